This is an optimization exercise on Yosys and OpenROAD, whose aim is small area and few clock cycles per item, not a production implementation. Where RTL was checked, it was by simulation tests only, not by an equivalence proof against the original. Runs are listed by start time; runs that overlapped did not see each other's results, and the first one shown may already differ from the original design. Some runs may be left out. An edit can pass the tests and still lose a function that they never use. Only the layout flow was run in runs 22 to 24; the RTL was not checked for function there.

**design.v**
```verilog
`timescale 1ns / 1ps
module svv_prep (
  input  logic         clk_i,
  input  logic         rst_ni,
  input  logic         mono_i,
  input  logic [13:0]  sfx_sq_i,
  input  logic [13:0]  master_sq_i,
  input  logic         up_valid_i,
  output logic         up_ready_o,
  input  logic [6:0]   voice_level_i,
  input  logic [6:0]   cmd_volume_i,
  input  logic [6:0]   cmd_pan_i,
  input  logic [6:0]   tone_volume_i,
  input  logic [6:0]   tone_pan_i,
  input  logic [6:0]   program_volume_i,
  output logic         dn_valid_o,
  input  logic         dn_ready_i,
  output logic [13:0]  dn_left_o,
  output logic [13:0]  dn_right_o,
  output logic [13:0]  dn_kind_o,
  output logic [97:0]  dn_coef_o
);
  localparam logic [6:0] PanRightFrom = 7'h41;
  localparam logic [6:0] PanLeftBelow = 7'h3f;
  localparam logic [6:0] PanFull      = 7'h7f;
  localparam logic [1:0] OpPass       = 2'd0;
  localparam logic [1:0] OpPanLeft    = 2'd1;
  localparam logic [1:0] OpPanRight   = 2'd2;
  localparam logic [1:0] OpGain       = 2'd3;
  logic         valid_q;
  logic [13:0]  left_q, right_q;
  logic [13:0]  kind_q;
  logic [97:0]  coef_q;
  logic [13:0]  left_d;
  logic [13:0]  kind_d;
  logic [97:0]  coef_d;
  function automatic logic [13:0] sq7(input logic [6:0] v);
    sq7 = {7'd0, v} * {7'd0, v};
  endfunction
  function automatic logic [15:0] pan_op(input logic [6:0] pan, input logic mono);
    logic [6:0] d;
    d = PanFull - pan;
    pan_op = {OpPass, sq7(pan)};
    if (!mono) begin
      if (pan >= PanRightFrom) begin
        pan_op = {OpPanLeft, sq7(d)};
      end else if (pan < PanLeftBelow) begin
        pan_op = {OpPanRight, sq7(pan)};
      end
    end
  endfunction
  assign up_ready_o = !valid_q || dn_ready_i;
  always_comb begin
    left_d = sq7(voice_level_i);
    {kind_d[1:0],   coef_d[13:0]}  = pan_op(cmd_pan_i, mono_i);
    {kind_d[3:2],   coef_d[27:14]} = {OpGain, sq7(tone_volume_i)};
    {kind_d[5:4],   coef_d[41:28]} = pan_op(tone_pan_i, mono_i);
    {kind_d[7:6],   coef_d[55:42]} = {OpGain, sq7(cmd_volume_i)};
    {kind_d[9:8],   coef_d[69:56]} = {OpGain, sq7(program_volume_i)};
    {kind_d[11:10], coef_d[83:70]} = {OpGain, sfx_sq_i};
    {kind_d[13:12], coef_d[97:84]} = {OpGain, master_sq_i};
  end
  always_ff @(posedge clk_i or negedge rst_ni) begin
    if (!rst_ni) begin
      valid_q <= 1'b0;
    end else if (up_ready_o) begin
      valid_q <= up_valid_i;
    end
  end
  always_ff @(posedge clk_i) begin
    if (up_ready_o && up_valid_i) begin
      left_q  <= left_d;
      right_q <= left_d;
      kind_q  <= kind_d;
      coef_q  <= coef_d;
    end
  end
  assign dn_valid_o = valid_q;
  assign dn_left_o  = left_q;
  assign dn_right_o = right_q;
  assign dn_kind_o  = kind_q;
  assign dn_coef_o  = coef_q;
endmodule
`timescale 1ns / 1ps
module svv_cell #(
  parameter int Idx = 0
) (
  input  logic         clk_i,
  input  logic         rst_ni,
  input  logic         up_valid_i,
  output logic         up_ready_o,
  input  logic [13:0]  up_left_i,
  input  logic [13:0]  up_right_i,
  input  logic [13:0]  up_kind_i,
  input  logic [97:0]  up_coef_i,
  output logic         dn_valid_o,
  input  logic         dn_ready_i,
  output logic [13:0]  dn_left_o,
  output logic [13:0]  dn_right_o,
  output logic [13:0]  dn_kind_o,
  output logic [97:0]  dn_coef_o
);
  localparam int PanShift  = 12;
  localparam int GainShift = 14;
  localparam logic [1:0] OpPanLeft  = 2'd1;
  localparam logic [1:0] OpPanRight = 2'd2;
  localparam logic [1:0] OpGain     = 2'd3;
  logic         valid_q;
  logic [13:0]  left_q, right_q;
  logic [13:0]  kind_q;
  logic [97:0]  coef_q;
  logic [13:0]  left_d, right_d;
  logic [1:0]   kind;
  logic [13:0]  coef;
  logic [27:0]  prod_l;
  logic [27:0]  prod_r;
  assign up_ready_o = !valid_q || dn_ready_i;
  assign kind       = up_kind_i[2*Idx +: 2];
  assign coef       = up_coef_i[14*Idx +: 14];
  assign prod_l     = {14'd0, up_left_i} * {14'd0, coef};
  assign prod_r     = {14'd0, up_right_i} * {14'd0, coef};
  always_comb begin
    left_d  = up_left_i;
    right_d = up_right_i;
    case (kind)
      OpPanLeft: begin
        left_d = prod_r[PanShift +: 14];
      end
      OpPanRight: begin
        right_d = prod_l[PanShift +: 14];
      end
      OpGain: begin
        left_d  = prod_l[GainShift +: 14];
        right_d = prod_r[GainShift +: 14];
      end
      default: begin
      end
    endcase
  end
  always_ff @(posedge clk_i or negedge rst_ni) begin
    if (!rst_ni) begin
      valid_q <= 1'b0;
    end else if (up_ready_o) begin
      valid_q <= up_valid_i;
    end
  end
  always_ff @(posedge clk_i) begin
    if (up_ready_o && up_valid_i) begin
      left_q  <= left_d;
      right_q <= right_d;
      kind_q  <= up_kind_i;
      coef_q  <= up_coef_i;
    end
  end
  assign dn_valid_o = valid_q;
  assign dn_left_o  = left_q;
  assign dn_right_o = right_q;
  assign dn_kind_o  = kind_q;
  assign dn_coef_o  = coef_q;
endmodule
`timescale 1ns / 1ps
module stereo_voice_volume_pan_law (
  input  logic        clk_i,
  input  logic        rst_ni,
  input  logic        in_valid_i,
  output logic        in_ready_o,
  input  logic [6:0]  in_voice_level_i,
  input  logic [6:0]  in_cmd_volume_i,
  input  logic [6:0]  in_cmd_pan_i,
  input  logic [6:0]  in_tone_volume_i,
  input  logic [6:0]  in_tone_pan_i,
  input  logic [6:0]  in_program_volume_i,
  output logic        out_valid_o,
  input  logic        out_ready_i,
  output logic [13:0] out_left_level_o,
  output logic [13:0] out_right_level_o,
  input  logic        cfg_we_i,
  input  logic [1:0]  cfg_idx_i,
  input  logic [6:0]  cfg_data_i
);
  localparam int NumOps = 7;
  localparam logic [1:0]  CfgMono   = 2'd0;
  localparam logic [1:0]  CfgSfx    = 2'd1;
  localparam logic [1:0]  CfgMaster = 2'd2;
  localparam logic [13:0] FullGain  = 14'd16129;
  logic        mono_q;
  logic [13:0] sfx_sq_q;
  logic [13:0] master_sq_q;
  logic [13:0] cfg_sq;
  logic [NumOps:0]       valid_w;
  logic [NumOps:0]       ready_w;
  logic [14*NumOps+13:0] left_w;
  logic [14*NumOps+13:0] right_w;
  logic [14*NumOps+13:0] kind_w;
  logic [98*NumOps+97:0] coef_w;
  assign cfg_sq = {7'd0, cfg_data_i} * {7'd0, cfg_data_i};
  always_ff @(posedge clk_i or negedge rst_ni) begin
    if (!rst_ni) begin
      mono_q      <= 1'b0;
      sfx_sq_q    <= FullGain;
      master_sq_q <= FullGain;
    end else if (cfg_we_i) begin
      case (cfg_idx_i)
        CfgMono:   mono_q      <= cfg_data_i[0];
        CfgSfx:    sfx_sq_q    <= cfg_sq;
        CfgMaster: master_sq_q <= cfg_sq;
        default: begin
        end
      endcase
    end
  end
  svv_prep u_prep (
    .clk_i            (clk_i),
    .rst_ni           (rst_ni),
    .mono_i           (mono_q),
    .sfx_sq_i         (sfx_sq_q),
    .master_sq_i      (master_sq_q),
    .up_valid_i       (in_valid_i),
    .up_ready_o       (in_ready_o),
    .voice_level_i    (in_voice_level_i),
    .cmd_volume_i     (in_cmd_volume_i),
    .cmd_pan_i        (in_cmd_pan_i),
    .tone_volume_i    (in_tone_volume_i),
    .tone_pan_i       (in_tone_pan_i),
    .program_volume_i (in_program_volume_i),
    .dn_valid_o       (valid_w[0]),
    .dn_ready_i       (ready_w[0]),
    .dn_left_o        (left_w[13:0]),
    .dn_right_o       (right_w[13:0]),
    .dn_kind_o        (kind_w[13:0]),
    .dn_coef_o        (coef_w[97:0])
  );
  for (genvar k = 0; k < NumOps; k++) begin : g_cell
    svv_cell #(
      .Idx (k)
    ) u_cell (
      .clk_i      (clk_i),
      .rst_ni     (rst_ni),
      .up_valid_i (valid_w[k]),
      .up_ready_o (ready_w[k]),
      .up_left_i  (left_w[14*k +: 14]),
      .up_right_i (right_w[14*k +: 14]),
      .up_kind_i  (kind_w[14*k +: 14]),
      .up_coef_i  (coef_w[98*k +: 98]),
      .dn_valid_o (valid_w[k+1]),
      .dn_ready_i (ready_w[k+1]),
      .dn_left_o  (left_w[14*(k+1) +: 14]),
      .dn_right_o (right_w[14*(k+1) +: 14]),
      .dn_kind_o  (kind_w[14*(k+1) +: 14]),
      .dn_coef_o  (coef_w[98*(k+1) +: 98])
    );
  end
  assign ready_w[NumOps]   = out_ready_i;
  assign out_valid_o       = valid_w[NumOps];
  assign out_left_level_o  = left_w[14*NumOps +: 14];
  assign out_right_level_o = right_w[14*NumOps +: 14];
endmodule
```
**run.sh**
```bash
#!/bin/bash
# synth_recipe.tcl (not shown) runs the flow's synth.tcl, then flattens the netlist and writes it again
# the make line also repeats each setting of config.mk as NAME=value (left out here)
make -C /OpenROAD-flow-scripts/flow DESIGN_CONFIG=/design/flow/config.mk WORK_HOME=/design/flow/orfs CLKGATE_MAP_FILE= SYNTH_SCRIPT=/design/flow/synth_recipe.tcl finish
```
**config.mk**
```make
export PLATFORM = sky130hd
export DESIGN_NAME = stereo_voice_volume_pan_law
export DESIGN_NICKNAME = stereo_voice_volume_pan_law
export VERILOG_FILES = /design/flow/design.v
export SDC_FILE = /design/flow/constraint.sdc
export NUM_CORES = 4
export LEC_CHECK = 0
export CAP_MARGIN = 20
export CORE_MARGIN = 2
export CORE_UTILIZATION = 40
export SLEW_MARGIN = 20
```
**constraint.sdc**
```tcl
create_clock -name core_clock -period 7.0 [get_ports {clk_i}]
set_input_delay 1.4000 -clock core_clock [delete_from_list [all_inputs] [get_ports {clk_i}]]
set_output_delay 1.4000 -clock core_clock [all_outputs]
set_load 0.01 [all_outputs]
```
==> results by group, run 1 <==
GRT
  – Initial antenna violation count: 15
  – Largest net degree at the start of global routing: between 80 and 90
  – Gr ovfl total: 0
  – Global-route wire length before repair: 413000 um
  – Total track usage: 18.78%
  – Vias in the first global route: 79.47k

Timing
  – Skew final: 0.08253 ns
  – Slew @ Worst Pin: 1.103 ns
  – Min Tclk post-route: 6.647 ns
  – Hold WS: 0.3949 ns
  – Setup TNS: 0 ns
  – Final Max Tran Viols: 0
  – Period Utilization, post-route: 94.96%
  – Endpoints failing setup: 0
  – Fin. Hold Viols: 0
  – RSZ-0062 raised after global routing: no
  – Maximum clock frequency: 0.1504 GHz
  – Slew headroom: 26.30%

Critical path
  – CP Launch Type: register
  – Kind of critical path: register to register
  – Cell mode on critical path: fa_1
  – Worst-path cell chain: nand2_1 > fa_1 > inv_1 > fa_1 > inv_1 > fa_1 > inv_1 > fa_1 > inv_1 > fa_1 > inv_1 > fa_1 > ha_1 > a211o_1 > a211oi_1 > a21boi_1 > o31a_1 > o21a_1 > o211ai_1 > a2111o_1 > o211a_1
  – Cell family with most CP delay: adder cells
  – Slowest cell on crit path: edfxtp_1
  – Critical Path AT: 7.10 ns
  – CP bufs+invs: 5
  – Worst Path Max Fanout: 13
  – Worst path max stage delay: 0.66 ns
  – CP Capture Type: register
  – CP Data Required Time: 7.45 ns

Floorplanning
  – Core footprint: 265600 um2
  – I/O Pins: 86
  – Initial core utilization: 40.31%
  – Die X: between 500 and 600 um
  – Cell Rows: about 190
  – Die height: around 520 um
  – Die area: 271800 um2

Logic synthesis
  – Post-synth cell types: 78
  – Multiplexer share of the synthesized area: 0.3658%
  – Synthesis-stage register bit count: approximately 620
  – EDFF count, synth: 581
  – XOR/XNOR Fraction of Synth Area: 2.438%
  – Mapped Cells: 11.02k
  – Synthesized area per cell: 9.717 um2
  – Complex-gate fraction of the synthesized area: under 10%
  – Post-synthesis sequential area ratio: roughly 17%
  – Simple-gate area share of the yosys netlist: 14.54%
  – Cell Area, Synth: 107100 um2
  – Adder-cell share of the synthesized area: 51.29%
  – Main synth FF type: edfxtp_1
  – Largest family of logic cells by synthesized area: adder cells
  – Synth warn: 9
  – Async set or reset register ratio after synthesis: 5.682%

Final layout
  – Most common cell after layout, fill and taps aside: inv_1
  – Share of post-route cells with drive strength above 1: 3.959%
  – # nets final: 14.33k
  – Most frequent cells in the layout: inv_1 (2307), fa_1 (1807), nand2_1 (1581)
  – Final Util: 43.42%
  – Fin cells: 14.58k
  – Synthesis-to-finish area growth: 7.701%

Detailed routing
  – Vias/cell: around 5
  – Iter 0 DRT Violations: 4106
  – Drc violations: 0
  – First drt pass iteration count: 5
  – Mean routed wirelength per cell: ~17 um
  – Vias: 72.51k
  – Routed Antenna Nets: 0
  – Wirelength, routed: between 200000 and 250000 um

Clock tree
  – Root buffer cell: clkbuf_16
  – CTS sink count: 616
  – Clock tree buffer depth: 3
  – TritonCTS clock tree: built
  – Htree depth: 3
  – Total clock buffers created by CTS: a little under 80
  – Worst-path clk slew: approximately 0.060 ns
  – Skew-Pair Late Insertion Delay: 0.75 ns

Placement
  – Placed cell count: 14.41k
  – Final GP Congestion: approximately 0.9
  – Detailed Place HPWL: 200500 um
  – Port Buffers: 85

Min path
  – Worst hold path class: register to register

Outcome
  – Status: timing/DRC/antenna clean

Flow run
  – Max-Cap Viols: 0
==> flip-flops by register name, indices dropped and copies added, names as in the netlist <==
signal and flops:
mono_q 1, g_cell.u_cell.kind_q 4, g_cell.u_cell.left_q 98, u_prep.coef_q 91
g_cell.u_cell.coef_q 273, u_prep.left_q 13, g_cell.u_cell.right_q 98, u_prep.kind_q 4
u_prep.valid_q 1, master_sq_q 13, g_cell.u_cell.valid_q 7, sfx_sq_q 13
==> logic make-up (layout without fill, tap and decap cells) <==
family / Yosys count / after routing
compound gates: 726 / 726
xor+xnor: 298 / 298
fa+ha+maj: 3304 / 3304
buf+inv: 2796 / 2771
flops: 616 / 616
mux: 37 / 37
other cells: 1 / 53
simple gates: 3239 / 3239
==> worst paths after layout <==
check	startpoint	to	slack (ns)	cells past startpoint
setup / recovery	g_cell[0].u_cell.right_q[5]	g_cell[1].u_cell.right_q[13]	0.35	21
hold / removal	g_cell[4].u_cell.coef_q[90]	g_cell[5].u_cell.coef_q[90]	0.39	0
setup reg to reg	g_cell[0].u_cell.right_q[5]	g_cell[1].u_cell.right_q[13]	0.35	21
hold reg to reg	g_cell[4].u_cell.coef_q[90]	g_cell[5].u_cell.coef_q[90]	0.39	0
max in group asynchronous	rst_ni	master_sq_q[7]	5.61	1
min in group asynchronous	rst_ni	u_prep.valid_q	0.81	1
==> per-layer routing <==
| layer | global-route usage (%) | wire length (um) | share of wire (%) |
|---|---|---|---|
| met5 | 0 | 35 | 0.014 |
| met4 | 4.680 | 6111 | 2.5 |
| met3 | 2.129 | 10640 | 4.3 |
| met2 | 33.45 | 125400 | 50 |
| met1 | 24.21 | 106300 | 43 |
==> cell usage after synthesis, types with 25 or more instances <==
cell type | count | area [um2]
xnor2_1 | 212 | 1857
o21ai_0 | 147 | 735.7
a211oi_1 | 27 | 202.7
o21a_1 | 31 | 232.7
nand2_1 | 1581 | 5934
fa_1 | 1807 | 36170
a21oi_1 | 208 | 1041
a31oi_1 | 31 | 193.9
ha_1 | 1497 | 18730
o21bai_1 | 38 | 285.3
clkbuf_1 | 480 | 1802
a21o_1 | 76 | 570.6
nor3_1 | 81 | 405.4
nor2_1 | 251 | 942.2
inv_1 | 2307 | 8660
o211ai_1 | 25 | 187.7
nand2b_1 | 34 | 212.7
edfxtp_1 | 581 | 17450
and2_1 | 1084 | 6782
nor2b_1 | 36 | 225.2
xor2_1 | 86 | 753.2
nand3_1 | 64 | 320.3
==> metrics by stage <==
stage,cell area (um2),setup slack [ns]
final,115300,0.3528
after global routing,115300,0.03195
after CTS,115200,0.09591
after detailed placement,112400,0.1801
after global placement,112400,0.2452
after floorplan,107200,0.7750
==> cell type report <==
cell class	count	area [um2]
antenna	7	17.52
clock buffer	93	2079
clock inverter	53	684.4
fill	25340	150300
inverter	2311	8675
multi-input combinational	7650	78440
sequential	616	18340
tap	3533	4420
timing repair buffer	314	2639
==> timing repair <==
action / 4_1_cts / 5_1_grt
setup buffers: 0 / 13
resized for setup: 0 / 5
setup endpoints to repair: 0 / 19
hold buffers: 0 / 0
Testbench counts, summed over its fixed seeds: cycles 9,672, items 9,600.
Power of run 1 is not shown: default switching activity piles up to over one toggle a cycle in this logic, so the estimate is an artifact.
==> run 2: changes to the inputs <==
==> design.v (replaced) <==
`timescale 1ns / 1ps
module svv_sq7 (input logic [6:0] a, output logic [13:0] y);
  logic t1, t2, t3, t4, t5, t6, t7, t8, t9, t10, t11, t12, t13, t14, t15, t16;
  logic t17, t18, t19, t20, t21, t22, t23, t24, t25, t26, t27, t28, t29, t30, t31, t32;
  logic t33, t34, t35, t36, t37, t38, t39, t40, t41, t42, t43, t44, t45, t46, t47, t48;
  logic t49, t50, t51, t52;
  assign t1 = a[0];
  assign t2 = a[0] & a[1];
  assign t3 = a[1];
  assign t4 = a[0] & a[2];
  assign t5 = a[0] & a[3];
  assign t6 = a[1] & a[2];
  assign t7 = a[2];
  assign t8 = a[0] & a[4];
  assign t9 = a[1] & a[3];
  assign t10 = a[0] & a[5];
  assign t11 = a[1] & a[4];
  assign t12 = a[2] & a[3];
  assign t13 = a[3];
  assign t14 = a[0] & a[6];
  assign t15 = a[1] & a[5];
  assign t16 = a[2] & a[4];
  assign t17 = a[1] & a[6];
  assign t18 = a[2] & a[5];
  assign t19 = a[3] & a[4];
  assign t20 = a[4];
  assign t21 = a[2] & a[6];
  assign t22 = a[3] & a[5];
  assign t23 = a[3] & a[6];
  assign t24 = a[4] & a[5];
  assign t25 = a[5];
  assign t26 = a[4] & a[6];
  assign t27 = a[5] & a[6];
  assign t28 = a[6];
  svv_ha u_t29 (.a(t10), .b(t11), .s(t29), .co(t30));
  svv_ha u_t31 (.a(t14), .b(t15), .s(t31), .co(t32));
  svv_fa u_t33 (.a(t17), .b(t18), .c(t19), .s(t33), .co(t34));
  svv_ha u_t35 (.a(t5), .b(t6), .s(t35), .co(t36));
  svv_ha u_t37 (.a(t8), .b(t9), .s(t37), .co(t38));
  svv_fa u_t39 (.a(t29), .b(t12), .c(t13), .s(t39), .co(t40));
  svv_fa u_t41 (.a(t30), .b(t31), .c(t16), .s(t41), .co(t42));
  svv_fa u_t43 (.a(t32), .b(t33), .c(t20), .s(t43), .co(t44));
  svv_fa u_t45 (.a(t34), .b(t21), .c(t22), .s(t45), .co(t46));
  svv_fa u_t47 (.a(t23), .b(t24), .c(t25), .s(t47), .co(t48));
  svv_ha u_t49 (.a(t2), .b(t3), .s(t49), .co(t50));
  svv_ha u_t51 (.a(t4), .b(t50), .s(t51), .co(t52));
  wire [9:0] ra = {1'b0, t27, t48, t46, t44, t42, t40, t38, t36, t35};
  wire [9:0] rb = {1'b0, t28, t26, t47, t45, t43, t41, t39, t37, t7};
  wire [9:0] sh = ra + rb + {9'd0, t52};
  assign y = {sh[9], sh[8], sh[7], sh[6], sh[5], sh[4], sh[3], sh[2], sh[1], sh[0], t51, t49, 1'b0, t1};
endmodule
module svv_sq6 (input logic [5:0] a, output logic [11:0] y);
  logic t1, t2, t3, t4, t5, t6, t7, t8, t9, t10, t11, t12, t13, t14, t15, t16;
  logic t17, t18, t19, t20, t21, t22, t23, t24, t25, t26, t27, t28, t29, t30, t31, t32;
  logic t33, t34, t35, t36, t37;
  assign t1 = a[0];
  assign t2 = a[0] & a[1];
  assign t3 = a[1];
  assign t4 = a[0] & a[2];
  assign t5 = a[0] & a[3];
  assign t6 = a[1] & a[2];
  assign t7 = a[2];
  assign t8 = a[0] & a[4];
  assign t9 = a[1] & a[3];
  assign t10 = a[0] & a[5];
  assign t11 = a[1] & a[4];
  assign t12 = a[2] & a[3];
  assign t13 = a[3];
  assign t14 = a[1] & a[5];
  assign t15 = a[2] & a[4];
  assign t16 = a[2] & a[5];
  assign t17 = a[3] & a[4];
  assign t18 = a[4];
  assign t19 = a[3] & a[5];
  assign t20 = a[4] & a[5];
  assign t21 = a[5];
  svv_ha u_t22 (.a(t10), .b(t11), .s(t22), .co(t23));
  svv_ha u_t24 (.a(t5), .b(t6), .s(t24), .co(t25));
  svv_ha u_t26 (.a(t8), .b(t9), .s(t26), .co(t27));
  svv_fa u_t28 (.a(t22), .b(t12), .c(t13), .s(t28), .co(t29));
  svv_fa u_t30 (.a(t23), .b(t14), .c(t15), .s(t30), .co(t31));
  svv_fa u_t32 (.a(t16), .b(t17), .c(t18), .s(t32), .co(t33));
  svv_ha u_t34 (.a(t2), .b(t3), .s(t34), .co(t35));
  svv_ha u_t36 (.a(t4), .b(t35), .s(t36), .co(t37));
  wire [7:0] ra = {1'b0, t20, t33, t31, t29, t27, t25, t24};
  wire [7:0] rb = {1'b0, t21, t19, t32, t30, t28, t26, t7};
  wire [7:0] sh = ra + rb + {7'd0, t37};
  assign y = {sh[7], sh[6], sh[5], sh[4], sh[3], sh[2], sh[1], sh[0], t36, t34, 1'b0, t1};
endmodule
`timescale 1ns / 1ps
module svv_mul_g (input logic [13:0] a, input logic [13:0] b, output logic [13:0] y);
  logic t1, t2, t3, t4, t5, t6, t7, t8, t9, t10, t11, t12, t13, t14, t15, t16;
  logic t17, t18, t19, t20, t21, t22, t23, t24, t25, t26, t27, t28, t29, t30, t31, t32;
  logic t33, t34, t35, t36, t37, t38, t39, t40, t41, t42, t43, t44, t45, t46, t47, t48;
  logic t49, t50, t51, t52, t53, t54, t55, t56, t57, t58, t59, t60, t61, t62, t63, t64;
  logic t65, t66, t67, t68, t69, t70, t71, t72, t73, t74, t75, t76, t77, t78, t79, t80;
  logic t81, t82, t83, t84, t85, t86, t87, t88, t89, t90, t91, t92, t93, t94, t95, t96;
  logic t97, t98, t99, t100, t101, t102, t103, t104, t105, t106, t107, t108, t109, t110, t111, t112;
  logic t113, t114, t115, t116, t117, t118, t119, t120, t121, t122, t123, t124, t125, t126, t127, t128;
  logic t129, t130, t131, t132, t133, t134, t135, t136, t137, t138, t139, t140, t141, t142, t143, t144;
  logic t145, t146, t147, t148, t149, t150, t151, t152, t153, t154, t155, t156, t157, t158, t159, t160;
  logic t161, t162, t163, t164, t165, t166, t167, t168, t169, t170, t171, t172, t173, t174, t175, t176;
  logic t177, t178, t179, t180, t181, t182, t183, t184, t185, t186, t187, t188, t189, t190, t191, t192;
  logic t193, t194, t195, t196, t197, t198, t199, t200, t201, t202, t203, t204, t205, t206, t207, t208;
  logic t209, t210, t211, t212, t213, t214, t215, t216, t217, t218, t219, t220, t221, t222, t223, t224;
  logic t225, t226, t227, t228, t229, t230, t231, t232, t233, t234, t235, t236, t237, t238, t239, t240;
  logic t241, t242, t243, t244, t245, t246, t247, t248, t249, t250, t251, t252, t253, t254, t255, t256;
  logic t257, t258, t259, t260, t261, t262, t263, t264, t265, t266, t267, t268, t269, t270, t271, t272;
  logic t273, t274, t275, t276, t277, t278, t279, t280, t281, t282, t283, t284, t285, t286, t287, t288;
  logic t289, t290, t291, t292, t293, t294, t295, t296, t297, t298, t299, t300, t301, t302, t303, t304;
  logic t305, t306, t307, t308, t309, t310, t311, t312, t313, t314, t315, t316, t317, t318, t319, t320;
  logic t321, t322, t323, t324, t325, t326, t327, t328, t329, t330, t331, t332, t333, t334, t335, t336;
  logic t337, t338, t339, t340, t341, t342, t343, t344, t345, t346, t347, t348, t349, t350, t351, t352;
  logic t353, t354, t355, t356, t357, t358, t359, t360, t361, t362, t363, t364, t365, t366, t367, t368;
  logic t369, t370, t371, t372, t373, t374, t375, t376, t377, t378, t379, t380, t381, t382, t383, t384;
  logic t385, t386, t387, t388, t389, t390, t391, t392, t393, t394, t395, t396, t397, t398, t399, t400;
  logic t401, t402, t403, t404, t405, t406, t407, t408, t409, t410, t411, t412, t413, t414, t415, t416;
  logic t417, t418, t419, t420, t421, t422, t423, t424, t425, t426, t427, t428, t429, t430, t431, t432;
  logic t433, t434, t435, t436, t437, t438, t439, t440, t441, t442, t443, t444, t445, t446, t447, t448;
  logic t449, t450, t451, t452, t453, t454, t455, t456, t457, t458, t459, t460, t461, t462, t463, t464;
  logic t465, t466, t467, t468, t469, t470, t471, t472, t473, t474, t475, t476, t477, t478, t479, t480;
  assign t1 = a[0] & b[0];
  assign t2 = a[1] & b[0];
  assign t3 = a[0] & b[2];
  assign t4 = a[2] & b[0];
  assign t5 = a[0] & b[3];
  assign t6 = a[1] & b[2];
  assign t7 = a[3] & b[0];
  assign t8 = a[0] & b[4];
  assign t9 = a[1] & b[3];
  assign t10 = a[2] & b[2];
  assign t11 = a[4] & b[0];
  assign t12 = a[0] & b[5];
  assign t13 = a[1] & b[4];
  assign t14 = a[2] & b[3];
  assign t15 = a[3] & b[2];
  assign t16 = a[5] & b[0];
  assign t17 = a[0] & b[6];
  assign t18 = a[1] & b[5];
  assign t19 = a[2] & b[4];
  assign t20 = a[3] & b[3];
  assign t21 = a[4] & b[2];
  assign t22 = a[6] & b[0];
  assign t23 = a[0] & b[7];
  assign t24 = a[1] & b[6];
  assign t25 = a[2] & b[5];
  assign t26 = a[3] & b[4];
  assign t27 = a[4] & b[3];
  assign t28 = a[5] & b[2];
  assign t29 = a[7] & b[0];
  assign t30 = a[0] & b[8];
  assign t31 = a[1] & b[7];
  assign t32 = a[2] & b[6];
  assign t33 = a[3] & b[5];
  assign t34 = a[4] & b[4];
  assign t35 = a[5] & b[3];
  assign t36 = a[6] & b[2];
  assign t37 = a[8] & b[0];
  assign t38 = a[0] & b[9];
  assign t39 = a[1] & b[8];
  assign t40 = a[2] & b[7];
  assign t41 = a[3] & b[6];
  assign t42 = a[4] & b[5];
  assign t43 = a[5] & b[4];
  assign t44 = a[6] & b[3];
  assign t45 = a[7] & b[2];
  assign t46 = a[9] & b[0];
  assign t47 = a[0] & b[10];
  assign t48 = a[1] & b[9];
  assign t49 = a[2] & b[8];
  assign t50 = a[3] & b[7];
  assign t51 = a[4] & b[6];
  assign t52 = a[5] & b[5];
  assign t53 = a[6] & b[4];
  assign t54 = a[7] & b[3];
  assign t55 = a[8] & b[2];
  assign t56 = a[10] & b[0];
  assign t57 = a[0] & b[11];
  assign t58 = a[1] & b[10];
  assign t59 = a[2] & b[9];
  assign t60 = a[3] & b[8];
  assign t61 = a[4] & b[7];
  assign t62 = a[5] & b[6];
  assign t63 = a[6] & b[5];
  assign t64 = a[7] & b[4];
  assign t65 = a[8] & b[3];
  assign t66 = a[9] & b[2];
  assign t67 = a[11] & b[0];
  assign t68 = a[0] & b[12];
  assign t69 = a[1] & b[11];
  assign t70 = a[2] & b[10];
  assign t71 = a[3] & b[9];
  assign t72 = a[4] & b[8];
  assign t73 = a[5] & b[7];
  assign t74 = a[6] & b[6];
  assign t75 = a[7] & b[5];
  assign t76 = a[8] & b[4];
  assign t77 = a[9] & b[3];
  assign t78 = a[10] & b[2];
  assign t79 = a[12] & b[0];
  assign t80 = a[0] & b[13];
  assign t81 = a[1] & b[12];
  assign t82 = a[2] & b[11];
  assign t83 = a[3] & b[10];
  assign t84 = a[4] & b[9];
  assign t85 = a[5] & b[8];
  assign t86 = a[6] & b[7];
  assign t87 = a[7] & b[6];
  assign t88 = a[8] & b[5];
  assign t89 = a[9] & b[4];
  assign t90 = a[10] & b[3];
  assign t91 = a[11] & b[2];
  assign t92 = a[13] & b[0];
  assign t93 = a[1] & b[13];
  assign t94 = a[2] & b[12];
  assign t95 = a[3] & b[11];
  assign t96 = a[4] & b[10];
  assign t97 = a[5] & b[9];
  assign t98 = a[6] & b[8];
  assign t99 = a[7] & b[7];
  assign t100 = a[8] & b[6];
  assign t101 = a[9] & b[5];
  assign t102 = a[10] & b[4];
  assign t103 = a[11] & b[3];
  assign t104 = a[12] & b[2];
  assign t105 = a[2] & b[13];
  assign t106 = a[3] & b[12];
  assign t107 = a[4] & b[11];
  assign t108 = a[5] & b[10];
  assign t109 = a[6] & b[9];
  assign t110 = a[7] & b[8];
  assign t111 = a[8] & b[7];
  assign t112 = a[9] & b[6];
  assign t113 = a[10] & b[5];
  assign t114 = a[11] & b[4];
  assign t115 = a[12] & b[3];
  assign t116 = a[13] & b[2];
  assign t117 = a[3] & b[13];
  assign t118 = a[4] & b[12];
  assign t119 = a[5] & b[11];
  assign t120 = a[6] & b[10];
  assign t121 = a[7] & b[9];
  assign t122 = a[8] & b[8];
  assign t123 = a[9] & b[7];
  assign t124 = a[10] & b[6];
  assign t125 = a[11] & b[5];
  assign t126 = a[12] & b[4];
  assign t127 = a[13] & b[3];
  assign t128 = a[4] & b[13];
  assign t129 = a[5] & b[12];
  assign t130 = a[6] & b[11];
  assign t131 = a[7] & b[10];
  assign t132 = a[8] & b[9];
  assign t133 = a[9] & b[8];
  assign t134 = a[10] & b[7];
  assign t135 = a[11] & b[6];
  assign t136 = a[12] & b[5];
  assign t137 = a[13] & b[4];
  assign t138 = a[5] & b[13];
  assign t139 = a[6] & b[12];
  assign t140 = a[7] & b[11];
  assign t141 = a[8] & b[10];
  assign t142 = a[9] & b[9];
  assign t143 = a[10] & b[8];
  assign t144 = a[11] & b[7];
  assign t145 = a[12] & b[6];
  assign t146 = a[13] & b[5];
  assign t147 = a[6] & b[13];
  assign t148 = a[7] & b[12];
  assign t149 = a[8] & b[11];
  assign t150 = a[9] & b[10];
  assign t151 = a[10] & b[9];
  assign t152 = a[11] & b[8];
  assign t153 = a[12] & b[7];
  assign t154 = a[13] & b[6];
  assign t155 = a[7] & b[13];
  assign t156 = a[8] & b[12];
  assign t157 = a[9] & b[11];
  assign t158 = a[10] & b[10];
  assign t159 = a[11] & b[9];
  assign t160 = a[12] & b[8];
  assign t161 = a[13] & b[7];
  assign t162 = a[8] & b[13];
  assign t163 = a[9] & b[12];
  assign t164 = a[10] & b[11];
  assign t165 = a[11] & b[10];
  assign t166 = a[12] & b[9];
  assign t167 = a[13] & b[8];
  assign t168 = a[9] & b[13];
  assign t169 = a[10] & b[12];
  assign t170 = a[11] & b[11];
  assign t171 = a[12] & b[10];
  assign t172 = a[13] & b[9];
  assign t173 = a[10] & b[13];
  assign t174 = a[11] & b[12];
  assign t175 = a[12] & b[11];
  assign t176 = a[13] & b[10];
  assign t177 = a[11] & b[13];
  assign t178 = a[12] & b[12];
  assign t179 = a[13] & b[11];
  assign t180 = a[12] & b[13];
  assign t181 = a[13] & b[12];
  assign t182 = a[13] & b[13];
  svv_ha u_t183 (.a(t47), .b(t48), .s(t183), .co(t184));
  svv_fa u_t185 (.a(t57), .b(t58), .c(t59), .s(t185), .co(t186));
  svv_ha u_t187 (.a(t60), .b(t61), .s(t187), .co(t188));
  svv_fa u_t189 (.a(t68), .b(t69), .c(t70), .s(t189), .co(t190));
  svv_fa u_t191 (.a(t71), .b(t72), .c(t73), .s(t191), .co(t192));
  svv_ha u_t193 (.a(t74), .b(t75), .s(t193), .co(t194));
  svv_fa u_t195 (.a(t80), .b(t81), .c(t82), .s(t195), .co(t196));
  svv_fa u_t197 (.a(t83), .b(t84), .c(t85), .s(t197), .co(t198));
  svv_fa u_t199 (.a(t86), .b(t87), .c(t88), .s(t199), .co(t200));
  svv_ha u_t201 (.a(t89), .b(t90), .s(t201), .co(t202));
  svv_fa u_t203 (.a(t93), .b(t94), .c(t95), .s(t203), .co(t204));
  svv_fa u_t205 (.a(t96), .b(t97), .c(t98), .s(t205), .co(t206));
  svv_fa u_t207 (.a(t99), .b(t100), .c(t101), .s(t207), .co(t208));
  svv_ha u_t209 (.a(t102), .b(t103), .s(t209), .co(t210));
  svv_fa u_t211 (.a(t105), .b(t106), .c(t107), .s(t211), .co(t212));
  svv_fa u_t213 (.a(t108), .b(t109), .c(t110), .s(t213), .co(t214));
  svv_fa u_t215 (.a(t111), .b(t112), .c(t113), .s(t215), .co(t216));
  svv_ha u_t217 (.a(t114), .b(t115), .s(t217), .co(t218));
  svv_fa u_t219 (.a(t117), .b(t118), .c(t119), .s(t219), .co(t220));
  svv_fa u_t221 (.a(t120), .b(t121), .c(t122), .s(t221), .co(t222));
  svv_fa u_t223 (.a(t123), .b(t124), .c(t125), .s(t223), .co(t224));
  svv_fa u_t225 (.a(t128), .b(t129), .c(t130), .s(t225), .co(t226));
  svv_fa u_t227 (.a(t131), .b(t132), .c(t133), .s(t227), .co(t228));
  svv_fa u_t229 (.a(t138), .b(t139), .c(t140), .s(t229), .co(t230));
  svv_ha u_t231 (.a(t23), .b(t24), .s(t231), .co(t232));
  svv_fa u_t233 (.a(t30), .b(t31), .c(t32), .s(t233), .co(t234));
  svv_ha u_t235 (.a(t33), .b(t34), .s(t235), .co(t236));
  svv_fa u_t237 (.a(t38), .b(t39), .c(t40), .s(t237), .co(t238));
  svv_fa u_t239 (.a(t41), .b(t42), .c(t43), .s(t239), .co(t240));
  svv_ha u_t241 (.a(t44), .b(t45), .s(t241), .co(t242));
  svv_fa u_t243 (.a(t183), .b(t49), .c(t50), .s(t243), .co(t244));
  svv_fa u_t245 (.a(t51), .b(t52), .c(t53), .s(t245), .co(t246));
  svv_fa u_t247 (.a(t54), .b(t55), .c(t56), .s(t247), .co(t248));
  svv_fa u_t249 (.a(t184), .b(t185), .c(t187), .s(t249), .co(t250));
  svv_fa u_t251 (.a(t62), .b(t63), .c(t64), .s(t251), .co(t252));
  svv_fa u_t253 (.a(t65), .b(t66), .c(t67), .s(t253), .co(t254));
  svv_fa u_t255 (.a(t186), .b(t188), .c(t189), .s(t255), .co(t256));
  svv_fa u_t257 (.a(t191), .b(t193), .c(t76), .s(t257), .co(t258));
  svv_fa u_t259 (.a(t77), .b(t78), .c(t79), .s(t259), .co(t260));
  svv_fa u_t261 (.a(t190), .b(t192), .c(t194), .s(t261), .co(t262));
  svv_fa u_t263 (.a(t195), .b(t197), .c(t199), .s(t263), .co(t264));
  svv_fa u_t265 (.a(t201), .b(t91), .c(t92), .s(t265), .co(t266));
  svv_fa u_t267 (.a(t196), .b(t198), .c(t200), .s(t267), .co(t268));
  svv_fa u_t269 (.a(t202), .b(t203), .c(t205), .s(t269), .co(t270));
  svv_fa u_t271 (.a(t207), .b(t209), .c(t104), .s(t271), .co(t272));
  svv_fa u_t273 (.a(t204), .b(t206), .c(t208), .s(t273), .co(t274));
  svv_fa u_t275 (.a(t210), .b(t211), .c(t213), .s(t275), .co(t276));
  svv_fa u_t277 (.a(t215), .b(t217), .c(t116), .s(t277), .co(t278));
  svv_fa u_t279 (.a(t212), .b(t214), .c(t216), .s(t279), .co(t280));
  svv_fa u_t281 (.a(t218), .b(t219), .c(t221), .s(t281), .co(t282));
  svv_fa u_t283 (.a(t223), .b(t126), .c(t127), .s(t283), .co(t284));
  svv_fa u_t285 (.a(t220), .b(t222), .c(t224), .s(t285), .co(t286));
  svv_fa u_t287 (.a(t225), .b(t227), .c(t134), .s(t287), .co(t288));
  svv_fa u_t289 (.a(t135), .b(t136), .c(t137), .s(t289), .co(t290));
  svv_fa u_t291 (.a(t226), .b(t228), .c(t229), .s(t291), .co(t292));
  svv_fa u_t293 (.a(t141), .b(t142), .c(t143), .s(t293), .co(t294));
  svv_fa u_t295 (.a(t144), .b(t145), .c(t146), .s(t295), .co(t296));
  svv_fa u_t297 (.a(t230), .b(t147), .c(t148), .s(t297), .co(t298));
  svv_fa u_t299 (.a(t149), .b(t150), .c(t151), .s(t299), .co(t300));
  svv_fa u_t301 (.a(t152), .b(t153), .c(t154), .s(t301), .co(t302));
  svv_fa u_t303 (.a(t155), .b(t156), .c(t157), .s(t303), .co(t304));
  svv_fa u_t305 (.a(t158), .b(t159), .c(t160), .s(t305), .co(t306));
  svv_fa u_t307 (.a(t162), .b(t163), .c(t164), .s(t307), .co(t308));
  svv_ha u_t309 (.a(t12), .b(t13), .s(t309), .co(t310));
  svv_fa u_t311 (.a(t17), .b(t18), .c(t19), .s(t311), .co(t312));
  svv_ha u_t313 (.a(t20), .b(t21), .s(t313), .co(t314));
  svv_fa u_t315 (.a(t231), .b(t25), .c(t26), .s(t315), .co(t316));
  svv_fa u_t317 (.a(t27), .b(t28), .c(t29), .s(t317), .co(t318));
  svv_fa u_t319 (.a(t232), .b(t233), .c(t235), .s(t319), .co(t320));
  svv_fa u_t321 (.a(t35), .b(t36), .c(t37), .s(t321), .co(t322));
  svv_fa u_t323 (.a(t234), .b(t236), .c(t237), .s(t323), .co(t324));
  svv_fa u_t325 (.a(t239), .b(t241), .c(t46), .s(t325), .co(t326));
  svv_fa u_t327 (.a(t238), .b(t240), .c(t242), .s(t327), .co(t328));
  svv_fa u_t329 (.a(t243), .b(t245), .c(t247), .s(t329), .co(t330));
  svv_fa u_t331 (.a(t244), .b(t246), .c(t248), .s(t331), .co(t332));
  svv_fa u_t333 (.a(t249), .b(t251), .c(t253), .s(t333), .co(t334));
  svv_fa u_t335 (.a(t250), .b(t252), .c(t254), .s(t335), .co(t336));
  svv_fa u_t337 (.a(t255), .b(t257), .c(t259), .s(t337), .co(t338));
  svv_fa u_t339 (.a(t256), .b(t258), .c(t260), .s(t339), .co(t340));
  svv_fa u_t341 (.a(t261), .b(t263), .c(t265), .s(t341), .co(t342));
  svv_fa u_t343 (.a(t262), .b(t264), .c(t266), .s(t343), .co(t344));
  svv_fa u_t345 (.a(t267), .b(t269), .c(t271), .s(t345), .co(t346));
  svv_fa u_t347 (.a(t268), .b(t270), .c(t272), .s(t347), .co(t348));
  svv_fa u_t349 (.a(t273), .b(t275), .c(t277), .s(t349), .co(t350));
  svv_fa u_t351 (.a(t274), .b(t276), .c(t278), .s(t351), .co(t352));
  svv_fa u_t353 (.a(t279), .b(t281), .c(t283), .s(t353), .co(t354));
  svv_fa u_t355 (.a(t280), .b(t282), .c(t284), .s(t355), .co(t356));
  svv_fa u_t357 (.a(t285), .b(t287), .c(t289), .s(t357), .co(t358));
  svv_fa u_t359 (.a(t286), .b(t288), .c(t290), .s(t359), .co(t360));
  svv_fa u_t361 (.a(t291), .b(t293), .c(t295), .s(t361), .co(t362));
  svv_fa u_t363 (.a(t292), .b(t294), .c(t296), .s(t363), .co(t364));
  svv_fa u_t365 (.a(t297), .b(t299), .c(t301), .s(t365), .co(t366));
  svv_fa u_t367 (.a(t298), .b(t300), .c(t302), .s(t367), .co(t368));
  svv_fa u_t369 (.a(t303), .b(t305), .c(t161), .s(t369), .co(t370));
  svv_fa u_t371 (.a(t304), .b(t306), .c(t307), .s(t371), .co(t372));
  svv_fa u_t373 (.a(t165), .b(t166), .c(t167), .s(t373), .co(t374));
  svv_fa u_t375 (.a(t308), .b(t168), .c(t169), .s(t375), .co(t376));
  svv_fa u_t377 (.a(t170), .b(t171), .c(t172), .s(t377), .co(t378));
  svv_fa u_t379 (.a(t173), .b(t174), .c(t175), .s(t379), .co(t380));
  svv_ha u_t381 (.a(t8), .b(t9), .s(t381), .co(t382));
  svv_fa u_t383 (.a(t309), .b(t14), .c(t15), .s(t383), .co(t384));
  svv_fa u_t385 (.a(t310), .b(t311), .c(t313), .s(t385), .co(t386));
  svv_fa u_t387 (.a(t312), .b(t314), .c(t315), .s(t387), .co(t388));
  svv_fa u_t389 (.a(t316), .b(t318), .c(t319), .s(t389), .co(t390));
  svv_fa u_t391 (.a(t320), .b(t322), .c(t323), .s(t391), .co(t392));
  svv_fa u_t393 (.a(t324), .b(t326), .c(t327), .s(t393), .co(t394));
  svv_fa u_t395 (.a(t328), .b(t330), .c(t331), .s(t395), .co(t396));
  svv_fa u_t397 (.a(t332), .b(t334), .c(t335), .s(t397), .co(t398));
  svv_fa u_t399 (.a(t336), .b(t338), .c(t339), .s(t399), .co(t400));
  svv_fa u_t401 (.a(t340), .b(t342), .c(t343), .s(t401), .co(t402));
  svv_fa u_t403 (.a(t344), .b(t346), .c(t347), .s(t403), .co(t404));
  svv_fa u_t405 (.a(t348), .b(t350), .c(t351), .s(t405), .co(t406));
  svv_fa u_t407 (.a(t352), .b(t354), .c(t355), .s(t407), .co(t408));
  svv_fa u_t409 (.a(t356), .b(t358), .c(t359), .s(t409), .co(t410));
  svv_fa u_t411 (.a(t360), .b(t362), .c(t363), .s(t411), .co(t412));
  svv_fa u_t413 (.a(t364), .b(t366), .c(t367), .s(t413), .co(t414));
  svv_fa u_t415 (.a(t368), .b(t370), .c(t371), .s(t415), .co(t416));
  svv_fa u_t417 (.a(t372), .b(t374), .c(t375), .s(t417), .co(t418));
  svv_fa u_t419 (.a(t376), .b(t378), .c(t379), .s(t419), .co(t420));
  svv_fa u_t421 (.a(t380), .b(t177), .c(t178), .s(t421), .co(t422));
  svv_ha u_t423 (.a(t5), .b(t6), .s(t423), .co(t424));
  svv_fa u_t425 (.a(t381), .b(t10), .c(t11), .s(t425), .co(t426));
  svv_fa u_t427 (.a(t382), .b(t383), .c(t16), .s(t427), .co(t428));
  svv_fa u_t429 (.a(t384), .b(t385), .c(t22), .s(t429), .co(t430));
  svv_fa u_t431 (.a(t386), .b(t387), .c(t317), .s(t431), .co(t432));
  svv_fa u_t433 (.a(t388), .b(t389), .c(t321), .s(t433), .co(t434));
  svv_fa u_t435 (.a(t390), .b(t391), .c(t325), .s(t435), .co(t436));
  svv_fa u_t437 (.a(t392), .b(t393), .c(t329), .s(t437), .co(t438));
  svv_fa u_t439 (.a(t394), .b(t395), .c(t333), .s(t439), .co(t440));
  svv_fa u_t441 (.a(t396), .b(t397), .c(t337), .s(t441), .co(t442));
  svv_fa u_t443 (.a(t398), .b(t399), .c(t341), .s(t443), .co(t444));
  svv_fa u_t445 (.a(t400), .b(t401), .c(t345), .s(t445), .co(t446));
  svv_fa u_t447 (.a(t402), .b(t403), .c(t349), .s(t447), .co(t448));
  svv_fa u_t449 (.a(t404), .b(t405), .c(t353), .s(t449), .co(t450));
  svv_fa u_t451 (.a(t406), .b(t407), .c(t357), .s(t451), .co(t452));
  svv_fa u_t453 (.a(t408), .b(t409), .c(t361), .s(t453), .co(t454));
  svv_fa u_t455 (.a(t410), .b(t411), .c(t365), .s(t455), .co(t456));
  svv_fa u_t457 (.a(t412), .b(t413), .c(t369), .s(t457), .co(t458));
  svv_fa u_t459 (.a(t414), .b(t415), .c(t373), .s(t459), .co(t460));
  svv_fa u_t461 (.a(t416), .b(t417), .c(t377), .s(t461), .co(t462));
  svv_fa u_t463 (.a(t418), .b(t419), .c(t176), .s(t463), .co(t464));
  svv_fa u_t465 (.a(t420), .b(t421), .c(t179), .s(t465), .co(t466));
  svv_fa u_t467 (.a(t422), .b(t180), .c(t181), .s(t467), .co(t468));
  svv_ha u_t469 (.a(t3), .b(t4), .s(t469), .co(t470));
  svv_fa u_t471 (.a(t423), .b(t7), .c(t470), .s(t471), .co(t472));
  svv_fa u_t473 (.a(t424), .b(t425), .c(t472), .s(t473), .co(t474));
  svv_fa u_t475 (.a(t426), .b(t427), .c(t474), .s(t475), .co(t476));
  svv_fa u_t477 (.a(t428), .b(t429), .c(t476), .s(t477), .co(t478));
  svv_fa u_t479 (.a(t430), .b(t431), .c(t478), .s(t479), .co(t480));
  wire [19:0] ra = {1'b0, t468, t466, t464, t462, t460, t458, t456, t454, t452, t450, t448, t446, t444, t442, t440, t438, t436, t434, t432};
  wire [19:0] rb = {1'b0, t182, t467, t465, t463, t461, t459, t457, t455, t453, t451, t449, t447, t445, t443, t441, t439, t437, t435, t433};
  wire [19:0] sh = ra + rb + {19'd0, t480};
  assign y = {sh[19], sh[18], sh[17], sh[16], sh[15], sh[14], sh[13], sh[12], sh[11], sh[10], sh[9], sh[8], sh[7], sh[6]};
endmodule
module svv_mul_p (input logic [13:0] a, input logic [11:0] b, output logic [13:0] y);
  logic t1, t2, t3, t4, t5, t6, t7, t8, t9, t10, t11, t12, t13, t14, t15, t16;
  logic t17, t18, t19, t20, t21, t22, t23, t24, t25, t26, t27, t28, t29, t30, t31, t32;
  logic t33, t34, t35, t36, t37, t38, t39, t40, t41, t42, t43, t44, t45, t46, t47, t48;
  logic t49, t50, t51, t52, t53, t54, t55, t56, t57, t58, t59, t60, t61, t62, t63, t64;
  logic t65, t66, t67, t68, t69, t70, t71, t72, t73, t74, t75, t76, t77, t78, t79, t80;
  logic t81, t82, t83, t84, t85, t86, t87, t88, t89, t90, t91, t92, t93, t94, t95, t96;
  logic t97, t98, t99, t100, t101, t102, t103, t104, t105, t106, t107, t108, t109, t110, t111, t112;
  logic t113, t114, t115, t116, t117, t118, t119, t120, t121, t122, t123, t124, t125, t126, t127, t128;
  logic t129, t130, t131, t132, t133, t134, t135, t136, t137, t138, t139, t140, t141, t142, t143, t144;
  logic t145, t146, t147, t148, t149, t150, t151, t152, t153, t154, t155, t156, t157, t158, t159, t160;
  logic t161, t162, t163, t164, t165, t166, t167, t168, t169, t170, t171, t172, t173, t174, t175, t176;
  logic t177, t178, t179, t180, t181, t182, t183, t184, t185, t186, t187, t188, t189, t190, t191, t192;
  logic t193, t194, t195, t196, t197, t198, t199, t200, t201, t202, t203, t204, t205, t206, t207, t208;
  logic t209, t210, t211, t212, t213, t214, t215, t216, t217, t218, t219, t220, t221, t222, t223, t224;
  logic t225, t226, t227, t228, t229, t230, t231, t232, t233, t234, t235, t236, t237, t238, t239, t240;
  logic t241, t242, t243, t244, t245, t246, t247, t248, t249, t250, t251, t252, t253, t254, t255, t256;
  logic t257, t258, t259, t260, t261, t262, t263, t264, t265, t266, t267, t268, t269, t270, t271, t272;
  logic t273, t274, t275, t276, t277, t278, t279, t280, t281, t282, t283, t284, t285, t286, t287, t288;
  logic t289, t290, t291, t292, t293, t294, t295, t296, t297, t298, t299, t300, t301, t302, t303, t304;
  logic t305, t306, t307, t308, t309, t310, t311, t312, t313, t314, t315, t316, t317, t318, t319, t320;
  logic t321, t322, t323, t324, t325, t326, t327, t328, t329, t330, t331, t332, t333, t334, t335, t336;
  logic t337, t338, t339, t340, t341, t342, t343, t344, t345, t346, t347, t348, t349, t350, t351, t352;
  logic t353, t354, t355, t356, t357, t358, t359, t360, t361, t362, t363, t364, t365, t366, t367, t368;
  logic t369, t370, t371, t372, t373, t374, t375, t376, t377, t378, t379, t380, t381, t382, t383, t384;
  logic t385, t386, t387, t388, t389, t390, t391, t392, t393, t394, t395, t396, t397, t398, t399, t400;
  assign t1 = a[0] & b[0];
  assign t2 = a[1] & b[0];
  assign t3 = a[0] & b[2];
  assign t4 = a[2] & b[0];
  assign t5 = a[0] & b[3];
  assign t6 = a[1] & b[2];
  assign t7 = a[3] & b[0];
  assign t8 = a[0] & b[4];
  assign t9 = a[1] & b[3];
  assign t10 = a[2] & b[2];
  assign t11 = a[4] & b[0];
  assign t12 = a[0] & b[5];
  assign t13 = a[1] & b[4];
  assign t14 = a[2] & b[3];
  assign t15 = a[3] & b[2];
  assign t16 = a[5] & b[0];
  assign t17 = a[0] & b[6];
  assign t18 = a[1] & b[5];
  assign t19 = a[2] & b[4];
  assign t20 = a[3] & b[3];
  assign t21 = a[4] & b[2];
  assign t22 = a[6] & b[0];
  assign t23 = a[0] & b[7];
  assign t24 = a[1] & b[6];
  assign t25 = a[2] & b[5];
  assign t26 = a[3] & b[4];
  assign t27 = a[4] & b[3];
  assign t28 = a[5] & b[2];
  assign t29 = a[7] & b[0];
  assign t30 = a[0] & b[8];
  assign t31 = a[1] & b[7];
  assign t32 = a[2] & b[6];
  assign t33 = a[3] & b[5];
  assign t34 = a[4] & b[4];
  assign t35 = a[5] & b[3];
  assign t36 = a[6] & b[2];
  assign t37 = a[8] & b[0];
  assign t38 = a[0] & b[9];
  assign t39 = a[1] & b[8];
  assign t40 = a[2] & b[7];
  assign t41 = a[3] & b[6];
  assign t42 = a[4] & b[5];
  assign t43 = a[5] & b[4];
  assign t44 = a[6] & b[3];
  assign t45 = a[7] & b[2];
  assign t46 = a[9] & b[0];
  assign t47 = a[0] & b[10];
  assign t48 = a[1] & b[9];
  assign t49 = a[2] & b[8];
  assign t50 = a[3] & b[7];
  assign t51 = a[4] & b[6];
  assign t52 = a[5] & b[5];
  assign t53 = a[6] & b[4];
  assign t54 = a[7] & b[3];
  assign t55 = a[8] & b[2];
  assign t56 = a[10] & b[0];
  assign t57 = a[0] & b[11];
  assign t58 = a[1] & b[10];
  assign t59 = a[2] & b[9];
  assign t60 = a[3] & b[8];
  assign t61 = a[4] & b[7];
  assign t62 = a[5] & b[6];
  assign t63 = a[6] & b[5];
  assign t64 = a[7] & b[4];
  assign t65 = a[8] & b[3];
  assign t66 = a[9] & b[2];
  assign t67 = a[11] & b[0];
  assign t68 = a[1] & b[11];
  assign t69 = a[2] & b[10];
  assign t70 = a[3] & b[9];
  assign t71 = a[4] & b[8];
  assign t72 = a[5] & b[7];
  assign t73 = a[6] & b[6];
  assign t74 = a[7] & b[5];
  assign t75 = a[8] & b[4];
  assign t76 = a[9] & b[3];
  assign t77 = a[10] & b[2];
  assign t78 = a[12] & b[0];
  assign t79 = a[2] & b[11];
  assign t80 = a[3] & b[10];
  assign t81 = a[4] & b[9];
  assign t82 = a[5] & b[8];
  assign t83 = a[6] & b[7];
  assign t84 = a[7] & b[6];
  assign t85 = a[8] & b[5];
  assign t86 = a[9] & b[4];
  assign t87 = a[10] & b[3];
  assign t88 = a[11] & b[2];
  assign t89 = a[13] & b[0];
  assign t90 = a[3] & b[11];
  assign t91 = a[4] & b[10];
  assign t92 = a[5] & b[9];
  assign t93 = a[6] & b[8];
  assign t94 = a[7] & b[7];
  assign t95 = a[8] & b[6];
  assign t96 = a[9] & b[5];
  assign t97 = a[10] & b[4];
  assign t98 = a[11] & b[3];
  assign t99 = a[12] & b[2];
  assign t100 = a[4] & b[11];
  assign t101 = a[5] & b[10];
  assign t102 = a[6] & b[9];
  assign t103 = a[7] & b[8];
  assign t104 = a[8] & b[7];
  assign t105 = a[9] & b[6];
  assign t106 = a[10] & b[5];
  assign t107 = a[11] & b[4];
  assign t108 = a[12] & b[3];
  assign t109 = a[13] & b[2];
  assign t110 = a[5] & b[11];
  assign t111 = a[6] & b[10];
  assign t112 = a[7] & b[9];
  assign t113 = a[8] & b[8];
  assign t114 = a[9] & b[7];
  assign t115 = a[10] & b[6];
  assign t116 = a[11] & b[5];
  assign t117 = a[12] & b[4];
  assign t118 = a[13] & b[3];
  assign t119 = a[6] & b[11];
  assign t120 = a[7] & b[10];
  assign t121 = a[8] & b[9];
  assign t122 = a[9] & b[8];
  assign t123 = a[10] & b[7];
  assign t124 = a[11] & b[6];
  assign t125 = a[12] & b[5];
  assign t126 = a[13] & b[4];
  assign t127 = a[7] & b[11];
  assign t128 = a[8] & b[10];
  assign t129 = a[9] & b[9];
  assign t130 = a[10] & b[8];
  assign t131 = a[11] & b[7];
  assign t132 = a[12] & b[6];
  assign t133 = a[13] & b[5];
  assign t134 = a[8] & b[11];
  assign t135 = a[9] & b[10];
  assign t136 = a[10] & b[9];
  assign t137 = a[11] & b[8];
  assign t138 = a[12] & b[7];
  assign t139 = a[13] & b[6];
  assign t140 = a[9] & b[11];
  assign t141 = a[10] & b[10];
  assign t142 = a[11] & b[9];
  assign t143 = a[12] & b[8];
  assign t144 = a[13] & b[7];
  assign t145 = a[10] & b[11];
  assign t146 = a[11] & b[10];
  assign t147 = a[12] & b[9];
  assign t148 = a[13] & b[8];
  assign t149 = a[11] & b[11];
  assign t150 = a[12] & b[10];
  assign t151 = a[13] & b[9];
  assign t152 = a[12] & b[11];
  assign t153 = a[13] & b[10];
  assign t154 = a[13] & b[11];
  svv_ha u_t155 (.a(t47), .b(t48), .s(t155), .co(t156));
  svv_fa u_t157 (.a(t57), .b(t58), .c(t59), .s(t157), .co(t158));
  svv_ha u_t159 (.a(t60), .b(t61), .s(t159), .co(t160));
  svv_fa u_t161 (.a(t68), .b(t69), .c(t70), .s(t161), .co(t162));
  svv_fa u_t163 (.a(t71), .b(t72), .c(t73), .s(t163), .co(t164));
  svv_fa u_t165 (.a(t79), .b(t80), .c(t81), .s(t165), .co(t166));
  svv_fa u_t167 (.a(t82), .b(t83), .c(t84), .s(t167), .co(t168));
  svv_fa u_t169 (.a(t90), .b(t91), .c(t92), .s(t169), .co(t170));
  svv_ha u_t171 (.a(t93), .b(t94), .s(t171), .co(t172));
  svv_fa u_t173 (.a(t100), .b(t101), .c(t102), .s(t173), .co(t174));
  svv_ha u_t175 (.a(t103), .b(t104), .s(t175), .co(t176));
  svv_fa u_t177 (.a(t110), .b(t111), .c(t112), .s(t177), .co(t178));
  svv_ha u_t179 (.a(t23), .b(t24), .s(t179), .co(t180));
  svv_fa u_t181 (.a(t30), .b(t31), .c(t32), .s(t181), .co(t182));
  svv_ha u_t183 (.a(t33), .b(t34), .s(t183), .co(t184));
  svv_fa u_t185 (.a(t38), .b(t39), .c(t40), .s(t185), .co(t186));
  svv_fa u_t187 (.a(t41), .b(t42), .c(t43), .s(t187), .co(t188));
  svv_ha u_t189 (.a(t44), .b(t45), .s(t189), .co(t190));
  svv_fa u_t191 (.a(t155), .b(t49), .c(t50), .s(t191), .co(t192));
  svv_fa u_t193 (.a(t51), .b(t52), .c(t53), .s(t193), .co(t194));
  svv_fa u_t195 (.a(t54), .b(t55), .c(t56), .s(t195), .co(t196));
  svv_fa u_t197 (.a(t156), .b(t157), .c(t159), .s(t197), .co(t198));
  svv_fa u_t199 (.a(t62), .b(t63), .c(t64), .s(t199), .co(t200));
  svv_fa u_t201 (.a(t65), .b(t66), .c(t67), .s(t201), .co(t202));
  svv_fa u_t203 (.a(t158), .b(t160), .c(t161), .s(t203), .co(t204));
  svv_fa u_t205 (.a(t163), .b(t74), .c(t75), .s(t205), .co(t206));
  svv_fa u_t207 (.a(t76), .b(t77), .c(t78), .s(t207), .co(t208));
  svv_fa u_t209 (.a(t162), .b(t164), .c(t165), .s(t209), .co(t210));
  svv_fa u_t211 (.a(t167), .b(t85), .c(t86), .s(t211), .co(t212));
  svv_fa u_t213 (.a(t87), .b(t88), .c(t89), .s(t213), .co(t214));
  svv_fa u_t215 (.a(t166), .b(t168), .c(t169), .s(t215), .co(t216));
  svv_fa u_t217 (.a(t171), .b(t95), .c(t96), .s(t217), .co(t218));
  svv_fa u_t219 (.a(t97), .b(t98), .c(t99), .s(t219), .co(t220));
  svv_fa u_t221 (.a(t170), .b(t172), .c(t173), .s(t221), .co(t222));
  svv_fa u_t223 (.a(t175), .b(t105), .c(t106), .s(t223), .co(t224));
  svv_fa u_t225 (.a(t107), .b(t108), .c(t109), .s(t225), .co(t226));
  svv_fa u_t227 (.a(t174), .b(t176), .c(t177), .s(t227), .co(t228));
  svv_fa u_t229 (.a(t113), .b(t114), .c(t115), .s(t229), .co(t230));
  svv_fa u_t231 (.a(t116), .b(t117), .c(t118), .s(t231), .co(t232));
  svv_fa u_t233 (.a(t178), .b(t119), .c(t120), .s(t233), .co(t234));
  svv_fa u_t235 (.a(t121), .b(t122), .c(t123), .s(t235), .co(t236));
  svv_fa u_t237 (.a(t124), .b(t125), .c(t126), .s(t237), .co(t238));
  svv_fa u_t239 (.a(t127), .b(t128), .c(t129), .s(t239), .co(t240));
  svv_fa u_t241 (.a(t130), .b(t131), .c(t132), .s(t241), .co(t242));
  svv_fa u_t243 (.a(t134), .b(t135), .c(t136), .s(t243), .co(t244));
  svv_ha u_t245 (.a(t12), .b(t13), .s(t245), .co(t246));
  svv_fa u_t247 (.a(t17), .b(t18), .c(t19), .s(t247), .co(t248));
  svv_ha u_t249 (.a(t20), .b(t21), .s(t249), .co(t250));
  svv_fa u_t251 (.a(t179), .b(t25), .c(t26), .s(t251), .co(t252));
  svv_fa u_t253 (.a(t27), .b(t28), .c(t29), .s(t253), .co(t254));
  svv_fa u_t255 (.a(t180), .b(t181), .c(t183), .s(t255), .co(t256));
  svv_fa u_t257 (.a(t35), .b(t36), .c(t37), .s(t257), .co(t258));
  svv_fa u_t259 (.a(t182), .b(t184), .c(t185), .s(t259), .co(t260));
  svv_fa u_t261 (.a(t187), .b(t189), .c(t46), .s(t261), .co(t262));
  svv_fa u_t263 (.a(t186), .b(t188), .c(t190), .s(t263), .co(t264));
  svv_fa u_t265 (.a(t191), .b(t193), .c(t195), .s(t265), .co(t266));
  svv_fa u_t267 (.a(t192), .b(t194), .c(t196), .s(t267), .co(t268));
  svv_fa u_t269 (.a(t197), .b(t199), .c(t201), .s(t269), .co(t270));
  svv_fa u_t271 (.a(t198), .b(t200), .c(t202), .s(t271), .co(t272));
  svv_fa u_t273 (.a(t203), .b(t205), .c(t207), .s(t273), .co(t274));
  svv_fa u_t275 (.a(t204), .b(t206), .c(t208), .s(t275), .co(t276));
  svv_fa u_t277 (.a(t209), .b(t211), .c(t213), .s(t277), .co(t278));
  svv_fa u_t279 (.a(t210), .b(t212), .c(t214), .s(t279), .co(t280));
  svv_fa u_t281 (.a(t215), .b(t217), .c(t219), .s(t281), .co(t282));
  svv_fa u_t283 (.a(t216), .b(t218), .c(t220), .s(t283), .co(t284));
  svv_fa u_t285 (.a(t221), .b(t223), .c(t225), .s(t285), .co(t286));
  svv_fa u_t287 (.a(t222), .b(t224), .c(t226), .s(t287), .co(t288));
  svv_fa u_t289 (.a(t227), .b(t229), .c(t231), .s(t289), .co(t290));
  svv_fa u_t291 (.a(t228), .b(t230), .c(t232), .s(t291), .co(t292));
  svv_fa u_t293 (.a(t233), .b(t235), .c(t237), .s(t293), .co(t294));
  svv_fa u_t295 (.a(t234), .b(t236), .c(t238), .s(t295), .co(t296));
  svv_fa u_t297 (.a(t239), .b(t241), .c(t133), .s(t297), .co(t298));
  svv_fa u_t299 (.a(t240), .b(t242), .c(t243), .s(t299), .co(t300));
  svv_fa u_t301 (.a(t137), .b(t138), .c(t139), .s(t301), .co(t302));
  svv_fa u_t303 (.a(t244), .b(t140), .c(t141), .s(t303), .co(t304));
  svv_fa u_t305 (.a(t142), .b(t143), .c(t144), .s(t305), .co(t306));
  svv_fa u_t307 (.a(t145), .b(t146), .c(t147), .s(t307), .co(t308));
  svv_ha u_t309 (.a(t8), .b(t9), .s(t309), .co(t310));
  svv_fa u_t311 (.a(t245), .b(t14), .c(t15), .s(t311), .co(t312));
  svv_fa u_t313 (.a(t246), .b(t247), .c(t249), .s(t313), .co(t314));
  svv_fa u_t315 (.a(t248), .b(t250), .c(t251), .s(t315), .co(t316));
  svv_fa u_t317 (.a(t252), .b(t254), .c(t255), .s(t317), .co(t318));
  svv_fa u_t319 (.a(t256), .b(t258), .c(t259), .s(t319), .co(t320));
  svv_fa u_t321 (.a(t260), .b(t262), .c(t263), .s(t321), .co(t322));
  svv_fa u_t323 (.a(t264), .b(t266), .c(t267), .s(t323), .co(t324));
  svv_fa u_t325 (.a(t268), .b(t270), .c(t271), .s(t325), .co(t326));
  svv_fa u_t327 (.a(t272), .b(t274), .c(t275), .s(t327), .co(t328));
  svv_fa u_t329 (.a(t276), .b(t278), .c(t279), .s(t329), .co(t330));
  svv_fa u_t331 (.a(t280), .b(t282), .c(t283), .s(t331), .co(t332));
  svv_fa u_t333 (.a(t284), .b(t286), .c(t287), .s(t333), .co(t334));
  svv_fa u_t335 (.a(t288), .b(t290), .c(t291), .s(t335), .co(t336));
  svv_fa u_t337 (.a(t292), .b(t294), .c(t295), .s(t337), .co(t338));
  svv_fa u_t339 (.a(t296), .b(t298), .c(t299), .s(t339), .co(t340));
  svv_fa u_t341 (.a(t300), .b(t302), .c(t303), .s(t341), .co(t342));
  svv_fa u_t343 (.a(t304), .b(t306), .c(t307), .s(t343), .co(t344));
  svv_fa u_t345 (.a(t308), .b(t149), .c(t150), .s(t345), .co(t346));
  svv_ha u_t347 (.a(t5), .b(t6), .s(t347), .co(t348));
  svv_fa u_t349 (.a(t309), .b(t10), .c(t11), .s(t349), .co(t350));
  svv_fa u_t351 (.a(t310), .b(t311), .c(t16), .s(t351), .co(t352));
  svv_fa u_t353 (.a(t312), .b(t313), .c(t22), .s(t353), .co(t354));
  svv_fa u_t355 (.a(t314), .b(t315), .c(t253), .s(t355), .co(t356));
  svv_fa u_t357 (.a(t316), .b(t317), .c(t257), .s(t357), .co(t358));
  svv_fa u_t359 (.a(t318), .b(t319), .c(t261), .s(t359), .co(t360));
  svv_fa u_t361 (.a(t320), .b(t321), .c(t265), .s(t361), .co(t362));
  svv_fa u_t363 (.a(t322), .b(t323), .c(t269), .s(t363), .co(t364));
  svv_fa u_t365 (.a(t324), .b(t325), .c(t273), .s(t365), .co(t366));
  svv_fa u_t367 (.a(t326), .b(t327), .c(t277), .s(t367), .co(t368));
  svv_fa u_t369 (.a(t328), .b(t329), .c(t281), .s(t369), .co(t370));
  svv_fa u_t371 (.a(t330), .b(t331), .c(t285), .s(t371), .co(t372));
  svv_fa u_t373 (.a(t332), .b(t333), .c(t289), .s(t373), .co(t374));
  svv_fa u_t375 (.a(t334), .b(t335), .c(t293), .s(t375), .co(t376));
  svv_fa u_t377 (.a(t336), .b(t337), .c(t297), .s(t377), .co(t378));
  svv_fa u_t379 (.a(t338), .b(t339), .c(t301), .s(t379), .co(t380));
  svv_fa u_t381 (.a(t340), .b(t341), .c(t305), .s(t381), .co(t382));
  svv_fa u_t383 (.a(t342), .b(t343), .c(t148), .s(t383), .co(t384));
  svv_fa u_t385 (.a(t344), .b(t345), .c(t151), .s(t385), .co(t386));
  svv_fa u_t387 (.a(t346), .b(t152), .c(t153), .s(t387), .co(t388));
  svv_ha u_t389 (.a(t3), .b(t4), .s(t389), .co(t390));
  svv_fa u_t391 (.a(t347), .b(t7), .c(t390), .s(t391), .co(t392));
  svv_fa u_t393 (.a(t348), .b(t349), .c(t392), .s(t393), .co(t394));
  svv_fa u_t395 (.a(t350), .b(t351), .c(t394), .s(t395), .co(t396));
  svv_fa u_t397 (.a(t352), .b(t353), .c(t396), .s(t397), .co(t398));
  svv_fa u_t399 (.a(t354), .b(t355), .c(t398), .s(t399), .co(t400));
  wire [17:0] ra = {1'b0, t388, t386, t384, t382, t380, t378, t376, t374, t372, t370, t368, t366, t364, t362, t360, t358, t356};
  wire [17:0] rb = {1'b0, t154, t387, t385, t383, t381, t379, t377, t375, t373, t371, t369, t367, t365, t363, t361, t359, t357};
  wire [17:0] sh = ra + rb + {17'd0, t400};
  assign y = {sh[17], sh[16], sh[15], sh[14], sh[13], sh[12], sh[11], sh[10], sh[9], sh[8], sh[7], sh[6], sh[5], sh[4]};
endmodule
module svv_mul_x (input logic [13:0] a, input logic [13:0] b, output logic [15:0] y);
  logic t1, t2, t3, t4, t5, t6, t7, t8, t9, t10, t11, t12, t13, t14, t15, t16;
  logic t17, t18, t19, t20, t21, t22, t23, t24, t25, t26, t27, t28, t29, t30, t31, t32;
  logic t33, t34, t35, t36, t37, t38, t39, t40, t41, t42, t43, t44, t45, t46, t47, t48;
  logic t49, t50, t51, t52, t53, t54, t55, t56, t57, t58, t59, t60, t61, t62, t63, t64;
  logic t65, t66, t67, t68, t69, t70, t71, t72, t73, t74, t75, t76, t77, t78, t79, t80;
  logic t81, t82, t83, t84, t85, t86, t87, t88, t89, t90, t91, t92, t93, t94, t95, t96;
  logic t97, t98, t99, t100, t101, t102, t103, t104, t105, t106, t107, t108, t109, t110, t111, t112;
  logic t113, t114, t115, t116, t117, t118, t119, t120, t121, t122, t123, t124, t125, t126, t127, t128;
  logic t129, t130, t131, t132, t133, t134, t135, t136, t137, t138, t139, t140, t141, t142, t143, t144;
  logic t145, t146, t147, t148, t149, t150, t151, t152, t153, t154, t155, t156, t157, t158, t159, t160;
  logic t161, t162, t163, t164, t165, t166, t167, t168, t169, t170, t171, t172, t173, t174, t175, t176;
  logic t177, t178, t179, t180, t181, t182, t183, t184, t185, t186, t187, t188, t189, t190, t191, t192;
  logic t193, t194, t195, t196, t197, t198, t199, t200, t201, t202, t203, t204, t205, t206, t207, t208;
  logic t209, t210, t211, t212, t213, t214, t215, t216, t217, t218, t219, t220, t221, t222, t223, t224;
  logic t225, t226, t227, t228, t229, t230, t231, t232, t233, t234, t235, t236, t237, t238, t239, t240;
  logic t241, t242, t243, t244, t245, t246, t247, t248, t249, t250, t251, t252, t253, t254, t255, t256;
  logic t257, t258, t259, t260, t261, t262, t263, t264, t265, t266, t267, t268, t269, t270, t271, t272;
  logic t273, t274, t275, t276, t277, t278, t279, t280, t281, t282, t283, t284, t285, t286, t287, t288;
  logic t289, t290, t291, t292, t293, t294, t295, t296, t297, t298, t299, t300, t301, t302, t303, t304;
  logic t305, t306, t307, t308, t309, t310, t311, t312, t313, t314, t315, t316, t317, t318, t319, t320;
  logic t321, t322, t323, t324, t325, t326, t327, t328, t329, t330, t331, t332, t333, t334, t335, t336;
  logic t337, t338, t339, t340, t341, t342, t343, t344, t345, t346, t347, t348, t349, t350, t351, t352;
  logic t353, t354, t355, t356, t357, t358, t359, t360, t361, t362, t363, t364, t365, t366, t367, t368;
  logic t369, t370, t371, t372, t373, t374, t375, t376, t377, t378, t379, t380, t381, t382, t383, t384;
  logic t385, t386, t387, t388, t389, t390, t391, t392, t393, t394, t395, t396, t397, t398, t399, t400;
  logic t401, t402, t403, t404, t405, t406, t407, t408, t409, t410, t411, t412, t413, t414, t415, t416;
  logic t417, t418, t419, t420, t421, t422, t423, t424, t425, t426, t427, t428, t429, t430, t431, t432;
  logic t433, t434, t435, t436, t437, t438, t439, t440, t441, t442, t443, t444, t445, t446, t447, t448;
  logic t449, t450, t451, t452, t453, t454, t455, t456, t457, t458, t459, t460, t461, t462, t463, t464;
  logic t465, t466, t467, t468, t469, t470, t471, t472, t473, t474, t475, t476, t477, t478, t479, t480;
  assign t1 = a[0] & b[0];
  assign t2 = a[1] & b[0];
  assign t3 = a[0] & b[2];
  assign t4 = a[2] & b[0];
  assign t5 = a[0] & b[3];
  assign t6 = a[1] & b[2];
  assign t7 = a[3] & b[0];
  assign t8 = a[0] & b[4];
  assign t9 = a[1] & b[3];
  assign t10 = a[2] & b[2];
  assign t11 = a[4] & b[0];
  assign t12 = a[0] & b[5];
  assign t13 = a[1] & b[4];
  assign t14 = a[2] & b[3];
  assign t15 = a[3] & b[2];
  assign t16 = a[5] & b[0];
  assign t17 = a[0] & b[6];
  assign t18 = a[1] & b[5];
  assign t19 = a[2] & b[4];
  assign t20 = a[3] & b[3];
  assign t21 = a[4] & b[2];
  assign t22 = a[6] & b[0];
  assign t23 = a[0] & b[7];
  assign t24 = a[1] & b[6];
  assign t25 = a[2] & b[5];
  assign t26 = a[3] & b[4];
  assign t27 = a[4] & b[3];
  assign t28 = a[5] & b[2];
  assign t29 = a[7] & b[0];
  assign t30 = a[0] & b[8];
  assign t31 = a[1] & b[7];
  assign t32 = a[2] & b[6];
  assign t33 = a[3] & b[5];
  assign t34 = a[4] & b[4];
  assign t35 = a[5] & b[3];
  assign t36 = a[6] & b[2];
  assign t37 = a[8] & b[0];
  assign t38 = a[0] & b[9];
  assign t39 = a[1] & b[8];
  assign t40 = a[2] & b[7];
  assign t41 = a[3] & b[6];
  assign t42 = a[4] & b[5];
  assign t43 = a[5] & b[4];
  assign t44 = a[6] & b[3];
  assign t45 = a[7] & b[2];
  assign t46 = a[9] & b[0];
  assign t47 = a[0] & b[10];
  assign t48 = a[1] & b[9];
  assign t49 = a[2] & b[8];
  assign t50 = a[3] & b[7];
  assign t51 = a[4] & b[6];
  assign t52 = a[5] & b[5];
  assign t53 = a[6] & b[4];
  assign t54 = a[7] & b[3];
  assign t55 = a[8] & b[2];
  assign t56 = a[10] & b[0];
  assign t57 = a[0] & b[11];
  assign t58 = a[1] & b[10];
  assign t59 = a[2] & b[9];
  assign t60 = a[3] & b[8];
  assign t61 = a[4] & b[7];
  assign t62 = a[5] & b[6];
  assign t63 = a[6] & b[5];
  assign t64 = a[7] & b[4];
  assign t65 = a[8] & b[3];
  assign t66 = a[9] & b[2];
  assign t67 = a[11] & b[0];
  assign t68 = a[0] & b[12];
  assign t69 = a[1] & b[11];
  assign t70 = a[2] & b[10];
  assign t71 = a[3] & b[9];
  assign t72 = a[4] & b[8];
  assign t73 = a[5] & b[7];
  assign t74 = a[6] & b[6];
  assign t75 = a[7] & b[5];
  assign t76 = a[8] & b[4];
  assign t77 = a[9] & b[3];
  assign t78 = a[10] & b[2];
  assign t79 = a[12] & b[0];
  assign t80 = a[0] & b[13];
  assign t81 = a[1] & b[12];
  assign t82 = a[2] & b[11];
  assign t83 = a[3] & b[10];
  assign t84 = a[4] & b[9];
  assign t85 = a[5] & b[8];
  assign t86 = a[6] & b[7];
  assign t87 = a[7] & b[6];
  assign t88 = a[8] & b[5];
  assign t89 = a[9] & b[4];
  assign t90 = a[10] & b[3];
  assign t91 = a[11] & b[2];
  assign t92 = a[13] & b[0];
  assign t93 = a[1] & b[13];
  assign t94 = a[2] & b[12];
  assign t95 = a[3] & b[11];
  assign t96 = a[4] & b[10];
  assign t97 = a[5] & b[9];
  assign t98 = a[6] & b[8];
  assign t99 = a[7] & b[7];
  assign t100 = a[8] & b[6];
  assign t101 = a[9] & b[5];
  assign t102 = a[10] & b[4];
  assign t103 = a[11] & b[3];
  assign t104 = a[12] & b[2];
  assign t105 = a[2] & b[13];
  assign t106 = a[3] & b[12];
  assign t107 = a[4] & b[11];
  assign t108 = a[5] & b[10];
  assign t109 = a[6] & b[9];
  assign t110 = a[7] & b[8];
  assign t111 = a[8] & b[7];
  assign t112 = a[9] & b[6];
  assign t113 = a[10] & b[5];
  assign t114 = a[11] & b[4];
  assign t115 = a[12] & b[3];
  assign t116 = a[13] & b[2];
  assign t117 = a[3] & b[13];
  assign t118 = a[4] & b[12];
  assign t119 = a[5] & b[11];
  assign t120 = a[6] & b[10];
  assign t121 = a[7] & b[9];
  assign t122 = a[8] & b[8];
  assign t123 = a[9] & b[7];
  assign t124 = a[10] & b[6];
  assign t125 = a[11] & b[5];
  assign t126 = a[12] & b[4];
  assign t127 = a[13] & b[3];
  assign t128 = a[4] & b[13];
  assign t129 = a[5] & b[12];
  assign t130 = a[6] & b[11];
  assign t131 = a[7] & b[10];
  assign t132 = a[8] & b[9];
  assign t133 = a[9] & b[8];
  assign t134 = a[10] & b[7];
  assign t135 = a[11] & b[6];
  assign t136 = a[12] & b[5];
  assign t137 = a[13] & b[4];
  assign t138 = a[5] & b[13];
  assign t139 = a[6] & b[12];
  assign t140 = a[7] & b[11];
  assign t141 = a[8] & b[10];
  assign t142 = a[9] & b[9];
  assign t143 = a[10] & b[8];
  assign t144 = a[11] & b[7];
  assign t145 = a[12] & b[6];
  assign t146 = a[13] & b[5];
  assign t147 = a[6] & b[13];
  assign t148 = a[7] & b[12];
  assign t149 = a[8] & b[11];
  assign t150 = a[9] & b[10];
  assign t151 = a[10] & b[9];
  assign t152 = a[11] & b[8];
  assign t153 = a[12] & b[7];
  assign t154 = a[13] & b[6];
  assign t155 = a[7] & b[13];
  assign t156 = a[8] & b[12];
  assign t157 = a[9] & b[11];
  assign t158 = a[10] & b[10];
  assign t159 = a[11] & b[9];
  assign t160 = a[12] & b[8];
  assign t161 = a[13] & b[7];
  assign t162 = a[8] & b[13];
  assign t163 = a[9] & b[12];
  assign t164 = a[10] & b[11];
  assign t165 = a[11] & b[10];
  assign t166 = a[12] & b[9];
  assign t167 = a[13] & b[8];
  assign t168 = a[9] & b[13];
  assign t169 = a[10] & b[12];
  assign t170 = a[11] & b[11];
  assign t171 = a[12] & b[10];
  assign t172 = a[13] & b[9];
  assign t173 = a[10] & b[13];
  assign t174 = a[11] & b[12];
  assign t175 = a[12] & b[11];
  assign t176 = a[13] & b[10];
  assign t177 = a[11] & b[13];
  assign t178 = a[12] & b[12];
  assign t179 = a[13] & b[11];
  assign t180 = a[12] & b[13];
  assign t181 = a[13] & b[12];
  assign t182 = a[13] & b[13];
  svv_ha u_t183 (.a(t47), .b(t48), .s(t183), .co(t184));
  svv_fa u_t185 (.a(t57), .b(t58), .c(t59), .s(t185), .co(t186));
  svv_ha u_t187 (.a(t60), .b(t61), .s(t187), .co(t188));
  svv_fa u_t189 (.a(t68), .b(t69), .c(t70), .s(t189), .co(t190));
  svv_fa u_t191 (.a(t71), .b(t72), .c(t73), .s(t191), .co(t192));
  svv_ha u_t193 (.a(t74), .b(t75), .s(t193), .co(t194));
  svv_fa u_t195 (.a(t80), .b(t81), .c(t82), .s(t195), .co(t196));
  svv_fa u_t197 (.a(t83), .b(t84), .c(t85), .s(t197), .co(t198));
  svv_fa u_t199 (.a(t86), .b(t87), .c(t88), .s(t199), .co(t200));
  svv_ha u_t201 (.a(t89), .b(t90), .s(t201), .co(t202));
  svv_fa u_t203 (.a(t93), .b(t94), .c(t95), .s(t203), .co(t204));
  svv_fa u_t205 (.a(t96), .b(t97), .c(t98), .s(t205), .co(t206));
  svv_fa u_t207 (.a(t99), .b(t100), .c(t101), .s(t207), .co(t208));
  svv_ha u_t209 (.a(t102), .b(t103), .s(t209), .co(t210));
  svv_fa u_t211 (.a(t105), .b(t106), .c(t107), .s(t211), .co(t212));
  svv_fa u_t213 (.a(t108), .b(t109), .c(t110), .s(t213), .co(t214));
  svv_fa u_t215 (.a(t111), .b(t112), .c(t113), .s(t215), .co(t216));
  svv_ha u_t217 (.a(t114), .b(t115), .s(t217), .co(t218));
  svv_fa u_t219 (.a(t117), .b(t118), .c(t119), .s(t219), .co(t220));
  svv_fa u_t221 (.a(t120), .b(t121), .c(t122), .s(t221), .co(t222));
  svv_fa u_t223 (.a(t123), .b(t124), .c(t125), .s(t223), .co(t224));
  svv_fa u_t225 (.a(t128), .b(t129), .c(t130), .s(t225), .co(t226));
  svv_fa u_t227 (.a(t131), .b(t132), .c(t133), .s(t227), .co(t228));
  svv_fa u_t229 (.a(t138), .b(t139), .c(t140), .s(t229), .co(t230));
  svv_ha u_t231 (.a(t23), .b(t24), .s(t231), .co(t232));
  svv_fa u_t233 (.a(t30), .b(t31), .c(t32), .s(t233), .co(t234));
  svv_ha u_t235 (.a(t33), .b(t34), .s(t235), .co(t236));
  svv_fa u_t237 (.a(t38), .b(t39), .c(t40), .s(t237), .co(t238));
  svv_fa u_t239 (.a(t41), .b(t42), .c(t43), .s(t239), .co(t240));
  svv_ha u_t241 (.a(t44), .b(t45), .s(t241), .co(t242));
  svv_fa u_t243 (.a(t183), .b(t49), .c(t50), .s(t243), .co(t244));
  svv_fa u_t245 (.a(t51), .b(t52), .c(t53), .s(t245), .co(t246));
  svv_fa u_t247 (.a(t54), .b(t55), .c(t56), .s(t247), .co(t248));
  svv_fa u_t249 (.a(t184), .b(t185), .c(t187), .s(t249), .co(t250));
  svv_fa u_t251 (.a(t62), .b(t63), .c(t64), .s(t251), .co(t252));
  svv_fa u_t253 (.a(t65), .b(t66), .c(t67), .s(t253), .co(t254));
  svv_fa u_t255 (.a(t186), .b(t188), .c(t189), .s(t255), .co(t256));
  svv_fa u_t257 (.a(t191), .b(t193), .c(t76), .s(t257), .co(t258));
  svv_fa u_t259 (.a(t77), .b(t78), .c(t79), .s(t259), .co(t260));
  svv_fa u_t261 (.a(t190), .b(t192), .c(t194), .s(t261), .co(t262));
  svv_fa u_t263 (.a(t195), .b(t197), .c(t199), .s(t263), .co(t264));
  svv_fa u_t265 (.a(t201), .b(t91), .c(t92), .s(t265), .co(t266));
  svv_fa u_t267 (.a(t196), .b(t198), .c(t200), .s(t267), .co(t268));
  svv_fa u_t269 (.a(t202), .b(t203), .c(t205), .s(t269), .co(t270));
  svv_fa u_t271 (.a(t207), .b(t209), .c(t104), .s(t271), .co(t272));
  svv_fa u_t273 (.a(t204), .b(t206), .c(t208), .s(t273), .co(t274));
  svv_fa u_t275 (.a(t210), .b(t211), .c(t213), .s(t275), .co(t276));
  svv_fa u_t277 (.a(t215), .b(t217), .c(t116), .s(t277), .co(t278));
  svv_fa u_t279 (.a(t212), .b(t214), .c(t216), .s(t279), .co(t280));
  svv_fa u_t281 (.a(t218), .b(t219), .c(t221), .s(t281), .co(t282));
  svv_fa u_t283 (.a(t223), .b(t126), .c(t127), .s(t283), .co(t284));
  svv_fa u_t285 (.a(t220), .b(t222), .c(t224), .s(t285), .co(t286));
  svv_fa u_t287 (.a(t225), .b(t227), .c(t134), .s(t287), .co(t288));
  svv_fa u_t289 (.a(t135), .b(t136), .c(t137), .s(t289), .co(t290));
  svv_fa u_t291 (.a(t226), .b(t228), .c(t229), .s(t291), .co(t292));
  svv_fa u_t293 (.a(t141), .b(t142), .c(t143), .s(t293), .co(t294));
  svv_fa u_t295 (.a(t144), .b(t145), .c(t146), .s(t295), .co(t296));
  svv_fa u_t297 (.a(t230), .b(t147), .c(t148), .s(t297), .co(t298));
  svv_fa u_t299 (.a(t149), .b(t150), .c(t151), .s(t299), .co(t300));
  svv_fa u_t301 (.a(t152), .b(t153), .c(t154), .s(t301), .co(t302));
  svv_fa u_t303 (.a(t155), .b(t156), .c(t157), .s(t303), .co(t304));
  svv_fa u_t305 (.a(t158), .b(t159), .c(t160), .s(t305), .co(t306));
  svv_fa u_t307 (.a(t162), .b(t163), .c(t164), .s(t307), .co(t308));
  svv_ha u_t309 (.a(t12), .b(t13), .s(t309), .co(t310));
  svv_fa u_t311 (.a(t17), .b(t18), .c(t19), .s(t311), .co(t312));
  svv_ha u_t313 (.a(t20), .b(t21), .s(t313), .co(t314));
  svv_fa u_t315 (.a(t231), .b(t25), .c(t26), .s(t315), .co(t316));
  svv_fa u_t317 (.a(t27), .b(t28), .c(t29), .s(t317), .co(t318));
  svv_fa u_t319 (.a(t232), .b(t233), .c(t235), .s(t319), .co(t320));
  svv_fa u_t321 (.a(t35), .b(t36), .c(t37), .s(t321), .co(t322));
  svv_fa u_t323 (.a(t234), .b(t236), .c(t237), .s(t323), .co(t324));
  svv_fa u_t325 (.a(t239), .b(t241), .c(t46), .s(t325), .co(t326));
  svv_fa u_t327 (.a(t238), .b(t240), .c(t242), .s(t327), .co(t328));
  svv_fa u_t329 (.a(t243), .b(t245), .c(t247), .s(t329), .co(t330));
  svv_fa u_t331 (.a(t244), .b(t246), .c(t248), .s(t331), .co(t332));
  svv_fa u_t333 (.a(t249), .b(t251), .c(t253), .s(t333), .co(t334));
  svv_fa u_t335 (.a(t250), .b(t252), .c(t254), .s(t335), .co(t336));
  svv_fa u_t337 (.a(t255), .b(t257), .c(t259), .s(t337), .co(t338));
  svv_fa u_t339 (.a(t256), .b(t258), .c(t260), .s(t339), .co(t340));
  svv_fa u_t341 (.a(t261), .b(t263), .c(t265), .s(t341), .co(t342));
  svv_fa u_t343 (.a(t262), .b(t264), .c(t266), .s(t343), .co(t344));
  svv_fa u_t345 (.a(t267), .b(t269), .c(t271), .s(t345), .co(t346));
  svv_fa u_t347 (.a(t268), .b(t270), .c(t272), .s(t347), .co(t348));
  svv_fa u_t349 (.a(t273), .b(t275), .c(t277), .s(t349), .co(t350));
  svv_fa u_t351 (.a(t274), .b(t276), .c(t278), .s(t351), .co(t352));
  svv_fa u_t353 (.a(t279), .b(t281), .c(t283), .s(t353), .co(t354));
  svv_fa u_t355 (.a(t280), .b(t282), .c(t284), .s(t355), .co(t356));
  svv_fa u_t357 (.a(t285), .b(t287), .c(t289), .s(t357), .co(t358));
  svv_fa u_t359 (.a(t286), .b(t288), .c(t290), .s(t359), .co(t360));
  svv_fa u_t361 (.a(t291), .b(t293), .c(t295), .s(t361), .co(t362));
  svv_fa u_t363 (.a(t292), .b(t294), .c(t296), .s(t363), .co(t364));
  svv_fa u_t365 (.a(t297), .b(t299), .c(t301), .s(t365), .co(t366));
  svv_fa u_t367 (.a(t298), .b(t300), .c(t302), .s(t367), .co(t368));
  svv_fa u_t369 (.a(t303), .b(t305), .c(t161), .s(t369), .co(t370));
  svv_fa u_t371 (.a(t304), .b(t306), .c(t307), .s(t371), .co(t372));
  svv_fa u_t373 (.a(t165), .b(t166), .c(t167), .s(t373), .co(t374));
  svv_fa u_t375 (.a(t308), .b(t168), .c(t169), .s(t375), .co(t376));
  svv_fa u_t377 (.a(t170), .b(t171), .c(t172), .s(t377), .co(t378));
  svv_fa u_t379 (.a(t173), .b(t174), .c(t175), .s(t379), .co(t380));
  svv_ha u_t381 (.a(t8), .b(t9), .s(t381), .co(t382));
  svv_fa u_t383 (.a(t309), .b(t14), .c(t15), .s(t383), .co(t384));
  svv_fa u_t385 (.a(t310), .b(t311), .c(t313), .s(t385), .co(t386));
  svv_fa u_t387 (.a(t312), .b(t314), .c(t315), .s(t387), .co(t388));
  svv_fa u_t389 (.a(t316), .b(t318), .c(t319), .s(t389), .co(t390));
  svv_fa u_t391 (.a(t320), .b(t322), .c(t323), .s(t391), .co(t392));
  svv_fa u_t393 (.a(t324), .b(t326), .c(t327), .s(t393), .co(t394));
  svv_fa u_t395 (.a(t328), .b(t330), .c(t331), .s(t395), .co(t396));
  svv_fa u_t397 (.a(t332), .b(t334), .c(t335), .s(t397), .co(t398));
  svv_fa u_t399 (.a(t336), .b(t338), .c(t339), .s(t399), .co(t400));
  svv_fa u_t401 (.a(t340), .b(t342), .c(t343), .s(t401), .co(t402));
  svv_fa u_t403 (.a(t344), .b(t346), .c(t347), .s(t403), .co(t404));
  svv_fa u_t405 (.a(t348), .b(t350), .c(t351), .s(t405), .co(t406));
  svv_fa u_t407 (.a(t352), .b(t354), .c(t355), .s(t407), .co(t408));
  svv_fa u_t409 (.a(t356), .b(t358), .c(t359), .s(t409), .co(t410));
  svv_fa u_t411 (.a(t360), .b(t362), .c(t363), .s(t411), .co(t412));
  svv_fa u_t413 (.a(t364), .b(t366), .c(t367), .s(t413), .co(t414));
  svv_fa u_t415 (.a(t368), .b(t370), .c(t371), .s(t415), .co(t416));
  svv_fa u_t417 (.a(t372), .b(t374), .c(t375), .s(t417), .co(t418));
  svv_fa u_t419 (.a(t376), .b(t378), .c(t379), .s(t419), .co(t420));
  svv_fa u_t421 (.a(t380), .b(t177), .c(t178), .s(t421), .co(t422));
  svv_ha u_t423 (.a(t5), .b(t6), .s(t423), .co(t424));
  svv_fa u_t425 (.a(t381), .b(t10), .c(t11), .s(t425), .co(t426));
  svv_fa u_t427 (.a(t382), .b(t383), .c(t16), .s(t427), .co(t428));
  svv_fa u_t429 (.a(t384), .b(t385), .c(t22), .s(t429), .co(t430));
  svv_fa u_t431 (.a(t386), .b(t387), .c(t317), .s(t431), .co(t432));
  svv_fa u_t433 (.a(t388), .b(t389), .c(t321), .s(t433), .co(t434));
  svv_fa u_t435 (.a(t390), .b(t391), .c(t325), .s(t435), .co(t436));
  svv_fa u_t437 (.a(t392), .b(t393), .c(t329), .s(t437), .co(t438));
  svv_fa u_t439 (.a(t394), .b(t395), .c(t333), .s(t439), .co(t440));
  svv_fa u_t441 (.a(t396), .b(t397), .c(t337), .s(t441), .co(t442));
  svv_fa u_t443 (.a(t398), .b(t399), .c(t341), .s(t443), .co(t444));
  svv_fa u_t445 (.a(t400), .b(t401), .c(t345), .s(t445), .co(t446));
  svv_fa u_t447 (.a(t402), .b(t403), .c(t349), .s(t447), .co(t448));
  svv_fa u_t449 (.a(t404), .b(t405), .c(t353), .s(t449), .co(t450));
  svv_fa u_t451 (.a(t406), .b(t407), .c(t357), .s(t451), .co(t452));
  svv_fa u_t453 (.a(t408), .b(t409), .c(t361), .s(t453), .co(t454));
  svv_fa u_t455 (.a(t410), .b(t411), .c(t365), .s(t455), .co(t456));
  svv_fa u_t457 (.a(t412), .b(t413), .c(t369), .s(t457), .co(t458));
  svv_fa u_t459 (.a(t414), .b(t415), .c(t373), .s(t459), .co(t460));
  svv_fa u_t461 (.a(t416), .b(t417), .c(t377), .s(t461), .co(t462));
  svv_fa u_t463 (.a(t418), .b(t419), .c(t176), .s(t463), .co(t464));
  svv_fa u_t465 (.a(t420), .b(t421), .c(t179), .s(t465), .co(t466));
  svv_fa u_t467 (.a(t422), .b(t180), .c(t181), .s(t467), .co(t468));
  svv_ha u_t469 (.a(t3), .b(t4), .s(t469), .co(t470));
  svv_fa u_t471 (.a(t423), .b(t7), .c(t470), .s(t471), .co(t472));
  svv_fa u_t473 (.a(t424), .b(t425), .c(t472), .s(t473), .co(t474));
  svv_fa u_t475 (.a(t426), .b(t427), .c(t474), .s(t475), .co(t476));
  svv_fa u_t477 (.a(t428), .b(t429), .c(t476), .s(t477), .co(t478));
  svv_fa u_t479 (.a(t430), .b(t431), .c(t478), .s(t479), .co(t480));
  wire [19:0] ra = {1'b0, t468, t466, t464, t462, t460, t458, t456, t454, t452, t450, t448, t446, t444, t442, t440, t438, t436, t434, t432};
  wire [19:0] rb = {1'b0, t182, t467, t465, t463, t461, t459, t457, t455, t453, t451, t449, t447, t445, t443, t441, t439, t437, t435, t433};
  wire [19:0] sh = ra + rb + {19'd0, t480};
  assign y = {sh[19], sh[18], sh[17], sh[16], sh[15], sh[14], sh[13], sh[12], sh[11], sh[10], sh[9], sh[8], sh[7], sh[6], sh[5], sh[4]};
endmodule
module svv_fa (input logic a, input logic b, input logic c, output logic s, output logic co);
  assign s  = a ^ b ^ c;
  assign co = (a & b) | (a & c) | (b & c);
endmodule
module svv_ha (input logic a, input logic b, output logic s, output logic co);
  assign s  = a ^ b;
  assign co = a & b;
endmodule
`timescale 1ns / 1ps
module stereo_voice_volume_pan_law (
  input  logic        clk_i,
  input  logic        rst_ni,
  input  logic        in_valid_i,
  output logic        in_ready_o,
  input  logic [6:0]  in_voice_level_i,
  input  logic [6:0]  in_cmd_volume_i,
  input  logic [6:0]  in_cmd_pan_i,
  input  logic [6:0]  in_tone_volume_i,
  input  logic [6:0]  in_tone_pan_i,
  input  logic [6:0]  in_program_volume_i,
  output logic        out_valid_o,
  input  logic        out_ready_i,
  output logic [13:0] out_left_level_o,
  output logic [13:0] out_right_level_o,
  input  logic        cfg_we_i,
  input  logic [1:0]  cfg_idx_i,
  input  logic [6:0]  cfg_data_i
);
  localparam logic [1:0]  CfgMono   = 2'd0;
  localparam logic [1:0]  CfgSfx    = 2'd1;
  localparam logic [1:0]  CfgMaster = 2'd2;
  localparam logic [13:0] FullGain  = 14'd16129;
  logic [7:0] vld_q;       
  logic       adv;         
  logic       busy;        
  logic       dirty_q;     
  logic       take;
  assign adv        = !vld_q[7] || out_ready_i;
  assign busy       = |vld_q[6:0];
  assign in_ready_o = adv && (!dirty_q || !busy);
  assign take       = in_valid_i && in_ready_o;
  always_ff @(posedge clk_i or negedge rst_ni) begin
    if (!rst_ni) begin
      vld_q <= '0;
    end else if (adv) begin
      vld_q <= {vld_q[6:0], take};
    end
  end
  logic        mono_q;
  logic [13:0] sfx_sq_q, master_sq_q;     
  logic [13:0] sfx_use_q, master_use_q;   
  logic [13:0] cfg_sq;
  svv_sq7 u_cfg_sq (.a(cfg_data_i), .y(cfg_sq));
  always_ff @(posedge clk_i or negedge rst_ni) begin
    if (!rst_ni) begin
      mono_q       <= 1'b0;
      sfx_sq_q     <= FullGain;
      master_sq_q  <= FullGain;
      sfx_use_q    <= FullGain;
      master_use_q <= FullGain;
      dirty_q      <= 1'b0;
    end else begin
      if (dirty_q && !busy) begin
        sfx_use_q    <= sfx_sq_q;
        master_use_q <= master_sq_q;
      end
      if (cfg_we_i && (cfg_idx_i == CfgSfx || cfg_idx_i == CfgMaster)) begin
        dirty_q <= 1'b1;
      end else if (!busy) begin
        dirty_q <= 1'b0;
      end
      if (cfg_we_i) begin
        case (cfg_idx_i)
          CfgMono:   mono_q      <= cfg_data_i[0];
          CfgSfx:    sfx_sq_q    <= cfg_sq;
          CfgMaster: master_sq_q <= cfg_sq;
          default: begin
          end
        endcase
      end
    end
  end
  logic [5:0]  c0, d0;
  logic [13:0] a0;
  logic [11:0] csq0;
  assign c0 = in_cmd_pan_i[6]  ? ~in_cmd_pan_i[5:0]  : in_cmd_pan_i[5:0];
  assign d0 = in_tone_pan_i[6] ? ~in_tone_pan_i[5:0] : in_tone_pan_i[5:0];
  svv_sq7 u_vsq (.a(in_voice_level_i), .y(a0));
  svv_sq6 u_csq (.a(c0), .y(csq0));
  logic [13:0] a_q1;
  logic [11:0] csq_q1;
  logic        p1on_q1, p1l_q1;    
  logic        p2on_q1, p2l_q1;    
  logic [5:0]  d_q1;
  logic [6:0]  tv_q1, cv_q1, pv_q1;
  always_ff @(posedge clk_i) begin
    if (adv) begin
      a_q1    <= a0;
      csq_q1  <= csq0;
      p1on_q1 <= !mono_q && (c0 != 6'd63);
      p1l_q1  <= in_cmd_pan_i[6];
      p2on_q1 <= !mono_q && (d0 != 6'd63);
      p2l_q1  <= in_tone_pan_i[6];
      d_q1    <= d0;
      tv_q1   <= in_tone_volume_i;
      cv_q1   <= in_cmd_volume_i;
      pv_q1   <= in_program_volume_i;
    end
  end
  logic [13:0] x1, l1, r1, tsq1;
  svv_mul_p u_m1 (.a(a_q1), .b(csq_q1), .y(x1));
  svv_sq7 u_tsq (.a(tv_q1), .y(tsq1));
  assign l1 = (p1on_q1 && p1l_q1)  ? x1 : a_q1;
  assign r1 = (p1on_q1 && !p1l_q1) ? x1 : a_q1;
  logic [13:0] src_q2, oth_q2, tsq_q2;
  logic        p2on_q2, p2l_q2;
  logic [5:0]  d_q2;
  logic [6:0]  cv_q2, pv_q2;
  always_ff @(posedge clk_i) begin
    if (adv) begin
      src_q2  <= (p2on_q1 && p2l_q1) ? r1 : l1;
      oth_q2  <= (p2on_q1 && p2l_q1) ? l1 : r1;
      tsq_q2  <= tsq1;
      p2on_q2 <= p2on_q1;
      p2l_q2  <= p2l_q1;
      d_q2    <= d_q1;
      cv_q2   <= cv_q1;
      pv_q2   <= pv_q1;
    end
  end
  logic [13:0] g2;
  logic [11:0] dsq2;
  svv_mul_g u_m2 (.a(src_q2), .b(tsq_q2), .y(g2));
  svv_sq6 u_dsq (.a(d_q2), .y(dsq2));
  logic [13:0] g_q3, oth_q3, k_q3;
  logic        p2on_q3, p2l_q3;
  logic [6:0]  cv_q3, pv_q3;
  always_ff @(posedge clk_i) begin
    if (adv) begin
      g_q3    <= g2;
      oth_q3  <= oth_q2;
      k_q3    <= p2on_q2 ? {2'd0, dsq2} : tsq_q2;
      p2on_q3 <= p2on_q2;
      p2l_q3  <= p2l_q2;
      cv_q3   <= cv_q2;
      pv_q3   <= pv_q2;
    end
  end
  logic [15:0] x3;
  logic [13:0] y3, l3, r3, cvsq3;
  svv_mul_x u_m3 (.a(p2on_q3 ? g_q3 : oth_q3), .b(k_q3), .y(x3));
  svv_sq7 u_cvsq (.a(cv_q3), .y(cvsq3));
  assign y3 = p2on_q3 ? x3[13:0] : x3[15:2];
  assign l3 = (p2on_q3 && p2l_q3) ? y3 : g_q3;
  assign r3 = (p2on_q3 && p2l_q3) ? g_q3 : y3;
  logic [13:0] l_q4, r_q4, cvsq_q4;
  logic [6:0]  pv_q4;
  always_ff @(posedge clk_i) begin
    if (adv) begin
      l_q4    <= l3;
      r_q4    <= r3;
      cvsq_q4 <= cvsq3;
      pv_q4   <= pv_q3;
    end
  end
  logic [13:0] l4, r4, pvsq4;
  svv_mul_g u_m4l (.a(l_q4), .b(cvsq_q4), .y(l4));
  svv_mul_g u_m4r (.a(r_q4), .b(cvsq_q4), .y(r4));
  svv_sq7 u_pvsq (.a(pv_q4), .y(pvsq4));
  logic [13:0] l_q5, r_q5, pvsq_q5;
  always_ff @(posedge clk_i) begin
    if (adv) begin
      l_q5    <= l4;
      r_q5    <= r4;
      pvsq_q5 <= pvsq4;
    end
  end
  logic [13:0] l5, r5;
  svv_mul_g u_m5l (.a(l_q5), .b(pvsq_q5), .y(l5));
  svv_mul_g u_m5r (.a(r_q5), .b(pvsq_q5), .y(r5));
  logic [13:0] l_q6, r_q6;
  always_ff @(posedge clk_i) begin
    if (adv) begin
      l_q6 <= l5;
      r_q6 <= r5;
    end
  end
  logic [13:0] l6, r6;
  svv_mul_g u_m6l (.a(l_q6), .b(sfx_use_q), .y(l6));
  svv_mul_g u_m6r (.a(r_q6), .b(sfx_use_q), .y(r6));
  logic [13:0] l_q7, r_q7;
  always_ff @(posedge clk_i) begin
    if (adv) begin
      l_q7 <= l6;
      r_q7 <= r6;
    end
  end
  logic [13:0] l7, r7;
  svv_mul_g u_m7l (.a(l_q7), .b(master_use_q), .y(l7));
  svv_mul_g u_m7r (.a(r_q7), .b(master_use_q), .y(r7));
  logic [13:0] l_q8, r_q8;
  always_ff @(posedge clk_i) begin
    if (adv) begin
      l_q8 <= l7;
      r_q8 <= r7;
    end
  end
  assign out_valid_o       = vld_q[7];
  assign out_left_level_o  = l_q8;
  assign out_right_level_o = r_q8;
endmodule
--- a/config.mk
+++ b/config.mk
@@ -9,3 +9,5 @@
 export CORE_MARGIN = 2
 export CORE_UTILIZATION = 40
 export SLEW_MARGIN = 20
+export SYNTH_HIERARCHICAL = 1
+export SYNTH_MINIMUM_KEEP_SIZE = 0
==> results by group, run 2 <==
Outcome
  – Status: timing/DRC/antenna clean (unchanged)

Timing
  – Setup TNS: 0 ns (unchanged)
  – Maximum clock frequency: 0.1657 GHz (was 0.1504 GHz)
  – Skew final: 0.05309 ns (was 0.08253 ns)
  – RSZ-0062 raised after global routing: no (unchanged)
  – Slew @ Worst Pin: 1.158 ns (was 1.103 ns)
  – Period Utilization, post-route: 86.23% (was 94.96%)
  – Slew headroom: 22.78% (was 26.30%)
  – Final WS setup: 0.9642 ns (was 0.3528 ns)
  – Final Max Tran Viols: 0 (unchanged)
  – Min Tclk post-route: 6.036 ns (was 6.647 ns)
  – Endpoints failing setup: 0 (unchanged)
  – Fin. Hold Viols: 0 (unchanged)

Floorplanning
  – Die height: 431.0 um (was 521.3 um)
  – Initial core utilization: 40.31% (about the same)
  – Core footprint: 180900 um2 (was 265600 um2)
  – Die X: 431.0 um (was 521.3 um)
  – Die area: 185800 um2 (was 271800 um2)
  – Cell Rows: 156 (was 189)
  – I/O Pins: 86 (unchanged)

GRT
  – Total track usage: 19.42% (was 18.78%)
  – Gr ovfl total: 0 (unchanged)
  – Initial antenna violation count: 2 (was 15)
  – Global-route wire length before repair: 289300 um (was 413000 um)
  – Vias in the first global route: 51.99k (was 79.47k)
  – Largest net degree at the start of global routing: 158 (was 83)

Detailed routing
  – Vias: 45.93k (was 72.51k)
  – Vias/cell: 5.370 (was 4.974)
  – First drt pass iteration count: 7 (was 5)
  – Iter 0 DRT Violations: 2332 (was 4106)
  – Wirelength, routed: 175900 um (was 248500 um)
  – Mean routed wirelength per cell: 20.57 um (was 17.05 um)
  – Drc violations: 0 (unchanged)
  – Routed Antenna Nets: 0 (unchanged)

Clock tree
  – Postcts setup bufs: 0 (unchanged)
  – CTS sink count: 411 (was 616)
  – Root buffer cell: clkbuf_16 (unchanged)
  – Skew-Pair Late Insertion Delay: 0.69 ns (was 0.75 ns)
  – Htree depth: 2 (was 3)
  – CTS resizes: 0 (unchanged)
  – Clock tree buffer depth: 3 (unchanged)
  – Total clock buffers created by CTS: 54 (was 79)
  – TritonCTS clock tree: built (unchanged)
  – Worst-path clk slew: 0.07 ns (was 0.06 ns)
  – CTS Hold Buffers Added: 0 (unchanged)

Flow run
  – Max-Cap Viols: 0 (unchanged)

Placement
  – Port Buffers: 85 (unchanged)
  – Post-place setup slack: 1.032 ns (was 0.1801 ns)
  – Detailed Place HPWL: 131400 um (was 200500 um)
  – Placed Area: 75320 um2 (was 112400 um2)
  – Final GP Congestion: 0.8384 (was 0.8930)

Critical path
  – CP bufs+invs: 1 (was 5)
  – Worst Path Max Fanout: 31 (was 13)
  – Cell family with most CP delay: adder cells (unchanged)
  – CP Launch Type: register (unchanged)
  – Kind of critical path: register to register (unchanged)
  – CP Capture Type: register (unchanged)
  – Worst path max stage delay: 0.67 ns (was 0.66 ns)
  – Worst-path cell chain: buf_4 > mux2_2 > and2_1 > ha_1 > fa_1 > fa_1 > fa_1 > fa_1 > ha_1 > a21oi_1 > o21ai_0 > a21oi_2 > o21ai_2 > a221oi_2 > xnor2_1 > mux2i_1 > a21oi_1 (was nand2_1 > fa_1 > inv_1 > fa_1 > inv_1 > fa_1 > inv_1 > fa_1 > inv_1 > fa_1 > inv_1 > fa_1 > ha_1 > a211o_1 > a211oi_1 > a21boi_1 > o31a_1 > o21a_1 > o211ai_1 > a2111o_1 > o211a_1)
  – Reg2Reg Depth: 17 (was 21)
  – CP Data Required Time: 7.51 ns (was 7.45 ns)
  – Cell mode on critical path: fa_1 (unchanged)
  – Slowest cell on crit path: edfxtp_1 (unchanged)
  – Critical Path AT: 6.55 ns (was 7.10 ns)
  – Stages on the worst setup path: 17 (was 21)

Logic synthesis
  – Synthesized area per cell: 11.49 um2 (was 9.717 um2)
  – Cell Area, Synth: 72930 um2 (was 107100 um2)
  – Mapped Cells: 6348 (was 11.02k)
  – Synth warn: 7 (was 9)

Final layout
  – Synthesis-to-finish area growth: 5.721% (was 7.701%)
  – Most frequent cells in the layout: and2_1 (2111), fa_1 (1511), ha_1 (447) (was inv_1 (2307), fa_1 (1807), nand2_1 (1581))
  – Fin area: 77110 um2 (was 115300 um2)
  – Share of post-route cells with drive strength above 1: 5.728% (was 3.959%)
  – # nets final: 8150 (was 14.33k)
  – Most common cell after layout, fill and taps aside: and2_1 (was inv_1)

Min path
  – Hold path depth: 0 (unchanged)
  – Worst hold path class: register to register (unchanged)
-- run 2: through the flow --
stage / util [%] / cells / hold slack, ns
floorplan: - / 6348 / 0.4003
global placement: 41.63 / 8450 / 0.4003
detailed placement: 41.63 / 8450 / 0.4045
CTS: 42.61 / 8550 / 0.3952
global route: 42.61 / 8550 / 0.4006
finish: 42.61 / 8553 / 0.3968
-- run 2: cell type report --
type | instances | area (um2)
Sequential cell | 411 | 12070
Inverter | 42 | 173.9
Timing Repair Buffer | 110 | 1046
Antenna cell | 3 | 7.507
Multi-Input combinational cell | 5517 | 59070
Clock buffer | 61 | 1409
Fill cell | 16870 | 103800
Clock inverter | 39 | 367.9
Tap cell | 2370 | 2965
-- run 2: per-layer routing --
metal,wire [um],vias up,global-route usage (%),share of wire (%)
met3,6517,199,2.034,3.7
met4,4131,2,5.033,2.3
li1,-,20470,-,-
met2,88880,940,34.34,51
met5,13,-,0,0.0074
met1,76400,24320,25.38,43
-- run 2: path summary, 6_finish.rpt --
check	from	endpoint	slack, ns
hold / removal	oth_q2[1]	oth_q3[1]	0.40
min in group asynchronous	rst_ni	master_sq_q[4]	0.94
max in group asynchronous	rst_ni	sfx_sq_q[4]	5.53
setup reg to reg	p2on_q3	r_q4[12]	0.96
setup / recovery	p2on_q3	r_q4[12]	0.96
hold reg to reg	oth_q2[1]	oth_q3[1]	0.40
Testbench counts for the RTL of run 2, summed over its fixed seeds: cycles 9,672, items 9,600.
Power of run 2 is left out for the same reason.
--- run 3: outline of the changes from run 2 ---
design.v: 1343 -> 1351 lines; modules unchanged: 2
  svv_sq7: edited, 50 -> 57 lines
  svv_sq7f: new, 54 lines
  svv_sq6: edited, 38 -> 43 lines
  svv_mul_g: edited, 367 -> 367 lines, not shown
  svv_mul_x: edited, 367 -> 367 lines, shown in part
  svv_mul_vc: new, 81 lines, not shown
  svv_sq13: new, 170 lines, not shown
  stereo_voice_volume_pan_law: edited, 202 -> 201 lines
  removed: svv_mul_p
==> module svv_sq7, changes in run 3 <==
@@ -2,7 +2,8 @@
   logic t1, t2, t3, t4, t5, t6, t7, t8, t9, t10, t11, t12, t13, t14, t15, t16;
   logic t17, t18, t19, t20, t21, t22, t23, t24, t25, t26, t27, t28, t29, t30, t31, t32;
   logic t33, t34, t35, t36, t37, t38, t39, t40, t41, t42, t43, t44, t45, t46, t47, t48;
-  logic t49, t50, t51, t52;
+  logic t49, t50, t51, t52, t53, t54, t55, t56, t57, t58, t59, t60, t61, t62, t63, t64;
+  logic t65, t66, t67, t68, t69, t70;
   assign t1 = a[0];
   assign t2 = a[0] & a[1];
   assign t3 = a[1];
@@ -43,8 +44,14 @@
   svv_fa u_t47 (.a(t23), .b(t24), .c(t25), .s(t47), .co(t48));
   svv_ha u_t49 (.a(t2), .b(t3), .s(t49), .co(t50));
   svv_ha u_t51 (.a(t4), .b(t50), .s(t51), .co(t52));
-  wire [9:0] ra = {1'b0, t27, t48, t46, t44, t42, t40, t38, t36, t35};
-  wire [9:0] rb = {1'b0, t28, t26, t47, t45, t43, t41, t39, t37, t7};
-  wire [9:0] sh = ra + rb + {9'd0, t52};
-  assign y = {sh[9], sh[8], sh[7], sh[6], sh[5], sh[4], sh[3], sh[2], sh[1], sh[0], t51, t49, 1'b0, t1};
+  svv_fa u_t53 (.a(t35), .b(t7), .c(t52), .s(t53), .co(t54));
+  svv_fa u_t55 (.a(t36), .b(t37), .c(t54), .s(t55), .co(t56));
+  svv_fa u_t57 (.a(t38), .b(t39), .c(t56), .s(t57), .co(t58));
+  svv_fa u_t59 (.a(t40), .b(t41), .c(t58), .s(t59), .co(t60));
+  svv_fa u_t61 (.a(t42), .b(t43), .c(t60), .s(t61), .co(t62));
+  svv_fa u_t63 (.a(t44), .b(t45), .c(t62), .s(t63), .co(t64));
+  svv_fa u_t65 (.a(t46), .b(t47), .c(t64), .s(t65), .co(t66));
+  svv_fa u_t67 (.a(t48), .b(t26), .c(t66), .s(t67), .co(t68));
+  svv_fa u_t69 (.a(t27), .b(t28), .c(t68), .s(t69), .co(t70));
+  assign y = {t70, t69, t67, t65, t63, t61, t59, t57, t55, t53, t51, t49, 1'b0, t1};
 endmodule
==> module svv_sq7f as of run 3 <==
module svv_sq7f (input logic [6:0] a, output logic [13:0] y);
  logic t1, t2, t3, t4, t5, t6, t7, t8, t9, t10, t11, t12, t13, t14, t15, t16;
  logic t17, t18, t19, t20, t21, t22, t23, t24, t25, t26, t27, t28, t29, t30, t31, t32;
  logic t33, t34, t35, t36, t37, t38, t39, t40, t41, t42, t43, t44, t45, t46, t47, t48;
  logic t49, t50, t51, t52, t53, t54, t55, t56, t57, t58, t59, t60;
  assign t1 = a[0];
  assign t2 = a[0] & a[1];
  assign t3 = a[1];
  assign t4 = a[0] & a[2];
  assign t5 = a[0] & a[3];
  assign t6 = a[1] & a[2];
  assign t7 = a[2];
  assign t8 = a[0] & a[4];
  assign t9 = a[1] & a[3];
  assign t10 = a[0] & a[5];
  assign t11 = a[1] & a[4];
  assign t12 = a[2] & a[3];
  assign t13 = a[3];
  assign t14 = a[0] & a[6];
  assign t15 = a[1] & a[5];
  assign t16 = a[2] & a[4];
  assign t17 = a[1] & a[6];
  assign t18 = a[2] & a[5];
  assign t19 = a[3] & a[4];
  assign t20 = a[4];
  assign t21 = a[2] & a[6];
  assign t22 = a[3] & a[5];
  assign t23 = a[3] & a[6];
  assign t24 = a[4] & a[5];
  assign t25 = a[5];
  assign t26 = a[4] & a[6];
  assign t27 = a[5] & a[6];
  assign t28 = a[6];
  svv_ha u_t29 (.a(t10), .b(t11), .s(t29), .co(t30));
  svv_ha u_t31 (.a(t14), .b(t15), .s(t31), .co(t32));
  svv_fa u_t33 (.a(t17), .b(t18), .c(t19), .s(t33), .co(t34));
  svv_ha u_t35 (.a(t5), .b(t6), .s(t35), .co(t36));
  svv_ha u_t37 (.a(t8), .b(t9), .s(t37), .co(t38));
  svv_fa u_t39 (.a(t29), .b(t12), .c(t13), .s(t39), .co(t40));
  svv_fa u_t41 (.a(t30), .b(t31), .c(t16), .s(t41), .co(t42));
  svv_fa u_t43 (.a(t32), .b(t33), .c(t20), .s(t43), .co(t44));
  svv_fa u_t45 (.a(t34), .b(t21), .c(t22), .s(t45), .co(t46));
  svv_fa u_t47 (.a(t23), .b(t24), .c(t25), .s(t47), .co(t48));
  svv_ha u_t49 (.a(t2), .b(t3), .s(t49), .co(t50));
  svv_ha u_t51 (.a(t4), .b(t50), .s(t51), .co(t52));
  svv_fa u_t53 (.a(t35), .b(t7), .c(t52), .s(t53), .co(t54));
  svv_fa u_t55 (.a(t36), .b(t37), .c(t54), .s(t55), .co(t56));
  svv_fa u_t57 (.a(t38), .b(t39), .c(t56), .s(t57), .co(t58));
  svv_fa u_t59 (.a(t40), .b(t41), .c(t58), .s(t59), .co(t60));
  wire [5:0] ra = {1'b0, t27, t48, t46, t44, t42};
  wire [5:0] rb = {1'b0, t28, t26, t47, t45, t43};
  wire [5:0] sh = ra + rb + {5'd0, t60};
  assign y = {sh[5], sh[4], sh[3], sh[2], sh[1], sh[0], t59, t57, t55, t53, t51, t49, 1'b0, t1};
endmodule
==> module svv_sq6 as of run 3 <==
module svv_sq6 (input logic [5:0] a, output logic [11:0] y);
  logic t1, t2, t3, t4, t5, t6, t7, t8, t9, t10, t11, t12, t13, t14, t15, t16;
  logic t17, t18, t19, t20, t21, t22, t23, t24, t25, t26, t27, t28, t29, t30, t31, t32;
  logic t33, t34, t35, t36, t37, t38, t39, t40, t41, t42, t43, t44, t45, t46, t47, t48;
  logic t49, t50, t51;
  assign t1 = a[0];
  assign t2 = a[0] & a[1];
  assign t3 = a[1];
  assign t4 = a[0] & a[2];
  assign t5 = a[0] & a[3];
  assign t6 = a[1] & a[2];
  assign t7 = a[2];
  assign t8 = a[0] & a[4];
  assign t9 = a[1] & a[3];
  assign t10 = a[0] & a[5];
  assign t11 = a[1] & a[4];
  assign t12 = a[2] & a[3];
  assign t13 = a[3];
  assign t14 = a[1] & a[5];
  assign t15 = a[2] & a[4];
  assign t16 = a[2] & a[5];
  assign t17 = a[3] & a[4];
  assign t18 = a[4];
  assign t19 = a[3] & a[5];
  assign t20 = a[4] & a[5];
  assign t21 = a[5];
  svv_ha u_t22 (.a(t10), .b(t11), .s(t22), .co(t23));
  svv_ha u_t24 (.a(t5), .b(t6), .s(t24), .co(t25));
  svv_ha u_t26 (.a(t8), .b(t9), .s(t26), .co(t27));
  svv_fa u_t28 (.a(t22), .b(t12), .c(t13), .s(t28), .co(t29));
  svv_fa u_t30 (.a(t23), .b(t14), .c(t15), .s(t30), .co(t31));
  svv_fa u_t32 (.a(t16), .b(t17), .c(t18), .s(t32), .co(t33));
  svv_ha u_t34 (.a(t2), .b(t3), .s(t34), .co(t35));
  svv_ha u_t36 (.a(t4), .b(t35), .s(t36), .co(t37));
  svv_fa u_t38 (.a(t24), .b(t7), .c(t37), .s(t38), .co(t39));
  svv_fa u_t40 (.a(t25), .b(t26), .c(t39), .s(t40), .co(t41));
  svv_fa u_t42 (.a(t27), .b(t28), .c(t41), .s(t42), .co(t43));
  svv_fa u_t44 (.a(t29), .b(t30), .c(t43), .s(t44), .co(t45));
  svv_fa u_t46 (.a(t31), .b(t32), .c(t45), .s(t46), .co(t47));
  svv_fa u_t48 (.a(t33), .b(t19), .c(t47), .s(t48), .co(t49));
  svv_fa u_t50 (.a(t20), .b(t21), .c(t49), .s(t50), .co(t51));
  assign y = {t51, t50, t48, t46, t44, t42, t40, t38, t36, t34, 1'b0, t1};
endmodule
==> module svv_mul_x as of run 3, first 18 of 367 lines <==
module svv_mul_x (input logic [13:0] a, input logic [13:0] b, output logic [15:0] y);
  logic t1, t2, t3, t4, t5, t6, t7, t8, t9, t10, t11, t12, t13, t14, t15, t16;
  logic t17, t18, t19, t20, t21, t22, t23, t24, t25, t26, t27, t28, t29, t30, t31, t32;
  logic t33, t34, t35, t36, t37, t38, t39, t40, t41, t42, t43, t44, t45, t46, t47, t48;
  logic t49, t50, t51, t52, t53, t54, t55, t56, t57, t58, t59, t60, t61, t62, t63, t64;
  logic t65, t66, t67, t68, t69, t70, t71, t72, t73, t74, t75, t76, t77, t78, t79, t80;
  logic t81, t82, t83, t84, t85, t86, t87, t88, t89, t90, t91, t92, t93, t94, t95, t96;
  logic t97, t98, t99, t100, t101, t102, t103, t104, t105, t106, t107, t108, t109, t110, t111, t112;
  logic t113, t114, t115, t116, t117, t118, t119, t120, t121, t122, t123, t124, t125, t126, t127, t128;
  logic t129, t130, t131, t132, t133, t134, t135, t136, t137, t138, t139, t140, t141, t142, t143, t144;
  logic t145, t146, t147, t148, t149, t150, t151, t152, t153, t154, t155, t156, t157, t158, t159, t160;
  logic t161, t162, t163, t164, t165, t166, t167, t168, t169, t170, t171, t172, t173, t174, t175, t176;
  logic t177, t178, t179, t180, t181, t182, t183, t184, t185, t186, t187, t188, t189, t190, t191, t192;
  logic t193, t194, t195, t196, t197, t198, t199, t200, t201, t202, t203, t204, t205, t206, t207, t208;
  logic t209, t210, t211, t212, t213, t214, t215, t216, t217, t218, t219, t220, t221, t222, t223, t224;
  logic t225, t226, t227, t228, t229, t230, t231, t232, t233, t234, t235, t236, t237, t238, t239, t240;
  logic t241, t242, t243, t244, t245, t246, t247, t248, t249, t250, t251, t252, t253, t254, t255, t256;
  logic t257, t258, t259, t260, t261, t262, t263, t264, t265, t266, t267, t268, t269, t270, t271, t272;
==> module stereo_voice_volume_pan_law, changes in run 3 <==
@@ -41,7 +41,7 @@
   logic [13:0] sfx_sq_q, master_sq_q;     
   logic [13:0] sfx_use_q, master_use_q;   
   logic [13:0] cfg_sq;
-  svv_sq7 u_cfg_sq (.a(cfg_data_i), .y(cfg_sq));
+  svv_sq7f u_cfg_sq (.a(cfg_data_i), .y(cfg_sq));
   always_ff @(posedge clk_i or negedge rst_ni) begin
     if (!rst_ni) begin
       mono_q       <= 1'b0;
@@ -72,22 +72,20 @@
     end
   end
   logic [5:0]  c0, d0;
-  logic [13:0] a0;
-  logic [11:0] csq0;
+  logic [12:0] vc0;
   assign c0 = in_cmd_pan_i[6]  ? ~in_cmd_pan_i[5:0]  : in_cmd_pan_i[5:0];
   assign d0 = in_tone_pan_i[6] ? ~in_tone_pan_i[5:0] : in_tone_pan_i[5:0];
-  svv_sq7 u_vsq (.a(in_voice_level_i), .y(a0));
-  svv_sq6 u_csq (.a(c0), .y(csq0));
-  logic [13:0] a_q1;
-  logic [11:0] csq_q1;
+  svv_mul_vc u_vc (.a(in_voice_level_i), .b(c0), .y(vc0));
+  logic [6:0]  v_q1;
+  logic [12:0] vc_q1;
   logic        p1on_q1, p1l_q1;    
   logic        p2on_q1, p2l_q1;    
   logic [5:0]  d_q1;
   logic [6:0]  tv_q1, cv_q1, pv_q1;
   always_ff @(posedge clk_i) begin
     if (adv) begin
-      a_q1    <= a0;
-      csq_q1  <= csq0;
+      v_q1    <= in_voice_level_i;
+      vc_q1   <= vc0;
       p1on_q1 <= !mono_q && (c0 != 6'd63);
       p1l_q1  <= in_cmd_pan_i[6];
       p2on_q1 <= !mono_q && (d0 != 6'd63);
@@ -98,11 +96,12 @@
       pv_q1   <= in_program_volume_i;
     end
   end
-  logic [13:0] x1, l1, r1, tsq1;
-  svv_mul_p u_m1 (.a(a_q1), .b(csq_q1), .y(x1));
-  svv_sq7 u_tsq (.a(tv_q1), .y(tsq1));
-  assign l1 = (p1on_q1 && p1l_q1)  ? x1 : a_q1;
-  assign r1 = (p1on_q1 && !p1l_q1) ? x1 : a_q1;
+  logic [13:0] a1, x1, l1, r1, tsq1;
+  svv_sq7  u_vsq (.a(v_q1), .y(a1));
+  svv_sq13 u_m1 (.a(vc_q1), .y(x1));
+  svv_sq7  u_tsq (.a(tv_q1), .y(tsq1));
+  assign l1 = (p1on_q1 && p1l_q1)  ? x1 : a1;
+  assign r1 = (p1on_q1 && !p1l_q1) ? x1 : a1;
   logic [13:0] src_q2, oth_q2, tsq_q2;
   logic        p2on_q2, p2l_q2;
   logic [5:0]  d_q2;
==> results by group, run 3 <==
Outcome
  – Status: timing/DRC/antenna clean (unchanged)

Clock tree
  – CTS resizes: 0 (unchanged)
  – TritonCTS clock tree: built (unchanged)
  – Clock tree buffer depth: 3 (unchanged)
  – Root buffer cell: clkbuf_16 (unchanged)
  – Htree depth: 2 (unchanged)
  – Total clock buffers created by CTS: 53 (was 54)
  – Postcts setup bufs: 0 (unchanged)
  – Worst-path clk slew: 0.06 ns (was 0.07 ns)
  – CTS Hold Buffers Added: 0 (unchanged)
  – CTS sink count: 406 (was 411)
  – Skew-Pair Late Insertion Delay: 0.69 ns (about the same)

Final layout
  – Area of the multi-input gates: 54110 um2 (was 59070 um2)
  – Fill cells: 15.66k (was 16.87k)
  – Register Area: 11920 um2 (was 12070 um2)
  – Most common cell after layout, fill and taps aside: nand2_1 (was and2_1)
  – # nets final: 8121 (was 8150)
  – Synthesis-to-finish area growth: 7.122% (was 5.721%)
  – # diodes: 0 (was 3)
  – Share of post-route cells with drive strength above 1: 6.280% (was 5.728%)
  – Most frequent cells in the layout: nand2_1 (2034), fa_1 (1660), edfxtp_1 (344) (was and2_1 (2111), fa_1 (1511), ha_1 (447))

Min path
  – Worst hold path class: register to register (unchanged)

Timing
  – Final Max Tran Viols: 0 (unchanged)
  – Maximum clock frequency: 0.1649 GHz (was 0.1657 GHz)
  – Period Utilization, post-route: 86.64% (was 86.23%)
  – Setup TNS: 0 ns (unchanged)
  – Slew @ Worst Pin: 1.147 ns (was 1.158 ns)
  – Endpoints failing setup: 0 (unchanged)
  – Fin. Hold Viols: 0 (unchanged)
  – Min Tclk post-route: 6.065 ns (was 6.036 ns)
  – Slew headroom: 23.51% (was 22.78%)
  – RSZ-0062 raised after global routing: no (unchanged)
  – Skew final: 0.03540 ns (was 0.05309 ns)

GRT
  – Largest net degree at the start of global routing: 139 (was 158)
  – Total track usage: 20.35% (was 19.42%)
  – Gr ovfl total: 0 (unchanged)
  – Global-route wire length before repair: 281100 um (was 289300 um)
  – Vias in the first global route: 51.32k (was 51.99k)
  – Initial antenna violation count: 0 (was 2)

Flow run
  – Max-Cap Viols: 0 (unchanged)

Detailed routing
  – Vias/cell: 5.462 (was 5.370)
  – First drt pass iteration count: 7 (unchanged)
  – Vias: 45.87k (was 45.93k)
  – Iter 0 DRT Violations: 3263 (was 2332)
  – Wirelength, routed: 172700 um (was 175900 um)
  – Routed Antenna Nets: 0 (unchanged)
  – Drc violations: 0 (unchanged)
  – Mean routed wirelength per cell: 20.57 um (about the same)

Placement
  – Detailed Place HPWL: 131400 um (about the same)
  – Port Buffers: 85 (unchanged)
  – Final GP Congestion: 0.9048 (was 0.8384)

Critical path
  – Critical Path AT: 6.57 ns (was 6.55 ns)
  – CP Launch Type: register (unchanged)
  – Worst Path Max Fanout: 15 (was 31)
  – CP Data Required Time: 7.50 ns (was 7.51 ns)
  – CP Capture Type: register (unchanged)
  – Kind of critical path: register to register (unchanged)

Logic synthesis
  – Synthesized area per cell: 10.94 um2 (was 11.49 um2)
  – Cell Area, Synth: 67640 um2 (was 72930 um2)
  – Synth warn: 7 (unchanged)
  – Mapped Cells: 6181 (was 6348)

Floorplanning
  – Initial core utilization: 40.36% (was 40.31%)
  – Die X: 415.2 um (was 431.0 um)
  – Core footprint: 167600 um2 (was 180900 um2)
  – Cell Rows: 150 (was 156)
  – Die height: 415.2 um (was 431.0 um)
  – I/O Pins: 86 (unchanged)
  – Die area: 172400 um2 (was 185800 um2)
-- run 3: per-stage QoR --
stage / utilization (%) / area, um2 / worst slack, ns / hold slack (ns) / std cells
global route: 43.23 / 72450 / 0.6174 / 0.4259 / 8398
finish: 43.23 / 72450 / 0.9353 / 0.4101 / 8398
CTS: 43.23 / 72450 / 0.9349 / 0.4179 / 8398
global placement: 42.19 / 70710 / 1.070 / 0.4027 / 8298
detailed placement: 42.19 / 70710 / 0.9777 / 0.4045 / 8298
floorplan: - / 68190 / 0.5673 / 0.4003 / 6327
-- run 3: path summary, 6_finish.rpt --
| path | startpoint | endpoint | slack, ns | depth (start not counted) |
|---|---|---|---|---|
| max | p2on_q3 | r_q4[7] | 0.94 | 16 |
| min | pv_q3[0] | pv_q4[0] | 0.41 | 0 |
| max reg2reg | p2on_q3 | r_q4[7] | 0.94 | 16 |
| min reg2reg | pv_q3[0] | pv_q4[0] | 0.41 | 0 |
| max in group asynchronous | rst_ni | sfx_use_q[2] | 5.51 | 2 |
| min in group asynchronous | rst_ni | mono_q | 0.93 | 2 |
-- run 3: area by class of cell --
cell class / count / area share, %
clock buffer: 59 / 1.919
clock inverter: 41 / 0.4870
inverter: 70 / 0.3851
multi-input combinational: 5428 / 74.68
sequential: 406 / 16.45
tap: 2204 / 3.806
timing repair buffer: 190 / 2.273
-- run 3: metal layers --
layer	vias up	part of all wire [%]	routed length [um]	track usage [%]
met1	24470	41	71650	26.56
met2	1456	51	87360	35.55
li1	19670	-	-	-
met5	-	0	0	0
met4	0	3.0	5225	6.470
met3	267	4.9	8490	2.159
-- run 3: worst max-delay path: stages (launching register included) --
cell	delay, ns
edfxtp_1	0.74
mux2_2	0.52
nand2_1	0.12
fa_1	0.47
fa_1	0.58
fa_1	0.44
fa_1	0.42
fa_1	0.39
fa_1	0.39
a211oi_2	0.41
o211ai_1	0.22
a21boi_1	0.30
o21ai_1	0.15
a21oi_1	0.19
xor2_1	0.26
mux2i_1	0.11
a21oi_1	0.18
Testbench counts for the RTL of run 3, summed over its fixed seeds: cycles 9,672, items 9,600.
Power of run 3 is left out for the same reason.
==> run 4: changes to the inputs <==
--- a/design.v
+++ b/design.v
@@ -1171,12 +1171,12 @@
   localparam logic [1:0]  CfgSfx    = 2'd1;
   localparam logic [1:0]  CfgMaster = 2'd2;
   localparam logic [13:0] FullGain  = 14'd16129;
-  logic [7:0] vld_q;       
+  logic [6:0] vld_q;       
   logic       adv;         
   logic       busy;        
   logic       dirty_q;     
   logic       take;
-  assign adv        = !vld_q[7] || out_ready_i;
+  assign adv        = !vld_q[6] || out_ready_i;
   assign busy       = |vld_q[6:0];
   assign in_ready_o = adv && (!dirty_q || !busy);
   assign take       = in_valid_i && in_ready_o;
@@ -1184,7 +1184,7 @@
     if (!rst_ni) begin
       vld_q <= '0;
     end else if (adv) begin
-      vld_q <= {vld_q[6:0], take};
+      vld_q <= {vld_q[5:0], take};
     end
   end
   logic        mono_q;
@@ -1335,17 +1335,7 @@
       r_q7 <= r6;
     end
   end
-  logic [13:0] l7, r7;
-  svv_mul_g u_m7l (.a(l_q7), .b(master_use_q), .y(l7));
-  svv_mul_g u_m7r (.a(r_q7), .b(master_use_q), .y(r7));
-  logic [13:0] l_q8, r_q8;
-  always_ff @(posedge clk_i) begin
-    if (adv) begin
-      l_q8 <= l7;
-      r_q8 <= r7;
-    end
-  end
-  assign out_valid_o       = vld_q[7];
-  assign out_left_level_o  = l_q8;
-  assign out_right_level_o = r_q8;
+  svv_mul_g u_m7l (.a(l_q7), .b(master_use_q), .y(out_left_level_o));
+  svv_mul_g u_m7r (.a(r_q7), .b(master_use_q), .y(out_right_level_o));
+  assign out_valid_o = vld_q[6];
 endmodule
==> results by group, run 4 <==
Detailed routing
  – Iter 0 DRT Violations: 3275 (was 3263)
  – Routed Antenna Nets: 0 (unchanged)
  – Drc violations: 0 (unchanged)
  – Wirelength, routed: 173700 um (was 172700 um)
  – Vias/cell: 5.438 (was 5.462)
  – Vias: 46.17k (was 45.87k)
  – First drt pass iteration count: 6 (was 7)
  – Mean routed wirelength per cell: 20.46 um (was 20.57 um)

GRT
  – Total track usage: 20.85% (was 20.35%)
  – Initial antenna violation count: 1 (was 0)
  – Vias in the first global route: 51.34k (was 51.32k)
  – Gr ovfl total: 0 (unchanged)
  – Global-route wire length before repair: 281200 um (was 281100 um)
  – Largest net degree at the start of global routing: 191 (was 139)

Timing
  – Final Max Tran Viols: 0 (unchanged)
  – Final WS setup: -0.2271 ns (was 0.9353 ns)
  – RSZ-0062 raised after global routing: yes (was no)
  – Fin. Hold Viols: 0 (unchanged)
  – Min Tclk post-route: 7.227 ns (was 6.065 ns)
  – Endpoints failing setup: 8 (was 0)
  – Slew @ Worst Pin: 1.028 ns (was 1.147 ns)
  – Maximum clock frequency: 0.1384 GHz (was 0.1649 GHz)
  – Slew headroom: 31.49% (was 23.51%)
  – Skew final: 0.05042 ns (was 0.03540 ns)
  – Period Utilization, post-route: 103.2% (was 86.64%)

Clock tree
  – Clock tree buffer depth: 3 (unchanged)
  – CTS Hold Buffers Added: 0 (unchanged)
  – Skew-Pair Late Insertion Delay: 0.65 ns (was 0.69 ns)
  – Total clock buffers created by CTS: 47 (was 53)
  – Htree depth: 2 (unchanged)
  – Root buffer cell: clkbuf_16 (unchanged)
  – TritonCTS clock tree: built (unchanged)
  – Worst-path clk slew: 0.07 ns (was 0.06 ns)
  – CTS sink count: 377 (was 406)

Critical path
  – Critical Path AT: 5.83 ns (was 6.57 ns)
  – Kind of critical path: register to output port (was register to register)
  – CP Data Required Time: 5.60 ns (was 7.50 ns)
  – CP Launch Type: register (unchanged)
  – Worst Path Max Fanout: 4 (was 15)
  – CP Capture Type: output port (was register)

Outcome
  – Status: finished with violations (was timing/DRC/antenna clean)
  – Layout check faults: setup timing

Placement
  – Placed Area: 70660 um2 (was 70710 um2)
  – Port Buffers: 85 (unchanged)
  – Final GP Congestion: 0.8973 (was 0.9048)
  – Post-place setup slack: -0.1766 ns (was 0.9777 ns)
  – Detailed Place HPWL: 133600 um (was 131400 um)

Final layout
  – Most common cell after layout, fill and taps aside: nand2_1 (unchanged)
  – Share of post-route cells with drive strength above 1: 10.94% (was 6.280%)
  – # nets final: 8235 (was 8121)
  – Synthesis-to-finish area growth: 9.740% (was 7.122%)
  – Most frequent cells in the layout: nand2_1 (2022), fa_1 (1583), edfxtp_1 (316) (was nand2_1 (2034), fa_1 (1660), edfxtp_1 (344))
  – Fin area: 73260 um2 (was 72450 um2)

Logic synthesis
  – Mapped Cells: 6149 (was 6181)
  – Synth warn: 7 (unchanged)
  – Cell Area, Synth: 66760 um2 (was 67640 um2)
  – Synthesized area per cell: 10.86 um2 (was 10.94 um2)

Floorplanning
  – Die area: 170200 um2 (was 172400 um2)
  – Die X: 412.5 um (was 415.2 um)
  – Initial core utilization: 40.37% (was 40.36%)
  – Cell Rows: 149 (was 150)
  – Die height: 412.5 um (was 415.2 um)
  – I/O Pins: 86 (unchanged)
  – Core footprint: 165400 um2 (was 167600 um2)

Min path
  – Worst hold path class: register to register (unchanged)

Flow run
  – Max-Cap Viols: 0 (unchanged)
run 4: cell count changes in the layout (fill, tap and decap cells not counted), moves of 13 or more:
cell and change:
buf_2 +21, buf_4 +126, buf_6 +14, clkdlybuf4s50_1 -28
edfxtp_1 -28, fa_1 -77, fa_2 +77, ha_1 -15
ha_4 +13
run 4: worst max-delay path, cell delays in order (launching register included):
cell,delay [ns]
dfstp_2,0.57
buf_6,0.11
nand2_1,0.06
fa_1,0.56
fa_2,0.45
fa_2,0.37
fa_1,0.55
fa_1,0.43
ha_1,0.30
buf_4,0.15
a31o_1,0.20
a41o_2,0.26
a211o_1,0.35
or3b_4,0.40
a221oi_2,0.26
buf_2,0.17
run 4: what timing repair did:
action / CTS / global route
pin swaps: 57 / 75
setup buffers: 24 / 26
resized for setup: 196 / 103
setup endpoints to repair: 28 / 28
run 4: final timing paths:
kind                       depth (start not counted)  slack, ns               endpoint             start
max                                               15      -0.23  out_right_level_o[13]  master_use_q[10]
min                                                0       0.41              oth_q3[3]         oth_q2[3]
max reg2reg                                       17       0.62               r_q4[13]           p2on_q3
min reg2reg                                        0       0.41              oth_q3[3]         oth_q2[3]
max in group asynchronous                          2       5.48        master_use_q[7]            rst_ni
min in group asynchronous                          2       0.93        master_use_q[2]            rst_ni
run 4: stage by stage:
step | utilization, % | hold WS [ns] | setup TNS (ns) | std cells
final | 44.30 | 0.4110 | -0.7767 | 8489
after global routing | 44.30 | 0.4225 | -3.469 | 8488
after CTS | 44.03 | 0.4068 | -1.044 | 8467
after detailed placement | 42.73 | 0.4045 | -0.2618 | 8358
after global placement | 42.73 | 0.4024 | -0.3749 | 8358
after floorplan | - | 0.4003 | 0 | 6295
run 4: final cells by class:
| class | instances | area (um2) |
|---|---|---|
| antenna | 1 | 2.502 |
| clock buffer | 56 | 1251 |
| fill | 15380 | 92100 |
| multi-input combinational | 5425 | 54780 |
| sequential | 377 | 11050 |
| timing repair buffer | 342 | 2858 |
| tap | 2189 | 2739 |
| clock inverter | 29 | 309.0 |
| inverter | 70 | 275.3 |
run 4: layer usage:
metal	wire length (um)	vias up	global-route usage, %
li1	-	19850	-
met1	72190	24380	27.90
met2	86440	1636	35.65
met3	9644	302	2.304
met4	5442	0	6.368
met5	0	-	0
Testbench counts for the RTL of run 4, summed over its fixed seeds: cycles 9,664, items 9,600.
Power of run 4 is left out for the same reason.
==> run 5: changes to the inputs <==
--- a/design.v
+++ b/design.v
@@ -1171,12 +1171,12 @@
   localparam logic [1:0]  CfgSfx    = 2'd1;
   localparam logic [1:0]  CfgMaster = 2'd2;
   localparam logic [13:0] FullGain  = 14'd16129;
-  logic [6:0] vld_q;       
+  logic [7:0] vld_q;       
   logic       adv;         
   logic       busy;        
   logic       dirty_q;     
   logic       take;
-  assign adv        = !vld_q[6] || out_ready_i;
+  assign adv        = !vld_q[7] || out_ready_i;
   assign busy       = |vld_q[6:0];
   assign in_ready_o = adv && (!dirty_q || !busy);
   assign take       = in_valid_i && in_ready_o;
@@ -1184,7 +1184,7 @@
     if (!rst_ni) begin
       vld_q <= '0;
     end else if (adv) begin
-      vld_q <= {vld_q[5:0], take};
+      vld_q <= {vld_q[6:0], take};
     end
   end
   logic        mono_q;
@@ -1335,7 +1335,17 @@
       r_q7 <= r6;
     end
   end
-  svv_mul_g u_m7l (.a(l_q7), .b(master_use_q), .y(out_left_level_o));
-  svv_mul_g u_m7r (.a(r_q7), .b(master_use_q), .y(out_right_level_o));
-  assign out_valid_o = vld_q[6];
+  logic [13:0] l7, r7;
+  svv_mul_g u_m7l (.a(l_q7), .b(master_use_q), .y(l7));
+  svv_mul_g u_m7r (.a(r_q7), .b(master_use_q), .y(r7));
+  logic [13:0] l_q8, r_q8;
+  always_ff @(posedge clk_i) begin
+    if (adv) begin
+      l_q8 <= l7;
+      r_q8 <= r7;
+    end
+  end
+  assign out_valid_o       = vld_q[7];
+  assign out_left_level_o  = l_q8;
+  assign out_right_level_o = r_q8;
 endmodule
--- a/config.mk
+++ b/config.mk
@@ -8,6 +8,7 @@
 export CAP_MARGIN = 20
 export CORE_MARGIN = 2
 export CORE_UTILIZATION = 40
+export CTS_BUF_LIST = sky130_fd_sc_hd__clkbuf_4
 export SLEW_MARGIN = 20
 export SYNTH_HIERARCHICAL = 1
 export SYNTH_MINIMUM_KEEP_SIZE = 0
==> results by group, run 5 <==
Critical path
  – CP bufs+invs: 0 (was 3)
  – Critical Path AT: 6.98 ns (was 5.83 ns)
  – Cell mode on critical path: fa_1 (unchanged)
  – CP Launch Type: register (unchanged)
  – Slowest cell on crit path: edfxtp_1 (was dfstp_2)
  – Worst path max stage delay: 0.73 ns (was 0.57 ns)
  – Kind of critical path: register to register (was register to output port)
  – Worst-path cell chain: mux2_2 > nand2_1 > fa_1 > fa_1 > fa_1 > fa_1 > fa_1 > fa_1 > a211oi_2 > o211ai_1 > a21boi_1 > o21ai_1 > a21oi_1 > xor2_1 > mux2i_1 > a21oi_1 (was buf_6 > nand2_1 > fa_1 > fa_2 > fa_2 > fa_1 > fa_1 > ha_1 > buf_4 > a31o_1 > a41o_2 > a211o_1 > or3b_4 > a221oi_2 > buf_2)
  – Cell family with most CP delay: adder cells (unchanged)
  – CP Capture Type: register (was output port)
  – Worst Path Max Fanout: 15 (was 4)
  – CP Data Required Time: 7.93 ns (was 5.60 ns)

Logic synthesis
  – Synthesized area per cell: 10.94 um2 (was 10.86 um2)
  – Mapped Cells: 6181 (was 6149)
  – Cell Area, Synth: 67640 um2 (was 66760 um2)
  – Synth warn: 7 (unchanged)

Final layout
  – Share of post-route cells with drive strength above 1: 7.708% (was 10.94%)
  – # nets final: 8187 (was 8235)
  – Fill cells: 15.76k (was 15.38k)
  – Register Area: 11920 um2 (was 11050 um2)
  – Synthesis-to-finish area growth: 6.745% (was 9.740%)
  – Most frequent cells in the layout: nand2_1 (2034), fa_1 (1660), edfxtp_1 (344) (was nand2_1 (2022), fa_1 (1583), edfxtp_1 (316))
  – Area of the multi-input gates: 54110 um2 (was 54780 um2)
  – Most common cell after layout, fill and taps aside: nand2_1 (unchanged)

Clock tree
  – Postcts setup bufs: 0 (was 24)
  – Worst-path clk slew: 0.07 ns (about the same)
  – CTS sink count: 406 (was 377)
  – Clock tree buffer depth: 3 (unchanged)
  – CTS Hold Buffers Added: 0 (unchanged)
  – TritonCTS clock tree: built (unchanged)
  – Total clock buffers created by CTS: 119 (was 47)
  – CTS resizes: 0 (was 196)
  – Htree depth: 3 (was 2)
  – Skew-Pair Late Insertion Delay: 1.15 ns (was 0.65 ns)
  – Root buffer cell: clkbuf_4 (was clkbuf_16)

Timing
  – Setup TNS: 0 ns (was -0.7767 ns)
  – Slew @ Worst Pin: 1.109 ns (was 1.028 ns)
  – Min Tclk post-route: 6.046 ns (was 7.227 ns)
  – Final WS setup: 0.9540 ns (was -0.2271 ns)
  – Maximum clock frequency: 0.1654 GHz (was 0.1384 GHz)
  – Skew final: 0.1449 ns (was 0.05042 ns)
  – Period Utilization, post-route: 86.37% (was 103.2%)
  – Slew headroom: 26.06% (was 31.49%)
  – Endpoints failing setup: 0 (was 8)
  – Final Max Tran Viols: 0 (unchanged)
  – RSZ-0062 raised after global routing: no (was yes)
  – Fin. Hold Viols: 0 (unchanged)

Floorplanning
  – Die X: 415.2 um (was 412.5 um)
  – Core footprint: 167600 um2 (was 165400 um2)
  – Initial core utilization: 40.36% (was 40.37%)
  – I/O Pins: 86 (unchanged)
  – Die area: 172400 um2 (was 170200 um2)
  – Cell Rows: 150 (was 149)
  – Die height: 415.2 um (was 412.5 um)

GRT
  – Grt met2 use: 35.35% (was 35.65%)
  – Vias in the first global route: 51.76k (was 51.34k)
  – Largest net degree at the start of global routing: 139 (was 191)
  – Initial antenna violation count: 3 (was 1)
  – M1 GR Usage: 26.40% (was 27.90%)
  – Global-route wire length before repair: 281600 um (was 281200 um)
  – Met3 Usage GRT: 2.713% (was 2.304%)
  – Global route hottest layer: met2 (unchanged)
  – Total track usage: 20.44% (was 20.85%)
  – Gr ovfl total: 0 (unchanged)

Placement
  – Post-place setup slack: 0.9777 ns (was -0.1766 ns)
  – Detailed Place HPWL: 131400 um (was 133600 um)
  – Port Buffers: 85 (unchanged)
  – Final GP Congestion: 0.9048 (was 0.8973)

Detailed routing
  – Vias/cell: 5.445 (was 5.438)
  – First drt pass iteration count: 8 (was 6)
  – Wirelength, routed: 172600 um (was 173700 um)
  – Iter 0 DRT Violations: 3236 (was 3275)
  – Mean routed wirelength per cell: 20.27 um (was 20.46 um)
  – Routed Antenna Nets: 0 (unchanged)
  – Vias: 46.37k (was 46.17k)
  – Drc violations: 0 (unchanged)

Min path
  – Worst hold path class: register to register (unchanged)

Flow run
  – Max-Cap Viols: 0 (unchanged)

Outcome
  – Status: timing/DRC/antenna clean (was finished with violations)
-- run 5: per-stage QoR --
step                utilization, %  cells  hold WS [ns]  cell area (um2)
floorplan                        -   6327        0.4003            68190
global placement             42.19   8298        0.4027            70710
detailed placement           42.19   8298        0.4045            70710
CTS                          43.07   8509        0.3464            72180
global route                 43.08   8513        0.4274            72190
finish                       43.08   8515        0.4183            72200
-- run 5: final cells by class --
cell class,count,share of cell area (%)
Multi-Input combinational cell,5428,74.95
Clock buffer,163,1.695
Antenna cell,6,0.02080
Tap cell,2204,3.820
Inverter,70,0.3865
Sequential cell,406,16.51
Clock inverter,48,0.3449
Timing Repair Buffer,190,2.281
-- run 5: path summary, 6_finish.rpt --
path / from / endpoint / slack, ns / cells past startpoint
max: p2on_q3 / r_q4[7] / 0.95 / 16
min: pv_q3[0] / pv_q4[0] / 0.42 / 0
max reg2reg: p2on_q3 / r_q4[7] / 0.95 / 16
min reg2reg: pv_q3[0] / pv_q4[0] / 0.42 / 0
max in group asynchronous: rst_ni / vld_q[5] / 5.90 / 2
min in group asynchronous: rst_ni / sfx_use_q[2] / 0.49 / 2
-- run 5: routing by layer --
| layer | part of all wire (%) | routed length, um | vias to the layer above |
|---|---|---|---|
| met1 | 41 | 70860 | 24580 |
| met5 | 0 | 0 | - |
| met3 | 5.3 | 9116 | 323 |
| li1 | - | - | 19890 |
| met4 | 3.3 | 5752 | 0 |
| met2 | 50 | 86830 | 1577 |
Testbench counts for the RTL of run 5, summed over its fixed seeds: cycles 9,672, items 9,600.
Power of run 5 is left out for the same reason.
==> run 6: changes to the inputs <==
--- a/config.mk
+++ b/config.mk
@@ -7,8 +7,8 @@
 export LEC_CHECK = 0
 export CAP_MARGIN = 20
 export CORE_MARGIN = 2
-export CORE_UTILIZATION = 40
-export CTS_BUF_LIST = sky130_fd_sc_hd__clkbuf_4
+export CORE_UTILIZATION = 55
+export CTS_BUF_LIST = sky130_fd_sc_hd__clkbuf_2 sky130_fd_sc_hd__clkbuf_4
 export SLEW_MARGIN = 20
 export SYNTH_HIERARCHICAL = 1
 export SYNTH_MINIMUM_KEEP_SIZE = 0
==> results by group, run 6 <==
Final layout
  – Fin area: 71490 um2 (was 72200 um2)
  – Most frequent cells in the layout: nand2_1 (2034), fa_1 (1660), edfxtp_1 (344) (unchanged)
  – Most common cell after layout, fill and taps aside: nand2_1 (unchanged)
  – # nets final: 8176 (was 8187)
  – Fin cells: 7922 (was 8515)
  – Synthesis-to-finish area growth: 5.701% (was 6.745%)
  – Share of post-route cells with drive strength above 1: 7.535% (was 7.708%)
  – Fill cells: 10.32k (was 15.76k)

Critical path
  – Worst Path Max Fanout: 14 (was 15)
  – CP Data Required Time: 7.89 ns (was 7.93 ns)
  – Cell mode on critical path: fa_1 (unchanged)
  – Worst-path cell chain: mux2_2 > nand2_1 > fa_1 > fa_1 > fa_1 > fa_1 > fa_1 > ha_1 > a21oi_1 > nand2_1 > a211oi_1 > nor2_1 > nor2_1 > xor2_1 > mux2i_1 > a21oi_1 (was mux2_2 > nand2_1 > fa_1 > fa_1 > fa_1 > fa_1 > fa_1 > fa_1 > a211oi_2 > o211ai_1 > a21boi_1 > o21ai_1 > a21oi_1 > xor2_1 > mux2i_1 > a21oi_1)
  – Worst path max stage delay: 0.71 ns (was 0.73 ns)
  – CP Launch Type: register (unchanged)
  – CP bufs+invs: 0 (unchanged)
  – Launch point of the worst reg-to-reg path: p2on_q3 (unchanged)
  – Cell family with most CP delay: adder cells (unchanged)
  – Kind of critical path: register to register (unchanged)
  – R2R Setup Slk: 0.92 ns (was 0.95 ns)
  – CP Capture Type: register (unchanged)
  – RR Endpoint: r_q4[10] (was r_q4[7])
  – Critical Path AT: 6.97 ns (was 6.98 ns)
  – Reg2Reg Depth: 16 (unchanged)
  – Slowest cell on crit path: edfxtp_1 (unchanged)

Min path
  – Worst hold path class: input port to asynchronous set/reset pin (was register to register)

Placement
  – Placed cell count: 7714 (was 8298)
  – Detailed Place HPWL: 131300 um (was 131400 um)
  – Final GP Congestion: 0.9021 (was 0.9048)
  – Port Buffers: 85 (unchanged)
  – Placed Area: 69970 um2 (was 70710 um2)
  – Post-place setup slack: 1.035 ns (was 0.9777 ns)

Timing
  – Slew headroom: 32.95% (was 26.06%)
  – RSZ-0062 raised after global routing: no (unchanged)
  – Fin. Hold Viols: 0 (unchanged)
  – Min Tclk post-route: 6.075 ns (was 6.046 ns)
  – Period Utilization, post-route: 86.79% (was 86.37%)
  – Slew @ Worst Pin: 1.006 ns (was 1.109 ns)
  – Skew final: 0.1190 ns (was 0.1449 ns)
  – Setup TNS: 0 ns (unchanged)
  – Final WS setup: 0.9248 ns (was 0.9540 ns)
  – Final Max Tran Viols: 0 (unchanged)
  – Endpoints failing setup: 0 (unchanged)
  – Maximum clock frequency: 0.1646 GHz (was 0.1654 GHz)

Clock tree
  – Htree depth: 3 (unchanged)
  – Skew-Pair Late Insertion Delay: 1.09 ns (was 1.15 ns)
  – Worst-path clk slew: 0.08 ns (was 0.07 ns)
  – CTS Hold Buffers Added: 0 (unchanged)
  – Total clock buffers created by CTS: 113 (was 119)
  – Postcts setup bufs: 0 (unchanged)
  – CTS sink count: 406 (unchanged)
  – TritonCTS clock tree: built (unchanged)
  – Root buffer cell: clkbuf_4 (unchanged)
  – Clock tree buffer depth: 3 (unchanged)
  – CTS resizes: 0 (unchanged)

Detailed routing
  – Wirelength, routed: 170900 um (was 172600 um)
  – Iter 0 DRT Violations: 3016 (was 3236)
  – Drc violations: 0 (unchanged)
  – First drt pass iteration count: 5 (was 8)
  – Routed Antenna Nets: 0 (unchanged)
  – Mean routed wirelength per cell: 21.57 um (was 20.27 um)
  – Vias: 45.84k (was 46.37k)
  – Vias/cell: 5.786 (was 5.445)

Logic synthesis
  – Synth warn: 7 (unchanged)
  – Mapped Cells: 6181 (unchanged)
  – Cell Area, Synth: 67640 um2 (unchanged)
  – Synthesized area per cell: 10.94 um2 (unchanged)

GRT
  – Gr ovfl total: 0 (unchanged)
  – Vias in the first global route: 50.94k (was 51.76k)
  – M1 GR Usage: 37.66% (was 26.40%)
  – Grt met2 use: 48.03% (was 35.35%)
  – Initial antenna violation count: 2 (was 3)
  – Global-route wire length before repair: 278900 um (was 281600 um)
  – Largest net degree at the start of global routing: 119 (was 139)
  – Global route hottest layer: met2 (unchanged)
  – Total track usage: 28.27% (was 20.44%)
  – Met3 Usage GRT: 4.159% (was 2.713%)

Floorplanning
  – Die X: 354.7 um (was 415.2 um)
  – Initial core utilization: 55.50% (was 40.36%)
  – Core footprint: 121900 um2 (was 167600 um2)
  – Cell Rows: 128 (was 150)
  – Die height: 354.7 um (was 415.2 um)
  – I/O Pins: 86 (unchanged)
  – Die area: 125800 um2 (was 172400 um2)

Flow run
  – Max-Cap Viols: 0 (unchanged)

Outcome
  – Status: timing/DRC/antenna clean (unchanged)
==> run 6: changes by cell type in the layout (fill, tap and decap cells not counted), sizes merged <==
cell	before	now
clkbuf	163	157
clkinv	43	35
bufinv	0	4
inv	75	74
buf	106	101
clkinvlp	0	2
==> run 6: area by class of cell <==
class	instances	area, um2	share of cell area [%]
clock buffers	157	1179	1.649
flip-flops and latches	406	11920	16.67
repair buffers	185	1634	2.286
diodes	6	15.01	0.02100
well taps	1625	2033	2.844
multi-input cells	5428	54110	75.69
clock inverters	45	325.3	0.4550
inverters	70	279.0	0.3903
==> run 6: worst max path at each step <==
stage / depth (start not counted) / end / slack [ns] / start
2_1_floorplan: 3 / cv_q1[0] / 0.57 / out_ready_i
3_3_place_gp: 16 / r_q4[10] / 1.12 / p2on_q3
3_5_place_dp: 16 / r_q4[7] / 1.03 / p2on_q3
4_1_cts: 16 / r_q4[7] / 0.95 / p2on_q3
5_1_grt: 16 / r_q4[10] / 0.59 / p2on_q3
6_report: 16 / r_q4[10] / 0.92 / p2on_q3
==> run 6: metal layers <==
layer	up-vias	share of wire (%)
met5	-	0
met4	0	3.2
met3	273	5.5
met2	1494	50
met1	24230	41
li1	19840	-
==> run 6: stage by stage <==
stage | utilization [%] | hold WS, ns
2_1_floorplan | - | 0.4003
3_3_place_gp | 57.41 | 0.4015
3_5_place_dp | 57.41 | 0.4045
4_1_cts | 58.65 | 0.08669
5_1_grt | 58.66 | 0.1045
6_report | 58.66 | 0.2055
Power of run 6 is left out for the same reason.
==> run 7: changes to the inputs <==
--- a/design.v
+++ b/design.v
@@ -367,36 +367,45 @@
   assign t180 = ~(a[12] & b[13]);
   assign t181 = ~(a[13] & b[12]);
   assign t182 = ~(a[13] & b[13]);
-  svv_fa u_t183 (.a(t47), .b(t48), .c(1'b1), .s(t183), .co(t184));
+  svv_xn u_t183 (.a(t47), .b(t48), .y(t183));
+  svv_or u_t184 (.a(t47), .b(t48), .y(t184));
   svv_fa u_t185 (.a(t57), .b(t58), .c(t59), .s(t185), .co(t186));
-  svv_fa u_t187 (.a(t60), .b(t61), .c(1'b1), .s(t187), .co(t188));
+  svv_xn u_t187 (.a(t60), .b(t61), .y(t187));
+  svv_or u_t188 (.a(t60), .b(t61), .y(t188));
   svv_fa u_t189 (.a(t68), .b(t69), .c(t70), .s(t189), .co(t190));
   svv_fa u_t191 (.a(t71), .b(t72), .c(t73), .s(t191), .co(t192));
-  svv_fa u_t193 (.a(t74), .b(t75), .c(1'b1), .s(t193), .co(t194));
+  svv_xn u_t193 (.a(t74), .b(t75), .y(t193));
+  svv_or u_t194 (.a(t74), .b(t75), .y(t194));
   svv_fa u_t195 (.a(t80), .b(t81), .c(t82), .s(t195), .co(t196));
   svv_fa u_t197 (.a(t83), .b(t84), .c(t85), .s(t197), .co(t198));
   svv_fa u_t199 (.a(t86), .b(t87), .c(t88), .s(t199), .co(t200));
-  svv_fa u_t201 (.a(t89), .b(t90), .c(1'b1), .s(t201), .co(t202));
+  svv_xn u_t201 (.a(t89), .b(t90), .y(t201));
+  svv_or u_t202 (.a(t89), .b(t90), .y(t202));
   svv_fa u_t203 (.a(t93), .b(t94), .c(t95), .s(t203), .co(t204));
   svv_fa u_t205 (.a(t96), .b(t97), .c(t98), .s(t205), .co(t206));
   svv_fa u_t207 (.a(t99), .b(t100), .c(t101), .s(t207), .co(t208));
-  svv_fa u_t209 (.a(t102), .b(t103), .c(1'b1), .s(t209), .co(t210));
+  svv_xn u_t209 (.a(t102), .b(t103), .y(t209));
+  svv_or u_t210 (.a(t102), .b(t103), .y(t210));
   svv_fa u_t211 (.a(t105), .b(t106), .c(t107), .s(t211), .co(t212));
   svv_fa u_t213 (.a(t108), .b(t109), .c(t110), .s(t213), .co(t214));
   svv_fa u_t215 (.a(t111), .b(t112), .c(t113), .s(t215), .co(t216));
-  svv_fa u_t217 (.a(t114), .b(t115), .c(1'b1), .s(t217), .co(t218));
+  svv_xn u_t217 (.a(t114), .b(t115), .y(t217));
+  svv_or u_t218 (.a(t114), .b(t115), .y(t218));
   svv_fa u_t219 (.a(t117), .b(t118), .c(t119), .s(t219), .co(t220));
   svv_fa u_t221 (.a(t120), .b(t121), .c(t122), .s(t221), .co(t222));
   svv_fa u_t223 (.a(t123), .b(t124), .c(t125), .s(t223), .co(t224));
   svv_fa u_t225 (.a(t128), .b(t129), .c(t130), .s(t225), .co(t226));
   svv_fa u_t227 (.a(t131), .b(t132), .c(t133), .s(t227), .co(t228));
   svv_fa u_t229 (.a(t138), .b(t139), .c(t140), .s(t229), .co(t230));
-  svv_fa u_t231 (.a(t23), .b(t24), .c(1'b1), .s(t231), .co(t232));
+  svv_xn u_t231 (.a(t23), .b(t24), .y(t231));
+  svv_or u_t232 (.a(t23), .b(t24), .y(t232));
   svv_fa u_t233 (.a(t30), .b(t31), .c(t32), .s(t233), .co(t234));
-  svv_fa u_t235 (.a(t33), .b(t34), .c(1'b1), .s(t235), .co(t236));
+  svv_xn u_t235 (.a(t33), .b(t34), .y(t235));
+  svv_or u_t236 (.a(t33), .b(t34), .y(t236));
   svv_fa u_t237 (.a(t38), .b(t39), .c(t40), .s(t237), .co(t238));
   svv_fa u_t239 (.a(t41), .b(t42), .c(t43), .s(t239), .co(t240));
-  svv_fa u_t241 (.a(t44), .b(t45), .c(1'b1), .s(t241), .co(t242));
+  svv_xn u_t241 (.a(t44), .b(t45), .y(t241));
+  svv_or u_t242 (.a(t44), .b(t45), .y(t242));
   svv_fa u_t243 (.a(t183), .b(t49), .c(t50), .s(t243), .co(t244));
   svv_fa u_t245 (.a(t51), .b(t52), .c(t53), .s(t245), .co(t246));
   svv_fa u_t247 (.a(t54), .b(t55), .c(t56), .s(t247), .co(t248));
@@ -430,9 +439,11 @@
   svv_fa u_t303 (.a(t155), .b(t156), .c(t157), .s(t303), .co(t304));
   svv_fa u_t305 (.a(t158), .b(t159), .c(t160), .s(t305), .co(t306));
   svv_fa u_t307 (.a(t162), .b(t163), .c(t164), .s(t307), .co(t308));
-  svv_fa u_t309 (.a(t12), .b(t13), .c(1'b1), .s(t309), .co(t310));
+  svv_xn u_t309 (.a(t12), .b(t13), .y(t309));
+  svv_or u_t310 (.a(t12), .b(t13), .y(t310));
   svv_fa u_t311 (.a(t17), .b(t18), .c(t19), .s(t311), .co(t312));
-  svv_fa u_t313 (.a(t20), .b(t21), .c(1'b1), .s(t313), .co(t314));
+  svv_xn u_t313 (.a(t20), .b(t21), .y(t313));
+  svv_or u_t314 (.a(t20), .b(t21), .y(t314));
   svv_fa u_t315 (.a(t231), .b(t25), .c(t26), .s(t315), .co(t316));
   svv_fa u_t317 (.a(t27), .b(t28), .c(t29), .s(t317), .co(t318));
   svv_fa u_t319 (.a(t232), .b(t233), .c(t235), .s(t319), .co(t320));
@@ -466,7 +477,8 @@
   svv_fa u_t375 (.a(t308), .b(t168), .c(t169), .s(t375), .co(t376));
   svv_fa u_t377 (.a(t170), .b(t171), .c(t172), .s(t377), .co(t378));
   svv_fa u_t379 (.a(t173), .b(t174), .c(t175), .s(t379), .co(t380));
-  svv_fa u_t381 (.a(t8), .b(t9), .c(1'b1), .s(t381), .co(t382));
+  svv_xn u_t381 (.a(t8), .b(t9), .y(t381));
+  svv_or u_t382 (.a(t8), .b(t9), .y(t382));
   svv_fa u_t383 (.a(t309), .b(t14), .c(t15), .s(t383), .co(t384));
   svv_fa u_t385 (.a(t310), .b(t311), .c(t313), .s(t385), .co(t386));
   svv_fa u_t387 (.a(t312), .b(t314), .c(t315), .s(t387), .co(t388));
@@ -487,7 +499,8 @@
   svv_fa u_t417 (.a(t372), .b(t374), .c(t375), .s(t417), .co(t418));
   svv_fa u_t419 (.a(t376), .b(t378), .c(t379), .s(t419), .co(t420));
   svv_fa u_t421 (.a(t380), .b(t177), .c(t178), .s(t421), .co(t422));
-  svv_fa u_t423 (.a(t5), .b(t6), .c(1'b1), .s(t423), .co(t424));
+  svv_xn u_t423 (.a(t5), .b(t6), .y(t423));
+  svv_or u_t424 (.a(t5), .b(t6), .y(t424));
   svv_fa u_t425 (.a(t381), .b(t10), .c(t11), .s(t425), .co(t426));
   svv_fa u_t427 (.a(t382), .b(t383), .c(t16), .s(t427), .co(t428));
   svv_fa u_t429 (.a(t384), .b(t385), .c(t22), .s(t429), .co(t430));
@@ -510,7 +523,8 @@
   svv_fa u_t463 (.a(t418), .b(t419), .c(t176), .s(t463), .co(t464));
   svv_fa u_t465 (.a(t420), .b(t421), .c(t179), .s(t465), .co(t466));
   svv_fa u_t467 (.a(t422), .b(t180), .c(t181), .s(t467), .co(t468));
-  svv_fa u_t469 (.a(t3), .b(t4), .c(1'b1), .s(t469), .co(t470));
+  svv_xn u_t469 (.a(t3), .b(t4), .y(t469));
+  svv_or u_t470 (.a(t3), .b(t4), .y(t470));
   svv_fa u_t471 (.a(t423), .b(t7), .c(t470), .s(t471), .co(t472));
   svv_fa u_t473 (.a(t424), .b(t425), .c(t472), .s(t473), .co(t474));
   svv_fa u_t475 (.a(t426), .b(t427), .c(t474), .s(t475), .co(t476));
@@ -734,36 +748,45 @@
   assign t180 = ~(a[12] & b[13]);
   assign t181 = ~(a[13] & b[12]);
   assign t182 = ~(a[13] & b[13]);
-  svv_fa u_t183 (.a(t47), .b(t48), .c(1'b1), .s(t183), .co(t184));
+  svv_xn u_t183 (.a(t47), .b(t48), .y(t183));
+  svv_or u_t184 (.a(t47), .b(t48), .y(t184));
   svv_fa u_t185 (.a(t57), .b(t58), .c(t59), .s(t185), .co(t186));
-  svv_fa u_t187 (.a(t60), .b(t61), .c(1'b1), .s(t187), .co(t188));
+  svv_xn u_t187 (.a(t60), .b(t61), .y(t187));
+  svv_or u_t188 (.a(t60), .b(t61), .y(t188));
   svv_fa u_t189 (.a(t68), .b(t69), .c(t70), .s(t189), .co(t190));
   svv_fa u_t191 (.a(t71), .b(t72), .c(t73), .s(t191), .co(t192));
-  svv_fa u_t193 (.a(t74), .b(t75), .c(1'b1), .s(t193), .co(t194));
+  svv_xn u_t193 (.a(t74), .b(t75), .y(t193));
+  svv_or u_t194 (.a(t74), .b(t75), .y(t194));
   svv_fa u_t195 (.a(t80), .b(t81), .c(t82), .s(t195), .co(t196));
   svv_fa u_t197 (.a(t83), .b(t84), .c(t85), .s(t197), .co(t198));
   svv_fa u_t199 (.a(t86), .b(t87), .c(t88), .s(t199), .co(t200));
-  svv_fa u_t201 (.a(t89), .b(t90), .c(1'b1), .s(t201), .co(t202));
+  svv_xn u_t201 (.a(t89), .b(t90), .y(t201));
+  svv_or u_t202 (.a(t89), .b(t90), .y(t202));
   svv_fa u_t203 (.a(t93), .b(t94), .c(t95), .s(t203), .co(t204));
   svv_fa u_t205 (.a(t96), .b(t97), .c(t98), .s(t205), .co(t206));
   svv_fa u_t207 (.a(t99), .b(t100), .c(t101), .s(t207), .co(t208));
-  svv_fa u_t209 (.a(t102), .b(t103), .c(1'b1), .s(t209), .co(t210));
+  svv_xn u_t209 (.a(t102), .b(t103), .y(t209));
+  svv_or u_t210 (.a(t102), .b(t103), .y(t210));
   svv_fa u_t211 (.a(t105), .b(t106), .c(t107), .s(t211), .co(t212));
   svv_fa u_t213 (.a(t108), .b(t109), .c(t110), .s(t213), .co(t214));
   svv_fa u_t215 (.a(t111), .b(t112), .c(t113), .s(t215), .co(t216));
-  svv_fa u_t217 (.a(t114), .b(t115), .c(1'b1), .s(t217), .co(t218));
+  svv_xn u_t217 (.a(t114), .b(t115), .y(t217));
+  svv_or u_t218 (.a(t114), .b(t115), .y(t218));
   svv_fa u_t219 (.a(t117), .b(t118), .c(t119), .s(t219), .co(t220));
   svv_fa u_t221 (.a(t120), .b(t121), .c(t122), .s(t221), .co(t222));
   svv_fa u_t223 (.a(t123), .b(t124), .c(t125), .s(t223), .co(t224));
   svv_fa u_t225 (.a(t128), .b(t129), .c(t130), .s(t225), .co(t226));
   svv_fa u_t227 (.a(t131), .b(t132), .c(t133), .s(t227), .co(t228));
   svv_fa u_t229 (.a(t138), .b(t139), .c(t140), .s(t229), .co(t230));
-  svv_fa u_t231 (.a(t23), .b(t24), .c(1'b1), .s(t231), .co(t232));
+  svv_xn u_t231 (.a(t23), .b(t24), .y(t231));
+  svv_or u_t232 (.a(t23), .b(t24), .y(t232));
   svv_fa u_t233 (.a(t30), .b(t31), .c(t32), .s(t233), .co(t234));
-  svv_fa u_t235 (.a(t33), .b(t34), .c(1'b1), .s(t235), .co(t236));
+  svv_xn u_t235 (.a(t33), .b(t34), .y(t235));
+  svv_or u_t236 (.a(t33), .b(t34), .y(t236));
   svv_fa u_t237 (.a(t38), .b(t39), .c(t40), .s(t237), .co(t238));
   svv_fa u_t239 (.a(t41), .b(t42), .c(t43), .s(t239), .co(t240));
-  svv_fa u_t241 (.a(t44), .b(t45), .c(1'b1), .s(t241), .co(t242));
+  svv_xn u_t241 (.a(t44), .b(t45), .y(t241));
+  svv_or u_t242 (.a(t44), .b(t45), .y(t242));
   svv_fa u_t243 (.a(t183), .b(t49), .c(t50), .s(t243), .co(t244));
   svv_fa u_t245 (.a(t51), .b(t52), .c(t53), .s(t245), .co(t246));
   svv_fa u_t247 (.a(t54), .b(t55), .c(t56), .s(t247), .co(t248));
@@ -797,9 +820,11 @@
   svv_fa u_t303 (.a(t155), .b(t156), .c(t157), .s(t303), .co(t304));
   svv_fa u_t305 (.a(t158), .b(t159), .c(t160), .s(t305), .co(t306));
   svv_fa u_t307 (.a(t162), .b(t163), .c(t164), .s(t307), .co(t308));
-  svv_fa u_t309 (.a(t12), .b(t13), .c(1'b1), .s(t309), .co(t310));
+  svv_xn u_t309 (.a(t12), .b(t13), .y(t309));
+  svv_or u_t310 (.a(t12), .b(t13), .y(t310));
   svv_fa u_t311 (.a(t17), .b(t18), .c(t19), .s(t311), .co(t312));
-  svv_fa u_t313 (.a(t20), .b(t21), .c(1'b1), .s(t313), .co(t314));
+  svv_xn u_t313 (.a(t20), .b(t21), .y(t313));
+  svv_or u_t314 (.a(t20), .b(t21), .y(t314));
   svv_fa u_t315 (.a(t231), .b(t25), .c(t26), .s(t315), .co(t316));
   svv_fa u_t317 (.a(t27), .b(t28), .c(t29), .s(t317), .co(t318));
   svv_fa u_t319 (.a(t232), .b(t233), .c(t235), .s(t319), .co(t320));
@@ -833,7 +858,8 @@
   svv_fa u_t375 (.a(t308), .b(t168), .c(t169), .s(t375), .co(t376));
   svv_fa u_t377 (.a(t170), .b(t171), .c(t172), .s(t377), .co(t378));
   svv_fa u_t379 (.a(t173), .b(t174), .c(t175), .s(t379), .co(t380));
-  svv_fa u_t381 (.a(t8), .b(t9), .c(1'b1), .s(t381), .co(t382));
+  svv_xn u_t381 (.a(t8), .b(t9), .y(t381));
+  svv_or u_t382 (.a(t8), .b(t9), .y(t382));
   svv_fa u_t383 (.a(t309), .b(t14), .c(t15), .s(t383), .co(t384));
   svv_fa u_t385 (.a(t310), .b(t311), .c(t313), .s(t385), .co(t386));
   svv_fa u_t387 (.a(t312), .b(t314), .c(t315), .s(t387), .co(t388));
@@ -854,7 +880,8 @@
   svv_fa u_t417 (.a(t372), .b(t374), .c(t375), .s(t417), .co(t418));
   svv_fa u_t419 (.a(t376), .b(t378), .c(t379), .s(t419), .co(t420));
   svv_fa u_t421 (.a(t380), .b(t177), .c(t178), .s(t421), .co(t422));
-  svv_fa u_t423 (.a(t5), .b(t6), .c(1'b1), .s(t423), .co(t424));
+  svv_xn u_t423 (.a(t5), .b(t6), .y(t423));
+  svv_or u_t424 (.a(t5), .b(t6), .y(t424));
   svv_fa u_t425 (.a(t381), .b(t10), .c(t11), .s(t425), .co(t426));
   svv_fa u_t427 (.a(t382), .b(t383), .c(t16), .s(t427), .co(t428));
   svv_fa u_t429 (.a(t384), .b(t385), .c(t22), .s(t429), .co(t430));
@@ -877,7 +904,8 @@
   svv_fa u_t463 (.a(t418), .b(t419), .c(t176), .s(t463), .co(t464));
   svv_fa u_t465 (.a(t420), .b(t421), .c(t179), .s(t465), .co(t466));
   svv_fa u_t467 (.a(t422), .b(t180), .c(t181), .s(t467), .co(t468));
-  svv_fa u_t469 (.a(t3), .b(t4), .c(1'b1), .s(t469), .co(t470));
+  svv_xn u_t469 (.a(t3), .b(t4), .y(t469));
+  svv_or u_t470 (.a(t3), .b(t4), .y(t470));
   svv_fa u_t471 (.a(t423), .b(t7), .c(t470), .s(t471), .co(t472));
   svv_fa u_t473 (.a(t424), .b(t425), .c(t472), .s(t473), .co(t474));
   svv_fa u_t475 (.a(t426), .b(t427), .c(t474), .s(t475), .co(t476));
@@ -937,22 +965,27 @@
   assign t40 = ~(a[5] & b[5]);
   assign t41 = ~(a[6] & b[4]);
   assign t42 = ~(a[6] & b[5]);
-  svv_fa u_t43 (.a(t11), .b(t12), .c(1'b1), .s(t43), .co(t44));
+  svv_xn u_t43 (.a(t11), .b(t12), .y(t43));
+  svv_or u_t44 (.a(t11), .b(t12), .y(t44));
   svv_fa u_t45 (.a(t16), .b(t17), .c(t18), .s(t45), .co(t46));
-  svv_fa u_t47 (.a(t19), .b(t20), .c(1'b1), .s(t47), .co(t48));
+  svv_xn u_t47 (.a(t19), .b(t20), .y(t47));
+  svv_or u_t48 (.a(t19), .b(t20), .y(t48));
   svv_fa u_t49 (.a(t22), .b(t23), .c(t24), .s(t49), .co(t50));
   svv_fa u_t51 (.a(t25), .b(t26), .c(t27), .s(t51), .co(t52));
   svv_fa u_t53 (.a(t28), .b(t29), .c(t30), .s(t53), .co(t54));
-  svv_fa u_t55 (.a(t31), .b(t32), .c(1'b1), .s(t55), .co(t56));
+  svv_xn u_t55 (.a(t31), .b(t32), .y(t55));
+  svv_or u_t56 (.a(t31), .b(t32), .y(t56));
   svv_fa u_t57 (.a(t33), .b(t34), .c(t35), .s(t57), .co(t58));
-  svv_fa u_t59 (.a(t7), .b(t8), .c(1'b1), .s(t59), .co(t60));
+  svv_xn u_t59 (.a(t7), .b(t8), .y(t59));
+  svv_or u_t60 (.a(t7), .b(t8), .y(t60));
   svv_fa u_t61 (.a(t43), .b(t13), .c(t14), .s(t61), .co(t62));
   svv_fa u_t63 (.a(t44), .b(t45), .c(t47), .s(t63), .co(t64));
   svv_fa u_t65 (.a(t46), .b(t48), .c(t49), .s(t65), .co(t66));
   svv_fa u_t67 (.a(t50), .b(t52), .c(t53), .s(t67), .co(t68));
   svv_fa u_t69 (.a(t54), .b(t56), .c(t57), .s(t69), .co(t70));
   svv_fa u_t71 (.a(t58), .b(t37), .c(t38), .s(t71), .co(t72));
-  svv_fa u_t73 (.a(t4), .b(t5), .c(1'b1), .s(t73), .co(t74));
+  svv_xn u_t73 (.a(t4), .b(t5), .y(t73));
+  svv_or u_t74 (.a(t4), .b(t5), .y(t74));
   svv_fa u_t75 (.a(t59), .b(t9), .c(t10), .s(t75), .co(t76));
   svv_fa u_t77 (.a(t60), .b(t61), .c(t15), .s(t77), .co(t78));
   svv_fa u_t79 (.a(t62), .b(t63), .c(t21), .s(t79), .co(t80));
@@ -961,7 +994,8 @@
   svv_fa u_t85 (.a(t68), .b(t69), .c(t36), .s(t85), .co(t86));
   svv_fa u_t87 (.a(t70), .b(t71), .c(t39), .s(t87), .co(t88));
   svv_fa u_t89 (.a(t72), .b(t40), .c(t41), .s(t89), .co(t90));
-  svv_fa u_t91 (.a(t2), .b(t3), .c(1'b1), .s(t91), .co(t92));
+  svv_xn u_t91 (.a(t2), .b(t3), .y(t91));
+  svv_or u_t92 (.a(t2), .b(t3), .y(t92));
   svv_fa u_t93 (.a(t73), .b(t6), .c(t92), .s(t93), .co(t94));
   svv_fa u_t95 (.a(t74), .b(t75), .c(t94), .s(t95), .co(t96));
   wire [8:0] ra = {1'b1, t90, t88, t86, t84, t82, t80, t78, t76};
@@ -1075,15 +1109,21 @@
   assign t89 = ~(a[10] & a[12]);
   assign t90 = ~(a[11] & a[12]);
   assign t91 = ~(a[12]);
-  svv_fa u_t92 (.a(t37), .b(t38), .c(1'b1), .s(t92), .co(t93));
-  svv_fa u_t94 (.a(t44), .b(t45), .c(1'b1), .s(t94), .co(t95));
+  svv_xn u_t92 (.a(t37), .b(t38), .y(t92));
+  svv_or u_t93 (.a(t37), .b(t38), .y(t93));
+  svv_xn u_t94 (.a(t44), .b(t45), .y(t94));
+  svv_or u_t95 (.a(t44), .b(t45), .y(t95));
   svv_fa u_t96 (.a(t50), .b(t51), .c(t52), .s(t96), .co(t97));
-  svv_fa u_t98 (.a(t17), .b(t18), .c(1'b1), .s(t98), .co(t99));
-  svv_fa u_t100 (.a(t22), .b(t23), .c(1'b1), .s(t100), .co(t101));
+  svv_xn u_t98 (.a(t17), .b(t18), .y(t98));
+  svv_or u_t99 (.a(t17), .b(t18), .y(t99));
+  svv_xn u_t100 (.a(t22), .b(t23), .y(t100));
+  svv_or u_t101 (.a(t22), .b(t23), .y(t101));
   svv_fa u_t102 (.a(t26), .b(t27), .c(t28), .s(t102), .co(t103));
-  svv_fa u_t104 (.a(t29), .b(t30), .c(1'b1), .s(t104), .co(t105));
+  svv_xn u_t104 (.a(t29), .b(t30), .y(t104));
+  svv_or u_t105 (.a(t29), .b(t30), .y(t105));
   svv_fa u_t106 (.a(t32), .b(t33), .c(t34), .s(t106), .co(t107));
-  svv_fa u_t108 (.a(t35), .b(t36), .c(1'b1), .s(t108), .co(t109));
+  svv_xn u_t108 (.a(t35), .b(t36), .y(t108));
+  svv_or u_t109 (.a(t35), .b(t36), .y(t109));
   svv_fa u_t110 (.a(t92), .b(t39), .c(t40), .s(t110), .co(t111));
   svv_fa u_t112 (.a(t41), .b(t42), .c(t43), .s(t112), .co(t113));
   svv_fa u_t114 (.a(t93), .b(t94), .c(t46), .s(t114), .co(t115));
@@ -1096,8 +1136,10 @@
   svv_fa u_t128 (.a(t65), .b(t66), .c(t67), .s(t128), .co(t129));
   svv_fa u_t130 (.a(t68), .b(t69), .c(t70), .s(t130), .co(t131));
   svv_fa u_t132 (.a(t72), .b(t73), .c(t74), .s(t132), .co(t133));
-  svv_fa u_t134 (.a(t10), .b(t11), .c(1'b1), .s(t134), .co(t135));
-  svv_fa u_t136 (.a(t14), .b(t15), .c(1'b1), .s(t136), .co(t137));
+  svv_xn u_t134 (.a(t10), .b(t11), .y(t134));
+  svv_or u_t135 (.a(t10), .b(t11), .y(t135));
+  svv_xn u_t136 (.a(t14), .b(t15), .y(t136));
+  svv_or u_t137 (.a(t14), .b(t15), .y(t137));
   svv_fa u_t138 (.a(t98), .b(t19), .c(t20), .s(t138), .co(t139));
   svv_fa u_t140 (.a(t99), .b(t100), .c(t24), .s(t140), .co(t141));
   svv_fa u_t142 (.a(t101), .b(t102), .c(t104), .s(t142), .co(t143));
@@ -1111,8 +1153,10 @@
   svv_fa u_t158 (.a(t131), .b(t132), .c(t75), .s(t158), .co(t159));
   svv_fa u_t160 (.a(t133), .b(t77), .c(t78), .s(t160), .co(t161));
   svv_fa u_t162 (.a(t80), .b(t81), .c(t82), .s(t162), .co(t163));
-  svv_fa u_t164 (.a(t5), .b(t6), .c(1'b1), .s(t164), .co(t165));
-  svv_fa u_t166 (.a(t8), .b(t9), .c(1'b1), .s(t166), .co(t167));
+  svv_xn u_t164 (.a(t5), .b(t6), .y(t164));
+  svv_or u_t165 (.a(t5), .b(t6), .y(t165));
+  svv_xn u_t166 (.a(t8), .b(t9), .y(t166));
+  svv_or u_t167 (.a(t8), .b(t9), .y(t167));
   svv_fa u_t168 (.a(t134), .b(t12), .c(t13), .s(t168), .co(t169));
   svv_fa u_t170 (.a(t135), .b(t136), .c(t16), .s(t170), .co(t171));
   svv_fa u_t172 (.a(t137), .b(t138), .c(t21), .s(t172), .co(t173));
@@ -1130,8 +1174,10 @@
   svv_fa u_t196 (.a(t161), .b(t162), .c(t83), .s(t196), .co(t197));
   svv_fa u_t198 (.a(t163), .b(t84), .c(t85), .s(t198), .co(t199));
   svv_fa u_t200 (.a(t86), .b(t87), .c(t88), .s(t200), .co(t201));
-  svv_fa u_t202 (.a(t2), .b(t3), .c(1'b1), .s(t202), .co(t203));
-  svv_fa u_t204 (.a(t4), .b(t203), .c(1'b1), .s(t204), .co(t205));
+  svv_xn u_t202 (.a(t2), .b(t3), .y(t202));
+  svv_or u_t203 (.a(t2), .b(t3), .y(t203));
+  svv_xn u_t204 (.a(t4), .b(t203), .y(t204));
+  svv_or u_t205 (.a(t4), .b(t203), .y(t205));
   svv_fa u_t206 (.a(t164), .b(t7), .c(t205), .s(t206), .co(t207));
   svv_fa u_t208 (.a(t165), .b(t166), .c(t207), .s(t208), .co(t209));
   wire [19:0] ra = {1'b1, t90, t201, t199, t197, t195, t193, t191, t189, t187, t185, t183, t181, t179, t177, t175, t173, t171, t169, t167};
@@ -1147,6 +1193,12 @@
   assign s  = a ^ b;
   assign co = a & b;
 endmodule
+module svv_xn (input logic a, input logic b, output logic y);
+  assign y = ~(a ^ b);
+endmodule
+module svv_or (input logic a, input logic b, output logic y);
+  assign y = a | b;
+endmodule
 `timescale 1ns / 1ps
 module stereo_voice_volume_pan_law (
   input  logic        clk_i,
--- a/config.mk
+++ b/config.mk
@@ -7,8 +7,7 @@
 export LEC_CHECK = 0
 export CAP_MARGIN = 20
 export CORE_MARGIN = 2
-export CORE_UTILIZATION = 55
-export CTS_BUF_LIST = sky130_fd_sc_hd__clkbuf_2 sky130_fd_sc_hd__clkbuf_4
+export CORE_UTILIZATION = 40
 export SLEW_MARGIN = 20
 export SYNTH_HIERARCHICAL = 1
 export SYNTH_MINIMUM_KEEP_SIZE = 0
==> results by group, run 7 <==
Clock tree
  – Worst-path clk slew: 0.07 ns (was 0.08 ns)
  – Root buffer cell: clkbuf_16 (was clkbuf_4)
  – Total clock buffers created by CTS: 51 (was 113)
  – Htree depth: 2 (was 3)
  – Clock tree buffer depth: 3 (unchanged)
  – TritonCTS clock tree: built (unchanged)
  – CTS Hold Buffers Added: 0 (unchanged)
  – Postcts setup bufs: 0 (unchanged)
  – CTS sink count: 406 (unchanged)
  – Skew-Pair Late Insertion Delay: 0.66 ns (was 1.09 ns)
  – CTS resizes: 0 (unchanged)

GRT
  – Largest net degree at the start of global routing: 159 (was 119)
  – Initial antenna violation count: 2 (unchanged)
  – Global-route wire length before repair: 275600 um (was 278900 um)
  – Gr ovfl total: 0 (unchanged)
  – Total track usage: 20.32% (was 28.27%)
  – Vias in the first global route: 50.63k (was 50.94k)

Timing
  – Setup TNS: 0 ns (unchanged)
  – Min Tclk post-route: 5.908 ns (was 6.075 ns)
  – RSZ-0062 raised after global routing: no (unchanged)
  – Skew final: 0.03432 ns (was 0.1190 ns)
  – Slew @ Worst Pin: 0.9455 ns (was 1.006 ns)
  – Maximum clock frequency: 0.1693 GHz (was 0.1646 GHz)
  – Final Max Tran Viols: 0 (unchanged)
  – Fin. Hold Viols: 0 (unchanged)
  – Endpoints failing setup: 0 (unchanged)
  – Period Utilization, post-route: 84.40% (was 86.79%)
  – Slew headroom: 36.97% (was 32.95%)

Critical path
  – CP Capture Type: register (unchanged)
  – Worst Path Max Fanout: 13 (was 14)
  – Reg2Reg Depth: 16 (unchanged)
  – CP Data Required Time: 7.51 ns (was 7.89 ns)
  – Launch point of the worst reg-to-reg path: p2on_q3 (unchanged)
  – Kind of critical path: register to register (unchanged)
  – RR Endpoint: r_q4[13] (was r_q4[10])
  – R2R Setup Slk: 1.09 ns (was 0.92 ns)
  – CP Launch Type: register (unchanged)
  – Critical Path AT: 6.42 ns (was 6.97 ns)

Detailed routing
  – Wirelength, routed: 169000 um (was 170900 um)
  – First drt pass iteration count: 6 (was 5)
  – Drc violations: 0 (unchanged)
  – Vias/cell: 5.459 (was 5.786)
  – Mean routed wirelength per cell: 20.26 um (was 21.57 um)
  – Iter 0 DRT Violations: 3172 (was 3016)
  – Vias: 45.52k (was 45.84k)
  – Routed Antenna Nets: 0 (unchanged)

Flow run
  – Max-Cap Viols: 0 (unchanged)

Final layout
  – Final Util: 42.73% (was 58.66%)
  – Synthesis-to-finish area growth: 5.934% (was 5.701%)
  – Fin cells: 8339 (was 7922)
  – Most common cell after layout, fill and taps aside: nand2_1 (unchanged)
  – # diodes: 0 (was 6)
  – Area of the multi-input gates: 52620 um2 (was 54110 um2)
  – Register Area: 11920 um2 (unchanged)
  – Share of post-route cells with drive strength above 1: 5.707% (was 7.535%)
  – Most frequent cells in the layout: nand2_1 (2034), fa_1 (1502), edfxtp_1 (344) (was nand2_1 (2034), fa_1 (1660), edfxtp_1 (344))
  – Fill cells: 15.58k (was 10.32k)
  – Fin area: 70650 um2 (was 71490 um2)
  – # nets final: 7921 (was 8176)

Floorplanning
  – I/O Pins: 86 (unchanged)
  – Die area: 170000 um2 (was 125800 um2)
  – Initial core utilization: 40.33% (was 55.50%)
  – Core footprint: 165400 um2 (was 121900 um2)
  – Die X: 412.3 um (was 354.7 um)
  – Cell Rows: 149 (was 128)
  – Die height: 412.3 um (was 354.7 um)

Min path
  – Hold path depth: 0
  – Worst hold path class: register to register (was input port to asynchronous set/reset pin)
  – Hold Path End: oth_q3[10]
  – HP Start: oth_q2[10]

Logic synthesis
  – Cell Area, Synth: 66700 um2 (was 67640 um2)
  – Synth warn: 7 (unchanged)
  – Mapped Cells: 6315 (was 6181)
  – Synthesized area per cell: 10.56 um2 (was 10.94 um2)

Placement
  – Placed Area: 68990 um2 (was 69970 um2)
  – Detailed Place HPWL: 127400 um (was 131300 um)
  – Placed cell count: 8243 (was 7714)
  – Final GP Congestion: 0.8812 (was 0.9021)
  – Port Buffers: 85 (unchanged)

Outcome
  – Status: timing/DRC/antenna clean (unchanged)
## run 7: cell count changes in the layout (fill, tap and decap cells not counted), sizes merged
cell,change
xnor2,+146
clkinvlp,+5
buf,-23
clkinv,-15
bufinv,-1
clkbuf,-95
conb,-158
or2,+158
diode,-6
fa,-158
## run 7: per-layer routing
| metal | vias up | wire length [um] | global-route usage, % | share of wire [%] |
|---|---|---|---|---|
| li1 | 19940 | - | - | - |
| met1 | 23860 | 68880 | 25.79 | 41 |
| met2 | 1461 | 85680 | 35.81 | 51 |
| met3 | 264 | 9305 | 2.731 | 5.5 |
| met4 | 2 | 5086 | 6.462 | 3.0 |
| met5 | - | 13 | 0 | 0.0077 |
## run 7: final cells by class
| class | instances | share of cell area [%] |
|---|---|---|
| timing repair buffer | 162 | 2.033 |
| sequential | 406 | 16.87 |
| tap | 2189 | 3.877 |
| inverter | 70 | 0.3949 |
| multi-input combinational | 5416 | 74.48 |
| clock inverter | 34 | 0.4073 |
| clock buffer | 62 | 1.943 |
## run 7: stage by stage
step	setup WS (ns)	hold slack (ns)
2_1_floorplan	0.5673	0.4003
6_report	1.092	0.4106
4_1_cts	1.098	0.4170
3_5_place_dp	1.127	0.4045
3_3_place_gp	1.169	0.4012
5_1_grt	0.7889	0.4151
## run 7: worst max path at each step
stage	startpoint	to	slack, ns	depth (start not counted)
6_report	p2on_q3	r_q4[13]	1.09	16
3_5_place_dp	p2on_q3	r_q4[13]	1.13	16
3_3_place_gp	p2on_q3	r_q4[13]	1.17	16
5_1_grt	p2on_q3	r_q4[13]	0.79	17
2_1_floorplan	out_ready_i	cv_q1[0]	0.57	3
4_1_cts	pvsq_q5[11]	l_q6[13]	1.10	14
## run 7: critical path: stages (launching register included)
cell	delay [ns]
edfxtp_1	0.69
mux2_2	0.52
nand2_1	0.15
fa_1	0.59
fa_1	0.45
fa_1	0.46
fa_1	0.55
fa_1	0.42
ha_1	0.38
a21o_1	0.20
a21oi_2	0.13
o21ai_1	0.08
a221o_2	0.42
a21oi_2	0.16
xor2_1	0.25
mux2i_1	0.11
a21oi_1	0.19
Testbench counts for the RTL of run 7, summed over its fixed seeds: cycles 9,672, items 9,600.
Power of run 7 is left out for the same reason.
--- run 8: outline of the changes from run 7 ---
design.v: 1403 -> 1302 lines; modules unchanged: 7
  svv_mul_g: edited, 381 -> 354 lines, shown in part
  svv_mul_x: edited, 381 -> 350 lines, not shown
  svv_sq13: edited, 182 -> 179 lines
  svv_maj: new, 3 lines
  stereo_voice_volume_pan_law: edited, 201 -> 212 lines
  removed: svv_sq7f
==> module svv_mul_g as of run 8, first 18 of 354 lines <==
module svv_mul_g (input logic [13:0] a, input logic [13:0] b, output logic [13:0] y);
  logic t1, t2, t3, t4, t5, t6, t7, t8, t9, t10, t11, t12, t13, t14, t15, t16;
  logic t17, t18, t19, t20, t21, t22, t23, t24, t25, t26, t27, t28, t29, t30, t31, t32;
  logic t33, t34, t35, t36, t37, t38, t39, t40, t41, t42, t43, t44, t45, t46, t47, t48;
  logic t49, t50, t51, t52, t53, t54, t55, t56, t57, t58, t59, t60, t61, t62, t63, t64;
  logic t65, t66, t67, t68, t69, t70, t71, t72, t73, t74, t75, t76, t77, t78, t79, t80;
  logic t81, t82, t83, t84, t85, t86, t87, t88, t89, t90, t91, t92, t93, t94, t95, t96;
  logic t97, t98, t99, t100, t101, t102, t103, t104, t105, t106, t107, t108, t109, t110, t111, t112;
  logic t113, t114, t115, t116, t117, t118, t119, t120, t121, t122, t123, t124, t125, t126, t127, t128;
  logic t129, t130, t131, t132, t133, t134, t135, t136, t137, t138, t139, t140, t141, t142, t143, t144;
  logic t145, t146, t147, t148, t149, t150, t151, t152, t153, t154, t155, t156, t157, t158, t159, t160;
  logic t161, t162, t163, t164, t165, t166, t167, t168, t169, t170, t171, t172, t173, t174, t175, t176;
  logic t177, t178, t179, t180, t181, t182, t183, t184, t185, t186, t187, t188, t189, t190, t191, t192;
  logic t193, t194, t195, t196, t197, t198, t199, t200, t201, t202, t203, t204, t205, t206, t207, t208;
  logic t209, t210, t211, t212, t213, t214, t215, t216, t217, t218, t219, t220, t221, t222, t223, t224;
  logic t225, t226, t227, t228, t229, t230, t231, t232, t233, t234, t235, t236, t237, t238, t239, t240;
  logic t241, t242, t243, t244, t245, t246, t247, t248, t249, t250, t251, t252, t253, t254, t255, t256;
  logic t257, t258, t259, t260, t261, t262, t263, t264, t265, t266, t267, t268, t269, t270, t271, t272;
==> module svv_sq13, changes in run 8 <==
@@ -11,8 +11,7 @@
   logic t145, t146, t147, t148, t149, t150, t151, t152, t153, t154, t155, t156, t157, t158, t159, t160;
   logic t161, t162, t163, t164, t165, t166, t167, t168, t169, t170, t171, t172, t173, t174, t175, t176;
   logic t177, t178, t179, t180, t181, t182, t183, t184, t185, t186, t187, t188, t189, t190, t191, t192;
-  logic t193, t194, t195, t196, t197, t198, t199, t200, t201, t202, t203, t204, t205, t206, t207, t208;
-  logic t209;
+  logic t193, t194, t195, t196, t197, t198, t199, t200, t201, t202, t203, t204, t205;
   assign t1 = ~(a[0]);
   assign t2 = ~(a[0] & a[1]);
   assign t3 = ~(a[1]);
@@ -169,14 +168,12 @@
   svv_fa u_t196 (.a(t161), .b(t162), .c(t83), .s(t196), .co(t197));
   svv_fa u_t198 (.a(t163), .b(t84), .c(t85), .s(t198), .co(t199));
   svv_fa u_t200 (.a(t86), .b(t87), .c(t88), .s(t200), .co(t201));
-  svv_xn u_t202 (.a(t2), .b(t3), .y(t202));
-  svv_or u_t203 (.a(t2), .b(t3), .y(t203));
-  svv_xn u_t204 (.a(t4), .b(t203), .y(t204));
-  svv_or u_t205 (.a(t4), .b(t203), .y(t205));
-  svv_fa u_t206 (.a(t164), .b(t7), .c(t205), .s(t206), .co(t207));
-  svv_fa u_t208 (.a(t165), .b(t166), .c(t207), .s(t208), .co(t209));
+  assign t202 = t2 | t3;
+  assign t203 = t4 | t202;
+  svv_maj u_t204 (.a(t164), .b(t7), .c(t203), .y(t204));
+  svv_maj u_t205 (.a(t165), .b(t166), .c(t204), .y(t205));
   wire [19:0] ra = {1'b1, t90, t201, t199, t197, t195, t193, t191, t189, t187, t185, t183, t181, t179, t177, t175, t173, t171, t169, t167};
   wire [19:0] rb = {1'b1, t91, t89, t200, t198, t196, t194, t192, t190, t188, t186, t184, t182, t180, t178, t176, t174, t172, t170, t168};
-  wire [19:0] sh = ~(ra + rb + {19'd0, t209});
+  wire [19:0] sh = ~(ra + rb + {19'd0, t205});
   assign y = {sh[19], sh[18], sh[17], sh[16], sh[15], sh[14], sh[13], sh[12], sh[11], sh[10], sh[9], sh[8], sh[7], sh[6]};
 endmodule
==> module svv_maj as of run 8 <==
module svv_maj (input logic a, input logic b, input logic c, output logic y);
  assign y = (a & b) | (a & c) | (b & c);
endmodule
==> module stereo_voice_volume_pan_law, changes in run 8 <==
@@ -20,15 +20,15 @@
   localparam logic [1:0]  CfgMono   = 2'd0;
   localparam logic [1:0]  CfgSfx    = 2'd1;
   localparam logic [1:0]  CfgMaster = 2'd2;
-  localparam logic [13:0] FullGain  = 14'd16129;
   logic [7:0] vld_q;       
   logic       adv;         
   logic       busy;        
-  logic       dirty_q;     
+  logic       stale_s_q;   
+  logic       stale_m_q;   
   logic       take;
   assign adv        = !vld_q[7] || out_ready_i;
   assign busy       = |vld_q[6:0];
-  assign in_ready_o = adv && (!dirty_q || !busy);
+  assign in_ready_o = adv && (busy ? !(stale_s_q || stale_m_q) : !(stale_s_q && stale_m_q));
   assign take       = in_valid_i && in_ready_o;
   always_ff @(posedge clk_i or negedge rst_ni) begin
     if (!rst_ni) begin
@@ -38,37 +38,48 @@
     end
   end
   logic        mono_q;
-  logic [13:0] sfx_sq_q, master_sq_q;     
+  logic [6:0]  sfx_q, master_q;           
   logic [13:0] sfx_use_q, master_use_q;   
   logic [13:0] cfg_sq;
-  svv_sq7f u_cfg_sq (.a(cfg_data_i), .y(cfg_sq));
+  logic        copy_s, copy_m;
+  assign copy_s = !busy && stale_s_q;
+  assign copy_m = !busy && stale_m_q && !stale_s_q;
+  svv_sq7 u_cfg_sq (.a(stale_s_q ? sfx_q : master_q), .y(cfg_sq));
   always_ff @(posedge clk_i or negedge rst_ni) begin
     if (!rst_ni) begin
-      mono_q       <= 1'b0;
-      sfx_sq_q     <= FullGain;
-      master_sq_q  <= FullGain;
-      sfx_use_q    <= FullGain;
-      master_use_q <= FullGain;
-      dirty_q      <= 1'b0;
+      mono_q    <= 1'b0;
+      sfx_q     <= 7'd127;
+      master_q  <= 7'd127;
+      stale_s_q <= 1'b1;
+      stale_m_q <= 1'b1;
     end else begin
-      if (dirty_q && !busy) begin
-        sfx_use_q    <= sfx_sq_q;
-        master_use_q <= master_sq_q;
+      if (cfg_we_i && cfg_idx_i == CfgSfx) begin
+        stale_s_q <= 1'b1;
+      end else if (copy_s) begin
+        stale_s_q <= 1'b0;
       end
-      if (cfg_we_i && (cfg_idx_i == CfgSfx || cfg_idx_i == CfgMaster)) begin
-        dirty_q <= 1'b1;
-      end else if (!busy) begin
-        dirty_q <= 1'b0;
+      if (cfg_we_i && cfg_idx_i == CfgMaster) begin
+        stale_m_q <= 1'b1;
+      end else if (copy_m) begin
+        stale_m_q <= 1'b0;
       end
       if (cfg_we_i) begin
         case (cfg_idx_i)
-          CfgMono:   mono_q      <= cfg_data_i[0];
-          CfgSfx:    sfx_sq_q    <= cfg_sq;
-          CfgMaster: master_sq_q <= cfg_sq;
+          CfgMono:   mono_q   <= cfg_data_i[0];
+          CfgSfx:    sfx_q    <= cfg_data_i;
+          CfgMaster: master_q <= cfg_data_i;
           default: begin
           end
         endcase
       end
+    end
+  end
+  always_ff @(posedge clk_i) begin
+    if (copy_s) begin
+      sfx_use_q <= cfg_sq;
+    end
+    if (copy_m) begin
+      master_use_q <= cfg_sq;
     end
   end
   logic [5:0]  c0, d0;
==> results by group, run 8 <==
Outcome
  – Status: timing/DRC/antenna clean (unchanged)

Detailed routing
  – Vias: 42.41k (was 45.52k)
  – Iter 0 DRT Violations: 2670 (was 3172)
  – Vias/cell: 5.510 (was 5.459)
  – Mean routed wirelength per cell: 19.70 um (was 20.26 um)
  – Routed Antenna Nets: 0 (unchanged)
  – Wirelength, routed: 151600 um (was 169000 um)
  – Drc violations: 0 (unchanged)
  – First drt pass iteration count: 6 (unchanged)

Floorplanning
  – Die height: 397.5 um (was 412.3 um)
  – Initial core utilization: 40.25% (was 40.33%)
  – Core footprint: 153900 um2 (was 165400 um2)
  – I/O Pins: 86 (unchanged)
  – Die X: 397.5 um (was 412.3 um)
  – Die area: 158000 um2 (was 170000 um2)
  – Cell Rows: 144 (was 149)

GRT
  – Gr ovfl total: 0 (unchanged)
  – Vias in the first global route: 46.28k (was 50.63k)
  – Met3 Usage GRT: 2.445% (was 2.731%)
  – Grt met2 use: 33.21% (was 35.81%)
  – Largest net degree at the start of global routing: 140 (was 159)
  – Global route hottest layer: met2 (unchanged)
  – M1 GR Usage: 26.57% (was 25.79%)
  – Total track usage: 19.55% (was 20.32%)
  – Global-route wire length before repair: 249000 um (was 275600 um)
  – Initial antenna violation count: 0 (was 2)

Critical path
  – Worst-path cell chain: buf_4 > mux2_2 > nand2_1 > or2_1 > fa_1 > fa_1 > fa_1 > fa_1 > ha_1 > a21o_1 > a21oi_2 > o21ai_1 > a221o_2 > a21oi_2 > xor2_1 > mux2i_1 > a21oi_1 (was mux2_2 > nand2_1 > fa_1 > fa_1 > fa_1 > fa_1 > fa_1 > ha_1 > a21o_1 > a21oi_2 > o21ai_1 > a221o_2 > a21oi_2 > xor2_1 > mux2i_1 > a21oi_1)
  – CP Launch Type: register (unchanged)
  – Cell mode on critical path: fa_1 (unchanged)
  – Worst path max stage delay: 0.66 ns (was 0.69 ns)
  – Reg2Reg Depth: 17 (was 16)
  – Worst Path Max Fanout: 33 (was 13)
  – Critical Path AT: 6.39 ns (was 6.42 ns)
  – Kind of critical path: register to register (unchanged)
  – CP Data Required Time: 7.50 ns (was 7.51 ns)
  – Stages on the worst setup path: 17 (was 16)
  – CP bufs+invs: 1 (was 0)
  – Cell family with most CP delay: adder cells (unchanged)
  – CP Capture Type: register (unchanged)
  – Slowest cell on crit path: edfxtp_1 (unchanged)

Clock tree
  – Worst-path clk slew: 0.06 ns (was 0.07 ns)
  – Total clock buffers created by CTS: 51 (unchanged)
  – CTS resizes: 0 (unchanged)
  – Postcts setup bufs: 0 (unchanged)
  – CTS sink count: 395 (was 406)
  – CTS Hold Buffers Added: 0 (unchanged)
  – Htree depth: 2 (unchanged)
  – TritonCTS clock tree: built (unchanged)
  – Clock tree buffer depth: 3 (unchanged)
  – Skew-Pair Late Insertion Delay: 0.66 ns (about the same)
  – Root buffer cell: clkbuf_16 (unchanged)

Placement
  – Post-place setup slack: 1.179 ns (was 1.127 ns)
  – Detailed Place HPWL: 114500 um (was 127400 um)
  – Final GP Congestion: 0.8634 (was 0.8812)
  – Port Buffers: 85 (unchanged)
  – Placed cell count: 7602 (was 8243)

Timing
  – Final Max Tran Viols: 0 (unchanged)
  – Fin. Hold Viols: 0 (unchanged)
  – Endpoints failing setup: 0 (unchanged)
  – RSZ-0062 raised after global routing: no (unchanged)
  – Slew @ Worst Pin: 1.143 ns (was 0.9455 ns)
  – Period Utilization, post-route: 84.13% (was 84.40%)
  – Skew final: 0.02259 ns (was 0.03432 ns)
  – Min Tclk post-route: 5.889 ns (was 5.908 ns)
  – Maximum clock frequency: 0.1698 GHz (was 0.1693 GHz)
  – Slew headroom: 23.79% (was 36.97%)
  – Final WS setup: 1.111 ns (was 1.092 ns)
  – Setup TNS: 0 ns (unchanged)

Final layout
  – Fin cells: 7697 (was 8339)
  – Synthesis-to-finish area growth: 6.142% (was 5.934%)
  – Register Area: 11760 um2 (was 11920 um2)
  – Most frequent cells in the layout: nand2_1 (1773), fa_1 (1323), edfxtp_1 (370) (was nand2_1 (2034), fa_1 (1502), edfxtp_1 (344))
  – # nets final: 7205 (was 7921)
  – Share of post-route cells with drive strength above 1: 6.793% (was 5.707%)
  – Most common cell after layout, fill and taps aside: nand2_1 (unchanged)
  – # diodes: 0 (unchanged)
  – Fill cells: 14.60k (was 15.58k)
  – Area of the multi-input gates: 48170 um2 (was 52620 um2)

Min path
  – Hold path depth: 0 (unchanged)
  – Worst hold path class: register to register (unchanged)

Logic synthesis
  – Synthesized area per cell: 10.63 um2 (was 10.56 um2)
  – Cell Area, Synth: 61930 um2 (was 66700 um2)
  – Synth warn: 7 (unchanged)
  – Mapped Cells: 5825 (was 6315)

Flow run
  – Max-Cap Viols: 0 (unchanged)
==> run 8: layer usage <==
metal / vias to the layer above / share of wire, %
met5: - / 0
met4: 0 / 2.3
met3: 194 / 5.6
met2: 1300 / 49
met1: 22260 / 43
li1: 18660 / -
==> run 8: final cells by class <==
cell class	count	share of cell area (%)
clock buffer	60	1.993
multi-input combinational	4982	73.27
clock inverter	34	0.6947
inverter	33	0.1884
timing repair buffer	149	2.075
sequential	395	17.88
tap	2044	3.891
==> run 8: final timing paths <==
check	start	end	slack, ns
setup / recovery	p2on_q3	r_q4[13]	1.11
hold / removal	cv_q2[4]	cv_q3[4]	0.41
setup reg to reg	p2on_q3	r_q4[13]	1.11
hold reg to reg	cv_q2[4]	cv_q3[4]	0.41
max in group asynchronous	rst_ni	sfx_q[0]	5.59
min in group asynchronous	rst_ni	vld_q[7]	1.11
==> run 8: metrics by stage <==
stage / cell area (um2) / util [%] / hold slack, ns
final: 65730 / 42.72 / 0.4098
after CTS: 65720 / 42.71 / 0.4127
after floorplan: 61930 / - / 0.4003
after detailed placement: 63950 / 41.56 / 0.4045
after global placement: 63950 / 41.56 / 0.4019
after global routing: 65730 / 42.72 / 0.4206
Testbench counts for the RTL of run 8, summed over its fixed seeds: cycles 9,672, items 9,600.
Power of run 8 is left out for the same reason.
==> run 9: changes to the inputs <==
--- a/design.v
+++ b/design.v
@@ -454,6 +454,356 @@
   wire [15:0] sh = ~(ra + rb + {15'd0, t437});
   assign y = {sh[15], sh[14], sh[13], sh[12], sh[11], sh[10], sh[9], sh[8], sh[7], sh[6], sh[5], sh[4], sh[3], sh[2]};
 endmodule
+module svv_mul_o (input logic [13:0] a, input logic [13:0] b, output logic [13:0] y);
+  logic t1, t2, t3, t4, t5, t6, t7, t8, t9, t10, t11, t12, t13, t14, t15, t16;
+  logic t17, t18, t19, t20, t21, t22, t23, t24, t25, t26, t27, t28, t29, t30, t31, t32;
+  logic t33, t34, t35, t36, t37, t38, t39, t40, t41, t42, t43, t44, t45, t46, t47, t48;
+  logic t49, t50, t51, t52, t53, t54, t55, t56, t57, t58, t59, t60, t61, t62, t63, t64;
+  logic t65, t66, t67, t68, t69, t70, t71, t72, t73, t74, t75, t76, t77, t78, t79, t80;
+  logic t81, t82, t83, t84, t85, t86, t87, t88, t89, t90, t91, t92, t93, t94, t95, t96;
+  logic t97, t98, t99, t100, t101, t102, t103, t104, t105, t106, t107, t108, t109, t110, t111, t112;
+  logic t113, t114, t115, t116, t117, t118, t119, t120, t121, t122, t123, t124, t125, t126, t127, t128;
+  logic t129, t130, t131, t132, t133, t134, t135, t136, t137, t138, t139, t140, t141, t142, t143, t144;
+  logic t145, t146, t147, t148, t149, t150, t151, t152, t153, t154, t155, t156, t157, t158, t159, t160;
+  logic t161, t162, t163, t164, t165, t166, t167, t168, t169, t170, t171, t172, t173, t174, t175, t176;
+  logic t177, t178, t179, t180, t181, t182, t183, t184, t185, t186, t187, t188, t189, t190, t191, t192;
+  logic t193, t194, t195, t196, t197, t198, t199, t200, t201, t202, t203, t204, t205, t206, t207, t208;
+  logic t209, t210, t211, t212, t213, t214, t215, t216, t217, t218, t219, t220, t221, t222, t223, t224;
+  logic t225, t226, t227, t228, t229, t230, t231, t232, t233, t234, t235, t236, t237, t238, t239, t240;
+  logic t241, t242, t243, t244, t245, t246, t247, t248, t249, t250, t251, t252, t253, t254, t255, t256;
+  logic t257, t258, t259, t260, t261, t262, t263, t264, t265, t266, t267, t268, t269, t270, t271, t272;
+  logic t273, t274, t275, t276, t277, t278, t279, t280, t281, t282, t283, t284, t285, t286, t287, t288;
+  logic t289, t290, t291, t292, t293, t294, t295, t296, t297, t298, t299, t300, t301, t302, t303, t304;
+  logic t305, t306, t307, t308, t309, t310, t311, t312, t313, t314, t315, t316, t317, t318, t319, t320;
+  logic t321, t322, t323, t324, t325, t326, t327, t328, t329, t330, t331, t332, t333, t334, t335, t336;
+  logic t337, t338, t339, t340, t341, t342, t343, t344, t345, t346, t347, t348, t349, t350, t351, t352;
+  logic t353, t354, t355, t356, t357, t358, t359, t360, t361, t362, t363, t364, t365, t366, t367, t368;
+  logic t369, t370, t371, t372, t373, t374, t375, t376, t377, t378, t379, t380, t381, t382, t383, t384;
+  logic t385, t386, t387, t388, t389, t390, t391, t392, t393, t394, t395, t396, t397, t398, t399, t400;
+  logic t401, t402, t403, t404, t405, t406, t407, t408, t409, t410, t411, t412, t413, t414, t415, t416;
+  logic t417, t418, t419, t420, t421, t422, t423, t424, t425, t426, t427, t428, t429, t430, t431, t432;
+  logic t433;
+  assign t1 = ~(a[0] & b[0]);
+  assign t2 = ~(a[1] & b[0]);
+  assign t3 = ~((a[2] & b[0]) | (a[0] & b[2]));
+  assign t4 = ~(a[0] & b[3]);
+  assign t5 = ~((a[3] & b[0]) | (a[1] & b[2]));
+  assign t6 = ~(a[0] & b[4]);
+  assign t7 = ~(a[1] & b[3]);
+  assign t8 = ~((a[4] & b[0]) | (a[2] & b[2]));
+  assign t9 = ~(a[0] & b[5]);
+  assign t10 = ~(a[1] & b[4]);
+  assign t11 = ~(a[2] & b[3]);
+  assign t12 = ~((a[5] & b[0]) | (a[3] & b[2]));
+  assign t13 = ~(a[0] & b[6]);
+  assign t14 = ~(a[1] & b[5]);
+  assign t15 = ~(a[2] & b[4]);
+  assign t16 = ~(a[3] & b[3]);
+  assign t17 = ~((a[6] & b[0]) | (a[4] & b[2]));
+  assign t18 = ~(a[0] & b[7]);
+  assign t19 = ~(a[1] & b[6]);
+  assign t20 = ~(a[2] & b[5]);
+  assign t21 = ~(a[3] & b[4]);
+  assign t22 = ~(a[4] & b[3]);
+  assign t23 = ~((a[7] & b[0]) | (a[5] & b[2]));
+  assign t24 = ~(a[0] & b[8]);
+  assign t25 = ~(a[1] & b[7]);
+  assign t26 = ~(a[2] & b[6]);
+  assign t27 = ~(a[3] & b[5]);
+  assign t28 = ~(a[4] & b[4]);
+  assign t29 = ~(a[5] & b[3]);
+  assign t30 = ~((a[8] & b[0]) | (a[6] & b[2]));
+  assign t31 = ~(a[0] & b[9]);
+  assign t32 = ~(a[1] & b[8]);
+  assign t33 = ~(a[2] & b[7]);
+  assign t34 = ~(a[3] & b[6]);
+  assign t35 = ~(a[4] & b[5]);
+  assign t36 = ~(a[5] & b[4]);
+  assign t37 = ~(a[6] & b[3]);
+  assign t38 = ~((a[9] & b[0]) | (a[7] & b[2]));
+  assign t39 = ~(a[0] & b[10]);
+  assign t40 = ~(a[1] & b[9]);
+  assign t41 = ~(a[2] & b[8]);
+  assign t42 = ~(a[3] & b[7]);
+  assign t43 = ~(a[4] & b[6]);
+  assign t44 = ~(a[5] & b[5]);
+  assign t45 = ~(a[6] & b[4]);
+  assign t46 = ~(a[7] & b[3]);
+  assign t47 = ~((a[10] & b[0]) | (a[8] & b[2]));
+  assign t48 = ~(a[0] & b[11]);
+  assign t49 = ~(a[1] & b[10]);
+  assign t50 = ~(a[2] & b[9]);
+  assign t51 = ~(a[3] & b[8]);
+  assign t52 = ~(a[4] & b[7]);
+  assign t53 = ~(a[5] & b[6]);
+  assign t54 = ~(a[6] & b[5]);
+  assign t55 = ~(a[7] & b[4]);
+  assign t56 = ~(a[8] & b[3]);
+  assign t57 = ~((a[11] & b[0]) | (a[9] & b[2]));
+  assign t58 = ~(a[0] & b[12]);
+  assign t59 = ~(a[1] & b[11]);
+  assign t60 = ~(a[2] & b[10]);
+  assign t61 = ~(a[3] & b[9]);
+  assign t62 = ~(a[4] & b[8]);
+  assign t63 = ~(a[5] & b[7]);
+  assign t64 = ~(a[6] & b[6]);
+  assign t65 = ~(a[7] & b[5]);
+  assign t66 = ~(a[8] & b[4]);
+  assign t67 = ~(a[9] & b[3]);
+  assign t68 = ~((a[12] & b[0]) | (a[10] & b[2]));
+  assign t69 = ~(a[0] & b[13]);
+  assign t70 = ~(a[1] & b[12]);
+  assign t71 = ~(a[2] & b[11]);
+  assign t72 = ~(a[3] & b[10]);
+  assign t73 = ~(a[4] & b[9]);
+  assign t74 = ~(a[5] & b[8]);
+  assign t75 = ~(a[6] & b[7]);
+  assign t76 = ~(a[7] & b[6]);
+  assign t77 = ~(a[8] & b[5]);
+  assign t78 = ~(a[9] & b[4]);
+  assign t79 = ~(a[10] & b[3]);
+  assign t80 = ~((a[13] & b[0]) | (a[11] & b[2]));
+  assign t81 = ~(a[1] & b[13]);
+  assign t82 = ~(a[2] & b[12]);
+  assign t83 = ~(a[3] & b[11]);
+  assign t84 = ~(a[4] & b[10]);
+  assign t85 = ~(a[5] & b[9]);
+  assign t86 = ~(a[6] & b[8]);
+  assign t87 = ~(a[7] & b[7]);
+  assign t88 = ~(a[8] & b[6]);
+  assign t89 = ~(a[9] & b[5]);
+  assign t90 = ~(a[10] & b[4]);
+  assign t91 = ~((a[11] & b[3]) | (a[12] & b[2]));
+  assign t92 = ~(a[2] & b[13]);
+  assign t93 = ~(a[3] & b[12]);
+  assign t94 = ~(a[4] & b[11]);
+  assign t95 = ~(a[5] & b[10]);
+  assign t96 = ~(a[6] & b[9]);
+  assign t97 = ~(a[7] & b[8]);
+  assign t98 = ~(a[8] & b[7]);
+  assign t99 = ~(a[9] & b[6]);
+  assign t100 = ~(a[10] & b[5]);
+  assign t101 = ~(a[11] & b[4]);
+  assign t102 = ~((a[12] & b[3]) | (a[13] & b[2]));
+  assign t103 = ~(a[3] & b[13]);
+  assign t104 = ~(a[4] & b[12]);
+  assign t105 = ~(a[5] & b[11]);
+  assign t106 = ~(a[6] & b[10]);
+  assign t107 = ~(a[7] & b[9]);
+  assign t108 = ~(a[8] & b[8]);
+  assign t109 = ~(a[9] & b[7]);
+  assign t110 = ~(a[10] & b[6]);
+  assign t111 = ~(a[11] & b[5]);
+  assign t112 = ~(a[12] & b[4]);
+  assign t113 = ~(a[13] & b[3]);
+  assign t114 = ~(a[4] & b[13]);
+  assign t115 = ~(a[5] & b[12]);
+  assign t116 = ~(a[6] & b[11]);
+  assign t117 = ~(a[7] & b[10]);
+  assign t118 = ~(a[8] & b[9]);
+  assign t119 = ~(a[9] & b[8]);
+  assign t120 = ~(a[10] & b[7]);
+  assign t121 = ~(a[11] & b[6]);
+  assign t122 = ~(a[12] & b[5]);
+  assign t123 = ~(a[13] & b[4]);
+  assign t124 = ~(a[5] & b[13]);
+  assign t125 = ~(a[6] & b[12]);
+  assign t126 = ~(a[7] & b[11]);
+  assign t127 = ~(a[8] & b[10]);
+  assign t128 = ~(a[9] & b[9]);
+  assign t129 = ~(a[10] & b[8]);
+  assign t130 = ~(a[11] & b[7]);
+  assign t131 = ~(a[12] & b[6]);
+  assign t132 = ~(a[13] & b[5]);
+  assign t133 = ~(a[6] & b[13]);
+  assign t134 = ~(a[7] & b[12]);
+  assign t135 = ~(a[8] & b[11]);
+  assign t136 = ~(a[9] & b[10]);
+  assign t137 = ~(a[10] & b[9]);
+  assign t138 = ~(a[11] & b[8]);
+  assign t139 = ~(a[12] & b[7]);
+  assign t140 = ~(a[13] & b[6]);
+  assign t141 = ~(a[7] & b[13]);
+  assign t142 = ~(a[8] & b[12]);
+  assign t143 = ~(a[9] & b[11]);
+  assign t144 = ~(a[10] & b[10]);
+  assign t145 = ~(a[11] & b[9]);
+  assign t146 = ~(a[12] & b[8]);
+  assign t147 = ~(a[13] & b[7]);
+  assign t148 = ~(a[8] & b[13]);
+  assign t149 = ~(a[9] & b[12]);
+  assign t150 = ~(a[10] & b[11]);
+  assign t151 = ~(a[11] & b[10]);
+  assign t152 = ~(a[12] & b[9]);
+  assign t153 = ~(a[13] & b[8]);
+  assign t154 = ~(a[9] & b[13]);
+  assign t155 = ~(a[10] & b[12]);
+  assign t156 = ~(a[11] & b[11]);
+  assign t157 = ~(a[12] & b[10]);
+  assign t158 = ~(a[13] & b[9]);
+  assign t159 = ~(a[10] & b[13]);
+  assign t160 = ~(a[11] & b[12]);
+  assign t161 = ~(a[12] & b[11]);
+  assign t162 = ~(a[13] & b[10]);
+  assign t163 = ~(a[11] & b[13]);
+  assign t164 = ~(a[12] & b[12]);
+  assign t165 = ~(a[13] & b[11]);
+  assign t166 = ~(a[12] & b[13]);
+  assign t167 = ~(a[13] & b[12]);
+  assign t168 = ~(a[13] & b[13]);
+  svv_xn u_t169 (.a(t48), .b(t49), .y(t169));
+  svv_or u_t170 (.a(t48), .b(t49), .y(t170));
+  svv_fa u_t171 (.a(t58), .b(t59), .c(t60), .s(t171), .co(t172));
+  svv_xn u_t173 (.a(t61), .b(t62), .y(t173));
+  svv_or u_t174 (.a(t61), .b(t62), .y(t174));
+  svv_fa u_t175 (.a(t69), .b(t70), .c(t71), .s(t175), .co(t176));
+  svv_fa u_t177 (.a(t72), .b(t73), .c(t74), .s(t177), .co(t178));
+  svv_xn u_t179 (.a(t75), .b(t76), .y(t179));
+  svv_or u_t180 (.a(t75), .b(t76), .y(t180));
+  svv_fa u_t181 (.a(t81), .b(t82), .c(t83), .s(t181), .co(t182));
+  svv_fa u_t183 (.a(t84), .b(t85), .c(t86), .s(t183), .co(t184));
+  svv_xn u_t185 (.a(t87), .b(t88), .y(t185));
+  svv_or u_t186 (.a(t87), .b(t88), .y(t186));
+  svv_fa u_t187 (.a(t92), .b(t93), .c(t94), .s(t187), .co(t188));
+  svv_fa u_t189 (.a(t95), .b(t96), .c(t97), .s(t189), .co(t190));
+  svv_xn u_t191 (.a(t98), .b(t99), .y(t191));
+  svv_or u_t192 (.a(t98), .b(t99), .y(t192));
+  svv_fa u_t193 (.a(t103), .b(t104), .c(t105), .s(t193), .co(t194));
+  svv_fa u_t195 (.a(t106), .b(t107), .c(t108), .s(t195), .co(t196));
+  svv_xn u_t197 (.a(t109), .b(t110), .y(t197));
+  svv_or u_t198 (.a(t109), .b(t110), .y(t198));
+  svv_fa u_t199 (.a(t114), .b(t115), .c(t116), .s(t199), .co(t200));
+  svv_fa u_t201 (.a(t117), .b(t118), .c(t119), .s(t201), .co(t202));
+  svv_fa u_t203 (.a(t124), .b(t125), .c(t126), .s(t203), .co(t204));
+  svv_xn u_t205 (.a(t24), .b(t25), .y(t205));
+  svv_or u_t206 (.a(t24), .b(t25), .y(t206));
+  svv_fa u_t207 (.a(t31), .b(t32), .c(t33), .s(t207), .co(t208));
+  svv_xn u_t209 (.a(t34), .b(t35), .y(t209));
+  svv_or u_t210 (.a(t34), .b(t35), .y(t210));
+  svv_fa u_t211 (.a(t39), .b(t40), .c(t41), .s(t211), .co(t212));
+  svv_fa u_t213 (.a(t42), .b(t43), .c(t44), .s(t213), .co(t214));
+  svv_xn u_t215 (.a(t45), .b(t46), .y(t215));
+  svv_or u_t216 (.a(t45), .b(t46), .y(t216));
+  svv_fa u_t217 (.a(t169), .b(t50), .c(t51), .s(t217), .co(t218));
+  svv_fa u_t219 (.a(t52), .b(t53), .c(t54), .s(t219), .co(t220));
+  svv_fa u_t221 (.a(t55), .b(t56), .c(t57), .s(t221), .co(t222));
+  svv_fa u_t223 (.a(t170), .b(t171), .c(t173), .s(t223), .co(t224));
+  svv_fa u_t225 (.a(t63), .b(t64), .c(t65), .s(t225), .co(t226));
+  svv_fa u_t227 (.a(t66), .b(t67), .c(t68), .s(t227), .co(t228));
+  svv_fa u_t229 (.a(t172), .b(t174), .c(t175), .s(t229), .co(t230));
+  svv_fa u_t231 (.a(t177), .b(t179), .c(t77), .s(t231), .co(t232));
+  svv_fa u_t233 (.a(t78), .b(t79), .c(t80), .s(t233), .co(t234));
+  svv_fa u_t235 (.a(t176), .b(t178), .c(t180), .s(t235), .co(t236));
+  svv_fa u_t237 (.a(t181), .b(t183), .c(t185), .s(t237), .co(t238));
+  svv_fa u_t239 (.a(t89), .b(t90), .c(t91), .s(t239), .co(t240));
+  svv_fa u_t241 (.a(t182), .b(t184), .c(t186), .s(t241), .co(t242));
+  svv_fa u_t243 (.a(t187), .b(t189), .c(t191), .s(t243), .co(t244));
+  svv_fa u_t245 (.a(t100), .b(t101), .c(t102), .s(t245), .co(t246));
+  svv_fa u_t247 (.a(t188), .b(t190), .c(t192), .s(t247), .co(t248));
+  svv_fa u_t249 (.a(t193), .b(t195), .c(t197), .s(t249), .co(t250));
+  svv_fa u_t251 (.a(t111), .b(t112), .c(t113), .s(t251), .co(t252));
+  svv_fa u_t253 (.a(t194), .b(t196), .c(t198), .s(t253), .co(t254));
+  svv_fa u_t255 (.a(t199), .b(t201), .c(t120), .s(t255), .co(t256));
+  svv_fa u_t257 (.a(t121), .b(t122), .c(t123), .s(t257), .co(t258));
+  svv_fa u_t259 (.a(t200), .b(t202), .c(t203), .s(t259), .co(t260));
+  svv_fa u_t261 (.a(t127), .b(t128), .c(t129), .s(t261), .co(t262));
+  svv_fa u_t263 (.a(t130), .b(t131), .c(t132), .s(t263), .co(t264));
+  svv_fa u_t265 (.a(t204), .b(t133), .c(t134), .s(t265), .co(t266));
+  svv_fa u_t267 (.a(t135), .b(t136), .c(t137), .s(t267), .co(t268));
+  svv_fa u_t269 (.a(t138), .b(t139), .c(t140), .s(t269), .co(t270));
+  svv_fa u_t271 (.a(t141), .b(t142), .c(t143), .s(t271), .co(t272));
+  svv_fa u_t273 (.a(t144), .b(t145), .c(t146), .s(t273), .co(t274));
+  svv_fa u_t275 (.a(t148), .b(t149), .c(t150), .s(t275), .co(t276));
+  svv_xn u_t277 (.a(t13), .b(t14), .y(t277));
+  svv_or u_t278 (.a(t13), .b(t14), .y(t278));
+  svv_fa u_t279 (.a(t18), .b(t19), .c(t20), .s(t279), .co(t280));
+  svv_xn u_t281 (.a(t21), .b(t22), .y(t281));
+  svv_or u_t282 (.a(t21), .b(t22), .y(t282));
+  svv_fa u_t283 (.a(t205), .b(t26), .c(t27), .s(t283), .co(t284));
+  svv_fa u_t285 (.a(t28), .b(t29), .c(t30), .s(t285), .co(t286));
+  svv_fa u_t287 (.a(t206), .b(t207), .c(t209), .s(t287), .co(t288));
+  svv_fa u_t289 (.a(t36), .b(t37), .c(t38), .s(t289), .co(t290));
+  svv_fa u_t291 (.a(t208), .b(t210), .c(t211), .s(t291), .co(t292));
+  svv_fa u_t293 (.a(t213), .b(t215), .c(t47), .s(t293), .co(t294));
+  svv_fa u_t295 (.a(t212), .b(t214), .c(t216), .s(t295), .co(t296));
+  svv_fa u_t297 (.a(t217), .b(t219), .c(t221), .s(t297), .co(t298));
+  svv_fa u_t299 (.a(t218), .b(t220), .c(t222), .s(t299), .co(t300));
+  svv_fa u_t301 (.a(t223), .b(t225), .c(t227), .s(t301), .co(t302));
+  svv_fa u_t303 (.a(t224), .b(t226), .c(t228), .s(t303), .co(t304));
+  svv_fa u_t305 (.a(t229), .b(t231), .c(t233), .s(t305), .co(t306));
+  svv_fa u_t307 (.a(t230), .b(t232), .c(t234), .s(t307), .co(t308));
+  svv_fa u_t309 (.a(t235), .b(t237), .c(t239), .s(t309), .co(t310));
+  svv_fa u_t311 (.a(t236), .b(t238), .c(t240), .s(t311), .co(t312));
+  svv_fa u_t313 (.a(t241), .b(t243), .c(t245), .s(t313), .co(t314));
+  svv_fa u_t315 (.a(t242), .b(t244), .c(t246), .s(t315), .co(t316));
+  svv_fa u_t317 (.a(t247), .b(t249), .c(t251), .s(t317), .co(t318));
+  svv_fa u_t319 (.a(t248), .b(t250), .c(t252), .s(t319), .co(t320));
+  svv_fa u_t321 (.a(t253), .b(t255), .c(t257), .s(t321), .co(t322));
+  svv_fa u_t323 (.a(t254), .b(t256), .c(t258), .s(t323), .co(t324));
+  svv_fa u_t325 (.a(t259), .b(t261), .c(t263), .s(t325), .co(t326));
+  svv_fa u_t327 (.a(t260), .b(t262), .c(t264), .s(t327), .co(t328));
+  svv_fa u_t329 (.a(t265), .b(t267), .c(t269), .s(t329), .co(t330));
+  svv_fa u_t331 (.a(t266), .b(t268), .c(t270), .s(t331), .co(t332));
+  svv_fa u_t333 (.a(t271), .b(t273), .c(t147), .s(t333), .co(t334));
+  svv_fa u_t335 (.a(t272), .b(t274), .c(t275), .s(t335), .co(t336));
+  svv_fa u_t337 (.a(t151), .b(t152), .c(t153), .s(t337), .co(t338));
+  svv_fa u_t339 (.a(t276), .b(t154), .c(t155), .s(t339), .co(t340));
+  svv_fa u_t341 (.a(t156), .b(t157), .c(t158), .s(t341), .co(t342));
+  svv_fa u_t343 (.a(t159), .b(t160), .c(t161), .s(t343), .co(t344));
+  svv_xn u_t345 (.a(t9), .b(t10), .y(t345));
+  svv_or u_t346 (.a(t9), .b(t10), .y(t346));
+  svv_fa u_t347 (.a(t277), .b(t15), .c(t16), .s(t347), .co(t348));
+  svv_fa u_t349 (.a(t278), .b(t279), .c(t281), .s(t349), .co(t350));
+  svv_fa u_t351 (.a(t280), .b(t282), .c(t283), .s(t351), .co(t352));
+  svv_fa u_t353 (.a(t284), .b(t286), .c(t287), .s(t353), .co(t354));
+  svv_fa u_t355 (.a(t288), .b(t290), .c(t291), .s(t355), .co(t356));
+  svv_fa u_t357 (.a(t292), .b(t294), .c(t295), .s(t357), .co(t358));
+  svv_fa u_t359 (.a(t296), .b(t298), .c(t299), .s(t359), .co(t360));
+  svv_fa u_t361 (.a(t300), .b(t302), .c(t303), .s(t361), .co(t362));
+  svv_fa u_t363 (.a(t304), .b(t306), .c(t307), .s(t363), .co(t364));
+  svv_fa u_t365 (.a(t308), .b(t310), .c(t311), .s(t365), .co(t366));
+  svv_fa u_t367 (.a(t312), .b(t314), .c(t315), .s(t367), .co(t368));
+  svv_fa u_t369 (.a(t316), .b(t318), .c(t319), .s(t369), .co(t370));
+  svv_fa u_t371 (.a(t320), .b(t322), .c(t323), .s(t371), .co(t372));
+  svv_fa u_t373 (.a(t324), .b(t326), .c(t327), .s(t373), .co(t374));
+  svv_fa u_t375 (.a(t328), .b(t330), .c(t331), .s(t375), .co(t376));
+  svv_fa u_t377 (.a(t332), .b(t334), .c(t335), .s(t377), .co(t378));
+  svv_fa u_t379 (.a(t336), .b(t338), .c(t339), .s(t379), .co(t380));
+  svv_fa u_t381 (.a(t340), .b(t342), .c(t343), .s(t381), .co(t382));
+  svv_fa u_t383 (.a(t344), .b(t163), .c(t164), .s(t383), .co(t384));
+  svv_xn u_t385 (.a(t6), .b(t7), .y(t385));
+  svv_or u_t386 (.a(t6), .b(t7), .y(t386));
+  svv_fa u_t387 (.a(t345), .b(t11), .c(t12), .s(t387), .co(t388));
+  svv_fa u_t389 (.a(t346), .b(t347), .c(t17), .s(t389), .co(t390));
+  svv_fa u_t391 (.a(t348), .b(t349), .c(t23), .s(t391), .co(t392));
+  svv_fa u_t393 (.a(t350), .b(t351), .c(t285), .s(t393), .co(t394));
+  svv_fa u_t395 (.a(t352), .b(t353), .c(t289), .s(t395), .co(t396));
+  svv_fa u_t397 (.a(t354), .b(t355), .c(t293), .s(t397), .co(t398));
+  svv_fa u_t399 (.a(t356), .b(t357), .c(t297), .s(t399), .co(t400));
+  svv_fa u_t401 (.a(t358), .b(t359), .c(t301), .s(t401), .co(t402));
+  svv_fa u_t403 (.a(t360), .b(t361), .c(t305), .s(t403), .co(t404));
+  svv_fa u_t405 (.a(t362), .b(t363), .c(t309), .s(t405), .co(t406));
+  svv_fa u_t407 (.a(t364), .b(t365), .c(t313), .s(t407), .co(t408));
+  svv_fa u_t409 (.a(t366), .b(t367), .c(t317), .s(t409), .co(t410));
+  svv_fa u_t411 (.a(t368), .b(t369), .c(t321), .s(t411), .co(t412));
+  svv_fa u_t413 (.a(t370), .b(t371), .c(t325), .s(t413), .co(t414));
+  svv_fa u_t415 (.a(t372), .b(t373), .c(t329), .s(t415), .co(t416));
+  svv_fa u_t417 (.a(t374), .b(t375), .c(t333), .s(t417), .co(t418));
+  svv_fa u_t419 (.a(t376), .b(t377), .c(t337), .s(t419), .co(t420));
+  svv_fa u_t421 (.a(t378), .b(t379), .c(t341), .s(t421), .co(t422));
+  svv_fa u_t423 (.a(t380), .b(t381), .c(t162), .s(t423), .co(t424));
+  svv_fa u_t425 (.a(t382), .b(t383), .c(t165), .s(t425), .co(t426));
+  svv_fa u_t427 (.a(t384), .b(t166), .c(t167), .s(t427), .co(t428));
+  assign t429 = t4 | t5;
+  svv_maj u_t430 (.a(t385), .b(t8), .c(t429), .y(t430));
+  svv_maj u_t431 (.a(t386), .b(t387), .c(t430), .y(t431));
+  svv_maj u_t432 (.a(t388), .b(t389), .c(t431), .y(t432));
+  svv_maj u_t433 (.a(t390), .b(t391), .c(t432), .y(t433));
+  wire [19:0] ra = {1'b1, t428, t426, t424, t422, t420, t418, t416, t414, t412, t410, t408, t406, t404, t402, t400, t398, t396, t394, t392};
+  wire [19:0] rb = {1'b1, t168, t427, t425, t423, t421, t419, t417, t415, t413, t411, t409, t407, t405, t403, t401, t399, t397, t395, t393};
+  wire [19:0] sh = ~(ra + rb + {19'd0, t433});
+  assign y = {sh[19], sh[18], sh[17], sh[16], sh[15], sh[14], sh[13], sh[12], sh[11], sh[10], sh[9], sh[8], sh[7], sh[6]};
+endmodule
 module svv_mul_x (input logic [13:0] a, input logic [13:0] b, output logic [15:0] y);
   logic t1, t2, t3, t4, t5, t6, t7, t8, t9, t10, t11, t12, t13, t14, t15, t16;
   logic t17, t18, t19, t20, t21, t22, t23, t24, t25, t26, t27, t28, t29, t30, t31, t32;
@@ -1110,13 +1460,13 @@
   localparam logic [1:0]  CfgMono   = 2'd0;
   localparam logic [1:0]  CfgSfx    = 2'd1;
   localparam logic [1:0]  CfgMaster = 2'd2;
-  logic [7:0] vld_q;       
+  logic [6:0] vld_q;       
   logic       adv;         
   logic       busy;        
   logic       stale_s_q;   
   logic       stale_m_q;   
   logic       take;
-  assign adv        = !vld_q[7] || out_ready_i;
+  assign adv        = !vld_q[6] || out_ready_i;
   assign busy       = |vld_q[6:0];
   assign in_ready_o = adv && (busy ? !(stale_s_q || stale_m_q) : !(stale_s_q && stale_m_q));
   assign take       = in_valid_i && in_ready_o;
@@ -1124,7 +1474,7 @@
     if (!rst_ni) begin
       vld_q <= '0;
     end else if (adv) begin
-      vld_q <= {vld_q[6:0], take};
+      vld_q <= {vld_q[5:0], take};
     end
   end
   logic        mono_q;
@@ -1286,17 +1636,7 @@
       r_q7 <= r6;
     end
   end
-  logic [13:0] l7, r7;
-  svv_mul_g u_m7l (.a(l_q7), .b(master_use_q), .y(l7));
-  svv_mul_g u_m7r (.a(r_q7), .b(master_use_q), .y(r7));
-  logic [13:0] l_q8, r_q8;
-  always_ff @(posedge clk_i) begin
-    if (adv) begin
-      l_q8 <= l7;
-      r_q8 <= r7;
-    end
-  end
-  assign out_valid_o       = vld_q[7];
-  assign out_left_level_o  = l_q8;
-  assign out_right_level_o = r_q8;
+  svv_mul_o u_m7l (.a(l_q7), .b(master_use_q), .y(out_left_level_o));
+  svv_mul_o u_m7r (.a(r_q7), .b(master_use_q), .y(out_right_level_o));
+  assign out_valid_o = vld_q[6];
 endmodule
==> results by group, run 9 <==
Final layout
  – # nets final: 7274 (was 7205)
  – Most frequent cells in the layout: nand2_1 (1769), fa_1 (1301), edfxtp_1 (342) (was nand2_1 (1773), fa_1 (1323), edfxtp_1 (370))
  – Share of post-route cells with drive strength above 1: 9.336% (was 6.793%)
  – # diodes: 0 (unchanged)
  – Synthesis-to-finish area growth: 7.806% (was 6.142%)
  – Fin cells: 7739 (was 7697)
  – Fill cells: 14.20k (was 14.60k)
  – Most common cell after layout, fill and taps aside: nand2_1 (unchanged)

Detailed routing
  – Vias/cell: 5.504 (was 5.510)
  – Mean routed wirelength per cell: 19.46 um (was 19.70 um)
  – Iter 0 DRT Violations: 2969 (was 2670)
  – First drt pass iteration count: 7 (was 6)
  – Vias: 42.59k (was 42.41k)
  – Routed Antenna Nets: 0 (unchanged)
  – Wirelength, routed: 150600 um (was 151600 um)
  – Drc violations: 0 (unchanged)

Critical path
  – Launch point of the worst reg-to-reg path: p2on_q3 (unchanged)
  – CP Data Required Time: 5.60 ns (was 7.50 ns)
  – Cell mode on critical path: fa_1 (unchanged)
  – Kind of critical path: register to output port (was register to register)
  – Crit. Startpoint: master_use_q[11] (was p2on_q3)
  – Worst Path Max Fanout: 7 (was 33)
  – CP Launch Type: register (unchanged)
  – Worst path max stage delay: 0.57 ns (was 0.66 ns)
  – Slowest cell on crit path: fa_1 (was edfxtp_1)
  – Critical Path AT: 5.46 ns (was 6.39 ns)
  – CP Capture Type: output port (was register)
  – Worst-path cell chain: buf_4 > clkbuf_16 > nand2_1 > fa_1 > fa_1 > fa_1 > fa_1 > fa_1 > ha_4 > a211oi_1 > nand2_1 > o21ai_4 > a211oi_2 > o21a_1 > or2_1 > dlygate4sd2_1 (was buf_4 > mux2_2 > nand2_1 > or2_1 > fa_1 > fa_1 > fa_1 > fa_1 > ha_1 > a21o_1 > a21oi_2 > o21ai_1 > a221o_2 > a21oi_2 > xor2_1 > mux2i_1 > a21oi_1)

Clock tree
  – Total clock buffers created by CTS: 46 (was 51)
  – CTS Hold Buffers Added: 0 (unchanged)
  – CTS sink count: 366 (was 395)
  – TritonCTS clock tree: built (unchanged)
  – Htree depth: 2 (unchanged)
  – Clock tree buffer depth: 3 (unchanged)
  – Worst-path clk slew: 0.07 ns (was 0.06 ns)
  – Root buffer cell: clkbuf_16 (unchanged)
  – Skew-Pair Late Insertion Delay: 0.64 ns (was 0.66 ns)

GRT
  – Largest net degree at the start of global routing: 81 (was 140)
  – Total track usage: 19.57% (was 19.55%)
  – Initial antenna violation count: 0 (unchanged)
  – Vias in the first global route: 46.52k (was 46.28k)
  – Gr ovfl total: 0 (unchanged)
  – Global-route wire length before repair: 248700 um (was 249000 um)

Placement
  – Final GP Congestion: 0.8483 (was 0.8634)
  – Post-place setup slack: 0.1829 ns (was 1.179 ns)
  – Detailed Place HPWL: 113600 um (was 114500 um)
  – Port Buffers: 85 (unchanged)
  – Placed cell count: 7608 (was 7602)

Timing
  – Maximum clock frequency: 0.1458 GHz (was 0.1698 GHz)
  – Slew headroom: 30.54% (was 23.79%)
  – Slew @ Worst Pin: 1.042 ns (was 1.143 ns)
  – Period Utilization, post-route: 97.96% (was 84.13%)
  – Final Max Tran Viols: 0 (unchanged)
  – Skew final: 0.02552 ns (was 0.02259 ns)
  – Min Tclk post-route: 6.857 ns (was 5.889 ns)
  – Final WS setup: 0.1426 ns (was 1.111 ns)
  – Fin. Hold Viols: 0 (unchanged)
  – RSZ-0062 raised after global routing: yes (was no)
  – Endpoints failing setup: 0 (unchanged)

Outcome
  – Status: timing/DRC/antenna clean (unchanged)

Floorplanning
  – Die area: 156100 um2 (was 158000 um2)
  – I/O Pins: 86 (unchanged)
  – Cell Rows: 143 (was 144)
  – Core footprint: 151900 um2 (was 153900 um2)
  – Die height: 395.0 um (was 397.5 um)
  – Initial core utilization: 40.27% (was 40.25%)
  – Die X: 395.0 um (was 397.5 um)

Logic synthesis
  – Mapped Cells: 5805 (was 5825)
  – Synth warn: 7 (unchanged)
  – Cell Area, Synth: 61160 um2 (was 61930 um2)
  – Synthesized area per cell: 10.54 um2 (was 10.63 um2)

Min path
  – Worst hold path class: register to register (unchanged)
  – HP Start: pv_q3[5] (was cv_q2[4])

Flow run
  – Max-Cap Viols: 0 (unchanged)
-- run 9: layer usage --
layer | track usage, % | wire length, um
met2 | 33.28 | 73980
met1 | 26.83 | 65280
met3 | 2.352 | 8707
met5 | 0 | 0
met4 | 4.335 | 2644
-- run 9: path summary, 6_finish.rpt --
check | cells after the start | slack (ns) | end
setup reg to reg | 17 | 0.88 | r_q4[11]
hold / removal | 0 | 0.41 | pv_q4[5]
min in group asynchronous | 1 | 0.76 | mono_q
max in group asynchronous | 1 | 5.87 | stale_s_q
setup / recovery | 16 | 0.14 | out_left_level_o[9]
hold reg to reg | 0 | 0.41 | pv_q4[5]
-- run 9: area by class of cell --
type,count,area (um2),area share [%]
Tap cell,2030,2540,3.852
Inverter,39,146.4,0.2220
Clock inverter,34,341.6,0.5180
Clock buffer,50,1166,1.768
Timing Repair Buffer,229,2175,3.298
Multi-Input combinational cell,4991,48680,73.83
Sequential cell,366,10890,16.52
-- run 9: through the flow --
stage / hold slack, ns / util, % / cell area (um2) / TNS [ns]
2_1_floorplan: 0.4003 / - / 61170 / 0
4_1_cts: 0.4099 / 43.16 / 65560 / -0.03209
3_3_place_gp: 0.4005 / 41.82 / 63520 / 0
5_1_grt: 0.4193 / 43.41 / 65940 / -0.1499
6_report: 0.4128 / 43.41 / 65940 / 0
3_5_place_dp: 0.4045 / 41.82 / 63520 / 0
-- run 9: repair_timing --
item	CTS	global route
setup buffers	23	16
pin swaps	12	44
endpoints found under the setup margin	22	19
cloned	5	2
resized for setup	63	62
-- run 9: critical path, delay by kind of cell, from the launching register on --
kind | cells | cell delay, ns
flip-flops | 1 | 0.41
AO/OA/AOI/OAI | 4 | 0.73
buffers and inverters | 3 | 0.63
AND/OR/NAND/NOR | 3 | 0.42
adder cells (fa/ha/maj) | 6 | 2.64
Testbench counts for the RTL of run 9, summed over its fixed seeds: cycles 9,664, items 9,600.
Power of run 9 is left out for the same reason.
==> run 10: changes to the inputs <==
==> design.v: back to that of run 8 <==
--- a/config.mk
+++ b/config.mk
@@ -8,6 +8,9 @@
 export CAP_MARGIN = 20
 export CORE_MARGIN = 2
 export CORE_UTILIZATION = 40
+export CTS_BUF_LIST = sky130_fd_sc_hd__clkbuf_8
+export CTS_CLUSTER_DIAMETER = 60
+export CTS_CLUSTER_SIZE = 12
 export SLEW_MARGIN = 20
 export SYNTH_HIERARCHICAL = 1
 export SYNTH_MINIMUM_KEEP_SIZE = 0
==> results by group, run 10 <==
Floorplanning
  – Initial core utilization: 40.25% (was 40.27%)
  – I/O Pins: 86 (unchanged)
  – Cell Rows: 144 (was 143)
  – Die X: 397.5 um (was 395.0 um)
  – Die height: 397.5 um (was 395.0 um)
  – Core footprint: 153900 um2 (was 151900 um2)
  – Die area: 158000 um2 (was 156100 um2)

Min path
  – Hold Path End: cv_q3[0] (was pv_q4[5])
  – Hold path depth: 0 (unchanged)
  – HP Start: cv_q2[0] (was pv_q3[5])
  – Worst hold path class: register to register (unchanged)

Timing
  – Min Tclk post-route: 5.890 ns (was 6.857 ns)
  – Final Max Tran Viols: 0 (unchanged)
  – Setup TNS: 0 ns (unchanged)
  – Endpoints failing setup: 0 (unchanged)
  – Hold WS: 0.4134 ns (was 0.4128 ns)
  – Slew @ Worst Pin: 1.143 ns (was 1.042 ns)
  – Fin. Hold Viols: 0 (unchanged)
  – Maximum clock frequency: 0.1698 GHz (was 0.1458 GHz)
  – Slew headroom: 23.81% (was 30.54%)
  – Period Utilization, post-route: 84.14% (was 97.96%)
  – RSZ-0062 raised after global routing: no (was yes)
  – Skew final: 0.04130 ns (was 0.02552 ns)

Final layout
  – # nets final: 7209 (was 7274)
  – Fin cells: 7704 (was 7739)
  – Most common cell after layout, fill and taps aside: nand2_1 (unchanged)
  – Most frequent cells in the layout: nand2_1 (1773), fa_1 (1323), edfxtp_1 (370) (was nand2_1 (1769), fa_1 (1301), edfxtp_1 (342))
  – Share of post-route cells with drive strength above 1: 6.998% (was 9.336%)
  – Synthesis-to-finish area growth: 5.194% (was 7.806%)
  – Fill cells: 14.69k (was 14.20k)

Placement
  – Final GP Congestion: 0.8634 (was 0.8483)
  – Detailed Place HPWL: 114500 um (was 113600 um)
  – Placed cell count: 7602 (was 7608)
  – Port Buffers: 85 (unchanged)

Detailed routing
  – Wirelength, routed: 150900 um (was 150600 um)
  – Drc violations: 0 (unchanged)
  – First drt pass iteration count: 6 (was 7)
  – Mean routed wirelength per cell: 19.58 um (was 19.46 um)
  – Routed Antenna Nets: 0 (unchanged)
  – Vias/cell: 5.506 (was 5.504)
  – Vias: 42.42k (was 42.59k)
  – Iter 0 DRT Violations: 2721 (was 2969)

Critical path
  – CP bufs+invs: 1 (was 3)
  – Reg2Reg Depth: 17 (unchanged)
  – Kind of critical path: register to register (was register to output port)
  – Critical Path AT: 6.50 ns (was 5.46 ns)
  – CP Data Required Time: 7.61 ns (was 5.60 ns)
  – Worst-path cell chain: buf_4 > mux2_2 > nand2_1 > or2_1 > fa_1 > fa_1 > fa_1 > fa_1 > ha_1 > a21o_1 > a21oi_2 > o21ai_1 > a221o_2 > a21oi_2 > xor2_1 > mux2i_1 > a21oi_1 (was buf_4 > clkbuf_16 > nand2_1 > fa_1 > fa_1 > fa_1 > fa_1 > fa_1 > ha_4 > a211oi_1 > nand2_1 > o21ai_4 > a211oi_2 > o21a_1 > or2_1 > dlygate4sd2_1)
  – RR Endpoint: r_q4[13] (was r_q4[11])
  – Launch point of the worst reg-to-reg path: p2on_q3 (unchanged)
  – Cell mode on critical path: fa_1 (unchanged)
  – CP Capture Type: register (was output port)
  – Worst Path Max Fanout: 33 (was 7)
  – CP Launch Type: register (unchanged)
  – Cell family with most CP delay: adder cells (unchanged)
  – Worst path max stage delay: 0.66 ns (was 0.57 ns)
  – Slowest cell on crit path: edfxtp_1 (was fa_1)
  – R2R Setup Slk: 1.11 ns (was 0.88 ns)

GRT
  – Largest net degree at the start of global routing: 140 (was 81)
  – Global-route wire length before repair: 248200 um (was 248700 um)
  – Vias in the first global route: 46.22k (was 46.52k)
  – Total track usage: 19.48% (was 19.57%)
  – Initial antenna violation count: 1 (was 0)
  – Gr ovfl total: 0 (unchanged)

Logic synthesis
  – Synth warn: 7 (unchanged)
  – Synthesized area per cell: 10.63 um2 (was 10.54 um2)
  – Cell Area, Synth: 61930 um2 (was 61160 um2)
  – Mapped Cells: 5825 (was 5805)

Clock tree
  – CTS resizes: 0 (was 63)
  – CTS Hold Buffers Added: 0 (unchanged)
  – Htree depth: 2 (unchanged)
  – Skew-Pair Late Insertion Delay: 0.77 ns (was 0.64 ns)
  – Root buffer cell: clkbuf_8 (was clkbuf_16)
  – CTS sink count: 395 (was 366)
  – Postcts setup bufs: 0 (was 23)
  – TritonCTS clock tree: built (unchanged)
  – Total clock buffers created by CTS: 55 (was 46)
  – Clock tree buffer depth: 3 (unchanged)
  – Worst-path clk slew: 0.08 ns (was 0.07 ns)

Outcome
  – Status: timing/DRC/antenna clean (unchanged)

Flow run
  – Max-Cap Viols: 0 (unchanged)
[run 10: metal layers]
| layer | up-vias | GRT usage, % | wire [um] |
|---|---|---|---|
| met5 | - | 0 | 0 |
| li1 | 18670 | - | - |
| met2 | 1364 | 33.04 | 74130 |
| met3 | 190 | 2.478 | 9109 |
| met1 | 22200 | 26.54 | 64350 |
| met4 | 0 | 4.715 | 3279 |
[run 10: per-stage QoR]
stage / utilization [%] / instance area, um2 / worst slack, ns
2_1_floorplan: - / 61930 / 1.395
4_1_cts: 42.33 / 65130 / 1.156
6_report: 42.34 / 65150 / 1.110
5_1_grt: 42.34 / 65150 / 0.6885
3_3_place_gp: 41.56 / 63950 / 1.138
3_5_place_dp: 41.56 / 63950 / 1.179
[run 10: layout make-up]
| class | instances | area [um2] | share of cell area (%) |
|---|---|---|---|
| timing repair buffer | 149 | 1364 | 2.093 |
| antenna | 1 | 2.502 | 0.003841 |
| inverter | 33 | 123.9 | 0.1901 |
| tap | 2044 | 2557 | 3.926 |
| clock buffer | 57 | 784.5 | 1.204 |
| multi-input combinational | 4982 | 48170 | 73.93 |
| clock inverter | 43 | 392.9 | 0.6031 |
| sequential | 395 | 11760 | 18.05 |
[run 10: worst reg2reg max path: cells and delay by family (launching register included)]
family / cells / cell delay (ns)
AOI/OAI and AO/OA: 6 / 1.16
xor gates and xnor gates: 1 / 0.26
adders and majority gates: 5 / 2.30
buffers and inverters: 1 / 0.42
DFF: 1 / 0.66
muxes: 2 / 0.56
and+or+nand+nor: 2 / 0.40
[run 10: worst max-delay path by stage]
stage | start | endpoint | slack (ns) | cells after the start
2_1_floorplan | p2on_q3 | l_q4[13] | 1.40 | 19
3_3_place_gp | in_cmd_pan_i[6] | vc_q1[10] | 1.14 | 13
3_5_place_dp | p2on_q3 | r_q4[13] | 1.18 | 17
4_1_cts | p2on_q3 | r_q4[13] | 1.16 | 17
5_1_grt | p2on_q3 | r_q4[7] | 0.69 | 16
6_report | p2on_q3 | r_q4[13] | 1.11 | 17
Testbench counts for the RTL of run 10, summed over its fixed seeds: cycles 9,672, items 9,600.
Power of run 10 is left out for the same reason.
==> run 11: changes to the inputs <==
--- a/design.v
+++ b/design.v
@@ -128,7 +128,7 @@
   logic t385, t386, t387, t388, t389, t390, t391, t392, t393, t394, t395, t396, t397, t398, t399, t400;
   logic t401, t402, t403, t404, t405, t406, t407, t408, t409, t410, t411, t412, t413, t414, t415, t416;
   logic t417, t418, t419, t420, t421, t422, t423, t424, t425, t426, t427, t428, t429, t430, t431, t432;
-  logic t433, t434, t435, t436, t437;
+  logic t433, t434, t435, t436, t437, t438, t439;
   assign t1 = ~(a[0] & b[0]);
   assign t2 = ~(a[1] & b[0]);
   assign t3 = ~((a[2] & b[0]) | (a[0] & b[2]));
@@ -449,12 +449,14 @@
   svv_maj u_t435 (.a(t394), .b(t395), .c(t434), .y(t435));
   svv_maj u_t436 (.a(t396), .b(t397), .c(t435), .y(t436));
   svv_maj u_t437 (.a(t398), .b(t399), .c(t436), .y(t437));
-  wire [15:0] ra = {1'b1, t428, t426, t424, t422, t420, t418, t416, t414, t412, t410, t408, t406, t404, t402, t400};
-  wire [15:0] rb = {1'b1, t168, t427, t425, t423, t421, t419, t417, t415, t413, t411, t409, t407, t405, t403, t401};
-  wire [15:0] sh = ~(ra + rb + {15'd0, t437});
-  assign y = {sh[15], sh[14], sh[13], sh[12], sh[11], sh[10], sh[9], sh[8], sh[7], sh[6], sh[5], sh[4], sh[3], sh[2]};
+  svv_maj u_t438 (.a(t400), .b(t401), .c(t437), .y(t438));
+  svv_maj u_t439 (.a(t402), .b(t403), .c(t438), .y(t439));
+  wire [13:0] ra = {1'b1, t428, t426, t424, t422, t420, t418, t416, t414, t412, t410, t408, t406, t404};
+  wire [13:0] rb = {1'b1, t168, t427, t425, t423, t421, t419, t417, t415, t413, t411, t409, t407, t405};
+  wire [13:0] sh = ~(ra + rb + {13'd0, t439});
+  assign y = {sh[13], sh[12], sh[11], sh[10], sh[9], sh[8], sh[7], sh[6], sh[5], sh[4], sh[3], sh[2], sh[1], sh[0]};
 endmodule
-module svv_mul_x (input logic [13:0] a, input logic [13:0] b, output logic [15:0] y);
+module svv_mul_x (input logic [13:0] a, input logic [13:0] b, output logic [13:0] y);
   logic t1, t2, t3, t4, t5, t6, t7, t8, t9, t10, t11, t12, t13, t14, t15, t16;
   logic t17, t18, t19, t20, t21, t22, t23, t24, t25, t26, t27, t28, t29, t30, t31, t32;
   logic t33, t34, t35, t36, t37, t38, t39, t40, t41, t42, t43, t44, t45, t46, t47, t48;
@@ -482,7 +484,7 @@
   logic t385, t386, t387, t388, t389, t390, t391, t392, t393, t394, t395, t396, t397, t398, t399, t400;
   logic t401, t402, t403, t404, t405, t406, t407, t408, t409, t410, t411, t412, t413, t414, t415, t416;
   logic t417, t418, t419, t420, t421, t422, t423, t424, t425, t426, t427, t428, t429, t430, t431, t432;
-  logic t433;
+  logic t433, t434, t435, t436, t437;
   assign t1 = ~(a[0] & b[0]);
   assign t2 = ~(a[1] & b[0]);
   assign t3 = ~((a[2] & b[0]) | (a[0] & b[2]));
@@ -799,10 +801,14 @@
   svv_maj u_t431 (.a(t386), .b(t387), .c(t430), .y(t431));
   svv_maj u_t432 (.a(t388), .b(t389), .c(t431), .y(t432));
   svv_maj u_t433 (.a(t390), .b(t391), .c(t432), .y(t433));
-  wire [19:0] ra = {1'b1, t428, t426, t424, t422, t420, t418, t416, t414, t412, t410, t408, t406, t404, t402, t400, t398, t396, t394, t392};
-  wire [19:0] rb = {1'b1, t168, t427, t425, t423, t421, t419, t417, t415, t413, t411, t409, t407, t405, t403, t401, t399, t397, t395, t393};
-  wire [19:0] sh = ~(ra + rb + {19'd0, t433});
-  assign y = {sh[19], sh[18], sh[17], sh[16], sh[15], sh[14], sh[13], sh[12], sh[11], sh[10], sh[9], sh[8], sh[7], sh[6], sh[5], sh[4]};
+  svv_maj u_t434 (.a(t392), .b(t393), .c(t433), .y(t434));
+  svv_maj u_t435 (.a(t394), .b(t395), .c(t434), .y(t435));
+  svv_maj u_t436 (.a(t396), .b(t397), .c(t435), .y(t436));
+  svv_maj u_t437 (.a(t398), .b(t399), .c(t436), .y(t437));
+  wire [15:0] ra = {1'b1, t428, t426, t424, t422, t420, t418, t416, t414, t412, t410, t408, t406, t404, t402, t400};
+  wire [15:0] rb = {1'b1, t168, t427, t425, t423, t421, t419, t417, t415, t413, t411, t409, t407, t405, t403, t401};
+  wire [15:0] sh = ~(ra + rb + {15'd0, t437});
+  assign y = {sh[15], sh[14], sh[13], sh[12], sh[11], sh[10], sh[9], sh[8], sh[7], sh[6], sh[5], sh[4], sh[3], sh[2]};
 endmodule
 module svv_mul_vc (input logic [6:0] a, input logic [5:0] b, output logic [12:0] y);
   logic t1, t2, t3, t4, t5, t6, t7, t8, t9, t10, t11, t12, t13, t14, t15, t16;
@@ -811,6 +817,7 @@
   logic t49, t50, t51, t52, t53, t54, t55, t56, t57, t58, t59, t60, t61, t62, t63, t64;
   logic t65, t66, t67, t68, t69, t70, t71, t72, t73, t74, t75, t76, t77, t78, t79, t80;
   logic t81, t82, t83, t84, t85, t86, t87, t88, t89, t90, t91, t92, t93, t94, t95, t96;
+  logic t97, t98, t99, t100, t101, t102, t103, t104;
   assign t1 = ~(a[0] & b[0]);
   assign t2 = ~(a[0] & b[1]);
   assign t3 = ~(a[1] & b[0]);
@@ -886,10 +893,14 @@
   svv_or u_t92 (.a(t2), .b(t3), .y(t92));
   svv_fa u_t93 (.a(t73), .b(t6), .c(t92), .s(t93), .co(t94));
   svv_fa u_t95 (.a(t74), .b(t75), .c(t94), .s(t95), .co(t96));
-  wire [8:0] ra = {1'b1, t90, t88, t86, t84, t82, t80, t78, t76};
-  wire [8:0] rb = {1'b1, t42, t89, t87, t85, t83, t81, t79, t77};
-  wire [8:0] sh = ~(ra + rb + {8'd0, t96});
-  assign y = {sh[8], sh[7], sh[6], sh[5], sh[4], sh[3], sh[2], sh[1], sh[0], ~t95, ~t93, ~t91, ~t1};
+  svv_fa u_t97 (.a(t76), .b(t77), .c(t96), .s(t97), .co(t98));
+  svv_fa u_t99 (.a(t78), .b(t79), .c(t98), .s(t99), .co(t100));
+  svv_fa u_t101 (.a(t80), .b(t81), .c(t100), .s(t101), .co(t102));
+  svv_fa u_t103 (.a(t82), .b(t83), .c(t102), .s(t103), .co(t104));
+  wire [4:0] ra = {1'b1, t90, t88, t86, t84};
+  wire [4:0] rb = {1'b1, t42, t89, t87, t85};
+  wire [4:0] sh = ~(ra + rb + {4'd0, t104});
+  assign y = {sh[4], sh[3], sh[2], sh[1], sh[0], ~t103, ~t101, ~t99, ~t97, ~t95, ~t93, ~t91, ~t1};
 endmodule
 module svv_sq13 (input logic [12:0] a, output logic [13:0] y);
   logic t1, t2, t3, t4, t5, t6, t7, t8, t9, t10, t11, t12, t13, t14, t15, t16;
@@ -904,7 +915,8 @@
   logic t145, t146, t147, t148, t149, t150, t151, t152, t153, t154, t155, t156, t157, t158, t159, t160;
   logic t161, t162, t163, t164, t165, t166, t167, t168, t169, t170, t171, t172, t173, t174, t175, t176;
   logic t177, t178, t179, t180, t181, t182, t183, t184, t185, t186, t187, t188, t189, t190, t191, t192;
-  logic t193, t194, t195, t196, t197, t198, t199, t200, t201, t202, t203, t204, t205;
+  logic t193, t194, t195, t196, t197, t198, t199, t200, t201, t202, t203, t204, t205, t206, t207, t208;
+  logic t209, t210, t211, t212, t213, t214, t215;
   assign t1 = ~(a[0]);
   assign t2 = ~(a[0] & a[1]);
   assign t3 = ~(a[1]);
@@ -1065,10 +1077,18 @@
   assign t203 = t4 | t202;
   svv_maj u_t204 (.a(t164), .b(t7), .c(t203), .y(t204));
   svv_maj u_t205 (.a(t165), .b(t166), .c(t204), .y(t205));
-  wire [19:0] ra = {1'b1, t90, t201, t199, t197, t195, t193, t191, t189, t187, t185, t183, t181, t179, t177, t175, t173, t171, t169, t167};
-  wire [19:0] rb = {1'b1, t91, t89, t200, t198, t196, t194, t192, t190, t188, t186, t184, t182, t180, t178, t176, t174, t172, t170, t168};
-  wire [19:0] sh = ~(ra + rb + {19'd0, t205});
-  assign y = {sh[19], sh[18], sh[17], sh[16], sh[15], sh[14], sh[13], sh[12], sh[11], sh[10], sh[9], sh[8], sh[7], sh[6]};
+  svv_maj u_t206 (.a(t167), .b(t168), .c(t205), .y(t206));
+  svv_maj u_t207 (.a(t169), .b(t170), .c(t206), .y(t207));
+  svv_maj u_t208 (.a(t171), .b(t172), .c(t207), .y(t208));
+  svv_maj u_t209 (.a(t173), .b(t174), .c(t208), .y(t209));
+  svv_maj u_t210 (.a(t175), .b(t176), .c(t209), .y(t210));
+  svv_maj u_t211 (.a(t177), .b(t178), .c(t210), .y(t211));
+  svv_fa u_t212 (.a(t179), .b(t180), .c(t211), .s(t212), .co(t213));
+  svv_fa u_t214 (.a(t181), .b(t182), .c(t213), .s(t214), .co(t215));
+  wire [11:0] ra = {1'b1, t90, t201, t199, t197, t195, t193, t191, t189, t187, t185, t183};
+  wire [11:0] rb = {1'b1, t91, t89, t200, t198, t196, t194, t192, t190, t188, t186, t184};
+  wire [11:0] sh = ~(ra + rb + {11'd0, t215});
+  assign y = {sh[11], sh[10], sh[9], sh[8], sh[7], sh[6], sh[5], sh[4], sh[3], sh[2], sh[1], sh[0], ~t214, ~t212};
 endmodule
 module svv_fa (input logic a, input logic b, input logic c, output logic s, output logic co);
   assign s  = a ^ b ^ c;
@@ -1177,9 +1197,13 @@
   assign c0 = in_cmd_pan_i[6]  ? ~in_cmd_pan_i[5:0]  : in_cmd_pan_i[5:0];
   assign d0 = in_tone_pan_i[6] ? ~in_tone_pan_i[5:0] : in_tone_pan_i[5:0];
   svv_mul_vc u_vc (.a(in_voice_level_i), .b(c0), .y(vc0));
+  logic p1on0, p1l0, p2swap0;
+  assign p1on0   = !mono_q && (c0 != 6'd63);
+  assign p1l0    = in_cmd_pan_i[6];
+  assign p2swap0 = !mono_q && (d0 != 6'd63) && in_tone_pan_i[6];
   logic [6:0]  v_q1;
   logic [12:0] vc_q1;
-  logic        p1on_q1, p1l_q1;    
+  logic        sx_q1, ox_q1;       
   logic        p2on_q1, p2l_q1;    
   logic [5:0]  d_q1;
   logic [6:0]  tv_q1, cv_q1, pv_q1;
@@ -1187,8 +1211,8 @@
     if (adv) begin
       v_q1    <= in_voice_level_i;
       vc_q1   <= vc0;
-      p1on_q1 <= !mono_q && (c0 != 6'd63);
-      p1l_q1  <= in_cmd_pan_i[6];
+      sx_q1   <= p1on0 && (p1l0 != p2swap0);
+      ox_q1   <= p1on0 && (p1l0 == p2swap0);
       p2on_q1 <= !mono_q && (d0 != 6'd63);
       p2l_q1  <= in_tone_pan_i[6];
       d_q1    <= d0;
@@ -1197,20 +1221,18 @@
       pv_q1   <= in_program_volume_i;
     end
   end
-  logic [13:0] a1, x1, l1, r1, tsq1;
+  logic [13:0] a1, x1, tsq1;
   svv_sq7  u_vsq (.a(v_q1), .y(a1));
   svv_sq13 u_m1 (.a(vc_q1), .y(x1));
   svv_sq7  u_tsq (.a(tv_q1), .y(tsq1));
-  assign l1 = (p1on_q1 && p1l_q1)  ? x1 : a1;
-  assign r1 = (p1on_q1 && !p1l_q1) ? x1 : a1;
   logic [13:0] src_q2, oth_q2, tsq_q2;
   logic        p2on_q2, p2l_q2;
   logic [5:0]  d_q2;
   logic [6:0]  cv_q2, pv_q2;
   always_ff @(posedge clk_i) begin
     if (adv) begin
-      src_q2  <= (p2on_q1 && p2l_q1) ? r1 : l1;
-      oth_q2  <= (p2on_q1 && p2l_q1) ? l1 : r1;
+      src_q2  <= sx_q1 ? x1 : a1;
+      oth_q2  <= ox_q1 ? x1 : a1;
       tsq_q2  <= tsq1;
       p2on_q2 <= p2on_q1;
       p2l_q2  <= p2l_q1;
@@ -1230,18 +1252,16 @@
     if (adv) begin
       g_q3    <= g2;
       oth_q3  <= oth_q2;
-      k_q3    <= p2on_q2 ? {2'd0, dsq2} : tsq_q2;
+      k_q3    <= p2on_q2 ? {dsq2, 2'd0} : tsq_q2;
       p2on_q3 <= p2on_q2;
       p2l_q3  <= p2l_q2;
       cv_q3   <= cv_q2;
       pv_q3   <= pv_q2;
     end
   end
-  logic [15:0] x3;
   logic [13:0] y3, l3, r3, cvsq3;
-  svv_mul_x u_m3 (.a(p2on_q3 ? g_q3 : oth_q3), .b(k_q3), .y(x3));
+  svv_mul_x u_m3 (.a(p2on_q3 ? g_q3 : oth_q3), .b(k_q3), .y(y3));
   svv_sq7 u_cvsq (.a(cv_q3), .y(cvsq3));
-  assign y3 = p2on_q3 ? x3[13:0] : x3[15:2];
   assign l3 = (p2on_q3 && p2l_q3) ? y3 : g_q3;
   assign r3 = (p2on_q3 && p2l_q3) ? g_q3 : y3;
   logic [13:0] l_q4, r_q4, cvsq_q4;
--- a/config.mk
+++ b/config.mk
@@ -8,9 +8,6 @@
 export CAP_MARGIN = 20
 export CORE_MARGIN = 2
 export CORE_UTILIZATION = 40
-export CTS_BUF_LIST = sky130_fd_sc_hd__clkbuf_8
-export CTS_CLUSTER_DIAMETER = 60
-export CTS_CLUSTER_SIZE = 12
 export SLEW_MARGIN = 20
 export SYNTH_HIERARCHICAL = 1
 export SYNTH_MINIMUM_KEEP_SIZE = 0
==> results by group, run 11 <==
Clock tree
  – Root buffer cell: clkbuf_16 (was clkbuf_8)
  – CTS resizes: 0 (unchanged)
  – Postcts setup bufs: 0 (unchanged)
  – Total clock buffers created by CTS: 50 (was 55)
  – CTS Hold Buffers Added: 0 (unchanged)
  – Worst-path clk slew: 0.07 ns (was 0.08 ns)
  – Clock tree buffer depth: 3 (unchanged)
  – TritonCTS clock tree: built (unchanged)
  – CTS sink count: 395 (unchanged)
  – Skew-Pair Late Insertion Delay: 0.64 ns (was 0.77 ns)
  – Htree depth: 2 (unchanged)

Timing
  – Skew final: 0.01958 ns (was 0.04130 ns)
  – Setup TNS: 0 ns (unchanged)
  – Period Utilization, post-route: 94.99% (was 84.14%)
  – Endpoints failing setup: 0 (unchanged)
  – Fin. Hold Viols: 0 (unchanged)
  – Slew headroom: 38.11% (was 23.81%)
  – Maximum clock frequency: 0.1504 GHz (was 0.1698 GHz)
  – Final Max Tran Viols: 0 (unchanged)
  – Min Tclk post-route: 6.649 ns (was 5.890 ns)
  – RSZ-0062 raised after global routing: no (unchanged)
  – Slew @ Worst Pin: 0.9284 ns (was 1.143 ns)

Critical path
  – CP Data Required Time: 7.38 ns (was 7.61 ns)
  – Worst path max stage delay: 0.62 ns (was 0.66 ns)
  – RR Endpoint: r_q6[12] (was r_q4[13])
  – Reg2Reg Depth: 18 (was 17)
  – Kind of critical path: register to register (unchanged)
  – R2R Setup Slk: 0.35 ns (was 1.11 ns)
  – CP Capture Type: register (unchanged)
  – Slowest cell on crit path: edfxtp_1 (unchanged)
  – Worst Path Max Fanout: 11 (was 33)
  – Worst-path cell chain: nand2_1 > fa_1 > fa_1 > fa_1 > maj3_2 > maj3_2 > maj3_2 > maj3_2 > maj3_2 > maj3_2 > maj3_2 > fa_1 > fa_1 > a211oi_1 > nor2_1 > o41ai_1 > o2111ai_1 > xnor2_1 (was buf_4 > mux2_2 > nand2_1 > or2_1 > fa_1 > fa_1 > fa_1 > fa_1 > ha_1 > a21o_1 > a21oi_2 > o21ai_1 > a221o_2 > a21oi_2 > xor2_1 > mux2i_1 > a21oi_1)
  – CP bufs+invs: 0 (was 1)
  – Launch point of the worst reg-to-reg path: r_q5[0] (was p2on_q3)
  – Critical Path AT: 7.02 ns (was 6.50 ns)
  – CP Launch Type: register (unchanged)
  – Cell family with most CP delay: adder cells (unchanged)
  – Cell mode on critical path: maj3_2 (was fa_1)

Detailed routing
  – First drt pass iteration count: 6 (unchanged)
  – Vias/cell: 5.410 (was 5.506)
  – Drc violations: 0 (unchanged)
  – Routed Antenna Nets: 0 (unchanged)
  – Mean routed wirelength per cell: 20.20 um (was 19.58 um)
  – Iter 0 DRT Violations: 2910 (was 2721)
  – Vias: 41.01k (was 42.42k)
  – Wirelength, routed: 153100 um (was 150900 um)

Logic synthesis
  – Mapped Cells: 5556 (was 5825)
  – Synthesized area per cell: 10.89 um2 (was 10.63 um2)
  – Synth warn: 7 (unchanged)
  – Cell Area, Synth: 60490 um2 (was 61930 um2)

GRT
  – Vias in the first global route: 44.84k (was 46.22k)
  – Initial antenna violation count: 0 (was 1)
  – Global-route wire length before repair: 249100 um (was 248200 um)
  – Largest net degree at the start of global routing: 170 (was 140)
  – Gr ovfl total: 0 (unchanged)
  – Total track usage: 20.38% (was 19.48%)

Placement
  – Detailed Place HPWL: 119000 um (was 114500 um)
  – Port Buffers: 85 (unchanged)
  – Final GP Congestion: 0.8857 (was 0.8634)

Floorplanning
  – Die area: 154400 um2 (was 158000 um2)
  – Core footprint: 150000 um2 (was 153900 um2)
  – Initial core utilization: 40.34% (was 40.25%)
  – Die height: 392.9 um (was 397.5 um)
  – Die X: 392.9 um (was 397.5 um)
  – Cell Rows: 142 (was 144)
  – I/O Pins: 86 (unchanged)

Final layout
  – # diodes: 0 (was 1)
  – Most common cell after layout, fill and taps aside: nand2_1 (unchanged)
  – Most frequent cells in the layout: nand2_1 (1749), fa_1 (1349), edfxtp_1 (370) (was nand2_1 (1773), fa_1 (1323), edfxtp_1 (370))
  – Fill cells: 14.09k (was 14.69k)
  – Synthesis-to-finish area growth: 8.150% (was 5.194%)
  – Share of post-route cells with drive strength above 1: 10.53% (was 6.998%)
  – Register Area: 11760 um2 (unchanged)
  – # nets final: 7099 (was 7209)
  – Area of the multi-input gates: 46750 um2 (was 48170 um2)

Outcome
  – Status: timing/DRC/antenna clean (unchanged)

Min path
  – HP Start: cv_q2[0] (unchanged)
  – Hold Path End: cv_q3[0] (unchanged)
  – Worst hold path class: register to register (unchanged)
  – Hold path depth: 0 (unchanged)

Flow run
  – Max-Cap Viols: 0 (unchanged)
## run 11: stage by stage
step	util (%)	std cells	worst slack [ns]	hold slack [ns]	instance area, um2
after floorplan	-	5556	0.5295	0.4003	60490
after global placement	42.50	7488	0.4282	0.4008	63730
after detailed placement	42.50	7488	0.3561	0.4045	63730
after CTS	43.63	7579	0.3584	0.4181	65420
after global routing	43.63	7579	0.05557	0.4236	65420
final	43.63	7579	0.3509	0.4173	65420
## run 11: worst max-delay path by stage
stage / startpoint / to / cells after the start
6_report: r_q5[0] / r_q6[12] / 18
5_1_grt: l_q4[1] / l_q5[10] / 19
4_1_cts: src_q2[0] / g_q3[12] / 18
3_5_place_dp: in_cmd_pan_i[6] / vc_q1[12] / 14
3_3_place_gp: in_cmd_pan_i[6] / vc_q1[12] / 15
2_1_floorplan: cvsq_q4[7] / l_q5[8] / 18
## run 11: layout make-up
type | instances | share of cell area (%)
timing repair buffer | 289 | 3.672
sequential | 395 | 17.97
inverter | 76 | 0.4609
clock inverter | 32 | 0.5470
clock buffer | 59 | 2.035
tap | 2016 | 3.856
multi-input combinational | 4712 | 71.46
## run 11: metal layers
layer	part of all wire, %	vias to the layer above	routed length (um)	track usage, %
li1	-	17980	-	-
met1	43	21440	65140	27.69
met2	49	1384	75500	34.51
met3	5.6	197	8573	2.371
met4	2.6	0	3908	5.670
met5	0	-	0	0
Testbench counts for the RTL of run 11, summed over its fixed seeds: cycles 9,672, items 9,600.
Power of run 11 is left out for the same reason.
==> run 12: changes to the inputs <==
==> flow/run.sh (new file) <==
#!/bin/bash
# The standard layout (standard.sh, all steps) with three settings of its own:
#  - each port gets a sky130_fd_sc_hd__buf_1 as its buffer (the standard flow
#    picks a larger delay buffer);
#  - clock tree synthesis uses clkbuf_8 leaf clusters of at most 12 sinks and
#    inserts no dummy loads;
#  - after global routing, gates on paths with positive slack are downsized
#    (RECOVER_POWER).
# standard.sh's full output goes to standard.log in this folder.
set -euo pipefail
export BUFFER_PORTS_ARGS="-buffer_cell sky130_fd_sc_hd__buf_1"
export CTS_ARGS="-sink_clustering_enable -repair_clock_nets -dont_use_dummy_load -buf_list sky130_fd_sc_hd__clkbuf_8 -sink_clustering_size 12 -sink_clustering_max_diameter 60"
export RECOVER_POWER=100
bash standard.sh finish > standard.log 2>&1
==> standard.sh (new file) <==
#!/bin/bash
# synth_recipe.tcl (not shown) runs the flow's synth.tcl, then flattens the netlist and writes it again
# the make line also repeats each setting of config.mk as NAME=value (left out here)
make -C /OpenROAD-flow-scripts/flow DESIGN_CONFIG=/design/flow/config.mk WORK_HOME=/design/flow/orfs CLKGATE_MAP_FILE= SYNTH_SCRIPT=/design/flow/synth_recipe.tcl "${@:-finish}"
--- a/config.mk
+++ b/config.mk
@@ -8,6 +8,9 @@
 export CAP_MARGIN = 20
 export CORE_MARGIN = 2
 export CORE_UTILIZATION = 40
+export CTS_BUF_LIST = sky130_fd_sc_hd__clkbuf_8
+export CTS_CLUSTER_DIAMETER = 60
+export CTS_CLUSTER_SIZE = 12
 export SLEW_MARGIN = 20
 export SYNTH_HIERARCHICAL = 1
 export SYNTH_MINIMUM_KEEP_SIZE = 0
removed: run.sh
==> results by group, run 12 <==
Outcome
  – Status: finished with violations (was timing/DRC/antenna clean)
  – Layout check faults: capacitance limit, slew limit

Clock tree
  – Skew-Pair Late Insertion Delay: 0.78 ns (was 0.64 ns)
  – Root buffer cell: clkbuf_8 (was clkbuf_16)
  – Htree depth: 2 (unchanged)
  – TritonCTS clock tree: built (unchanged)
  – CTS Hold Buffers Added: 0 (unchanged)
  – Clock tree buffer depth: 3 (unchanged)
  – Total clock buffers created by CTS: 56 (was 50)
  – Worst-path clk slew: 0.08 ns (was 0.07 ns)
  – CTS sink count: 395 (unchanged)

Timing
  – Slew headroom: -150.0% (was 38.11%)
  – Final Max Tran Viols: 298 (was 0)
  – Endpoints failing setup: 0 (unchanged)
  – Period Utilization, post-route: 96.44% (was 94.99%)
  – Min Tclk post-route: 6.750 ns (was 6.649 ns)
  – Skew final: 0.1397 ns (was 0.01958 ns)
  – Slew @ Worst Pin: 3.750 ns (was 0.9284 ns)
  – RSZ-0062 raised after global routing: no (unchanged)
  – Fin. Hold Viols: 0 (unchanged)
  – Setup TNS: 0 ns (unchanged)
  – Maximum clock frequency: 0.1481 GHz (was 0.1504 GHz)

Logic synthesis
  – Synthesized area per cell: 10.89 um2 (unchanged)
  – Cell Area, Synth: 60490 um2 (unchanged)
  – Synth warn: 7 (unchanged)
  – Mapped Cells: 5556 (unchanged)

Critical path
  – CP bufs+invs: 0 (unchanged)
  – Kind of critical path: register to register (unchanged)
  – Cell mode on critical path: fa_1 (was maj3_2)
  – CP Data Required Time: 7.50 ns (was 7.38 ns)
  – CP Capture Type: register (unchanged)
  – Worst Path Max Fanout: 11 (unchanged)
  – Worst-path cell chain: nand2_1 > fa_1 > fa_1 > fa_1 > maj3_1 > maj3_1 > maj3_1 > maj3_2 > maj3_2 > maj3_2 > maj3_2 > fa_1 > fa_1 > a211oi_1 > nor2_1 > o41ai_1 > o2111ai_1 > xnor2_1 (was nand2_1 > fa_1 > fa_1 > fa_1 > maj3_2 > maj3_2 > maj3_2 > maj3_2 > maj3_2 > maj3_2 > maj3_2 > fa_1 > fa_1 > a211oi_1 > nor2_1 > o41ai_1 > o2111ai_1 > xnor2_1)
  – Worst path max stage delay: 0.60 ns (was 0.62 ns)
  – Critical Path AT: 7.25 ns (was 7.02 ns)
  – CP Launch Type: register (unchanged)
  – Cell family with most CP delay: adder cells (unchanged)
  – Slowest cell on crit path: fa_1 (was edfxtp_1)

Flow run
  – Max-Cap Viols: 2 (was 0)

GRT
  – Vias in the first global route: 44.60k (was 44.84k)
  – Gr ovfl total: 0 (unchanged)
  – Global-route wire length before repair: 245900 um (was 249100 um)
  – Total track usage: 20.14% (was 20.38%)
  – Largest net degree at the start of global routing: 168 (was 170)
  – Initial antenna violation count: 7 (was 0)

Placement
  – Final GP Congestion: 0.8689 (was 0.8857)
  – Detailed Place HPWL: 117700 um (was 119000 um)
  – Port Buffers: 85 (unchanged)

Detailed routing
  – Drc violations: 0 (unchanged)
  – Wirelength, routed: 151000 um (was 153100 um)
  – Iter 0 DRT Violations: 3095 (was 2910)
  – Routed Antenna Nets: 0 (unchanged)
  – Mean routed wirelength per cell: 20.03 um (was 20.20 um)
  – Vias: 40.92k (was 41.01k)
  – Vias/cell: 5.430 (was 5.410)
  – First drt pass iteration count: 5 (was 6)

Final layout
  – Fill cells: 14.26k (was 14.09k)
  – Most frequent cells in the layout: nand2_1 (1749), fa_1 (1349), edfxtp_1 (370) (unchanged)
  – Share of post-route cells with drive strength above 1: 8.702% (was 10.53%)
  – # nets final: 7093 (was 7099)
  – Most common cell after layout, fill and taps aside: nand2_1 (unchanged)
  – Synthesis-to-finish area growth: 5.326% (was 8.150%)

Min path
  – Worst hold path class: register to register (unchanged)

Floorplanning
  – Die height: 392.9 um (unchanged)
  – Initial core utilization: 40.34% (unchanged)
  – I/O Pins: 86 (unchanged)
  – Cell Rows: 142 (unchanged)
  – Core footprint: 150000 um2 (unchanged)
  – Die area: 154400 um2 (unchanged)
  – Die X: 392.9 um (unchanged)
## run 12: final cells by class
type | instances | area [um2] | area share, %
diodes | 4 | 10.01 | 0.01571
clock buffers | 56 | 770.7 | 1.210
inverters | 76 | 289.0 | 0.4537
multi-input cells | 4712 | 46610 | 73.16
flip-flops and latches | 395 | 11760 | 18.45
well taps | 2016 | 2522 | 3.959
repair buffers | 277 | 1749 | 2.745
## run 12: what timing repair did
action,4_1_cts,5_1_grt
resized for setup,0,0
setup buffers,0,3
setup endpoints to repair,0,1
## run 12: worst paths after layout
check | start | to | slack (ns) | depth (start not counted)
min | pv_q3[2] | pv_q4[2] | 0.38 | 0
max | l_q7[0] | l_q8[12] | 0.25 | 18
min reg2reg | pv_q3[2] | pv_q4[2] | 0.38 | 0
max in group asynchronous | rst_ni | mono_q | 5.18 | 2
max reg2reg | l_q7[0] | l_q8[12] | 0.25 | 18
min in group asynchronous | rst_ni | vld_q[7] | 1.06 | 2
## run 12: per-stage QoR
stage	util, %	area (um2)	cells	hold WS, ns	worst slack (ns)
floorplan	-	60490	5556	0.4003	0.5295
CTS	42.58	63850	7529	0.3721	0.3292
finish	42.49	63710	7536	0.3777	0.2495
global route	42.49	63710	7536	0.3950	0.02945
global placement	42.06	63080	7473	0.4011	0.4508
detailed placement	42.06	63080	7473	0.4045	0.3917
## run 12: worst register-to-register path: cells and delay by family (launching register included)
kind	cells	cell delay (ns)
xor gates and xnor gates	1	0.17
and+or+nand+nor	2	0.22
AOI/OAI and AO/OA	3	0.77
adders and majority gates	12	4.79
DFF	1	0.54
## run 12: per-layer routing
metal  part of all wire (%)  track usage (%)  vias to the layer above
met3                    6.0            2.552                      218
met4                    2.7            5.643                        2
met5                  0.011                0                        -
li1                       -                -                    17900
met1                     42            27.24                    21490
met2                     49            34.06                     1317
Power of run 12 is left out for the same reason.
==> run 13: changes to the inputs <==
==> flow/run.sh (replaced) <==
#!/bin/bash
# The standard layout (standard.sh, all steps) with two settings of its own:
#  - each port gets a sky130_fd_sc_hd__buf_1 as its buffer (the standard flow
#    picks a larger delay buffer);
#  - clock tree synthesis uses clkbuf_8 leaf clusters of at most 12 sinks and
#    inserts no dummy loads.
# standard.sh's full output goes to standard.log in this folder.
set -euo pipefail
export BUFFER_PORTS_ARGS="-buffer_cell sky130_fd_sc_hd__buf_1"
export CTS_ARGS="-sink_clustering_enable -repair_clock_nets -dont_use_dummy_load -buf_list sky130_fd_sc_hd__clkbuf_8 -sink_clustering_size 12 -sink_clustering_max_diameter 60"
bash standard.sh finish > standard.log 2>&1
--- a/config.mk
+++ b/config.mk
@@ -11,6 +11,7 @@
 export CTS_BUF_LIST = sky130_fd_sc_hd__clkbuf_8
 export CTS_CLUSTER_DIAMETER = 60
 export CTS_CLUSTER_SIZE = 12
+export GPL_TIMING_DRIVEN = 0
 export SLEW_MARGIN = 20
 export SYNTH_HIERARCHICAL = 1
 export SYNTH_MINIMUM_KEEP_SIZE = 0
==> results by group, run 13 <==
Outcome
  – Status: timing/DRC/antenna clean (was finished with violations)

Logic synthesis
  – Synthesized area per cell: 10.89 um2 (unchanged)
  – Mapped Cells: 5556 (unchanged)
  – Cell Area, Synth: 60490 um2 (unchanged)
  – Synth warn: 7 (unchanged)

Detailed routing
  – Routed Antenna Nets: 0 (unchanged)
  – Wirelength, routed: 152900 um (was 151000 um)
  – Vias: 41.69k (was 40.92k)
  – Vias/cell: 5.361 (was 5.430)
  – First drt pass iteration count: 6 (was 5)
  – Mean routed wirelength per cell: 19.66 um (was 20.03 um)
  – Iter 0 DRT Violations: 2807 (was 3095)
  – Drc violations: 0 (unchanged)

GRT
  – Total track usage: 20.36% (was 20.14%)
  – Largest net degree at the start of global routing: 139 (was 168)
  – Initial antenna violation count: 1 (was 7)
  – Vias in the first global route: 45.90k (was 44.60k)
  – Global-route wire length before repair: 248800 um (was 245900 um)
  – Gr ovfl total: 0 (unchanged)

Min path
  – Worst hold path class: register to register (unchanged)
  – Hold Path End: oth_q3[4] (was pv_q4[2])
  – HP Start: oth_q2[4] (was pv_q3[2])
  – Hold path depth: 0 (unchanged)

Critical path
  – CP Data Required Time: 7.44 ns (was 7.50 ns)
  – Cell family with most CP delay: adder cells (unchanged)
  – Cell mode on critical path: fa_1 (unchanged)
  – Launch point of the worst reg-to-reg path: pvsq_q5[10] (was l_q7[0])
  – Worst path max stage delay: 0.76 ns (was 0.60 ns)
  – Worst Path Max Fanout: 10 (was 11)
  – CP bufs+invs: 1 (was 0)
  – Worst-path cell chain: clkbuf_2 > nand2_1 > fa_1 > fa_1 > fa_1 > fa_1 > maj3_2 > maj3_2 > maj3_2 > maj3_2 > fa_2 > fa_1 > a211oi_2 > nor2_1 > o41ai_2 > o2111ai_1 > xnor2_1 (was nand2_1 > fa_1 > fa_1 > fa_1 > maj3_1 > maj3_1 > maj3_1 > maj3_2 > maj3_2 > maj3_2 > maj3_2 > fa_1 > fa_1 > a211oi_1 > nor2_1 > o41ai_1 > o2111ai_1 > xnor2_1)
  – RR Endpoint: r_q6[12] (was l_q8[12])
  – CP Capture Type: register (unchanged)
  – R2R Setup Slk: 0.16 ns (was 0.25 ns)
  – Reg2Reg Depth: 17 (was 18)
  – CP Launch Type: register (unchanged)
  – Stages on the worst setup path: 17 (was 18)
  – Slowest cell on crit path: edfxtp_1 (was fa_1)
  – Kind of critical path: register to register (unchanged)
  – Critical Path AT: 7.28 ns (was 7.25 ns)

Timing
  – Slew headroom: 50.69% (was -150.0%)
  – Slew @ Worst Pin: 0.7397 ns (was 3.750 ns)
  – Endpoints failing setup: 0 (unchanged)
  – Period Utilization, post-route: 97.69% (was 96.44%)
  – Skew final: 0.1107 ns (was 0.1397 ns)
  – Maximum clock frequency: 0.1462 GHz (was 0.1481 GHz)
  – Fin. Hold Viols: 0 (unchanged)
  – Min Tclk post-route: 6.838 ns (was 6.750 ns)
  – RSZ-0062 raised after global routing: yes (was no)
  – Final Max Tran Viols: 0 (was 298)

Clock tree
  – Clock tree buffer depth: 3 (unchanged)
  – TritonCTS clock tree: built (unchanged)
  – CTS sink count: 395 (unchanged)
  – Htree depth: 2 (unchanged)
  – Root buffer cell: clkbuf_8 (unchanged)
  – Worst-path clk slew: 0.08 ns (about the same)
  – Total clock buffers created by CTS: 52 (was 56)
  – Skew-Pair Late Insertion Delay: 0.74 ns (was 0.78 ns)

Floorplanning
  – Cell Rows: 142 (unchanged)
  – Die area: 154400 um2 (unchanged)
  – I/O Pins: 86 (unchanged)
  – Initial core utilization: 40.34% (unchanged)
  – Die X: 392.9 um (unchanged)
  – Core footprint: 150000 um2 (unchanged)
  – Die height: 392.9 um (unchanged)

Final layout
  – # nets final: 7336 (was 7093)
  – Synthesis-to-finish area growth: 7.517% (was 5.326%)
  – Most frequent cells in the layout: nand2_1 (1749), fa_1 (1343), edfxtp_1 (370) (was nand2_1 (1749), fa_1 (1349), edfxtp_1 (370))
  – Final Util: 43.37% (was 42.49%)
  – Most common cell after layout, fill and taps aside: nand2_1 (unchanged)
  – Share of post-route cells with drive strength above 1: 10.51% (was 8.702%)

Placement
  – Port Buffers: 85 (unchanged)
  – Final GP Congestion: 0.9001 (was 0.8689)
  – Detailed Place HPWL: 120700 um (was 117700 um)

Flow run
  – Max-Cap Viols: 0 (was 2)
[run 13: cell types whose count changed in the layout (fill, tap and decap cells not counted), sizes merged]
cell and change:
clkbuf +246, clkinvlp -1, buf -3, diode -2, clkinv +1
[run 13: per-layer routing]
layer	wire length, um	track usage (%)	vias to the layer above
met2	76080	35.13	1332
li1	-	-	18420
met3	9186	3.044	260
met4	4788	6.040	0
met5	0	0	-
met1	62830	26.49	21680
[run 13: repair_timing]
item,CTS,global route
hold endpoints to repair,0,0
pin swaps,0,4
resized for setup,35,121
setup endpoints to repair,48,33
hold buffers,0,0
setup buffers,59,20
[run 13: worst reg2reg max path: stages, from the launching register on]
cell       delay, ns
edfxtp_1        0.76
clkbuf_2        0.40
nand2_1         0.13
fa_1            0.57
fa_1            0.44
fa_1            0.53
fa_1            0.43
maj3_2          0.34
maj3_2          0.32
maj3_2          0.31
maj3_2          0.33
fa_2            0.38
fa_1            0.45
a211oi_2        0.25
nor2_1          0.09
o41ai_2         0.42
o2111ai_1       0.21
xnor2_1         0.17
[run 13: worst max path at each step]
stage | from | to | slack (ns)
floorplan | cvsq_q4[7] | l_q5[8] | 0.53
finish | pvsq_q5[10] | r_q6[12] | 0.16
global placement | out_ready_i | vc_q1[1] | -1.49
detailed placement | pvsq_q5[7] | r_q6[12] | -0.49
global route | sfx_use_q[6] | l_q7[12] | -0.04
CTS | tsq_q2[4] | g_q3[12] | 0.002
[run 13: metrics by stage]
step	hold WS [ns]	cells	worst slack, ns	TNS, ns	cell area [um2]
floorplan	0.4003	5556	0.5295	0	60490
global placement	0.4003	7657	-1.490	-509.33	63330
detailed placement	0.4045	7660	-0.4877	-9.077	63410
CTS	0.4229	7763	0.002475	0	64730
global route	0.4291	7777	-0.03802	-0.06436	65040
finish	0.4210	7777	0.1620	0	65040
[run 13: final cells by class]
class | count | area [um2]
Fill cell | 14280 | 84920
Multi-Input combinational cell | 4712 | 46840
Sequential cell | 395 | 11760
Tap cell | 2016 | 2522
Buffer | 357 | 1763
Timing Repair Buffer | 167 | 1139
Clock buffer | 52 | 715.7
Inverter | 76 | 297.8
Antenna cell | 2 | 5.005
Power of run 13 is left out for the same reason.
==> run 14: changes to the inputs <==
==> run.sh (new file) <==
#!/bin/bash
# synth_recipe.tcl (not shown) runs the flow's synth.tcl, then flattens the netlist and writes it again
# the make line also repeats each setting of config.mk as NAME=value (left out here)
make -C /OpenROAD-flow-scripts/flow DESIGN_CONFIG=/design/flow/config.mk WORK_HOME=/design/flow/orfs CLKGATE_MAP_FILE= SYNTH_SCRIPT=/design/flow/synth_recipe.tcl finish
removed: flow/run.sh
removed: standard.sh
==> results by group, run 14 <==
Outcome
  – Status: timing/DRC/antenna clean (unchanged)

Min path
  – HP Start: d_q1[5] (was oth_q2[4])
  – Worst hold path class: register to register (unchanged)

Critical path
  – Slowest cell on crit path: edfxtp_1 (unchanged)
  – Crit. Startpoint: master_use_q[10] (was pvsq_q5[10])
  – Worst-path cell chain: buf_1 > nand2_1 > fa_1 > fa_1 > fa_1 > fa_1 > maj3_2 > maj3_2 > maj3_2 > maj3_2 > fa_1 > fa_1 > a211oi_1 > nor2_1 > o41ai_2 > o2111ai_1 > xnor2_1 (was clkbuf_2 > nand2_1 > fa_1 > fa_1 > fa_1 > fa_1 > maj3_2 > maj3_2 > maj3_2 > maj3_2 > fa_2 > fa_1 > a211oi_2 > nor2_1 > o41ai_2 > o2111ai_1 > xnor2_1)
  – Worst Path Max Fanout: 10 (unchanged)
  – RR Endpoint: r_q8[12] (was r_q6[12])
  – R2R Setup Slk: 0.18 ns (was 0.16 ns)
  – Critical Path AT: 7.31 ns (was 7.28 ns)
  – Cell mode on critical path: fa_1 (unchanged)
  – Worst path max stage delay: 0.70 ns (was 0.76 ns)
  – End of the critical path: r_q8[12] (was r_q6[12])
  – Kind of critical path: register to register (unchanged)
  – Reg2Reg Depth: 17 (unchanged)
  – CP Data Required Time: 7.49 ns (was 7.44 ns)
  – CP Launch Type: register (unchanged)
  – Launch point of the worst reg-to-reg path: master_use_q[10] (was pvsq_q5[10])
  – CP Capture Type: register (unchanged)

Floorplanning
  – Die height: 392.9 um (unchanged)
  – Initial core utilization: 40.34% (unchanged)
  – Cell Rows: 142 (unchanged)
  – I/O Pins: 86 (unchanged)
  – Die X: 392.9 um (unchanged)
  – Die area: 154400 um2 (unchanged)
  – Core footprint: 150000 um2 (unchanged)

Timing
  – Skew final: 0.06710 ns (was 0.1107 ns)
  – Slew @ Worst Pin: 0.8053 ns (was 0.7397 ns)
  – Maximum clock frequency: 0.1467 GHz (was 0.1462 GHz)
  – Hold WS: 0.4133 ns (was 0.4210 ns)
  – RSZ-0062 raised after global routing: yes (unchanged)
  – Endpoints failing setup: 0 (unchanged)
  – Final Max Tran Viols: 0 (unchanged)
  – Fin. Hold Viols: 0 (unchanged)
  – Period Utilization, post-route: 97.38% (was 97.69%)
  – Slew headroom: 46.32% (was 50.69%)
  – Min Tclk post-route: 6.817 ns (was 6.838 ns)

Final layout
  – Fin area: 66080 um2 (was 65040 um2)
  – # nets final: 7345 (was 7336)
  – Most common cell after layout, fill and taps aside: nand2_1 (unchanged)
  – Synthesis-to-finish area growth: 9.238% (was 7.517%)
  – Most frequent cells in the layout: nand2_1 (1749), fa_1 (1344), edfxtp_1 (370) (was nand2_1 (1749), fa_1 (1343), edfxtp_1 (370))
  – Share of post-route cells with drive strength above 1: 11.11% (was 10.51%)
  – Fin cells: 7824 (was 7777)
  – Fill cells: 14.23k (was 14.28k)

Placement
  – Placed Area: 63940 um2 (was 63410 um2)
  – Port Buffers: 85 (unchanged)
  – Placed cell count: 7660 (unchanged)
  – Final GP Congestion: 0.8841 (was 0.9001)
  – Detailed Place HPWL: 120400 um (was 120700 um)

Clock tree
  – Clock tree buffer depth: 3 (unchanged)
  – Skew-Pair Late Insertion Delay: 0.80 ns (was 0.74 ns)
  – CTS sink count: 395 (unchanged)
  – Total clock buffers created by CTS: 53 (was 52)
  – Htree depth: 2 (unchanged)
  – Worst-path clk slew: 0.08 ns (about the same)
  – Root buffer cell: clkbuf_8 (unchanged)
  – TritonCTS clock tree: built (unchanged)

Logic synthesis
  – Synthesized area per cell: 10.89 um2 (unchanged)
  – Cell Area, Synth: 60490 um2 (unchanged)
  – Mapped Cells: 5556 (unchanged)
  – Synth warn: 7 (unchanged)

Detailed routing
  – Iter 0 DRT Violations: 2982 (was 2807)
  – Routed Antenna Nets: 0 (unchanged)
  – Mean routed wirelength per cell: 19.57 um (was 19.66 um)
  – Vias: 41.97k (was 41.69k)
  – Vias/cell: 5.364 (was 5.361)
  – First drt pass iteration count: 6 (unchanged)
  – Drc violations: 0 (unchanged)
  – Wirelength, routed: 153100 um (was 152900 um)

GRT
  – Vias in the first global route: 45.87k (was 45.90k)
  – Global-route wire length before repair: 249900 um (was 248800 um)
  – Gr ovfl total: 0 (unchanged)
  – Initial antenna violation count: 5 (was 1)
  – Largest net degree at the start of global routing: 136 (was 139)
  – Total track usage: 20.50% (was 20.36%)

Flow run
  – Max-Cap Viols: 0 (unchanged)
run 14: how the worst min path moves through the flow:
stage / end / depth (start not counted) / slack [ns]
floorplan: cv_q2[0] / 0 / 0.40
global placement: oth_q3[1] / 0 / 0.40
detailed placement: cv_q2[1] / 0 / 0.40
CTS: pv_q2[1] / 0 / 0.42
global route: pv_q2[1] / 0 / 0.43
finish: d_q2[5] / 0 / 0.41
run 14: final cells by class:
| cell class | count | area [um2] | share of cell area [%] |
|---|---|---|---|
| inverter | 76 | 297.8 | 0.4507 |
| antenna | 2 | 5.005 | 0.007574 |
| clock inverter | 38 | 410.4 | 0.6211 |
| multi-input combinational | 4712 | 46840 | 70.89 |
| clock buffer | 53 | 729.5 | 1.104 |
| timing repair buffer | 178 | 1772 | 2.681 |
| sequential | 395 | 11760 | 17.79 |
| buffer | 354 | 1744 | 2.640 |
| tap | 2016 | 2522 | 3.817 |
run 14: metrics by stage:
step                utilization (%)   TNS, ns  setup WS (ns)
finish                        44.07         0         0.1832
global route                  44.07  -0.08229       -0.06406
CTS                           43.84         0       0.004889
floorplan                         -         0         0.5295
global placement              42.59   -667.83         -1.963
detailed placement            42.64    -10.69        -0.5020
run 14: per-layer routing:
metal	track usage (%)	vias to the layer above	wire length (um)
li1	-	18490	-
met1	27.18	21820	63480
met2	34.61	1414	75610
met3	3.250	249	9564
met4	6.172	4	4411
met5	0	-	25
run 14: repair_timing:
item / CTS / global route
gates resized for setup: 40 / 107
hold buffers: 0 / 0
setup endpoints to repair: 47 / 36
setup buffers: 62 / 28
pin swaps: 0 / 0
cloned: 0 / 0
run 14: critical path, delay by kind of cell, from the launching register on:
kind / cells / cell delay, ns
adder cells (fa/ha/maj): 10 / 4.13
AO/OA/AOI/OAI: 3 / 0.76
flip-flops: 1 / 0.70
buffers and inverters: 1 / 0.55
AND/OR/NAND/NOR: 2 / 0.27
XOR/XNOR: 1 / 0.16
Power of run 14 is left out for the same reason.
==> run 15: changes to the inputs <==
--- a/config.mk
+++ b/config.mk
@@ -11,7 +11,6 @@
 export CTS_BUF_LIST = sky130_fd_sc_hd__clkbuf_8
 export CTS_CLUSTER_DIAMETER = 60
 export CTS_CLUSTER_SIZE = 12
-export GPL_TIMING_DRIVEN = 0
 export SLEW_MARGIN = 20
 export SYNTH_HIERARCHICAL = 1
 export SYNTH_MINIMUM_KEEP_SIZE = 0
==> results by group, run 15 <==
Outcome
  – Status: timing/DRC/antenna clean (unchanged)

Floorplanning
  – I/O Pins: 86 (unchanged)
  – Cell Rows: 142 (unchanged)
  – Initial core utilization: 40.34% (unchanged)
  – Die height: 392.9 um (unchanged)
  – Die area: 154400 um2 (unchanged)
  – Die X: 392.9 um (unchanged)
  – Core footprint: 150000 um2 (unchanged)

Clock tree
  – Skew-Pair Late Insertion Delay: 0.77 ns (was 0.80 ns)
  – TritonCTS clock tree: built (unchanged)
  – CTS Hold Buffers Added: 0 (unchanged)
  – Worst-path clk slew: 0.08 ns (about the same)
  – Clock tree buffer depth: 3 (unchanged)
  – Total clock buffers created by CTS: 57 (was 53)
  – Htree depth: 2 (unchanged)
  – Postcts setup bufs: 0 (was 62)
  – CTS sink count: 395 (unchanged)
  – CTS resizes: 0 (was 40)
  – Root buffer cell: clkbuf_8 (unchanged)

Timing
  – Skew final: 0.06874 ns (was 0.06710 ns)
  – Final WS setup: 0.3380 ns (was 0.1832 ns)
  – RSZ-0062 raised after global routing: no (was yes)
  – Fin. Hold Viols: 0 (unchanged)
  – Maximum clock frequency: 0.1501 GHz (was 0.1467 GHz)
  – Period Utilization, post-route: 95.17% (was 97.38%)
  – Slew headroom: 38.64% (was 46.32%)
  – Min Tclk post-route: 6.662 ns (was 6.817 ns)
  – Setup TNS: 0 ns (unchanged)
  – Slew @ Worst Pin: 0.9204 ns (was 0.8053 ns)
  – Final Max Tran Viols: 0 (unchanged)
  – Endpoints failing setup: 0 (unchanged)

Placement
  – Detailed Place HPWL: 119000 um (was 120400 um)
  – Final GP Congestion: 0.8857 (was 0.8841)
  – Post-place setup slack: 0.3561 ns (was -0.5020 ns)
  – Placed cell count: 7488 (was 7660)
  – Port Buffers: 85 (unchanged)

Detailed routing
  – Drc violations: 0 (unchanged)
  – Vias/cell: 5.395 (was 5.364)
  – Iter 0 DRT Violations: 2982 (unchanged)
  – Wirelength, routed: 152700 um (was 153100 um)
  – First drt pass iteration count: 5 (was 6)
  – Vias: 40.97k (was 41.97k)
  – Mean routed wirelength per cell: 20.11 um (was 19.57 um)
  – Routed Antenna Nets: 0 (unchanged)

Critical path
  – Launch point of the worst reg-to-reg path: cvsq_q4[6] (was master_use_q[10])
  – CP bufs+invs: 0 (was 1)
  – Critical Path AT: 7.20 ns (was 7.31 ns)
  – End of the critical path: l_q5[10] (was r_q8[12])
  – R2R Setup Slk: 0.34 ns (was 0.18 ns)
  – Worst-path cell chain: nand2_1 > fa_1 > fa_1 > fa_1 > maj3_2 > maj3_2 > maj3_2 > maj3_2 > maj3_2 > maj3_2 > maj3_2 > fa_1 > fa_1 > a21o_1 > and4_1 > o2111a_1 > o21ai_0 > nor3b_1 (was buf_1 > nand2_1 > fa_1 > fa_1 > fa_1 > fa_1 > maj3_2 > maj3_2 > maj3_2 > maj3_2 > fa_1 > fa_1 > a211oi_1 > nor2_1 > o41ai_2 > o2111ai_1 > xnor2_1)
  – Stages on the worst setup path: 18 (was 17)
  – CP Capture Type: register (unchanged)
  – CP Data Required Time: 7.54 ns (was 7.49 ns)
  – RR Endpoint: l_q5[10] (was r_q8[12])
  – Crit. Startpoint: cvsq_q4[6] (was master_use_q[10])
  – CP Launch Type: register (unchanged)
  – Worst path max stage delay: 0.62 ns (was 0.70 ns)
  – Cell family with most CP delay: adder cells (unchanged)
  – Kind of critical path: register to register (unchanged)
  – Worst Path Max Fanout: 11 (was 10)
  – Slowest cell on crit path: edfxtp_1 (unchanged)
  – Cell mode on critical path: maj3_2 (was fa_1)
  – Reg2Reg Depth: 18 (was 17)

GRT
  – Initial antenna violation count: 3 (was 5)
  – Gr ovfl total: 0 (unchanged)
  – Global-route wire length before repair: 248600 um (was 249900 um)
  – Largest net degree at the start of global routing: 170 (was 136)
  – Total track usage: 20.31% (was 20.50%)
  – Vias in the first global route: 44.89k (was 45.87k)

Min path
  – HP Start: pv_q2[1] (was d_q1[5])
  – Worst hold path class: register to register (unchanged)

Final layout
  – Most frequent cells in the layout: nand2_1 (1749), fa_1 (1349), edfxtp_1 (370) (was nand2_1 (1749), fa_1 (1344), edfxtp_1 (370))
  – Most common cell after layout, fill and taps aside: nand2_1 (unchanged)
  – Area of the multi-input gates: 46750 um2 (was 46840 um2)
  – Synthesis-to-finish area growth: 7.451% (was 9.238%)
  – Fin cells: 7593 (was 7824)
  – Register Area: 11760 um2 (unchanged)
  – # nets final: 7106 (was 7345)
  – Final Util: 43.34% (was 44.07%)
  – Fill cells: 14.18k (was 14.23k)
  – Share of post-route cells with drive strength above 1: 10.69% (was 11.11%)

Logic synthesis
  – Mapped Cells: 5556 (unchanged)
  – Cell Area, Synth: 60490 um2 (unchanged)
  – Synthesized area per cell: 10.89 um2 (unchanged)
  – Synth warn: 7 (unchanged)

Flow run
  – Max-Cap Viols: 0 (unchanged)
[run 15: per-layer routing]
layer  global-route usage, %  vias to the layer above  routed length [um]
met4                   5.357                        0                3877
met2                   34.29                     1368               74950
met1                   27.64                    21400               64840
li1                        -                    17990                   -
met5                       0                        -                   0
met3                   2.628                      207                8989
[run 15: area by class of cell]
| cell class | count | share of cell area (%) |
|---|---|---|
| Antenna cell | 2 | 0.007700 |
| Clock buffer | 60 | 1.271 |
| Clock inverter | 43 | 0.6699 |
| Inverter | 76 | 0.4639 |
| Multi-Input combinational cell | 4712 | 71.92 |
| Sequential cell | 395 | 18.09 |
| Tap cell | 2016 | 3.881 |
| Timing Repair Buffer | 289 | 3.696 |
[run 15: worst register-to-register path: stages (launching register included)]
cell and delay (ns):
edfxtp_1 0.62, nand2_1 0.15, fa_1 0.50, fa_1 0.56
fa_1 0.44, maj3_2 0.34, maj3_2 0.31, maj3_2 0.32
maj3_2 0.32, maj3_2 0.31, maj3_2 0.31, maj3_2 0.31
fa_1 0.43, fa_1 0.46, a21o_1 0.22, and4_1 0.22
o2111a_1 0.27, o21ai_0 0.17, nor3b_1 0.24
[run 15: metrics by stage]
| step | hold slack [ns] | area, um2 |
|---|---|---|
| after floorplan | 0.4003 | 60490 |
| after global placement | 0.4008 | 63730 |
| after detailed placement | 0.4045 | 63730 |
| after CTS | 0.4090 | 65000 |
| after global routing | 0.4270 | 65000 |
| final | 0.4152 | 65000 |
[run 15: how the worst min path moves through the flow]
stage	endpoint	slack (ns)	depth (start not counted)
6_report	pv_q3[1]	0.42	0
5_1_grt	pv_q3[1]	0.43	0
4_1_cts	pv_q3[1]	0.41	0
3_5_place_dp	d_q2[3]	0.40	0
3_3_place_gp	d_q2[0]	0.40	0
2_1_floorplan	cv_q2[0]	0.40	0
Power of run 15 is left out for the same reason.
==> run 16: changes to the inputs <==
==> flow/run.sh (new file) <==
#!/bin/bash
# The standard layout (standard.sh, all steps) with two settings of its own:
#  - each port gets a sky130_fd_sc_hd__buf_1 as its buffer (the standard flow
#    picks a larger delay buffer);
#  - clock tree synthesis uses clkbuf_8 leaf clusters of at most 12 sinks and
#    inserts no dummy loads.
# standard.sh's full output goes to standard.log in this folder.
set -euo pipefail
export BUFFER_PORTS_ARGS="-buffer_cell sky130_fd_sc_hd__buf_1"
export CTS_ARGS="-sink_clustering_enable -repair_clock_nets -dont_use_dummy_load -buf_list sky130_fd_sc_hd__clkbuf_8 -sink_clustering_size 12 -sink_clustering_max_diameter 60"
bash standard.sh finish > standard.log 2>&1
==> standard.sh (new file) <==
#!/bin/bash
# synth_recipe.tcl (not shown) runs the flow's synth.tcl, then flattens the netlist and writes it again
# the make line also repeats each setting of config.mk as NAME=value (left out here)
make -C /OpenROAD-flow-scripts/flow DESIGN_CONFIG=/design/flow/config.mk WORK_HOME=/design/flow/orfs CLKGATE_MAP_FILE= SYNTH_SCRIPT=/design/flow/synth_recipe.tcl "${@:-finish}"
removed: run.sh
==> results by group, run 16 <==
Timing
  – Final WS setup: 0.3453 ns (was 0.3380 ns)
  – Period Utilization, post-route: 95.07% (was 95.17%)
  – Slew @ Worst Pin: 0.9055 ns (was 0.9204 ns)
  – Endpoints failing setup: 0 (unchanged)
  – Hold WS: 0.3795 ns (was 0.4152 ns)
  – Skew final: 0.1406 ns (was 0.06874 ns)
  – Fin. Hold Viols: 0 (unchanged)
  – Slew headroom: 39.63% (was 38.64%)
  – Min Tclk post-route: 6.655 ns (was 6.662 ns)
  – Setup TNS: 0 ns (unchanged)
  – RSZ-0062 raised after global routing: no (unchanged)
  – Maximum clock frequency: 0.1503 GHz (was 0.1501 GHz)
  – Final Max Tran Viols: 0 (unchanged)

Floorplanning
  – Die X: 392.9 um (unchanged)
  – Cell Rows: 142 (unchanged)
  – Die area: 154400 um2 (unchanged)
  – Core footprint: 150000 um2 (unchanged)
  – Die height: 392.9 um (unchanged)
  – Initial core utilization: 40.34% (unchanged)
  – I/O Pins: 86 (unchanged)

Final layout
  – Most frequent cells in the layout: nand2_1 (1749), fa_1 (1349), edfxtp_1 (370) (unchanged)
  – Most common cell after layout, fill and taps aside: nand2_1 (unchanged)
  – Synthesis-to-finish area growth: 5.612% (was 7.451%)
  – Fill cells: 14.23k (was 14.18k)
  – # nets final: 7093 (was 7106)
  – Area of the multi-input gates: 46750 um2 (unchanged)
  – Final Util: 42.60% (was 43.34%)
  – Register Area: 11760 um2 (unchanged)
  – Share of post-route cells with drive strength above 1: 9.844% (was 10.69%)

Logic synthesis
  – Synth warn: 7 (unchanged)
  – Synthesized area per cell: 10.89 um2 (unchanged)
  – Cell Area, Synth: 60490 um2 (unchanged)
  – Mapped Cells: 5556 (unchanged)

Critical path
  – CP Capture Type: register (unchanged)
  – Worst Path Max Fanout: 11 (unchanged)
  – Cell mode on critical path: maj3_2 (unchanged)
  – CP Data Required Time: 7.49 ns (was 7.54 ns)
  – Kind of critical path: register to register (unchanged)
  – CP Launch Type: register (unchanged)
  – Slowest cell on crit path: fa_1 (was edfxtp_1)
  – CP bufs+invs: 0 (unchanged)
  – Cell family with most CP delay: adder cells (unchanged)
  – Launch point of the worst reg-to-reg path: r_q6[0] (was cvsq_q4[6])
  – Worst path max stage delay: 0.58 ns (was 0.62 ns)
  – Crit. Startpoint: r_q6[0] (was cvsq_q4[6])
  – Critical Path AT: 7.15 ns (was 7.20 ns)
  – Worst-path cell chain: nand2_1 > fa_1 > fa_1 > fa_1 > maj3_2 > maj3_2 > maj3_2 > maj3_2 > maj3_2 > maj3_2 > maj3_2 > fa_1 > fa_1 > a211oi_1 > nor2_1 > o41ai_1 > o2111ai_1 > xnor2_1 (was nand2_1 > fa_1 > fa_1 > fa_1 > maj3_2 > maj3_2 > maj3_2 > maj3_2 > maj3_2 > maj3_2 > maj3_2 > fa_1 > fa_1 > a21o_1 > and4_1 > o2111a_1 > o21ai_0 > nor3b_1)

Clock tree
  – TritonCTS clock tree: built (unchanged)
  – Htree depth: 2 (unchanged)
  – CTS resizes: 0 (unchanged)
  – Root buffer cell: clkbuf_8 (unchanged)
  – Clock tree buffer depth: 3 (unchanged)
  – Total clock buffers created by CTS: 56 (was 57)
  – CTS Hold Buffers Added: 0 (unchanged)
  – Worst-path clk slew: 0.08 ns (about the same)
  – Postcts setup bufs: 0 (unchanged)
  – CTS sink count: 395 (unchanged)
  – Skew-Pair Late Insertion Delay: 0.78 ns (was 0.77 ns)

GRT
  – Gr ovfl total: 0 (unchanged)
  – Vias in the first global route: 44.60k (was 44.89k)
  – Largest net degree at the start of global routing: 168 (was 170)
  – Initial antenna violation count: 8 (was 3)
  – Total track usage: 20.14% (was 20.31%)
  – Global-route wire length before repair: 245900 um (was 248600 um)

Detailed routing
  – Drc violations: 0 (unchanged)
  – Mean routed wirelength per cell: 20.01 um (was 20.11 um)
  – Wirelength, routed: 150800 um (was 152700 um)
  – Vias/cell: 5.433 (was 5.395)
  – Vias: 40.95k (was 40.97k)
  – Iter 0 DRT Violations: 3134 (was 2982)
  – First drt pass iteration count: 5 (unchanged)
  – Routed Antenna Nets: 0 (unchanged)

Outcome
  – Status: timing/DRC/antenna clean (unchanged)

Min path
  – HP Start: pv_q3[2] (was pv_q2[1])
  – Worst hold path class: register to register (unchanged)

Placement
  – Port Buffers: 85 (unchanged)
  – Final GP Congestion: 0.8689 (was 0.8857)
  – Post-place setup slack: 0.3917 ns (was 0.3561 ns)
  – Detailed Place HPWL: 117700 um (was 119000 um)

Flow run
  – Max-Cap Viols: 0 (unchanged)
-- run 16: final timing paths --
kind	cells past startpoint	end	slack, ns
worst max-delay path	18	r_q7[12]	0.35
worst min-delay path	0	pv_q4[2]	0.38
worst max register to register	18	r_q7[12]	0.35
worst min register to register	0	pv_q4[2]	0.38
max in group asynchronous	2	master_q[2]	6.01
min in group asynchronous	2	vld_q[5]	0.67
-- run 16: routing by layer --
layer | vias to the layer above | track usage (%) | share of wire, %
met1 | 21480 | 27.24 | 42
met4 | 2 | 5.643 | 2.7
met3 | 217 | 2.552 | 5.9
met5 | - | 0 | 0.011
li1 | 17910 | - | -
met2 | 1338 | 34.06 | 49
-- run 16: through the flow --
| step | area, um2 | std cells |
|---|---|---|
| final | 63880 | 7537 |
| after global routing | 63880 | 7536 |
| after CTS | 63850 | 7529 |
| after detailed placement | 63080 | 7473 |
| after global placement | 63080 | 7473 |
| after floorplan | 60490 | 5556 |
-- run 16: cell type report --
class                      count  area share [%]
antenna                        5         0.01959
clock buffer                  56           1.206
inverter                      76          0.4720
multi-input combinational   4712           73.18
sequential                   395           18.40
tap                         2016           3.948
timing repair buffer         277           2.775
Power of run 16 is left out for the same reason.
==> run 17: changes to the inputs <==
--- a/design.v
+++ b/design.v
@@ -56,6 +56,56 @@
   svv_fa u_t69 (.a(t27), .b(t28), .c(t68), .s(t69), .co(t70));
   assign y = {t70, t69, t67, t65, t63, t61, t59, t57, t55, t53, t51, t49, 1'b0, t1};
 endmodule
+module svv_sq7f (input logic [6:0] a, output logic [13:0] y);
+  logic t1, t2, t3, t4, t5, t6, t7, t8, t9, t10, t11, t12, t13, t14, t15, t16;
+  logic t17, t18, t19, t20, t21, t22, t23, t24, t25, t26, t27, t28, t29, t30, t31, t32;
+  logic t33, t34, t35, t36, t37, t38, t39, t40, t41, t42, t43, t44, t45, t46, t47, t48;
+  logic t49, t50, t51, t52;
+  assign t1 = a[0];
+  assign t2 = a[0] & a[1];
+  assign t3 = a[1];
+  assign t4 = a[0] & a[2];
+  assign t5 = a[0] & a[3];
+  assign t6 = a[1] & a[2];
+  assign t7 = a[2];
+  assign t8 = a[0] & a[4];
+  assign t9 = a[1] & a[3];
+  assign t10 = a[0] & a[5];
+  assign t11 = a[1] & a[4];
+  assign t12 = a[2] & a[3];
+  assign t13 = a[3];
+  assign t14 = a[0] & a[6];
+  assign t15 = a[1] & a[5];
+  assign t16 = a[2] & a[4];
+  assign t17 = a[1] & a[6];
+  assign t18 = a[2] & a[5];
+  assign t19 = a[3] & a[4];
+  assign t20 = a[4];
+  assign t21 = a[2] & a[6];
+  assign t22 = a[3] & a[5];
+  assign t23 = a[3] & a[6];
+  assign t24 = a[4] & a[5];
+  assign t25 = a[5];
+  assign t26 = a[4] & a[6];
+  assign t27 = a[5] & a[6];
+  assign t28 = a[6];
+  svv_ha u_t29 (.a(t10), .b(t11), .s(t29), .co(t30));
+  svv_ha u_t31 (.a(t14), .b(t15), .s(t31), .co(t32));
+  svv_fa u_t33 (.a(t17), .b(t18), .c(t19), .s(t33), .co(t34));
+  svv_ha u_t35 (.a(t5), .b(t6), .s(t35), .co(t36));
+  svv_ha u_t37 (.a(t8), .b(t9), .s(t37), .co(t38));
+  svv_fa u_t39 (.a(t29), .b(t12), .c(t13), .s(t39), .co(t40));
+  svv_fa u_t41 (.a(t30), .b(t31), .c(t16), .s(t41), .co(t42));
+  svv_fa u_t43 (.a(t32), .b(t33), .c(t20), .s(t43), .co(t44));
+  svv_fa u_t45 (.a(t34), .b(t21), .c(t22), .s(t45), .co(t46));
+  svv_fa u_t47 (.a(t23), .b(t24), .c(t25), .s(t47), .co(t48));
+  svv_ha u_t49 (.a(t2), .b(t3), .s(t49), .co(t50));
+  svv_ha u_t51 (.a(t4), .b(t50), .s(t51), .co(t52));
+  wire [9:0] ra = {1'b0, t27, t48, t46, t44, t42, t40, t38, t36, t35};
+  wire [9:0] rb = {1'b0, t28, t26, t47, t45, t43, t41, t39, t37, t7};
+  wire [9:0] sh = ra + rb + {9'd0, t52};
+  assign y = {sh[9], sh[8], sh[7], sh[6], sh[5], sh[4], sh[3], sh[2], sh[1], sh[0], t51, t49, 1'b0, t1};
+endmodule
 module svv_sq6 (input logic [5:0] a, output logic [11:0] y);
   logic t1, t2, t3, t4, t5, t6, t7, t8, t9, t10, t11, t12, t13, t14, t15, t16;
   logic t17, t18, t19, t20, t21, t22, t23, t24, t25, t26, t27, t28, t29, t30, t31, t32;
@@ -1152,9 +1202,9 @@
   logic [13:0] sfx_use_q, master_use_q;   
   logic [13:0] cfg_sq;
   logic        copy_s, copy_m;
-  assign copy_s = !busy && stale_s_q;
-  assign copy_m = !busy && stale_m_q && !stale_s_q;
-  svv_sq7 u_cfg_sq (.a(stale_s_q ? sfx_q : master_q), .y(cfg_sq));
+  assign copy_s = !busy && stale_s_q && !(stale_m_q && cfg_we_i && cfg_idx_i == CfgSfx);
+  assign copy_m = !busy && stale_m_q && !copy_s;
+  svv_sq7f u_cfg_sq (.a(copy_s ? sfx_q : master_q), .y(cfg_sq));
   always_ff @(posedge clk_i or negedge rst_ni) begin
     if (!rst_ni) begin
       mono_q    <= 1'b0;
==> results by group, run 17 <==
Outcome
  – Status: timing/DRC/antenna clean (unchanged)

Timing
  – Period Utilization, post-route: 96.76% (was 95.07%)
  – Endpoints failing setup: 0 (unchanged)
  – Setup TNS: 0 ns (unchanged)
  – Slew headroom: 36.85% (was 39.63%)
  – Min Tclk post-route: 6.773 ns (was 6.655 ns)
  – Maximum clock frequency: 0.1476 GHz (was 0.1503 GHz)
  – Fin. Hold Viols: 0 (unchanged)
  – Skew final: 0.1112 ns (was 0.1406 ns)
  – Slew @ Worst Pin: 0.9473 ns (was 0.9055 ns)
  – Final Max Tran Viols: 0 (unchanged)
  – RSZ-0062 raised after global routing: no (unchanged)

Floorplanning
  – Cell Rows: 142 (unchanged)
  – Die X: 393.5 um (was 392.9 um)
  – I/O Pins: 86 (unchanged)
  – Core footprint: 150300 um2 (was 150000 um2)
  – Initial core utilization: 40.38% (was 40.34%)
  – Die area: 154900 um2 (was 154400 um2)
  – Die height: 393.5 um (was 392.9 um)

Final layout
  – Share of post-route cells with drive strength above 1: 9.634% (was 9.844%)
  – # nets final: 7130 (was 7093)
  – Most common cell after layout, fill and taps aside: nand2_1 (unchanged)
  – Fin area: 64070 um2 (was 63880 um2)
  – Fill cells: 14.29k (was 14.23k)
  – Synthesis-to-finish area growth: 5.564% (was 5.612%)
  – Fin cells: 7571 (was 7537)
  – Final Util: 42.63% (was 42.60%)
  – Most frequent cells in the layout: nand2_1 (1755), fa_1 (1342), edfxtp_1 (370) (was nand2_1 (1749), fa_1 (1349), edfxtp_1 (370))

Detailed routing
  – Vias/cell: 5.478 (was 5.433)
  – Drc violations: 0 (unchanged)
  – Vias: 41.48k (was 40.95k)
  – Iter 0 DRT Violations: 3029 (was 3134)
  – Mean routed wirelength per cell: 20.04 um (was 20.01 um)
  – Routed Antenna Nets: 0 (unchanged)
  – Wirelength, routed: 151700 um (was 150800 um)
  – First drt pass iteration count: 5 (unchanged)

Clock tree
  – CTS sink count: 395 (unchanged)
  – Postcts setup bufs: 0 (unchanged)
  – TritonCTS clock tree: built (unchanged)
  – Root buffer cell: clkbuf_8 (unchanged)
  – Skew-Pair Late Insertion Delay: 0.77 ns (was 0.78 ns)
  – Worst-path clk slew: 0.08 ns (about the same)
  – CTS resizes: 0 (unchanged)
  – CTS Hold Buffers Added: 0 (unchanged)
  – Clock tree buffer depth: 3 (unchanged)
  – Htree depth: 2 (unchanged)
  – Total clock buffers created by CTS: 56 (unchanged)

Critical path
  – CP Capture Type: register (unchanged)
  – Worst Path Max Fanout: 11 (unchanged)
  – R2R Setup Slk: 0.23 ns (was 0.35 ns)
  – Launch point of the worst reg-to-reg path: r_q4[0] (was r_q6[0])
  – Reg2Reg Depth: 19 (was 18)
  – Critical Path AT: 7.20 ns (was 7.15 ns)
  – CP Launch Type: register (unchanged)
  – CP Data Required Time: 7.42 ns (was 7.49 ns)
  – Kind of critical path: register to register (unchanged)
  – Crit. Startpoint: r_q4[0] (was r_q6[0])

Placement
  – Placed cell count: 7508 (was 7473)
  – Final GP Congestion: 0.8730 (was 0.8689)
  – Port Buffers: 85 (unchanged)
  – Detailed Place HPWL: 117600 um (was 117700 um)
  – Placed Area: 63260 um2 (was 63080 um2)

Min path
  – HP Start: d_q1[5] (was pv_q3[2])
  – Hold path depth: 0 (unchanged)
  – Worst hold path class: register to register (unchanged)

GRT
  – Gr ovfl total: 0 (unchanged)
  – Initial antenna violation count: 1 (was 8)
  – Vias in the first global route: 45.36k (was 44.60k)
  – Total track usage: 19.88% (was 20.14%)
  – Global-route wire length before repair: 248900 um (was 245900 um)
  – Largest net degree at the start of global routing: 146 (was 168)

Flow run
  – Max-Cap Viols: 0 (unchanged)

Logic synthesis
  – Cell Area, Synth: 60690 um2 (was 60490 um2)
  – Synth warn: 7 (unchanged)
  – Mapped Cells: 5594 (was 5556)
  – Synthesized area per cell: 10.85 um2 (was 10.89 um2)
-- run 17: critical path: stages, from the launching register on --
cell,delay (ns)
edfxtp_1,0.56
nand2_1,0.14
xnor2_1,0.28
fa_1,0.47
fa_1,0.47
maj3_2,0.32
maj3_2,0.31
maj3_2,0.31
maj3_2,0.31
maj3_2,0.31
maj3_2,0.32
maj3_2,0.31
maj3_2,0.33
fa_1,0.43
fa_1,0.44
a211oi_1,0.32
nor2_1,0.09
o41ai_1,0.34
o2111ai_1,0.19
xnor2_1,0.16
-- run 17: worst paths after layout --
kind	to
worst min register to register	d_q2[5]
worst max-delay path	r_q5[12]
worst max register to register	r_q5[12]
min in group asynchronous	vld_q[7]
max in group asynchronous	master_q[4]
worst min-delay path	d_q2[5]
-- run 17: cell type report --
| class | count | area (um2) | area share (%) |
|---|---|---|---|
| tap | 2016 | 2522 | 3.937 |
| antenna | 2 | 5.005 | 0.007811 |
| timing repair buffer | 267 | 1698 | 2.650 |
| clock buffer | 56 | 770.7 | 1.203 |
| multi-input combinational | 4758 | 47010 | 73.38 |
| inverter | 77 | 305.3 | 0.4765 |
| sequential | 395 | 11760 | 18.35 |
-- run 17: layer usage --
metal,up-vias,GRT usage [%],share of wire (%)
met2,1424,32.16,47
li1,18080,-,-
met5,-,0,0
met4,0,4.632,2.0
met3,198,3.191,6.8
met1,21780,28.12,44
-- run 17: metrics by stage --
step	setup slack, ns	hold WS, ns
after global placement	0.3424	0.4038
after global routing	0.02420	0.4148
after floorplan	0.5295	0.4003
after detailed placement	0.2119	0.4045
final	0.2271	0.4106
after CTS	0.09832	0.4118
Testbench counts for the RTL of run 17, summed over its fixed seeds: cycles 9,672, items 9,600.
Power of run 17 is left out for the same reason.
==> run 18: changes to the inputs <==
--- a/config.mk
+++ b/config.mk
@@ -7,7 +7,7 @@
 export LEC_CHECK = 0
 export CAP_MARGIN = 20
 export CORE_MARGIN = 2
-export CORE_UTILIZATION = 40
+export CORE_UTILIZATION = 55
 export CTS_BUF_LIST = sky130_fd_sc_hd__clkbuf_8
 export CTS_CLUSTER_DIAMETER = 60
 export CTS_CLUSTER_SIZE = 12
==> results by group, run 18 <==
Outcome
  – Status: timing/DRC/antenna clean (unchanged)

Timing
  – Fin. Hold Viols: 0 (unchanged)
  – Slew @ Worst Pin: 1.076 ns (was 0.9473 ns)
  – Final Max Tran Viols: 0 (unchanged)
  – Maximum clock frequency: 0.1489 GHz (was 0.1476 GHz)
  – Skew final: 0.1003 ns (was 0.1112 ns)
  – Period Utilization, post-route: 95.97% (was 96.76%)
  – Endpoints failing setup: 0 (unchanged)
  – Slew headroom: 28.11% (was 36.85%)
  – Setup TNS: 0 ns (unchanged)
  – RSZ-0062 raised after global routing: no (unchanged)
  – Min Tclk post-route: 6.718 ns (was 6.773 ns)

Final layout
  – Most common cell after layout, fill and taps aside: nand2_1 (unchanged)
  – Fin area: 63320 um2 (was 64070 um2)
  – Synthesis-to-finish area growth: 4.333% (was 5.564%)
  – # nets final: 7120 (was 7130)
  – Fin cells: 7020 (was 7571)
  – Share of post-route cells with drive strength above 1: 9.471% (was 9.634%)
  – Register Area: 11760 um2 (unchanged)
  – Most frequent cells in the layout: nand2_1 (1755), fa_1 (1342), edfxtp_1 (370) (unchanged)
  – Fill cells: 9327 (was 14.29k)
  – Area of the multi-input gates: 47010 um2 (unchanged)

Logic synthesis
  – Synth warn: 7 (unchanged)
  – Synthesized area per cell: 10.85 um2 (unchanged)
  – Mapped Cells: 5594 (unchanged)
  – Cell Area, Synth: 60690 um2 (unchanged)

Floorplanning
  – Die area: 113000 um2 (was 154900 um2)
  – Die X: 336.2 um (was 393.5 um)
  – Initial core utilization: 55.60% (was 40.38%)
  – I/O Pins: 86 (unchanged)
  – Die height: 336.2 um (was 393.5 um)
  – Core footprint: 109200 um2 (was 150300 um2)
  – Cell Rows: 121 (was 142)

Clock tree
  – Root buffer cell: clkbuf_8 (unchanged)
  – CTS sink count: 395 (unchanged)
  – Skew-Pair Late Insertion Delay: 0.75 ns (was 0.77 ns)
  – TritonCTS clock tree: built (unchanged)
  – Total clock buffers created by CTS: 57 (was 56)
  – Htree depth: 2 (unchanged)
  – CTS resizes: 0 (unchanged)
  – Clock tree buffer depth: 3 (unchanged)
  – Worst-path clk slew: 0.08 ns (about the same)

Detailed routing
  – Routed Antenna Nets: 0 (unchanged)
  – Iter 0 DRT Violations: 2535 (was 3029)
  – First drt pass iteration count: 5 (unchanged)
  – Drc violations: 0 (unchanged)
  – Vias: 40.78k (was 41.48k)
  – Vias/cell: 5.809 (was 5.478)
  – Mean routed wirelength per cell: 21.04 um (was 20.04 um)
  – Wirelength, routed: 147700 um (was 151700 um)

Placement
  – Final GP Congestion: 0.8908 (was 0.8730)
  – Placed Area: 62510 um2 (was 63260 um2)
  – Detailed Place HPWL: 114200 um (was 117600 um)
  – Port Buffers: 85 (unchanged)
  – Placed cell count: 6958 (was 7508)

GRT
  – Global route hottest layer: met2 (unchanged)
  – Largest net degree at the start of global routing: 158 (was 146)
  – Global-route wire length before repair: 242100 um (was 248900 um)
  – Gr ovfl total: 0 (unchanged)
  – Vias in the first global route: 44.72k (was 45.36k)
  – Initial antenna violation count: 1 (unchanged)
  – Grt met2 use: 45.22% (was 32.16%)
  – Total track usage: 27.21% (was 19.88%)
  – Met3 Usage GRT: 3.610% (was 3.191%)
  – M1 GR Usage: 37.52% (was 28.12%)

Critical path
  – Launch point of the worst reg-to-reg path: r_q4[1] (was r_q4[0])
  – Critical Path AT: 7.23 ns (was 7.20 ns)
  – CP Data Required Time: 7.51 ns (was 7.42 ns)
  – CP Capture Type: register (unchanged)
  – Crit. Startpoint: r_q4[1] (was r_q4[0])
  – Worst Path Max Fanout: 12 (was 11)
  – CP Launch Type: register (unchanged)
  – Kind of critical path: register to register (unchanged)

Min path
  – Worst hold path class: register to register (unchanged)
  – HP Start: cv_q1[4] (was d_q1[5])

Flow run
  – Max-Cap Viols: 0 (unchanged)
==> run 18: area by class of cell <==
class                           instances  area share (%)
Clock buffer                           57           1.239
Sequential cell                       395           18.57
Timing Repair Buffer                  256           2.551
Tap cell                             1476           2.916
Antenna cell                            1        0.003952
Multi-Input combinational cell       4758           74.24
Inverter                               77          0.4821
==> run 18: metrics by stage <==
step / utilization (%) / setup WS, ns / hold WS [ns]
after global placement: 57.26 / 0.4270 / 0.4006
after CTS: 57.98 / 0.2639 / 0.3984
final: 58.01 / 0.2820 / 0.3969
after floorplan: - / 0.5295 / 0.4003
after detailed placement: 57.26 / 0.3232 / 0.4045
after global routing: 58.01 / 0.02268 / 0.4006
==> run 18: metal layers <==
metal	share of wire, %	wire, um	vias up
met4	3.0	4401	0
met2	49	71980	1222
met5	0	0	-
met3	5.7	8359	210
met1	43	62930	21280
li1	-	-	18060
==> run 18: worst max-delay path, stage by stage, from the launching register on <==
cell,delay (ns)
edfxtp_1,0.65
nand2_1,0.15
fa_1,0.58
fa_1,0.46
fa_1,0.48
maj3_2,0.32
maj3_2,0.31
maj3_2,0.31
maj3_2,0.31
maj3_2,0.33
maj3_2,0.31
maj3_2,0.31
fa_1,0.44
fa_1,0.45
a211oi_1,0.27
nor2_1,0.09
o41ai_1,0.32
o2111ai_1,0.19
xnor2_1,0.15
==> run 18: final timing paths <==
| kind | to | slack, ns | cells past startpoint |
|---|---|---|---|
| min in group asynchronous | vld_q[1] | 0.65 | 2 |
| hold reg to reg | cv_q2[4] | 0.40 | 0 |
| setup reg to reg | r_q5[12] | 0.28 | 18 |
| max in group asynchronous | stale_s_q | 6.05 | 2 |
| hold / removal | cv_q2[4] | 0.40 | 0 |
| setup / recovery | r_q5[12] | 0.28 | 18 |
==> run 18: what timing repair did <==
| action | CTS | global route |
|---|---|---|
| hold buffers | 0 | 0 |
| endpoints found under the setup margin | 0 | 1 |
| setup buffers | 0 | 4 |
Power of run 18 is left out for the same reason.
==> run 19: changes to the inputs <==
--- a/config.mk
+++ b/config.mk
@@ -5,12 +5,12 @@
 export SDC_FILE = /design/flow/constraint.sdc
 export NUM_CORES = 4
 export LEC_CHECK = 0
-export CAP_MARGIN = 20
+export CAP_MARGIN = 5
 export CORE_MARGIN = 2
-export CORE_UTILIZATION = 55
+export CORE_UTILIZATION = 40
 export CTS_BUF_LIST = sky130_fd_sc_hd__clkbuf_8
 export CTS_CLUSTER_DIAMETER = 60
 export CTS_CLUSTER_SIZE = 12
-export SLEW_MARGIN = 20
+export SLEW_MARGIN = 5
 export SYNTH_HIERARCHICAL = 1
 export SYNTH_MINIMUM_KEEP_SIZE = 0
==> results by group, run 19 <==
Outcome
  – Status: timing/DRC/antenna clean (unchanged)

Critical path
  – CP Launch Type: register (unchanged)
  – CP Capture Type: register (unchanged)
  – Launch point of the worst reg-to-reg path: r_q4[0] (was r_q4[1])
  – CP Data Required Time: 7.42 ns (was 7.51 ns)
  – Critical Path AT: 7.20 ns (was 7.23 ns)
  – R2R Setup Slk: 0.23 ns (was 0.28 ns)
  – Worst Path Max Fanout: 11 (was 12)
  – Reg2Reg Depth: 19 (was 18)
  – Kind of critical path: register to register (unchanged)
  – RR Endpoint: r_q5[12] (unchanged)

Floorplanning
  – Initial core utilization: 40.38% (was 55.60%)
  – Cell Rows: 142 (was 121)
  – Die height: 393.5 um (was 336.2 um)
  – I/O Pins: 86 (unchanged)
  – Die X: 393.5 um (was 336.2 um)
  – Core footprint: 150300 um2 (was 109200 um2)
  – Die area: 154900 um2 (was 113000 um2)

Clock tree
  – CTS sink count: 395 (unchanged)
  – Worst-path clk slew: 0.08 ns (about the same)
  – Root buffer cell: clkbuf_8 (unchanged)
  – TritonCTS clock tree: built (unchanged)
  – CTS Hold Buffers Added: 0 (unchanged)
  – Htree depth: 2 (unchanged)
  – Total clock buffers created by CTS: 56 (was 57)
  – Skew-Pair Late Insertion Delay: 0.77 ns (was 0.75 ns)
  – Clock tree buffer depth: 3 (unchanged)

GRT
  – Initial antenna violation count: 1 (unchanged)
  – Vias in the first global route: 45.36k (was 44.72k)
  – Global-route wire length before repair: 248900 um (was 242100 um)
  – Largest net degree at the start of global routing: 146 (was 158)
  – Total track usage: 19.88% (was 27.21%)
  – Gr ovfl total: 0 (unchanged)

Timing
  – Setup TNS: 0 ns (unchanged)
  – RSZ-0062 raised after global routing: no (unchanged)
  – Endpoints failing setup: 0 (unchanged)
  – Final WS setup: 0.2271 ns (was 0.2820 ns)
  – Final Max Tran Viols: 0 (unchanged)
  – Period Utilization, post-route: 96.76% (was 95.97%)
  – Min Tclk post-route: 6.773 ns (was 6.718 ns)
  – Slew headroom: 36.85% (was 28.11%)
  – Skew final: 0.1112 ns (was 0.1003 ns)
  – Fin. Hold Viols: 0 (unchanged)
  – Slew @ Worst Pin: 0.9473 ns (was 1.076 ns)
  – Maximum clock frequency: 0.1476 GHz (was 0.1489 GHz)

Final layout
  – Share of post-route cells with drive strength above 1: 9.634% (was 9.471%)
  – Synthesis-to-finish area growth: 5.564% (was 4.333%)
  – Most common cell after layout, fill and taps aside: nand2_1 (unchanged)
  – Most frequent cells in the layout: nand2_1 (1755), fa_1 (1342), edfxtp_1 (370) (unchanged)
  – # nets final: 7130 (was 7120)

Detailed routing
  – Drc violations: 0 (unchanged)
  – First drt pass iteration count: 5 (unchanged)
  – Iter 0 DRT Violations: 3029 (was 2535)
  – Routed Antenna Nets: 0 (unchanged)
  – Mean routed wirelength per cell: 20.04 um (was 21.04 um)
  – Vias/cell: 5.478 (was 5.809)
  – Vias: 41.48k (was 40.78k)
  – Wirelength, routed: 151700 um (was 147700 um)

Min path
  – Worst hold path class: register to register (unchanged)
  – Hold Path End: d_q2[5] (was cv_q2[4])
  – Hold path depth: 0 (unchanged)
  – HP Start: d_q1[5] (was cv_q1[4])

Placement
  – Detailed Place HPWL: 117600 um (was 114200 um)
  – Port Buffers: 85 (unchanged)
  – Post-place setup slack: 0.2119 ns (was 0.3232 ns)
  – Final GP Congestion: 0.8730 (was 0.8908)

Logic synthesis
  – Synth warn: 7 (unchanged)
  – Synthesized area per cell: 10.85 um2 (unchanged)
  – Mapped Cells: 5594 (unchanged)
  – Cell Area, Synth: 60690 um2 (unchanged)

Flow run
  – Max-Cap Viols: 0 (unchanged)
-- run 19: worst max path at each step --
stage | cells after the start | endpoint | from | slack [ns]
CTS | 19 | r_q5[12] | cvsq_q4[5] | 0.1
finish | 19 | r_q5[12] | r_q4[0] | 0.23
detailed placement | 19 | r_q5[12] | cvsq_q4[5] | 0.21
global route | 19 | r_q5[12] | r_q4[0] | 0.02
global placement | 19 | r_q5[12] | cvsq_q4[5] | 0.34
floorplan | 18 | l_q5[8] | cvsq_q4[7] | 0.53
-- run 19: metrics by stage --
stage          area [um2]  cells  hold slack (ns)  util (%)
6_report            64070   7571           0.4106     42.63
5_1_grt             64070   7570           0.4148     42.62
4_1_cts             64030   7564           0.4118     42.60
3_5_place_dp        63260   7508           0.4045     42.08
3_3_place_gp        63260   7508           0.4038     42.08
2_1_floorplan       60690   5594           0.4003         -
-- run 19: repair_timing --
action                                  in CTS  in global routing
gates resized for setup                      0                  0
setup buffers                                0                  5
endpoints found under the setup margin       0                  6
-- run 19: metal layers --
| layer | share of wire (%) | vias up | track usage [%] |
|---|---|---|---|
| li1 | - | 18080 | - |
| met1 | 44 | 21780 | 28.12 |
| met2 | 47 | 1424 | 32.16 |
| met3 | 6.8 | 198 | 3.191 |
| met4 | 2.0 | 0 | 4.632 |
| met5 | 0 | - | 0 |
-- run 19: worst max-delay path, stage by stage (launching register included) --
cell and delay [ns]:
edfxtp_1 0.56, nand2_1 0.14, xnor2_1 0.28, fa_1 0.47, fa_1 0.47, maj3_2 0.32, maj3_2 0.31, maj3_2 0.31
maj3_2 0.31, maj3_2 0.31, maj3_2 0.32, maj3_2 0.31, maj3_2 0.33, fa_1 0.43, fa_1 0.44, a211oi_1 0.32
nor2_1 0.09, o41ai_1 0.34, o2111ai_1 0.19, xnor2_1 0.16
-- run 19: layout make-up --
class,count,area [um2]
Fill cell,14290,86240
Multi-Input combinational cell,4758,47010
Sequential cell,395,11760
Tap cell,2016,2522
Timing Repair Buffer,267,1698
Clock buffer,56,770.7
Inverter,77,305.3
Antenna cell,2,5.005
Power of run 19 is left out for the same reason.
==> run 20: changes to the inputs <==
==> flow/run.sh (replaced) <==
#!/bin/bash
# The standard layout (standard.sh) with settings of its own:
#  - synthesis is standard.sh's, unchanged;
#  - each port gets a sky130_fd_sc_hd__buf_1 as its buffer (the standard flow
#    picks a larger delay buffer);
#  - clock tree synthesis uses clkbuf_8 leaf clusters of at most 12 sinks and
#    inserts no dummy loads;
#  - from floorplan on, the resizer may not use the larger buffers.
# Each standard.sh run's full output goes to a log in this folder.
set -euo pipefail
bash standard.sh synth > standard_synth.log 2>&1
export BUFFER_PORTS_ARGS="-buffer_cell sky130_fd_sc_hd__buf_1"
export CTS_ARGS="-sink_clustering_enable -repair_clock_nets -dont_use_dummy_load -buf_list sky130_fd_sc_hd__clkbuf_8 -sink_clustering_size 12 -sink_clustering_max_diameter 60"
export DONT_USE_CELLS="sky130_fd_sc_hd__buf_4 sky130_fd_sc_hd__buf_6 sky130_fd_sc_hd__buf_8 sky130_fd_sc_hd__buf_12 sky130_fd_sc_hd__buf_16 sky130_fd_sc_hd__clkbuf_4 sky130_fd_sc_hd__clkbuf_16"
bash standard.sh finish > standard.log 2>&1
--- a/config.mk
+++ b/config.mk
@@ -5,12 +5,12 @@
 export SDC_FILE = /design/flow/constraint.sdc
 export NUM_CORES = 4
 export LEC_CHECK = 0
-export CAP_MARGIN = 5
+export CAP_MARGIN = 20
 export CORE_MARGIN = 2
 export CORE_UTILIZATION = 40
 export CTS_BUF_LIST = sky130_fd_sc_hd__clkbuf_8
 export CTS_CLUSTER_DIAMETER = 60
 export CTS_CLUSTER_SIZE = 12
-export SLEW_MARGIN = 5
+export SLEW_MARGIN = 20
 export SYNTH_HIERARCHICAL = 1
 export SYNTH_MINIMUM_KEEP_SIZE = 0
==> results by group, run 20 <==
Critical path
  – CP bufs+invs: 0 (unchanged)
  – Worst-path cell chain: nand2_1 > xnor2_1 > fa_1 > fa_1 > maj3_2 > maj3_2 > maj3_2 > maj3_2 > maj3_2 > maj3_2 > maj3_2 > maj3_2 > fa_1 > fa_1 > a211oi_1 > nor2_1 > o41ai_1 > o2111ai_1 > xnor2_1 (unchanged)
  – Critical Path AT: 7.20 ns (about the same)
  – Cell mode on critical path: maj3_2 (unchanged)
  – Slowest cell on crit path: edfxtp_1 (unchanged)
  – CP Data Required Time: 7.42 ns (about the same)
  – Worst Path Max Fanout: 11 (unchanged)
  – CP Capture Type: register (unchanged)
  – Worst path max stage delay: 0.56 ns (about the same)
  – Cell family with most CP delay: adder cells (unchanged)
  – Kind of critical path: register to register (unchanged)
  – CP Launch Type: register (unchanged)

Clock tree
  – CTS resizes: 0 (unchanged)
  – CTS Hold Buffers Added: 0 (unchanged)
  – TritonCTS clock tree: built (unchanged)
  – CTS sink count: 395 (unchanged)
  – Skew-Pair Late Insertion Delay: 0.77 ns (about the same)
  – Worst-path clk slew: 0.08 ns (about the same)
  – Total clock buffers created by CTS: 56 (unchanged)
  – Clock tree buffer depth: 3 (unchanged)
  – Root buffer cell: clkbuf_8 (unchanged)
  – Htree depth: 2 (unchanged)

Final layout
  – Most frequent cells in the layout: nand2_1 (1755), fa_1 (1342), edfxtp_1 (370) (unchanged)
  – Register Area: 11760 um2 (unchanged)
  – Share of post-route cells with drive strength above 1: 9.634% (unchanged)
  – Most common cell after layout, fill and taps aside: nand2_1 (unchanged)
  – Area of the multi-input gates: 47010 um2 (unchanged)
  – Fin cells: 7571 (unchanged)
  – # nets final: 7130 (unchanged)
  – Synthesis-to-finish area growth: 5.564% (unchanged)
  – Final Util: 42.63% (unchanged)
  – Fill cells: 14.29k (unchanged)

Timing
  – Skew final: 0.1112 ns (unchanged)
  – RSZ-0062 raised after global routing: no (unchanged)
  – Min Tclk post-route: 6.773 ns (unchanged)
  – Final Max Tran Viols: 0 (unchanged)
  – Slew @ Worst Pin: 0.9473 ns (unchanged)
  – Setup TNS: 0 ns (unchanged)
  – Fin. Hold Viols: 0 (unchanged)
  – Maximum clock frequency: 0.1476 GHz (unchanged)
  – Period Utilization, post-route: 96.76% (unchanged)
  – Endpoints failing setup: 0 (unchanged)
  – Slew headroom: 36.85% (unchanged)

Logic synthesis
  – Mapped Cells: 5594 (unchanged)
  – Synthesized area per cell: 10.85 um2 (unchanged)
  – Cell Area, Synth: 60690 um2 (unchanged)
  – Synth warn: 7 (unchanged)

Floorplanning
  – Die X: 393.5 um (unchanged)
  – Core footprint: 150300 um2 (unchanged)
  – Die area: 154900 um2 (unchanged)
  – I/O Pins: 86 (unchanged)
  – Initial core utilization: 40.38% (unchanged)
  – Cell Rows: 142 (unchanged)
  – Die height: 393.5 um (unchanged)

Min path
  – Worst hold path class: register to register (unchanged)

Detailed routing
  – Mean routed wirelength per cell: 20.04 um (unchanged)
  – Vias: 41.48k (unchanged)
  – Wirelength, routed: 151700 um (unchanged)
  – Routed Antenna Nets: 0 (unchanged)
  – First drt pass iteration count: 5 (unchanged)
  – Vias/cell: 5.478 (unchanged)
  – Iter 0 DRT Violations: 3029 (unchanged)
  – Drc violations: 0 (unchanged)

GRT
  – Initial antenna violation count: 1 (unchanged)
  – Vias in the first global route: 45.36k (unchanged)
  – Global-route wire length before repair: 248900 um (unchanged)
  – Total track usage: 19.88% (unchanged)
  – Gr ovfl total: 0 (unchanged)
  – Largest net degree at the start of global routing: 146 (unchanged)

Placement
  – Final GP Congestion: 0.8730 (unchanged)
  – Port Buffers: 85 (unchanged)
  – Placed cell count: 7508 (unchanged)
  – Detailed Place HPWL: 117600 um (unchanged)

Outcome
  – Status: timing/DRC/antenna clean (unchanged)

Flow run
  – Max-Cap Viols: 0 (unchanged)
run 20: area by class of cell:
class	instances	share of cell area (%)
Timing Repair Buffer	267	2.650
Sequential cell	395	18.35
Multi-Input combinational cell	4758	73.38
Antenna cell	2	0.007811
Clock buffer	56	1.203
Inverter	77	0.4765
Tap cell	2016	3.937
run 20: worst paths after layout:
kind,from,endpoint,slack (ns),depth (start not counted)
max,r_q4[0],r_q5[12],0.23,19
min,d_q1[5],d_q2[5],0.41,0
max reg2reg,r_q4[0],r_q5[12],0.23,19
min reg2reg,d_q1[5],d_q2[5],0.41,0
max in group asynchronous,rst_ni,master_q[4],5.97,2
min in group asynchronous,rst_ni,vld_q[7],0.68,2
run 20: per-layer routing:
layer	up-vias	global-route usage, %	share of wire (%)
met5	-	0	0
li1	18080	-	-
met4	0	4.632	2.0
met3	198	3.191	6.8
met1	21780	28.12	44
met2	1424	32.16	47
run 20: what timing repair did:
action / CTS / global route
setup buffers: 0 / 5
endpoints found under the hold margin: 0 / 0
setup endpoints to repair: 0 / 6
run 20: worst reg2reg max path, cell delays in order, from the launching register on:
cell and delay [ns]:
edfxtp_1 0.56, nand2_1 0.14, xnor2_1 0.28, fa_1 0.47, fa_1 0.47, maj3_2 0.32
maj3_2 0.31, maj3_2 0.31, maj3_2 0.31, maj3_2 0.31, maj3_2 0.32, maj3_2 0.31
maj3_2 0.33, fa_1 0.43, fa_1 0.44, a211oi_1 0.32, nor2_1 0.09, o41ai_1 0.34
o2111ai_1 0.20, xnor2_1 0.16
run 20: metrics by stage:
stage	hold WS, ns	setup slack (ns)	instance area [um2]
3_5_place_dp	0.4045	0.2119	63260
6_report	0.4106	0.2271	64070
3_3_place_gp	0.4038	0.3424	63260
2_1_floorplan	0.4003	0.5295	60690
4_1_cts	0.4118	0.09832	64030
5_1_grt	0.4148	0.02420	64070
Power of run 20 is left out for the same reason.
==> run 21: changes to the inputs <==
==> flow/run.sh (replaced) <==
#!/bin/bash
# The standard layout (standard.sh, all steps) with two settings of its own:
#  - each port gets a sky130_fd_sc_hd__buf_1 as its buffer (the standard flow
#    picks a larger delay buffer);
#  - clock tree synthesis uses clkbuf_8 leaf clusters of at most 18 sinks and
#    inserts no dummy loads.
# standard.sh's full output goes to standard.log in this folder.
set -euo pipefail
export BUFFER_PORTS_ARGS="-buffer_cell sky130_fd_sc_hd__buf_1"
export CTS_ARGS="-sink_clustering_enable -repair_clock_nets -dont_use_dummy_load -buf_list sky130_fd_sc_hd__clkbuf_8 -sink_clustering_size 18 -sink_clustering_max_diameter 80"
bash standard.sh finish > standard.log 2>&1
--- a/config.mk
+++ b/config.mk
@@ -9,8 +9,8 @@
 export CORE_MARGIN = 2
 export CORE_UTILIZATION = 40
 export CTS_BUF_LIST = sky130_fd_sc_hd__clkbuf_8
-export CTS_CLUSTER_DIAMETER = 60
-export CTS_CLUSTER_SIZE = 12
+export CTS_CLUSTER_DIAMETER = 80
+export CTS_CLUSTER_SIZE = 18
 export SLEW_MARGIN = 20
 export SYNTH_HIERARCHICAL = 1
 export SYNTH_MINIMUM_KEEP_SIZE = 0
==> results by group, run 21 <==
Outcome
  – Status: timing/DRC/antenna clean (unchanged)

GRT
  – Global-route wire length before repair: 248600 um (was 248900 um)
  – Total track usage: 19.85% (was 19.88%)
  – Vias in the first global route: 45.26k (was 45.36k)
  – Initial antenna violation count: 1 (unchanged)
  – Largest net degree at the start of global routing: 146 (unchanged)
  – Gr ovfl total: 0 (unchanged)

Critical path
  – Critical Path AT: 7.17 ns (was 7.20 ns)
  – CP Capture Type: register (unchanged)
  – R2R Setup Slk: 0.33 ns (was 0.23 ns)
  – Launch point of the worst reg-to-reg path: r_q4[0] (unchanged)
  – RR Endpoint: r_q5[12] (unchanged)
  – CP Launch Type: register (unchanged)
  – CP Data Required Time: 7.50 ns (was 7.42 ns)
  – Worst Path Max Fanout: 11 (unchanged)
  – Crit. Startpoint: r_q4[0] (unchanged)
  – Kind of critical path: register to register (unchanged)
  – Reg2Reg Depth: 19 (unchanged)

Timing
  – Fin. Hold Viols: 0 (unchanged)
  – RSZ-0062 raised after global routing: no (unchanged)
  – Final Max Tran Viols: 0 (unchanged)
  – Skew final: 0.1354 ns (was 0.1112 ns)
  – Period Utilization, post-route: 95.27% (was 96.76%)
  – Final WS setup: 0.3313 ns (was 0.2271 ns)
  – Slew @ Worst Pin: 0.9538 ns (was 0.9473 ns)
  – Slew headroom: 36.41% (was 36.85%)
  – Setup TNS: 0 ns (unchanged)
  – Endpoints failing setup: 0 (unchanged)
  – Maximum clock frequency: 0.1500 GHz (was 0.1476 GHz)
  – Min Tclk post-route: 6.669 ns (was 6.773 ns)

Placement
  – Final GP Congestion: 0.8730 (unchanged)
  – Port Buffers: 85 (unchanged)
  – Placed cell count: 7508 (unchanged)
  – Post-place setup slack: 0.2119 ns (unchanged)
  – Detailed Place HPWL: 117600 um (unchanged)

Min path
  – Hold path depth: 0 (unchanged)
  – Hold Path End: pv_q2[6] (was d_q2[5])
  – Worst hold path class: register to register (unchanged)
  – HP Start: pv_q1[6] (was d_q1[5])

Clock tree
  – Worst-path clk slew: 0.10 ns (was 0.08 ns)
  – CTS sink count: 395 (unchanged)
  – Clock tree buffer depth: 3 (unchanged)
  – Root buffer cell: clkbuf_8 (unchanged)
  – Htree depth: 2 (unchanged)
  – Total clock buffers created by CTS: 40 (was 56)
  – Skew-Pair Late Insertion Delay: 0.74 ns (was 0.77 ns)
  – TritonCTS clock tree: built (unchanged)
  – CTS resizes: 0 (unchanged)

Floorplanning
  – I/O Pins: 86 (unchanged)
  – Die height: 393.5 um (unchanged)
  – Core footprint: 150300 um2 (unchanged)
  – Die X: 393.5 um (unchanged)
  – Die area: 154900 um2 (unchanged)
  – Initial core utilization: 40.38% (unchanged)
  – Cell Rows: 142 (unchanged)

Final layout
  – Share of post-route cells with drive strength above 1: 9.373% (was 9.634%)
  – # nets final: 7114 (was 7130)
  – Most common cell after layout, fill and taps aside: nand2_1 (unchanged)
  – Fill cells: 14.31k (was 14.29k)
  – Most frequent cells in the layout: nand2_1 (1755), fa_1 (1342), edfxtp_1 (370) (unchanged)
  – Fin cells: 7554 (was 7571)
  – Synthesis-to-finish area growth: 5.197% (was 5.564%)

Logic synthesis
  – Cell Area, Synth: 60690 um2 (unchanged)
  – Mapped Cells: 5594 (unchanged)
  – Synth warn: 7 (unchanged)
  – Synthesized area per cell: 10.85 um2 (unchanged)

Detailed routing
  – Vias/cell: 5.468 (was 5.478)
  – Iter 0 DRT Violations: 3094 (was 3029)
  – Mean routed wirelength per cell: 20.05 um (was 20.04 um)
  – Vias: 41.30k (was 41.48k)
  – First drt pass iteration count: 7 (was 5)
  – Drc violations: 0 (unchanged)
  – Routed Antenna Nets: 0 (unchanged)
  – Wirelength, routed: 151500 um (was 151700 um)

Flow run
  – Max-Cap Viols: 0 (unchanged)
## run 21: area by class of cell
type	instances	area (um2)	area share (%)
clock buffer	40	550.5	0.8623
tap	2016	2522	3.951
timing repair buffer	267	1698	2.659
inverter	77	305.3	0.4782
sequential	395	11760	18.41
antenna	1	2.502	0.003919
multi-input combinational	4758	47010	73.63
## run 21: critical path, stage by stage, from the launching register on
cell       delay (ns)
edfxtp_1         0.56
nand2_1          0.13
xnor2_1          0.29
fa_1             0.47
fa_1             0.47
maj3_2           0.32
maj3_2           0.31
maj3_2           0.31
maj3_2           0.31
maj3_2           0.31
maj3_2           0.32
maj3_2           0.31
maj3_2           0.33
fa_1             0.43
fa_1             0.44
a211oi_1         0.32
nor2_1           0.09
o41ai_1          0.35
o2111ai_1        0.20
xnor2_1          0.15
## run 21: worst max path at each step
stage                    end  cells past startpoint
CTS                 l_q5[12]                     19
global route        r_q8[10]                     19
floorplan            l_q5[8]                     18
global placement    r_q5[12]                     19
detailed placement  r_q5[12]                     19
finish              r_q5[12]                     19
## run 21: what timing repair did
item | CTS | global route
hold endpoints to repair | 0 | 0
endpoints found under the setup margin | 0 | 4
hold buffers | 0 | 0
setup buffers | 0 | 5
## run 21: layer usage
metal	vias up	wire [um]	global-route usage, %
li1	18050	-	-
met1	21670	67350	28.11
met2	1384	71320	32.19
met3	204	9693	3.046
met4	0	3103	4.598
met5	-	0	0
## run 21: stage by stage
stage	area, um2	hold WS, ns	util [%]
after floorplan	60690	0.4003	-
after global placement	63260	0.4038	42.08
after detailed placement	63260	0.4045	42.08
after CTS	63810	0.4117	42.45
after global routing	63850	0.4174	42.48
final	63850	0.4112	42.48
Power of run 21 is left out for the same reason.
==> run 22: changes to the inputs <==
--- a/design.v
+++ b/design.v
@@ -178,7 +178,7 @@
   logic t385, t386, t387, t388, t389, t390, t391, t392, t393, t394, t395, t396, t397, t398, t399, t400;
   logic t401, t402, t403, t404, t405, t406, t407, t408, t409, t410, t411, t412, t413, t414, t415, t416;
   logic t417, t418, t419, t420, t421, t422, t423, t424, t425, t426, t427, t428, t429, t430, t431, t432;
-  logic t433, t434, t435, t436, t437, t438, t439;
+  logic t433, t434, t435, t436, t437;
   assign t1 = ~(a[0] & b[0]);
   assign t2 = ~(a[1] & b[0]);
   assign t3 = ~((a[2] & b[0]) | (a[0] & b[2]));
@@ -499,12 +499,10 @@
   svv_maj u_t435 (.a(t394), .b(t395), .c(t434), .y(t435));
   svv_maj u_t436 (.a(t396), .b(t397), .c(t435), .y(t436));
   svv_maj u_t437 (.a(t398), .b(t399), .c(t436), .y(t437));
-  svv_maj u_t438 (.a(t400), .b(t401), .c(t437), .y(t438));
-  svv_maj u_t439 (.a(t402), .b(t403), .c(t438), .y(t439));
-  wire [13:0] ra = {1'b1, t428, t426, t424, t422, t420, t418, t416, t414, t412, t410, t408, t406, t404};
-  wire [13:0] rb = {1'b1, t168, t427, t425, t423, t421, t419, t417, t415, t413, t411, t409, t407, t405};
-  wire [13:0] sh = ~(ra + rb + {13'd0, t439});
-  assign y = {sh[13], sh[12], sh[11], sh[10], sh[9], sh[8], sh[7], sh[6], sh[5], sh[4], sh[3], sh[2], sh[1], sh[0]};
+  wire [15:0] ra = {1'b1, t428, t426, t424, t422, t420, t418, t416, t414, t412, t410, t408, t406, t404, t402, t400};
+  wire [15:0] rb = {1'b1, t168, t427, t425, t423, t421, t419, t417, t415, t413, t411, t409, t407, t405, t403, t401};
+  wire [15:0] sh = ~(ra + rb + {15'd0, t437});
+  assign y = {sh[15], sh[14], sh[13], sh[12], sh[11], sh[10], sh[9], sh[8], sh[7], sh[6], sh[5], sh[4], sh[3], sh[2]};
 endmodule
 module svv_mul_x (input logic [13:0] a, input logic [13:0] b, output logic [13:0] y);
   logic t1, t2, t3, t4, t5, t6, t7, t8, t9, t10, t11, t12, t13, t14, t15, t16;
==> flow/run.sh (replaced) <==
#!/bin/bash
# The standard layout (standard.sh, all steps) with two settings of its own:
#  - each port gets a sky130_fd_sc_hd__buf_1 as its buffer (the standard flow
#    picks a larger delay buffer);
#  - clock tree synthesis uses clkbuf_8 leaf clusters of at most 12 sinks and
#    inserts no dummy loads.
# standard.sh's full output goes to standard.log in this folder.
set -euo pipefail
export BUFFER_PORTS_ARGS="-buffer_cell sky130_fd_sc_hd__buf_1"
export CTS_ARGS="-sink_clustering_enable -repair_clock_nets -dont_use_dummy_load -buf_list sky130_fd_sc_hd__clkbuf_8 -sink_clustering_size 12 -sink_clustering_max_diameter 60"
bash standard.sh finish > standard.log 2>&1
--- a/config.mk
+++ b/config.mk
@@ -9,8 +9,8 @@
 export CORE_MARGIN = 2
 export CORE_UTILIZATION = 40
 export CTS_BUF_LIST = sky130_fd_sc_hd__clkbuf_8
-export CTS_CLUSTER_DIAMETER = 80
-export CTS_CLUSTER_SIZE = 18
+export CTS_CLUSTER_DIAMETER = 60
+export CTS_CLUSTER_SIZE = 12
 export SLEW_MARGIN = 20
 export SYNTH_HIERARCHICAL = 1
 export SYNTH_MINIMUM_KEEP_SIZE = 0
==> results by group, run 22 <==
Outcome
  – Status: timing/DRC/antenna clean (unchanged)

Floorplanning
  – Core footprint: 153500 um2 (was 150300 um2)
  – Die X: 396.6 um (was 393.5 um)
  – Die area: 157300 um2 (was 154900 um2)
  – I/O Pins: 86 (unchanged)
  – Cell Rows: 144 (was 142)
  – Initial core utilization: 40.17% (was 40.38%)
  – Die height: 396.6 um (was 393.5 um)

Clock tree
  – Total clock buffers created by CTS: 54 (was 40)
  – CTS sink count: 395 (unchanged)
  – Skew-Pair Late Insertion Delay: 0.74 ns (about the same)
  – Clock tree buffer depth: 3 (unchanged)
  – CTS resizes: 0 (unchanged)
  – Root buffer cell: clkbuf_8 (unchanged)
  – CTS Hold Buffers Added: 0 (unchanged)
  – Worst-path clk slew: 0.08 ns (was 0.10 ns)
  – Postcts setup bufs: 0 (unchanged)
  – TritonCTS clock tree: built (unchanged)
  – Htree depth: 2 (unchanged)

Detailed routing
  – First drt pass iteration count: 6 (was 7)
  – Routed wl met2: 69910 um (was 71320 um)
  – Routed met3 length: 10150 um (was 9693 um)
  – Mean routed wirelength per cell: 19.70 um (was 20.05 um)
  – Highest Signal Layer: met5 (was met4)
  – Vias/cell: 5.498 (was 5.468)
  – M1 WL: 68190 um (was 67350 um)
  – Wirelength, routed: 151100 um (was 151500 um)
  – Vias: 42.16k (was 41.30k)
  – Iter 0 DRT Violations: 3165 (was 3094)
  – Drc violations: 0 (unchanged)
  – Routed Antenna Nets: 0 (unchanged)

Logic synthesis
  – Synth warn: 7 (unchanged)
  – Cell Area, Synth: 61660 um2 (was 60690 um2)
  – Synthesized area per cell: 10.66 um2 (was 10.85 um2)
  – Mapped Cells: 5783 (was 5594)

Timing
  – Final WS setup: 0.8419 ns (was 0.3313 ns)
  – Slew @ Worst Pin: 1.170 ns (was 0.9538 ns)
  – Fin. Hold Viols: 0 (unchanged)
  – Slew headroom: 21.99% (was 36.41%)
  – Skew final: 0.1123 ns (was 0.1354 ns)
  – Hold WS: 0.4000 ns (was 0.4112 ns)
  – Endpoints failing setup: 0 (unchanged)
  – Setup TNS: 0 ns (unchanged)
  – RSZ-0062 raised after global routing: no (unchanged)
  – Period Utilization, post-route: 87.97% (was 95.27%)
  – Min Tclk post-route: 6.158 ns (was 6.669 ns)
  – Maximum clock frequency: 0.1624 GHz (was 0.1500 GHz)
  – Final Max Tran Viols: 0 (unchanged)

Placement
  – Post-place setup slack: 0.4350 ns (was 0.2119 ns)
  – Final GP Congestion: 0.8591 (was 0.8730)
  – Detailed Place HPWL: 116400 um (was 117600 um)
  – Port Buffers: 85 (unchanged)
  – Placed cell count: 7611 (was 7508)

Critical path
  – Reg2Reg Depth: 21 (was 19)
  – CP Launch Type: register (unchanged)
  – R2R Setup Slk: 0.84 ns (was 0.33 ns)
  – CP Data Required Time: 7.49 ns (was 7.50 ns)
  – Worst Path Max Fanout: 13 (was 11)
  – Launch point of the worst reg-to-reg path: vc_q1[2] (was r_q4[0])
  – RR Endpoint: oth_q2[10] (was r_q5[12])
  – Critical Path AT: 6.65 ns (was 7.17 ns)
  – CP Capture Type: register (unchanged)
  – Kind of critical path: register to register (unchanged)

GRT
  – Vias in the first global route: 45.98k (was 45.26k)
  – Global-route wire length before repair: 248300 um (was 248600 um)
  – Largest net degree at the start of global routing: 148 (was 146)
  – Initial antenna violation count: 4 (was 1)
  – Total track usage: 19.55% (was 19.85%)
  – Gr ovfl total: 0 (unchanged)

Min path
  – Hold path depth: 0 (unchanged)
  – HP Start: oth_q2[12] (was pv_q1[6])
  – Hold Path End: oth_q3[12] (was pv_q2[6])
  – Worst hold path class: register to register (unchanged)

Final layout
  – Fill cells: 14.67k (was 14.31k)
  – Area of the multi-input gates: 47970 um2 (was 47010 um2)
  – Most frequent cells in the layout: nand2_1 (1782), fa_1 (1324), edfxtp_1 (370) (was nand2_1 (1755), fa_1 (1342), edfxtp_1 (370))
  – Fin cells: 7667 (was 7554)
  – Synthesis-to-finish area growth: 4.245% (was 5.197%)
  – Register Area: 11760 um2 (unchanged)
  – Share of post-route cells with drive strength above 1: 7.383% (was 9.373%)
  – # nets final: 7207 (was 7114)
  – Most common cell after layout, fill and taps aside: nand2_1 (unchanged)

Flow run
  – Max-Cap Viols: 0 (unchanged)
[run 22: critical path, stage by stage (launching register included)]
cell      delay (ns)
edfxtp_1        0.60
nand2_1         0.15
xnor2_1         0.16
maj3_2          0.29
maj3_2          0.31
maj3_2          0.31
maj3_2          0.32
maj3_2          0.32
maj3_2          0.31
maj3_2          0.31
maj3_2          0.32
fa_1            0.39
fa_1            0.38
fa_1            0.40
inv_1           0.08
fa_1            0.20
nand2b_1        0.16
a21oi_1         0.08
o21a_1          0.21
o41ai_2         0.23
xor2_1          0.12
mux2_2          0.28
[run 22: metrics by stage]
step,area [um2],util (%)
finish,64280,41.87
detailed placement,63530,41.38
global placement,63530,41.38
global route,64280,41.87
CTS,64270,41.87
floorplan,61660,-
[run 22: layout make-up]
type                    instances  share of cell area [%]
multi-input cells            4947                   74.63
flip-flops and latches        395                   18.29
well taps                    2044                   3.979
repair buffers                184                   1.672
clock buffers                  54                   1.156
inverters                      41                  0.2647
diodes                          2                0.007786
[run 22: how the worst max path moves through the flow]
stage / from / cells after the start / endpoint
after floorplan: out_ready_i / 3 / cv_q1[0]
after global placement: in_cmd_pan_i[6] / 14 / vc_q1[12]
after detailed placement: in_cmd_pan_i[6] / 14 / vc_q1[12]
after CTS: vc_q1[2] / 21 / oth_q2[10]
after global routing: vc_q1[4] / 20 / oth_q2[10]
final: vc_q1[2] / 21 / oth_q2[10]
[run 22: routing by layer]
layer,global-route usage [%],vias up
li1,-,18570
met5,0,-
met2,30.93,1429
met1,28.20,21960
met4,4.542,4
met3,3.149,189
Power of run 22 is left out for the same reason.
==> run 23: changes to the inputs <==
--- a/config.mk
+++ b/config.mk
@@ -11,6 +11,7 @@
 export CTS_BUF_LIST = sky130_fd_sc_hd__clkbuf_8
 export CTS_CLUSTER_DIAMETER = 60
 export CTS_CLUSTER_SIZE = 12
+export GPL_TIMING_DRIVEN = 0
 export SLEW_MARGIN = 20
 export SYNTH_HIERARCHICAL = 1
 export SYNTH_MINIMUM_KEEP_SIZE = 0
==> results by group, run 23 <==
GRT
  – Initial antenna violation count: 6 (was 4)
  – Total track usage: 20.34% (was 19.55%)
  – Gr ovfl total: 0 (unchanged)
  – Largest net degree at the start of global routing: 118 (was 148)
  – Vias in the first global route: 47.11k (was 45.98k)
  – Global-route wire length before repair: 257100 um (was 248300 um)

Critical path
  – Reg2Reg Depth: 22 (was 21)
  – CP Capture Type: register (unchanged)
  – CP Launch Type: register (unchanged)
  – Launch point of the worst reg-to-reg path: vc_q1[3] (was vc_q1[2])
  – Worst-path cell chain: clkbuf_1 > nand2_1 > xnor2_1 > maj3_2 > maj3_2 > maj3_2 > maj3_2 > maj3_2 > maj3_2 > maj3_2 > maj3_2 > fa_1 > fa_1 > fa_1 > inv_1 > fa_1 > nand2b_1 > a21oi_1 > o21a_1 > o41ai_2 > xor2_1 > mux2_2 (was nand2_1 > xnor2_1 > maj3_2 > maj3_2 > maj3_2 > maj3_2 > maj3_2 > maj3_2 > maj3_2 > maj3_2 > fa_1 > fa_1 > fa_1 > inv_1 > fa_1 > nand2b_1 > a21oi_1 > o21a_1 > o41ai_2 > xor2_1 > mux2_2)
  – Cell mode on critical path: maj3_2 (unchanged)
  – Kind of critical path: register to register (unchanged)
  – Worst Path Max Fanout: 10 (was 13)
  – Slowest cell on crit path: edfxtp_1 (unchanged)
  – Crit. Startpoint: vc_q1[3] (was vc_q1[2])
  – Worst path max stage delay: 0.41 ns (was 0.60 ns)
  – RR Endpoint: src_q2[10] (was oth_q2[10])
  – CP Data Required Time: 7.49 ns (about the same)
  – Critical Path AT: 6.93 ns (was 6.65 ns)
  – R2R Setup Slk: 0.56 ns (was 0.84 ns)

Floorplanning
  – I/O Pins: 86 (unchanged)
  – Core footprint: 153500 um2 (unchanged)
  – Die area: 157300 um2 (unchanged)
  – Die height: 396.6 um (unchanged)
  – Cell Rows: 144 (unchanged)
  – Initial core utilization: 40.17% (unchanged)
  – Die X: 396.6 um (unchanged)

Placement
  – Detailed Place HPWL: 127000 um (was 116400 um)
  – Final GP Congestion: 0.9061 (was 0.8591)
  – Post-place setup slack: 0.4819 ns (was 0.4350 ns)
  – Port Buffers: 85 (unchanged)

Timing
  – Skew final: 0.1847 ns (was 0.1123 ns)
  – Slew @ Worst Pin: 0.8416 ns (was 1.170 ns)
  – Maximum clock frequency: 0.1552 GHz (was 0.1624 GHz)
  – RSZ-0062 raised after global routing: no (unchanged)
  – Final Max Tran Viols: 0 (unchanged)
  – Min Tclk post-route: 6.442 ns (was 6.158 ns)
  – Final WS setup: 0.5583 ns (was 0.8419 ns)
  – Fin. Hold Viols: 0 (unchanged)
  – Endpoints failing setup: 0 (unchanged)
  – Period Utilization, post-route: 92.02% (was 87.97%)
  – Slew headroom: 43.89% (was 21.99%)
  – Hold WS: 0.3749 ns (was 0.4000 ns)
  – Setup TNS: 0 ns (unchanged)

Clock tree
  – TritonCTS clock tree: built (unchanged)
  – Root buffer cell: clkbuf_8 (unchanged)
  – Skew-Pair Late Insertion Delay: 0.77 ns (was 0.74 ns)
  – Htree depth: 2 (unchanged)
  – CTS sink count: 395 (unchanged)
  – Total clock buffers created by CTS: 56 (was 54)
  – Postcts setup bufs: 0 (unchanged)
  – CTS resizes: 0 (unchanged)
  – CTS Hold Buffers Added: 0 (unchanged)
  – Worst-path clk slew: 0.08 ns (about the same)
  – Clock tree buffer depth: 3 (unchanged)

Min path
  – HP Start: d_q1[3] (was oth_q2[12])
  – Hold Path End: d_q2[3] (was oth_q3[12])
  – Hold path depth: 0 (unchanged)
  – Worst hold path class: register to register (unchanged)

Logic synthesis
  – Synth warn: 7 (unchanged)
  – Mapped Cells: 5783 (unchanged)
  – Synthesized area per cell: 10.66 um2 (unchanged)
  – Cell Area, Synth: 61660 um2 (unchanged)

Flow run
  – Max-Cap Viols: 0 (unchanged)

Detailed routing
  – Routed Antenna Nets: 0 (unchanged)
  – Drc violations: 0 (unchanged)
  – Vias/cell: 5.434 (was 5.498)
  – First drt pass iteration count: 6 (unchanged)
  – Vias: 43.33k (was 42.16k)
  – Wirelength, routed: 156800 um (was 151100 um)
  – Mean routed wirelength per cell: 19.66 um (was 19.70 um)
  – Iter 0 DRT Violations: 3233 (was 3165)

Final layout
  – Final Util: 42.61% (was 41.87%)
  – Share of post-route cells with drive strength above 1: 6.901% (was 7.383%)
  – Fill cells: 14.77k (was 14.67k)
  – Synthesis-to-finish area growth: 6.083% (was 4.245%)
  – Most frequent cells in the layout: nand2_1 (1782), fa_1 (1324), edfxtp_1 (370) (unchanged)
  – Most common cell after layout, fill and taps aside: nand2_1 (unchanged)
  – # nets final: 7513 (was 7207)

Outcome
  – Status: timing/DRC/antenna clean (unchanged)
## run 23: area by class of cell
class                      instances  area [um2]  area share [%]
inverter                          41       166.4          0.2544
multi-input combinational       4947       47970           73.33
tap                             2044        2557           3.910
sequential                       395       11760           17.97
timing repair buffer              88       402.9          0.6159
antenna                            3       7.507         0.01148
buffer                           400        1782           2.724
clock buffer                      56       770.7           1.178
## run 23: how the worst max path moves through the flow
stage,depth (start not counted),to,slack [ns]
2_1_floorplan,3,cv_q1[0],0.57
4_1_cts,22,src_q2[10],0.51
3_3_place_gp,4,vc_q1[2],-1.84
6_report,22,src_q2[10],0.56
3_5_place_dp,15,vc_q1[12],0.48
5_1_grt,22,oth_q2[10],0.25
## run 23: layer usage
metal	global-route usage, %	routed length (um)	share of wire (%)	up-vias
met3	3.141	10780	6.9	213
li1	-	-	-	19220
met2	32.23	72140	46	1461
met4	4.902	3521	2.2	0
met5	0	0	0	-
met1	29.34	70340	45	22440
## run 23: critical path, delay by kind of cell, from the launching register on
kind / cells / cell delay [ns]
xor gates and xnor gates: 2 / 0.32
adders and majority gates: 12 / 3.86
DFF: 1 / 0.41
buffers and inverters: 2 / 0.48
and+or+nand+nor: 2 / 0.32
muxes: 1 / 0.29
AOI/OAI and AO/OA: 3 / 0.51
## run 23: stage by stage
step | std cells | instance area, um2
finish | 7974 | 65410
global route | 7974 | 65410
CTS | 7971 | 65410
detailed placement | 7915 | 64630
global placement | 7912 | 64540
floorplan | 5783 | 61660
Power of run 23 is left out for the same reason.
==> run 24: changes to the inputs <==
--- a/design.v
+++ b/design.v
@@ -178,7 +178,7 @@
   logic t385, t386, t387, t388, t389, t390, t391, t392, t393, t394, t395, t396, t397, t398, t399, t400;
   logic t401, t402, t403, t404, t405, t406, t407, t408, t409, t410, t411, t412, t413, t414, t415, t416;
   logic t417, t418, t419, t420, t421, t422, t423, t424, t425, t426, t427, t428, t429, t430, t431, t432;
-  logic t433, t434, t435, t436, t437;
+  logic t433, t434, t435, t436, t437, t438;
   assign t1 = ~(a[0] & b[0]);
   assign t2 = ~(a[1] & b[0]);
   assign t3 = ~((a[2] & b[0]) | (a[0] & b[2]));
@@ -499,10 +499,11 @@
   svv_maj u_t435 (.a(t394), .b(t395), .c(t434), .y(t435));
   svv_maj u_t436 (.a(t396), .b(t397), .c(t435), .y(t436));
   svv_maj u_t437 (.a(t398), .b(t399), .c(t436), .y(t437));
-  wire [15:0] ra = {1'b1, t428, t426, t424, t422, t420, t418, t416, t414, t412, t410, t408, t406, t404, t402, t400};
-  wire [15:0] rb = {1'b1, t168, t427, t425, t423, t421, t419, t417, t415, t413, t411, t409, t407, t405, t403, t401};
-  wire [15:0] sh = ~(ra + rb + {15'd0, t437});
-  assign y = {sh[15], sh[14], sh[13], sh[12], sh[11], sh[10], sh[9], sh[8], sh[7], sh[6], sh[5], sh[4], sh[3], sh[2]};
+  svv_maj u_t438 (.a(t400), .b(t401), .c(t437), .y(t438));
+  wire [14:0] ra = {1'b1, t428, t426, t424, t422, t420, t418, t416, t414, t412, t410, t408, t406, t404, t402};
+  wire [14:0] rb = {1'b1, t168, t427, t425, t423, t421, t419, t417, t415, t413, t411, t409, t407, t405, t403};
+  wire [14:0] sh = ~(ra + rb + {14'd0, t438});
+  assign y = {sh[14], sh[13], sh[12], sh[11], sh[10], sh[9], sh[8], sh[7], sh[6], sh[5], sh[4], sh[3], sh[2], sh[1]};
 endmodule
 module svv_mul_x (input logic [13:0] a, input logic [13:0] b, output logic [13:0] y);
   logic t1, t2, t3, t4, t5, t6, t7, t8, t9, t10, t11, t12, t13, t14, t15, t16;
--- a/config.mk
+++ b/config.mk
@@ -11,7 +11,6 @@
 export CTS_BUF_LIST = sky130_fd_sc_hd__clkbuf_8
 export CTS_CLUSTER_DIAMETER = 60
 export CTS_CLUSTER_SIZE = 12
-export GPL_TIMING_DRIVEN = 0
 export SLEW_MARGIN = 20
 export SYNTH_HIERARCHICAL = 1
 export SYNTH_MINIMUM_KEEP_SIZE = 0
==> results by group, run 24 <==
Outcome
  – Status: timing/DRC/antenna clean (unchanged)

Final layout
  – Most frequent cells in the layout: nand2_1 (1737), fa_1 (1333), edfxtp_1 (370) (was nand2_1 (1782), fa_1 (1324), edfxtp_1 (370))
  – Fill cells: 14.76k (was 14.77k)
  – Most common cell after layout, fill and taps aside: nand2_1 (unchanged)
  – Area of the multi-input gates: 48100 um2 (was 47970 um2)
  – Register Area: 11760 um2 (unchanged)
  – Share of post-route cells with drive strength above 1: 8.088% (was 6.901%)
  – Final Util: 42.10% (was 42.61%)
  – # nets final: 7261 (was 7513)
  – Synthesis-to-finish area growth: 4.548% (was 6.083%)

Timing
  – Slew headroom: 28.54% (was 43.89%)
  – Period Utilization, post-route: 89.82% (was 92.02%)
  – Final WS setup: 0.7129 ns (was 0.5583 ns)
  – Fin. Hold Viols: 0 (unchanged)
  – Slew @ Worst Pin: 1.072 ns (was 0.8416 ns)
  – Setup TNS: 0 ns (unchanged)
  – Min Tclk post-route: 6.287 ns (was 6.442 ns)
  – Maximum clock frequency: 0.1591 GHz (was 0.1552 GHz)
  – RSZ-0062 raised after global routing: no (unchanged)
  – Final Max Tran Viols: 0 (unchanged)
  – Skew final: 0.1224 ns (was 0.1847 ns)
  – Endpoints failing setup: 0 (unchanged)

Clock tree
  – CTS Hold Buffers Added: 0 (unchanged)
  – Root buffer cell: clkbuf_8 (unchanged)
  – TritonCTS clock tree: built (unchanged)
  – Total clock buffers created by CTS: 58 (was 56)
  – CTS resizes: 0 (unchanged)
  – Worst-path clk slew: 0.08 ns (about the same)
  – CTS sink count: 395 (unchanged)
  – Clock tree buffer depth: 3 (unchanged)
  – Htree depth: 2 (unchanged)
  – Skew-Pair Late Insertion Delay: 0.76 ns (was 0.77 ns)
  – Postcts setup bufs: 0 (unchanged)

GRT
  – Global-route wire length before repair: 249700 um (was 257100 um)
  – Vias in the first global route: 46.45k (was 47.11k)
  – Largest net degree at the start of global routing: 164 (was 118)
  – Gr ovfl total: 0 (unchanged)
  – Initial antenna violation count: 2 (was 6)
  – Total track usage: 19.46% (was 20.34%)

Placement
  – Post-place setup slack: 0.5429 ns (was 0.4819 ns)
  – Port Buffers: 85 (unchanged)
  – Final GP Congestion: 0.8769 (was 0.9061)
  – Detailed Place HPWL: 116700 um (was 127000 um)

Critical path
  – Cell mode on critical path: maj3_2 (unchanged)
  – Worst-path cell chain: buf_4 > nand2_1 > fa_1 > fa_1 > fa_1 > maj3_2 > maj3_2 > maj3_2 > maj3_2 > maj3_2 > maj3_2 > a21oi_1 > inv_1 > fa_1 > nand3_1 > a211oi_1 > or4_1 > o211ai_2 (was clkbuf_1 > nand2_1 > xnor2_1 > maj3_2 > maj3_2 > maj3_2 > maj3_2 > maj3_2 > maj3_2 > maj3_2 > maj3_2 > fa_1 > fa_1 > fa_1 > inv_1 > fa_1 > nand2b_1 > a21oi_1 > o21a_1 > o41ai_2 > xor2_1 > mux2_2)
  – Reg2Reg Depth: 18 (was 22)
  – CP Data Required Time: 7.50 ns (was 7.49 ns)
  – Slowest cell on crit path: fa_1 (was edfxtp_1)
  – CP Launch Type: register (unchanged)
  – RR Endpoint: l_q5[11] (was src_q2[10])
  – Worst Path Max Fanout: 21 (was 10)
  – R2R Setup Slk: 0.71 ns (was 0.56 ns)
  – CP Capture Type: register (unchanged)
  – Critical Path AT: 6.79 ns (was 6.93 ns)
  – Launch point of the worst reg-to-reg path: cvsq_q4[7] (was vc_q1[3])
  – Kind of critical path: register to register (unchanged)
  – Worst path max stage delay: 0.58 ns (was 0.41 ns)

Detailed routing
  – First drt pass iteration count: 6 (unchanged)
  – Vias/cell: 5.510 (was 5.434)
  – Wirelength, routed: 151900 um (was 156800 um)
  – Vias: 42.54k (was 43.33k)
  – Mean routed wirelength per cell: 19.67 um (was 19.66 um)
  – Drc violations: 0 (unchanged)
  – Iter 0 DRT Violations: 3064 (was 3233)
  – Routed Antenna Nets: 0 (unchanged)

Logic synthesis
  – Synthesized area per cell: 10.69 um2 (was 10.66 um2)
  – Synth warn: 7 (unchanged)
  – Mapped Cells: 5801 (was 5783)
  – Cell Area, Synth: 62030 um2 (was 61660 um2)

Floorplanning
  – Core footprint: 154000 um2 (was 153500 um2)
  – Die X: 397.8 um (was 396.6 um)
  – Cell Rows: 144 (unchanged)
  – Initial core utilization: 40.27% (was 40.17%)
  – Die height: 397.8 um (was 396.6 um)
  – I/O Pins: 86 (unchanged)
  – Die area: 158200 um2 (was 157300 um2)

Min path
  – Hold Path End: pv_q4[6] (was d_q2[3])
  – Worst hold path class: register to register (unchanged)
  – HP Start: pv_q3[6] (was d_q1[3])
  – Hold path depth: 0 (unchanged)

Flow run
  – Max-Cap Viols: 0 (unchanged)
-- run 24: cell count changes in the layout (fill, tap and decap cells not counted), moves of 21 or more --
cell	previous run	this run
clkbuf_1	312	0
inv_1	40	94
nor2_1	42	96
buf_4	68	120
a21oi_1	179	134
nand2_1	1782	1737
nor3_1	41	5
nand3_1	62	89
nor2b_1	32	5
xnor2_1	227	200
buf_2	21	0
-- run 24: final cells by class --
class	instances	area share [%]
antenna	2	0.007717
clock buffer	58	1.231
inverter	95	0.5749
multi-input combinational	4920	74.17
sequential	395	18.13
tap	2044	3.943
timing repair buffer	207	1.943
-- run 24: per-layer routing --
metal  share of wire (%)  GRT usage (%)
met5               0.013              0
met4                 1.7          4.031
met3                 5.1          2.225
met2                  49          33.22
met1                  44          26.74
-- run 24: worst max-delay path by stage --
stage,from,slack (ns),to
global route,cvsq_q4[7],0.47,l_q5[11]
floorplan,out_ready_i,0.57,cv_q1[0]
CTS,cvsq_q4[7],0.71,l_q5[11]
global placement,in_cmd_pan_i[6],0.61,vc_q1[12]
finish,cvsq_q4[7],0.71,l_q5[11]
detailed placement,in_cmd_pan_i[6],0.54,vc_q1[12]
-- run 24: critical path: cells and delay by family (launching register included) --
kind            cells  cell delay [ns]
simple gates        3             0.69
compound gates      3             0.49
fa+ha+maj          10             3.80
buf+inv             2             0.47
flops               1             0.52
-- run 24: through the flow --
stage               hold WS, ns  instances  instance area (um2)
finish                   0.3823       7721                64850
global route             0.3946       7720                64850
CTS                      0.3884       7719                64850
detailed placement       0.4045       7661                64050
global placement         0.4036       7661                64050
floorplan                0.4003       5801                62030
Power of run 24 is left out for the same reason.
==> run 25: changes to the inputs <==
--- a/design.v
+++ b/design.v
@@ -178,7 +178,7 @@
   logic t385, t386, t387, t388, t389, t390, t391, t392, t393, t394, t395, t396, t397, t398, t399, t400;
   logic t401, t402, t403, t404, t405, t406, t407, t408, t409, t410, t411, t412, t413, t414, t415, t416;
   logic t417, t418, t419, t420, t421, t422, t423, t424, t425, t426, t427, t428, t429, t430, t431, t432;
-  logic t433, t434, t435, t436, t437, t438;
+  logic t433, t434, t435, t436, t437, t438, t439;
   assign t1 = ~(a[0] & b[0]);
   assign t2 = ~(a[1] & b[0]);
   assign t3 = ~((a[2] & b[0]) | (a[0] & b[2]));
@@ -500,10 +500,11 @@
   svv_maj u_t436 (.a(t396), .b(t397), .c(t435), .y(t436));
   svv_maj u_t437 (.a(t398), .b(t399), .c(t436), .y(t437));
   svv_maj u_t438 (.a(t400), .b(t401), .c(t437), .y(t438));
-  wire [14:0] ra = {1'b1, t428, t426, t424, t422, t420, t418, t416, t414, t412, t410, t408, t406, t404, t402};
-  wire [14:0] rb = {1'b1, t168, t427, t425, t423, t421, t419, t417, t415, t413, t411, t409, t407, t405, t403};
-  wire [14:0] sh = ~(ra + rb + {14'd0, t438});
-  assign y = {sh[14], sh[13], sh[12], sh[11], sh[10], sh[9], sh[8], sh[7], sh[6], sh[5], sh[4], sh[3], sh[2], sh[1]};
+  svv_maj u_t439 (.a(t402), .b(t403), .c(t438), .y(t439));
+  wire [13:0] ra = {1'b1, t428, t426, t424, t422, t420, t418, t416, t414, t412, t410, t408, t406, t404};
+  wire [13:0] rb = {1'b1, t168, t427, t425, t423, t421, t419, t417, t415, t413, t411, t409, t407, t405};
+  wire [13:0] sh = ~(ra + rb + {13'd0, t439});
+  assign y = {sh[13], sh[12], sh[11], sh[10], sh[9], sh[8], sh[7], sh[6], sh[5], sh[4], sh[3], sh[2], sh[1], sh[0]};
 endmodule
 module svv_mul_x (input logic [13:0] a, input logic [13:0] b, output logic [13:0] y);
   logic t1, t2, t3, t4, t5, t6, t7, t8, t9, t10, t11, t12, t13, t14, t15, t16;
==> flow/run.sh (replaced) <==
#!/bin/bash
# The standard layout (standard.sh, all steps) with two settings of its own:
#  - each port gets a sky130_fd_sc_hd__buf_1 as its buffer (the standard flow
#    picks a larger delay buffer);
#  - clock tree synthesis uses clkbuf_8 leaf clusters of at most 15 sinks and
#    inserts no dummy loads.
# standard.sh's full output goes to standard.log in this folder.
set -euo pipefail
export BUFFER_PORTS_ARGS="-buffer_cell sky130_fd_sc_hd__buf_1"
export CTS_ARGS="-sink_clustering_enable -repair_clock_nets -dont_use_dummy_load -buf_list sky130_fd_sc_hd__clkbuf_8 -sink_clustering_size 15 -sink_clustering_max_diameter 70"
bash standard.sh finish > standard.log 2>&1
--- a/config.mk
+++ b/config.mk
@@ -9,8 +9,8 @@
 export CORE_MARGIN = 2
 export CORE_UTILIZATION = 40
 export CTS_BUF_LIST = sky130_fd_sc_hd__clkbuf_8
-export CTS_CLUSTER_DIAMETER = 60
-export CTS_CLUSTER_SIZE = 12
+export CTS_CLUSTER_DIAMETER = 70
+export CTS_CLUSTER_SIZE = 15
 export SLEW_MARGIN = 20
 export SYNTH_HIERARCHICAL = 1
 export SYNTH_MINIMUM_KEEP_SIZE = 0
==> results by group, run 25 <==
Outcome
  – Status: timing/DRC/antenna clean (unchanged)

Floorplanning
  – Core footprint: 150300 um2 (was 154000 um2)
  – Initial core utilization: 40.38% (was 40.27%)
  – Die X: 393.5 um (was 397.8 um)
  – Die height: 393.5 um (was 397.8 um)
  – Die area: 154900 um2 (was 158200 um2)
  – I/O Pins: 86 (unchanged)
  – Cell Rows: 142 (was 144)

Final layout
  – Synthesis-to-finish area growth: 5.333% (was 4.548%)
  – Most common cell after layout, fill and taps aside: nand2_1 (unchanged)
  – # nets final: 7120 (was 7261)
  – Final Util: 42.53% (was 42.10%)
  – Most frequent cells in the layout: nand2_1 (1755), fa_1 (1342), edfxtp_1 (370) (was nand2_1 (1737), fa_1 (1333), edfxtp_1 (370))
  – Share of post-route cells with drive strength above 1: 9.471% (was 8.088%)
  – Fill cells: 14.31k (was 14.76k)

Critical path
  – CP Launch Type: register (unchanged)
  – End of the critical path: r_q5[12] (was l_q5[11])
  – Kind of critical path: register to register (unchanged)
  – CP Capture Type: register (unchanged)
  – Worst Path Max Fanout: 11 (was 21)
  – R2R Setup Slk: 0.32 ns (was 0.71 ns)
  – CP Data Required Time: 7.51 ns (was 7.50 ns)
  – Critical Path AT: 7.20 ns (was 6.79 ns)
  – RR Endpoint: r_q5[12] (was l_q5[11])
  – Crit. Startpoint: r_q4[0] (was cvsq_q4[7])
  – Reg2Reg Depth: 19 (was 18)
  – Launch point of the worst reg-to-reg path: r_q4[0] (was cvsq_q4[7])

GRT
  – Global-route wire length before repair: 248700 um (was 249700 um)
  – Gr ovfl total: 0 (unchanged)
  – Vias in the first global route: 45.25k (was 46.45k)
  – Initial antenna violation count: 1 (was 2)
  – Largest net degree at the start of global routing: 146 (was 164)
  – Total track usage: 19.87% (was 19.46%)

Placement
  – Port Buffers: 85 (unchanged)
  – Detailed Place HPWL: 117600 um (was 116700 um)
  – Final GP Congestion: 0.8730 (was 0.8769)

Timing
  – Setup TNS: 0 ns (unchanged)
  – Endpoints failing setup: 0 (unchanged)
  – Hold WS: 0.4081 ns (was 0.3823 ns)
  – RSZ-0062 raised after global routing: no (unchanged)
  – Slew @ Worst Pin: 0.9388 ns (was 1.072 ns)
  – Period Utilization, post-route: 95.48% (was 89.82%)
  – Final Max Tran Viols: 0 (unchanged)
  – Fin. Hold Viols: 0 (unchanged)
  – Slew headroom: 37.41% (was 28.54%)
  – Min Tclk post-route: 6.684 ns (was 6.287 ns)
  – Skew final: 0.1598 ns (was 0.1224 ns)
  – Maximum clock frequency: 0.1496 GHz (was 0.1591 GHz)

Clock tree
  – Skew-Pair Late Insertion Delay: 0.77 ns (was 0.76 ns)
  – Clock tree buffer depth: 3 (unchanged)
  – Htree depth: 2 (unchanged)
  – CTS sink count: 395 (unchanged)
  – CTS resizes: 0 (unchanged)
  – Root buffer cell: clkbuf_8 (unchanged)
  – Total clock buffers created by CTS: 46 (was 58)
  – TritonCTS clock tree: built (unchanged)
  – Worst-path clk slew: 0.09 ns (was 0.08 ns)

Detailed routing
  – First drt pass iteration count: 6 (unchanged)
  – Wirelength, routed: 151700 um (was 151900 um)
  – Routed Antenna Nets: 0 (unchanged)
  – Vias: 41.39k (was 42.54k)
  – Vias/cell: 5.475 (was 5.510)
  – Iter 0 DRT Violations: 3076 (was 3064)
  – Drc violations: 0 (unchanged)
  – Mean routed wirelength per cell: 20.07 um (was 19.67 um)

Min path
  – Worst hold path class: register to register (unchanged)
  – Hold path depth: 0 (unchanged)

Flow run
  – Max-Cap Viols: 0 (unchanged)

Logic synthesis
  – Cell Area, Synth: 60690 um2 (was 62030 um2)
  – Synth warn: 7 (unchanged)
  – Mapped Cells: 5594 (was 5801)
  – Synthesized area per cell: 10.85 um2 (was 10.69 um2)
run 25: changes by cell type in the layout (fill, tap and decap cells not counted), sizes merged, moves of 18 or more:
cell	change
and3	-18
inv	-18
ha	-18
nand2	+18
nand3	-36
nor3	+18
and3b	-18
buf	+60
o211ai	-27
a21oi	-36
nor2	-45
o221ai	-18
o21ai	+18
mux2i	-18
run 25: how the worst min path moves through the flow:
stage / startpoint / end / slack, ns
2_1_floorplan: cv_q1[0] / cv_q2[0] / 0.40
3_3_place_gp: pv_q1[5] / pv_q2[5] / 0.40
3_5_place_dp: pv_q1[5] / pv_q2[5] / 0.40
4_1_cts: cv_q2[4] / cv_q3[4] / 0.39
5_1_grt: cv_q2[4] / cv_q3[4] / 0.40
6_report: d_q1[5] / d_q2[5] / 0.41
run 25: stage by stage:
step	setup WS [ns]	std cells	instance area, um2
2_1_floorplan	0.5295	5594	60690
3_3_place_gp	0.3424	7508	63260
3_5_place_dp	0.2119	7508	63260
4_1_cts	0.1293	7554	63890
5_1_grt	0.01626	7560	63930
6_report	0.3161	7560	63930
run 25: critical path: stages (launching register included):
cell and delay [ns]:
edfxtp_1 0.56, nand2_1 0.13, xnor2_1 0.27, fa_1 0.47, fa_1 0.47, maj3_2 0.32, maj3_2 0.31, maj3_2 0.31
maj3_2 0.31, maj3_2 0.31, maj3_2 0.32, maj3_2 0.31, maj3_2 0.33, fa_1 0.43, fa_1 0.44, a211oi_1 0.34
nor2_1 0.09, o41ai_1 0.35, o2111ai_1 0.20, xnor2_1 0.15
run 25: layer usage:
| layer | GRT usage [%] | part of all wire [%] | wire (um) | vias to the layer above |
|---|---|---|---|---|
| met5 | 0 | 0.0086 | 13 | - |
| met3 | 3.059 | 6.8 | 10360 | 209 |
| met2 | 32.30 | 47 | 71590 | 1418 |
| met4 | 4.516 | 2.0 | 2976 | 2 |
| li1 | - | - | - | 18050 |
| met1 | 28.11 | 44 | 66810 | 21710 |
run 25: layout make-up:
cell class,count,area (um2),area share (%)
Tap cell,2016,2522,3.946
Multi-Input combinational cell,4758,47010,73.54
Timing Repair Buffer,267,1698,2.656
Sequential cell,395,11760,18.39
Clock buffer,46,633.1,0.9903
Antenna cell,1,2.502,0.003914
Inverter,77,305.3,0.4775
run 25: timing repair:
action	CTS	global route
hold buffers	0	0
setup endpoints to repair	0	5
setup buffers	0	5
Testbench counts for the RTL of run 25, summed over its fixed seeds: cycles 9,672, items 9,600.
Power of run 25 is left out for the same reason.
==> run 26: changes to the inputs <==
--- a/config.mk
+++ b/config.mk
@@ -7,10 +7,11 @@
 export LEC_CHECK = 0
 export CAP_MARGIN = 20
 export CORE_MARGIN = 2
-export CORE_UTILIZATION = 40
+export CORE_UTILIZATION = 55
 export CTS_BUF_LIST = sky130_fd_sc_hd__clkbuf_8
 export CTS_CLUSTER_DIAMETER = 70
 export CTS_CLUSTER_SIZE = 15
+export PLACE_DENSITY = 0.8
 export SLEW_MARGIN = 20
 export SYNTH_HIERARCHICAL = 1
 export SYNTH_MINIMUM_KEEP_SIZE = 0
==> results by group, run 26 <==
Critical path
  – Kind of critical path: register to register (unchanged)
  – CP Launch Type: register (unchanged)
  – CP Capture Type: register (unchanged)
  – Critical Path AT: 7.10 ns (was 7.20 ns)
  – Worst Path Max Fanout: 12 (was 11)
  – CP Data Required Time: 7.41 ns (was 7.51 ns)

Detailed routing
  – Vias: 42.51k (was 41.39k)
  – Routed Antenna Nets: 0 (unchanged)
  – Vias/cell: 6.085 (was 5.475)
  – Mean routed wirelength per cell: 20.61 um (was 20.07 um)
  – Wirelength, routed: 144000 um (was 151700 um)
  – Iter 0 DRT Violations: 4126 (was 3076)
  – Drc violations: 0 (unchanged)
  – First drt pass iteration count: 6 (unchanged)

Timing
  – Final WS setup: 0.3147 ns (was 0.3161 ns)
  – Skew final: 0.1283 ns (was 0.1598 ns)
  – Slew @ Worst Pin: 1.032 ns (was 0.9388 ns)
  – Slew headroom: 31.20% (was 37.41%)
  – Maximum clock frequency: 0.1496 GHz (about the same)
  – Final Max Tran Viols: 0 (unchanged)
  – Period Utilization, post-route: 95.50% (was 95.48%)
  – Endpoints failing setup: 0 (unchanged)
  – Fin. Hold Viols: 0 (unchanged)
  – RSZ-0062 raised after global routing: no (unchanged)
  – Setup TNS: 0 ns (unchanged)
  – Min Tclk post-route: 6.685 ns (was 6.684 ns)

Placement
  – Detailed Place HPWL: 111600 um (was 117600 um)
  – Placed Area: 62390 um2 (was 63260 um2)
  – Final GP Congestion: 0.9265 (was 0.8730)
  – Port Buffers: 85 (unchanged)
  – Post-place setup slack: 0.3692 ns (was 0.2119 ns)
  – Placed cell count: 6943 (was 7508)

Final layout
  – Most frequent cells in the layout: nand2_1 (1755), fa_1 (1342), edfxtp_1 (370) (unchanged)
  – Fin area: 62970 um2 (was 63930 um2)
  – Fin cells: 6986 (was 7560)
  – Most common cell after layout, fill and taps aside: nand2_1 (unchanged)
  – Synthesis-to-finish area growth: 3.758% (was 5.333%)
  – # nets final: 7086 (was 7120)
  – Share of post-route cells with drive strength above 1: 8.913% (was 9.471%)

Outcome
  – Status: timing/DRC/antenna clean (unchanged)

Floorplanning
  – Die height: 336.2 um (was 393.5 um)
  – Die X: 336.2 um (was 393.5 um)
  – Initial core utilization: 55.60% (was 40.38%)
  – Cell Rows: 121 (was 142)
  – Die area: 113000 um2 (was 154900 um2)
  – Core footprint: 109200 um2 (was 150300 um2)
  – I/O Pins: 86 (unchanged)

Clock tree
  – CTS Hold Buffers Added: 0 (unchanged)
  – Root buffer cell: clkbuf_8 (unchanged)
  – Clock tree buffer depth: 3 (unchanged)
  – Postcts setup bufs: 0 (unchanged)
  – Worst-path clk slew: 0.09 ns (about the same)
  – Htree depth: 2 (unchanged)
  – Total clock buffers created by CTS: 42 (was 46)
  – CTS resizes: 0 (unchanged)
  – CTS sink count: 395 (unchanged)
  – Skew-Pair Late Insertion Delay: 0.71 ns (was 0.77 ns)
  – TritonCTS clock tree: built (unchanged)

GRT
  – Total track usage: 26.27% (was 19.87%)
  – Initial antenna violation count: 5 (was 1)
  – Global-route wire length before repair: 237400 um (was 248700 um)
  – Gr ovfl total: 0 (unchanged)
  – Largest net degree at the start of global routing: 163 (was 146)
  – Vias in the first global route: 45.87k (was 45.25k)

Flow run
  – Max-Cap Viols: 0 (unchanged)

Logic synthesis
  – Synthesized area per cell: 10.85 um2 (unchanged)
  – Mapped Cells: 5594 (unchanged)
  – Synth warn: 7 (unchanged)
  – Cell Area, Synth: 60690 um2 (unchanged)

Min path
  – Worst hold path class: register to register (unchanged)
run 26: critical path, cell delays in order (launching register included):
cell,delay [ns]
edfxtp_1,0.63
nand2_1,0.15
xnor2_1,0.28
fa_1,0.46
fa_1,0.48
maj3_2,0.33
maj3_2,0.32
maj3_2,0.32
maj3_2,0.32
maj3_2,0.31
maj3_2,0.31
maj3_2,0.31
maj3_2,0.32
fa_1,0.43
fa_1,0.46
a21o_1,0.21
and4_1,0.23
o2111a_1,0.27
nor3_1,0.24
nor3b_1,0.08
run 26: final timing paths:
path                           from        end  slack, ns  depth (start not counted)
max                         r_q6[1]   r_q7[10]       0.31                         19
min                        pv_q1[3]   pv_q2[3]       0.39                          0
max reg2reg                 r_q6[1]   r_q7[10]       0.31                         19
min reg2reg                pv_q1[3]   pv_q2[3]       0.39                          0
max in group asynchronous    rst_ni  stale_s_q       5.95                          2
min in group asynchronous    rst_ni   vld_q[7]       0.67                          2
run 26: layer usage:
layer | up-vias | wire length, um | track usage (%)
met3 | 353 | 13460 | 5.346
met4 | 8 | 4360 | 8.263
li1 | 17980 | - | -
met5 | - | 55 | 0
met1 | 21850 | 56990 | 35.65
met2 | 2314 | 69140 | 42.79
run 26: cell type report:
type                    instances  area, um2
diodes                          1      2.502
clock buffers                  42      578.1
fillers                      8677      46180
inverters                      77      305.3
multi-input cells            4758      47010
flip-flops and latches        395      11760
well taps                    1476       1847
repair buffers                237       1473
run 26: through the flow:
stage | util, % | hold slack [ns]
2_1_floorplan | - | 0.4003
3_3_place_gp | 57.16 | 0.4017
3_5_place_dp | 57.16 | 0.4045
4_1_cts | 57.69 | 0.3879
5_1_grt | 57.69 | 0.3866
6_report | 57.69 | 0.3859
Power of run 26 is left out for the same reason.
==> run 27: changes to the inputs <==
--- a/design.v
+++ b/design.v
@@ -56,56 +56,6 @@
   svv_fa u_t69 (.a(t27), .b(t28), .c(t68), .s(t69), .co(t70));
   assign y = {t70, t69, t67, t65, t63, t61, t59, t57, t55, t53, t51, t49, 1'b0, t1};
 endmodule
-module svv_sq7f (input logic [6:0] a, output logic [13:0] y);
-  logic t1, t2, t3, t4, t5, t6, t7, t8, t9, t10, t11, t12, t13, t14, t15, t16;
-  logic t17, t18, t19, t20, t21, t22, t23, t24, t25, t26, t27, t28, t29, t30, t31, t32;
-  logic t33, t34, t35, t36, t37, t38, t39, t40, t41, t42, t43, t44, t45, t46, t47, t48;
-  logic t49, t50, t51, t52;
-  assign t1 = a[0];
-  assign t2 = a[0] & a[1];
-  assign t3 = a[1];
-  assign t4 = a[0] & a[2];
-  assign t5 = a[0] & a[3];
-  assign t6 = a[1] & a[2];
-  assign t7 = a[2];
-  assign t8 = a[0] & a[4];
-  assign t9 = a[1] & a[3];
-  assign t10 = a[0] & a[5];
-  assign t11 = a[1] & a[4];
-  assign t12 = a[2] & a[3];
-  assign t13 = a[3];
-  assign t14 = a[0] & a[6];
-  assign t15 = a[1] & a[5];
-  assign t16 = a[2] & a[4];
-  assign t17 = a[1] & a[6];
-  assign t18 = a[2] & a[5];
-  assign t19 = a[3] & a[4];
-  assign t20 = a[4];
-  assign t21 = a[2] & a[6];
-  assign t22 = a[3] & a[5];
-  assign t23 = a[3] & a[6];
-  assign t24 = a[4] & a[5];
-  assign t25 = a[5];
-  assign t26 = a[4] & a[6];
-  assign t27 = a[5] & a[6];
-  assign t28 = a[6];
-  svv_ha u_t29 (.a(t10), .b(t11), .s(t29), .co(t30));
-  svv_ha u_t31 (.a(t14), .b(t15), .s(t31), .co(t32));
-  svv_fa u_t33 (.a(t17), .b(t18), .c(t19), .s(t33), .co(t34));
-  svv_ha u_t35 (.a(t5), .b(t6), .s(t35), .co(t36));
-  svv_ha u_t37 (.a(t8), .b(t9), .s(t37), .co(t38));
-  svv_fa u_t39 (.a(t29), .b(t12), .c(t13), .s(t39), .co(t40));
-  svv_fa u_t41 (.a(t30), .b(t31), .c(t16), .s(t41), .co(t42));
-  svv_fa u_t43 (.a(t32), .b(t33), .c(t20), .s(t43), .co(t44));
-  svv_fa u_t45 (.a(t34), .b(t21), .c(t22), .s(t45), .co(t46));
-  svv_fa u_t47 (.a(t23), .b(t24), .c(t25), .s(t47), .co(t48));
-  svv_ha u_t49 (.a(t2), .b(t3), .s(t49), .co(t50));
-  svv_ha u_t51 (.a(t4), .b(t50), .s(t51), .co(t52));
-  wire [9:0] ra = {1'b0, t27, t48, t46, t44, t42, t40, t38, t36, t35};
-  wire [9:0] rb = {1'b0, t28, t26, t47, t45, t43, t41, t39, t37, t7};
-  wire [9:0] sh = ra + rb + {9'd0, t52};
-  assign y = {sh[9], sh[8], sh[7], sh[6], sh[5], sh[4], sh[3], sh[2], sh[1], sh[0], t51, t49, 1'b0, t1};
-endmodule
 module svv_sq6 (input logic [5:0] a, output logic [11:0] y);
   logic t1, t2, t3, t4, t5, t6, t7, t8, t9, t10, t11, t12, t13, t14, t15, t16;
   logic t17, t18, t19, t20, t21, t22, t23, t24, t25, t26, t27, t28, t29, t30, t31, t32;
@@ -506,360 +456,6 @@
   wire [13:0] sh = ~(ra + rb + {13'd0, t439});
   assign y = {sh[13], sh[12], sh[11], sh[10], sh[9], sh[8], sh[7], sh[6], sh[5], sh[4], sh[3], sh[2], sh[1], sh[0]};
 endmodule
-module svv_mul_x (input logic [13:0] a, input logic [13:0] b, output logic [13:0] y);
-  logic t1, t2, t3, t4, t5, t6, t7, t8, t9, t10, t11, t12, t13, t14, t15, t16;
-  logic t17, t18, t19, t20, t21, t22, t23, t24, t25, t26, t27, t28, t29, t30, t31, t32;
-  logic t33, t34, t35, t36, t37, t38, t39, t40, t41, t42, t43, t44, t45, t46, t47, t48;
-  logic t49, t50, t51, t52, t53, t54, t55, t56, t57, t58, t59, t60, t61, t62, t63, t64;
-  logic t65, t66, t67, t68, t69, t70, t71, t72, t73, t74, t75, t76, t77, t78, t79, t80;
-  logic t81, t82, t83, t84, t85, t86, t87, t88, t89, t90, t91, t92, t93, t94, t95, t96;
-  logic t97, t98, t99, t100, t101, t102, t103, t104, t105, t106, t107, t108, t109, t110, t111, t112;
-  logic t113, t114, t115, t116, t117, t118, t119, t120, t121, t122, t123, t124, t125, t126, t127, t128;
-  logic t129, t130, t131, t132, t133, t134, t135, t136, t137, t138, t139, t140, t141, t142, t143, t144;
-  logic t145, t146, t147, t148, t149, t150, t151, t152, t153, t154, t155, t156, t157, t158, t159, t160;
-  logic t161, t162, t163, t164, t165, t166, t167, t168, t169, t170, t171, t172, t173, t174, t175, t176;
-  logic t177, t178, t179, t180, t181, t182, t183, t184, t185, t186, t187, t188, t189, t190, t191, t192;
-  logic t193, t194, t195, t196, t197, t198, t199, t200, t201, t202, t203, t204, t205, t206, t207, t208;
-  logic t209, t210, t211, t212, t213, t214, t215, t216, t217, t218, t219, t220, t221, t222, t223, t224;
-  logic t225, t226, t227, t228, t229, t230, t231, t232, t233, t234, t235, t236, t237, t238, t239, t240;
-  logic t241, t242, t243, t244, t245, t246, t247, t248, t249, t250, t251, t252, t253, t254, t255, t256;
-  logic t257, t258, t259, t260, t261, t262, t263, t264, t265, t266, t267, t268, t269, t270, t271, t272;
-  logic t273, t274, t275, t276, t277, t278, t279, t280, t281, t282, t283, t284, t285, t286, t287, t288;
-  logic t289, t290, t291, t292, t293, t294, t295, t296, t297, t298, t299, t300, t301, t302, t303, t304;
-  logic t305, t306, t307, t308, t309, t310, t311, t312, t313, t314, t315, t316, t317, t318, t319, t320;
-  logic t321, t322, t323, t324, t325, t326, t327, t328, t329, t330, t331, t332, t333, t334, t335, t336;
-  logic t337, t338, t339, t340, t341, t342, t343, t344, t345, t346, t347, t348, t349, t350, t351, t352;
-  logic t353, t354, t355, t356, t357, t358, t359, t360, t361, t362, t363, t364, t365, t366, t367, t368;
-  logic t369, t370, t371, t372, t373, t374, t375, t376, t377, t378, t379, t380, t381, t382, t383, t384;
-  logic t385, t386, t387, t388, t389, t390, t391, t392, t393, t394, t395, t396, t397, t398, t399, t400;
-  logic t401, t402, t403, t404, t405, t406, t407, t408, t409, t410, t411, t412, t413, t414, t415, t416;
-  logic t417, t418, t419, t420, t421, t422, t423, t424, t425, t426, t427, t428, t429, t430, t431, t432;
-  logic t433, t434, t435, t436, t437;
-  assign t1 = ~(a[0] & b[0]);
-  assign t2 = ~(a[1] & b[0]);
-  assign t3 = ~((a[2] & b[0]) | (a[0] & b[2]));
-  assign t4 = ~(a[0] & b[3]);
-  assign t5 = ~((a[3] & b[0]) | (a[1] & b[2]));
-  assign t6 = ~(a[0] & b[4]);
-  assign t7 = ~(a[1] & b[3]);
-  assign t8 = ~((a[4] & b[0]) | (a[2] & b[2]));
-  assign t9 = ~(a[0] & b[5]);
-  assign t10 = ~(a[1] & b[4]);
-  assign t11 = ~(a[2] & b[3]);
-  assign t12 = ~((a[5] & b[0]) | (a[3] & b[2]));
-  assign t13 = ~(a[0] & b[6]);
-  assign t14 = ~(a[1] & b[5]);
-  assign t15 = ~(a[2] & b[4]);
-  assign t16 = ~(a[3] & b[3]);
-  assign t17 = ~((a[6] & b[0]) | (a[4] & b[2]));
-  assign t18 = ~(a[0] & b[7]);
-  assign t19 = ~(a[1] & b[6]);
-  assign t20 = ~(a[2] & b[5]);
-  assign t21 = ~(a[3] & b[4]);
-  assign t22 = ~(a[4] & b[3]);
-  assign t23 = ~((a[7] & b[0]) | (a[5] & b[2]));
-  assign t24 = ~(a[0] & b[8]);
-  assign t25 = ~(a[1] & b[7]);
-  assign t26 = ~(a[2] & b[6]);
-  assign t27 = ~(a[3] & b[5]);
-  assign t28 = ~(a[4] & b[4]);
-  assign t29 = ~(a[5] & b[3]);
-  assign t30 = ~((a[8] & b[0]) | (a[6] & b[2]));
-  assign t31 = ~(a[0] & b[9]);
-  assign t32 = ~(a[1] & b[8]);
-  assign t33 = ~(a[2] & b[7]);
-  assign t34 = ~(a[3] & b[6]);
-  assign t35 = ~(a[4] & b[5]);
-  assign t36 = ~(a[5] & b[4]);
-  assign t37 = ~(a[6] & b[3]);
-  assign t38 = ~((a[9] & b[0]) | (a[7] & b[2]));
-  assign t39 = ~(a[0] & b[10]);
-  assign t40 = ~(a[1] & b[9]);
-  assign t41 = ~(a[2] & b[8]);
-  assign t42 = ~(a[3] & b[7]);
-  assign t43 = ~(a[4] & b[6]);
-  assign t44 = ~(a[5] & b[5]);
-  assign t45 = ~(a[6] & b[4]);
-  assign t46 = ~(a[7] & b[3]);
-  assign t47 = ~((a[10] & b[0]) | (a[8] & b[2]));
-  assign t48 = ~(a[0] & b[11]);
-  assign t49 = ~(a[1] & b[10]);
-  assign t50 = ~(a[2] & b[9]);
-  assign t51 = ~(a[3] & b[8]);
-  assign t52 = ~(a[4] & b[7]);
-  assign t53 = ~(a[5] & b[6]);
-  assign t54 = ~(a[6] & b[5]);
-  assign t55 = ~(a[7] & b[4]);
-  assign t56 = ~(a[8] & b[3]);
-  assign t57 = ~((a[11] & b[0]) | (a[9] & b[2]));
-  assign t58 = ~(a[0] & b[12]);
-  assign t59 = ~(a[1] & b[11]);
-  assign t60 = ~(a[2] & b[10]);
-  assign t61 = ~(a[3] & b[9]);
-  assign t62 = ~(a[4] & b[8]);
-  assign t63 = ~(a[5] & b[7]);
-  assign t64 = ~(a[6] & b[6]);
-  assign t65 = ~(a[7] & b[5]);
-  assign t66 = ~(a[8] & b[4]);
-  assign t67 = ~(a[9] & b[3]);
-  assign t68 = ~((a[12] & b[0]) | (a[10] & b[2]));
-  assign t69 = ~(a[0] & b[13]);
-  assign t70 = ~(a[1] & b[12]);
-  assign t71 = ~(a[2] & b[11]);
-  assign t72 = ~(a[3] & b[10]);
-  assign t73 = ~(a[4] & b[9]);
-  assign t74 = ~(a[5] & b[8]);
-  assign t75 = ~(a[6] & b[7]);
-  assign t76 = ~(a[7] & b[6]);
-  assign t77 = ~(a[8] & b[5]);
-  assign t78 = ~(a[9] & b[4]);
-  assign t79 = ~(a[10] & b[3]);
-  assign t80 = ~((a[13] & b[0]) | (a[11] & b[2]));
-  assign t81 = ~(a[1] & b[13]);
-  assign t82 = ~(a[2] & b[12]);
-  assign t83 = ~(a[3] & b[11]);
-  assign t84 = ~(a[4] & b[10]);
-  assign t85 = ~(a[5] & b[9]);
-  assign t86 = ~(a[6] & b[8]);
-  assign t87 = ~(a[7] & b[7]);
-  assign t88 = ~(a[8] & b[6]);
-  assign t89 = ~(a[9] & b[5]);
-  assign t90 = ~(a[10] & b[4]);
-  assign t91 = ~((a[11] & b[3]) | (a[12] & b[2]));
-  assign t92 = ~(a[2] & b[13]);
-  assign t93 = ~(a[3] & b[12]);
-  assign t94 = ~(a[4] & b[11]);
-  assign t95 = ~(a[5] & b[10]);
-  assign t96 = ~(a[6] & b[9]);
-  assign t97 = ~(a[7] & b[8]);
-  assign t98 = ~(a[8] & b[7]);
-  assign t99 = ~(a[9] & b[6]);
-  assign t100 = ~(a[10] & b[5]);
-  assign t101 = ~(a[11] & b[4]);
-  assign t102 = ~((a[12] & b[3]) | (a[13] & b[2]));
-  assign t103 = ~(a[3] & b[13]);
-  assign t104 = ~(a[4] & b[12]);
-  assign t105 = ~(a[5] & b[11]);
-  assign t106 = ~(a[6] & b[10]);
-  assign t107 = ~(a[7] & b[9]);
-  assign t108 = ~(a[8] & b[8]);
-  assign t109 = ~(a[9] & b[7]);
-  assign t110 = ~(a[10] & b[6]);
-  assign t111 = ~(a[11] & b[5]);
-  assign t112 = ~(a[12] & b[4]);
-  assign t113 = ~(a[13] & b[3]);
-  assign t114 = ~(a[4] & b[13]);
-  assign t115 = ~(a[5] & b[12]);
-  assign t116 = ~(a[6] & b[11]);
-  assign t117 = ~(a[7] & b[10]);
-  assign t118 = ~(a[8] & b[9]);
-  assign t119 = ~(a[9] & b[8]);
-  assign t120 = ~(a[10] & b[7]);
-  assign t121 = ~(a[11] & b[6]);
-  assign t122 = ~(a[12] & b[5]);
-  assign t123 = ~(a[13] & b[4]);
-  assign t124 = ~(a[5] & b[13]);
-  assign t125 = ~(a[6] & b[12]);
-  assign t126 = ~(a[7] & b[11]);
-  assign t127 = ~(a[8] & b[10]);
-  assign t128 = ~(a[9] & b[9]);
-  assign t129 = ~(a[10] & b[8]);
-  assign t130 = ~(a[11] & b[7]);
-  assign t131 = ~(a[12] & b[6]);
-  assign t132 = ~(a[13] & b[5]);
-  assign t133 = ~(a[6] & b[13]);
-  assign t134 = ~(a[7] & b[12]);
-  assign t135 = ~(a[8] & b[11]);
-  assign t136 = ~(a[9] & b[10]);
-  assign t137 = ~(a[10] & b[9]);
-  assign t138 = ~(a[11] & b[8]);
-  assign t139 = ~(a[12] & b[7]);
-  assign t140 = ~(a[13] & b[6]);
-  assign t141 = ~(a[7] & b[13]);
-  assign t142 = ~(a[8] & b[12]);
-  assign t143 = ~(a[9] & b[11]);
-  assign t144 = ~(a[10] & b[10]);
-  assign t145 = ~(a[11] & b[9]);
-  assign t146 = ~(a[12] & b[8]);
-  assign t147 = ~(a[13] & b[7]);
-  assign t148 = ~(a[8] & b[13]);
-  assign t149 = ~(a[9] & b[12]);
-  assign t150 = ~(a[10] & b[11]);
-  assign t151 = ~(a[11] & b[10]);
-  assign t152 = ~(a[12] & b[9]);
-  assign t153 = ~(a[13] & b[8]);
-  assign t154 = ~(a[9] & b[13]);
-  assign t155 = ~(a[10] & b[12]);
-  assign t156 = ~(a[11] & b[11]);
-  assign t157 = ~(a[12] & b[10]);
-  assign t158 = ~(a[13] & b[9]);
-  assign t159 = ~(a[10] & b[13]);
-  assign t160 = ~(a[11] & b[12]);
-  assign t161 = ~(a[12] & b[11]);
-  assign t162 = ~(a[13] & b[10]);
-  assign t163 = ~(a[11] & b[13]);
-  assign t164 = ~(a[12] & b[12]);
-  assign t165 = ~(a[13] & b[11]);
-  assign t166 = ~(a[12] & b[13]);
-  assign t167 = ~(a[13] & b[12]);
-  assign t168 = ~(a[13] & b[13]);
-  svv_xn u_t169 (.a(t48), .b(t49), .y(t169));
-  svv_or u_t170 (.a(t48), .b(t49), .y(t170));
-  svv_fa u_t171 (.a(t58), .b(t59), .c(t60), .s(t171), .co(t172));
-  svv_xn u_t173 (.a(t61), .b(t62), .y(t173));
-  svv_or u_t174 (.a(t61), .b(t62), .y(t174));
-  svv_fa u_t175 (.a(t69), .b(t70), .c(t71), .s(t175), .co(t176));
-  svv_fa u_t177 (.a(t72), .b(t73), .c(t74), .s(t177), .co(t178));
-  svv_xn u_t179 (.a(t75), .b(t76), .y(t179));
-  svv_or u_t180 (.a(t75), .b(t76), .y(t180));
-  svv_fa u_t181 (.a(t81), .b(t82), .c(t83), .s(t181), .co(t182));
-  svv_fa u_t183 (.a(t84), .b(t85), .c(t86), .s(t183), .co(t184));
-  svv_xn u_t185 (.a(t87), .b(t88), .y(t185));
-  svv_or u_t186 (.a(t87), .b(t88), .y(t186));
-  svv_fa u_t187 (.a(t92), .b(t93), .c(t94), .s(t187), .co(t188));
-  svv_fa u_t189 (.a(t95), .b(t96), .c(t97), .s(t189), .co(t190));
-  svv_xn u_t191 (.a(t98), .b(t99), .y(t191));
-  svv_or u_t192 (.a(t98), .b(t99), .y(t192));
-  svv_fa u_t193 (.a(t103), .b(t104), .c(t105), .s(t193), .co(t194));
-  svv_fa u_t195 (.a(t106), .b(t107), .c(t108), .s(t195), .co(t196));
-  svv_xn u_t197 (.a(t109), .b(t110), .y(t197));
-  svv_or u_t198 (.a(t109), .b(t110), .y(t198));
-  svv_fa u_t199 (.a(t114), .b(t115), .c(t116), .s(t199), .co(t200));
-  svv_fa u_t201 (.a(t117), .b(t118), .c(t119), .s(t201), .co(t202));
-  svv_fa u_t203 (.a(t124), .b(t125), .c(t126), .s(t203), .co(t204));
-  svv_xn u_t205 (.a(t24), .b(t25), .y(t205));
-  svv_or u_t206 (.a(t24), .b(t25), .y(t206));
-  svv_fa u_t207 (.a(t31), .b(t32), .c(t33), .s(t207), .co(t208));
-  svv_xn u_t209 (.a(t34), .b(t35), .y(t209));
-  svv_or u_t210 (.a(t34), .b(t35), .y(t210));
-  svv_fa u_t211 (.a(t39), .b(t40), .c(t41), .s(t211), .co(t212));
-  svv_fa u_t213 (.a(t42), .b(t43), .c(t44), .s(t213), .co(t214));
-  svv_xn u_t215 (.a(t45), .b(t46), .y(t215));
-  svv_or u_t216 (.a(t45), .b(t46), .y(t216));
-  svv_fa u_t217 (.a(t169), .b(t50), .c(t51), .s(t217), .co(t218));
-  svv_fa u_t219 (.a(t52), .b(t53), .c(t54), .s(t219), .co(t220));
-  svv_fa u_t221 (.a(t55), .b(t56), .c(t57), .s(t221), .co(t222));
-  svv_fa u_t223 (.a(t170), .b(t171), .c(t173), .s(t223), .co(t224));
-  svv_fa u_t225 (.a(t63), .b(t64), .c(t65), .s(t225), .co(t226));
-  svv_fa u_t227 (.a(t66), .b(t67), .c(t68), .s(t227), .co(t228));
-  svv_fa u_t229 (.a(t172), .b(t174), .c(t175), .s(t229), .co(t230));
-  svv_fa u_t231 (.a(t177), .b(t179), .c(t77), .s(t231), .co(t232));
-  svv_fa u_t233 (.a(t78), .b(t79), .c(t80), .s(t233), .co(t234));
-  svv_fa u_t235 (.a(t176), .b(t178), .c(t180), .s(t235), .co(t236));
-  svv_fa u_t237 (.a(t181), .b(t183), .c(t185), .s(t237), .co(t238));
-  svv_fa u_t239 (.a(t89), .b(t90), .c(t91), .s(t239), .co(t240));
-  svv_fa u_t241 (.a(t182), .b(t184), .c(t186), .s(t241), .co(t242));
-  svv_fa u_t243 (.a(t187), .b(t189), .c(t191), .s(t243), .co(t244));
-  svv_fa u_t245 (.a(t100), .b(t101), .c(t102), .s(t245), .co(t246));
-  svv_fa u_t247 (.a(t188), .b(t190), .c(t192), .s(t247), .co(t248));
-  svv_fa u_t249 (.a(t193), .b(t195), .c(t197), .s(t249), .co(t250));
-  svv_fa u_t251 (.a(t111), .b(t112), .c(t113), .s(t251), .co(t252));
-  svv_fa u_t253 (.a(t194), .b(t196), .c(t198), .s(t253), .co(t254));
-  svv_fa u_t255 (.a(t199), .b(t201), .c(t120), .s(t255), .co(t256));
-  svv_fa u_t257 (.a(t121), .b(t122), .c(t123), .s(t257), .co(t258));
-  svv_fa u_t259 (.a(t200), .b(t202), .c(t203), .s(t259), .co(t260));
-  svv_fa u_t261 (.a(t127), .b(t128), .c(t129), .s(t261), .co(t262));
-  svv_fa u_t263 (.a(t130), .b(t131), .c(t132), .s(t263), .co(t264));
-  svv_fa u_t265 (.a(t204), .b(t133), .c(t134), .s(t265), .co(t266));
-  svv_fa u_t267 (.a(t135), .b(t136), .c(t137), .s(t267), .co(t268));
-  svv_fa u_t269 (.a(t138), .b(t139), .c(t140), .s(t269), .co(t270));
-  svv_fa u_t271 (.a(t141), .b(t142), .c(t143), .s(t271), .co(t272));
-  svv_fa u_t273 (.a(t144), .b(t145), .c(t146), .s(t273), .co(t274));
-  svv_fa u_t275 (.a(t148), .b(t149), .c(t150), .s(t275), .co(t276));
-  svv_xn u_t277 (.a(t13), .b(t14), .y(t277));
-  svv_or u_t278 (.a(t13), .b(t14), .y(t278));
-  svv_fa u_t279 (.a(t18), .b(t19), .c(t20), .s(t279), .co(t280));
-  svv_xn u_t281 (.a(t21), .b(t22), .y(t281));
-  svv_or u_t282 (.a(t21), .b(t22), .y(t282));
-  svv_fa u_t283 (.a(t205), .b(t26), .c(t27), .s(t283), .co(t284));
-  svv_fa u_t285 (.a(t28), .b(t29), .c(t30), .s(t285), .co(t286));
-  svv_fa u_t287 (.a(t206), .b(t207), .c(t209), .s(t287), .co(t288));
-  svv_fa u_t289 (.a(t36), .b(t37), .c(t38), .s(t289), .co(t290));
-  svv_fa u_t291 (.a(t208), .b(t210), .c(t211), .s(t291), .co(t292));
-  svv_fa u_t293 (.a(t213), .b(t215), .c(t47), .s(t293), .co(t294));
-  svv_fa u_t295 (.a(t212), .b(t214), .c(t216), .s(t295), .co(t296));
-  svv_fa u_t297 (.a(t217), .b(t219), .c(t221), .s(t297), .co(t298));
-  svv_fa u_t299 (.a(t218), .b(t220), .c(t222), .s(t299), .co(t300));
-  svv_fa u_t301 (.a(t223), .b(t225), .c(t227), .s(t301), .co(t302));
-  svv_fa u_t303 (.a(t224), .b(t226), .c(t228), .s(t303), .co(t304));
-  svv_fa u_t305 (.a(t229), .b(t231), .c(t233), .s(t305), .co(t306));
-  svv_fa u_t307 (.a(t230), .b(t232), .c(t234), .s(t307), .co(t308));
-  svv_fa u_t309 (.a(t235), .b(t237), .c(t239), .s(t309), .co(t310));
-  svv_fa u_t311 (.a(t236), .b(t238), .c(t240), .s(t311), .co(t312));
-  svv_fa u_t313 (.a(t241), .b(t243), .c(t245), .s(t313), .co(t314));
-  svv_fa u_t315 (.a(t242), .b(t244), .c(t246), .s(t315), .co(t316));
-  svv_fa u_t317 (.a(t247), .b(t249), .c(t251), .s(t317), .co(t318));
-  svv_fa u_t319 (.a(t248), .b(t250), .c(t252), .s(t319), .co(t320));
-  svv_fa u_t321 (.a(t253), .b(t255), .c(t257), .s(t321), .co(t322));
-  svv_fa u_t323 (.a(t254), .b(t256), .c(t258), .s(t323), .co(t324));
-  svv_fa u_t325 (.a(t259), .b(t261), .c(t263), .s(t325), .co(t326));
-  svv_fa u_t327 (.a(t260), .b(t262), .c(t264), .s(t327), .co(t328));
-  svv_fa u_t329 (.a(t265), .b(t267), .c(t269), .s(t329), .co(t330));
-  svv_fa u_t331 (.a(t266), .b(t268), .c(t270), .s(t331), .co(t332));
-  svv_fa u_t333 (.a(t271), .b(t273), .c(t147), .s(t333), .co(t334));
-  svv_fa u_t335 (.a(t272), .b(t274), .c(t275), .s(t335), .co(t336));
-  svv_fa u_t337 (.a(t151), .b(t152), .c(t153), .s(t337), .co(t338));
-  svv_fa u_t339 (.a(t276), .b(t154), .c(t155), .s(t339), .co(t340));
-  svv_fa u_t341 (.a(t156), .b(t157), .c(t158), .s(t341), .co(t342));
-  svv_fa u_t343 (.a(t159), .b(t160), .c(t161), .s(t343), .co(t344));
-  svv_xn u_t345 (.a(t9), .b(t10), .y(t345));
-  svv_or u_t346 (.a(t9), .b(t10), .y(t346));
-  svv_fa u_t347 (.a(t277), .b(t15), .c(t16), .s(t347), .co(t348));
-  svv_fa u_t349 (.a(t278), .b(t279), .c(t281), .s(t349), .co(t350));
-  svv_fa u_t351 (.a(t280), .b(t282), .c(t283), .s(t351), .co(t352));
-  svv_fa u_t353 (.a(t284), .b(t286), .c(t287), .s(t353), .co(t354));
-  svv_fa u_t355 (.a(t288), .b(t290), .c(t291), .s(t355), .co(t356));
-  svv_fa u_t357 (.a(t292), .b(t294), .c(t295), .s(t357), .co(t358));
-  svv_fa u_t359 (.a(t296), .b(t298), .c(t299), .s(t359), .co(t360));
-  svv_fa u_t361 (.a(t300), .b(t302), .c(t303), .s(t361), .co(t362));
-  svv_fa u_t363 (.a(t304), .b(t306), .c(t307), .s(t363), .co(t364));
-  svv_fa u_t365 (.a(t308), .b(t310), .c(t311), .s(t365), .co(t366));
-  svv_fa u_t367 (.a(t312), .b(t314), .c(t315), .s(t367), .co(t368));
-  svv_fa u_t369 (.a(t316), .b(t318), .c(t319), .s(t369), .co(t370));
-  svv_fa u_t371 (.a(t320), .b(t322), .c(t323), .s(t371), .co(t372));
-  svv_fa u_t373 (.a(t324), .b(t326), .c(t327), .s(t373), .co(t374));
-  svv_fa u_t375 (.a(t328), .b(t330), .c(t331), .s(t375), .co(t376));
-  svv_fa u_t377 (.a(t332), .b(t334), .c(t335), .s(t377), .co(t378));
-  svv_fa u_t379 (.a(t336), .b(t338), .c(t339), .s(t379), .co(t380));
-  svv_fa u_t381 (.a(t340), .b(t342), .c(t343), .s(t381), .co(t382));
-  svv_fa u_t383 (.a(t344), .b(t163), .c(t164), .s(t383), .co(t384));
-  svv_xn u_t385 (.a(t6), .b(t7), .y(t385));
-  svv_or u_t386 (.a(t6), .b(t7), .y(t386));
-  svv_fa u_t387 (.a(t345), .b(t11), .c(t12), .s(t387), .co(t388));
-  svv_fa u_t389 (.a(t346), .b(t347), .c(t17), .s(t389), .co(t390));
-  svv_fa u_t391 (.a(t348), .b(t349), .c(t23), .s(t391), .co(t392));
-  svv_fa u_t393 (.a(t350), .b(t351), .c(t285), .s(t393), .co(t394));
-  svv_fa u_t395 (.a(t352), .b(t353), .c(t289), .s(t395), .co(t396));
-  svv_fa u_t397 (.a(t354), .b(t355), .c(t293), .s(t397), .co(t398));
-  svv_fa u_t399 (.a(t356), .b(t357), .c(t297), .s(t399), .co(t400));
-  svv_fa u_t401 (.a(t358), .b(t359), .c(t301), .s(t401), .co(t402));
-  svv_fa u_t403 (.a(t360), .b(t361), .c(t305), .s(t403), .co(t404));
-  svv_fa u_t405 (.a(t362), .b(t363), .c(t309), .s(t405), .co(t406));
-  svv_fa u_t407 (.a(t364), .b(t365), .c(t313), .s(t407), .co(t408));
-  svv_fa u_t409 (.a(t366), .b(t367), .c(t317), .s(t409), .co(t410));
-  svv_fa u_t411 (.a(t368), .b(t369), .c(t321), .s(t411), .co(t412));
-  svv_fa u_t413 (.a(t370), .b(t371), .c(t325), .s(t413), .co(t414));
-  svv_fa u_t415 (.a(t372), .b(t373), .c(t329), .s(t415), .co(t416));
-  svv_fa u_t417 (.a(t374), .b(t375), .c(t333), .s(t417), .co(t418));
-  svv_fa u_t419 (.a(t376), .b(t377), .c(t337), .s(t419), .co(t420));
-  svv_fa u_t421 (.a(t378), .b(t379), .c(t341), .s(t421), .co(t422));
-  svv_fa u_t423 (.a(t380), .b(t381), .c(t162), .s(t423), .co(t424));
-  svv_fa u_t425 (.a(t382), .b(t383), .c(t165), .s(t425), .co(t426));
-  svv_fa u_t427 (.a(t384), .b(t166), .c(t167), .s(t427), .co(t428));
-  assign t429 = t4 | t5;
-  svv_maj u_t430 (.a(t385), .b(t8), .c(t429), .y(t430));
-  svv_maj u_t431 (.a(t386), .b(t387), .c(t430), .y(t431));
-  svv_maj u_t432 (.a(t388), .b(t389), .c(t431), .y(t432));
-  svv_maj u_t433 (.a(t390), .b(t391), .c(t432), .y(t433));
-  svv_maj u_t434 (.a(t392), .b(t393), .c(t433), .y(t434));
-  svv_maj u_t435 (.a(t394), .b(t395), .c(t434), .y(t435));
-  svv_maj u_t436 (.a(t396), .b(t397), .c(t435), .y(t436));
-  svv_maj u_t437 (.a(t398), .b(t399), .c(t436), .y(t437));
-  wire [15:0] ra = {1'b1, t428, t426, t424, t422, t420, t418, t416, t414, t412, t410, t408, t406, t404, t402, t400};
-  wire [15:0] rb = {1'b1, t168, t427, t425, t423, t421, t419, t417, t415, t413, t411, t409, t407, t405, t403, t401};
-  wire [15:0] sh = ~(ra + rb + {15'd0, t437});
-  assign y = {sh[15], sh[14], sh[13], sh[12], sh[11], sh[10], sh[9], sh[8], sh[7], sh[6], sh[5], sh[4], sh[3], sh[2]};
-endmodule
 module svv_mul_vc (input logic [6:0] a, input logic [5:0] b, output logic [12:0] y);
   logic t1, t2, t3, t4, t5, t6, t7, t8, t9, t10, t11, t12, t13, t14, t15, t16;
   logic t17, t18, t19, t20, t21, t22, t23, t24, t25, t26, t27, t28, t29, t30, t31, t32;
@@ -867,7 +463,7 @@
   logic t49, t50, t51, t52, t53, t54, t55, t56, t57, t58, t59, t60, t61, t62, t63, t64;
   logic t65, t66, t67, t68, t69, t70, t71, t72, t73, t74, t75, t76, t77, t78, t79, t80;
   logic t81, t82, t83, t84, t85, t86, t87, t88, t89, t90, t91, t92, t93, t94, t95, t96;
-  logic t97, t98, t99, t100, t101, t102, t103, t104;
+  logic t97, t98, t99, t100, t101, t102, t103, t104, t105, t106, t107, t108, t109, t110, t111, t112;
   assign t1 = ~(a[0] & b[0]);
   assign t2 = ~(a[0] & b[1]);
   assign t3 = ~(a[1] & b[0]);
@@ -947,10 +543,11 @@
   svv_fa u_t99 (.a(t78), .b(t79), .c(t98), .s(t99), .co(t100));
   svv_fa u_t101 (.a(t80), .b(t81), .c(t100), .s(t101), .co(t102));
   svv_fa u_t103 (.a(t82), .b(t83), .c(t102), .s(t103), .co(t104));
-  wire [4:0] ra = {1'b1, t90, t88, t86, t84};
-  wire [4:0] rb = {1'b1, t42, t89, t87, t85};
-  wire [4:0] sh = ~(ra + rb + {4'd0, t104});
-  assign y = {sh[4], sh[3], sh[2], sh[1], sh[0], ~t103, ~t101, ~t99, ~t97, ~t95, ~t93, ~t91, ~t1};
+  svv_fa u_t105 (.a(t84), .b(t85), .c(t104), .s(t105), .co(t106));
+  svv_fa u_t107 (.a(t86), .b(t87), .c(t106), .s(t107), .co(t108));
+  svv_fa u_t109 (.a(t88), .b(t89), .c(t108), .s(t109), .co(t110));
+  svv_fa u_t111 (.a(t90), .b(t42), .c(t110), .s(t111), .co(t112));
+  assign y = {~t112, ~t111, ~t109, ~t107, ~t105, ~t103, ~t101, ~t99, ~t97, ~t95, ~t93, ~t91, ~t1};
 endmodule
 module svv_sq13 (input logic [12:0] a, output logic [13:0] y);
   logic t1, t2, t3, t4, t5, t6, t7, t8, t9, t10, t11, t12, t13, t14, t15, t16;
@@ -1204,7 +801,7 @@
   logic        copy_s, copy_m;
   assign copy_s = !busy && stale_s_q && !(stale_m_q && cfg_we_i && cfg_idx_i == CfgSfx);
   assign copy_m = !busy && stale_m_q && !copy_s;
-  svv_sq7f u_cfg_sq (.a(copy_s ? sfx_q : master_q), .y(cfg_sq));
+  svv_sq7 u_cfg_sq (.a(copy_s ? sfx_q : master_q), .y(cfg_sq));
   always_ff @(posedge clk_i or negedge rst_ni) begin
     if (!rst_ni) begin
       mono_q    <= 1'b0;
@@ -1310,7 +907,7 @@
     end
   end
   logic [13:0] y3, l3, r3, cvsq3;
-  svv_mul_x u_m3 (.a(p2on_q3 ? g_q3 : oth_q3), .b(k_q3), .y(y3));
+  svv_mul_g u_m3 (.a(p2on_q3 ? g_q3 : oth_q3), .b(k_q3), .y(y3));
   svv_sq7 u_cvsq (.a(cv_q3), .y(cvsq3));
   assign l3 = (p2on_q3 && p2l_q3) ? y3 : g_q3;
   assign r3 = (p2on_q3 && p2l_q3) ? g_q3 : y3;
==> results by group, run 27 <==
Final layout
  – Share of post-route cells with drive strength above 1: 10.66% (was 8.913%)
  – Fin area: 62370 um2 (was 62970 um2)
  – Synthesis-to-finish area growth: 4.431% (was 3.758%)
  – Final Util: 58.10% (was 57.69%)
  – # nets final: 6930 (was 7086)
  – Most frequent cells in the layout: nand2_1 (1700), fa_1 (1351), edfxtp_1 (370) (was nand2_1 (1755), fa_1 (1342), edfxtp_1 (370))
  – Most common cell after layout, fill and taps aside: nand2_1 (unchanged)
  – Fill cells: 8496 (was 8677)
  – Area of the multi-input gates: 46040 um2 (was 47010 um2)
  – Register Area: 11760 um2 (unchanged)

Clock tree
  – Total clock buffers created by CTS: 42 (unchanged)
  – Worst-path clk slew: 0.09 ns (about the same)
  – Skew-Pair Late Insertion Delay: 0.71 ns (about the same)
  – CTS sink count: 395 (unchanged)
  – CTS Hold Buffers Added: 0 (unchanged)
  – Root buffer cell: clkbuf_8 (unchanged)
  – Clock tree buffer depth: 3 (unchanged)
  – Htree depth: 2 (unchanged)
  – TritonCTS clock tree: built (unchanged)

Logic synthesis
  – Mapped Cells: 5389 (was 5594)
  – Synth warn: 7 (unchanged)
  – Synthesized area per cell: 11.08 um2 (was 10.85 um2)
  – Cell Area, Synth: 59720 um2 (was 60690 um2)

Placement
  – Final GP Congestion: 0.9116 (was 0.9265)
  – Port Buffers: 85 (unchanged)
  – Placed Area: 61700 um2 (was 62390 um2)
  – Detailed Place HPWL: 105300 um (was 111600 um)

Min path
  – Worst hold path class: register to register (unchanged)

Timing
  – Maximum clock frequency: 0.1464 GHz (was 0.1496 GHz)
  – Fin. Hold Viols: 0 (unchanged)
  – Endpoints failing setup: 0 (unchanged)
  – Slew @ Worst Pin: 0.8544 ns (was 1.032 ns)
  – Slew headroom: 42.53% (was 31.20%)
  – Min Tclk post-route: 6.830 ns (was 6.685 ns)
  – Period Utilization, post-route: 97.58% (was 95.50%)
  – Final Max Tran Viols: 0 (unchanged)
  – Skew final: 0.1144 ns (was 0.1283 ns)
  – Hold WS: 0.4127 ns (was 0.3859 ns)

Detailed routing
  – Iter 0 DRT Violations: 3352 (was 4126)
  – Vias: 40.63k (was 42.51k)
  – Mean routed wirelength per cell: 20.29 um (was 20.61 um)
  – Routed Antenna Nets: 0 (unchanged)
  – Wirelength, routed: 137200 um (was 144000 um)
  – Vias/cell: 6.012 (was 6.085)
  – First drt pass iteration count: 5 (was 6)
  – Drc violations: 0 (unchanged)

Floorplanning
  – Die height: 333.5 um (was 336.2 um)
  – I/O Pins: 86 (unchanged)
  – Die X: 333.5 um (was 336.2 um)
  – Cell Rows: 120 (was 121)
  – Core footprint: 107400 um2 (was 109200 um2)
  – Initial core utilization: 55.63% (was 55.60%)
  – Die area: 111200 um2 (was 113000 um2)

Flow run
  – Max-Cap Viols: 0 (unchanged)

Critical path
  – CP Capture Type: register (unchanged)
  – Critical Path AT: 7.30 ns (was 7.10 ns)
  – Worst Path Max Fanout: 6 (was 12)
  – Kind of critical path: register to register (unchanged)
  – CP Data Required Time: 7.47 ns (was 7.41 ns)
  – CP Launch Type: register (unchanged)

Outcome
  – Status: timing/DRC/antenna clean (unchanged)

GRT
  – Gr ovfl total: 0 (unchanged)
  – Vias in the first global route: 44.96k (was 45.87k)
  – Initial antenna violation count: 3 (was 5)
  – Largest net degree at the start of global routing: 146 (was 163)
  – Total track usage: 25.20% (was 26.27%)
  – Global-route wire length before repair: 226500 um (was 237400 um)
-- run 27: changes by cell type in the layout (fill, tap and decap cells not counted), sizes merged, moves of 12 or more --
cell,change
buf,+60
a21oi,-30
xor2,+18
nand3,-32
o21bai,-12
nand2,-52
o221ai,+19
o41ai,-12
nor2,-23
ha,-13
a211oi,-21
o21ai,-41
-- run 27: what timing repair did --
item | in CTS | in global routing
pin swaps | 0 | 15
resized for setup | 2 | 15
setup buffers | 1 | 3
endpoints found under the setup margin | 7 | 14
-- run 27: worst paths after layout --
check                      slack, ns    endpoint        from  cells past startpoint
min in group asynchronous       0.69    vld_q[0]      rst_ni                      2
max                             0.17     r_q4[6]     p2on_q3                     20
max reg2reg                     0.17     r_q4[6]     p2on_q3                     20
max in group asynchronous       6.00    vld_q[2]      rst_ni                      2
min reg2reg                     0.41  oth_q3[13]  oth_q2[13]                      0
min                             0.41  oth_q3[13]  oth_q2[13]                      0
-- run 27: layer usage --
layer	global-route usage [%]	wire length [um]	vias to the layer above	share of wire, %
li1	-	-	17240	-
met1	31.76	52380	21040	38
met2	43.87	69690	1989	51
met3	4.349	10540	363	7.7
met4	8.963	4522	4	3.3
met5	0	25	-	0.018
-- run 27: stage by stage --
step	setup WS (ns)	setup TNS, ns	cells
finish	0.1697	0	6759
global route	-0.01792	-0.03449	6759
CTS	0.02375	0	6755
detailed placement	-0.06584	-0.2797	6712
global placement	0.03447	0	6712
floorplan	0.1065	0	5389
-- run 27: final cells by class --
class | instances | share of cell area (%)
diodes | 1 | 0.004012
clock buffers | 42 | 0.9268
inverters | 73 | 0.4654
multi-input cells | 4548 | 73.82
flip-flops and latches | 395 | 18.85
well taps | 1403 | 2.815
repair buffers | 297 | 3.115
-- run 27: worst max-delay path, stage by stage (launching register included) --
cell      delay, ns
edfxtp_1       0.53
mux2_4         0.39
nand2_1        0.09
fa_1           0.44
fa_1           0.54
fa_1           0.42
maj3_2         0.32
maj3_2         0.31
maj3_2         0.32
maj3_2         0.32
maj3_2         0.31
maj3_2         0.31
maj3_2         0.33
fa_2           0.41
fa_2           0.40
a211o_1        0.28
a21oi_2        0.20
nand2b_4       0.16
nor2b_1        0.16
xor2_1         0.09
mux2_2         0.27
Testbench counts for the RTL of run 27, summed over its fixed seeds: cycles 9,672, items 9,600.
Power of run 27 is left out for the same reason.
==> run 28: changes to the inputs <==
--- a/config.mk
+++ b/config.mk
@@ -7,11 +7,10 @@
 export LEC_CHECK = 0
 export CAP_MARGIN = 20
 export CORE_MARGIN = 2
-export CORE_UTILIZATION = 55
+export CORE_UTILIZATION = 40
 export CTS_BUF_LIST = sky130_fd_sc_hd__clkbuf_8
 export CTS_CLUSTER_DIAMETER = 70
 export CTS_CLUSTER_SIZE = 15
-export PLACE_DENSITY = 0.8
 export SLEW_MARGIN = 20
 export SYNTH_HIERARCHICAL = 1
 export SYNTH_MINIMUM_KEEP_SIZE = 0
==> results by group, run 28 <==
Timing
  – Skew final: 0.1082 ns (was 0.1144 ns)
  – Hold WS: 0.3709 ns (was 0.4127 ns)
  – Slew @ Worst Pin: 0.9524 ns (was 0.8544 ns)
  – Fin. Hold Viols: 0 (unchanged)
  – Final Max Tran Viols: 0 (unchanged)
  – Maximum clock frequency: 0.1461 GHz (was 0.1464 GHz)
  – Period Utilization, post-route: 97.79% (was 97.58%)
  – Endpoints failing setup: 0 (unchanged)
  – Min Tclk post-route: 6.846 ns (was 6.830 ns)
  – Slew headroom: 36.51% (was 42.53%)
  – Setup TNS: 0 ns (unchanged)

GRT
  – Total track usage: 19.03% (was 25.20%)
  – Vias in the first global route: 43.42k (was 44.96k)
  – Initial antenna violation count: 1 (was 3)
  – Global-route wire length before repair: 233400 um (was 226500 um)
  – Gr ovfl total: 0 (unchanged)
  – Largest net degree at the start of global routing: 202 (was 146)

Final layout
  – Most frequent cells in the layout: nand2_1 (1703), fa_1 (1351), edfxtp_1 (370) (was nand2_1 (1700), fa_1 (1351), edfxtp_1 (370))
  – Share of post-route cells with drive strength above 1: 10.90% (was 10.66%)
  – # nets final: 6950 (was 6930)
  – Most common cell after layout, fill and taps aside: nand2_1 (unchanged)
  – Fill cells: 13.89k (was 8496)
  – Final Util: 42.71% (was 58.10%)
  – Fin area: 63210 um2 (was 62370 um2)
  – Synthesis-to-finish area growth: 5.839% (was 4.431%)

Detailed routing
  – Drc violations: 0 (unchanged)
  – Mean routed wirelength per cell: 19.41 um (was 20.29 um)
  – Vias: 39.42k (was 40.63k)
  – First drt pass iteration count: 8 (was 5)
  – Vias/cell: 5.395 (was 6.012)
  – Wirelength, routed: 141800 um (was 137200 um)
  – Iter 0 DRT Violations: 2562 (was 3352)
  – Routed Antenna Nets: 0 (unchanged)

Critical path
  – Worst Path Max Fanout: 7 (was 6)
  – CP Capture Type: register (unchanged)
  – Kind of critical path: register to register (unchanged)
  – CP Data Required Time: 7.49 ns (was 7.47 ns)
  – CP Launch Type: register (unchanged)
  – Critical Path AT: 7.33 ns (was 7.30 ns)

Logic synthesis
  – Synth warn: 7 (unchanged)
  – Cell Area, Synth: 59720 um2 (unchanged)
  – Mapped Cells: 5389 (unchanged)
  – Synthesized area per cell: 11.08 um2 (unchanged)

Clock tree
  – CTS Hold Buffers Added: 0 (unchanged)
  – CTS sink count: 395 (unchanged)
  – Total clock buffers created by CTS: 46 (was 42)
  – Clock tree buffer depth: 3 (unchanged)
  – Htree depth: 2 (unchanged)
  – Skew-Pair Late Insertion Delay: 0.78 ns (was 0.71 ns)
  – Worst-path clk slew: 0.09 ns (about the same)
  – Root buffer cell: clkbuf_8 (unchanged)
  – TritonCTS clock tree: built (unchanged)

Floorplanning
  – Core footprint: 148000 um2 (was 107400 um2)
  – Die X: 390.4 um (was 333.5 um)
  – Initial core utilization: 40.35% (was 55.63%)
  – Die area: 152400 um2 (was 111200 um2)
  – Cell Rows: 141 (was 120)
  – Die height: 390.4 um (was 333.5 um)
  – I/O Pins: 86 (unchanged)

Placement
  – Detailed Place HPWL: 109500 um (was 105300 um)
  – Final GP Congestion: 0.8501 (was 0.9116)
  – Port Buffers: 85 (unchanged)
  – Placed Area: 62520 um2 (was 61700 um2)

Flow run
  – Max-Cap Viols: 0 (unchanged)

Outcome
  – Status: timing/DRC/antenna clean (unchanged)

Min path
  – Worst hold path class: register to register (unchanged)
## run 28: routing by layer
metal | vias up | wire [um] | track usage, %
met5 | - | 0 | 0
met4 | 0 | 3042 | 4.619
met3 | 199 | 7046 | 2.391
met2 | 1185 | 71340 | 33.08
met1 | 20740 | 60400 | 25.28
li1 | 17290 | - | -
## run 28: critical path, stage by stage, from the launching register on
cell and delay, ns:
edfxtp_1 0.48, mux2_4 0.39, nand2_1 0.10, xnor2_1 0.10, fa_1 0.57, fa_1 0.44, maj3_2 0.33, maj3_2 0.31
maj3_2 0.32, maj3_2 0.32, maj3_2 0.31, maj3_2 0.31, maj3_2 0.31, maj3_2 0.33, fa_2 0.39, fa_2 0.36
a211o_1 0.31, a21oi_2 0.20, nand2b_4 0.16, o21ai_0 0.10, xnor2_1 0.18, mux2_2 0.27
## run 28: final cells by class
class	instances	area [um2]	area share, %
diodes	2	5.005	0.007918
inverters	73	290.3	0.4592
flip-flops and latches	395	11760	18.60
multi-input cells	4548	46010	72.79
clock buffers	46	633.1	1.002
repair buffers	313	2097	3.317
well taps	1930	2415	3.820
## run 28: repair_timing
action,in CTS,in global routing
gates resized for setup,0,8
endpoints found under the setup margin,0,11
setup buffers,0,2
## run 28: worst paths after layout
kind                       startpoint  endpoint  slack (ns)  cells after the start
setup / recovery              p2on_q3  l_q4[10]        0.15                     21
max in group asynchronous      rst_ni  sfx_q[0]        6.05                      2
min in group asynchronous      rst_ni  vld_q[0]        0.65                      2
hold reg to reg              cv_q2[6]  cv_q3[6]        0.37                      0
hold / removal               cv_q2[6]  cv_q3[6]        0.37                      0
setup reg to reg              p2on_q3  l_q4[10]        0.15                     21
## run 28: through the flow
| stage | instances | worst slack, ns |
|---|---|---|
| after floorplan | 5389 | 0.1065 |
| after detailed placement | 7257 | 0.01715 |
| final | 7307 | 0.1544 |
| after global routing | 7306 | -0.008292 |
| after global placement | 7257 | 0.05671 |
| after CTS | 7303 | 0.009465 |
Power of run 28 is left out for the same reason.
==> run 29: changes to the inputs <==
--- a/config.mk
+++ b/config.mk
@@ -7,10 +7,11 @@
 export LEC_CHECK = 0
 export CAP_MARGIN = 20
 export CORE_MARGIN = 2
-export CORE_UTILIZATION = 40
+export CORE_UTILIZATION = 65
 export CTS_BUF_LIST = sky130_fd_sc_hd__clkbuf_8
 export CTS_CLUSTER_DIAMETER = 70
 export CTS_CLUSTER_SIZE = 15
+export PLACE_DENSITY = 0.85
 export SLEW_MARGIN = 20
 export SYNTH_HIERARCHICAL = 1
 export SYNTH_MINIMUM_KEEP_SIZE = 0
==> results by group, run 29 <==
Detailed routing
  – Routed Antenna Nets: 0 (unchanged)
  – Wirelength, routed: 142700 um (was 141800 um)
  – Mean routed wirelength per cell: 21.74 um (was 19.41 um)
  – Vias: 41.81k (was 39.42k)
  – Iter 0 DRT Violations: 4292 (was 2562)
  – Drc violations: 0 (unchanged)
  – Vias/cell: 6.370 (was 5.395)
  – First drt pass iteration count: 8 (unchanged)

Floorplanning
  – Initial core utilization: 65.35% (was 40.35%)
  – Die height: 307.1 um (was 390.4 um)
  – I/O Pins: 86 (unchanged)
  – Core footprint: 91390 um2 (was 148000 um2)
  – Cell Rows: 111 (was 141)
  – Die X: 307.1 um (was 390.4 um)
  – Die area: 94320 um2 (was 152400 um2)

GRT
  – Initial antenna violation count: 3 (was 1)
  – Gr ovfl total: 0 (unchanged)
  – Total track usage: 31.14% (was 19.03%)
  – Vias in the first global route: 45.50k (was 43.42k)
  – Global-route wire length before repair: 233500 um (was 233400 um)
  – Largest net degree at the start of global routing: 176 (was 202)

Min path
  – Hold Path End: cv_q3[5] (was cv_q3[6])
  – Worst hold path class: register to register (unchanged)
  – HP Start: cv_q2[5] (was cv_q2[6])
  – Hold path depth: 0 (unchanged)

Flow run
  – Max-Cap Viols: 0 (unchanged)

Timing
  – Endpoints failing setup: 0 (unchanged)
  – Period Utilization, post-route: 99.09% (was 97.79%)
  – Slew headroom: 31.45% (was 36.51%)
  – Fin. Hold Viols: 0 (unchanged)
  – RSZ-0062 raised after global routing: yes
  – Skew final: 0.08425 ns (was 0.1082 ns)
  – Min Tclk post-route: 6.936 ns (was 6.846 ns)
  – Maximum clock frequency: 0.1442 GHz (was 0.1461 GHz)
  – Hold WS: 0.3970 ns (was 0.3709 ns)
  – Slew @ Worst Pin: 1.028 ns (was 0.9524 ns)
  – Final Max Tran Viols: 0 (unchanged)

Critical path
  – CP Capture Type: register (unchanged)
  – RR Endpoint: l_q4[12] (was l_q4[10])
  – Kind of critical path: register to register (unchanged)
  – Worst path max stage delay: 0.52 ns (was 0.57 ns)
  – Reg2Reg Depth: 21 (unchanged)
  – CP bufs+invs: 1 (was 0)
  – Critical Path AT: 7.42 ns (was 7.33 ns)
  – R2R Setup Slk: 0.06 ns (was 0.15 ns)
  – Cell mode on critical path: maj3_2 (unchanged)
  – Launch point of the worst reg-to-reg path: p2on_q3 (unchanged)
  – CP Data Required Time: 7.48 ns (was 7.49 ns)
  – Cell family with most CP delay: adder cells (unchanged)
  – Worst Path Max Fanout: 6 (was 7)
  – CP Launch Type: register (unchanged)
  – Slowest cell on crit path: fa_1 (unchanged)
  – Worst-path cell chain: mux2_4 > nand2_4 > fa_1 > fa_1 > fa_1 > maj3_2 > maj3_2 > maj3_2 > maj3_2 > maj3_2 > maj3_2 > maj3_2 > fa_2 > fa_2 > a211o_1 > a21oi_2 > buf_4 > o221ai_2 > a21oi_2 > xor2_1 > mux2_2 (was mux2_4 > nand2_1 > xnor2_1 > fa_1 > fa_1 > maj3_2 > maj3_2 > maj3_2 > maj3_2 > maj3_2 > maj3_2 > maj3_2 > maj3_2 > fa_2 > fa_2 > a211o_1 > a21oi_2 > nand2b_4 > o21ai_0 > xnor2_1 > mux2_2)

Placement
  – Final GP Congestion: 0.9399 (was 0.8501)
  – Placed Area: 61440 um2 (was 62520 um2)
  – Port Buffers: 85 (unchanged)
  – Detailed Place HPWL: 110300 um (was 109500 um)

Clock tree
  – CTS sink count: 395 (unchanged)
  – Skew-Pair Late Insertion Delay: 0.72 ns (was 0.78 ns)
  – Worst-path clk slew: 0.10 ns (was 0.09 ns)
  – Root buffer cell: clkbuf_8 (unchanged)
  – Htree depth: 2 (unchanged)
  – CTS Hold Buffers Added: 0 (unchanged)
  – Clock tree buffer depth: 3 (unchanged)
  – Total clock buffers created by CTS: 43 (was 46)
  – TritonCTS clock tree: built (unchanged)

Final layout
  – Synthesis-to-finish area growth: 4.245% (was 5.839%)
  – Most frequent cells in the layout: nand2_1 (1700), fa_1 (1351), edfxtp_1 (370) (was nand2_1 (1703), fa_1 (1351), edfxtp_1 (370))
  – Area of the multi-input gates: 46070 um2 (was 46010 um2)
  – # nets final: 6948 (was 6950)
  – Fill cells: 6203 (was 13.89k)
  – Share of post-route cells with drive strength above 1: 11.00% (was 10.90%)
  – Most common cell after layout, fill and taps aside: nand2_1 (unchanged)
  – Register Area: 11760 um2 (unchanged)
  – Fin area: 62260 um2 (was 63210 um2)
  – Final Util: 68.13% (was 42.71%)

Logic synthesis
  – Mapped Cells: 5389 (unchanged)
  – Synth warn: 7 (unchanged)
  – Cell Area, Synth: 59720 um2 (unchanged)
  – Synthesized area per cell: 11.08 um2 (unchanged)

Outcome
  – Status: timing/DRC/antenna clean (unchanged)
-- run 29: cell count changes in the layout (fill, tap and decap cells not counted), moves of 2 or more --
cell      before   now
buf_12         5     1
clkbuf_8      46    43
nand2_1     1703  1700
diode_2        2     4
buf_4        222   227
mux2_2       102    99
o21ai_0       53    51
mux2_4         2     5
nand2_2        1     3
-- run 29: per-stage QoR --
step	setup WS [ns]	cells	setup TNS (ns)
after floorplan	0.1065	5389	0
after CTS	0.04369	6543	0
after detailed placement	-0.1004	6499	-0.6840
after global placement	0.04896	6499	0
final	0.06362	6563	0
after global routing	-0.1284	6561	-0.8531
-- run 29: worst reg2reg max path, delay by kind of cell (launching register included) --
family / cells / cell delay, ns
xor gates and xnor gates: 1 / 0.10
and+or+nand+nor: 1 / 0.07
buffers and inverters: 1 / 0.15
adders and majority gates: 12 / 4.45
DFF: 1 / 0.51
muxes: 2 / 0.66
AOI/OAI and AO/OA: 4 / 0.76
-- run 29: metal layers --
metal / wire, um / GRT usage (%) / vias up
met5: 13 / 0 / -
li1: - / - / 17310
met4: 5780 / 12.27 / 2
met3: 14370 / 6.465 / 497
met2: 70060 / 51.89 / 2704
met1: 52470 / 40.38 / 21290
-- run 29: worst max path at each step --
| stage | start | end | slack (ns) | cells past startpoint |
|---|---|---|---|---|
| 3_5_place_dp | p2on_q3 | r_q4[10] | -0.10 | 21 |
| 3_3_place_gp | p2on_q3 | r_q4[10] | 0.05 | 21 |
| 4_1_cts | p2on_q3 | r_q4[10] | 0.04 | 20 |
| 2_1_floorplan | p2on_q3 | r_q4[10] | 0.11 | 22 |
| 6_report | p2on_q3 | l_q4[12] | 0.06 | 21 |
| 5_1_grt | p2on_q3 | l_q4[8] | -0.13 | 20 |
-- run 29: timing repair --
item,CTS,global route
setup buffers,1,16
pin swaps,0,18
gates resized for setup,6,17
endpoints found under the setup margin,8,17
-- run 29: layout make-up --
class	instances	area share [%]
multi-input cells	4548	74.00
flip-flops and latches	395	18.88
repair buffers	314	3.300
well taps	1186	2.383
clock buffers	43	0.9506
inverters	73	0.4662
diodes	4	0.01608
Power of run 29 is left out for the same reason.
==> run 30: changes to the inputs <==
--- a/design.v
+++ b/design.v
@@ -441,16 +441,16 @@
   svv_fa u_t425 (.a(t382), .b(t383), .c(t165), .s(t425), .co(t426));
   svv_fa u_t427 (.a(t384), .b(t166), .c(t167), .s(t427), .co(t428));
   assign t429 = t4 | t5;
-  svv_maj u_t430 (.a(t385), .b(t8), .c(t429), .y(t430));
-  svv_maj u_t431 (.a(t386), .b(t387), .c(t430), .y(t431));
-  svv_maj u_t432 (.a(t388), .b(t389), .c(t431), .y(t432));
-  svv_maj u_t433 (.a(t390), .b(t391), .c(t432), .y(t433));
-  svv_maj u_t434 (.a(t392), .b(t393), .c(t433), .y(t434));
-  svv_maj u_t435 (.a(t394), .b(t395), .c(t434), .y(t435));
-  svv_maj u_t436 (.a(t396), .b(t397), .c(t435), .y(t436));
-  svv_maj u_t437 (.a(t398), .b(t399), .c(t436), .y(t437));
-  svv_maj u_t438 (.a(t400), .b(t401), .c(t437), .y(t438));
-  svv_maj u_t439 (.a(t402), .b(t403), .c(t438), .y(t439));
+  assign t430 = (t385 & t8) | (t385 & t429) | (t8 & t429);
+  assign t431 = (t386 & t387) | (t386 & t430) | (t387 & t430);
+  assign t432 = (t388 & t389) | (t388 & t431) | (t389 & t431);
+  assign t433 = (t390 & t391) | (t390 & t432) | (t391 & t432);
+  assign t434 = (t392 & t393) | (t392 & t433) | (t393 & t433);
+  assign t435 = (t394 & t395) | (t394 & t434) | (t395 & t434);
+  assign t436 = (t396 & t397) | (t396 & t435) | (t397 & t435);
+  assign t437 = (t398 & t399) | (t398 & t436) | (t399 & t436);
+  assign t438 = (t400 & t401) | (t400 & t437) | (t401 & t437);
+  assign t439 = (t402 & t403) | (t402 & t438) | (t403 & t438);
   wire [13:0] ra = {1'b1, t428, t426, t424, t422, t420, t418, t416, t414, t412, t410, t408, t406, t404};
   wire [13:0] rb = {1'b1, t168, t427, t425, t423, t421, t419, t417, t415, t413, t411, t409, t407, t405};
   wire [13:0] sh = ~(ra + rb + {13'd0, t439});
@@ -722,14 +722,14 @@
   svv_fa u_t200 (.a(t86), .b(t87), .c(t88), .s(t200), .co(t201));
   assign t202 = t2 | t3;
   assign t203 = t4 | t202;
-  svv_maj u_t204 (.a(t164), .b(t7), .c(t203), .y(t204));
-  svv_maj u_t205 (.a(t165), .b(t166), .c(t204), .y(t205));
-  svv_maj u_t206 (.a(t167), .b(t168), .c(t205), .y(t206));
-  svv_maj u_t207 (.a(t169), .b(t170), .c(t206), .y(t207));
-  svv_maj u_t208 (.a(t171), .b(t172), .c(t207), .y(t208));
-  svv_maj u_t209 (.a(t173), .b(t174), .c(t208), .y(t209));
-  svv_maj u_t210 (.a(t175), .b(t176), .c(t209), .y(t210));
-  svv_maj u_t211 (.a(t177), .b(t178), .c(t210), .y(t211));
+  assign t204 = (t164 & t7) | (t164 & t203) | (t7 & t203);
+  assign t205 = (t165 & t166) | (t165 & t204) | (t166 & t204);
+  assign t206 = (t167 & t168) | (t167 & t205) | (t168 & t205);
+  assign t207 = (t169 & t170) | (t169 & t206) | (t170 & t206);
+  assign t208 = (t171 & t172) | (t171 & t207) | (t172 & t207);
+  assign t209 = (t173 & t174) | (t173 & t208) | (t174 & t208);
+  assign t210 = (t175 & t176) | (t175 & t209) | (t176 & t209);
+  assign t211 = (t177 & t178) | (t177 & t210) | (t178 & t210);
   svv_fa u_t212 (.a(t179), .b(t180), .c(t211), .s(t212), .co(t213));
   svv_fa u_t214 (.a(t181), .b(t182), .c(t213), .s(t214), .co(t215));
   wire [11:0] ra = {1'b1, t90, t201, t199, t197, t195, t193, t191, t189, t187, t185, t183};
--- a/config.mk
+++ b/config.mk
@@ -7,11 +7,11 @@
 export LEC_CHECK = 0
 export CAP_MARGIN = 20
 export CORE_MARGIN = 2
-export CORE_UTILIZATION = 65
+export CORE_UTILIZATION = 55
 export CTS_BUF_LIST = sky130_fd_sc_hd__clkbuf_8
 export CTS_CLUSTER_DIAMETER = 70
 export CTS_CLUSTER_SIZE = 15
-export PLACE_DENSITY = 0.85
+export PLACE_DENSITY = 0.8
 export SLEW_MARGIN = 20
 export SYNTH_HIERARCHICAL = 1
 export SYNTH_MINIMUM_KEEP_SIZE = 0
==> results by group, run 30 <==
Final layout
  – Most common cell after layout, fill and taps aside: nand2_1 (unchanged)
  – Most frequent cells in the layout: nand2_1 (1689), fa_1 (1348), edfxtp_1 (370) (was nand2_1 (1700), fa_1 (1351), edfxtp_1 (370))
  – Area of the multi-input gates: 45650 um2 (was 46070 um2)
  – Share of post-route cells with drive strength above 1: 10.15% (was 11.00%)
  – # nets final: 6994 (was 6948)
  – Register Area: 11760 um2 (unchanged)
  – Fill cells: 8364 (was 6203)
  – Final Util: 58.62% (was 68.13%)
  – Synthesis-to-finish area growth: 5.723% (was 4.245%)

Clock tree
  – Total clock buffers created by CTS: 45 (was 43)
  – Skew-Pair Late Insertion Delay: 0.73 ns (was 0.72 ns)
  – Clock tree buffer depth: 3 (unchanged)
  – Htree depth: 2 (unchanged)
  – CTS sink count: 395 (unchanged)
  – CTS Hold Buffers Added: 0 (unchanged)
  – TritonCTS clock tree: built (unchanged)
  – Root buffer cell: clkbuf_8 (unchanged)
  – Worst-path clk slew: 0.08 ns (was 0.10 ns)

Timing
  – Final WS setup: -0.03825 ns (was 0.06362 ns)
  – RSZ-0062 raised after global routing: yes (unchanged)
  – Slew headroom: 35.63% (was 31.45%)
  – Skew final: 0.1165 ns (was 0.08425 ns)
  – Slew @ Worst Pin: 0.9656 ns (was 1.028 ns)
  – Maximum clock frequency: 0.1421 GHz (was 0.1442 GHz)
  – Min Tclk post-route: 7.038 ns (was 6.936 ns)
  – Final Max Tran Viols: 0 (unchanged)
  – Endpoints failing setup: 2 (was 0)
  – Fin. Hold Viols: 0 (unchanged)
  – Period Utilization, post-route: 100.5% (was 99.09%)

Floorplanning
  – Die X: 332.5 um (was 307.1 um)
  – Cell Rows: 120 (was 111)
  – Die height: 332.5 um (was 307.1 um)
  – I/O Pins: 86 (unchanged)
  – Core footprint: 107100 um2 (was 91390 um2)
  – Die area: 110600 um2 (was 94320 um2)
  – Initial core utilization: 55.44% (was 65.35%)

Logic synthesis
  – Synth warn: 7 (unchanged)
  – Cell Area, Synth: 59350 um2 (was 59720 um2)
  – Synthesized area per cell: 11.02 um2 (was 11.08 um2)
  – Mapped Cells: 5384 (was 5389)

Detailed routing
  – Wirelength, routed: 135300 um (was 142700 um)
  – Mean routed wirelength per cell: 19.83 um (was 21.74 um)
  – First drt pass iteration count: 6 (was 8)
  – Vias/cell: 5.949 (was 6.370)
  – Vias: 40.59k (was 41.81k)
  – Routed Antenna Nets: 0 (unchanged)
  – Drc violations: 0 (unchanged)
  – Iter 0 DRT Violations: 3262 (was 4292)

Critical path
  – Worst Path Max Fanout: 5 (was 6)
  – CP Launch Type: register (unchanged)
  – Cell family with most CP delay: adder cells (unchanged)
  – Kind of critical path: register to register (unchanged)
  – CP Data Required Time: 7.46 ns (was 7.48 ns)
  – Worst path max stage delay: 0.52 ns (about the same)
  – Cell mode on critical path: maj3_2 (unchanged)
  – CP Capture Type: register (unchanged)
  – Critical Path AT: 7.50 ns (was 7.42 ns)
  – CP bufs+invs: 3 (was 1)
  – Slowest cell on crit path: fa_1 (unchanged)

GRT
  – M1 GR Usage: 31.16% (was 40.38%)
  – Largest net degree at the start of global routing: 157 (was 176)
  – Met3 Usage GRT: 3.982% (was 6.465%)
  – Gr ovfl total: 0 (unchanged)
  – Initial antenna violation count: 3 (unchanged)
  – Global route hottest layer: met2 (unchanged)
  – Global-route wire length before repair: 223800 um (was 233500 um)
  – Grt met2 use: 43.29% (was 51.89%)
  – Vias in the first global route: 44.93k (was 45.50k)
  – Total track usage: 24.95% (was 31.14%)

Placement
  – Detailed Place HPWL: 104900 um (was 110300 um)
  – Port Buffers: 85 (unchanged)
  – Final GP Congestion: 0.9129 (was 0.9399)

Outcome
  – Status: finished with violations (was timing/DRC/antenna clean)
  – Layout check faults: setup timing

Min path
  – Worst hold path class: register to register (unchanged)

Flow run
  – Max-Cap Viols: 0 (unchanged)
[run 30: cell types whose count changed in the layout (fill, tap and decap cells not counted), sizes merged, moves of 21 or more]
cell | before | now
a21oi | 89 | 56
buf | 314 | 362
inv | 73 | 102
maj3 | 108 | 40
nand3 | 22 | 0
nor2 | 28 | 72
o22ai | 1 | 22
[run 30: path summary, 6_finish.rpt]
path	cells after the start	from	end	slack (ns)
worst max-delay path	27	p2on_q3	r_q4[12]	-0.04
worst min register to register	0	pv_q2[2]	pv_q3[2]	0.38
worst min-delay path	0	pv_q2[2]	pv_q3[2]	0.38
max in group asynchronous	2	rst_ni	master_q[1]	6.07
min in group asynchronous	2	rst_ni	vld_q[6]	0.65
worst max register to register	27	p2on_q3	r_q4[12]	-0.04
[run 30: cell type report]
class | instances | share of cell area (%)
multi-input combinational | 4515 | 72.74
sequential | 395 | 18.73
timing repair buffer | 362 | 4.097
tap | 1403 | 2.797
clock buffer | 45 | 0.9870
inverter | 102 | 0.6361
antenna | 1 | 0.003988
[run 30: per-stage QoR]
step                      setup TNS (ns)  hold WS, ns  setup WS, ns  cells  instance area, um2
final                           -0.07104       0.3848      -0.03825   6823               62750
after global routing             -0.8129       0.3930       -0.2629   6823               62750
after CTS                       -0.07645       0.3909      -0.03846   6782               62160
after detailed placement         -0.4710       0.4045       -0.1288   6735               61510
after global placement          -0.09801       0.4032      -0.03795   6735               61510
after floorplan                        0       0.4003       0.02237   5384               59370
[run 30: worst register-to-register path: stages (launching register included)]
cell,delay [ns]
edfxtp_1,0.49
mux2_4,0.36
buf_6,0.14
nand2_4,0.05
fa_1,0.45
fa_1,0.52
fa_1,0.52
o22ai_1,0.18
nor4_1,0.08
a221oi_1,0.24
o21ai_1,0.12
maj3_2,0.30
maj3_2,0.30
maj3_2,0.30
maj3_2,0.33
fa_2,0.38
inv_2,0.07
fa_2,0.20
inv_2,0.04
a21oi_2,0.13
o21ai_2,0.08
a21o_1,0.16
a21o_1,0.16
a21o_1,0.16
a41o_1,0.20
o41a_1,0.42
xnor2_2,0.16
mux2_2,0.26
[run 30: timing repair]
action / in CTS / in global routing
pin swaps: 4 / 35
endpoints found under the hold margin: 0 / 0
resized for setup: 4 / 56
setup endpoints to repair: 4 / 29
setup buffers: 2 / 39
gates cloned: 0 / 1
[run 30: per-layer routing]
| layer | part of all wire [%] | up-vias |
|---|---|---|
| li1 | - | 17370 |
| met1 | 38 | 20840 |
| met2 | 51 | 1993 |
| met3 | 7.4 | 391 |
| met4 | 4.1 | 4 |
| met5 | 0.021 | - |
Testbench counts for the RTL of run 30, summed over its fixed seeds: cycles 9,672, items 9,600.
Power of run 30 is left out for the same reason.

-- what the ideal ports hide --
The flow's constraints put no driver on any port. The routed layouts listed below were extracted and timed again, unchanged, in two steps. Step 1, drivers: a clkbuf_16 drives clk_i and a buf_2 each remaining input, both assumed. Step 2, shift: input delay + t, output delay - t, t = (earliest + latest rising clock arrival at the registers) / 2. This alone moves slack from input paths to output paths. Three values: ideal, step 1, step 2; two values: the first two.
| run | shift t [ns] | setup WS [ns] | worst hold slack (ns) | worst slew at a driven data input, ns |
|---|---|---|---|---|
| run 1 | 0.809 | 0.353 / 0.353 / 0.353 | 0.395 / 0.395 / 0.395 | 0.19 |
| run 2 | 0.747 | 0.964 / 0.964 / 0.964 | 0.397 / 0.397 / 0.397 | 0.09 |
| run 3 | 0.742 | 0.935 / 0.935 / 0.935 | 0.410 / 0.410 / 0.410 | 0.08 |
| run 4 | 0.703 | -0.227 / -0.300 / 0.403 | 0.411 / 0.411 / 0.411 | 0.08 |
| run 5 | 1.149 | 0.954 / 0.954 / 0.954 | 0.418 / 0.418 / 0.418 | 0.07 |
| run 6 | 1.113 | 0.925 / 0.925 / 0.925 | 0.205 / 0.154 / 0.388 | 0.06 |
| run 7 | 0.722 | 1.092 / 1.092 / 1.092 | 0.411 / 0.411 / 0.411 | 0.07 |
| run 8 | 0.728 | 1.111 / 1.111 / 1.111 | 0.410 / 0.410 / 0.410 | 0.07 |
| run 9 | 0.701 | 0.143 / 0.068 / 0.769 | 0.413 / 0.413 / 0.413 | 0.06 |
| run 10 | 0.826 | 1.110 / 1.110 / 1.110 | 0.413 / 0.413 / 0.413 | 0.07 |
| run 11 | 0.713 | 0.351 / 0.351 / 0.349 | 0.417 / 0.417 / 0.417 | 0.07 |
| run 12 | 0.783 | 0.250 / 0.250 / -0.078 | 0.378 / 0.378 / 0.378 | 0.10 |
| run 13 | 0.755 | 0.162 / 0.162 / 0.162 | 0.421 / 0.421 / 0.421 | 0.05 |
| run 14 | 0.831 | 0.183 / 0.183 / 0.042 | 0.413 / 0.413 / 0.413 | 0.07 |
| run 15 | 0.809 | 0.338 / 0.338 / 0.338 | 0.415 / 0.415 / 0.415 | 0.07 |
| run 16 | 0.784 | 0.345 / 0.345 / 0.345 | 0.379 / 0.379 / 0.379 | 0.10 |
| run 17 | 0.785 | 0.227 / 0.227 / 0.227 | 0.411 / 0.411 / 0.411 | 0.13 |
| run 18 | 0.782 | 0.282 / 0.282 / 0.282 | 0.397 / 0.397 / 0.397 | 0.07 |
| run 19 | 0.785 | 0.227 / 0.227 / 0.227 | 0.411 / 0.411 / 0.411 | 0.13 |
| run 20 | 0.785 | 0.227 / 0.227 / 0.227 | 0.411 / 0.411 / 0.411 | 0.13 |
| run 21 | 0.746 | 0.331 / 0.331 / 0.331 | 0.411 / 0.411 / 0.411 | 0.13 |
| run 22 | 0.764 | 0.842 / 0.842 / 0.453 | 0.400 / 0.400 / 0.400 | 0.07 |
| run 23 | 0.764 | 0.558 / 0.558 / 0.498 | 0.375 / 0.375 / 0.375 | 0.13 |
| run 24 | 0.777 | 0.713 / 0.713 / 0.590 | 0.382 / 0.382 / 0.382 | 0.10 |
| run 25 | 0.761 | 0.316 / 0.316 / 0.316 | 0.408 / 0.408 / 0.408 | 0.13 |
| run 26 | 0.715 | 0.315 / 0.315 / 0.315 | 0.386 / 0.386 / 0.386 | 0.11 |
| run 27 | 0.717 | 0.170 / 0.170 / -0.023 | 0.413 / 0.413 / 0.413 | 0.05 |
| run 28 | 0.780 | 0.154 / 0.154 / 0.123 | 0.371 / 0.371 / 0.371 | 0.04 |
| run 29 | 0.742 | 0.064 / 0.064 / -0.072 | 0.397 / 0.397 / 0.397 | 0.11 |
| run 30 | 0.739 | -0.038 / -0.038 / -0.038 | 0.385 / 0.385 / 0.385 | 0.20 |
For run 22, which loses most, drivers alone change the setup slack by 0.000 ns; drivers and shift together by -0.389 ns.
